From an optimization exercise on the open Yosys and OpenROAD flow, aimed at small area, a short achievable clock period and few clock cycles per item; shortcuts taken in it are not production practice.
At most, simulation tests tie the RTL to the original design; equivalence was not proved.
Runs are listed by start time; runs that overlapped did not see each other's results, and the first one shown may already differ from the original design.
Some runs may be left out. An edit can pass the tests and still lose a function that they never use.
Function not checked in runs 3, 4, 8 to 11, 15 to 18, 20 to 22 and 24: the RTL went through the layout flow alone.
Power figures rest on the tool's default switching activity, not on a simulated workload.

<file path="flow/run.sh">
#!/bin/bash
# synth_recipe.tcl (not shown) runs the flow's synth.tcl, then flattens the netlist and writes it again
# the make line also repeats each setting of config.mk as NAME=value (left out here)
make -C /OpenROAD-flow-scripts/flow DESIGN_CONFIG=/design/flow/config.mk WORK_HOME=/design/flow/orfs CLKGATE_MAP_FILE= SYNTH_SCRIPT=/design/flow/synth_recipe.tcl finish
</file>
<file path="flow/config.mk">
export PLATFORM = sky130hd
export DESIGN_NAME = dxt1_dxt5_block_decoder_core
export DESIGN_NICKNAME = dxt1_dxt5_block_decoder_core
export VERILOG_FILES = /design/flow/design.v
export SDC_FILE = /design/flow/constraint.sdc
export NUM_CORES = 4
export LEC_CHECK = 0
export CAP_MARGIN = 20
export CORE_MARGIN = 2
export CORE_UTILIZATION = 40
export SLEW_MARGIN = 20
</file>
<file path="flow/constraint.sdc">
create_clock -name core_clock -period 9.0 [get_ports {i_clk}]
set_input_delay 1.8000 -clock core_clock [delete_from_list [all_inputs] [get_ports {i_clk}]]
set_output_delay 1.8000 -clock core_clock [all_outputs]
set_load 0.01 [all_outputs]
</file>
<file path="flow/design.v">
`timescale 1ns / 1ps
package dxtdec_pkg;
    localparam int PIX_IDX_W = 24;
    localparam logic [1:0] CFG_IDX_FORMAT = 2'd0;
    localparam logic [1:0] CFG_IDX_WIDTH  = 2'd1;
    localparam logic [1:0] CFG_IDX_HEIGHT = 2'd2;
    typedef struct packed {
        logic        fmt_dxt5;
        logic [12:0] width;
        logic [12:0] height;
    } t_cfg;
    typedef struct packed {
        logic [3:0][31:0]          pal;
        logic [7:0][7:0]           apal;
        logic [31:0]               cidx;
        logic [47:0]               aidx;
        logic                      dxt5;
        logic [PIX_IDX_W-1:0]      base;
        logic [PIX_IDX_W-1:0]      step;
        logic                      last_img;
    } t_blk;
    typedef struct packed {
        logic full;
        logic empty;
    } t_q_stat;
endpackage
`timescale 1ns / 1ps
module dxtdec_front #(
    parameter int MAX_DIMENSION = 4096
) (
    input  logic              i_clk,
    input  logic              i_rst_n,
    input  dxtdec_pkg::t_cfg  i_cfg,
    input  logic              i_valid,
    output logic              o_ready,
    input  logic [127:0]      i_data,
    output logic              o_push,
    output dxtdec_pkg::t_blk  o_blk,
    input  logic              i_full
);
    localparam int PixW      = dxtdec_pkg::PIX_IDX_W;
    localparam int MaxDimRaw = MAX_DIMENSION - (MAX_DIMENSION % 4);
    localparam int MaxDim    = (MaxDimRaw < 4) ? 4 : MaxDimRaw;
    localparam int DimW      = $clog2(MaxDim + 1);
    localparam int BlkW      = ($clog2(MaxDim / 4) < 1) ? 1 : $clog2(MaxDim / 4);
    localparam int ProdW     = BlkW + 2 + DimW;
    function automatic logic [DimW-1:0] eff_dim(input logic [12:0] v);
        logic [12:0] r;
        r = {v[12:2], 2'b00};
        if (r < 13'd4) begin
            r = 13'd4;
        end
        if (32'(r) > 32'(MaxDim)) begin
            eff_dim = DimW'(MaxDim);
        end else begin
            eff_dim = DimW'(r);
        end
    endfunction
    function automatic logic [23:0] expand565(input logic [15:0] v);
        expand565 = {v[4:0], v[4:2], v[10:5], v[10:9], v[15:11], v[15:13]};
    endfunction
    function automatic logic [7:0] div3(input logic [9:0] n);
        logic [20:0] p;
        p = 21'(n) * 21'd683;
        div3 = p[18:11];
    endfunction
    function automatic logic [7:0] div5(input logic [10:0] n);
        logic [22:0] p;
        p = 23'(n) * 23'd3277;
        div5 = p[21:14];
    endfunction
    function automatic logic [7:0] div7(input logic [10:0] n);
        logic [22:0] p;
        p = 23'(n) * 23'd2341;
        div7 = p[21:14];
    endfunction
    logic [BlkW-1:0]      r_col, r_row;
    logic [BlkW-1:0]      n_col, n_row;
    logic                 r1_v, n1_v;
    logic [63:0]          r1_cword, r1_aword;
    logic                 r1_dxt5;
    logic [dxtdec_pkg::PIX_IDX_W-1:0] r1_rowpix, r1_col4, r1_step;
    logic                 r1_last;
    logic [DimW-1:0]      w_w, w_h, w_bw, w_bh;
    logic                 w_last_col, w_last_row, w_accept;
    logic [ProdW-1:0]     w_prod;
    assign w_w  = eff_dim(i_cfg.width);
    assign w_h  = eff_dim(i_cfg.height);
    assign w_bw = w_w >> 2;
    assign w_bh = w_h >> 2;
    assign w_last_col = (32'(r_col) + 32'd1) >= 32'(w_bw);
    assign w_last_row = (32'(r_row) + 32'd1) >= 32'(w_bh);
    assign w_prod     = ProdW'({r_row, 2'b00}) * ProdW'(w_w);
    assign o_ready  = !r1_v || !i_full;
    assign w_accept = i_valid && o_ready;
    assign o_push   = r1_v && !i_full;
    always_comb begin
        n_col = r_col;
        n_row = r_row;
        if (w_accept) begin
            if (w_last_col) begin
                n_col = '0;
                n_row = w_last_row ? '0 : r_row + 1'b1;
            end else begin
                n_col = r_col + 1'b1;
            end
        end
        n1_v = r1_v;
        if (w_accept) begin
            n1_v = 1'b1;
        end else if (o_push) begin
            n1_v = 1'b0;
        end
    end
    always_ff @(posedge i_clk) begin
        if (!i_rst_n) begin
            r_col <= '0;
            r_row <= '0;
            r1_v  <= 1'b0;
        end else begin
            r_col <= n_col;
            r_row <= n_row;
            r1_v  <= n1_v;
        end
    end
    always_ff @(posedge i_clk) begin
        if (w_accept) begin
            r1_dxt5   <= i_cfg.fmt_dxt5;
            r1_cword  <= i_cfg.fmt_dxt5 ? i_data[127:64] : i_data[63:0];
            r1_aword  <= i_data[63:0];
            r1_rowpix <= PixW'(w_prod);
            r1_col4   <= PixW'({r_col, 2'b00});
            r1_step   <= PixW'(w_w);
            r1_last   <= w_last_col && w_last_row;
        end
    end
    logic [15:0] w_c0raw, w_c1raw;
    logic [23:0] w_e0, w_e1;
    logic        w_four, w_seven;
    logic [7:0]  w_a0, w_a1, w_ca, w_cb;
    logic [9:0]  w_n2, w_n3, w_nm;
    logic [10:0] w_n7, w_n5;
    logic [7:0]  w_q7, w_q5;
    always_comb begin
        w_c0raw = r1_cword[15:0];
        w_c1raw = r1_cword[31:16];
        w_e0    = expand565(w_c0raw);
        w_e1    = expand565(w_c1raw);
        w_four  = r1_dxt5 || (w_c0raw > w_c1raw);
        w_a0    = r1_aword[7:0];
        w_a1    = r1_aword[15:8];
        w_seven = w_a0 > w_a1;
        o_blk          = '0;
        o_blk.pal[0]   = {8'd255, w_e0};
        o_blk.pal[1]   = {8'd255, w_e1};
        o_blk.pal[2][31:24] = 8'd255;
        o_blk.pal[3][31:24] = w_four ? 8'd255 : 8'd0;
        for (int ch = 0; ch < 3; ch++) begin
            w_ca = w_e0[ch*8 +: 8];
            w_cb = w_e1[ch*8 +: 8];
            w_n2 = {1'b0, w_ca, 1'b0} + 10'(w_cb);
            w_n3 = 10'(w_ca) + {1'b0, w_cb, 1'b0};
            w_nm = 10'(w_ca) + 10'(w_cb);
            o_blk.pal[2][ch*8 +: 8] = w_four ? div3(w_n2) : w_nm[8:1];
            o_blk.pal[3][ch*8 +: 8] = w_four ? div3(w_n3) : 8'd0;
        end
        o_blk.apal[0] = w_a0;
        o_blk.apal[1] = w_a1;
        for (int i = 1; i < 7; i++) begin
            w_n7 = 11'(w_a0) * 11'(7 - i) + 11'(w_a1) * 11'(i);
            w_q7 = div7(w_n7);
            if (i < 5) begin
                w_n5 = 11'(w_a0) * 11'(5 - i) + 11'(w_a1) * 11'(i);
                w_q5 = div5(w_n5);
            end else begin
                w_n5 = '0;
                w_q5 = (i == 5) ? 8'd0 : 8'd255;
            end
            o_blk.apal[i+1] = w_seven ? w_q7 : w_q5;
        end
        o_blk.cidx     = r1_cword[63:32];
        o_blk.aidx     = r1_aword[63:16];
        o_blk.dxt5     = r1_dxt5;
        o_blk.base     = r1_rowpix + r1_col4;
        o_blk.step     = r1_step;
        o_blk.last_img = r1_last;
    end
endmodule
`timescale 1ns / 1ps
module dxtdec_fifo (
    input  logic                i_clk,
    input  logic                i_rst_n,
    input  logic                i_push,
    input  dxtdec_pkg::t_blk    i_blk,
    input  logic                i_pop,
    output dxtdec_pkg::t_blk    o_blk,
    output dxtdec_pkg::t_q_stat o_stat
);
    dxtdec_pkg::t_blk       r_mem0, r_mem1;
    logic       r_wr, r_rd;
    logic [1:0] r_cnt;
    logic       n_wr, n_rd;
    logic [1:0] n_cnt;
    assign o_blk        = r_rd ? r_mem1 : r_mem0;
    assign o_stat.full  = (r_cnt == 2'd2);
    assign o_stat.empty = (r_cnt == 2'd0);
    always_comb begin
        n_wr  = i_push ? !r_wr : r_wr;
        n_rd  = i_pop ? !r_rd : r_rd;
        n_cnt = r_cnt;
        if (i_push && !i_pop) begin
            n_cnt = r_cnt + 2'd1;
        end else if (!i_push && i_pop) begin
            n_cnt = r_cnt - 2'd1;
        end
    end
    always_ff @(posedge i_clk) begin
        if (!i_rst_n) begin
            r_wr  <= 1'b0;
            r_rd  <= 1'b0;
            r_cnt <= 2'd0;
        end else begin
            r_wr  <= n_wr;
            r_rd  <= n_rd;
            r_cnt <= n_cnt;
        end
    end
    always_ff @(posedge i_clk) begin
        if (i_push && !r_wr) begin
            r_mem0 <= i_blk;
        end
        if (i_push && r_wr) begin
            r_mem1 <= i_blk;
        end
    end
endmodule
`timescale 1ns / 1ps
module dxtdec_back (
    input  logic                i_clk,
    input  logic                i_rst_n,
    input  dxtdec_pkg::t_blk    i_blk,
    input  dxtdec_pkg::t_q_stat i_stat,
    output logic                o_pop,
    output logic                o_valid,
    input  logic                i_ready,
    output logic [55:0]         o_data,
    output logic                o_last,
    output logic                o_user
);
    localparam int PixW = dxtdec_pkg::PIX_IDX_W;
    logic [3:0]           r_k, n_k;
    logic                 r_out_v, n_out_v;
    logic [dxtdec_pkg::PIX_IDX_W-1:0] r_row_base, n_row_base;
    logic [55:0]          r_data;
    logic                 r_last, r_user;
    logic                 w_load;
    logic [dxtdec_pkg::PIX_IDX_W-1:0] w_cur_base;
    logic [1:0]           w_ci;
    logic [5:0]           w_apos;
    logic [2:0]           w_ai;
    logic [31:0]          w_pix;
    logic [7:0]           w_alpha;
    assign w_load = !i_stat.empty && (!r_out_v || i_ready);
    assign o_pop  = w_load && (r_k == 4'd15);
    always_comb begin
        w_cur_base = (r_k == 4'd0) ? i_blk.base : r_row_base;
        w_ci       = i_blk.cidx[{r_k, 1'b0} +: 2];
        w_apos     = 6'(r_k) * 6'd3;
        w_ai       = i_blk.aidx[w_apos +: 3];
        w_pix      = i_blk.pal[w_ci];
        w_alpha    = i_blk.dxt5 ? i_blk.apal[w_ai] : w_pix[31:24];
        n_k        = w_load ? r_k + 4'd1 : r_k;
        n_row_base = r_row_base;
        if (w_load) begin
            n_row_base = (r_k[1:0] == 2'd3) ? w_cur_base + i_blk.step : w_cur_base;
        end
        n_out_v = r_out_v;
        if (w_load) begin
            n_out_v = 1'b1;
        end else if (i_ready) begin
            n_out_v = 1'b0;
        end
    end
    always_ff @(posedge i_clk) begin
        if (!i_rst_n) begin
            r_k     <= 4'd0;
            r_out_v <= 1'b0;
        end else begin
            r_k     <= n_k;
            r_out_v <= n_out_v;
        end
    end
    always_ff @(posedge i_clk) begin
        r_row_base <= n_row_base;
        if (w_load) begin
            r_data <= {w_cur_base + PixW'(r_k[1:0]), w_alpha, w_pix[23:0]};
            r_last <= (r_k == 4'd15);
            r_user <= (r_k == 4'd15) && i_blk.last_img;
        end
    end
    assign o_valid = r_out_v;
    assign o_data  = r_data;
    assign o_last  = r_last;
    assign o_user  = r_user;
endmodule
`timescale 1ns / 1ps
module dxt1_dxt5_block_decoder_core #(
    parameter int MAX_DIMENSION = 4096
) (
    input  logic         i_clk,
    input  logic         i_rst_n,
    input  logic         i_cfg_valid,
    output logic         o_cfg_ready,
    input  logic [1:0]   i_cfg_index,
    input  logic [12:0]  i_cfg_data,
    input  logic         s_axis_tvalid,
    output logic         s_axis_tready,
    input  logic [127:0] s_axis_tdata,    
    output logic         m_axis_tvalid,
    input  logic         m_axis_tready,
    output logic [55:0]  m_axis_tdata,    
    output logic         m_axis_tlast,
    output logic [0:0]   m_axis_tuser     
);
    dxtdec_pkg::t_cfg    r_cfg, n_cfg;
    dxtdec_pkg::t_blk    w_push_blk, w_head_blk;
    dxtdec_pkg::t_q_stat w_q_stat;
    logic    w_push, w_pop;
    assign o_cfg_ready = 1'b1;
    always_comb begin
        n_cfg = r_cfg;
        if (i_cfg_valid) begin
            case (i_cfg_index)
                dxtdec_pkg::CFG_IDX_FORMAT: n_cfg.fmt_dxt5 = i_cfg_data[0];
                dxtdec_pkg::CFG_IDX_WIDTH:  n_cfg.width    = i_cfg_data;
                dxtdec_pkg::CFG_IDX_HEIGHT: n_cfg.height   = i_cfg_data;
                default:        n_cfg          = r_cfg;
            endcase
        end
    end
    always_ff @(posedge i_clk) begin
        if (!i_rst_n) begin
            r_cfg.fmt_dxt5 <= 1'b0;
            r_cfg.width    <= 13'd4;
            r_cfg.height   <= 13'd4;
        end else begin
            r_cfg <= n_cfg;
        end
    end
    dxtdec_front #(
        .MAX_DIMENSION(MAX_DIMENSION)
    ) u_front (
        .i_clk   (i_clk),
        .i_rst_n (i_rst_n),
        .i_cfg   (r_cfg),
        .i_valid (s_axis_tvalid),
        .o_ready (s_axis_tready),
        .i_data  (s_axis_tdata),
        .o_push  (w_push),
        .o_blk   (w_push_blk),
        .i_full  (w_q_stat.full)
    );
    dxtdec_fifo u_fifo (
        .i_clk   (i_clk),
        .i_rst_n (i_rst_n),
        .i_push  (w_push),
        .i_blk   (w_push_blk),
        .i_pop   (w_pop),
        .o_blk   (w_head_blk),
        .o_stat  (w_q_stat)
    );
    dxtdec_back u_back (
        .i_clk   (i_clk),
        .i_rst_n (i_rst_n),
        .i_blk   (w_head_blk),
        .i_stat  (w_q_stat),
        .o_pop   (w_pop),
        .o_valid (m_axis_tvalid),
        .i_ready (m_axis_tready),
        .o_data  (m_axis_tdata),
        .o_last  (m_axis_tlast),
        .o_user  (m_axis_tuser[0])
    );
endmodule
</file>
==> results of run 1 <==
cells by family (layout without fill, tap and decap cells):
kind of cell	count (synthesis)	count (layout)	synth area share
AOI/OAI and AO/OA	718	718	0.06638
buffers and inverters	1001	1350	0.05576
adders and majority gates	1691	1691	0.3534
DFF	826	826	0.3504
xor gates and xnor gates	389	389	0.04938
other	1	7	0.00005413
and+or+nand+nor	871	871	0.06152
muxes	274	274	0.06311
through the flow:
stage / cell area, µm² / cells / setup WS (ps)
2_1_floorplan: 69280 / 5771 / 1133
3_3_place_gp: 74460 / 8262 / 533.6
3_5_place_dp: 74460 / 8262 / 449.2
4_1_cts: 77340 / 8430 / 408.1
5_1_grt: 77380 / 8433 / 41.62
6_report: 77380 / 8436 / 576.9
cell type report:
class,instances,area [µm²]
antenna,6,15.01
clock buffer,112,2387
clock inverter,56,494.2
fill,15780,94540
inverter,899,3382
multi-input combinational,3944,41240
sequential,826,24280
tap,2310,2890
timing repair buffer,283,2698
state kept, by name, summed over array words and instances (netlist names), 11 cells and up:
signal and flops:
u_back.r_row_base 24, u_front.r1_step 11, u_fifo.r_mem0 260, u_front.r1_rowpix 20
u_front.r1_cword 64, r_cfg 23, u_fifo.r_mem1 260, u_front.r1_aword 64
u_back.r_data 56
cell usage after synthesis (20+ instances only):
library cell | n | area share
mux2i_1 | 63 | 0.0091
nand2_1 | 217 | 0.012
fa_1 | 443 | 0.13
xor2_1 | 117 | 0.015
nand4_1 | 22 | 0.0020
clkbuf_1 | 61 | 0.0033
inv_1 | 896 | 0.049
o21ai_0 | 117 | 0.0085
edfxtp_1 | 773 | 0.34
o21bai_1 | 72 | 0.0078
nor2_1 | 223 | 0.012
ha_1 | 1248 | 0.23
o21ai_1 | 20 | 0.0014
nand3_1 | 68 | 0.0049
mux2_2 | 89 | 0.014
and2_1 | 77 | 0.0070
and3_1 | 35 | 0.0032
nor3_1 | 63 | 0.0046
a21o_1 | 70 | 0.0076
nor2b_1 | 74 | 0.0067
a21boi_0 | 26 | 0.0028
mux4_2 | 118 | 0.038
a21oi_1 | 228 | 0.016
nand2b_1 | 23 | 0.0021
xnor2_1 | 271 | 0.034
o21a_1 | 37 | 0.0040
buf_2 | 23 | 0.0017
dfxtp_1 | 53 | 0.015
per-layer routing:
| metal | GRT usage | up-vias | wire length (µm) |
|---|---|---|---|
| met4 | 0.04824 | 2 | 4130 |
| met3 | 0.01835 | 153 | 4735 |
| met1 | 0.2496 | 21160 | 72610 |
| li1 | - | 20830 | - |
| met5 | 0 | - | 7 |
| met2 | 0.3271 | 557 | 79560 |
final timing paths:
path                              from                 end  slack (ps)  depth (start not counted)
hold reg to reg   u_front.r1_aword[33]   u_fifo.r_mem1[67]         430                          0
setup reg to reg   u_front.r1_aword[9]  u_fifo.r_mem0[169]         580                         32
hold / removal    u_front.r1_aword[33]   u_fifo.r_mem1[67]         430                          0
setup / recovery   u_front.r1_aword[9]  u_fifo.r_mem0[169]         580                         32
worst max-delay path: cells and delay by family (launching register included):
family                   cells  cell delay (ps)
multiplexers                 1              270
buffers and inverters        8              730
adder cells (fa/ha/maj)     10             3520
XOR/XNOR                     2              890
flip-flops                   1              560
AO/OA/AOI/OAI               10             2120
AND/OR/NAND/NOR              1               90
==> impl_metrics.tcl, run 1 <==
set metrics [dict create \
    run_status "complete, no violations" \
    timing.critical_path.fanout_max 8 \
    die_width_um 420.2 \
    design.final.nets 7885 \
    cts.path.max_buffers 3 \
    cts-htree-levels 3 \
    row_count 152 \
    grt_pass1_vias 45050 \
    synth-seq-area-share 0.3504 \
    async_reset_ff_frac 0 \
    grt_start_max_net_pins 129 \
    die_y_um 420.2 \
    most_frequent_standard_cell_in_the_layout_excluding_fill_and_tap_cells "ha_1" \
    synth-main-ff-cell "edfxtp_1" \
    worst_max_slew_margin_expressed_relative_to_the_limit 0.3177 \
    clk_root_buffer_cell "clkbuf_16" \
    cts-buffers-inserted 92 \
    dpl.hpwl_mm 127.0 \
    syn-num-nets 7610 \
    critical_path.most_common_cell "inv_1" \
    crit_required_ps 9480 \
    critPathLaunchType "flip-flop" \
    synth-seq-cells 826 \
    area_growth_pct 11.71 \
    endpoint_kind "flip-flop" \
    fmaxAchievable_ghz 0.1187 \
    criticalPathCategory "reg2reg" \
    setup_repair_after_global_routing_missed_its_margin "false" \
    clock-skew-final_ps 40.91 \
    grt_overflow 0 \
    post_cts_hold_buffer_count 0 \
    via_count 42700 \
    route.detailed.drc 0 \
    vias_per_cell 5.061 \
    syn-instance-count 5771 \
    synth_area_per_cell_um2 12.00 \
    route.antenna.remaining_nets 0 \
    io_pins 209 \
    first_pass_iters 5 \
    fin_crit_sh 0.9359 \
    slowest_delay_ps 560 \
    post_drt_wl_per_cell_um 19.09 \
    wire_length_of_the_first_global_routing_pass_mm 256.3 \
    clk_pin_slew_ps 60 \
    finalHoldViolations 0 \
    post_route_cells_drive_above_1_share 0.07647 \
    cp_data_arrival_time_ps 8900 \
    final.hold.worst_slack_ps 431.4 \
    syn-cell-area_mm2 0.06928 \
    cts_repair_resize_count 0 \
    critical-path-slowest-cell "edfxtp_1" \
    commonest_cells_after_routing_fill_and_taps_aside "1248 x ha_1, 896 x inv_1, 773 x edfxtp_1" \
    setup_viol_count_final 0 \
    report.final.slew_viol_count 0 \
    fp.dieArea_mm2 0.1765 \
    transition_at_the_pin_with_the_smallest_max_transition_slack_ps 1016 \
    routability_cong 0.8619 \
    min-delay-path-class "reg2reg" \
    synthesis.yosys.warnings 4 \
    postCtsSetupBuffers 0 \
    post-route-min-period_ps 8423 \
    buffer_ports.inserted 206 \
    grt_antenna_before_repair 7 \
    synth.distinct_cells 85 \
    drt_first_iter_violations 2334 \
    core_area_mm2 0.1719 \
    maximum_capacitance_violations 0 \
    globalRouteTotalUtil 0.1877 \
    setup_total_negative_slack_ps 0 \
    finished_core_util 0.4501 \
    initial_core_util 0.4029 \
    tritoncts "done" \
    synth-edff-count 773 \
    insertion_delay_ps 710 \
    tritoncts_num_sinks 826 \
    routed_wirelength_mm 161.0 \
]
Testbench counts, summed over its fixed seeds: cycles 16,432, items 16,384.
Power of run 1 is not shown: default switching activity piles up to over one toggle a cycle in this logic, so the estimate is an artifact.
==> run 2: changes to the inputs <==
==> flow/design.v (replaced) <==
`timescale 1ns / 1ps
package dxtdec_pkg;
    localparam int PIX_IDX_W = 24;
    localparam logic [1:0] CFG_IDX_FORMAT = 2'd0;
    localparam logic [1:0] CFG_IDX_WIDTH  = 2'd1;
    localparam logic [1:0] CFG_IDX_HEIGHT = 2'd2;
    typedef struct packed {
        logic        fmt_dxt5;
        logic [12:0] width;
        logic [12:0] height;
    } t_cfg;
    typedef struct packed {
        logic [3:0][31:0]          pal;
        logic [7:0][7:0]           apal;
        logic [31:0]               cidx;
        logic [47:0]               aidx;
        logic                      dxt5;
        logic [PIX_IDX_W-1:0]      base;
        logic [PIX_IDX_W-1:0]      step;
        logic                      last_img;
    } t_blk;
    typedef struct packed {
        logic full;
        logic empty;
    } t_q_stat;
endpackage
`timescale 1ns / 1ps
module dxt1_dxt5_block_decoder_core #(
    parameter int MAX_DIMENSION = 4096
) (
    input  logic         i_clk,
    input  logic         i_rst_n,
    input  logic         i_cfg_valid,
    output logic         o_cfg_ready,
    input  logic [1:0]   i_cfg_index,
    input  logic [12:0]  i_cfg_data,
    input  logic         s_axis_tvalid,
    output logic         s_axis_tready,
    input  logic [127:0] s_axis_tdata,    
    output logic         m_axis_tvalid,
    input  logic         m_axis_tready,
    output logic [55:0]  m_axis_tdata,    
    output logic         m_axis_tlast,
    output logic [0:0]   m_axis_tuser     
);
    function automatic logic [10:0] blkdim(input logic [12:0] v);
        if (v[12]) begin
            blkdim = 11'd1024;
        end else if (v[11:2] == 10'd0) begin
            blkdim = 11'd1;
        end else begin
            blkdim = {1'b0, v[11:2]};
        end
    endfunction
    function automatic logic [23:0] expand565(input logic [15:0] v);
        expand565 = {v[4:0], v[4:2], v[10:5], v[10:9], v[15:11], v[15:13]};
    endfunction
    function automatic logic [8:0] dm3_5(input logic [4:0] v);
        case (v)
            5'd0: dm3_5 = 9'd0;
            5'd1: dm3_5 = 9'd10;
            5'd2: dm3_5 = 9'd21;
            5'd3: dm3_5 = 9'd32;
            5'd4: dm3_5 = 9'd44;
            5'd5: dm3_5 = 9'd54;
            5'd6: dm3_5 = 9'd65;
            5'd7: dm3_5 = 9'd76;
            5'd8: dm3_5 = 9'd88;
            5'd9: dm3_5 = 9'd98;
            5'd10: dm3_5 = 9'd109;
            5'd11: dm3_5 = 9'd120;
            5'd12: dm3_5 = 9'd132;
            5'd13: dm3_5 = 9'd142;
            5'd14: dm3_5 = 9'd153;
            5'd15: dm3_5 = 9'd164;
            5'd16: dm3_5 = 9'd176;
            5'd17: dm3_5 = 9'd186;
            5'd18: dm3_5 = 9'd197;
            5'd19: dm3_5 = 9'd208;
            5'd20: dm3_5 = 9'd220;
            5'd21: dm3_5 = 9'd230;
            5'd22: dm3_5 = 9'd241;
            5'd23: dm3_5 = 9'd252;
            5'd24: dm3_5 = 9'd264;
            5'd25: dm3_5 = 9'd274;
            5'd26: dm3_5 = 9'd285;
            5'd27: dm3_5 = 9'd296;
            5'd28: dm3_5 = 9'd308;
            5'd29: dm3_5 = 9'd318;
            5'd30: dm3_5 = 9'd329;
            5'd31: dm3_5 = 9'd340;
            default: dm3_5 = 9'd0;
        endcase
    endfunction
    function automatic logic [8:0] dm3_6(input logic [5:0] v);
        case (v)
            6'd0: dm3_6 = 9'd0;
            6'd1: dm3_6 = 9'd5;
            6'd2: dm3_6 = 9'd10;
            6'd3: dm3_6 = 9'd16;
            6'd4: dm3_6 = 9'd21;
            6'd5: dm3_6 = 9'd26;
            6'd6: dm3_6 = 9'd32;
            6'd7: dm3_6 = 9'd37;
            6'd8: dm3_6 = 9'd42;
            6'd9: dm3_6 = 9'd48;
            6'd10: dm3_6 = 9'd53;
            6'd11: dm3_6 = 9'd58;
            6'd12: dm3_6 = 9'd64;
            6'd13: dm3_6 = 9'd69;
            6'd14: dm3_6 = 9'd74;
            6'd15: dm3_6 = 9'd80;
            6'd16: dm3_6 = 9'd86;
            6'd17: dm3_6 = 9'd92;
            6'd18: dm3_6 = 9'd97;
            6'd19: dm3_6 = 9'd102;
            6'd20: dm3_6 = 9'd108;
            6'd21: dm3_6 = 9'd113;
            6'd22: dm3_6 = 9'd118;
            6'd23: dm3_6 = 9'd124;
            6'd24: dm3_6 = 9'd129;
            6'd25: dm3_6 = 9'd134;
            6'd26: dm3_6 = 9'd140;
            6'd27: dm3_6 = 9'd145;
            6'd28: dm3_6 = 9'd150;
            6'd29: dm3_6 = 9'd156;
            6'd30: dm3_6 = 9'd161;
            6'd31: dm3_6 = 9'd166;
            6'd32: dm3_6 = 9'd173;
            6'd33: dm3_6 = 9'd178;
            6'd34: dm3_6 = 9'd184;
            6'd35: dm3_6 = 9'd189;
            6'd36: dm3_6 = 9'd194;
            6'd37: dm3_6 = 9'd200;
            6'd38: dm3_6 = 9'd205;
            6'd39: dm3_6 = 9'd210;
            6'd40: dm3_6 = 9'd216;
            6'd41: dm3_6 = 9'd221;
            6'd42: dm3_6 = 9'd226;
            6'd43: dm3_6 = 9'd232;
            6'd44: dm3_6 = 9'd237;
            6'd45: dm3_6 = 9'd242;
            6'd46: dm3_6 = 9'd248;
            6'd47: dm3_6 = 9'd253;
            6'd48: dm3_6 = 9'd260;
            6'd49: dm3_6 = 9'd265;
            6'd50: dm3_6 = 9'd270;
            6'd51: dm3_6 = 9'd276;
            6'd52: dm3_6 = 9'd281;
            6'd53: dm3_6 = 9'd286;
            6'd54: dm3_6 = 9'd292;
            6'd55: dm3_6 = 9'd297;
            6'd56: dm3_6 = 9'd302;
            6'd57: dm3_6 = 9'd308;
            6'd58: dm3_6 = 9'd313;
            6'd59: dm3_6 = 9'd318;
            6'd60: dm3_6 = 9'd324;
            6'd61: dm3_6 = 9'd329;
            6'd62: dm3_6 = 9'd334;
            6'd63: dm3_6 = 9'd340;
            default: dm3_6 = 9'd0;
        endcase
    endfunction
    function automatic logic [5:0] oct7(input logic [5:0] v);
        case (v)
            6'd0: oct7 = 6'd0;
            6'd1: oct7 = 6'd1;
            6'd2: oct7 = 6'd2;
            6'd3: oct7 = 6'd3;
            6'd4: oct7 = 6'd4;
            6'd5: oct7 = 6'd5;
            6'd6: oct7 = 6'd6;
            6'd7: oct7 = 6'd8;
            6'd8: oct7 = 6'd9;
            6'd9: oct7 = 6'd10;
            6'd10: oct7 = 6'd11;
            6'd11: oct7 = 6'd12;
            6'd12: oct7 = 6'd13;
            6'd13: oct7 = 6'd14;
            6'd14: oct7 = 6'd16;
            6'd15: oct7 = 6'd17;
            6'd16: oct7 = 6'd18;
            6'd17: oct7 = 6'd19;
            6'd18: oct7 = 6'd20;
            6'd19: oct7 = 6'd21;
            6'd20: oct7 = 6'd22;
            6'd21: oct7 = 6'd24;
            6'd22: oct7 = 6'd25;
            6'd23: oct7 = 6'd26;
            6'd24: oct7 = 6'd27;
            6'd25: oct7 = 6'd28;
            6'd26: oct7 = 6'd29;
            6'd27: oct7 = 6'd30;
            6'd28: oct7 = 6'd32;
            6'd29: oct7 = 6'd33;
            6'd30: oct7 = 6'd34;
            6'd31: oct7 = 6'd35;
            6'd32: oct7 = 6'd36;
            6'd33: oct7 = 6'd37;
            6'd34: oct7 = 6'd38;
            6'd35: oct7 = 6'd40;
            6'd36: oct7 = 6'd41;
            6'd37: oct7 = 6'd42;
            6'd38: oct7 = 6'd43;
            6'd39: oct7 = 6'd44;
            6'd40: oct7 = 6'd45;
            6'd41: oct7 = 6'd46;
            6'd42: oct7 = 6'd48;
            6'd43: oct7 = 6'd49;
            6'd44: oct7 = 6'd50;
            6'd45: oct7 = 6'd51;
            6'd46: oct7 = 6'd52;
            6'd47: oct7 = 6'd53;
            6'd48: oct7 = 6'd54;
            6'd49: oct7 = 6'd56;
            6'd50: oct7 = 6'd57;
            6'd51: oct7 = 6'd58;
            6'd52: oct7 = 6'd59;
            6'd53: oct7 = 6'd60;
            6'd54: oct7 = 6'd61;
            6'd55: oct7 = 6'd62;
            6'd56: oct7 = 6'd0;
            6'd57: oct7 = 6'd0;
            6'd58: oct7 = 6'd0;
            6'd59: oct7 = 6'd0;
            6'd60: oct7 = 6'd0;
            6'd61: oct7 = 6'd0;
            6'd62: oct7 = 6'd0;
            6'd63: oct7 = 6'd0;
            default: oct7 = 6'd0;
        endcase
    endfunction
    function automatic logic [6:0] hex5(input logic [6:0] v);
        case (v)
            7'd0: hex5 = 7'd0;
            7'd1: hex5 = 7'd1;
            7'd2: hex5 = 7'd2;
            7'd3: hex5 = 7'd3;
            7'd4: hex5 = 7'd4;
            7'd5: hex5 = 7'd8;
            7'd6: hex5 = 7'd9;
            7'd7: hex5 = 7'd10;
            7'd8: hex5 = 7'd11;
            7'd9: hex5 = 7'd12;
            7'd10: hex5 = 7'd16;
            7'd11: hex5 = 7'd17;
            7'd12: hex5 = 7'd18;
            7'd13: hex5 = 7'd19;
            7'd14: hex5 = 7'd20;
            7'd15: hex5 = 7'd24;
            7'd16: hex5 = 7'd25;
            7'd17: hex5 = 7'd26;
            7'd18: hex5 = 7'd27;
            7'd19: hex5 = 7'd28;
            7'd20: hex5 = 7'd32;
            7'd21: hex5 = 7'd33;
            7'd22: hex5 = 7'd34;
            7'd23: hex5 = 7'd35;
            7'd24: hex5 = 7'd36;
            7'd25: hex5 = 7'd40;
            7'd26: hex5 = 7'd41;
            7'd27: hex5 = 7'd42;
            7'd28: hex5 = 7'd43;
            7'd29: hex5 = 7'd44;
            7'd30: hex5 = 7'd48;
            7'd31: hex5 = 7'd49;
            7'd32: hex5 = 7'd50;
            7'd33: hex5 = 7'd51;
            7'd34: hex5 = 7'd52;
            7'd35: hex5 = 7'd56;
            7'd36: hex5 = 7'd57;
            7'd37: hex5 = 7'd58;
            7'd38: hex5 = 7'd59;
            7'd39: hex5 = 7'd60;
            7'd40: hex5 = 7'd64;
            7'd41: hex5 = 7'd65;
            7'd42: hex5 = 7'd66;
            7'd43: hex5 = 7'd67;
            7'd44: hex5 = 7'd68;
            7'd45: hex5 = 7'd72;
            7'd46: hex5 = 7'd73;
            7'd47: hex5 = 7'd74;
            7'd48: hex5 = 7'd75;
            7'd49: hex5 = 7'd76;
            7'd50: hex5 = 7'd80;
            7'd51: hex5 = 7'd81;
            7'd52: hex5 = 7'd82;
            7'd53: hex5 = 7'd83;
            7'd54: hex5 = 7'd84;
            7'd55: hex5 = 7'd88;
            7'd56: hex5 = 7'd89;
            7'd57: hex5 = 7'd90;
            7'd58: hex5 = 7'd91;
            7'd59: hex5 = 7'd92;
            7'd60: hex5 = 7'd96;
            7'd61: hex5 = 7'd97;
            7'd62: hex5 = 7'd98;
            7'd63: hex5 = 7'd99;
            7'd64: hex5 = 7'd100;
            7'd65: hex5 = 7'd104;
            7'd66: hex5 = 7'd105;
            7'd67: hex5 = 7'd106;
            7'd68: hex5 = 7'd107;
            7'd69: hex5 = 7'd108;
            7'd70: hex5 = 7'd112;
            7'd71: hex5 = 7'd113;
            7'd72: hex5 = 7'd114;
            7'd73: hex5 = 7'd115;
            7'd74: hex5 = 7'd116;
            7'd75: hex5 = 7'd120;
            7'd76: hex5 = 7'd121;
            7'd77: hex5 = 7'd122;
            7'd78: hex5 = 7'd123;
            7'd79: hex5 = 7'd124;
            7'd80: hex5 = 7'd0;
            7'd81: hex5 = 7'd0;
            7'd82: hex5 = 7'd0;
            7'd83: hex5 = 7'd0;
            7'd84: hex5 = 7'd0;
            7'd85: hex5 = 7'd0;
            7'd86: hex5 = 7'd0;
            7'd87: hex5 = 7'd0;
            7'd88: hex5 = 7'd0;
            7'd89: hex5 = 7'd0;
            7'd90: hex5 = 7'd0;
            7'd91: hex5 = 7'd0;
            7'd92: hex5 = 7'd0;
            7'd93: hex5 = 7'd0;
            7'd94: hex5 = 7'd0;
            7'd95: hex5 = 7'd0;
            7'd96: hex5 = 7'd0;
            7'd97: hex5 = 7'd0;
            7'd98: hex5 = 7'd0;
            7'd99: hex5 = 7'd0;
            7'd100: hex5 = 7'd0;
            7'd101: hex5 = 7'd0;
            7'd102: hex5 = 7'd0;
            7'd103: hex5 = 7'd0;
            7'd104: hex5 = 7'd0;
            7'd105: hex5 = 7'd0;
            7'd106: hex5 = 7'd0;
            7'd107: hex5 = 7'd0;
            7'd108: hex5 = 7'd0;
            7'd109: hex5 = 7'd0;
            7'd110: hex5 = 7'd0;
            7'd111: hex5 = 7'd0;
            7'd112: hex5 = 7'd0;
            7'd113: hex5 = 7'd0;
            7'd114: hex5 = 7'd0;
            7'd115: hex5 = 7'd0;
            7'd116: hex5 = 7'd0;
            7'd117: hex5 = 7'd0;
            7'd118: hex5 = 7'd0;
            7'd119: hex5 = 7'd0;
            7'd120: hex5 = 7'd0;
            7'd121: hex5 = 7'd0;
            7'd122: hex5 = 7'd0;
            7'd123: hex5 = 7'd0;
            7'd124: hex5 = 7'd0;
            7'd125: hex5 = 7'd0;
            7'd126: hex5 = 7'd0;
            7'd127: hex5 = 7'd0;
            default: hex5 = 7'd0;
        endcase
    endfunction
    function automatic logic [2:0] galpha(input logic [6:0] v);
        case (v)
            7'd0: galpha = 3'd0;
            7'd1: galpha = 3'd0;
            7'd2: galpha = 3'd0;
            7'd3: galpha = 3'd0;
            7'd4: galpha = 3'd0;
            7'd5: galpha = 3'd0;
            7'd6: galpha = 3'd0;
            7'd7: galpha = 3'd0;
            7'd8: galpha = 3'd0;
            7'd9: galpha = 3'd0;
            7'd10: galpha = 3'd0;
            7'd11: galpha = 3'd0;
            7'd12: galpha = 3'd0;
            7'd13: galpha = 3'd1;
            7'd14: galpha = 3'd1;
            7'd15: galpha = 3'd1;
            7'd16: galpha = 3'd0;
            7'd17: galpha = 3'd0;
            7'd18: galpha = 3'd0;
            7'd19: galpha = 3'd1;
            7'd20: galpha = 3'd1;
            7'd21: galpha = 3'd2;
            7'd22: galpha = 3'd2;
            7'd23: galpha = 3'd2;
            7'd24: galpha = 3'd0;
            7'd25: galpha = 3'd0;
            7'd26: galpha = 3'd1;
            7'd27: galpha = 3'd1;
            7'd28: galpha = 3'd2;
            7'd29: galpha = 3'd3;
            7'd30: galpha = 3'd3;
            7'd31: galpha = 3'd4;
            7'd32: galpha = 3'd0;
            7'd33: galpha = 3'd0;
            7'd34: galpha = 3'd1;
            7'd35: galpha = 3'd2;
            7'd36: galpha = 3'd3;
            7'd37: galpha = 3'd4;
            7'd38: galpha = 3'd4;
            7'd39: galpha = 3'd5;
            7'd40: galpha = 3'd0;
            7'd41: galpha = 3'd1;
            7'd42: galpha = 3'd2;
            7'd43: galpha = 3'd3;
            7'd44: galpha = 3'd4;
            7'd45: galpha = 3'd5;
            7'd46: galpha = 3'd6;
            7'd47: galpha = 3'd7;
            7'd48: galpha = 3'd0;
            7'd49: galpha = 3'd1;
            7'd50: galpha = 3'd2;
            7'd51: galpha = 3'd3;
            7'd52: galpha = 3'd4;
            7'd53: galpha = 3'd6;
            7'd54: galpha = 3'd7;
            7'd55: galpha = 3'd0;
            7'd56: galpha = 3'd0;
            7'd57: galpha = 3'd1;
            7'd58: galpha = 3'd2;
            7'd59: galpha = 3'd4;
            7'd60: galpha = 3'd5;
            7'd61: galpha = 3'd7;
            7'd62: galpha = 3'd0;
            7'd63: galpha = 3'd1;
            7'd64: galpha = 3'd0;
            7'd65: galpha = 3'd0;
            7'd66: galpha = 3'd0;
            7'd67: galpha = 3'd0;
            7'd68: galpha = 3'd0;
            7'd69: galpha = 3'd0;
            7'd70: galpha = 3'd0;
            7'd71: galpha = 3'd0;
            7'd72: galpha = 3'd0;
            7'd73: galpha = 3'd1;
            7'd74: galpha = 3'd1;
            7'd75: galpha = 3'd1;
            7'd76: galpha = 3'd1;
            7'd77: galpha = 3'd1;
            7'd78: galpha = 3'd1;
            7'd79: galpha = 3'd1;
            7'd80: galpha = 3'd0;
            7'd81: galpha = 3'd1;
            7'd82: galpha = 3'd1;
            7'd83: galpha = 3'd1;
            7'd84: galpha = 3'd2;
            7'd85: galpha = 3'd2;
            7'd86: galpha = 3'd2;
            7'd87: galpha = 3'd2;
            7'd88: galpha = 3'd0;
            7'd89: galpha = 3'd1;
            7'd90: galpha = 3'd1;
            7'd91: galpha = 3'd2;
            7'd92: galpha = 3'd2;
            7'd93: galpha = 3'd3;
            7'd94: galpha = 3'd3;
            7'd95: galpha = 3'd3;
            7'd96: galpha = 3'd0;
            7'd97: galpha = 3'd1;
            7'd98: galpha = 3'd2;
            7'd99: galpha = 3'd2;
            7'd100: galpha = 3'd3;
            7'd101: galpha = 3'd3;
            7'd102: galpha = 3'd4;
            7'd103: galpha = 3'd4;
            7'd104: galpha = 3'd0;
            7'd105: galpha = 3'd1;
            7'd106: galpha = 3'd2;
            7'd107: galpha = 3'd3;
            7'd108: galpha = 3'd3;
            7'd109: galpha = 3'd4;
            7'd110: galpha = 3'd5;
            7'd111: galpha = 3'd5;
            7'd112: galpha = 3'd0;
            7'd113: galpha = 3'd1;
            7'd114: galpha = 3'd2;
            7'd115: galpha = 3'd3;
            7'd116: galpha = 3'd4;
            7'd117: galpha = 3'd5;
            7'd118: galpha = 3'd6;
            7'd119: galpha = 3'd6;
            7'd120: galpha = 3'd0;
            7'd121: galpha = 3'd1;
            7'd122: galpha = 3'd2;
            7'd123: galpha = 3'd3;
            7'd124: galpha = 3'd4;
            7'd125: galpha = 3'd5;
            7'd126: galpha = 3'd6;
            7'd127: galpha = 3'd7;
            default: galpha = 3'd0;
        endcase
    endfunction
    function automatic logic [8:0] dm57(input logic [7:0] d, input logic seven);
        logic [5:0] s1, s0;
        logic [6:0] h1, h0;
        s1 = oct7({1'b0, d[7:6], d[5:3]});
        s0 = oct7({s1[2:0], d[2:0]});
        h1 = hex5({3'd0, d[7:4]});
        h0 = hex5({h1[2:0], d[3:0]});
        if (seven) begin
            dm57 = {s1[5:3], s0[5:3], s0[2:0]};
        end else begin
            dm57 = {h1[4:3], h0[6:3], h0[2:0]};
        end
    endfunction
    logic        r_fmt;
    logic [10:0] r_bw, r_bh;
    assign o_cfg_ready = 1'b1;
    always_ff @(posedge i_clk) begin
        if (!i_rst_n) begin
            r_fmt <= 1'b0;
            r_bw  <= 11'd1;
            r_bh  <= 11'd1;
        end else if (i_cfg_valid) begin
            if (i_cfg_index == 2'd0) r_fmt <= i_cfg_data[0];
            if (i_cfg_index == 2'd1) r_bw  <= blkdim(i_cfg_data);
            if (i_cfg_index == 2'd2) r_bh  <= blkdim(i_cfg_data);
        end
    end
    logic [9:0]   r_col, r_row;
    logic [19:0]  r_rbq;           
    logic         r_busy;          
    logic [3:0]   r_it;
    logic         r_rdy;           
    logic         r_bv;            
    logic [63:0]  r_lo, r_hi;
    logic         r_bfmt;
    logic [10:0]  r_bbw;
    logic         r_lc, r_lr;
    logic [3:0]   r_k;             
    logic         r_cv;
    logic [23:0]  r_crgb;
    logic [2:0]   r_cai;
    logic         r_czero;
    logic         r_pdxt5;
    logic         r_pseven;
    logic [7:0]   r_pa0;           
    logic [5:0]   r_pq;
    logic [2:0]   r_pr;
    logic         r_ov;
    logic [31:0]  r_rgba;
    logic [21:0]  r_idx;
    logic [3:0]   r_ok;            
    logic         r_blast;         
    logic w_acc, w_go, w_sel, w_first, w_pend, w_wwrite, w_bset, w_step;
    logic w_bv_n, w_busy_n;
    logic [19:0] w_aug, w_add, w_sum;
    logic [10:0] w_col1, w_row1;
    assign w_acc    = s_axis_tvalid && r_rdy;
    assign w_go     = r_cv && (!r_ov || m_axis_tready);
    assign w_sel    = r_bv && (!r_cv || w_go);
    assign w_first  = w_go && (r_ok == 4'd0);
    assign w_pend   = (r_bv && r_k == 4'd0) || (r_cv && r_ok == 4'd0);
    assign w_wwrite = i_cfg_valid && (i_cfg_index == 2'd1);
    assign w_bset   = w_wwrite && ((r_row != 10'd0) || r_bv || r_cv || w_acc);
    assign w_step   = r_busy && !w_pend;
    assign w_col1 = {1'b0, r_col} + 11'd1;
    assign w_row1 = {1'b0, r_row} + 11'd1;
    assign w_aug = w_step ? {r_rbq[18:0], 1'b0} : r_rbq;
    assign w_add = w_step ? ((r_it != 4'd10 && r_row[r_it]) ? 20'(r_bw) : 20'd0) : 20'(r_bbw);
    assign w_sum = w_aug + w_add;
    assign w_bv_n   = w_acc ? 1'b1 : (w_sel && r_k == 4'd15) ? 1'b0 : r_bv;
    assign w_busy_n = w_bset ? 1'b1 : (w_step && r_it == 4'd0) ? 1'b0 : r_busy;
    always_ff @(posedge i_clk) begin
        if (!i_rst_n) begin
            r_col  <= 10'd0;
            r_row  <= 10'd0;
            r_rbq  <= 20'd0;
            r_busy <= 1'b0;
            r_it   <= 4'd0;
            r_rdy  <= 1'b1;
            r_bv   <= 1'b0;
            r_k    <= 4'd0;
            r_cv   <= 1'b0;
            r_ok   <= 4'd0;
            r_ov   <= 1'b0;
        end else begin
            r_bv   <= w_bv_n;
            r_busy <= w_busy_n;
            r_rdy  <= !w_bv_n && !w_busy_n;
            if (w_sel) r_k <= r_k + 4'd1;
            r_cv <= w_sel || (r_cv && !w_go);
            if (w_go) r_ok <= r_ok + 4'd1;
            r_ov <= w_go || (r_ov && !m_axis_tready);
            if (w_bset) begin
                r_it <= 4'd10;
            end else if (w_step) begin
                r_it <= r_it - 4'd1;
                r_rbq <= (r_it == 4'd10) ? 20'd0 : w_sum;
            end
            if (w_first) begin
                if (r_lc) begin
                    r_col <= 10'd0;
                    if (r_lr) begin
                        r_row <= 10'd0;
                        r_rbq <= 20'd0;
                    end else begin
                        r_row <= w_row1[9:0];
                        r_rbq <= w_sum;
                    end
                end else begin
                    r_col <= w_col1[9:0];
                end
            end
        end
    end
    always_ff @(posedge i_clk) begin
        if (r_rdy) begin
            r_lo   <= s_axis_tdata[63:0];
            r_hi   <= s_axis_tdata[127:64];
            r_bfmt <= r_fmt;
            r_bbw  <= r_bw;
            r_lc   <= (w_col1 >= r_bw);
            r_lr   <= (w_row1 >= r_bh);
        end
    end
    logic [63:0] w_cw;
    logic [15:0] w_c0, w_c1;
    logic [23:0] w_e0, w_e1;
    logic [1:0]  w_ci;
    logic        w_four, w_zero, w_sx, w_sy;
    logic [23:0] w_rgb;
    logic [8:0]  w_d0, w_d1, w_dx, w_dy;
    logic [7:0]  w_ex, w_ey;
    logic [1:0]  w_f;
    logic [2:0]  w_f3;
    logic [8:0]  w_o1, w_o2, w_s9;
    logic [2:0]  w_ai;
    always_comb begin
        w_cw   = r_bfmt ? r_hi : r_lo;
        w_c0   = w_cw[15:0];
        w_c1   = w_cw[31:16];
        w_e0   = expand565(w_c0);
        w_e1   = expand565(w_c1);
        w_ci   = w_cw[32 + 2 * r_k +: 2];
        w_ai   = r_lo[16 + 3 * r_k +: 3];
        w_four = r_bfmt || (w_c0 > w_c1);
        w_zero = !w_four && (w_ci == 2'd3);
        w_sx   = w_ci[0];
        w_sy   = w_ci[0] ^ w_ci[1];
        for (int ch = 0; ch < 3; ch++) begin
            if (ch == 1) begin
                w_d0 = dm3_6(w_c0[10:5]);
                w_d1 = dm3_6(w_c1[10:5]);
            end else if (ch == 0) begin
                w_d0 = dm3_5(w_c0[15:11]);
                w_d1 = dm3_5(w_c1[15:11]);
            end else begin
                w_d0 = dm3_5(w_c0[4:0]);
                w_d1 = dm3_5(w_c1[4:0]);
            end
            w_dx = w_sx ? w_d1 : w_d0;
            w_dy = w_sy ? w_d1 : w_d0;
            w_ex = w_sx ? w_e1[ch*8 +: 8] : w_e0[ch*8 +: 8];
            w_ey = w_sy ? w_e1[ch*8 +: 8] : w_e0[ch*8 +: 8];
            w_f3 = {w_dx[1:0], 1'b0} + {1'b0, w_dy[1:0]};
            w_f  = (w_f3 >= 3'd6) ? 2'd2 : (w_f3 >= 3'd3) ? 2'd1 : 2'd0;
            if (w_four) begin
                w_o1 = {1'b0, w_dx[8:2], 1'b0};
                w_o2 = {2'b00, w_dy[8:2]} + {7'd0, w_f};
            end else begin
                w_o1 = {1'b0, w_ex};
                w_o2 = {1'b0, w_ey};
            end
            w_s9 = w_o1 + w_o2;
            if (w_zero) begin
                w_rgb[ch*8 +: 8] = 8'd0;
            end else if (w_four) begin
                w_rgb[ch*8 +: 8] = w_s9[7:0];
            end else begin
                w_rgb[ch*8 +: 8] = w_s9[8:1];
            end
        end
    end
    logic [7:0] w_a0, w_a1, w_ad;
    logic       w_seven;
    logic [8:0] w_qr;
    always_comb begin
        w_a0    = r_lo[7:0];
        w_a1    = r_lo[15:8];
        w_seven = w_a0 > w_a1;
        w_ad    = w_seven ? (w_a0 - w_a1) : (w_a1 - w_a0);
        w_qr    = dm57(w_ad, w_seven);
    end
    always_ff @(posedge i_clk) begin
        if (w_sel) begin
            r_crgb  <= w_rgb;
            r_cai   <= w_ai;
            r_czero <= w_zero;
            if (r_k == 4'd0) begin
                r_pdxt5  <= r_bfmt;
                r_pseven <= w_seven;
                r_pa0    <= w_seven ? ~w_a0 : w_a0;
                r_pq     <= w_qr[8:3];
                r_pr     <= w_qr[2:0];
            end
        end
    end
    logic [2:0] w_j;
    logic [2:0] w_g;
    logic [7:0] w_z, w_alpha;
    always_comb begin
        case (r_cai)
            3'd0:    w_j = 3'd0;
            3'd1:    w_j = r_pseven ? 3'd7 : 3'd5;
            default: w_j = r_cai - 3'd1;
        endcase
        w_g  = galpha({r_pseven, w_j, r_pr});
        w_z  = r_pa0 + (w_j[0] ? 8'(r_pq) : 8'd0) + (w_j[1] ? 8'({r_pq, 1'b0}) : 8'd0)
             + (w_j[2] ? 8'({r_pq, 2'b00}) : 8'd0) + 8'(w_g);
        if (!r_pdxt5) begin
            w_alpha = r_czero ? 8'd0 : 8'd255;
        end else if (!r_pseven && r_cai == 3'd6) begin
            w_alpha = 8'd0;
        end else if (!r_pseven && r_cai == 3'd7) begin
            w_alpha = 8'd255;
        end else begin
            w_alpha = r_pseven ? ~w_z : w_z;
        end
    end
    always_ff @(posedge i_clk) begin
        if (w_go) begin
            r_rgba <= {w_alpha, r_crgb};
            if (r_ok == 4'd0) begin
                r_idx   <= {r_rbq, 2'b00} + 22'(r_col);
                r_blast <= r_lc && r_lr;
            end else if (r_ok[1:0] == 2'd0) begin
                r_idx <= r_idx + 22'(r_bbw);
            end
        end
    end
    assign s_axis_tready = r_rdy;
    assign m_axis_tvalid = r_ov;
    assign m_axis_tdata  = {r_idx, r_ok[1:0] - 2'd1, r_rgba};
    assign m_axis_tlast  = (r_ok == 4'd0);
    assign m_axis_tuser  = (r_ok == 4'd0) && r_blast;
endmodule
==> impl_metrics.tcl, run 2 <==
set metrics [dict create \
    dpl.hpwl_mm 51.72 \
    report.final.slew_viol_count 0 \
    critical_path.reg2reg.endpoint "r_crgb[14]" \
    synth.distinct_cells 92 \
    grt_overflow 0 \
    cts_repair_resize_count 0 \
    peakVddDrop_mv 0.1363 \
    fin_crit_sh 0.8091 \
    setup_total_negative_slack_ps 0 \
    syn-cell-area_mm2 0.02480 \
    io_pins 209 \
    p_int_mw 4.675 \
    power.share.combinational 0.534 \
    synth-seq-cells 324 \
    design.final.nets 3172 \
    synth-main-ff-cell "edfxtp_1" \
    worst-r2r-setup-slack_ps 1720 \
    cp-startpoint "r_bfmt" \
    run_status "complete, no violations" \
    p_clk_frac 0.206 \
    die_width_um 253.0 \
    fp.dieArea_mm2 0.06401 \
    grt_start_max_net_pins 87 \
    power_density_mw_per_mm2 276.5 \
    finalHoldViolations 0 \
    cell_type_contributing_the_most_total_cell_area_after_synthesis "edfxtp_1" \
    most_frequent_standard_cell_in_the_layout_excluding_fill_and_tap_cells "nand2_1" \
    route.antenna.remaining_nets 0 \
    maximum_capacitance_violations 0 \
    setup_ws_ps 1718 \
    initial_core_util 0.4034 \
    post_cts_hold_buffer_count 0 \
    clk_root_buffer_cell "clkbuf_16" \
    sw_frac_of_total 0.4129 \
    routed_wirelength_mm 69.65 \
    syn-instance-count 2687 \
    criticalPathCategory "reg2reg" \
    cts-buffers-inserted 38 \
    tritoncts_num_sinks 324 \
    buffer_ports.inserted 206 \
    critPathLaunchType "flip-flop" \
    cts-htree-levels 2 \
    share_seq_of_total_power 0.261 \
    synth_area_leaders "edfxtp_1 30%, ha_1 9.9%, dfxtp_1 6.5%" \
    postCtsSetupBuffers 0 \
    setup_viol_count_final 0 \
    wire_length_of_the_first_global_routing_pass_mm 108.8 \
    area_growth_pct 16.13 \
    clk_pin_slew_ps 60 \
    post_drt_wl_per_cell_um 19.21 \
    synth-edff-count 244 \
    yosysTopAreaCellShare 0.2954 \
    via_count 20530 \
    clock-skew-final_ps 24.52 \
    post-route-min-period_ps 7282 \
    route.detailed.drc 0 \
    synth.cells.most_frequent "352 x nand2_1, 244 x edfxtp_1, 197 x ha_1" \
    timing.critical_path.to "r_crgb[14]" \
    grt_antenna_before_repair 2 \
    p_leak_nw 11.14 \
    insertion_delay_ps 570 \
    pre_cts_slack_ps 1716 \
    row_count 91 \
    cp_data_arrival_time_ps 7670 \
    tritoncts "done" \
    endpoint_kind "flip-flop" \
    async_reset_ff_frac 0 \
    die_y_um 253.0 \
    post_route_cells_drive_above_1_share 0.07274 \
    synthesis.yosys.warnings 1 \
    commonest_cells_after_routing_fill_and_taps_aside "352 x nand2_1, 244 x edfxtp_1, 205 x clkdlybuf4s50_1" \
    largest_registers "r_hi (64), r_lo (64), r_rgba (32)" \
    r2r_start "r_bfmt" \
    syn-num-nets 3057 \
    crit_required_ps 9390 \
    min-delay-path-class "reg2reg" \
    grt_pass1_vias 20090 \
    fmaxAchievable_ghz 0.1373 \
    first_pass_iters 5 \
    drt_first_iter_violations 1830 \
    synth_area_per_cell_um2 9.231 \
    yosys.cell_count.top_type "nand2_1" \
    globalRouteTotalUtil 0.2135 \
    synth-seq-area-share 0.3600 \
    setup_repair_after_global_routing_missed_its_margin "false" \
    timing.critical_path.fanout_max 18 \
    switchingPower_mw 3.288 \
    reg2regPathDepth 26 \
    vias_per_cell 5.663 \
    cts.path.max_buffers 3 \
    transition_at_the_pin_with_the_smallest_max_transition_slack_ps 1046 \
    layout.filler_cells 5747 \
    core_area_mm2 0.06148 \
    routability_cong 0.8906 \
    worst_max_slew_margin_expressed_relative_to_the_limit 0.3017 \
]
run 2: cell count changes after synthesis, moves of 135 or more:
| cell | delta |
|---|---|
| edfxtp_1 | -529 |
| nand2_1 | +135 |
| fa_1 | -418 |
| ha_1 | -1051 |
| inv_1 | -733 |
| xnor2_1 | -179 |
run 2: worst max-delay path, cell delays in order, from the launching register on:
cell	delay, ps
edfxtp_1	980
buf_4	430
mux2i_1	680
inv_1	310
ha_1	440
nand2_1	170
o21ai_0	130
a221o_1	340
nand2_1	60
o21ai_0	110
mux2_2	290
ha_1	210
xor2_1	240
mux2i_1	220
ha_1	220
fa_1	420
a21o_1	190
ha_1	280
a21o_1	180
a21oi_1	220
o21bai_1	90
a21oi_1	220
o21bai_1	90
a21oi_1	190
xnor2_1	160
nand2_1	90
o21ai_0	160
run 2: cell type report:
type / instances / area [µm²] / share of cell area
Multi-Input combinational cell: 2027 / 14610 / 0.5071
Sequential cell: 324 / 8934 / 0.3102
Timing Repair Buffer: 239 / 2305 / 0.08001
Clock buffer: 50 / 1059 / 0.03675
Tap cell: 790 / 988.4 / 0.03432
Inverter: 172 / 645.6 / 0.02241
Clock inverter: 20 / 260.3 / 0.009035
Antenna cell: 3 / 7.507 / 0.0002606
run 2: metrics by stage:
step | hold WS (ps) | util | instances | total power, mW | instance area (µm²)
2_1_floorplan | 400.3 | - | 2687 | 5.323 | 24800
3_3_place_gp | 405.7 | 0.4467 | 3552 | 6.229 | 27460
3_5_place_dp | 409.2 | 0.4468 | 3552 | 6.326 | 27470
4_1_cts | 427.0 | 0.4682 | 3622 | 8.003 | 28790
5_1_grt | 434.5 | 0.4684 | 3622 | 8.595 | 28800
6_report | 423.1 | 0.4685 | 3625 | 7.963 | 28800
run 2: routing by layer:
metal | wire [µm] | global-route usage | vias up | share of wire
met4 | 2042 | 0.07253 | 2 | 0.029
met1 | 30240 | 0.2698 | 9896 | 0.43
met2 | 34260 | 0.3768 | 585 | 0.49
met3 | 3080 | 0.02508 | 106 | 0.044
li1 | - | - | 9938 | -
met5 | 17 | 0 | - | 0.00024
run 2: logic make-up (layout without fill, tap and decap cells):
kind of cell	Yosys count	after routing	synth area share
compound gates	727	727	0.1893
other cells	1	4	0.0001512
flops	324	324	0.3600
xor+xnor	139	139	0.05014
mux	127	127	0.07728
simple gates	810	810	0.1502
fa+ha+maj	223	223	0.1200
buf+inv	336	481	0.05297
run 2: how the worst min path moves through the flow:
stage / start / endpoint / slack, ps / depth (start not counted)
after floorplan: r_crgb[0] / r_rgba[0] / 400 / 0
after global placement: r_crgb[8] / r_rgba[8] / 410 / 0
after detailed placement: r_crgb[17] / r_rgba[17] / 410 / 0
after CTS: r_crgb[17] / r_rgba[17] / 430 / 0
after global routing: r_crgb[21] / r_rgba[21] / 430 / 0
final: r_crgb[17] / r_rgba[17] / 420 / 0
run 2: power groups by stage:
| stage | sequential [mW] | clock [mW] | combinational (mW) |
|---|---|---|---|
| finish | 2.08 | 1.64 | 4.25 |
| global route | 2.10 | 1.73 | 4.76 |
| CTS | 2.09 | 1.68 | 4.24 |
| detailed placement | 2.12 | 0 | 4.21 |
| global placement | 2.11 | 0 | 4.12 |
| floorplan | 2.05 | 0 | 3.28 |
Testbench counts for the RTL of run 2, summed over its fixed seeds: cycles 17,440, items 16,384.
==> run 3: changes to the inputs <==
==> flow/design.v (replaced) <==
`timescale 1ns / 1ps
package dxtdec_pkg;
    localparam int PIX_IDX_W = 24;
    localparam logic [1:0] CFG_IDX_FORMAT = 2'd0;
    localparam logic [1:0] CFG_IDX_WIDTH  = 2'd1;
    localparam logic [1:0] CFG_IDX_HEIGHT = 2'd2;
    typedef struct packed {
        logic        fmt_dxt5;
        logic [12:0] width;
        logic [12:0] height;
    } t_cfg;
    typedef struct packed {
        logic [3:0][31:0]          pal;
        logic [7:0][7:0]           apal;
        logic [31:0]               cidx;
        logic [47:0]               aidx;
        logic                      dxt5;
        logic [PIX_IDX_W-1:0]      base;
        logic [PIX_IDX_W-1:0]      step;
        logic                      last_img;
    } t_blk;
    typedef struct packed {
        logic full;
        logic empty;
    } t_q_stat;
endpackage
`timescale 1ns / 1ps
module dxt1_dxt5_block_decoder_core #(
    parameter int MAX_DIMENSION = 4096
) (
    input  logic         i_clk,
    input  logic         i_rst_n,
    input  logic         i_cfg_valid,
    output logic         o_cfg_ready,
    input  logic [1:0]   i_cfg_index,
    input  logic [12:0]  i_cfg_data,
    input  logic         s_axis_tvalid,
    output logic         s_axis_tready,
    input  logic [127:0] s_axis_tdata,    
    output logic         m_axis_tvalid,
    input  logic         m_axis_tready,
    output logic [55:0]  m_axis_tdata,    
    output logic         m_axis_tlast,
    output logic [0:0]   m_axis_tuser     
);
    localparam logic [1:0] AM_INTERP = 2'd0;
    localparam logic [1:0] AM_ZERO   = 2'd1;
    localparam logic [1:0] AM_FULL   = 2'd2;
    function automatic logic [10:0] blkdim(input logic [12:0] v);
        if (v[12]) begin
            blkdim = 11'd1024;
        end else if (v[11:2] == 10'd0) begin
            blkdim = 11'd1;
        end else begin
            blkdim = {1'b0, v[11:2]};
        end
    endfunction
    function automatic logic [23:0] expand565(input logic [15:0] v);
        expand565 = {v[4:0], v[4:2], v[10:5], v[10:9], v[15:11], v[15:13]};
    endfunction
    function automatic logic [7:0] div3(input logic [9:0] n);
        logic r1, r0, t1, t0, b;
        logic [9:0] q;
        r1 = 1'b0;
        r0 = 1'b0;
        for (int i = 9; i >= 0; i--) begin
            b    = n[i];
            q[i] = r1 | (r0 & b);
            t1   = (r0 & !b) | (r1 & b);
            t0   = (!r1 & !r0 & b) | (r1 & !b);
            r1   = t1;
            r0   = t0;
        end
        div3 = q[7:0];
    endfunction
    function automatic logic [8:0] divmod57(input logic [7:0] d, input logic seven);
        logic [2:0] r7, r5;
        logic [3:0] s;
        logic [7:0] q7, q5;
        r7 = 3'd0;
        r5 = 3'd0;
        for (int i = 7; i >= 0; i--) begin
            s     = st7({r7, d[i]});
            q7[i] = s[3];
            r7    = s[2:0];
            s     = st5({r5, d[i]});
            q5[i] = s[3];
            r5    = s[2:0];
        end
        divmod57 = seven ? {q7[5:0], r7} : {q5[5:0], r5};
    endfunction
    function automatic logic [2:0] galpha(input logic [6:0] v);
        case (v)
            7'd0: galpha = 3'd0;
            7'd1: galpha = 3'd0;
            7'd2: galpha = 3'd0;
            7'd3: galpha = 3'd0;
            7'd4: galpha = 3'd0;
            7'd5: galpha = 3'd0;
            7'd6: galpha = 3'd0;
            7'd7: galpha = 3'd0;
            7'd8: galpha = 3'd0;
            7'd9: galpha = 3'd0;
            7'd10: galpha = 3'd0;
            7'd11: galpha = 3'd0;
            7'd12: galpha = 3'd0;
            7'd13: galpha = 3'd1;
            7'd14: galpha = 3'd1;
            7'd15: galpha = 3'd1;
            7'd16: galpha = 3'd0;
            7'd17: galpha = 3'd0;
            7'd18: galpha = 3'd0;
            7'd19: galpha = 3'd1;
            7'd20: galpha = 3'd1;
            7'd21: galpha = 3'd2;
            7'd22: galpha = 3'd2;
            7'd23: galpha = 3'd2;
            7'd24: galpha = 3'd0;
            7'd25: galpha = 3'd0;
            7'd26: galpha = 3'd1;
            7'd27: galpha = 3'd1;
            7'd28: galpha = 3'd2;
            7'd29: galpha = 3'd3;
            7'd30: galpha = 3'd3;
            7'd31: galpha = 3'd4;
            7'd32: galpha = 3'd0;
            7'd33: galpha = 3'd0;
            7'd34: galpha = 3'd1;
            7'd35: galpha = 3'd2;
            7'd36: galpha = 3'd3;
            7'd37: galpha = 3'd4;
            7'd38: galpha = 3'd4;
            7'd39: galpha = 3'd5;
            7'd40: galpha = 3'd0;
            7'd41: galpha = 3'd1;
            7'd42: galpha = 3'd2;
            7'd43: galpha = 3'd3;
            7'd44: galpha = 3'd4;
            7'd45: galpha = 3'd5;
            7'd46: galpha = 3'd6;
            7'd47: galpha = 3'd7;
            7'd48: galpha = 3'd0;
            7'd49: galpha = 3'd1;
            7'd50: galpha = 3'd2;
            7'd51: galpha = 3'd3;
            7'd52: galpha = 3'd4;
            7'd53: galpha = 3'd6;
            7'd54: galpha = 3'd7;
            7'd55: galpha = 3'd0;
            7'd56: galpha = 3'd0;
            7'd57: galpha = 3'd1;
            7'd58: galpha = 3'd2;
            7'd59: galpha = 3'd4;
            7'd60: galpha = 3'd5;
            7'd61: galpha = 3'd7;
            7'd62: galpha = 3'd0;
            7'd63: galpha = 3'd1;
            7'd64: galpha = 3'd0;
            7'd65: galpha = 3'd0;
            7'd66: galpha = 3'd0;
            7'd67: galpha = 3'd0;
            7'd68: galpha = 3'd0;
            7'd69: galpha = 3'd0;
            7'd70: galpha = 3'd0;
            7'd71: galpha = 3'd0;
            7'd72: galpha = 3'd0;
            7'd73: galpha = 3'd1;
            7'd74: galpha = 3'd1;
            7'd75: galpha = 3'd1;
            7'd76: galpha = 3'd1;
            7'd77: galpha = 3'd1;
            7'd78: galpha = 3'd1;
            7'd79: galpha = 3'd1;
            7'd80: galpha = 3'd0;
            7'd81: galpha = 3'd1;
            7'd82: galpha = 3'd1;
            7'd83: galpha = 3'd1;
            7'd84: galpha = 3'd2;
            7'd85: galpha = 3'd2;
            7'd86: galpha = 3'd2;
            7'd87: galpha = 3'd2;
            7'd88: galpha = 3'd0;
            7'd89: galpha = 3'd1;
            7'd90: galpha = 3'd1;
            7'd91: galpha = 3'd2;
            7'd92: galpha = 3'd2;
            7'd93: galpha = 3'd3;
            7'd94: galpha = 3'd3;
            7'd95: galpha = 3'd3;
            7'd96: galpha = 3'd0;
            7'd97: galpha = 3'd1;
            7'd98: galpha = 3'd2;
            7'd99: galpha = 3'd2;
            7'd100: galpha = 3'd3;
            7'd101: galpha = 3'd3;
            7'd102: galpha = 3'd4;
            7'd103: galpha = 3'd4;
            7'd104: galpha = 3'd0;
            7'd105: galpha = 3'd1;
            7'd106: galpha = 3'd2;
            7'd107: galpha = 3'd3;
            7'd108: galpha = 3'd3;
            7'd109: galpha = 3'd4;
            7'd110: galpha = 3'd5;
            7'd111: galpha = 3'd5;
            7'd112: galpha = 3'd0;
            7'd113: galpha = 3'd1;
            7'd114: galpha = 3'd2;
            7'd115: galpha = 3'd3;
            7'd116: galpha = 3'd4;
            7'd117: galpha = 3'd5;
            7'd118: galpha = 3'd6;
            7'd119: galpha = 3'd6;
            7'd120: galpha = 3'd0;
            7'd121: galpha = 3'd1;
            7'd122: galpha = 3'd2;
            7'd123: galpha = 3'd3;
            7'd124: galpha = 3'd4;
            7'd125: galpha = 3'd5;
            7'd126: galpha = 3'd6;
            7'd127: galpha = 3'd7;
            default: galpha = 3'd0;
        endcase
    endfunction
    function automatic logic [3:0] st7(input logic [3:0] v);
        case (v)
            4'd0: st7 = 4'd0;
            4'd1: st7 = 4'd1;
            4'd2: st7 = 4'd2;
            4'd3: st7 = 4'd3;
            4'd4: st7 = 4'd4;
            4'd5: st7 = 4'd5;
            4'd6: st7 = 4'd6;
            4'd7: st7 = 4'd8;
            4'd8: st7 = 4'd9;
            4'd9: st7 = 4'd10;
            4'd10: st7 = 4'd11;
            4'd11: st7 = 4'd12;
            4'd12: st7 = 4'd13;
            4'd13: st7 = 4'd14;
            4'd14: st7 = 4'd0;
            4'd15: st7 = 4'd0;
            default: st7 = 4'd0;
        endcase
    endfunction
    function automatic logic [3:0] st5(input logic [3:0] v);
        case (v)
            4'd0: st5 = 4'd0;
            4'd1: st5 = 4'd1;
            4'd2: st5 = 4'd2;
            4'd3: st5 = 4'd3;
            4'd4: st5 = 4'd4;
            4'd5: st5 = 4'd8;
            4'd6: st5 = 4'd9;
            4'd7: st5 = 4'd10;
            4'd8: st5 = 4'd11;
            4'd9: st5 = 4'd12;
            4'd10: st5 = 4'd0;
            4'd11: st5 = 4'd0;
            4'd12: st5 = 4'd0;
            4'd13: st5 = 4'd0;
            4'd14: st5 = 4'd0;
            4'd15: st5 = 4'd0;
            default: st5 = 4'd0;
        endcase
    endfunction
    logic        r_fmt;
    logic [10:0] r_bw, r_bh;
    assign o_cfg_ready = 1'b1;
    always_ff @(posedge i_clk) begin
        if (!i_rst_n) begin
            r_fmt <= 1'b0;
            r_bw  <= 11'd1;
            r_bh  <= 11'd1;
        end else if (i_cfg_valid) begin
            if (i_cfg_index == 2'd0) r_fmt <= i_cfg_data[0];
            if (i_cfg_index == 2'd1) r_bw  <= blkdim(i_cfg_data);
            if (i_cfg_index == 2'd2) r_bh  <= blkdim(i_cfg_data);
        end
    end
    logic [9:0]   r_col, r_row;
    logic [19:0]  r_rbq;           
    logic         r_busy;          
    logic [3:0]   r_it;
    logic         r_rdy;           
    logic         r_bv;            
    logic [63:0]  r_lo, r_hi;
    logic         r_bfmt;
    logic [10:0]  r_bbw;
    logic         r_lc, r_lr;
    logic [7:0]   r_bad;           
    logic         r_bseven;        
    logic [3:0]   r_k;             
    logic         r_cv;
    logic [29:0]  r_cn;            
    logic         r_cfour;
    logic [2:0]   r_cj;            
    logic [1:0]   r_cam;           
    logic         r_pseven;
    logic [7:0]   r_pa0;           
    logic [5:0]   r_pq;
    logic [2:0]   r_pr;
    logic         r_ov;
    logic [31:0]  r_rgba;
    logic [21:0]  r_idx;
    logic [3:0]   r_ok;            
    logic         r_blast;         
    logic w_acc, w_go, w_sel, w_first, w_pend, w_wwrite, w_bset, w_step;
    logic w_bv_n, w_busy_n;
    logic [19:0] w_aug, w_add, w_sum;
    logic [10:0] w_col1, w_row1;
    assign w_acc    = s_axis_tvalid && r_rdy;
    assign w_go     = r_cv && (!r_ov || m_axis_tready);
    assign w_sel    = r_bv && (!r_cv || w_go);
    assign w_first  = w_go && (r_ok == 4'd0);
    assign w_pend   = (r_bv && r_k == 4'd0) || (r_cv && r_ok == 4'd0);
    assign w_wwrite = i_cfg_valid && (i_cfg_index == 2'd1);
    assign w_bset   = w_wwrite && ((r_row != 10'd0) || r_bv || r_cv || w_acc);
    assign w_step   = r_busy && !w_pend;
    assign w_col1 = {1'b0, r_col} + 11'd1;
    assign w_row1 = {1'b0, r_row} + 11'd1;
    assign w_aug = w_step ? {r_rbq[18:0], 1'b0} : r_rbq;
    assign w_add = w_step ? ((r_it != 4'd10 && r_row[r_it]) ? 20'(r_bw) : 20'd0) : 20'(r_bbw);
    assign w_sum = w_aug + w_add;
    assign w_bv_n   = w_acc ? 1'b1 : (w_sel && r_k == 4'd15) ? 1'b0 : r_bv;
    assign w_busy_n = w_bset ? 1'b1 : (w_step && r_it == 4'd0) ? 1'b0 : r_busy;
    always_ff @(posedge i_clk) begin
        if (!i_rst_n) begin
            r_col  <= 10'd0;
            r_row  <= 10'd0;
            r_rbq  <= 20'd0;
            r_busy <= 1'b0;
            r_it   <= 4'd0;
            r_rdy  <= 1'b1;
            r_bv   <= 1'b0;
            r_k    <= 4'd0;
            r_cv   <= 1'b0;
            r_ok   <= 4'd0;
            r_ov   <= 1'b0;
        end else begin
            r_bv   <= w_bv_n;
            r_busy <= w_busy_n;
            r_rdy  <= !w_bv_n && !w_busy_n;
            if (w_sel) r_k <= r_k + 4'd1;
            r_cv <= w_sel || (r_cv && !w_go);
            if (w_go) r_ok <= r_ok + 4'd1;
            r_ov <= w_go || (r_ov && !m_axis_tready);
            if (w_bset) begin
                r_it <= 4'd10;
            end else if (w_step) begin
                r_it <= r_it - 4'd1;
                r_rbq <= (r_it == 4'd10) ? 20'd0 : w_sum;
            end
            if (w_first) begin
                if (r_lc) begin
                    r_col <= 10'd0;
                    if (r_lr) begin
                        r_row <= 10'd0;
                        r_rbq <= 20'd0;
                    end else begin
                        r_row <= w_row1[9:0];
                        r_rbq <= w_sum;
                    end
                end else begin
                    r_col <= w_col1[9:0];
                end
            end
        end
    end
    logic [7:0] w_ia0, w_ia1;
    assign w_ia0 = s_axis_tdata[7:0];
    assign w_ia1 = s_axis_tdata[15:8];
    always_ff @(posedge i_clk) begin
        if (r_rdy) begin
            r_lo     <= s_axis_tdata[63:0];
            r_hi     <= s_axis_tdata[127:64];
            r_bfmt   <= r_fmt;
            r_bbw    <= r_bw;
            r_lc     <= (w_col1 >= r_bw);
            r_lr     <= (w_row1 >= r_bh);
            r_bseven <= (w_ia0 > w_ia1);
            r_bad    <= (w_ia0 > w_ia1) ? (w_ia0 - w_ia1) : (w_ia1 - w_ia0);
        end
    end
    logic [63:0] w_cw;
    logic [15:0] w_c0, w_c1;
    logic [23:0] w_e0, w_e1;
    logic [1:0]  w_ci;
    logic [2:0]  w_ai;
    logic        w_four, w_zero, w_sx, w_sy;
    logic [7:0]  w_ex, w_ey;
    logic [29:0] w_n;
    logic [2:0]  w_j;
    logic [1:0]  w_am;
    always_comb begin
        w_cw   = r_bfmt ? r_hi : r_lo;
        w_c0   = w_cw[15:0];
        w_c1   = w_cw[31:16];
        w_e0   = expand565(w_c0);
        w_e1   = expand565(w_c1);
        w_ci   = w_cw[32 + 2 * r_k +: 2];
        w_ai   = r_lo[16 + 3 * r_k +: 3];
        w_four = r_bfmt || (w_c0 > w_c1);
        w_zero = !w_four && (w_ci == 2'd3);
        w_sx   = w_ci[0];
        w_sy   = w_ci[0] ^ w_ci[1];
        for (int ch = 0; ch < 3; ch++) begin
            w_ex = w_sx ? w_e1[ch*8 +: 8] : w_e0[ch*8 +: 8];
            w_ey = w_sy ? w_e1[ch*8 +: 8] : w_e0[ch*8 +: 8];
            if (w_zero) begin
                w_n[ch*10 +: 10] = 10'd0;
            end else if (w_four) begin
                w_n[ch*10 +: 10] = {1'b0, w_ex, 1'b0} + {2'b00, w_ey};
            end else begin
                w_n[ch*10 +: 10] = {2'b00, w_ex} + {2'b00, w_ey};
            end
        end
        case (w_ai)
            3'd0:    w_j = 3'd0;
            3'd1:    w_j = r_bseven ? 3'd7 : 3'd5;
            default: w_j = w_ai - 3'd1;
        endcase
        if (!r_bfmt) begin
            w_am = w_zero ? AM_ZERO : AM_FULL;
        end else if (!r_bseven && w_ai == 3'd6) begin
            w_am = AM_ZERO;
        end else if (!r_bseven && w_ai == 3'd7) begin
            w_am = AM_FULL;
        end else begin
            w_am = AM_INTERP;
        end
    end
    logic [8:0] w_qr;
    assign w_qr = divmod57(r_bad, r_bseven);
    always_ff @(posedge i_clk) begin
        if (w_sel) begin
            r_cn    <= w_n;
            r_cfour <= w_four;
            r_cj    <= w_j;
            r_cam   <= w_am;
            if (r_k == 4'd0) begin
                r_pseven <= r_bseven;
                r_pa0    <= r_bseven ? ~r_lo[7:0] : r_lo[7:0];
                r_pq     <= w_qr[8:3];
                r_pr     <= w_qr[2:0];
            end
        end
    end
    logic [23:0] w_rgb;
    logic [2:0]  w_g;
    logic [7:0]  w_z, w_alpha;
    always_comb begin
        for (int ch = 0; ch < 3; ch++) begin
            w_rgb[ch*8 +: 8] = r_cfour ? div3(r_cn[ch*10 +: 10]) : r_cn[ch*10+1 +: 8];
        end
        w_g = galpha({r_pseven, r_cj, r_pr});
        w_z = r_pa0 + (r_cj[0] ? 8'(r_pq) : 8'd0) + (r_cj[1] ? 8'({r_pq, 1'b0}) : 8'd0)
            + (r_cj[2] ? 8'({r_pq, 2'b00}) : 8'd0) + 8'(w_g);
        case (r_cam)
            AM_ZERO: w_alpha = 8'd0;
            AM_FULL: w_alpha = 8'd255;
            default: w_alpha = r_pseven ? ~w_z : w_z;
        endcase
    end
    always_ff @(posedge i_clk) begin
        if (w_go) begin
            r_rgba <= {w_alpha, w_rgb};
            if (r_ok == 4'd0) begin
                r_idx   <= {r_rbq, 2'b00} + 22'(r_col);
                r_blast <= r_lc && r_lr;
            end else if (r_ok[1:0] == 2'd0) begin
                r_idx <= r_idx + 22'(r_bbw);
            end
        end
    end
    assign s_axis_tready = r_rdy;
    assign m_axis_tvalid = r_ov;
    assign m_axis_tdata  = {r_idx, r_ok[1:0] - 2'd1, r_rgba};
    assign m_axis_tlast  = (r_ok == 4'd0);
    assign m_axis_tuser  = (r_ok == 4'd0) && r_blast;
endmodule
--- a/flow/config.mk
+++ b/flow/config.mk
@@ -9,3 +9,4 @@
 export CORE_MARGIN = 2
 export CORE_UTILIZATION = 40
+export SETUP_SLACK_MARGIN = 4
 export SLEW_MARGIN = 20
==> impl_metrics.tcl, run 3 <==
set metrics [dict create \
    run_status "complete, no violations" \
    syn-instance-count 2363 \
    finished_core_util 0.4829 \
    area_growth_pct 19.73 \
    io_pins 209 \
    synth-edff-count 260 \
    globalRouteTotalUtil 0.2032 \
    first_pass_iters 6 \
    yosys.cell_count.top_type "nand2_1" \
    worst_max_slew_margin_expressed_relative_to_the_limit 0.2882 \
    synth.distinct_cells 80 \
    worstPathBufferInverterCount 2 \
    largest_registers "r_hi (64), r_lo (64), r_rgba (32)" \
    r2r_start "r_k[0]" \
    endpoint_kind "flip-flop" \
    finalNonFillerCells 3343 \
    cts-buffers-inserted 40 \
    cp_data_arrival_time_ps 5090 \
    setup_viol_count_final 0 \
    yosysTopAreaCellShare 0.3368 \
    insertion_delay_ps 560 \
    critical_path.most_common_cell "a21o_1" \
    post_route_cells_drive_above_1_share 0.09783 \
    peakVddDrop_mv 0.1633 \
    synth-seq-area-share 0.4059 \
    cp-startpoint "r_k[0]" \
    cts-htree-levels 2 \
    route.detailed.drc 0 \
    initial_core_util 0.4034 \
    clock-skew-final_ps 25.42 \
    report.final.slew_viol_count 0 \
    synth_area_per_cell_um2 9.811 \
    critPathLaunchType "flip-flop" \
    grt_start_max_net_pins 82 \
    slowest_delay_ps 540 \
    transition_at_the_pin_with_the_smallest_max_transition_slack_ps 1068 \
    dpl.hpwl_mm 45.75 \
    grt_pass1_vias 17420 \
    power_density_mw_per_mm2 269.6 \
    tritoncts "done" \
    cp_top_delay_family "multiplexers" \
    design.final.nets 2895 \
    worst-r2r-setup-slack_ps 4210 \
    timing.critical_path.to "r_cn[18]" \
    core_area_mm2 0.05748 \
    cell_type_contributing_the_most_total_cell_area_after_synthesis "edfxtp_1" \
    post_cts_hold_buffer_count 0 \
    criticalPathCategory "reg2reg" \
    commonest_cells_after_routing_fill_and_taps_aside "279 x nand2_1, 260 x edfxtp_1, 205 x clkdlybuf4s50_1" \
    post_drt_wl_per_cell_um 18.47 \
    place.detailed.instances 3239 \
    setup_ws_ps 4210 \
    crit_required_ps 9300 \
    synth-main-ff-cell "edfxtp_1" \
    finalHoldViolations 0 \
    syn-num-nets 2710 \
    reg2regPathDepth 18 \
    post-route-min-period_ps 4790 \
    drt_first_iter_violations 1290 \
    route.antenna.remaining_nets 0 \
    synth.cells.most_frequent "285 x nand2_1, 260 x edfxtp_1, 174 x ha_1" \
    tritoncts_num_sinks 340 \
    min-delay-path-class "reg2reg" \
    grt_antenna_before_repair 6 \
    most_frequent_standard_cell_in_the_layout_excluding_fill_and_tap_cells "nand2_1" \
    fmaxAchievable_ghz 0.2087 \
    die_y_um 244.7 \
    wire_length_of_the_first_global_routing_pass_mm 96.66 \
    async_reset_ff_frac 0 \
    fp.dieArea_mm2 0.05990 \
    clk_pin_slew_ps 60 \
    critical_path.reg2reg.endpoint "r_cn[18]" \
    synth-seq-cells 340 \
    critical-path-slowest-cell "mux4_2" \
    setup_repair_after_global_routing_missed_its_margin "false" \
    die_width_um 244.7 \
    final.hold.worst_slack_ps 463.9 \
    worstPathCellList "buf_6, mux4_2, mux4_2, mux2_2, ha_4, buf_4, nand2_1, o21a_2, ha_1, a21o_1, a21o_1, a21o_1, a21oi_2, nor2b_1, o21ai_0, nand2_1, xor2_1, a21o_1" \
    maximum_capacitance_violations 0 \
    timing.critical_path.fanout_max 13 \
    buffer_ports.inserted 206 \
    clk_root_buffer_cell "clkbuf_16" \
    routed_wirelength_mm 61.75 \
    p_leak_nw 10.84 \
    grt_overflow 0 \
    synth_area_leaders "edfxtp_1 34%, ha_1 9.4%, dfxtp_1 6.9%" \
    worst-path-stages 18 \
    syn-cell-area_mm2 0.02318 \
    pre_cts_slack_ps 2626 \
    row_count 88 \
    routability_cong 0.8412 \
    cts.path.max_buffers 3 \
    fin_crit_sh 0.5323 \
    vias_per_cell 5.438 \
    setup_total_negative_slack_ps 0 \
    via_count 18180 \
    synthesis.yosys.warnings 1 \
]
==> run 3: cell types whose count changed after synthesis, sizes merged, moves of 18 or more <==
cell    change
nand2      -67
o21ai      -48
clkbuf     -40
a211oi     -33
ha         -23
nor2       -20
a21oi      -18
==> run 3: layout make-up <==
type | instances | area [µm²]
antenna | 2 | 5.005
clock buffer | 48 | 1105
clock inverter | 22 | 177.7
fill | 5311 | 29720
inverter | 161 | 605.6
multi-input combinational | 1747 | 12950
sequential | 340 | 9418
tap | 765 | 957.2
timing repair buffer | 258 | 2536
==> run 3: logic make-up (layout without fill, tap and decap cells) <==
| logic type | after synthesis | after routing | synth area share |
|---|---|---|---|
| simple gates | 695 | 695 | 0.1404 |
| fa+ha+maj | 200 | 200 | 0.1159 |
| other cells | 1 | 3 | 0.0001618 |
| compound gates | 579 | 579 | 0.1605 |
| buf+inv | 276 | 489 | 0.04587 |
| flops | 340 | 340 | 0.4059 |
| xor+xnor | 144 | 144 | 0.05440 |
| mux | 128 | 128 | 0.07685 |
==> run 3: stage by stage <==
step	area [µm²]	total power [mW]
finish	27760	7.484
global route	27750	8.028
CTS	27430	7.394
detailed placement	25950	5.692
global placement	25940	5.575
floorplan	23220	4.892
==> run 3: metal layers <==
| layer | track usage | share of wire |
|---|---|---|
| met1 | 0.2912 | 0.47 |
| met2 | 0.3185 | 0.45 |
| met3 | 0.02821 | 0.055 |
| met4 | 0.06115 | 0.026 |
| met5 | 0 | 0 |
==> run 3: worst min path at each step <==
stage             from       to  cells past startpoint
3_5_place_dp   r_bh[5]  r_bh[5]                      2
6_report       r_bh[5]  r_bh[5]                      2
5_1_grt        r_bh[8]  r_bh[8]                      2
2_1_floorplan    r_fmt   r_bfmt                      0
4_1_cts        r_bh[5]  r_bh[5]                      2
3_3_place_gp   r_bh[6]  r_bh[6]                      2
==> run 3: where the power goes <==
part           switching [mW]  internal [mW]  leakage [nW]
Combinational            2.01           1.67          7.00
Sequential              0.201           2.00          3.20
Clock                   0.669          0.933         0.637
==> run 3: worst register-to-register path, cell delays in order, from the launching register on <==
cell and delay, ps:
dfxtp_4 490, buf_6 230, mux4_2 540, mux4_2 480, mux2_2 330, ha_4 340
buf_4 190, nand2_1 70, o21a_2 180, ha_1 250, a21o_1 170, a21o_1 200
a21o_1 200, a21oi_2 200, nor2b_1 60, o21ai_0 170, nand2_1 90, xor2_1 140
a21o_1 210
==> run 3: what timing repair did <==
item / CTS / global route
endpoints found under the setup margin: 42 / 28
gates cloned: 0 / 1
setup buffers: 16 / 15
resized for setup: 19 / 53
pin swaps: 3 / 6
==> run 4: changes to the inputs <==
--- a/flow/config.mk
+++ b/flow/config.mk
@@ -9,4 +9,3 @@
 export CORE_MARGIN = 2
 export CORE_UTILIZATION = 40
-export SETUP_SLACK_MARGIN = 4
 export SLEW_MARGIN = 20
==> impl_metrics.tcl, run 4 <==
set metrics [dict create \
    post_route_cells_drive_above_1_share 0.06795 \
    cts-buffers-inserted 40 \
    grt_antenna_before_repair 4 \
    p_clk_frac 0.230 \
    vias_per_cell 5.427 \
    via_count 17980 \
    post_cts_hold_buffer_count 0 \
    io_pins 209 \
    clk_root_buffer_cell "clkbuf_16" \
    reg2regPathDepth 18 \
    most_frequent_standard_cell_in_the_layout_excluding_fill_and_tap_cells "nand2_1" \
    globalRouteTotalUtil 0.2018 \
    yosysTopAreaCellShare 0.3368 \
    grt_start_max_net_pins 86 \
    buffer_ports.inserted 206 \
    synth-edff-count 260 \
    power_density_mw_per_mm2 270.4 \
    design.final.nets 2862 \
    route.detailed.drc 0 \
    grt_overflow 0 \
    sw_frac_of_total 0.3818 \
    fin_crit_sh 0.7851 \
    share_seq_of_total_power 0.302 \
    synthesized_area_fraction_occupied_by_ao_oa_aoi_and_oai_cells 0.1605 \
    synth_area_per_cell_um2 9.811 \
    cts_repair_resize_count 0 \
    endpoint_kind "flip-flop" \
    synth_area_leaders "edfxtp_1 34%, ha_1 9.4%, dfxtp_1 6.9%" \
    post_synth_xor_area_fraction 0.05440 \
    clock-skew-final_ps 24.71 \
    route.antenna.remaining_nets 0 \
    initial_core_util 0.4034 \
    cell_type_contributing_the_most_total_cell_area_after_synthesis "edfxtp_1" \
    synth_mux_area_frac 0.07685 \
    synth-simple-area-share 0.1404 \
    finalHoldViolations 0 \
    report.final.slew_viol_count 0 \
    first_pass_iters 5 \
    synth-main-ff-cell "edfxtp_1" \
    worst_hold_path.num_cells 0 \
    holdPathEnd "r_bfmt" \
    cp_data_arrival_time_ps 7430 \
    cts.path.max_buffers 3 \
    routed_wirelength_mm 61.05 \
    worst_max_slew_margin_expressed_relative_to_the_limit 0.2811 \
    setup_viol_count_final 0 \
    maximum_capacitance_violations 0 \
    worst_hold_startpoint "r_fmt" \
    synth-seq-cells 340 \
    run_status "complete, no violations" \
    final.hold.worst_slack_ps 446.1 \
    layout.filler_cells 5383 \
    die_y_um 244.7 \
    post-route-min-period_ps 7066 \
    tritoncts_num_sinks 340 \
    synthesis.yosys.warnings 1 \
    p_leak_nw 10.63 \
    die_width_um 244.7 \
    synth_fa_ha_area_frac 0.1159 \
    async_reset_ff_frac 0 \
    wire_length_of_the_first_global_routing_pass_mm 95.99 \
    r2r_start "r_k[1]" \
    tritoncts "done" \
    worst-r2r-setup-slack_ps 1930 \
    core_area_mm2 0.05748 \
    synth.distinct_cells 80 \
    dpl.hpwl_mm 46.11 \
    yosys.cell_count.top_type "nand2_1" \
    crit_required_ps 9370 \
    post_drt_wl_per_cell_um 18.43 \
    setup_total_negative_slack_ps 0 \
    cts-htree-levels 2 \
    switchingPower_mw 2.820 \
    transition_at_the_pin_with_the_smallest_max_transition_slack_ps 1078 \
    clk_pin_slew_ps 60 \
    synth.cells.most_frequent "285 x nand2_1, 260 x edfxtp_1, 174 x ha_1" \
    critical_path.reg2reg.endpoint "r_cn[28]" \
    critPathLaunchType "flip-flop" \
    area_growth_pct 17.83 \
    syn-num-nets 2710 \
    row_count 88 \
    synth-seq-area-share 0.4059 \
    insertion_delay_ps 570 \
    routability_cong 0.8579 \
    power.share.combinational 0.467 \
    setup_repair_after_global_routing_missed_its_margin "false" \
    criticalPathCategory "reg2reg" \
    grt_pass1_vias 17600 \
    peakVddDrop_mv 0.1996 \
    syn-cell-area_mm2 0.02318 \
    min-delay-path-class "reg2reg" \
    fmaxAchievable_ghz 0.1415 \
    syn-instance-count 2363 \
    timing.critical_path.fanout_max 31 \
    commonest_cells_after_routing_fill_and_taps_aside "285 x nand2_1, 260 x edfxtp_1, 205 x clkdlybuf4s50_1" \
    p_int_mw 4.567 \
    synth_comb_area_leader "compound AO/OA/AOI/OAI gates" \
    largest_registers "r_hi (64), r_lo (64), r_rgba (32)" \
    fp.dieArea_mm2 0.05990 \
    drt_first_iter_violations 1220 \
    postCtsSetupBuffers 0 \
]
==> run 4: power groups by stage <==
| stage | logic [mW] | registers (mW) | clock network [mW] |
|---|---|---|---|
| after global placement | 3.30 | 2.25 | 0 |
| after global routing | 3.86 | 2.27 | 1.80 |
| after CTS | 3.45 | 2.23 | 1.74 |
| after floorplan | 2.72 | 2.17 | 0 |
| final | 3.45 | 2.23 | 1.70 |
| after detailed placement | 3.42 | 2.26 | 0 |
==> run 4: worst max-delay path by stage <==
| stage | slack, ps | from | cells after the start | to |
|---|---|---|---|---|
| CTS | 1940 | r_k[1] | 18 | r_cn[28] |
| global route | 1380 | r_k[1] | 18 | r_cn[28] |
| detailed placement | 1990 | r_k[1] | 18 | r_cn[28] |
| global placement | 2080 | r_k[1] | 18 | r_cn[28] |
| floorplan | 3540 | r_rdy | 0 | s_axis_tready |
| finish | 1930 | r_k[1] | 18 | r_cn[28] |
==> run 4: critical path, stage by stage, from the launching register on <==
cell,delay (ps)
dfxtp_1,900
mux4_2,600
mux4_2,490
o21ai_1,550
clkinv_1,760
ha_1,1170
nor2_1,110
a21oi_1,370
ha_1,260
inv_1,70
fa_1,420
nor2b_1,130
o21ai_0,80
nand2b_1,120
a21oi_1,100
o21ai_0,270
a21o_1,170
a21oi_1,60
o31ai_1,220
==> run 4: cell families (layout without fill, tap and decap cells) <==
logic type                 count (synthesis)  count (layout)
xor gates and xnor gates                 144             144
other                                      1               3
adders and majority gates                200             200
buffers and inverters                    276             459
and+or+nand+nor                          695             695
DFF                                      340             340
muxes                                    128             128
AOI/OAI and AO/OA                        579             579
==> run 4: layout make-up <==
| type | instances | area (µm²) | share of cell area |
|---|---|---|---|
| Clock inverter | 22 | 227.7 | 0.008336 |
| Clock buffer | 51 | 1150 | 0.04209 |
| Tap cell | 765 | 957.2 | 0.03504 |
| Inverter | 161 | 604.3 | 0.02212 |
| Sequential cell | 340 | 9414 | 0.3446 |
| Timing Repair Buffer | 225 | 2220 | 0.08126 |
| Antenna cell | 2 | 5.005 | 0.0001832 |
| Multi-Input combinational cell | 1747 | 12740 | 0.4663 |
==> run 4: routing by layer <==
metal / track usage / routed length [µm] / up-vias
met5: 0 / 0 / -
met2: 0.3166 / 27060 / 540
met1: 0.2816 / 28630 / 8577
li1: - / - / 8762
met4: 0.07084 / 1787 / 0
met3: 0.03346 / 3575 / 99
==> run 4: stage by stage <==
| stage | power, mW | setup slack [ps] | utilization | cells | area (µm²) |
|---|---|---|---|---|---|
| 2_1_floorplan | 4.882 | 3540 | - | 2363 | 23180 |
| 3_3_place_gp | 5.551 | 2078 | 0.4507 | 3237 | 25900 |
| 3_5_place_dp | 5.685 | 1986 | 0.4507 | 3237 | 25900 |
| 4_1_cts | 7.419 | 1938 | 0.4747 | 3310 | 27280 |
| 5_1_grt | 7.926 | 1378 | 0.4753 | 3313 | 27320 |
| 6_report | 7.386 | 1934 | 0.4753 | 3313 | 27320 |
==> run 5: changes to the inputs <==
--- a/flow/design.v
+++ b/flow/design.v
@@ -60,15 +60,12 @@
     endfunction
     function automatic logic [7:0] div3(input logic [9:0] n);
-        logic r1, r0, t1, t0, b;
+        logic [1:0] r;
+        logic [3:0] t;
         logic [9:0] q;
-        r1 = 1'b0;
-        r0 = 1'b0;
-        for (int i = 9; i >= 0; i--) begin
-            b    = n[i];
-            q[i] = r1 | (r0 & b);
-            t1   = (r0 & !b) | (r1 & b);
-            t0   = (!r1 & !r0 & b) | (r1 & !b);
-            r1   = t1;
-            r0   = t0;
+        r = 2'd0;
+        for (int i = 4; i >= 0; i--) begin
+            t = st3({r, n[2*i +: 2]});
+            q[2*i +: 2] = t[3:2];
+            r = t[1:0];
         end
         div3 = q[7:0];
@@ -265,4 +262,25 @@
         endcase
     endfunction
+    function automatic logic [3:0] st3(input logic [3:0] v);
+        case (v)
+            4'd0: st3 = 4'd0;
+            4'd1: st3 = 4'd1;
+            4'd2: st3 = 4'd2;
+            4'd3: st3 = 4'd4;
+            4'd4: st3 = 4'd5;
+            4'd5: st3 = 4'd6;
+            4'd6: st3 = 4'd8;
+            4'd7: st3 = 4'd9;
+            4'd8: st3 = 4'd10;
+            4'd9: st3 = 4'd12;
+            4'd10: st3 = 4'd13;
+            4'd11: st3 = 4'd14;
+            4'd12: st3 = 4'd0;
+            4'd13: st3 = 4'd0;
+            4'd14: st3 = 4'd0;
+            4'd15: st3 = 4'd0;
+            default: st3 = 4'd0;
+        endcase
+    endfunction
     logic        r_fmt;
     logic [10:0] r_bw, r_bh;
@@ -280,5 +298,5 @@
     end
     logic [9:0]   r_col, r_row;
-    logic [19:0]  r_rbq;           
+    logic [21:0]  r_bb;            
     logic         r_busy;          
     logic [3:0]   r_it;
@@ -292,4 +310,6 @@
     logic         r_bseven;        
     logic [3:0]   r_k;             
+    logic [1:0]   r_nci;           
+    logic [2:0]   r_nai;           
     logic         r_cv;
     logic [29:0]  r_cn;            
@@ -306,7 +326,8 @@
     logic [3:0]   r_ok;            
     logic         r_blast;         
-    logic w_acc, w_go, w_sel, w_first, w_pend, w_wwrite, w_bset, w_step;
+    logic w_acc, w_go, w_sel, w_first, w_pend, w_wwrite, w_bset, w_step, w_nrow;
     logic w_bv_n, w_busy_n;
-    logic [19:0] w_aug, w_add, w_sum;
+    logic [21:0] w_aug, w_add, w_sum;
+    logic [11:0] w_rm;
     logic [10:0] w_col1, w_row1;
     assign w_acc    = s_axis_tvalid && r_rdy;
@@ -316,18 +337,30 @@
     assign w_pend   = (r_bv && r_k == 4'd0) || (r_cv && r_ok == 4'd0);
     assign w_wwrite = i_cfg_valid && (i_cfg_index == 2'd1);
-    assign w_bset   = w_wwrite && ((r_row != 10'd0) || r_bv || r_cv || w_acc);
+    assign w_nrow   = w_first && r_lc && !r_lr;
+    assign w_bset   = (w_wwrite && ((r_row != 10'd0) || r_bv || r_cv || w_acc)) || w_nrow;
     assign w_step   = r_busy && !w_pend;
     assign w_col1 = {1'b0, r_col} + 11'd1;
     assign w_row1 = {1'b0, r_row} + 11'd1;
-    assign w_aug = w_step ? {r_rbq[18:0], 1'b0} : r_rbq;
-    assign w_add = w_step ? ((r_it != 4'd10 && r_row[r_it]) ? 20'(r_bw) : 20'd0) : 20'(r_bbw);
+    assign w_rm  = {r_row, 2'b00};
+    always_comb begin
+        if (!w_step) begin
+            w_aug = r_bb;
+            w_add = 22'd1;
+        end else if (r_it == 4'd12) begin
+            w_aug = r_bb;
+            w_add = 22'(r_col);
+        end else begin
+            w_aug = (r_it == 4'd0) ? 22'd0 : {r_bb[20:0], 1'b0};
+            w_add = w_rm[4'd11 - r_it] ? 22'(r_bw) : 22'd0;
+        end
+    end
     assign w_sum = w_aug + w_add;
     assign w_bv_n   = w_acc ? 1'b1 : (w_sel && r_k == 4'd15) ? 1'b0 : r_bv;
-    assign w_busy_n = w_bset ? 1'b1 : (w_step && r_it == 4'd0) ? 1'b0 : r_busy;
+    assign w_busy_n = w_bset ? 1'b1 : (w_step && r_it == 4'd12) ? 1'b0 : r_busy;
     always_ff @(posedge i_clk) begin
         if (!i_rst_n) begin
             r_col  <= 10'd0;
             r_row  <= 10'd0;
-            r_rbq  <= 20'd0;
+            r_bb   <= 22'd0;
             r_busy <= 1'b0;
             r_it   <= 4'd0;
@@ -347,8 +380,8 @@
             r_ov <= w_go || (r_ov && !m_axis_tready);
             if (w_bset) begin
-                r_it <= 4'd10;
+                r_it <= 4'd0;
             end else if (w_step) begin
-                r_it <= r_it - 4'd1;
-                r_rbq <= (r_it == 4'd10) ? 20'd0 : w_sum;
+                r_it <= r_it + 4'd1;
+                r_bb <= w_sum;
             end
             if (w_first) begin
@@ -357,11 +390,11 @@
                     if (r_lr) begin
                         r_row <= 10'd0;
-                        r_rbq <= 20'd0;
+                        r_bb  <= 22'd0;
                     end else begin
                         r_row <= w_row1[9:0];
-                        r_rbq <= w_sum;
                     end
                 end else begin
                     r_col <= w_col1[9:0];
+                    r_bb  <= w_sum;
                 end
             end
@@ -383,4 +416,15 @@
         end
     end
+    logic [3:0] w_k1;
+    assign w_k1 = r_k + 4'd1;
+    always_ff @(posedge i_clk) begin
+        if (r_rdy) begin
+            r_nci <= r_fmt ? s_axis_tdata[97:96] : s_axis_tdata[33:32];
+            r_nai <= s_axis_tdata[18:16];
+        end else if (w_sel) begin
+            r_nci <= r_bfmt ? r_hi[32 + 2 * w_k1 +: 2] : r_lo[32 + 2 * w_k1 +: 2];
+            r_nai <= r_lo[16 + 3 * w_k1 +: 3];
+        end
+    end
     logic [63:0] w_cw;
     logic [15:0] w_c0, w_c1;
@@ -399,6 +443,6 @@
         w_e0   = expand565(w_c0);
         w_e1   = expand565(w_c1);
-        w_ci   = w_cw[32 + 2 * r_k +: 2];
-        w_ai   = r_lo[16 + 3 * r_k +: 3];
+        w_ci   = r_nci;
+        w_ai   = r_nai;
         w_four = r_bfmt || (w_c0 > w_c1);
         w_zero = !w_four && (w_ci == 2'd3);
@@ -467,5 +511,5 @@
             r_rgba <= {w_alpha, w_rgb};
             if (r_ok == 4'd0) begin
-                r_idx   <= {r_rbq, 2'b00} + 22'(r_col);
+                r_idx   <= r_bb;
                 r_blast <= r_lc && r_lr;
             end else if (r_ok[1:0] == 2'd0) begin
--- a/flow/config.mk
+++ b/flow/config.mk
@@ -9,3 +9,4 @@
 export CORE_MARGIN = 2
 export CORE_UTILIZATION = 40
+export SETUP_SLACK_MARGIN = 5
 export SLEW_MARGIN = 20
==> impl_metrics.tcl, run 5 <==
set metrics [dict create \
    grt_antenna_before_repair 8 \
    setup_repair_after_global_routing_missed_its_margin "true" \
    synth-main-ff-cell "edfxtp_1" \
    most_frequent_standard_cell_in_the_layout_excluding_fill_and_tap_cells "edfxtp_1" \
    grt_start_max_net_pins 91 \
    synth-seq-area-share 0.4127 \
    core_area_mm2 0.05759 \
    timing.critical_path.fanout_max 4 \
    endpoint_kind "flip-flop" \
    r2r_start "r_bad[6]" \
    p_leak_nw 11.41 \
    yosysTopAreaCellShare 0.3421 \
    post_drt_wl_per_cell_um 18.18 \
    buffer_ports.inserted 206 \
    clock-skew-final_ps 23.98 \
    die_width_um 245.1 \
    cts.path.max_buffers 3 \
    post_cts_hold_buffer_count 0 \
    fmaxAchievable_ghz 0.2229 \
    syn-num-nets 2693 \
    row_count 88 \
    synthesis.yosys.warnings 1 \
    clk_pin_slew_ps 60 \
    syn-instance-count 2324 \
    critPathLaunchType "flip-flop" \
    reg2regPathDepth 23 \
    worst_hold_startpoint "r_bh[4]" \
    commonest_cells_after_routing_fill_and_taps_aside "265 x edfxtp_1, 232 x nand2_1, 189 x clkdlybuf4s50_1" \
    routability_cong 0.8348 \
    vias_per_cell 5.336 \
    synth.cells.most_frequent "265 x edfxtp_1, 240 x nand2_1, 197 x ha_1" \
    setup_viol_count_final 0 \
    final.hold.worst_slack_ps 463.1 \
    report.final.slew_viol_count 0 \
    cp_data_arrival_time_ps 4810 \
    crit_required_ps 9330 \
    min-delay-path-class "reg2reg" \
    tritoncts "done" \
    yosys.cell_count.top_type "edfxtp_1" \
    pwr_total_mw 8.167 \
    area_growth_pct 25.08 \
    worst_hold_path.num_cells 2 \
    async_reset_ff_frac 0 \
    initial_core_util 0.4039 \
    critical_path.reg2reg.endpoint "r_pr[0]" \
    largest_registers "r_hi (64), r_lo (64), r_rgba (32)" \
    via_count 18010 \
    tritoncts_num_sinks 347 \
    transition_at_the_pin_with_the_smallest_max_transition_slack_ps 990.6 \
    power_density_mw_per_mm2 280.7 \
    wire_length_of_the_first_global_routing_pass_mm 94.75 \
    post-route-min-period_ps 4487 \
    insertion_delay_ps 590 \
    synth_area_per_cell_um2 10.01 \
    final-seq-area_mm2 0.009619 \
    grt_pass1_vias 17680 \
    finalHoldViolations 0 \
    holdPathEnd "r_bh[4]" \
    synth-edff-count 265 \
    fp.dieArea_mm2 0.06009 \
    synth-seq-cells 347 \
    synth.distinct_cells 82 \
    run_status "complete, no violations" \
    setup_total_negative_slack_ps 0 \
    worst-r2r-setup-slack_ps 4510 \
    peakVddDrop_mv 0.1473 \
    io_pins 209 \
    globalRouteTotalUtil 0.1979 \
    die_y_um 245.1 \
    route.detailed.drc 0 \
    fin_crit_sh 0.4986 \
    first_pass_iters 7 \
    worst_max_slew_margin_expressed_relative_to_the_limit 0.3376 \
    cell_type_contributing_the_most_total_cell_area_after_synthesis "edfxtp_1" \
    maximum_capacitance_violations 0 \
    cts-buffers-inserted 42 \
    post_route_cells_drive_above_1_share 0.1651 \
    grt_overflow 0 \
    cts-htree-levels 2 \
    route.antenna.remaining_nets 0 \
    dpl.hpwl_mm 43.47 \
    multi_input_comb_area_mm2 0.01335 \
    synth_area_leaders "edfxtp_1 34%, ha_1 11%, dfxtp_1 7.1%" \
    routed_wirelength_mm 61.38 \
    drt_first_iter_violations 1079 \
    design.final.nets 2946 \
    syn-cell-area_mm2 0.02326 \
    clk_root_buffer_cell "clkbuf_16" \
    layout.filler_cells 5193 \
    criticalPathCategory "reg2reg" \
]
==> run 5: final cells by class <==
type | count | share of cell area
clock inverters | 26 | 0.01204
clock buffers | 51 | 0.03978
well taps | 765 | 0.03290
diodes | 1 | 0.00008601
flip-flops and latches | 347 | 0.3306
inverters | 169 | 0.02266
repair buffers | 311 | 0.1029
multi-input cells | 1706 | 0.4590
==> run 5: what timing repair did <==
| item | CTS | global route |
|---|---|---|
| gates cloned | 3 | 2 |
| hold endpoints to repair | 0 | 0 |
| resized for setup | 118 | 83 |
| pin swaps | 47 | 47 |
| setup buffers | 58 | 28 |
| setup endpoints to repair | 89 | 39 |
==> run 5: kinds of logic (layout without fill, tap and decap cells) <==
logic type / count (synthesis) / count (layout) / synth area share
XOR/XNOR: 124 / 124 / 0.04669
AND/OR/NAND/NOR: 680 / 681 / 0.1360
AO/OA/AOI/OAI: 525 / 525 / 0.1420
buffers and inverters: 272 / 557 / 0.04513
flip-flops: 347 / 347 / 0.4127
multiplexers: 153 / 153 / 0.09026
other: 1 / 2 / 0.0001612
adder cells (fa/ha/maj): 222 / 222 / 0.1271
==> run 5: worst max-delay path by stage <==
stage / start / end / slack [ps]
floorplan: r_bad[7] / r_pr[0] / 4310
global placement: m_axis_tready / r_bb[21] / 3240
detailed placement: m_axis_tready / r_bb[15] / 3210
CTS: r_bad[4] / r_pr[0] / 4580
global route: r_bad[6] / r_pr[0] / 4300
finish: r_bad[6] / r_pr[0] / 4510
==> run 5: per-layer routing <==
layer / up-vias / GRT usage / wire length [µm]
li1: 8884 / - / -
met1: 8634 / 0.2682 / 28340
met2: 391 / 0.3236 / 28550
met3: 93 / 0.03182 / 2794
met4: 12 / 0.06223 / 1616
met5: - / 0 / 79
==> run 5: power by group <==
| part | switching, mW | total [mW] | internal (mW) |
|---|---|---|---|
| combinational | 2.15 | 4.07 | 1.93 |
| clock | 0.719 | 1.84 | 1.12 |
| sequential | 0.191 | 2.25 | 2.06 |
| total | 3.06 | 8.17 | 5.11 |
==> run 5: critical path, cell delays in order (launching register included) <==
cell and delay (ps):
edfxtp_1 460, nand2_2 120, nand2_4 60, ha_4 150, nor2b_1 120, mux4_2 510, buf_6 150, mux2_4 300
nand3_4 90, inv_6 40, ha_4 140, mux2_4 280, mux2i_4 230, ha_4 180, buf_4 110, nand3_2 70
a21oi_2 160, a311oi_2 70, mux2i_2 190, inv_1 90, ha_2 180, mux2i_1 150, mux2i_1 120, mux2_4 260
==> run 5: metrics by stage <==
step | utilization | worst slack (ps) | cells | area, µm²
after floorplan | - | 4308 | 2324 | 23580
after global placement | 0.4549 | 3240 | 3207 | 26200
after detailed placement | 0.4549 | 3211 | 3207 | 26200
after CTS | 0.4965 | 4583 | 3345 | 28590
after global routing | 0.5052 | 4305 | 3376 | 29090
final | 0.5052 | 4513 | 3376 | 29090
Testbench counts for the RTL of run 5, summed over its fixed seeds: cycles 17,440, items 16,384.
==> run 6: changes to the inputs <==
--- a/flow/config.mk
+++ b/flow/config.mk
@@ -6,4 +6,5 @@
 export NUM_CORES = 4
 export LEC_CHECK = 0
+export ABC_AREA = 1
 export CAP_MARGIN = 20
 export CORE_MARGIN = 2
==> impl_metrics.tcl, run 6 <==
set metrics [dict create \
    setup_viol_count_final 0 \
    post_route_cells_drive_above_1_share 0.09768 \
    r2r_start "r_ok[0]" \
    synth-edff-count 265 \
    io_pins 209 \
    vias_per_cell 5.258 \
    via_count 19900 \
    synth_area_leaders "edfxtp_1 34%, ha_1 11%, nand2_1 8.5%" \
    syn-instance-count 2755 \
    wire_length_of_the_first_global_routing_pass_mm 103.3 \
    route.detailed.drc 0 \
    synth.cells.most_frequent "525 x nand2_1, 361 x inv_1, 265 x edfxtp_1" \
    die_y_um 244.4 \
    power_density_mw_per_mm2 282.9 \
    clock-skew-final_ps 29.31 \
    core_area_mm2 0.05737 \
    area_growth_pct 22.18 \
    row_count 88 \
    setup_total_negative_slack_ps 0 \
    worst_hold_path.num_cells 0 \
    worstPathCellList "clkdlybuf4s50_1, inv_1, nand2_1, nand2_1, nor2_1, clkinvlp_4, nor2_4, clkinv_2, nand2_2, nand3_1, a21oi_1" \
    min-delay-path-class "reg2reg" \
    cell_type_contributing_the_most_total_cell_area_after_synthesis "edfxtp_1" \
    dpl.hpwl_mm 48.03 \
    slowest_delay_ps 460 \
    synth_area_per_cell_um2 8.390 \
    synthesis.yosys.warnings 1 \
    crit_required_ps 9480 \
    grtUsageMet3 0.02831 \
    worstPathBufferInverterCount 4 \
    peakVddDrop_mv 0.1369 \
    grt_overflow 0 \
    post_drt_wl_per_cell_um 17.17 \
    synth-main-ff-cell "edfxtp_1" \
    routability_cong 0.8764 \
    holdPathEnd "r_bbw[3]" \
    cp_top_delay_family "simple AND/OR/NAND/NOR gates" \
    grt_pass1_vias 19460 \
    maximum_capacitance_violations 0 \
    pwr_total_mw 7.988 \
    grt_busiest_layer "met2" \
    syn-cell-area_mm2 0.02311 \
    worst_hold_startpoint "r_bw[3]" \
    syn-num-nets 3124 \
    synth-seq-area-share 0.4153 \
    initial_core_util 0.4029 \
    criticalPathCategory "in2reg" \
    post-route-min-period_ps 3982 \
    synth.distinct_cells 60 \
    globalRouteMet2Util 0.3634 \
    transition_at_the_pin_with_the_smallest_max_transition_slack_ps 1035 \
    globalRouteTotalUtil 0.2151 \
    timing.critical_path.fanout_max 13 \
    design.final.nets 3358 \
    first_pass_iters 6 \
    clk_root_buffer_cell "clkbuf_16" \
    worst_max_slew_margin_expressed_relative_to_the_limit 0.3097 \
    clk_pin_slew_ps 60 \
    pre_cts_slack_ps 3599 \
    yosys.cell_count.top_type "nand2_1" \
    cts-htree-levels 2 \
    p_leak_nw 11.97 \
    commonest_cells_after_routing_fill_and_taps_aside "510 x nand2_1, 347 x inv_1, 265 x edfxtp_1" \
    yosysTopAreaCellShare 0.3443 \
    setup_ws_ps 5018 \
    critPathLaunchType "input pin" \
    drt_first_iter_violations 1359 \
    globalRouteMet1Util 0.2925 \
    run_status "complete, no violations" \
    layout.filler_cells 5429 \
    finalHoldViolations 0 \
    tritoncts "done" \
    async_reset_ff_frac 0 \
    fp.dieArea_mm2 0.05972 \
    tritoncts_num_sinks 347 \
    cts.path.max_buffers 3 \
    setup_repair_after_global_routing_missed_its_margin "true" \
    fmaxAchievable_ghz 0.2511 \
    cp_data_arrival_time_ps 4460 \
    worst-r2r-setup-slack_ps 5020 \
    synth-seq-cells 347 \
    reg2regPathDepth 29 \
    most_frequent_standard_cell_in_the_layout_excluding_fill_and_tap_cells "nand2_1" \
    insertion_delay_ps 570 \
    critical-path-slowest-cell "clkdlybuf4s50_1" \
    critical_path.reg2reg.endpoint "r_bb[18]" \
    grt_antenna_before_repair 0 \
    routed_wirelength_mm 65.01 \
    buffer_ports.inserted 206 \
    diodes 0 \
    fin_crit_sh 0.4425 \
    endpoint_kind "flip-flop" \
    die_width_um 244.4 \
    largest_registers "r_hi (64), r_lo (64), r_rgba (32)" \
    cts-buffers-inserted 41 \
    grt_start_max_net_pins 79 \
    critical_path.most_common_cell "nand2_1" \
    route.antenna.remaining_nets 0 \
    report.final.slew_viol_count 0 \
]
==> run 6: changes by cell type in the layout (fill, tap and decap cells not counted), sizes merged, moves of 52 or more <==
cell   delta
nand2   +300
inv     +210
o21ai   +122
nand3   +103
a21oi    +63
mux2     -58
xnor2    -52
==> run 6: final cells by class <==
type                            instances  area [µm²]  share of cell area
Timing Repair inverter                  1       7.507           0.0002658
Timing Repair Buffer                  270        2638             0.09339
Clock inverter                         29       305.3             0.01081
Clock buffer                           45        1072             0.03797
Sequential cell                       347        9610              0.3403
Inverter                              383        1496             0.05299
Tap cell                              765       957.2             0.03389
Multi-Input combinational cell       1945       12150              0.4304
==> run 6: cells by family after synthesis <==
group / share of synthesized area
flops: 0.4153
xor+xnor: 0.03410
simple gates: 0.1812
other cells: 0.0001622
compound gates: 0.1578
buf+inv: 0.07617
mux: 0.007795
fa+ha+maj: 0.1274
==> run 6: worst max path at each step <==
stage | start | to | slack (ps) | depth (start not counted)
after global placement | m_axis_tready | r_bb[13] | 3590 | 11
final | m_axis_tready | r_bb[4] | 5020 | 11
after floorplan | r_k[0] | r_bb[20] | 4990 | 33
after CTS | r_ok[0] | r_bb[20] | 4970 | 30
after global routing | r_ok[0] | r_bb[18] | 4750 | 30
after detailed placement | m_axis_tready | r_bb[4] | 3600 | 11
==> run 6: timing repair <==
item	in CTS	in global routing
pin swaps	17	29
gates cloned	3	0
endpoints found under the setup margin	65	61
resized for setup	69	71
hold buffers	0	0
setup buffers	31	20
==> run 6: routing by layer <==
layer,wire [µm],share of wire
met1,29830,0.46
met2,30530,0.47
met3,3311,0.051
met4,1327,0.020
met5,0,0
==> run 6: per-stage QoR <==
step	hold WS (ps)	instance area (µm²)	cells	util
finish	457.3	28240	3785	0.4923
global route	470.6	28240	3785	0.4923
CTS	454.3	27830	3765	0.4851
detailed placement	427.8	25960	3657	0.4525
global placement	435.2	25960	3657	0.4525
floorplan	408.2	23200	2755	-
==> run 6: report_power, final <==
group	internal, mW	switching, mW	leakage (nW)
logic	1.54	2.50	8.03
registers	2.07	0.159	3.27
clock network	1.03	0.685	0.680
total	4.65	3.34	12.0
==> run 7: changes to the inputs <==
==> flow/flow/run.sh (new file) <==
#!/bin/bash
set -o pipefail
echo 'export SETUP_SLACK_MARGIN = 6' >> config.mk
bash standard.sh > standard_run.log 2>&1
==> flow/standard.sh (new file) <==
#!/bin/bash
# synth_recipe.tcl (not shown) runs the flow's synth.tcl, then flattens the netlist and writes it again
# the make line also repeats each setting of config.mk as NAME=value (left out here)
make -C /OpenROAD-flow-scripts/flow DESIGN_CONFIG=/design/flow/config.mk WORK_HOME=/design/flow/orfs CLKGATE_MAP_FILE= SYNTH_SCRIPT=/design/flow/synth_recipe.tcl "${@:-finish}"
--- a/flow/config.mk
+++ b/flow/config.mk
@@ -10,4 +10,4 @@
 export CORE_MARGIN = 2
 export CORE_UTILIZATION = 40
-export SETUP_SLACK_MARGIN = 5
 export SLEW_MARGIN = 20
+export SETUP_SLACK_MARGIN = 6
removed: flow/run.sh
==> impl_metrics.tcl, run 7 <==
set metrics [dict create \
    cts-htree-levels 2 \
    insertion_delay_ps 610 \
    synth_area_per_cell_um2 8.390 \
    via_count 21320 \
    critical-path-slowest-cell "edfxtp_1" \
    cts.path.max_buffers 3 \
    p_leak_nw 13.64 \
    yosysTopAreaCellShare 0.3443 \
    design.final.nets 3601 \
    crit_required_ps 9320 \
    most_frequent_standard_cell_in_the_layout_excluding_fill_and_tap_cells "nand2_1" \
    fp.dieArea_mm2 0.05972 \
    synth.cells.most_frequent "525 x nand2_1, 361 x inv_1, 265 x edfxtp_1" \
    dpl.hpwl_mm 48.15 \
    synth-seq-area-share 0.4153 \
    synth_area_leaders "edfxtp_1 34%, ha_1 11%, nand2_1 8.5%" \
    grt_pass1_vias 21020 \
    fmaxAchievable_ghz 0.2551 \
    clock-skew-final_ps 44.67 \
    buffer_ports.inserted 206 \
    worstPathBufferInverterCount 3 \
    report.final.slew_viol_count 0 \
    initial_core_util 0.4029 \
    synthesis.yosys.warnings 1 \
    setup_repair_after_global_routing_missed_its_margin "true" \
    wire_length_of_the_first_global_routing_pass_mm 113.0 \
    yosys.cell_count.top_type "nand2_1" \
    cp_top_delay_family "adder cells" \
    die_y_um 244.4 \
    routed_wirelength_mm 73.32 \
    die_width_um 244.4 \
    final.hold.worst_slack_ps 431.7 \
    syn-cell-area_mm2 0.02311 \
    row_count 88 \
    async_reset_ff_frac 0 \
    clk_pin_slew_ps 60 \
    globalRouteMet2Util 0.4040 \
    synth-edff-count 265 \
    post_drt_wl_per_cell_um 18.19 \
    power_density_mw_per_mm2 305.5 \
    post-route-min-period_ps 3921 \
    first_pass_iters 5 \
    commonest_cells_after_routing_fill_and_taps_aside "453 x nand2_1, 288 x inv_1, 265 x edfxtp_1" \
    area_growth_pct 41.43 \
    worst_max_slew_margin_expressed_relative_to_the_limit 0.3654 \
    fin_crit_sh 0.4356 \
    drt_first_iter_violations 1482 \
    syn-num-nets 3124 \
    endpoint_kind "flip-flop" \
    synth-main-ff-cell "edfxtp_1" \
    route.detailed.drc 0 \
    layout.filler_cells 4944 \
    critPathLaunchType "flip-flop" \
    post_cts_hold_buffer_count 0 \
    run_status "complete, no violations" \
    timing.critical_path.fanout_max 5 \
    transition_at_the_pin_with_the_smallest_max_transition_slack_ps 951.9 \
    setup_viol_count_final 0 \
    worst_hold_startpoint "r_bw[10]" \
    clk_root_buffer_cell "clkbuf_16" \
    grt_overflow 0 \
    slowest_delay_ps 520 \
    finalHoldViolations 0 \
    min-delay-path-class "reg2reg" \
    pre_cts_slack_ps 3657 \
    grt_busiest_layer "met2" \
    maximum_capacitance_violations 0 \
    largest_registers "r_hi (64), r_lo (64), r_rgba (32)" \
    globalRouteMet1Util 0.3155 \
    synth.distinct_cells 60 \
    vias_per_cell 5.290 \
    critical_path.most_common_cell "fa_2" \
    tritoncts_num_sinks 347 \
    globalRouteTotalUtil 0.2376 \
    tritoncts "done" \
    cp-startpoint "r_pr[0]" \
    criticalPathCategory "reg2reg" \
    worstPathCellList "inv_4, ha_4, o21ai_4, nor2_1, o21ai_1, o21ai_1, a21oi_2, a31oi_2, fa_2, fa_2, inv_2, fa_2, inv_2, ha_4, fa_2, nand3_2, nand2_2, xor2_2, xor2_1, nand2_1, nand2_1" \
    routability_cong 0.8796 \
    syn-instance-count 2755 \
    cp_data_arrival_time_ps 4240 \
    cell_type_contributing_the_most_total_cell_area_after_synthesis "edfxtp_1" \
    peakVddDrop_mv 0.2273 \
    r2r_start "r_pr[0]" \
    grt_start_max_net_pins 70 \
    cts-buffers-inserted 40 \
    grtUsageMet3 0.02777 \
    synth-seq-cells 347 \
    setup_total_negative_slack_ps 0 \
    post_route_cells_drive_above_1_share 0.3021 \
    route.antenna.remaining_nets 0 \
    grt_antenna_before_repair 3 \
    setup_ws_ps 5079 \
    io_pins 209 \
    core_area_mm2 0.05737 \
]
[run 7: layout make-up]
class,count,area (µm²),share of cell area
multi-input combinational,1946,14520,0.4440
sequential,347,9617,0.2942
timing repair buffer,502,4592,0.1405
inverter,383,1605,0.04911
clock buffer,53,1070,0.03272
tap,765,957.2,0.02928
clock inverter,21,231.5,0.007081
timing repair inverter,12,97.59,0.002985
antenna,2,5.005,0.0001531
[run 7: final timing paths]
path / slack [ps] / depth (start not counted) / endpoint
worst max-delay path: 5080 / 21 / r_rgba[31]
worst min-delay path: 430 / 0 / r_bbw[10]
worst max register to register: 5080 / 21 / r_rgba[31]
worst min register to register: 430 / 0 / r_bbw[10]
[run 7: per-layer routing]
| metal | vias to the layer above | routed length [µm] |
|---|---|---|
| met5 | - | 0 |
| met4 | 0 | 2053 |
| met3 | 129 | 3826 |
| met2 | 653 | 35200 |
| met1 | 10180 | 32240 |
| li1 | 10360 | - |
[run 7: what timing repair did]
action,CTS,global route
setup buffers,205,77
gates resized for setup,680,330
pin swaps,134,188
endpoints found under the setup margin,267,153
cloned,17,2
hold endpoints to repair,0,0
[run 7: power breakdown]
part           leakage [nW]  switching, mW  internal [mW]  total [mW]
sequential             3.27          0.170           2.07        2.25
combinational          9.75           3.45           2.67        6.12
clock                 0.620          0.710          0.911        1.62
total                  13.6           4.33           5.65        9.99
[run 7: cells by family (layout without fill, tap and decap cells)]
group,after synthesis,after routing,share of synthesized area
compound gates,649,649,0.1578
xor+xnor,90,90,0.03410
fa+ha+maj,221,221,0.1274
buf+inv,464,971,0.07617
flops,347,347,0.4153
mux,18,18,0.007795
other cells,1,3,0.0001622
simple gates,965,967,0.1812
[run 7: metrics by stage]
step	area, µm²	util	instances	total power [mW]
after global placement	26370	0.4596	3654	6.090
after detailed placement	26370	0.4596	3654	6.211
after floorplan	23700	-	2755	5.241
final	32690	0.5699	4031	9.988
after global routing	32690	0.5699	4031	10.68
after CTS	30970	0.5400	3950	8.954
==> run 8: changes to the inputs <==
--- a/flow/design.v
+++ b/flow/design.v
@@ -326,5 +326,8 @@
     logic [3:0]   r_ok;            
     logic         r_blast;         
-    logic w_acc, w_go, w_sel, w_first, w_pend, w_wwrite, w_bset, w_step, w_nrow;
+    logic         r_olast, r_ouser;
+    logic [1:0]   r_oklo;          
+    logic         r_upd;           
+    logic w_acc, w_go, w_sel, w_first, w_pend, w_wwrite, w_bset, w_step, w_nrow, w_upd;
     logic w_bv_n, w_busy_n;
     logic [21:0] w_aug, w_add, w_sum;
@@ -335,8 +338,9 @@
     assign w_sel    = r_bv && (!r_cv || w_go);
     assign w_first  = w_go && (r_ok == 4'd0);
-    assign w_pend   = (r_bv && r_k == 4'd0) || (r_cv && r_ok == 4'd0);
+    assign w_upd    = r_upd;
+    assign w_pend   = (r_bv && r_k == 4'd0) || (r_cv && r_ok == 4'd0) || r_upd;
     assign w_wwrite = i_cfg_valid && (i_cfg_index == 2'd1);
-    assign w_nrow   = w_first && r_lc && !r_lr;
-    assign w_bset   = (w_wwrite && ((r_row != 10'd0) || r_bv || r_cv || w_acc)) || w_nrow;
+    assign w_nrow   = w_upd && r_lc && !r_lr;
+    assign w_bset   = (w_wwrite && ((r_row != 10'd0) || r_bv || r_cv || r_upd || w_acc)) || w_nrow;
     assign w_step   = r_busy && !w_pend;
     assign w_col1 = {1'b0, r_col} + 11'd1;
@@ -371,5 +375,7 @@
             r_ok   <= 4'd0;
             r_ov   <= 1'b0;
+            r_upd  <= 1'b0;
         end else begin
+            r_upd  <= w_first;
             r_bv   <= w_bv_n;
             r_busy <= w_busy_n;
@@ -385,5 +391,5 @@
                 r_bb <= w_sum;
             end
-            if (w_first) begin
+            if (w_upd) begin
                 if (r_lc) begin
                     r_col <= 10'd0;
@@ -493,5 +499,6 @@
     logic [23:0] w_rgb;
     logic [2:0]  w_g;
-    logic [7:0]  w_z, w_alpha;
+    logic [7:0]  w_z, w_alpha, w_p0, w_p1, w_p2, w_s1, w_s2, w_s3;
+    logic [8:0]  w_y1, w_y2, w_y3;
     always_comb begin
         for (int ch = 0; ch < 3; ch++) begin
@@ -499,6 +506,14 @@
         end
         w_g = galpha({r_pseven, r_cj, r_pr});
-        w_z = r_pa0 + (r_cj[0] ? 8'(r_pq) : 8'd0) + (r_cj[1] ? 8'({r_pq, 1'b0}) : 8'd0)
-            + (r_cj[2] ? 8'({r_pq, 2'b00}) : 8'd0) + 8'(w_g);
+        w_p0 = r_cj[0] ? 8'(r_pq) : 8'd0;
+        w_p1 = r_cj[1] ? 8'({r_pq, 1'b0}) : 8'd0;
+        w_p2 = r_cj[2] ? 8'({r_pq, 2'b00}) : 8'd0;
+        w_s1 = r_pa0 ^ w_p0 ^ w_p1;
+        w_y1 = {(r_pa0 & w_p0) | (r_pa0 & w_p1) | (w_p0 & w_p1), 1'b0};
+        w_s2 = w_s1 ^ w_y1[7:0] ^ w_p2;
+        w_y2 = {(w_s1 & w_y1[7:0]) | (w_s1 & w_p2) | (w_y1[7:0] & w_p2), 1'b0};
+        w_s3 = w_s2 ^ w_y2[7:0] ^ 8'(w_g);
+        w_y3 = {(w_s2 & w_y2[7:0]) | (w_s2 & 8'(w_g)) | (w_y2[7:0] & 8'(w_g)), 1'b0};
+        w_z  = w_s3 + w_y3[7:0];
         case (r_cam)
             AM_ZERO: w_alpha = 8'd0;
@@ -509,5 +524,8 @@
     always_ff @(posedge i_clk) begin
         if (w_go) begin
-            r_rgba <= {w_alpha, w_rgb};
+            r_rgba  <= {w_alpha, w_rgb};
+            r_olast <= (r_ok == 4'd15);
+            r_ouser <= (r_ok == 4'd15) && r_blast;
+            r_oklo  <= r_ok[1:0];
             if (r_ok == 4'd0) begin
                 r_idx   <= r_bb;
@@ -520,6 +538,6 @@
     assign s_axis_tready = r_rdy;
     assign m_axis_tvalid = r_ov;
-    assign m_axis_tdata  = {r_idx, r_ok[1:0] - 2'd1, r_rgba};
-    assign m_axis_tlast  = (r_ok == 4'd0);
-    assign m_axis_tuser  = (r_ok == 4'd0) && r_blast;
+    assign m_axis_tdata  = {r_idx, r_oklo, r_rgba};
+    assign m_axis_tlast  = r_olast;
+    assign m_axis_tuser  = r_ouser;
 endmodule
==> flow/flow/run.sh (replaced) <==
#!/bin/bash
set -o pipefail
cat >> config.mk <<'CFG'
export SETUP_SLACK_MARGIN = 5.5
export BUFFER_PORTS_ARGS = -buffer_cell sky130_fd_sc_hd__buf_1
CFG
bash standard.sh > standard_run.log 2>&1
--- a/flow/config.mk
+++ b/flow/config.mk
@@ -11,3 +11,4 @@
 export CORE_UTILIZATION = 40
 export SLEW_MARGIN = 20
-export SETUP_SLACK_MARGIN = 6
+export SETUP_SLACK_MARGIN = 5.5
+export BUFFER_PORTS_ARGS = -buffer_cell sky130_fd_sc_hd__buf_1
==> impl_metrics.tcl, run 8 <==
set metrics [dict create \
    cell_type_contributing_the_most_total_cell_area_after_synthesis "edfxtp_1" \
    reg2regPathDepth 27 \
    fmaxAchievable_ghz 0.2777 \
    timing.critical_path.fanout_max 6 \
    largest_registers "r_hi (64), r_lo (64), r_rgba (32)" \
    finished_core_util 0.4977 \
    synth-main-ff-cell "edfxtp_1" \
    worst-r2r-setup-slack_ps 5400 \
    vias_per_cell 5.274 \
    tritoncts_num_sinks 352 \
    syn-cell-area_mm2 0.02326 \
    syn-instance-count 2784 \
    dpl.hpwl_mm 48.22 \
    criticalPathCategory "reg2reg" \
    post-route-min-period_ps 3602 \
    clk_root_buffer_cell "clkbuf_16" \
    synth-edff-count 269 \
    area_growth_pct 23.19 \
    critPathLaunchType "flip-flop" \
    yosys.cell_count.top_type "nand2_1" \
    yosysTopAreaCellShare 0.3472 \
    wire_length_of_the_first_global_routing_pass_mm 104.7 \
    route.antenna.remaining_nets 0 \
    synth.distinct_cells 59 \
    finalHoldViolations 0 \
    transition_at_the_pin_with_the_smallest_max_transition_slack_ps 1134 \
    synth-seq-cells 352 \
    p_clk_frac 0.200 \
    post_route_cells_drive_above_1_share 0.1591 \
    tritoncts "done" \
    layout.filler_cells 5382 \
    initial_core_util 0.4040 \
    worst_hold_path.num_cells 0 \
    r2r_start "r_ok[0]" \
    final.hold.worst_slack_ps 445.8 \
    grt_start_max_net_pins 74 \
    cp_data_arrival_time_ps 4070 \
    worst_max_slew_margin_expressed_relative_to_the_limit 0.2409 \
    power_density_mw_per_mm2 293.4 \
    maximum_capacitance_violations 0 \
    synth_area_per_cell_um2 8.357 \
    worst_hold_startpoint "r_bw[9]" \
    row_count 88 \
    critical_path.reg2reg.endpoint "r_bb[19]" \
    post_drt_wl_per_cell_um 17.46 \
    route.detailed.drc 0 \
    insertion_delay_ps 600 \
    setup_viol_count_final 0 \
    min-delay-path-class "reg2reg" \
    via_count 20540 \
    cts-buffers-inserted 41 \
    synth-seq-area-share 0.4186 \
    report.final.slew_viol_count 0 \
    clk_pin_slew_ps 60 \
    peakVddDrop_mv 0.2168 \
    power.share.combinational 0.533 \
    die_y_um 245.2 \
    cts-htree-levels 2 \
    grt_pass1_vias 19570 \
    sw_frac_of_total 0.4290 \
    routability_cong 0.8716 \
    p_int_mw 4.802 \
    syn-num-nets 3157 \
    most_frequent_standard_cell_in_the_layout_excluding_fill_and_tap_cells "nand2_1" \
    buffer_ports.inserted 206 \
    design.final.nets 3466 \
    die_width_um 245.2 \
    clock-skew-final_ps 40.69 \
    fin_crit_sh 0.4002 \
    endpoint_kind "flip-flop" \
    commonest_cells_after_routing_fill_and_taps_aside "521 x nand2_1, 328 x inv_1, 269 x edfxtp_1" \
    first_pass_iters 5 \
    synthesis.yosys.warnings 1 \
    p_leak_nw 11.95 \
    holdPathEnd "r_bbw[9]" \
    cts.path.max_buffers 3 \
    globalRouteTotalUtil 0.2186 \
    drt_first_iter_violations 1519 \
    crit_required_ps 9470 \
    switchingPower_mw 3.607 \
    routed_wirelength_mm 67.99 \
    async_reset_ff_frac 0 \
    synth_area_leaders "edfxtp_1 35%, ha_1 11%, nand2_1 9.2%" \
    synth.cells.most_frequent "569 x nand2_1, 359 x inv_1, 282 x o21ai_0" \
    setup_repair_after_global_routing_missed_its_margin "true" \
    grt_antenna_before_repair 8 \
    run_status "complete, no violations" \
    io_pins 209 \
    grt_overflow 0 \
    core_area_mm2 0.05759 \
    fp.dieArea_mm2 0.06011 \
    pwr_total_mw 8.409 \
    share_seq_of_total_power 0.267 \
    setup_total_negative_slack_ps 0 \
]
[run 8: cell types whose count changed after synthesis, moves of 8 or more]
cell | before | now
nor2_1 | 181 | 169
nand2_1 | 525 | 569
nand3_1 | 150 | 129
a22oi_1 | 9 | 0
o21ai_0 | 258 | 282
o21a_1 | 4 | 12
[run 8: metrics by stage]
stage	setup WS (ps)	instance area, µm²	cells
finish	5398	28660	3894
global route	5156	28660	3894
CTS	5413	27210	3826
detailed placement	3830	25030	3694
global placement	3831	25030	3694
floorplan	5197	23530	2784
[run 8: worst max path at each step]
stage,from,end
after floorplan,r_k[0],r_bb[12]
after global placement,r_bfmt,r_cn[20]
after detailed placement,r_bfmt,r_cn[10]
after CTS,r_k[0],r_bb[12]
after global routing,r_k[0],r_bb[18]
final,r_ok[0],r_bb[19]
[run 8: layout make-up]
class	count	area [µm²]	share of cell area
multi-input combinational	1975	13080	0.4563
sequential	352	9754	0.3403
timing repair buffer	340	1976	0.06893
inverter	379	1508	0.05261
clock buffer	57	1126	0.03929
tap	765	957.2	0.03340
clock inverter	17	219.0	0.007640
timing repair inverter	4	28.78	0.001004
antenna	5	12.51	0.0004366
[run 8: power groups by stage]
stage	clock network (mW)	logic [mW]	registers, mW
floorplan	0	2.73	2.24
global placement	0	3.44	2.28
detailed placement	0	3.55	2.29
CTS	1.73	3.73	2.24
global route	1.79	5.02	2.27
finish	1.68	4.48	2.24
[run 8: metal layers]
| layer | vias to the layer above | track usage | share of wire |
|---|---|---|---|
| met4 | 4 | 0.07783 | 0.030 |
| met1 | 9644 | 0.3013 | 0.45 |
| met3 | 127 | 0.03564 | 0.060 |
| met5 | - | 0 | 0.00041 |
| met2 | 654 | 0.3465 | 0.46 |
| li1 | 10110 | - | - |
[run 8: critical path: stages (launching register included)]
cell and delay [ps]:
dfxtp_2 320, inv_2 80, ha_4 130, inv_2 50
nor3_4 170, buf_12 160, inv_16 40, o21ai_4 240
a21oi_4 100, inv_8 90, buf_4 110, nor3_1 40
a21oi_1 130, inv_1 80, ha_4 290, nand2_2 40
nor2_1 120, a211oi_2 90, o21ai_2 210, a21boi_2 100
o21ai_2 180, inv_2 80, nor2_4 190, nand2_4 80
nor2_2 110, a21boi_1 70, o21bai_1 130, inv_1 50
[run 8: kinds of logic (layout without fill, tap and decap cells)]
| family | after synthesis | after routing | share of synthesized area |
|---|---|---|---|
| AO/OA/AOI/OAI | 670 | 670 | 0.1608 |
| XOR/XNOR | 85 | 85 | 0.03200 |
| adder cells (fa/ha/maj) | 225 | 225 | 0.1281 |
| buffers and inverters | 457 | 797 | 0.07438 |
| flip-flops | 352 | 352 | 0.4186 |
| multiplexers | 18 | 18 | 0.007744 |
| other | 1 | 6 | 0.0001612 |
| AND/OR/NAND/NOR | 976 | 976 | 0.1782 |
[run 8: what timing repair did]
item	4_1_cts	5_1_grt
pin swaps	28	80
cloned	7	1
resized for setup	104	234
setup buffers	51	62
hold buffers	0	0
endpoints found under the setup margin	63	64
==> run 9: changes to the inputs <==
--- a/flow/design.v
+++ b/flow/design.v
@@ -47,11 +47,11 @@
     localparam logic [1:0] AM_ZERO   = 2'd1;
     localparam logic [1:0] AM_FULL   = 2'd2;
-    function automatic logic [10:0] blkdim(input logic [12:0] v);
+    function automatic logic [9:0] blkdim1(input logic [12:0] v);
         if (v[12]) begin
-            blkdim = 11'd1024;
+            blkdim1 = 10'd1023;
         end else if (v[11:2] == 10'd0) begin
-            blkdim = 11'd1;
+            blkdim1 = 10'd0;
         end else begin
-            blkdim = {1'b0, v[11:2]};
+            blkdim1 = v[11:2] - 10'd1;
         end
     endfunction
@@ -284,15 +284,15 @@
     endfunction
     logic        r_fmt;
-    logic [10:0] r_bw, r_bh;
+    logic [9:0]  r_bw, r_bh;        
     assign o_cfg_ready = 1'b1;
     always_ff @(posedge i_clk) begin
         if (!i_rst_n) begin
             r_fmt <= 1'b0;
-            r_bw  <= 11'd1;
-            r_bh  <= 11'd1;
+            r_bw  <= 10'd0;
+            r_bh  <= 10'd0;
         end else if (i_cfg_valid) begin
             if (i_cfg_index == 2'd0) r_fmt <= i_cfg_data[0];
-            if (i_cfg_index == 2'd1) r_bw  <= blkdim(i_cfg_data);
-            if (i_cfg_index == 2'd2) r_bh  <= blkdim(i_cfg_data);
+            if (i_cfg_index == 2'd1) r_bw  <= blkdim1(i_cfg_data);
+            if (i_cfg_index == 2'd2) r_bh  <= blkdim1(i_cfg_data);
         end
     end
@@ -305,5 +305,5 @@
     logic [63:0]  r_lo, r_hi;
     logic         r_bfmt;
-    logic [10:0]  r_bbw;
+    logic [9:0]   r_bbw;           
     logic         r_lc, r_lr;
     logic [7:0]   r_bad;           
@@ -334,4 +334,5 @@
     logic [11:0] w_rm;
     logic [10:0] w_col1, w_row1;
+    logic        w_cin;
     assign w_acc    = s_axis_tvalid && r_rdy;
     assign w_go     = r_cv && (!r_ov || m_axis_tready);
@@ -350,14 +351,17 @@
         if (!w_step) begin
             w_aug = r_bb;
-            w_add = 22'd1;
+            w_add = 22'd0;
+            w_cin = 1'b1;
         end else if (r_it == 4'd12) begin
             w_aug = r_bb;
             w_add = 22'(r_col);
+            w_cin = 1'b0;
         end else begin
             w_aug = (r_it == 4'd0) ? 22'd0 : {r_bb[20:0], 1'b0};
-            w_add = w_rm[4'd11 - r_it] ? 22'(r_bw) : 22'd0;
+            w_cin = w_rm[4'd11 - r_it];
+            w_add = w_cin ? 22'(r_bw) : 22'd0;
         end
     end
-    assign w_sum = w_aug + w_add;
+    assign w_sum = w_aug + w_add + 22'(w_cin);
     assign w_bv_n   = w_acc ? 1'b1 : (w_sel && r_k == 4'd15) ? 1'b0 : r_bv;
     assign w_busy_n = w_bset ? 1'b1 : (w_step && r_it == 4'd12) ? 1'b0 : r_busy;
@@ -416,6 +420,6 @@
             r_bfmt   <= r_fmt;
             r_bbw    <= r_bw;
-            r_lc     <= (w_col1 >= r_bw);
-            r_lr     <= (w_row1 >= r_bh);
+            r_lc     <= (r_col >= r_bw);
+            r_lr     <= (r_row >= r_bh);
             r_bseven <= (w_ia0 > w_ia1);
             r_bad    <= (w_ia0 > w_ia1) ? (w_ia0 - w_ia1) : (w_ia1 - w_ia0);
@@ -532,5 +536,5 @@
                 r_blast <= r_lc && r_lr;
             end else if (r_ok[1:0] == 2'd0) begin
-                r_idx <= r_idx + 22'(r_bbw);
+                r_idx <= r_idx + 22'(r_bbw) + 22'd1;
             end
         end
==> flow/flow/run.sh (replaced) <==
#!/bin/bash
set -o pipefail
cat >> config.mk <<'CFG'
export SETUP_SLACK_MARGIN = 5
export BUFFER_PORTS_ARGS = -buffer_cell sky130_fd_sc_hd__buf_1
CFG
bash standard.sh > standard_run.log 2>&1
--- a/flow/config.mk
+++ b/flow/config.mk
@@ -11,4 +11,4 @@
 export CORE_UTILIZATION = 40
 export SLEW_MARGIN = 20
-export SETUP_SLACK_MARGIN = 5.5
+export SETUP_SLACK_MARGIN = 5
 export BUFFER_PORTS_ARGS = -buffer_cell sky130_fd_sc_hd__buf_1
==> impl_metrics.tcl, run 9 <==
set metrics [dict create \
    synth_area_per_cell_um2 8.345 \
    finalNonFillerCells 3812 \
    async_reset_ff_frac 0 \
    fmaxAchievable_ghz 0.2591 \
    area_growth_pct 15.39 \
    insertion_delay_ps 590 \
    grt_antenna_before_repair 3 \
    yosysTopAreaCellShare 0.3463 \
    cts-htree-levels 2 \
    critPathLaunchType "input pin" \
    die_width_um 245.0 \
    peakVddDrop_mv 0.1689 \
    io_pins 209 \
    clk_pin_slew_ps 60 \
    endpoint_kind "flip-flop" \
    post_route_cells_drive_above_1_share 0.08374 \
    cts-buffers-inserted 41 \
    tritoncts_num_sinks 349 \
    grt_overflow 0 \
    via_count 20060 \
    fin_crit_sh 0.4289 \
    drt_first_iter_violations 1469 \
    worst_max_slew_margin_expressed_relative_to_the_limit 0.3105 \
    routability_cong 0.8721 \
    row_count 88 \
    final-seq-area_mm2 0.009679 \
    min-delay-path-class "reg2reg" \
    setup_total_negative_slack_ps 0 \
    fp.dieArea_mm2 0.06005 \
    synth_mux_area_frac 0.006030 \
    run_status "complete, no violations" \
    synth-edff-count 268 \
    clk_root_buffer_cell "clkbuf_16" \
    synth-main-ff-cell "edfxtp_1" \
    grt_start_max_net_pins 80 \
    synth.cells.most_frequent "514 x nand2_1, 380 x inv_1, 290 x o21ai_0" \
    syn-cell-area_mm2 0.02324 \
    vias_per_cell 5.262 \
    synth-simple-area-share 0.1814 \
    synth_area_leaders "edfxtp_1 35%, ha_1 11%, nand2_1 8.3%" \
    synthesized_area_fraction_occupied_by_ao_oa_aoi_and_oai_cells 0.1629 \
    cp_data_arrival_time_ps 4360 \
    multi_input_comb_area_mm2 0.01210 \
    routed_wirelength_mm 65.32 \
    worst_hold_startpoint "r_bw[7]" \
    synth_fa_ha_area_frac 0.1269 \
    synth.distinct_cells 58 \
    synth-seq-area-share 0.4160 \
    criticalPathCategory "in2reg" \
    timing.critical_path.fanout_max 22 \
    largest_registers "r_hi (64), r_lo (64), r_rgba (32)" \
    route.antenna.remaining_nets 0 \
    synth-seq-cells 349 \
    yosys.cell_count.top_type "nand2_1" \
    clock-skew-final_ps 41.72 \
    globalRouteTotalUtil 0.2140 \
    dpl.hpwl_mm 48.75 \
    initial_core_util 0.4036 \
    cp-startpoint "s_axis_tvalid" \
    route.detailed.drc 0 \
    die_y_um 245.0 \
    r2r_start "r_k[0]" \
    most_frequent_standard_cell_in_the_layout_excluding_fill_and_tap_cells "nand2_1" \
    design.final.nets 3384 \
    synth_comb_area_leader "simple AND/OR/NAND/NOR gates" \
    syn-num-nets 3155 \
    wire_length_of_the_first_global_routing_pass_mm 102.8 \
    crit_required_ps 9500 \
    p_leak_nw 11.45 \
    post_synth_xor_area_fraction 0.02939 \
    synthesis.yosys.warnings 1 \
    commonest_cells_after_routing_fill_and_taps_aside "500 x nand2_1, 374 x inv_1, 273 x o21ai_0" \
    grt_pass1_vias 19300 \
    transition_at_the_pin_with_the_smallest_max_transition_slack_ps 1034 \
    tritoncts "done" \
    finalHoldViolations 0 \
    report.final.slew_viol_count 0 \
    setup_viol_count_final 0 \
    syn-instance-count 2785 \
    post_cts_hold_buffer_count 0 \
    maximum_capacitance_violations 0 \
    power_density_mw_per_mm2 287.7 \
    reg2regPathDepth 26 \
    worst_hold_path.num_cells 0 \
    layout.filler_cells 5618 \
    setup_repair_after_global_routing_missed_its_margin "true" \
    first_pass_iters 5 \
    cell_type_contributing_the_most_total_cell_area_after_synthesis "edfxtp_1" \
    post_drt_wl_per_cell_um 17.14 \
    post-route-min-period_ps 3860 \
    cts.path.max_buffers 3 \
    place.detailed.instances 3694 \
    pwr_total_mw 7.714 \
    core_area_mm2 0.05759 \
    buffer_ports.inserted 206 \
]
==> run 9: path summary, 6_finish.rpt <==
path	endpoint	slack, ps
setup / recovery	r_bb[0]	5140
hold / removal	r_bbw[7]	460
setup reg to reg	r_bb[21]	5280
hold reg to reg	r_bbw[7]	460
==> run 9: layer usage <==
layer | vias up | global-route usage | wire, µm
met1 | 9463 | 0.2940 | 29930
met2 | 546 | 0.3527 | 30440
met4 | 0 | 0.05111 | 1134
li1 | 9976 | - | -
met3 | 73 | 0.03357 | 3812
met5 | - | 0 | 0
==> run 9: area by class of cell <==
cell class / instances / area share
multi-input combinational: 1966 / 0.4514
inverter: 399 / 0.05669
timing repair buffer: 255 / 0.04358
sequential: 349 / 0.3609
tap: 765 / 0.03569
antenna: 2 / 0.0001866
clock buffer: 54 / 0.04194
timing repair inverter: 2 / 0.0004199
clock inverter: 20 / 0.009191
==> run 9: metrics by stage <==
step	cell area [µm²]	util	hold slack, ps	setup WS (ps)
final	26820	0.4657	460.3	5140
after global routing	26810	0.4656	466.2	4949
after CTS	26350	0.4576	464.6	4979
after detailed placement	24790	0.4305	449.2	3479
after global placement	24790	0.4305	444.7	3580
after floorplan	23250	-	408.2	5006
==> run 9: cell families after synthesis <==
kind of cell / after synthesis
compound gates: 676
xor+xnor: 78
fa+ha+maj: 222
buf+inv: 473
flops: 349
mux: 14
other cells: 1
simple gates: 972
==> run 9: repair_timing <==
action,in CTS,in global routing
pin swaps,4,18
gates cloned,2,3
setup buffers,11,26
hold endpoints to repair,0,0
gates resized for setup,32,73
setup endpoints to repair,60,42
==> run 9: worst max-delay path: stages <==
cell,delay (ps)
buf_1,70
nand2_1,150
nand4_1,120
o31ai_1,210
nand2_1,120
nor2_1,110
clkinv_1,570
nand2_4,500
inv_1,240
or2_2,320
a21oi_1,120
==> run 9: report_power, final <==
part / leakage, nW / internal [mW] / switching (mW)
sequential: 3.29 / 2.08 / 0.158
combinational: 7.50 / 1.37 / 2.42
clock: 0.656 / 0.980 / 0.703
total: 11.4 / 4.43 / 3.28
==> run 10: changes to the inputs <==
--- a/flow/design.v
+++ b/flow/design.v
@@ -73,15 +73,15 @@
     function automatic logic [8:0] divmod57(input logic [7:0] d, input logic seven);
         logic [2:0] r7, r5;
-        logic [3:0] s;
+        logic [4:0] s;
         logic [7:0] q7, q5;
         r7 = 3'd0;
         r5 = 3'd0;
-        for (int i = 7; i >= 0; i--) begin
-            s     = st7({r7, d[i]});
-            q7[i] = s[3];
-            r7    = s[2:0];
-            s     = st5({r5, d[i]});
-            q5[i] = s[3];
-            r5    = s[2:0];
+        for (int i = 3; i >= 0; i--) begin
+            s = st7({r7, d[2*i +: 2]});
+            q7[2*i +: 2] = s[4:3];
+            r7 = s[2:0];
+            s = st5({r5, d[2*i +: 2]});
+            q5[2*i +: 2] = s[4:3];
+            r5 = s[2:0];
         end
         divmod57 = seven ? {q7[5:0], r7} : {q5[5:0], r5};
@@ -220,44 +220,76 @@
         endcase
     endfunction
-    function automatic logic [3:0] st7(input logic [3:0] v);
+    function automatic logic [4:0] st7(input logic [4:0] v);
         case (v)
-            4'd0: st7 = 4'd0;
-            4'd1: st7 = 4'd1;
-            4'd2: st7 = 4'd2;
-            4'd3: st7 = 4'd3;
-            4'd4: st7 = 4'd4;
-            4'd5: st7 = 4'd5;
-            4'd6: st7 = 4'd6;
-            4'd7: st7 = 4'd8;
-            4'd8: st7 = 4'd9;
-            4'd9: st7 = 4'd10;
-            4'd10: st7 = 4'd11;
-            4'd11: st7 = 4'd12;
-            4'd12: st7 = 4'd13;
-            4'd13: st7 = 4'd14;
-            4'd14: st7 = 4'd0;
-            4'd15: st7 = 4'd0;
-            default: st7 = 4'd0;
+            5'd0: st7 = 5'd0;
+            5'd1: st7 = 5'd1;
+            5'd2: st7 = 5'd2;
+            5'd3: st7 = 5'd3;
+            5'd4: st7 = 5'd4;
+            5'd5: st7 = 5'd5;
+            5'd6: st7 = 5'd6;
+            5'd7: st7 = 5'd8;
+            5'd8: st7 = 5'd9;
+            5'd9: st7 = 5'd10;
+            5'd10: st7 = 5'd11;
+            5'd11: st7 = 5'd12;
+            5'd12: st7 = 5'd13;
+            5'd13: st7 = 5'd14;
+            5'd14: st7 = 5'd16;
+            5'd15: st7 = 5'd17;
+            5'd16: st7 = 5'd18;
+            5'd17: st7 = 5'd19;
+            5'd18: st7 = 5'd20;
+            5'd19: st7 = 5'd21;
+            5'd20: st7 = 5'd22;
+            5'd21: st7 = 5'd24;
+            5'd22: st7 = 5'd25;
+            5'd23: st7 = 5'd26;
+            5'd24: st7 = 5'd27;
+            5'd25: st7 = 5'd28;
+            5'd26: st7 = 5'd29;
+            5'd27: st7 = 5'd30;
+            5'd28: st7 = 5'd0;
+            5'd29: st7 = 5'd0;
+            5'd30: st7 = 5'd0;
+            5'd31: st7 = 5'd0;
+            default: st7 = 5'd0;
         endcase
     endfunction
-    function automatic logic [3:0] st5(input logic [3:0] v);
+    function automatic logic [4:0] st5(input logic [4:0] v);
         case (v)
-            4'd0: st5 = 4'd0;
-            4'd1: st5 = 4'd1;
-            4'd2: st5 = 4'd2;
-            4'd3: st5 = 4'd3;
-            4'd4: st5 = 4'd4;
-            4'd5: st5 = 4'd8;
-            4'd6: st5 = 4'd9;
-            4'd7: st5 = 4'd10;
-            4'd8: st5 = 4'd11;
-            4'd9: st5 = 4'd12;
-            4'd10: st5 = 4'd0;
-            4'd11: st5 = 4'd0;
-            4'd12: st5 = 4'd0;
-            4'd13: st5 = 4'd0;
-            4'd14: st5 = 4'd0;
-            4'd15: st5 = 4'd0;
-            default: st5 = 4'd0;
+            5'd0: st5 = 5'd0;
+            5'd1: st5 = 5'd1;
+            5'd2: st5 = 5'd2;
+            5'd3: st5 = 5'd3;
+            5'd4: st5 = 5'd4;
+            5'd5: st5 = 5'd8;
+            5'd6: st5 = 5'd9;
+            5'd7: st5 = 5'd10;
+            5'd8: st5 = 5'd11;
+            5'd9: st5 = 5'd12;
+            5'd10: st5 = 5'd16;
+            5'd11: st5 = 5'd17;
+            5'd12: st5 = 5'd18;
+            5'd13: st5 = 5'd19;
+            5'd14: st5 = 5'd20;
+            5'd15: st5 = 5'd24;
+            5'd16: st5 = 5'd25;
+            5'd17: st5 = 5'd26;
+            5'd18: st5 = 5'd27;
+            5'd19: st5 = 5'd28;
+            5'd20: st5 = 5'd0;
+            5'd21: st5 = 5'd0;
+            5'd22: st5 = 5'd0;
+            5'd23: st5 = 5'd0;
+            5'd24: st5 = 5'd0;
+            5'd25: st5 = 5'd0;
+            5'd26: st5 = 5'd0;
+            5'd27: st5 = 5'd0;
+            5'd28: st5 = 5'd0;
+            5'd29: st5 = 5'd0;
+            5'd30: st5 = 5'd0;
+            5'd31: st5 = 5'd0;
+            default: st5 = 5'd0;
         endcase
     endfunction
@@ -349,5 +381,5 @@
     assign w_rm  = {r_row, 2'b00};
     always_comb begin
-        if (!w_step) begin
+        if (!r_busy) begin
             w_aug = r_bb;
             w_add = 22'd0;
@@ -406,5 +438,5 @@
                 end else begin
                     r_col <= w_col1[9:0];
-                    r_bb  <= w_sum;
+                    if (!r_busy) r_bb <= w_sum;
                 end
             end
==> flow/flow/run.sh (replaced) <==
#!/bin/bash
set -o pipefail
cat >> config.mk <<'CFG'
export SETUP_SLACK_MARGIN = 5.5
export BUFFER_PORTS_ARGS = -buffer_cell sky130_fd_sc_hd__buf_1
CFG
bash standard.sh > standard_run.log 2>&1
--- a/flow/config.mk
+++ b/flow/config.mk
@@ -9,6 +9,6 @@
 export CAP_MARGIN = 20
 export CORE_MARGIN = 2
-export CORE_UTILIZATION = 40
+export CORE_UTILIZATION = 60
 export SLEW_MARGIN = 20
-export SETUP_SLACK_MARGIN = 5
+export SETUP_SLACK_MARGIN = 5.5
 export BUFFER_PORTS_ARGS = -buffer_cell sky130_fd_sc_hd__buf_1
==> impl_metrics.tcl, run 10 <==
set metrics [dict create \
    worstPathBufferInverterCount 4 \
    synth_mux_area_frac 0.005480 \
    cell_type_contributing_the_most_total_cell_area_after_synthesis "edfxtp_1" \
    criticalPathCategory "reg2reg" \
    clk_root_buffer_cell "clkbuf_16" \
    synth-main-ff-cell "edfxtp_1" \
    synth-simple-area-share 0.2088 \
    reg2regPathDepth 16 \
    syn-num-nets 3220 \
    area_growth_pct 13.28 \
    finalNonFillerCells 3627 \
    critical-path-slowest-cell "fa_1" \
    synth.distinct_cells 69 \
    syn-cell-area_mm2 0.02375 \
    dpl.hpwl_mm 45.82 \
    critPathLaunchType "flip-flop" \
    buffer_ports.inserted 206 \
    largest_registers "r_hi (64), r_lo (64), r_rgba (32)" \
    report.final.slew_viol_count 0 \
    crit_required_ps 9290 \
    cp_top_delay_family "adder cells" \
    yosys.cell_count.top_type "nand2_1" \
    fp.dieArea_mm2 0.04118 \
    maximum_capacitance_violations 0 \
    grt_pass1_vias 19000 \
    power_density_mw_per_mm2 275.1 \
    globalRouteTotalUtil 0.2936 \
    clk_pin_slew_ps 60 \
    routed_wirelength_mm 61.78 \
    place.detailed.instances 3511 \
    synth-edff-count 268 \
    row_count 72 \
    pre_cts_slack_ps 4703 \
    transition_at_the_pin_with_the_smallest_max_transition_slack_ps 1031 \
    synthesis.yosys.warnings 1 \
    post-route-min-period_ps 3626 \
    synth_comb_area_leader "simple AND/OR/NAND/NOR gates" \
    io_pins 209 \
    synthesized_area_fraction_occupied_by_ao_oa_aoi_and_oai_cells 0.1465 \
    drt_first_iter_violations 1765 \
    worstPathCellList "nand2_1, inv_1, fa_1, fa_1, fa_1, ha_1, a21oi_2, nor2_1, nor2_1, nor2_1, buf_4, buf_4, inv_1, nand3_1, nand2_1, o21ai_0" \
    yosysTopAreaCellShare 0.3389 \
    wire_length_of_the_first_global_routing_pass_mm 96.99 \
    setup_ws_ps 5374 \
    tritoncts "done" \
    core_area_mm2 0.03883 \
    setup_repair_after_global_routing_missed_its_margin "true" \
    cts-htree-levels 2 \
    finalHoldViolations 0 \
    die_width_um 202.9 \
    grt_antenna_before_repair 8 \
    die_y_um 202.9 \
    synth_fa_ha_area_frac 0.1206 \
    cts-buffers-inserted 39 \
    fmaxAchievable_ghz 0.2758 \
    routability_cong 0.9323 \
    commonest_cells_after_routing_fill_and_taps_aside "589 x nand2_1, 336 x inv_1, 268 x edfxtp_1" \
    first_pass_iters 6 \
    timing.critical_path.fanout_max 5 \
    insertion_delay_ps 560 \
    clock-skew-final_ps 11.58 \
    async_reset_ff_frac 0 \
    tritoncts_num_sinks 349 \
    min-delay-path-class "reg2reg" \
    cts.path.max_buffers 3 \
    worst-path-stages 16 \
    endpoint_kind "flip-flop" \
    synth-seq-cells 349 \
    p_leak_nw 11.61 \
    vias_per_cell 5.647 \
    route.antenna.remaining_nets 0 \
    run_status "complete, no violations" \
    initial_core_util 0.6116 \
    via_count 20480 \
    worst_max_slew_margin_expressed_relative_to_the_limit 0.3125 \
    synth.cells.most_frequent "596 x nand2_1, 343 x inv_1, 271 x o21ai_0" \
    peakVddDrop_mv 0.1794 \
    worst_hold_path.num_cells 0 \
    design.final.nets 3440 \
    most_frequent_standard_cell_in_the_layout_excluding_fill_and_tap_cells "nand2_1" \
    fin_crit_sh 0.4029 \
    route.detailed.drc 0 \
    post_route_cells_drive_above_1_share 0.09916 \
    setup_viol_count_final 0 \
    synth_area_per_cell_um2 8.312 \
    grt_overflow 0 \
    setup_total_negative_slack_ps 0 \
    grt_start_max_net_pins 88 \
    post_drt_wl_per_cell_um 17.03 \
    syn-instance-count 2857 \
    slowest_delay_ps 540 \
    synth_area_leaders "edfxtp_1 34%, ha_1 10%, nand2_1 9.4%" \
    post_synth_xor_area_fraction 0.03504 \
    cp_data_arrival_time_ps 3910 \
    synth-seq-area-share 0.4072 \
]
[run 10: metal layers]
metal / part of all wire / GRT usage / vias to the layer above
li1: - / - / 10150
met1: 0.44 / 0.4000 / 9547
met2: 0.46 / 0.4818 / 667
met3: 0.067 / 0.05120 / 108
met4: 0.029 / 0.08655 / 8
met5: 0.00095 / 0 / -
[run 10: cell families (layout without fill, tap and decap cells)]
logic type | after synthesis | in the layout
AO/OA/AOI/OAI | 621 | 621
XOR/XNOR | 95 | 95
adder cells (fa/ha/maj) | 215 | 215
buffers and inverters | 458 | 706
flip-flops | 349 | 349
multiplexers | 13 | 13
other | 1 | 4
AND/OR/NAND/NOR | 1105 | 1106
[run 10: final timing paths]
| kind | from | end | slack (ps) |
|---|---|---|---|
| worst min register to register | r_bw[6] | r_bbw[6] | 480 |
| worst min-delay path | r_bw[6] | r_bbw[6] | 480 |
| worst max register to register | r_cj[0] | r_rgba[28] | 5370 |
| worst max-delay path | r_cj[0] | r_rgba[28] | 5370 |
[run 10: where the power goes]
part | internal (mW) | switching [mW] | total [mW]
Clock | 0.861 | 0.660 | 1.52
Sequential | 2.08 | 0.179 | 2.25
Combinational | 1.35 | 2.27 | 3.62
[run 10: final cells by class]
type | count | area, µm²
multi-input cells | 2051 | 12600
fillers | 3172 | 11930
flip-flops and latches | 349 | 9683
inverters | 378 | 1453
repair buffers | 258 | 1303
clock buffers | 51 | 1052
well taps | 518 | 648.1
clock inverters | 19 | 155.1
diodes | 3 | 7.507
[run 10: timing repair]
action / in CTS / in global routing
gates resized for setup: 46 / 62
setup buffers: 14 / 25
pin swaps: 10 / 15
gates cloned: 2 / 2
hold buffers: 0 / 0
endpoints found under the setup margin: 53 / 61
[run 10: through the flow]
step                      utilization  area, µm²  power [mW]  hold WS (ps)
after floorplan                     -      23850       4.881         420.6
after global placement         0.6422      24930       5.519         452.2
after detailed placement       0.6423      24940       5.629         450.6
after CTS                      0.6806      26420       7.257         468.7
after global routing           0.6926      26890       7.968         492.3
final                          0.6928      26900       7.399         481.1
==> run 11: changes to the inputs <==
--- a/flow/config.mk
+++ b/flow/config.mk
@@ -9,5 +9,5 @@
 export CAP_MARGIN = 20
 export CORE_MARGIN = 2
-export CORE_UTILIZATION = 60
+export CORE_UTILIZATION = 40
 export SLEW_MARGIN = 20
 export SETUP_SLACK_MARGIN = 5.5
==> impl_metrics.tcl, run 11 <==
set metrics [dict create \
    run_status "complete, no violations" \
    p_leak_nw 11.60 \
    r2r_start "r_cj[0]" \
    fp.dieArea_mm2 0.06133 \
    yosys.cell_count.top_type "nand2_1" \
    power_density_mw_per_mm2 276.9 \
    syn-num-nets 3220 \
    pwr_total_mw 7.567 \
    timing.critical_path.fanout_max 5 \
    buffer_ports.inserted 206 \
    first_pass_iters 8 \
    globalRouteTotalUtil 0.2075 \
    reg2regPathDepth 15 \
    worst_hold_path.num_cells 2 \
    dpl.hpwl_mm 48.79 \
    tritoncts "done" \
    syn-instance-count 2857 \
    crit_required_ps 9320 \
    io_pins 209 \
    routability_cong 0.8738 \
    critPathLaunchType "flip-flop" \
    clock-skew-final_ps 26.45 \
    synth_area_per_cell_um2 8.312 \
    most_frequent_standard_cell_in_the_layout_excluding_fill_and_tap_cells "nand2_1" \
    peakVddDrop_mv 0.1489 \
    tritoncts_num_sinks 349 \
    clk_pin_slew_ps 60 \
    grt_start_max_net_pins 77 \
    route.antenna.remaining_nets 0 \
    worst_max_slew_margin_expressed_relative_to_the_limit 0.2654 \
    grt_overflow 0 \
    area_growth_pct 15.07 \
    fmaxAchievable_ghz 0.2878 \
    route.detailed.drc 0 \
    critical_path.reg2reg.endpoint "r_rgba[30]" \
    synth-main-ff-cell "edfxtp_1" \
    cts.path.max_buffers 3 \
    cts-htree-levels 2 \
    syn-cell-area_mm2 0.02375 \
    grt_antenna_before_repair 5 \
    largest_registers "r_hi (64), r_lo (64), r_rgba (32)" \
    report.final.slew_viol_count 0 \
    worst_hold_startpoint "r_bb[5]" \
    synth-seq-area-share 0.4072 \
    synthesis.yosys.warnings 1 \
    post_drt_wl_per_cell_um 16.65 \
    maximum_capacitance_violations 0 \
    insertion_delay_ps 580 \
    cp_data_arrival_time_ps 3800 \
    setup_viol_count_final 0 \
    cts-buffers-inserted 41 \
    synth-seq-cells 349 \
    core_area_mm2 0.05891 \
    row_count 89 \
    setup_total_negative_slack_ps 0 \
    endpoint_kind "flip-flop" \
    synth.cells.most_frequent "596 x nand2_1, 343 x inv_1, 271 x o21ai_0" \
    cell_type_contributing_the_most_total_cell_area_after_synthesis "edfxtp_1" \
    async_reset_ff_frac 0 \
    design.final.nets 3433 \
    commonest_cells_after_routing_fill_and_taps_aside "591 x nand2_1, 333 x inv_1, 268 x edfxtp_1" \
    clk_root_buffer_cell "clkbuf_16" \
    criticalPathCategory "reg2reg" \
    worst-r2r-setup-slack_ps 5520 \
    synth-edff-count 268 \
    wire_length_of_the_first_global_routing_pass_mm 101.7 \
    transition_at_the_pin_with_the_smallest_max_transition_slack_ps 1102 \
    die_y_um 247.7 \
    yosysTopAreaCellShare 0.3389 \
    grt_pass1_vias 18960 \
    vias_per_cell 5.205 \
    post-route-min-period_ps 3475 \
    min-delay-path-class "reg2reg" \
    via_count 20180 \
    routed_wirelength_mm 64.56 \
    drt_first_iter_violations 1441 \
    fin_crit_sh 0.3861 \
    setup_repair_after_global_routing_missed_its_margin "true" \
    holdPathEnd "r_bb[5]" \
    synth_area_leaders "edfxtp_1 34%, ha_1 10%, nand2_1 9.4%" \
    post_cts_hold_buffer_count 0 \
    post_route_cells_drive_above_1_share 0.1018 \
    initial_core_util 0.4031 \
    die_width_um 247.7 \
    finalHoldViolations 0 \
    synth.distinct_cells 69 \
]
-- run 11: cell counts after synthesis --
No cell type changed its count.
-- run 11: timing repair --
| action | CTS | global route |
|---|---|---|
| gates cloned | 0 | 2 |
| setup buffers | 15 | 12 |
| pin swaps | 4 | 18 |
| gates resized for setup | 42 | 73 |
| endpoints found under the setup margin | 45 | 60 |
-- run 11: layout make-up --
type | instances | area, µm²
clock inverters | 24 | 297.8
clock buffers | 52 | 1097
fillers | 5687 | 31580
flip-flops and latches | 349 | 9684
well taps | 773 | 967.2
diodes | 1 | 2.502
repair buffers | 249 | 1170
inverters | 378 | 1461
multi-input cells | 2051 | 12650
-- run 11: how the worst max path moves through the flow --
stage,startpoint,endpoint,cells after the start
2_1_floorplan,r_rdy,s_axis_tready,0
3_3_place_gp,r_bfmt,r_cn[21],14
3_5_place_dp,r_bfmt,r_cn[1],14
4_1_cts,r_bfmt,r_cn[1],16
5_1_grt,r_pr[0],r_rgba[31],19
6_report,r_cj[0],r_rgba[30],15
-- run 11: where the power goes --
part / switching, mW / total [mW] / internal, mW
clock: 0.720 / 1.72 / 0.996
combinational: 2.27 / 3.59 / 1.32
sequential: 0.181 / 2.26 / 2.08
total: 3.17 / 7.57 / 4.39
-- run 11: cell families after synthesis --
logic type,synth area share
fa+ha+maj,0.1206
flops,0.4072
simple gates,0.2088
xor+xnor,0.03504
buf+inv,0.07635
compound gates,0.1465
mux,0.005480
other cells,0.0001579
-- run 11: metal layers --
| metal | share of wire | wire length (µm) | GRT usage |
|---|---|---|---|
| met1 | 0.48 | 30730 | 0.2913 |
| met2 | 0.46 | 29800 | 0.3387 |
| met3 | 0.047 | 3029 | 0.03255 |
| met4 | 0.015 | 941 | 0.04244 |
| met5 | 0.00082 | 53 | 0 |
-- run 11: critical path, cell delays in order, from the launching register on --
cell      delay [ps]
edfxtp_1         460
nand2_1          110
inv_2             40
fa_1             510
fa_1             430
fa_1             460
ha_1             320
a21oi_2          130
nor2_1            50
nor2_1           130
nor2_1            70
o21ai_1          110
nand2_1           80
or2_4            230
nand3_2           50
nand2_1           50
-- run 11: metrics by stage --
step	hold slack [ps]	util	cells	area (µm²)	worst slack [ps]
floorplan	420.6	-	2857	23850	5122
global placement	477.0	0.4293	3771	25290	4766
detailed placement	480.8	0.4294	3771	25300	4708
CTS	490.2	0.4572	3862	26930	5493
global route	513.5	0.4639	3877	27330	5273
finish	486.2	0.4639	3877	27330	5525
==> run 12: changes to the inputs <==
--- a/flow/design.v
+++ b/flow/design.v
@@ -335,5 +335,8 @@
     logic         r_rdy;           
     logic         r_bv;            
-    logic [63:0]  r_lo, r_hi;
+    logic [63:0]  r_lo;            
+    logic [31:0]  r_hidx;          
+    logic [31:0]  r_chdr;          
+    logic         r_bfour;         
     logic         r_bfmt;
     logic [9:0]   r_bbw;           
@@ -443,5 +446,7 @@
         end
     end
-    logic [7:0] w_ia0, w_ia1;
+    logic [7:0]  w_ia0, w_ia1;
+    logic [31:0] w_ihdr;
+    assign w_ihdr = r_fmt ? s_axis_tdata[95:64] : s_axis_tdata[31:0];
     assign w_ia0 = s_axis_tdata[7:0];
     assign w_ia1 = s_axis_tdata[15:8];
@@ -449,5 +454,7 @@
         if (r_rdy) begin
             r_lo     <= s_axis_tdata[63:0];
-            r_hi     <= s_axis_tdata[127:64];
+            r_hidx   <= s_axis_tdata[127:96];
+            r_chdr   <= w_ihdr;
+            r_bfour  <= r_fmt || (w_ihdr[15:0] > w_ihdr[31:16]);
             r_bfmt   <= r_fmt;
             r_bbw    <= r_bw;
@@ -465,9 +472,8 @@
             r_nai <= s_axis_tdata[18:16];
         end else if (w_sel) begin
-            r_nci <= r_bfmt ? r_hi[32 + 2 * w_k1 +: 2] : r_lo[32 + 2 * w_k1 +: 2];
+            r_nci <= r_bfmt ? r_hidx[2 * w_k1 +: 2] : r_lo[32 + 2 * w_k1 +: 2];
             r_nai <= r_lo[16 + 3 * w_k1 +: 3];
         end
     end
-    logic [63:0] w_cw;
     logic [15:0] w_c0, w_c1;
     logic [23:0] w_e0, w_e1;
@@ -480,12 +486,11 @@
     logic [1:0]  w_am;
     always_comb begin
-        w_cw   = r_bfmt ? r_hi : r_lo;
-        w_c0   = w_cw[15:0];
-        w_c1   = w_cw[31:16];
+        w_c0   = r_chdr[15:0];
+        w_c1   = r_chdr[31:16];
         w_e0   = expand565(w_c0);
         w_e1   = expand565(w_c1);
         w_ci   = r_nci;
         w_ai   = r_nai;
-        w_four = r_bfmt || (w_c0 > w_c1);
+        w_four = r_bfour;
         w_zero = !w_four && (w_ci == 2'd3);
         w_sx   = w_ci[0];
--- a/flow/config.mk
+++ b/flow/config.mk
@@ -10,4 +10,5 @@
 export CORE_MARGIN = 2
 export CORE_UTILIZATION = 40
+export CTS_BUF_LIST = sky130_fd_sc_hd__clkbuf_4 sky130_fd_sc_hd__clkbuf_8
 export SLEW_MARGIN = 20
 export SETUP_SLACK_MARGIN = 5.5
==> impl_metrics.tcl, run 12 <==
set metrics [dict create \
    post_route_cells_drive_above_1_share 0.09879 \
    post_cts_hold_buffer_count 0 \
    drt_first_iter_violations 1496 \
    io_pins 209 \
    synth-seq-area-share 0.4057 \
    timing.critical_path.fanout_max 5 \
    critical-path-slowest-cell "fa_1" \
    critical_path.reg2reg.endpoint "r_rgba[29]" \
    finalHoldViolations 0 \
    fmaxAchievable_ghz 0.2807 \
    largest_reg_flops 56 \
    yosysTopAreaCellShare 0.3362 \
    setup_repair_after_global_routing_missed_its_margin "true" \
    area_growth_pct 14.18 \
    buffer_ports.inserted 206 \
    vias_per_cell 5.202 \
    async_reset_ff_frac 0 \
    commonest_cells_after_routing_fill_and_taps_aside "537 x nand2_1, 378 x inv_1, 284 x o21ai_0" \
    syn-cell-area_mm2 0.02331 \
    critPathLaunchType "flip-flop" \
    reg2regPathDepth 15 \
    worstPathBufferInverterCount 5 \
    fp.dieArea_mm2 0.06023 \
    synth-main-ff-cell "edfxtp_1" \
    clock-skew-final_ps 54.20 \
    power_density_mw_per_mm2 250.9 \
    r2r_start "r_cj[0]" \
    dpl.hpwl_mm 47.24 \
    multi_input_comb_area_mm2 0.01221 \
    core_area_mm2 0.05770 \
    synth.cells.most_frequent "544 x nand2_1, 389 x inv_1, 302 x o21ai_0" \
    peakVddDrop_mv 0.1263 \
    layout.filler_cells 5724 \
    cts-buffers-inserted 61 \
    route.antenna.remaining_nets 0 \
    tritoncts_num_sinks 342 \
    grt_start_max_net_pins 85 \
    routed_wirelength_mm 62.91 \
    worst-path-stages 15 \
    grt_antenna_before_repair 4 \
    synth-seq-cells 342 \
    worst_max_slew_margin_expressed_relative_to_the_limit 0.2792 \
    crit_required_ps 9430 \
    finalNonFillerCells 3914 \
    worst-r2r-setup-slack_ps 5440 \
    post_drt_wl_per_cell_um 16.07 \
    synth_area_leaders "edfxtp_1 34%, ha_1 10%, nand2_1 8.8%" \
    endpoint_kind "flip-flop" \
    worstPathCellList "buf_6, buf_4, nand2_1, inv_1, fa_1, fa_1, ha_1, ha_1, inv_1, o31ai_4, buf_4, xnor2_2, or2_4, nand3_2, nand2_2" \
    route.detailed.drc 0 \
    setup_total_negative_slack_ps 0 \
    timing.critical_path.to "r_rgba[29]" \
    via_count 20360 \
    synth_area_per_cell_um2 8.132 \
    row_count 88 \
    syn-num-nets 3230 \
    run_status "complete, no violations" \
    clk_pin_slew_ps 60 \
    grt_overflow 0 \
    cp_top_delay_family "adder cells" \
    post-route-min-period_ps 3562 \
    die_width_um 245.4 \
    synth-edff-count 261 \
    tritoncts "done" \
    final.hold.worst_slack_ps 475.2 \
    final-seq-area_mm2 0.009477 \
    yosys.cell_count.top_type "nand2_1" \
    wire_length_of_the_first_global_routing_pass_mm 100.2 \
    die_y_um 245.4 \
    cell_type_contributing_the_most_total_cell_area_after_synthesis "edfxtp_1" \
    maximum_capacitance_violations 0 \
    criticalPathCategory "reg2reg" \
    p_leak_nw 11.34 \
    cts-htree-levels 2 \
    design.final.nets 3462 \
    synth.distinct_cells 61 \
    most_frequent_standard_cell_in_the_layout_excluding_fill_and_tap_cells "nand2_1" \
    min-delay-path-class "reg2reg" \
    grt_pass1_vias 19170 \
    cp-startpoint "r_cj[0]" \
    slowest_delay_ps 490 \
    initial_core_util 0.4041 \
    report.final.slew_viol_count 0 \
    first_pass_iters 5 \
    cts.path.max_buffers 3 \
    routability_cong 0.8909 \
    fin_crit_sh 0.3958 \
    cp_data_arrival_time_ps 4000 \
    transition_at_the_pin_with_the_smallest_max_transition_slack_ps 1081 \
    syn-instance-count 2867 \
    clk_root_buffer_cell "clkbuf_8" \
    top_register "r_lo" \
    synthesis.yosys.warnings 1 \
    globalRouteTotalUtil 0.2060 \
    insertion_delay_ps 700 \
    place.detailed.instances 3767 \
    pwr_total_mw 6.680 \
    setup_viol_count_final 0 \
]
==> run 12: logic make-up (layout without fill, tap and decap cells) <==
group,count (synthesis),in the layout,share of synthesized area
buf+inv,493,774,0.08238
xor+xnor,73,73,0.02742
compound gates,689,689,0.1634
simple gates,1054,1054,0.1982
flops,342,342,0.4057
fa+ha+maj,215,215,0.1228
other cells,1,2,0.0001608
==> run 12: area by class of cell <==
cell class / count / area share
Antenna cell: 1 / 0.00009400
Clock buffer: 84 / 0.03873
Clock inverter: 28 / 0.008131
Inverter: 407 / 0.05819
Multi-Input combinational cell: 2032 / 0.4588
Sequential cell: 342 / 0.3560
Tap cell: 765 / 0.03596
Timing Repair Buffer: 255 / 0.04409
==> run 12: where the power goes <==
group	total, mW	switching, mW	internal (mW)
Combinational	3.01	1.90	1.11
Clock	1.52	0.689	0.827
Sequential	2.15	0.154	2.00
==> run 12: routing by layer <==
| metal | GRT usage | wire length [µm] | vias up |
|---|---|---|---|
| met5 | 0 | 46 | - |
| li1 | - | - | 10210 |
| met2 | 0.3291 | 28040 | 558 |
| met3 | 0.03972 | 3913 | 107 |
| met4 | 0.05686 | 1545 | 6 |
| met1 | 0.2844 | 29360 | 9483 |
==> run 12: worst min-delay path by stage <==
stage / from / to / depth (start not counted)
final: r_row[0] / r_row[0] / 1
after global routing: r_row[0] / r_row[0] / 1
after CTS: r_col[9] / r_col[9] / 1
after detailed placement: r_bb[5] / r_bb[5] / 2
after global placement: r_k[1] / r_k[1] / 2
after floorplan: r_bseven / r_pseven / 0
==> run 12: metrics by stage <==
step / setup WS (ps) / util / instance area [µm²]
2_1_floorplan: 5184 / - / 23400
3_3_place_gp: 4604 / 0.4306 / 24850
3_5_place_dp: 4633 / 0.4306 / 24850
4_1_cts: 5457 / 0.4563 / 26330
5_1_grt: 5262 / 0.4614 / 26620
6_report: 5438 / 0.4614 / 26620
==> run 12: what timing repair did <==
action	in CTS	in global routing
endpoints found under the setup margin	58	32
gates resized for setup	25	71
hold endpoints to repair	0	0
pin swaps	2	24
gates cloned	0	1
setup buffers	20	13
Testbench counts for the RTL of run 12, summed over its fixed seeds: cycles 17,440, items 16,384.
==> run 13: changes to the inputs <==
==> flow/flow/run.sh (replaced) <==
#!/bin/bash
set -o pipefail
cat >> config.mk <<'CFG'
export SETUP_SLACK_MARGIN = 6
export BUFFER_PORTS_ARGS = -buffer_cell sky130_fd_sc_hd__buf_1
CFG
bash standard.sh > standard_run.log 2>&1
--- a/flow/config.mk
+++ b/flow/config.mk
@@ -10,6 +10,5 @@
 export CORE_MARGIN = 2
 export CORE_UTILIZATION = 40
-export CTS_BUF_LIST = sky130_fd_sc_hd__clkbuf_4 sky130_fd_sc_hd__clkbuf_8
 export SLEW_MARGIN = 20
-export SETUP_SLACK_MARGIN = 5.5
+export SETUP_SLACK_MARGIN = 6
 export BUFFER_PORTS_ARGS = -buffer_cell sky130_fd_sc_hd__buf_1
==> impl_metrics.tcl, run 13 <==
set metrics [dict create \
    initial_core_util 0.4041 \
    maximum_capacitance_violations 0 \
    vias_per_cell 5.271 \
    async_reset_ff_frac 0 \
    tritoncts "done" \
    largest_reg_flops 56 \
    die_width_um 245.4 \
    synthesis.yosys.warnings 1 \
    cts.path.max_buffers 3 \
    tritoncts_num_sinks 342 \
    grt_antenna_before_repair 4 \
    layout.filler_cells 5466 \
    post-route-min-period_ps 3565 \
    grt_start_max_net_pins 65 \
    criticalPathCategory "reg2reg" \
    yosysTopAreaCellShare 0.3362 \
    design.final.nets 3531 \
    route.antenna.remaining_nets 0 \
    synth_area_leaders "edfxtp_1 34%, ha_1 10%, nand2_1 8.8%" \
    multi_input_comb_area_mm2 0.01339 \
    synth-seq-area-share 0.4057 \
    post_drt_wl_per_cell_um 16.88 \
    crit_required_ps 9320 \
    grt_pass1_vias 19620 \
    fp.dieArea_mm2 0.06023 \
    yosys.cell_count.top_type "nand2_1" \
    row_count 88 \
    die_y_um 245.4 \
    transition_at_the_pin_with_the_smallest_max_transition_slack_ps 1088 \
    worst_max_slew_margin_expressed_relative_to_the_limit 0.2744 \
    critPathLaunchType "flip-flop" \
    synth.cells.most_frequent "544 x nand2_1, 389 x inv_1, 302 x o21ai_0" \
    report.final.slew_viol_count 0 \
    cp_data_arrival_time_ps 3890 \
    synth-seq-cells 342 \
    clk_root_buffer_cell "clkbuf_16" \
    post_cts_hold_buffer_count 0 \
    clock-skew-final_ps 31.52 \
    worst-r2r-setup-slack_ps 5430 \
    final-seq-area_mm2 0.009483 \
    syn-instance-count 2867 \
    top_register "r_lo" \
    most_frequent_standard_cell_in_the_layout_excluding_fill_and_tap_cells "nand2_1" \
    finalHoldViolations 0 \
    run_status "complete, no violations" \
    buffer_ports.inserted 206 \
    fmaxAchievable_ghz 0.2805 \
    area_growth_pct 23.35 \
    worst_hold_path.num_cells 0 \
    setup_repair_after_global_routing_missed_its_margin "true" \
    io_pins 209 \
    fin_crit_sh 0.3961 \
    pre_cts_slack_ps 4698 \
    min-delay-path-class "reg2reg" \
    pwr_total_mw 7.337 \
    r2r_start "r_cj[0]" \
    finished_core_util 0.4985 \
    setup_ws_ps 5435 \
    first_pass_iters 5 \
    route.detailed.drc 0 \
    commonest_cells_after_routing_fill_and_taps_aside "508 x nand2_1, 362 x inv_1, 261 x edfxtp_1" \
    worst_hold_startpoint "r_bw[5]" \
    synth-main-ff-cell "edfxtp_1" \
    routability_cong 0.8859 \
    holdPathEnd "r_bbw[5]" \
    globalRouteTotalUtil 0.2132 \
    syn-num-nets 3230 \
    peakVddDrop_mv 0.1426 \
    drt_first_iter_violations 1586 \
    timing.critical_path.fanout_max 4 \
    synth_area_per_cell_um2 8.132 \
    routed_wirelength_mm 66.95 \
    power_density_mw_per_mm2 255.1 \
    syn-cell-area_mm2 0.02331 \
    wire_length_of_the_first_global_routing_pass_mm 103.6 \
    core_area_mm2 0.05770 \
    endpoint_kind "flip-flop" \
    cell_type_contributing_the_most_total_cell_area_after_synthesis "edfxtp_1" \
    clk_pin_slew_ps 60 \
    dpl.hpwl_mm 47.03 \
    final.hold.worst_slack_ps 496.7 \
    cts-htree-levels 2 \
    synth-edff-count 261 \
    via_count 20910 \
    cts-buffers-inserted 42 \
    insertion_delay_ps 580 \
    post_route_cells_drive_above_1_share 0.1774 \
    setup_viol_count_final 0 \
    setup_total_negative_slack_ps 0 \
    synth.distinct_cells 61 \
    grt_overflow 0 \
    reg2regPathDepth 16 \
    p_leak_nw 12.06 \
    critical_path.reg2reg.endpoint "r_rgba[30]" \
]
run 13: cell counts after synthesis:
No cell type changed its count.
run 13: logic make-up after synthesis:
group | Yosys count | share of synthesized area
xor+xnor | 73 | 0.02742
buf+inv | 493 | 0.08238
other cells | 1 | 0.0001608
compound gates | 689 | 0.1634
flops | 342 | 0.4057
simple gates | 1054 | 0.1982
fa+ha+maj | 215 | 0.1228
run 13: worst max path at each step:
stage          cells after the start  slack, ps             from         end
5_1_grt                           16       5280          r_cj[0]  r_rgba[30]
4_1_cts                           14       5450          r_cj[1]  r_rgba[31]
3_5_place_dp                      12       4700  s_axis_tdata[0]    r_bad[1]
2_1_floorplan                     17       5440          r_cj[0]  r_rgba[30]
3_3_place_gp                      12       4640  s_axis_tdata[0]    r_bad[1]
6_report                          16       5430          r_cj[0]  r_rgba[30]
run 13: area by class of cell:
cell class | instances | area share
well taps | 765 | 0.03328
repair buffers | 339 | 0.06665
inverters | 407 | 0.05599
diodes | 1 | 0.00008701
flip-flops and latches | 342 | 0.3297
clock inverters | 28 | 0.008788
multi-input cells | 2034 | 0.4657
repair inverters | 2 | 0.0005221
clock buffers | 49 | 0.03924
run 13: power by group:
part	internal [mW]	total, mW	switching [mW]
combinational	1.37	3.47	2.10
clock	1.01	1.71	0.702
sequential	2.00	2.15	0.151
total	4.38	7.34	2.96
run 13: critical path, stage by stage, from the launching register on:
cell      delay [ps]
edfxtp_1         400
buf_6            150
nand2_2           50
inv_2             40
fa_1             460
fa_1             510
fa_1             440
ha_1             300
a21oi_2          120
nor2_1            50
nor2_1           150
nor2_1            80
o21ai_1          130
nand2_1           80
or2_4            230
nand3_2           70
nand2_1           60
run 13: per-layer routing:
metal	routed length (µm)	up-vias	track usage	share of wire
met1	30340	9807	0.2923	0.45
li1	-	10360	-	-
met5	31	-	0	0.00046
met3	3939	108	0.03361	0.059
met2	30950	636	0.3464	0.46
met4	1684	6	0.06381	0.025
run 13: stage by stage:
stage	instance area, µm²	instances
finish	28760	3967
global route	28760	3967
CTS	27470	3902
detailed placement	24970	3764
global placement	24970	3764
floorplan	23590	2867
run 13: timing repair:
item                                    in CTS  in global routing
pin swaps                                   52                 96
resized for setup                          212                206
setup buffers                               58                 62
endpoints found under the setup margin     110                 91
cloned                                       3                  2
==> run 14: changes to the inputs <==
==> flow/flow/run.sh (replaced) <==
#!/bin/bash
set -o pipefail
cat >> config.mk <<'CFG'
export SETUP_SLACK_MARGIN = 5.5
export BUFFER_PORTS_ARGS = -buffer_cell sky130_fd_sc_hd__buf_1
CFG
bash standard.sh > standard_run.log 2>&1
--- a/flow/config.mk
+++ b/flow/config.mk
@@ -11,4 +11,4 @@
 export CORE_UTILIZATION = 40
 export SLEW_MARGIN = 20
-export SETUP_SLACK_MARGIN = 6
+export SETUP_SLACK_MARGIN = 5.5
 export BUFFER_PORTS_ARGS = -buffer_cell sky130_fd_sc_hd__buf_1
==> impl_metrics.tcl, run 14 <==
set metrics [dict create \
    clk_pin_slew_ps 60 \
    route.antenna.remaining_nets 0 \
    clock-skew-final_ps 42.45 \
    cp_data_arrival_time_ps 3910 \
    setup_viol_count_final 0 \
    synth-main-ff-cell "edfxtp_1" \
    layout.filler_cells 5694 \
    share_seq_of_total_power 0.319 \
    cts.path.max_buffers 3 \
    cts-htree-levels 2 \
    timing.critical_path.fanout_max 8 \
    synth-edff-count 261 \
    run_status "complete, no violations" \
    p_clk_frac 0.243 \
    fp.dieArea_mm2 0.06023 \
    diodes 0 \
    synth_area_per_cell_um2 8.132 \
    min-delay-path-class "reg2reg" \
    dpl.hpwl_mm 47.24 \
    finalHoldViolations 0 \
    area_growth_pct 14.06 \
    worst_hold_startpoint "r_row[0]" \
    initial_core_util 0.4041 \
    core_area_mm2 0.05770 \
    via_count 20230 \
    worst_max_slew_margin_expressed_relative_to_the_limit 0.2795 \
    p_int_mw 4.019 \
    critPathLaunchType "flip-flop" \
    tritoncts "done" \
    most_frequent_standard_cell_in_the_layout_excluding_fill_and_tap_cells "nand2_1" \
    synth-seq-area-share 0.4057 \
    placement.cell_area_mm2 0.02485 \
    synth.cells.most_frequent "544 x nand2_1, 389 x inv_1, 302 x o21ai_0" \
    finish.instance_area_mm2 0.02659 \
    cell_type_contributing_the_most_total_cell_area_after_synthesis "edfxtp_1" \
    post_route_cells_drive_above_1_share 0.08180 \
    setup_total_negative_slack_ps 0 \
    die_width_um 245.4 \
    routed_wirelength_mm 62.31 \
    syn-cell-area_mm2 0.02331 \
    peakVddDrop_mv 0.1604 \
    power_density_mw_per_mm2 253.6 \
    grt_overflow 0 \
    post_cts_hold_buffer_count 0 \
    tritoncts_num_sinks 342 \
    setup_repair_after_global_routing_missed_its_margin "true" \
    design.final.nets 3438 \
    synth_area_leaders "edfxtp_1 34%, ha_1 10%, nand2_1 8.8%" \
    drt_first_iter_violations 1486 \
    commonest_cells_after_routing_fill_and_taps_aside "541 x nand2_1, 380 x inv_1, 285 x o21ai_0" \
    globalRouteTotalUtil 0.2043 \
    pwr_total_mw 6.743 \
    largest_reg_flops 56 \
    maximum_capacitance_violations 0 \
    synth.distinct_cells 61 \
    buffer_ports.inserted 206 \
    routability_cong 0.8909 \
    vias_per_cell 5.228 \
    insertion_delay_ps 600 \
    criticalPathCategory "reg2reg" \
    synthesis.yosys.warnings 1 \
    yosys.cell_count.top_type "nand2_1" \
    wire_length_of_the_first_global_routing_pass_mm 99.43 \
    transition_at_the_pin_with_the_smallest_max_transition_slack_ps 1081 \
    grt_start_max_net_pins 85 \
    post-route-min-period_ps 3607 \
    synth-seq-cells 342 \
    power.share.combinational 0.437 \
    syn-num-nets 3230 \
    r2r_start "r_cj[0]" \
    crit_required_ps 9300 \
    sw_frac_of_total 0.4040 \
    top_register "r_lo" \
    route.detailed.drc 0 \
    post_drt_wl_per_cell_um 16.10 \
    fmaxAchievable_ghz 0.2772 \
    row_count 88 \
    grt_pass1_vias 18970 \
    switchingPower_mw 2.724 \
    syn-instance-count 2867 \
    first_pass_iters 6 \
    fin_crit_sh 0.4008 \
    endpoint_kind "flip-flop" \
    cts-buffers-inserted 40 \
    async_reset_ff_frac 0 \
    yosysTopAreaCellShare 0.3362 \
    report.final.slew_viol_count 0 \
    final.hold.worst_slack_ps 474.2 \
    die_y_um 245.4 \
    clk_root_buffer_cell "clkbuf_16" \
    io_pins 209 \
    grt_antenna_before_repair 3 \
    p_leak_nw 11.30 \
    cp-startpoint "r_cj[0]" \
]
-- run 14: cell count changes in the layout (fill, tap and decap cells not counted), moves of 18 or more --
cell	delta
o21ai_2	-26
a21oi_1	+41
o21ai_0	+67
nand2_1	+33
ha_4	-21
a21oi_2	-26
inv_1	+18
buf_4	-69
ha_1	+28
o21ai_1	-28
nand2_2	-22
-- run 14: cell families after synthesis --
kind of cell | after synthesis | share of synthesized area
AO/OA/AOI/OAI | 689 | 0.1634
buffers and inverters | 493 | 0.08238
adder cells (fa/ha/maj) | 215 | 0.1228
XOR/XNOR | 73 | 0.02742
other | 1 | 0.0001608
AND/OR/NAND/NOR | 1054 | 0.1982
flip-flops | 342 | 0.4057
-- run 14: worst max-delay path, cell delays in order (launching register included) --
cell	delay, ps
edfxtp_1	370
buf_6	150
nand2_2	50
inv_2	40
fa_1	530
fa_1	440
fa_1	540
buf_4	110
inv_1	40
fa_2	360
o31ai_4	210
nand2_1	80
nand2_1	60
a21oi_1	60
xor2_1	200
o21ai_1	100
-- run 14: cell type report --
class	instances	area [µm²]	area share
clock buffer	51	1082	0.04070
clock inverter	21	226.5	0.008516
inverter	407	1551	0.05834
multi-input combinational	2033	12170	0.4575
sequential	342	9475	0.3563
tap	765	957.2	0.03599
timing repair buffer	251	1132	0.04258
-- run 14: power groups by stage --
stage          clock [mW]  combinational (mW)  sequential, mW
4_1_cts              1.68                2.88            2.15
3_3_place_gp            0                2.74            2.20
3_5_place_dp            0                2.80            2.21
5_1_grt              1.73                3.38            2.18
6_report             1.64                2.95            2.15
2_1_floorplan           0                2.20            2.15
-- run 14: per-stage QoR --
stage / worst slack, ps / cells / utilization
finish: 5393 / 3870 / 0.4609
global route: 5196 / 3870 / 0.4609
CTS: 5473 / 3858 / 0.4573
detailed placement: 4633 / 3767 / 0.4306
global placement: 4604 / 3767 / 0.4306
floorplan: 5184 / 2867 / -
-- run 14: final timing paths --
| path | endpoint | slack [ps] | cells past startpoint |
|---|---|---|---|
| worst min register to register | r_row[0] | 470 | 1 |
| worst max-delay path | r_rgba[31] | 5390 | 15 |
| worst max register to register | r_rgba[31] | 5390 | 15 |
| worst min-delay path | r_row[0] | 470 | 1 |
-- run 14: layer usage --
| layer | wire, µm | vias to the layer above | GRT usage |
|---|---|---|---|
| met5 | 49 | - | 0 |
| li1 | - | 10150 | - |
| met4 | 1615 | 6 | 0.06168 |
| met2 | 27760 | 545 | 0.3258 |
| met1 | 29270 | 9438 | 0.2839 |
| met3 | 3617 | 91 | 0.03383 |
-- run 14: what timing repair did --
item | CTS | global route
endpoints found under the setup margin | 59 | 39
setup buffers | 19 | 11
pin swaps | 2 | 22
gates resized for setup | 25 | 54
cloned | 0 | 1
==> run 15: changes to the inputs <==
--- a/flow/design.v
+++ b/flow/design.v
@@ -73,15 +73,15 @@
     function automatic logic [8:0] divmod57(input logic [7:0] d, input logic seven);
         logic [2:0] r7, r5;
-        logic [4:0] s;
+        logic [3:0] s;
         logic [7:0] q7, q5;
         r7 = 3'd0;
         r5 = 3'd0;
-        for (int i = 3; i >= 0; i--) begin
-            s = st7({r7, d[2*i +: 2]});
-            q7[2*i +: 2] = s[4:3];
-            r7 = s[2:0];
-            s = st5({r5, d[2*i +: 2]});
-            q5[2*i +: 2] = s[4:3];
-            r5 = s[2:0];
+        for (int i = 7; i >= 0; i--) begin
+            s     = st7({r7, d[i]});
+            q7[i] = s[3];
+            r7    = s[2:0];
+            s     = st5({r5, d[i]});
+            q5[i] = s[3];
+            r5    = s[2:0];
         end
         divmod57 = seven ? {q7[5:0], r7} : {q5[5:0], r5};
@@ -220,76 +220,44 @@
         endcase
     endfunction
-    function automatic logic [4:0] st7(input logic [4:0] v);
+    function automatic logic [3:0] st7(input logic [3:0] v);
         case (v)
-            5'd0: st7 = 5'd0;
-            5'd1: st7 = 5'd1;
-            5'd2: st7 = 5'd2;
-            5'd3: st7 = 5'd3;
-            5'd4: st7 = 5'd4;
-            5'd5: st7 = 5'd5;
-            5'd6: st7 = 5'd6;
-            5'd7: st7 = 5'd8;
-            5'd8: st7 = 5'd9;
-            5'd9: st7 = 5'd10;
-            5'd10: st7 = 5'd11;
-            5'd11: st7 = 5'd12;
-            5'd12: st7 = 5'd13;
-            5'd13: st7 = 5'd14;
-            5'd14: st7 = 5'd16;
-            5'd15: st7 = 5'd17;
-            5'd16: st7 = 5'd18;
-            5'd17: st7 = 5'd19;
-            5'd18: st7 = 5'd20;
-            5'd19: st7 = 5'd21;
-            5'd20: st7 = 5'd22;
-            5'd21: st7 = 5'd24;
-            5'd22: st7 = 5'd25;
-            5'd23: st7 = 5'd26;
-            5'd24: st7 = 5'd27;
-            5'd25: st7 = 5'd28;
-            5'd26: st7 = 5'd29;
-            5'd27: st7 = 5'd30;
-            5'd28: st7 = 5'd0;
-            5'd29: st7 = 5'd0;
-            5'd30: st7 = 5'd0;
-            5'd31: st7 = 5'd0;
-            default: st7 = 5'd0;
+            4'd0: st7 = 4'd0;
+            4'd1: st7 = 4'd1;
+            4'd2: st7 = 4'd2;
+            4'd3: st7 = 4'd3;
+            4'd4: st7 = 4'd4;
+            4'd5: st7 = 4'd5;
+            4'd6: st7 = 4'd6;
+            4'd7: st7 = 4'd8;
+            4'd8: st7 = 4'd9;
+            4'd9: st7 = 4'd10;
+            4'd10: st7 = 4'd11;
+            4'd11: st7 = 4'd12;
+            4'd12: st7 = 4'd13;
+            4'd13: st7 = 4'd14;
+            4'd14: st7 = 4'd0;
+            4'd15: st7 = 4'd0;
+            default: st7 = 4'd0;
         endcase
     endfunction
-    function automatic logic [4:0] st5(input logic [4:0] v);
+    function automatic logic [3:0] st5(input logic [3:0] v);
         case (v)
-            5'd0: st5 = 5'd0;
-            5'd1: st5 = 5'd1;
-            5'd2: st5 = 5'd2;
-            5'd3: st5 = 5'd3;
-            5'd4: st5 = 5'd4;
-            5'd5: st5 = 5'd8;
-            5'd6: st5 = 5'd9;
-            5'd7: st5 = 5'd10;
-            5'd8: st5 = 5'd11;
-            5'd9: st5 = 5'd12;
-            5'd10: st5 = 5'd16;
-            5'd11: st5 = 5'd17;
-            5'd12: st5 = 5'd18;
-            5'd13: st5 = 5'd19;
-            5'd14: st5 = 5'd20;
-            5'd15: st5 = 5'd24;
-            5'd16: st5 = 5'd25;
-            5'd17: st5 = 5'd26;
-            5'd18: st5 = 5'd27;
-            5'd19: st5 = 5'd28;
-            5'd20: st5 = 5'd0;
-            5'd21: st5 = 5'd0;
-            5'd22: st5 = 5'd0;
-            5'd23: st5 = 5'd0;
-            5'd24: st5 = 5'd0;
-            5'd25: st5 = 5'd0;
-            5'd26: st5 = 5'd0;
-            5'd27: st5 = 5'd0;
-            5'd28: st5 = 5'd0;
-            5'd29: st5 = 5'd0;
-            5'd30: st5 = 5'd0;
-            5'd31: st5 = 5'd0;
-            default: st5 = 5'd0;
+            4'd0: st5 = 4'd0;
+            4'd1: st5 = 4'd1;
+            4'd2: st5 = 4'd2;
+            4'd3: st5 = 4'd3;
+            4'd4: st5 = 4'd4;
+            4'd5: st5 = 4'd8;
+            4'd6: st5 = 4'd9;
+            4'd7: st5 = 4'd10;
+            4'd8: st5 = 4'd11;
+            4'd9: st5 = 4'd12;
+            4'd10: st5 = 4'd0;
+            4'd11: st5 = 4'd0;
+            4'd12: st5 = 4'd0;
+            4'd13: st5 = 4'd0;
+            4'd14: st5 = 4'd0;
+            4'd15: st5 = 4'd0;
+            default: st5 = 4'd0;
         endcase
     endfunction
==> flow/flow/run.sh (replaced) <==
#!/bin/bash
set -o pipefail
cat >> config.mk <<'CFG'
export SETUP_SLACK_MARGIN = 5.4
export BUFFER_PORTS_ARGS = -buffer_cell sky130_fd_sc_hd__buf_1
CFG
bash standard.sh > standard_run.log 2>&1
--- a/flow/config.mk
+++ b/flow/config.mk
@@ -11,4 +11,4 @@
 export CORE_UTILIZATION = 40
 export SLEW_MARGIN = 20
-export SETUP_SLACK_MARGIN = 5.5
+export SETUP_SLACK_MARGIN = 5.4
 export BUFFER_PORTS_ARGS = -buffer_cell sky130_fd_sc_hd__buf_1
==> impl_metrics.tcl, run 15 <==
set metrics [dict create \
    async_reset_ff_frac 0 \
    fmaxAchievable_ghz 0.2695 \
    route.antenna.remaining_nets 0 \
    criticalPathCategory "reg2reg" \
    synth.cells.most_frequent "479 x nand2_1, 386 x inv_1, 319 x o21ai_0" \
    yosys.cell_count.top_type "nand2_1" \
    clk_root_buffer_cell "clkbuf_16" \
    setup_viol_count_final 0 \
    synth-seq-cells 342 \
    worstPathBufferInverterCount 9 \
    globalRouteTotalUtil 0.2034 \
    initial_core_util 0.4051 \
    drt_first_iter_violations 1411 \
    critical-path-slowest-cell "dfxtp_4" \
    timing.critical_path.to "r_bb[14]" \
    worstPathCellList "inv_6, ha_4, nand2_4, clkinvlp_4, buf_4, buf_12, nor2_4, buf_6, clkinvlp_4, nand2_2, o31ai_2, ha_1, buf_4, nand2_1, inv_1, a21oi_4, o21ai_2, a21oi_2, o21ai_2, nand4_1, xor2_1, o211ai_1, inv_1" \
    cts-htree-levels 2 \
    area_growth_pct 19.28 \
    clock-skew-final_ps 17.55 \
    transition_at_the_pin_with_the_smallest_max_transition_slack_ps 1086 \
    slowest_delay_ps 380 \
    r2r_start "r_it[1]" \
    synth.distinct_cells 55 \
    design.final.nets 3399 \
    pre_cts_slack_ps 4324 \
    setup_ws_ps 5290 \
    route.detailed.drc 0 \
    p_leak_nw 11.49 \
    reg2regPathDepth 23 \
    die_y_um 243.0 \
    worst-path-stages 23 \
    cell_type_contributing_the_most_total_cell_area_after_synthesis "edfxtp_1" \
    syn-instance-count 2765 \
    core_area_mm2 0.05639 \
    cp_data_arrival_time_ps 4170 \
    critical_path.reg2reg.endpoint "r_bb[14]" \
    cp-startpoint "r_it[1]" \
    row_count 87 \
    power_density_mw_per_mm2 281.7 \
    insertion_delay_ps 570 \
    synthesis.yosys.warnings 1 \
    clk_pin_slew_ps 60 \
    setup_repair_after_global_routing_missed_its_margin "true" \
    synth-edff-count 261 \
    commonest_cells_after_routing_fill_and_taps_aside "444 x nand2_1, 364 x inv_1, 297 x o21ai_0" \
    synth_area_leaders "edfxtp_1 34%, ha_1 11%, nand2_1 7.9%" \
    worst-r2r-setup-slack_ps 5290 \
    run_status "complete, no violations" \
    post_drt_wl_per_cell_um 16.30 \
    synth_area_per_cell_um2 8.260 \
    grt_pass1_vias 18980 \
    post_cts_hold_buffer_count 0 \
    syn-cell-area_mm2 0.02284 \
    crit_required_ps 9460 \
    timing.critical_path.fanout_max 8 \
    top_register "r_lo" \
    setup_total_negative_slack_ps 0 \
    synth-seq-area-share 0.4142 \
    most_frequent_standard_cell_in_the_layout_excluding_fill_and_tap_cells "nand2_1" \
    routability_cong 0.8914 \
    largest_reg_flops 56 \
    endpoint_kind "flip-flop" \
    peakVddDrop_mv 0.1652 \
    post_route_cells_drive_above_1_share 0.1232 \
    buffer_ports.inserted 206 \
    fp.dieArea_mm2 0.05902 \
    grt_antenna_before_repair 4 \
    cts.path.max_buffers 3 \
    tritoncts "done" \
    vias_per_cell 5.234 \
    routed_wirelength_mm 62.25 \
    grt_start_max_net_pins 84 \
    die_width_um 243.0 \
    cts-buffers-inserted 41 \
    report.final.slew_viol_count 0 \
    yosysTopAreaCellShare 0.3432 \
    first_pass_iters 6 \
    cp_top_delay_family "buffers and inverters" \
    post-route-min-period_ps 3710 \
    critPathLaunchType "flip-flop" \
    grt_overflow 0 \
    tritoncts_num_sinks 342 \
    via_count 20000 \
    wire_length_of_the_first_global_routing_pass_mm 97.75 \
    syn-num-nets 3135 \
    dpl.hpwl_mm 45.48 \
    finalHoldViolations 0 \
    io_pins 209 \
    maximum_capacitance_violations 0 \
    min-delay-path-class "reg2reg" \
    worst_max_slew_margin_expressed_relative_to_the_limit 0.2757 \
    synth-main-ff-cell "edfxtp_1" \
    fin_crit_sh 0.4123 \
]
==> run 15: report_power, final <==
part	switching [mW]	internal, mW
logic	2.35	1.42
registers	0.152	2.01
clock network	0.688	1.05
==> run 15: repair_timing <==
item                       CTS  global route
cloned                       2             2
setup endpoints to repair   53            39
gates resized for setup     50           151
hold endpoints to repair     0             0
pin swaps                   18            72
setup buffers               34            42
==> run 15: cells by family after synthesis <==
logic type | share of synthesized area
mux | 0.001753
buf+inv | 0.07889
flops | 0.4142
xor+xnor | 0.02608
simple gates | 0.1761
other cells | 0.0001642
compound gates | 0.1737
fa+ha+maj | 0.1292
==> run 15: layout make-up <==
| type | instances | area [µm²] |
|---|---|---|
| flip-flops and latches | 342 | 9475 |
| multi-input cells | 1946 | 12330 |
| repair buffers | 298 | 1533 |
| well taps | 756 | 945.9 |
| inverters | 397 | 1528 |
| clock buffers | 52 | 1109 |
| fillers | 5504 | 29140 |
| repair inverters | 3 | 15.01 |
| diodes | 3 | 7.507 |
| clock inverters | 23 | 299.0 |
==> run 15: metrics by stage <==
| step | util | power (mW) | std cells | hold slack [ps] | instance area [µm²] |
|---|---|---|---|---|---|
| after global routing | 0.4831 | 8.305 | 3819 | 517.8 | 27240 |
| after CTS | 0.4663 | 7.263 | 3772 | 505.1 | 26290 |
| after floorplan | - | 4.634 | 2765 | 424.4 | 22930 |
| final | 0.4831 | 7.675 | 3820 | 502.1 | 27240 |
| after global placement | 0.4332 | 5.275 | 3661 | 483.1 | 24420 |
| after detailed placement | 0.4333 | 5.388 | 3661 | 489.3 | 24430 |
==> run 15: routing by layer <==
layer / up-vias / part of all wire / track usage
met1: 9354 / 0.45 / 0.2745
li1: 9956 / - / -
met4: 0 / 0.036 / 0.08300
met5: - / 0 / 0
met3: 120 / 0.056 / 0.03184
met2: 565 / 0.45 / 0.3258
==> run 15: worst min-delay path by stage <==
stage                 start        end  depth (start not counted)
CTS                 r_ok[0]  r_oklo[0]                          0
finish              r_bw[5]   r_bbw[5]                          0
detailed placement  r_ok[0]  r_oklo[0]                          0
global route        r_bw[3]   r_bbw[3]                          0
global placement     r_k[1]     r_k[1]                          2
floorplan           r_bfour    r_cfour                          0
==> run 16: changes to the inputs <==
--- a/flow/design.v
+++ b/flow/design.v
@@ -283,4 +283,78 @@
         endcase
     endfunction
+    function automatic logic [2:0] mod7s(input logic [4:0] v);
+        case (v)
+            5'd0: mod7s = 3'd0;
+            5'd1: mod7s = 3'd1;
+            5'd2: mod7s = 3'd2;
+            5'd3: mod7s = 3'd3;
+            5'd4: mod7s = 3'd4;
+            5'd5: mod7s = 3'd5;
+            5'd6: mod7s = 3'd6;
+            5'd7: mod7s = 3'd0;
+            5'd8: mod7s = 3'd1;
+            5'd9: mod7s = 3'd2;
+            5'd10: mod7s = 3'd3;
+            5'd11: mod7s = 3'd4;
+            5'd12: mod7s = 3'd5;
+            5'd13: mod7s = 3'd6;
+            5'd14: mod7s = 3'd0;
+            5'd15: mod7s = 3'd1;
+            5'd16: mod7s = 3'd2;
+            5'd17: mod7s = 3'd3;
+            5'd18: mod7s = 3'd4;
+            5'd19: mod7s = 3'd5;
+            5'd20: mod7s = 3'd6;
+            5'd21: mod7s = 3'd0;
+            5'd22: mod7s = 3'd1;
+            5'd23: mod7s = 3'd2;
+            5'd24: mod7s = 3'd3;
+            5'd25: mod7s = 3'd4;
+            5'd26: mod7s = 3'd5;
+            5'd27: mod7s = 3'd6;
+            5'd28: mod7s = 3'd0;
+            5'd29: mod7s = 3'd1;
+            5'd30: mod7s = 3'd2;
+            5'd31: mod7s = 3'd3;
+            default: mod7s = 3'd0;
+        endcase
+    endfunction
+    function automatic logic [2:0] mod5s(input logic [4:0] v);
+        case (v)
+            5'd0: mod5s = 3'd0;
+            5'd1: mod5s = 3'd1;
+            5'd2: mod5s = 3'd2;
+            5'd3: mod5s = 3'd3;
+            5'd4: mod5s = 3'd4;
+            5'd5: mod5s = 3'd0;
+            5'd6: mod5s = 3'd1;
+            5'd7: mod5s = 3'd2;
+            5'd8: mod5s = 3'd3;
+            5'd9: mod5s = 3'd4;
+            5'd10: mod5s = 3'd0;
+            5'd11: mod5s = 3'd1;
+            5'd12: mod5s = 3'd2;
+            5'd13: mod5s = 3'd3;
+            5'd14: mod5s = 3'd4;
+            5'd15: mod5s = 3'd0;
+            5'd16: mod5s = 3'd1;
+            5'd17: mod5s = 3'd2;
+            5'd18: mod5s = 3'd3;
+            5'd19: mod5s = 3'd4;
+            5'd20: mod5s = 3'd0;
+            5'd21: mod5s = 3'd1;
+            5'd22: mod5s = 3'd2;
+            5'd23: mod5s = 3'd3;
+            5'd24: mod5s = 3'd4;
+            5'd25: mod5s = 3'd0;
+            5'd26: mod5s = 3'd1;
+            5'd27: mod5s = 3'd2;
+            5'd28: mod5s = 3'd3;
+            5'd29: mod5s = 3'd4;
+            5'd30: mod5s = 3'd0;
+            5'd31: mod5s = 3'd1;
+            default: mod5s = 3'd0;
+        endcase
+    endfunction
     logic        r_fmt;
     logic [9:0]  r_bw, r_bh;        
@@ -319,9 +393,8 @@
     logic         r_cfour;
     logic [2:0]   r_cj;            
+    logic [7:0]   r_cag;           
     logic [1:0]   r_cam;           
     logic         r_pseven;
-    logic [7:0]   r_pa0;           
     logic [5:0]   r_pq;
-    logic [2:0]   r_pr;
     logic         r_ov;
     logic [31:0]  r_rgba;
@@ -491,5 +564,11 @@
     end
     logic [8:0] w_qr;
+    logic [2:0] w_r, w_gs;
+    logic [7:0] w_ag;
     assign w_qr = divmod57(r_bad, r_bseven);
+    assign w_r  = r_bseven ? mod7s(5'(r_bad[7:6]) + 5'(r_bad[5:3]) + 5'(r_bad[2:0]))
+                           : mod5s(5'(r_bad[7:4]) + 5'(r_bad[3:0]));
+    assign w_gs = galpha({r_bseven, w_j, w_r});
+    assign w_ag = (r_bseven ? ~r_lo[7:0] : r_lo[7:0]) + 8'(w_gs);
     always_ff @(posedge i_clk) begin
         if (w_sel) begin
@@ -497,32 +576,27 @@
             r_cfour <= w_four;
             r_cj    <= w_j;
+            r_cag   <= w_ag;
             r_cam   <= w_am;
             if (r_k == 4'd0) begin
                 r_pseven <= r_bseven;
-                r_pa0    <= r_bseven ? ~r_lo[7:0] : r_lo[7:0];
                 r_pq     <= w_qr[8:3];
-                r_pr     <= w_qr[2:0];
             end
         end
     end
     logic [23:0] w_rgb;
-    logic [2:0]  w_g;
-    logic [7:0]  w_z, w_alpha, w_p0, w_p1, w_p2, w_s1, w_s2, w_s3;
-    logic [8:0]  w_y1, w_y2, w_y3;
+    logic [7:0]  w_z, w_alpha, w_p0, w_p1, w_p2, w_s1, w_s2;
+    logic [8:0]  w_y1, w_y2;
     always_comb begin
         for (int ch = 0; ch < 3; ch++) begin
             w_rgb[ch*8 +: 8] = r_cfour ? div3(r_cn[ch*10 +: 10]) : r_cn[ch*10+1 +: 8];
         end
-        w_g = galpha({r_pseven, r_cj, r_pr});
         w_p0 = r_cj[0] ? 8'(r_pq) : 8'd0;
         w_p1 = r_cj[1] ? 8'({r_pq, 1'b0}) : 8'd0;
         w_p2 = r_cj[2] ? 8'({r_pq, 2'b00}) : 8'd0;
-        w_s1 = r_pa0 ^ w_p0 ^ w_p1;
-        w_y1 = {(r_pa0 & w_p0) | (r_pa0 & w_p1) | (w_p0 & w_p1), 1'b0};
+        w_s1 = r_cag ^ w_p0 ^ w_p1;
+        w_y1 = {(r_cag & w_p0) | (r_cag & w_p1) | (w_p0 & w_p1), 1'b0};
         w_s2 = w_s1 ^ w_y1[7:0] ^ w_p2;
         w_y2 = {(w_s1 & w_y1[7:0]) | (w_s1 & w_p2) | (w_y1[7:0] & w_p2), 1'b0};
-        w_s3 = w_s2 ^ w_y2[7:0] ^ 8'(w_g);
-        w_y3 = {(w_s2 & w_y2[7:0]) | (w_s2 & 8'(w_g)) | (w_y2[7:0] & 8'(w_g)), 1'b0};
-        w_z  = w_s3 + w_y3[7:0];
+        w_z  = w_s2 + w_y2[7:0];
         case (r_cam)
             AM_ZERO: w_alpha = 8'd0;
==> impl_metrics.tcl, run 16 <==
set metrics [dict create \
    synth-seq-cells 339 \
    yosysTopAreaCellShare 0.3310 \
    crit_required_ps 9310 \
    cts-buffers-inserted 39 \
    clk_pin_slew_ps 60 \
    top_register "r_lo" \
    io_pins 209 \
    synth.distinct_cells 60 \
    via_count 20490 \
    critPathLaunchType "flip-flop" \
    syn-num-nets 3264 \
    criticalPathCategory "reg2reg" \
    wire_length_of_the_first_global_routing_pass_mm 100.4 \
    synthesis.yosys.warnings 1 \
    p_leak_nw 11.74 \
    clk_root_buffer_cell "clkbuf_16" \
    async_reset_ff_frac 0 \
    post-route-min-period_ps 4882 \
    fp.dieArea_mm2 0.06047 \
    cts-htree-levels 2 \
    syn-instance-count 2880 \
    pwr_total_mw 8.305 \
    die_width_um 245.9 \
    synth.cells.most_frequent "537 x nand2_1, 421 x inv_1, 325 x o21ai_0" \
    drt_first_iter_violations 1141 \
    design.final.nets 3528 \
    report.final.slew_viol_count 0 \
    p_clk_frac 0.191 \
    transition_at_the_pin_with_the_smallest_max_transition_slack_ps 986.6 \
    die_y_um 245.9 \
    grt_start_max_net_pins 63 \
    timing.critical_path.fanout_max 7 \
    synth-edff-count 258 \
    finalHoldViolations 0 \
    share_seq_of_total_power 0.258 \
    most_frequent_standard_cell_in_the_layout_excluding_fill_and_tap_cells "nand2_1" \
    initial_core_util 0.4049 \
    run_status "complete, no violations" \
    worst_max_slew_margin_expressed_relative_to_the_limit 0.3353 \
    min-delay-path-class "reg2reg" \
    fmaxAchievable_ghz 0.2048 \
    core_area_mm2 0.05781 \
    dpl.hpwl_mm 47.36 \
    endpoint_kind "flip-flop" \
    power_density_mw_per_mm2 299.9 \
    grt_pass1_vias 19600 \
    post_cts_hold_buffer_count 0 \
    setup_repair_after_global_routing_missed_its_margin "true" \
    setup_ws_ps 4118 \
    insertion_delay_ps 580 \
    grt_antenna_before_repair 2 \
    sw_frac_of_total 0.4322 \
    cts.path.max_buffers 3 \
    power.share.combinational 0.551 \
    tritoncts_num_sinks 339 \
    tritoncts "done" \
    setup_viol_count_final 0 \
    yosys.cell_count.top_type "nand2_1" \
    setup_total_negative_slack_ps 0 \
    synth-seq-area-share 0.4003 \
    pre_cts_slack_ps 3753 \
    finished_core_util 0.4791 \
    synth_area_leaders "edfxtp_1 33%, ha_1 11%, nand2_1 8.6%" \
    maximum_capacitance_violations 0 \
    route.detailed.drc 0 \
    routed_wirelength_mm 63.29 \
    routability_cong 0.8894 \
    syn-cell-area_mm2 0.02341 \
    post_route_cells_drive_above_1_share 0.1166 \
    switchingPower_mw 3.589 \
    row_count 88 \
    peakVddDrop_mv 0.2155 \
    cp_data_arrival_time_ps 5190 \
    post_drt_wl_per_cell_um 16.07 \
    commonest_cells_after_routing_fill_and_taps_aside "506 x nand2_1, 399 x inv_1, 301 x o21ai_0" \
    route.antenna.remaining_nets 0 \
    globalRouteTotalUtil 0.2056 \
    synth-main-ff-cell "edfxtp_1" \
    first_pass_iters 5 \
    synth_area_per_cell_um2 8.127 \
    grt_overflow 0 \
    placement.cell_area_mm2 0.02511 \
    vias_per_cell 5.204 \
    largest_reg_flops 56 \
    cell_type_contributing_the_most_total_cell_area_after_synthesis "edfxtp_1" \
    area_growth_pct 18.32 \
    fin_crit_sh 0.5424 \
    clock-skew-final_ps 37.28 \
    buffer_ports.inserted 206 \
    p_int_mw 4.716 \
    finish.instance_area_mm2 0.02769 \
]
run 16: cell types whose count changed after synthesis, moves of 5 or more:
cell / previous run / this run
nor2_1: 203 / 185
o21ai_0: 319 / 325
o211ai_1: 20 / 30
nand3_1: 130 / 153
o22ai_1: 36 / 24
xor2_1: 48 / 42
nand2_1: 479 / 537
or2_2: 34 / 26
inv_1: 386 / 421
ha_1: 199 / 209
xnor2_1: 20 / 29
inv_2: 4 / 10
clkinv_1: 6 / 11
run 16: worst max-delay path, cell delays in order (launching register included):
cell	delay, ps
edfxtp_1	420
fa_1	510
ha_2	210
fa_2	410
xnor2_4	300
buf_6	150
nand2_1	50
o2111ai_1	80
nand3_1	150
o21ai_4	250
inv_2	100
ha_4	190
buf_4	130
o21ai_2	110
nand3_1	80
nand2_1	80
nand2_1	70
nand2_1	80
nand2_2	60
inv_2	60
ha_4	130
inv_2	40
fa_2	350
nor2_2	140
o21ai_2	100
o21ai_2	140
o31ai_2	90
xnor2_1	140
run 16: cell families (layout without fill, tap and decap cells):
kind of cell    Yosys count  in the layout  synth area share
buf+inv                 520            812           0.08483
mux                       6              6          0.002566
other cells               1              2         0.0001602
simple gates            983            983            0.1773
compound gates          722            722            0.1721
fa+ha+maj               236            236            0.1348
xor+xnor                 73             73           0.02796
flops                   339            339            0.4003
run 16: worst paths after layout:
kind | start | to | slack, ps | cells past startpoint
min | r_bb[3] | r_bb[3] | 480 | 2
max | r_bad[1] | r_cag[6] | 4120 | 27
min reg2reg | r_bb[3] | r_bb[3] | 480 | 2
max reg2reg | r_bad[1] | r_cag[6] | 4120 | 27
run 16: timing repair:
action,4_1_cts,5_1_grt
gates resized for setup,53,159
pin swaps,41,79
endpoints found under the setup margin,42,35
cloned,0,1
setup buffers,39,34
run 16: power by group through the flow:
stage | logic (mW) | clock network [mW] | registers, mW
after global routing | 5.16 | 1.67 | 2.17
after global placement | 3.70 | 0 | 2.19
final | 4.58 | 1.58 | 2.15
after detailed placement | 3.82 | 0 | 2.20
after CTS | 4.11 | 1.62 | 2.15
after floorplan | 2.98 | 0 | 2.16
run 16: final cells by class:
type                       instances  area [µm²]
clock buffer                      50        1037
inverter                         442        1702
sequential                       339        9383
clock inverter                    19       216.5
fill                            5548       30110
tap                              765       957.2
timing repair buffer             301        1539
multi-input combinational       2021       12860
antenna                            1       2.502
run 16: per-stage QoR:
stage,instances,hold WS (ps)
after detailed placement,3794,466.4
final,3938,476.2
after global placement,3794,460.7
after CTS,3902,476.2
after floorplan,2880,420.6
after global routing,3937,506.7
run 16: per-layer routing:
metal  global-route usage  part of all wire  routed length (µm)  vias up
met1               0.2783              0.46               29260     9583
li1                     -                 -                   -    10280
met5                    0           0.00019                  12        -
met2               0.3406              0.46               29170      530
met4              0.06150             0.026                1677        2
met3              0.02892             0.050                3162       94
==> run 17: changes to the inputs <==
--- a/flow/design.v
+++ b/flow/design.v
@@ -411,4 +411,5 @@
     logic [10:0] w_col1, w_row1;
     logic        w_cin;
+    logic [22:0] w_sum23, w_idx23;
     assign w_acc    = s_axis_tvalid && r_rdy;
     assign w_go     = r_cv && (!r_ov || m_axis_tready);
@@ -439,5 +440,6 @@
         end
     end
-    assign w_sum = w_aug + w_add + 22'(w_cin);
+    assign w_sum23 = {w_aug, 1'b1} + {w_add, w_cin};
+    assign w_sum   = w_sum23[22:1];
     assign w_bv_n   = w_acc ? 1'b1 : (w_sel && r_k == 4'd15) ? 1'b0 : r_bv;
     assign w_busy_n = w_bset ? 1'b1 : (w_step && r_it == 4'd12) ? 1'b0 : r_busy;
@@ -605,4 +607,5 @@
         endcase
     end
+    assign w_idx23 = {r_idx, 1'b1} + {12'd0, r_bbw, 1'b1};
     always_ff @(posedge i_clk) begin
         if (w_go) begin
@@ -615,5 +618,5 @@
                 r_blast <= r_lc && r_lr;
             end else if (r_ok[1:0] == 2'd0) begin
-                r_idx <= r_idx + 22'(r_bbw) + 22'd1;
+                r_idx <= w_idx23[22:1];
             end
         end
--- a/flow/config.mk
+++ b/flow/config.mk
@@ -10,4 +10,6 @@
 export CORE_MARGIN = 2
 export CORE_UTILIZATION = 40
+export CTS_CLUSTER_DIAMETER = 80
+export CTS_CLUSTER_SIZE = 20
 export SLEW_MARGIN = 20
 export SETUP_SLACK_MARGIN = 5.4
==> impl_metrics.tcl, run 17 <==
set metrics [dict create \
    run_status "complete, no violations" \
    syn-instance-count 2960 \
    globalRouteTotalUtil 0.2066 \
    power.share.combinational 0.567 \
    syn-cell-area_mm2 0.02379 \
    design.final.nets 3601 \
    sw_frac_of_total 0.4368 \
    route.detailed.drc 0 \
    critical-path-slowest-cell "fa_2" \
    clock-skew-final_ps 25.15 \
    criticalPathCategory "reg2reg" \
    post_route_cells_drive_above_1_share 0.1078 \
    placement.cell_area_mm2 0.02547 \
    tritoncts_num_sinks 339 \
    first_pass_iters 7 \
    slowest_delay_ps 600 \
    top_register "r_lo" \
    synth_area_per_cell_um2 8.036 \
    route.met3.wl_mm 3.850 \
    cell_type_contributing_the_most_total_cell_area_after_synthesis "edfxtp_1" \
    finish.instance_area_mm2 0.02775 \
    fin_crit_sh 0.5458 \
    syn-num-nets 3345 \
    finalHoldViolations 0 \
    share_seq_of_total_power 0.265 \
    synth-seq-area-share 0.3939 \
    top_layer_used "met5" \
    synth.cells.most_frequent "552 x nand2_1, 442 x inv_1, 305 x o21ai_0" \
    fp.dieArea_mm2 0.06143 \
    grt_overflow 0 \
    grt_pass1_vias 19020 \
    power_density_mw_per_mm2 290.2 \
    most_frequent_standard_cell_in_the_layout_excluding_fill_and_tap_cells "nand2_1" \
    buffer_ports.inserted 206 \
    yosys.cell_count.top_type "nand2_1" \
    area_growth_pct 16.69 \
    insertion_delay_ps 610 \
    p_int_mw 4.536 \
    p_leak_nw 11.91 \
    transition_at_the_pin_with_the_smallest_max_transition_slack_ps 1038 \
    post_drt_wl_per_cell_um 15.99 \
    grt_antenna_before_repair 6 \
    yosysTopAreaCellShare 0.3257 \
    cts-htree-levels 1 \
    commonest_cells_after_routing_fill_and_taps_aside "526 x nand2_1, 421 x inv_1, 285 x o21ai_0" \
    setup_repair_after_global_routing_missed_its_margin "true" \
    async_reset_ff_frac 0 \
    peakVddDrop_mv 0.1860 \
    p_clk_frac 0.168 \
    cts.path.max_buffers 3 \
    min-delay-path-class "reg2reg" \
    core_area_mm2 0.05891 \
    worst_max_slew_margin_expressed_relative_to_the_limit 0.3081 \
    maximum_capacitance_violations 0 \
    initial_core_util 0.4038 \
    routed_wirelength_mm 64.17 \
    dr_wl_met2_mm 27.58 \
    setup_total_negative_slack_ps 0 \
    crit_required_ps 9340 \
    die_y_um 247.9 \
    layout.filler_cells 5715 \
    synth-seq-cells 339 \
    wire_length_of_the_first_global_routing_pass_mm 101.1 \
    dpl.hpwl_mm 47.75 \
    synth-main-ff-cell "edfxtp_1" \
    setup_viol_count_final 0 \
    fmaxAchievable_ghz 0.2036 \
    endpoint_kind "flip-flop" \
    tritoncts "done" \
    report.final.slew_viol_count 0 \
    die_width_um 247.9 \
    synth-edff-count 258 \
    wirelength_met1_mm 30.70 \
    drt_first_iter_violations 1397 \
    largest_reg_flops 56 \
    synthesis.yosys.warnings 1 \
    cp_data_arrival_time_ps 5250 \
    routability_cong 0.9112 \
    cts-buffers-inserted 28 \
    clk_root_buffer_cell "clkbuf_16" \
    synth_area_leaders "edfxtp_1 33%, ha_1 11%, nand2_1 8.7%" \
    critPathLaunchType "flip-flop" \
    clk_pin_slew_ps 80 \
    route.antenna.remaining_nets 0 \
    timing.critical_path.fanout_max 6 \
    row_count 89 \
    vias_per_cell 5.140 \
    io_pins 209 \
    grt_start_max_net_pins 57 \
    switchingPower_mw 3.519 \
    post-route-min-period_ps 4912 \
    via_count 20630 \
    finished_core_util 0.4711 \
    synth.distinct_cells 61 \
]
==> run 17: cell types whose count changed after synthesis, moves of 7 or more <==
cell | previous run | this run
or2_2 | 26 | 33
nand2_2 | 7 | 14
o21ai_0 | 325 | 305
o21ai_1 | 8 | 15
inv_1 | 421 | 442
nand2_1 | 537 | 552
a21oi_1 | 223 | 236
o211ai_1 | 30 | 38
nor2_1 | 185 | 209
==> run 17: timing repair <==
action	4_1_cts	5_1_grt
setup endpoints to repair	45	37
setup buffers	45	30
hold buffers	0	0
cloned	0	1
gates resized for setup	44	132
pin swaps	22	65
==> run 17: logic make-up after synthesis <==
logic type / Yosys count / share of synthesized area
flip-flops: 339 / 0.3939
other: 1 / 0.0001577
buffers and inverters: 536 / 0.08538
XOR/XNOR: 69 / 0.02572
AO/OA/AOI/OAI: 730 / 0.1725
multiplexers: 5 / 0.002104
AND/OR/NAND/NOR: 1043 / 0.1873
adder cells (fa/ha/maj): 237 / 0.1329
==> run 17: critical path: cells and delay by family (launching register included) <==
kind                     cells  cell delay [ps]
AO/OA/AOI/OAI                7              900
XOR/XNOR                     1              100
adder cells (fa/ha/maj)      6             1930
buffers and inverters        6              480
flip-flops                   1              420
AND/OR/NAND/NOR             10              800
==> run 17: cell type report <==
| cell class | instances | area [µm²] | area share |
|---|---|---|---|
| clock inverter | 16 | 198.9 | 0.007168 |
| inverter | 462 | 1770 | 0.06379 |
| multi-input combinational | 2085 | 13060 | 0.4704 |
| tap | 773 | 967.2 | 0.03485 |
| clock buffer | 36 | 795.8 | 0.02867 |
| antenna | 3 | 7.507 | 0.0002705 |
| timing repair buffer | 299 | 1574 | 0.05671 |
| sequential | 339 | 9376 | 0.3378 |
| timing repair inverter | 1 | 7.507 | 0.0002705 |
==> run 17: path summary, 6_finish.rpt <==
kind | start | end | slack [ps] | depth (start not counted)
worst max register to register | r_bad[4] | r_cag[6] | 4090 | 30
worst min-delay path | r_bb[5] | r_bb[5] | 470 | 2
worst max-delay path | r_bad[4] | r_cag[6] | 4090 | 30
worst min register to register | r_bb[5] | r_bb[5] | 470 | 2
==> run 17: through the flow <==
stage / instances / setup WS, ps / hold slack, ps / total power [mW]
CTS: 3980 / 4152 / 476.8 / 7.629
global route: 4014 / 3882 / 504.9 / 8.780
global placement: 3883 / 3505 / 457.4 / 5.880
floorplan: 2960 / 4271 / 424.4 / 5.095
detailed placement: 3883 / 3499 / 464.4 / 5.905
finish: 4014 / 4088 / 472.9 / 8.054
==> run 17: power by group through the flow <==
stage,clock network (mW),registers (mW),logic [mW]
final,1.35,2.14,4.57
after global placement,0,2.20,3.68
after floorplan,0,2.15,2.94
after detailed placement,0,2.20,3.70
after global routing,1.44,2.16,5.18
after CTS,1.39,2.14,4.10
==> run 17: per-layer routing <==
layer | GRT usage | up-vias
li1 | - | 10530
met1 | 0.2969 | 9445
met5 | 0 | -
met2 | 0.3170 | 565
met4 | 0.06552 | 4
met3 | 0.03255 | 88
==> run 18: changes to the inputs <==
--- a/flow/design.v
+++ b/flow/design.v
@@ -283,78 +283,4 @@
         endcase
     endfunction
-    function automatic logic [2:0] mod7s(input logic [4:0] v);
-        case (v)
-            5'd0: mod7s = 3'd0;
-            5'd1: mod7s = 3'd1;
-            5'd2: mod7s = 3'd2;
-            5'd3: mod7s = 3'd3;
-            5'd4: mod7s = 3'd4;
-            5'd5: mod7s = 3'd5;
-            5'd6: mod7s = 3'd6;
-            5'd7: mod7s = 3'd0;
-            5'd8: mod7s = 3'd1;
-            5'd9: mod7s = 3'd2;
-            5'd10: mod7s = 3'd3;
-            5'd11: mod7s = 3'd4;
-            5'd12: mod7s = 3'd5;
-            5'd13: mod7s = 3'd6;
-            5'd14: mod7s = 3'd0;
-            5'd15: mod7s = 3'd1;
-            5'd16: mod7s = 3'd2;
-            5'd17: mod7s = 3'd3;
-            5'd18: mod7s = 3'd4;
-            5'd19: mod7s = 3'd5;
-            5'd20: mod7s = 3'd6;
-            5'd21: mod7s = 3'd0;
-            5'd22: mod7s = 3'd1;
-            5'd23: mod7s = 3'd2;
-            5'd24: mod7s = 3'd3;
-            5'd25: mod7s = 3'd4;
-            5'd26: mod7s = 3'd5;
-            5'd27: mod7s = 3'd6;
-            5'd28: mod7s = 3'd0;
-            5'd29: mod7s = 3'd1;
-            5'd30: mod7s = 3'd2;
-            5'd31: mod7s = 3'd3;
-            default: mod7s = 3'd0;
-        endcase
-    endfunction
-    function automatic logic [2:0] mod5s(input logic [4:0] v);
-        case (v)
-            5'd0: mod5s = 3'd0;
-            5'd1: mod5s = 3'd1;
-            5'd2: mod5s = 3'd2;
-            5'd3: mod5s = 3'd3;
-            5'd4: mod5s = 3'd4;
-            5'd5: mod5s = 3'd0;
-            5'd6: mod5s = 3'd1;
-            5'd7: mod5s = 3'd2;
-            5'd8: mod5s = 3'd3;
-            5'd9: mod5s = 3'd4;
-            5'd10: mod5s = 3'd0;
-            5'd11: mod5s = 3'd1;
-            5'd12: mod5s = 3'd2;
-            5'd13: mod5s = 3'd3;
-            5'd14: mod5s = 3'd4;
-            5'd15: mod5s = 3'd0;
-            5'd16: mod5s = 3'd1;
-            5'd17: mod5s = 3'd2;
-            5'd18: mod5s = 3'd3;
-            5'd19: mod5s = 3'd4;
-            5'd20: mod5s = 3'd0;
-            5'd21: mod5s = 3'd1;
-            5'd22: mod5s = 3'd2;
-            5'd23: mod5s = 3'd3;
-            5'd24: mod5s = 3'd4;
-            5'd25: mod5s = 3'd0;
-            5'd26: mod5s = 3'd1;
-            5'd27: mod5s = 3'd2;
-            5'd28: mod5s = 3'd3;
-            5'd29: mod5s = 3'd4;
-            5'd30: mod5s = 3'd0;
-            5'd31: mod5s = 3'd1;
-            default: mod5s = 3'd0;
-        endcase
-    endfunction
     logic        r_fmt;
     logic [9:0]  r_bw, r_bh;        
@@ -393,8 +319,9 @@
     logic         r_cfour;
     logic [2:0]   r_cj;            
-    logic [7:0]   r_cag;           
     logic [1:0]   r_cam;           
     logic         r_pseven;
+    logic [7:0]   r_pa0;           
     logic [5:0]   r_pq;
+    logic [2:0]   r_pr;
     logic         r_ov;
     logic [31:0]  r_rgba;
@@ -566,11 +493,5 @@
     end
     logic [8:0] w_qr;
-    logic [2:0] w_r, w_gs;
-    logic [7:0] w_ag;
     assign w_qr = divmod57(r_bad, r_bseven);
-    assign w_r  = r_bseven ? mod7s(5'(r_bad[7:6]) + 5'(r_bad[5:3]) + 5'(r_bad[2:0]))
-                           : mod5s(5'(r_bad[7:4]) + 5'(r_bad[3:0]));
-    assign w_gs = galpha({r_bseven, w_j, w_r});
-    assign w_ag = (r_bseven ? ~r_lo[7:0] : r_lo[7:0]) + 8'(w_gs);
     always_ff @(posedge i_clk) begin
         if (w_sel) begin
@@ -578,27 +499,32 @@
             r_cfour <= w_four;
             r_cj    <= w_j;
-            r_cag   <= w_ag;
             r_cam   <= w_am;
             if (r_k == 4'd0) begin
                 r_pseven <= r_bseven;
+                r_pa0    <= r_bseven ? ~r_lo[7:0] : r_lo[7:0];
                 r_pq     <= w_qr[8:3];
+                r_pr     <= w_qr[2:0];
             end
         end
     end
     logic [23:0] w_rgb;
-    logic [7:0]  w_z, w_alpha, w_p0, w_p1, w_p2, w_s1, w_s2;
-    logic [8:0]  w_y1, w_y2;
+    logic [2:0]  w_g;
+    logic [7:0]  w_z, w_alpha, w_p0, w_p1, w_p2, w_s1, w_s2, w_s3;
+    logic [8:0]  w_y1, w_y2, w_y3;
     always_comb begin
         for (int ch = 0; ch < 3; ch++) begin
             w_rgb[ch*8 +: 8] = r_cfour ? div3(r_cn[ch*10 +: 10]) : r_cn[ch*10+1 +: 8];
         end
+        w_g = galpha({r_pseven, r_cj, r_pr});
         w_p0 = r_cj[0] ? 8'(r_pq) : 8'd0;
         w_p1 = r_cj[1] ? 8'({r_pq, 1'b0}) : 8'd0;
         w_p2 = r_cj[2] ? 8'({r_pq, 2'b00}) : 8'd0;
-        w_s1 = r_cag ^ w_p0 ^ w_p1;
-        w_y1 = {(r_cag & w_p0) | (r_cag & w_p1) | (w_p0 & w_p1), 1'b0};
+        w_s1 = r_pa0 ^ w_p0 ^ w_p1;
+        w_y1 = {(r_pa0 & w_p0) | (r_pa0 & w_p1) | (w_p0 & w_p1), 1'b0};
         w_s2 = w_s1 ^ w_y1[7:0] ^ w_p2;
         w_y2 = {(w_s1 & w_y1[7:0]) | (w_s1 & w_p2) | (w_y1[7:0] & w_p2), 1'b0};
-        w_z  = w_s2 + w_y2[7:0];
+        w_s3 = w_s2 ^ w_y2[7:0] ^ 8'(w_g);
+        w_y3 = {(w_s2 & w_y2[7:0]) | (w_s2 & 8'(w_g)) | (w_y2[7:0] & 8'(w_g)), 1'b0};
+        w_z  = w_s3 + w_y3[7:0];
         case (r_cam)
             AM_ZERO: w_alpha = 8'd0;
==> flow/flow/run.sh (replaced) <==
#!/bin/bash
set -o pipefail
cat >> config.mk <<'CFG'
export SETUP_SLACK_MARGIN = 5.5
export BUFFER_PORTS_ARGS = -buffer_cell sky130_fd_sc_hd__buf_1
CFG
bash standard.sh > standard_run.log 2>&1
--- a/flow/config.mk
+++ b/flow/config.mk
@@ -13,4 +13,4 @@
 export CTS_CLUSTER_SIZE = 20
 export SLEW_MARGIN = 20
-export SETUP_SLACK_MARGIN = 5.4
+export SETUP_SLACK_MARGIN = 5.5
 export BUFFER_PORTS_ARGS = -buffer_cell sky130_fd_sc_hd__buf_1
==> impl_metrics.tcl, run 18 <==
set metrics [dict create \
    run_status "complete, no violations" \
    cell_type_contributing_the_most_total_cell_area_after_synthesis "edfxtp_1" \
    synth.distinct_cells 63 \
    tritoncts "done" \
    slowest_delay_ps 590 \
    critical-path-slowest-cell "fa_2" \
    io_pins 209 \
    dpl.hpwl_mm 46.90 \
    worstPathBufferInverterCount 2 \
    syn-num-nets 3180 \
    post-route-min-period_ps 3509 \
    synth.cells.most_frequent "491 x nand2_1, 403 x inv_1, 317 x o21ai_0" \
    commonest_cells_after_routing_fill_and_taps_aside "462 x nand2_1, 383 x inv_1, 295 x o21ai_0" \
    finalHoldViolations 0 \
    yosysTopAreaCellShare 0.3380 \
    setup_viol_count_final 0 \
    setup_repair_after_global_routing_missed_its_margin "true" \
    area_growth_pct 18.60 \
    synth-seq-area-share 0.4079 \
    die_y_um 244.8 \
    first_pass_iters 6 \
    finished_core_util 0.4785 \
    diodes 0 \
    reg2regPathDepth 13 \
    synth-edff-count 261 \
    critPathLaunchType "flip-flop" \
    drt_first_iter_violations 1444 \
    clock-skew-final_ps 21.78 \
    cp_data_arrival_time_ps 3820 \
    post_route_cells_drive_above_1_share 0.1355 \
    route.antenna.remaining_nets 0 \
    power_density_mw_per_mm2 275.2 \
    synth-main-ff-cell "edfxtp_1" \
    fp.dieArea_mm2 0.05991 \
    vias_per_cell 5.289 \
    transition_at_the_pin_with_the_smallest_max_transition_slack_ps 898.1 \
    most_frequent_standard_cell_in_the_layout_excluding_fill_and_tap_cells "nand2_1" \
    tritoncts_num_sinks 342 \
    finalNonFillerCells 3850 \
    routed_wirelength_mm 63.80 \
    setup_total_negative_slack_ps 0 \
    wire_length_of_the_first_global_routing_pass_mm 100.5 \
    share_seq_of_total_power 0.285 \
    worst_hold_path.num_cells 2 \
    sw_frac_of_total 0.4324 \
    initial_core_util 0.4035 \
    synth_area_per_cell_um2 8.255 \
    routability_cong 0.8862 \
    p_leak_nw 11.51 \
    clk_pin_slew_ps 80 \
    yosys.cell_count.top_type "nand2_1" \
    insertion_delay_ps 580 \
    cts-buffers-inserted 26 \
    worst_hold_startpoint "r_bb[5]" \
    worst_max_slew_margin_expressed_relative_to_the_limit 0.4013 \
    place.detailed.instances 3711 \
    grt_pass1_vias 19270 \
    maximum_capacitance_violations 0 \
    grt_overflow 0 \
    power.share.combinational 0.550 \
    synth_area_leaders "edfxtp_1 34%, ha_1 11%, nand2_1 7.9%" \
    peakVddDrop_mv 0.2634 \
    criticalPathCategory "reg2reg" \
    row_count 88 \
    globalRouteTotalUtil 0.2041 \
    die_width_um 244.8 \
    grt_start_max_net_pins 87 \
    worstPathCellList "nand2_1, inv_2, fa_1, fa_1, fa_2, inv_2, fa_2, o21ai_4, nand2_1, nand2_1, a21oi_2, xor2_1, o21ai_1" \
    cts-htree-levels 1 \
    endpoint_kind "flip-flop" \
    min-delay-path-class "reg2reg" \
    post_drt_wl_per_cell_um 16.57 \
    timing.critical_path.fanout_max 5 \
    async_reset_ff_frac 0 \
    crit_required_ps 9310 \
    syn-cell-area_mm2 0.02319 \
    top_register "r_lo" \
    grt_antenna_before_repair 0 \
    worst-r2r-setup-slack_ps 5490 \
    holdPathEnd "r_bb[5]" \
    syn-instance-count 2809 \
    synth-seq-cells 342 \
    critical_path.most_common_cell "nand2_1" \
    cts.path.max_buffers 3 \
    buffer_ports.inserted 206 \
    via_count 20360 \
    fin_crit_sh 0.3899 \
    design.final.nets 3436 \
    cp_top_delay_family "adder cells" \
    critical_path.reg2reg.endpoint "r_rgba[31]" \
    largest_reg_flops 56 \
    fmaxAchievable_ghz 0.2850 \
    p_int_mw 4.297 \
    r2r_start "r_cj[0]" \
    core_area_mm2 0.05748 \
    clk_root_buffer_cell "clkbuf_16" \
    synthesis.yosys.warnings 1 \
    report.final.slew_viol_count 0 \
    route.detailed.drc 0 \
    p_clk_frac 0.165 \
    pwr_total_mw 7.570 \
    switchingPower_mw 3.273 \
]
## run 18: cell count changes in the layout (fill, tap and decap cells not counted), sizes merged, moves of 5 or more
cell / change
or2: +7
a31oi: +5
nor2: -29
nand2: -58
inv: -45
ha: -10
a21oi: -20
o22ai: +7
nor4: -5
nor3: -7
clkinv: -5
## run 18: how the worst max path moves through the flow
stage	startpoint	depth (start not counted)	endpoint
3_5_place_dp	r_it[0]	23	r_bb[17]
6_report	r_cj[0]	13	r_rgba[31]
2_1_floorplan	s_axis_tdata[0]	10	r_bad[5]
3_3_place_gp	r_it[0]	23	r_bb[17]
5_1_grt	r_cj[0]	20	r_rgba[30]
4_1_cts	r_it[0]	25	r_bb[17]
## run 18: worst reg2reg max path, delay by kind of cell, from the launching register on
| family | cells | cell delay (ps) |
|---|---|---|
| buffers and inverters | 2 | 90 |
| AO/OA/AOI/OAI | 3 | 310 |
| XOR/XNOR | 1 | 170 |
| adder cells (fa/ha/maj) | 4 | 1920 |
| AND/OR/NAND/NOR | 3 | 260 |
| flip-flops | 1 | 510 |
## run 18: logic make-up after synthesis
kind of cell | count (synthesis) | synth area share
compound gates | 714 | 0.1722
xor+xnor | 66 | 0.02493
fa+ha+maj | 223 | 0.1274
buf+inv | 498 | 0.08137
flops | 342 | 0.4079
mux | 4 | 0.001727
other cells | 1 | 0.0001617
simple gates | 961 | 0.1842
## run 18: area by class of cell
type                            instances  area (µm²)
Inverter                              416        1598
Clock buffer                           35       730.7
Timing Repair Buffer                  306        1633
Clock inverter                         13       165.2
Timing Repair inverter                  3       22.52
Sequential cell                       342        9469
Multi-Input combinational cell       1970       12930
Tap cell                              765       957.2
Fill cell                            5525       29970
## run 18: power groups by stage
stage | combinational [mW] | clock (mW) | sequential (mW)
final | 4.16 | 1.25 | 2.16
after global routing | 4.66 | 1.34 | 2.19
after CTS | 3.44 | 1.29 | 2.16
after detailed placement | 3.25 | 0 | 2.22
after global placement | 3.13 | 0 | 2.21
after floorplan | 2.55 | 0 | 2.16
## run 18: what timing repair did
item | 4_1_cts | 5_1_grt
setup endpoints to repair | 59 | 45
pin swaps | 13 | 78
resized for setup | 33 | 220
cloned | 3 | 2
setup buffers | 29 | 56
hold buffers | 0 | 0
## run 18: layer usage
| layer | global-route usage | up-vias | wire [µm] |
|---|---|---|---|
| li1 | - | 10100 | - |
| met1 | 0.2825 | 9639 | 29350 |
| met2 | 0.3424 | 555 | 30080 |
| met3 | 0.02165 | 67 | 2963 |
| met4 | 0.04896 | 0 | 1404 |
| met5 | 0 | - | 0 |
## run 18: through the flow
stage	cell area [µm²]	setup slack [ps]	hold WS, ps
6_report	27500	5491	486.9
5_1_grt	27500	5308	499.3
4_1_cts	26080	5344	481.7
3_5_place_dp	24830	4619	469.6
3_3_place_gp	24830	4690	458.4
2_1_floorplan	23330	5498	424.4
==> run 19: changes to the inputs <==
--- a/flow/design.v
+++ b/flow/design.v
@@ -73,15 +73,15 @@
     function automatic logic [8:0] divmod57(input logic [7:0] d, input logic seven);
         logic [2:0] r7, r5;
-        logic [3:0] s;
+        logic [4:0] s;
         logic [7:0] q7, q5;
         r7 = 3'd0;
         r5 = 3'd0;
-        for (int i = 7; i >= 0; i--) begin
-            s     = st7({r7, d[i]});
-            q7[i] = s[3];
-            r7    = s[2:0];
-            s     = st5({r5, d[i]});
-            q5[i] = s[3];
-            r5    = s[2:0];
+        for (int i = 3; i >= 0; i--) begin
+            s = st7({r7, d[2*i +: 2]});
+            q7[2*i +: 2] = s[4:3];
+            r7 = s[2:0];
+            s = st5({r5, d[2*i +: 2]});
+            q5[2*i +: 2] = s[4:3];
+            r5 = s[2:0];
         end
         divmod57 = seven ? {q7[5:0], r7} : {q5[5:0], r5};
@@ -220,44 +220,76 @@
         endcase
     endfunction
-    function automatic logic [3:0] st7(input logic [3:0] v);
+    function automatic logic [4:0] st7(input logic [4:0] v);
         case (v)
-            4'd0: st7 = 4'd0;
-            4'd1: st7 = 4'd1;
-            4'd2: st7 = 4'd2;
-            4'd3: st7 = 4'd3;
-            4'd4: st7 = 4'd4;
-            4'd5: st7 = 4'd5;
-            4'd6: st7 = 4'd6;
-            4'd7: st7 = 4'd8;
-            4'd8: st7 = 4'd9;
-            4'd9: st7 = 4'd10;
-            4'd10: st7 = 4'd11;
-            4'd11: st7 = 4'd12;
-            4'd12: st7 = 4'd13;
-            4'd13: st7 = 4'd14;
-            4'd14: st7 = 4'd0;
-            4'd15: st7 = 4'd0;
-            default: st7 = 4'd0;
+            5'd0: st7 = 5'd0;
+            5'd1: st7 = 5'd1;
+            5'd2: st7 = 5'd2;
+            5'd3: st7 = 5'd3;
+            5'd4: st7 = 5'd4;
+            5'd5: st7 = 5'd5;
+            5'd6: st7 = 5'd6;
+            5'd7: st7 = 5'd8;
+            5'd8: st7 = 5'd9;
+            5'd9: st7 = 5'd10;
+            5'd10: st7 = 5'd11;
+            5'd11: st7 = 5'd12;
+            5'd12: st7 = 5'd13;
+            5'd13: st7 = 5'd14;
+            5'd14: st7 = 5'd16;
+            5'd15: st7 = 5'd17;
+            5'd16: st7 = 5'd18;
+            5'd17: st7 = 5'd19;
+            5'd18: st7 = 5'd20;
+            5'd19: st7 = 5'd21;
+            5'd20: st7 = 5'd22;
+            5'd21: st7 = 5'd24;
+            5'd22: st7 = 5'd25;
+            5'd23: st7 = 5'd26;
+            5'd24: st7 = 5'd27;
+            5'd25: st7 = 5'd28;
+            5'd26: st7 = 5'd29;
+            5'd27: st7 = 5'd30;
+            5'd28: st7 = 5'd0;
+            5'd29: st7 = 5'd0;
+            5'd30: st7 = 5'd0;
+            5'd31: st7 = 5'd0;
+            default: st7 = 5'd0;
         endcase
     endfunction
-    function automatic logic [3:0] st5(input logic [3:0] v);
+    function automatic logic [4:0] st5(input logic [4:0] v);
         case (v)
-            4'd0: st5 = 4'd0;
-            4'd1: st5 = 4'd1;
-            4'd2: st5 = 4'd2;
-            4'd3: st5 = 4'd3;
-            4'd4: st5 = 4'd4;
-            4'd5: st5 = 4'd8;
-            4'd6: st5 = 4'd9;
-            4'd7: st5 = 4'd10;
-            4'd8: st5 = 4'd11;
-            4'd9: st5 = 4'd12;
-            4'd10: st5 = 4'd0;
-            4'd11: st5 = 4'd0;
-            4'd12: st5 = 4'd0;
-            4'd13: st5 = 4'd0;
-            4'd14: st5 = 4'd0;
-            4'd15: st5 = 4'd0;
-            default: st5 = 4'd0;
+            5'd0: st5 = 5'd0;
+            5'd1: st5 = 5'd1;
+            5'd2: st5 = 5'd2;
+            5'd3: st5 = 5'd3;
+            5'd4: st5 = 5'd4;
+            5'd5: st5 = 5'd8;
+            5'd6: st5 = 5'd9;
+            5'd7: st5 = 5'd10;
+            5'd8: st5 = 5'd11;
+            5'd9: st5 = 5'd12;
+            5'd10: st5 = 5'd16;
+            5'd11: st5 = 5'd17;
+            5'd12: st5 = 5'd18;
+            5'd13: st5 = 5'd19;
+            5'd14: st5 = 5'd20;
+            5'd15: st5 = 5'd24;
+            5'd16: st5 = 5'd25;
+            5'd17: st5 = 5'd26;
+            5'd18: st5 = 5'd27;
+            5'd19: st5 = 5'd28;
+            5'd20: st5 = 5'd0;
+            5'd21: st5 = 5'd0;
+            5'd22: st5 = 5'd0;
+            5'd23: st5 = 5'd0;
+            5'd24: st5 = 5'd0;
+            5'd25: st5 = 5'd0;
+            5'd26: st5 = 5'd0;
+            5'd27: st5 = 5'd0;
+            5'd28: st5 = 5'd0;
+            5'd29: st5 = 5'd0;
+            5'd30: st5 = 5'd0;
+            5'd31: st5 = 5'd0;
+            default: st5 = 5'd0;
         endcase
     endfunction
==> impl_metrics.tcl, run 19 <==
set metrics [dict create \
    run_status "complete, no violations" \
    synth-seq-area-share 0.4033 \
    cts.path.max_buffers 3 \
    syn-num-nets 3273 \
    pwr_total_mw 6.382 \
    grt_antenna_before_repair 1 \
    finalNonFillerCells 3880 \
    vias_per_cell 5.209 \
    finish.instance_area_mm2 0.02614 \
    first_pass_iters 6 \
    transition_at_the_pin_with_the_smallest_max_transition_slack_ps 974.6 \
    power_density_mw_per_mm2 244.2 \
    design.final.nets 3458 \
    crit_required_ps 9320 \
    commonest_cells_after_routing_fill_and_taps_aside "585 x nand2_1, 396 x inv_1, 289 x o21ai_0" \
    io_pins 209 \
    routability_cong 0.8998 \
    most_frequent_standard_cell_in_the_layout_excluding_fill_and_tap_cells "nand2_1" \
    cts-htree-levels 1 \
    wire_length_of_the_first_global_routing_pass_mm 100.7 \
    finished_core_util 0.4522 \
    diodes 0 \
    critical_path.most_common_cell "nand2_1" \
    post_cts_hold_buffer_count 0 \
    synth-main-ff-cell "edfxtp_1" \
    criticalPathCategory "reg2reg" \
    die_y_um 246.1 \
    area_growth_pct 11.45 \
    route.detailed.drc 0 \
    worstPathCellList "nand2_1, inv_2, fa_1, fa_1, fa_1, ha_1, nand2_1, nor2_1, a211oi_2, nor2_1, o21ai_1, nand2_1, or2_4, nand3_2, nand2_1" \
    report.final.slew_viol_count 0 \
    setup_total_negative_slack_ps 0 \
    fmaxAchievable_ghz 0.2838 \
    initial_core_util 0.4057 \
    layout.filler_cells 5665 \
    via_count 20210 \
    synth-edff-count 261 \
    worst-r2r-setup-slack_ps 5480 \
    maximum_capacitance_violations 0 \
    row_count 88 \
    grt_start_max_net_pins 80 \
    synth_area_leaders "edfxtp_1 33%, ha_1 10%, nand2_1 9.4%" \
    clock-skew-final_ps 40.18 \
    cts-buffers-inserted 26 \
    grt_overflow 0 \
    finalHoldViolations 0 \
    syn-instance-count 2910 \
    yosysTopAreaCellShare 0.3342 \
    place.detailed.instances 3814 \
    tritoncts_num_sinks 342 \
    synthesis.yosys.warnings 1 \
    synth_area_per_cell_um2 8.059 \
    multi_input_comb_area_mm2 0.01218 \
    die_width_um 246.1 \
    placement.cell_area_mm2 0.02497 \
    routed_wirelength_mm 62.34 \
    peakVddDrop_mv 0.1540 \
    p_leak_nw 11.12 \
    clk_pin_slew_ps 90 \
    async_reset_ff_frac 0 \
    endpoint_kind "flip-flop" \
    setup_viol_count_final 0 \
    largest_reg_flops 56 \
    core_area_mm2 0.05781 \
    dpl.hpwl_mm 47.53 \
    drt_first_iter_violations 1450 \
    slowest_delay_ps 520 \
    grt_pass1_vias 19250 \
    buffer_ports.inserted 206 \
    post_drt_wl_per_cell_um 16.07 \
    insertion_delay_ps 600 \
    cell_type_contributing_the_most_total_cell_area_after_synthesis "edfxtp_1" \
    route.antenna.remaining_nets 0 \
    globalRouteTotalUtil 0.2037 \
    synth.cells.most_frequent "586 x nand2_1, 399 x inv_1, 304 x o21ai_0" \
    final.hold.worst_slack_ps 503.2 \
    cp_top_delay_family "adder cells" \
    post-route-min-period_ps 3523 \
    pre_cts_slack_ps 4782 \
    timing.critical_path.fanout_max 4 \
    cp_data_arrival_time_ps 3840 \
    setup_repair_after_global_routing_missed_its_margin "true" \
    clk_root_buffer_cell "clkbuf_16" \
    tritoncts "done" \
    min-delay-path-class "reg2reg" \
    worstPathBufferInverterCount 1 \
    top_register "r_lo" \
    setup_ws_ps 5477 \
    synth-seq-cells 342 \
    post_route_cells_drive_above_1_share 0.06870 \
    yosys.cell_count.top_type "nand2_1" \
    final-seq-area_mm2 0.009469 \
    worst_max_slew_margin_expressed_relative_to_the_limit 0.3503 \
    fin_crit_sh 0.3915 \
    syn-cell-area_mm2 0.02345 \
    critPathLaunchType "flip-flop" \
    synth.distinct_cells 64 \
    fp.dieArea_mm2 0.06058 \
    critical-path-slowest-cell "fa_1" \
]
-- run 19: area by class of cell --
class,count,area share
Tap cell,765,0.03662
Sequential cell,342,0.3623
Timing Repair Buffer,239,0.03940
Inverter,420,0.06132
Clock buffer,34,0.02685
Multi-Input combinational cell,2065,0.4660
Clock inverter,14,0.007276
Timing Repair inverter,1,0.0002872
-- run 19: logic make-up after synthesis --
| logic type | synth area share |
|---|---|
| AOI/OAI and AO/OA | 0.1609 |
| and+or+nand+nor | 0.2067 |
| buffers and inverters | 0.08323 |
| xor gates and xnor gates | 0.02315 |
| muxes | 0.0008536 |
| other | 0.0001599 |
| DFF | 0.4033 |
| adders and majority gates | 0.1217 |
-- run 19: final timing paths --
check,startpoint,to,depth (start not counted)
max reg2reg,r_cj[0],r_rgba[30],15
max,r_cj[0],r_rgba[30],15
min reg2reg,r_bw[7],r_bbw[7],0
min,r_bw[7],r_bbw[7],0
-- run 19: timing repair --
item                       4_1_cts  5_1_grt
setup endpoints to repair       35       37
pin swaps                        1        5
gates resized for setup          6       41
setup buffers                    8        9
gates cloned                     0        1
-- run 19: routing by layer --
| metal | routed length, µm | GRT usage |
|---|---|---|
| met2 | 28080 | 0.3329 |
| met1 | 29550 | 0.2861 |
| met4 | 1447 | 0.04777 |
| met5 | 13 | 0 |
| met3 | 3247 | 0.02593 |
-- run 19: where the power goes --
group / leakage (nW) / switching (mW) / internal, mW
Sequential: 3.22 / 0.163 / 2.00
Clock: 0.427 / 0.625 / 0.608
Combinational: 7.47 / 1.91 / 1.07
Testbench counts for the RTL of run 19, summed over its fixed seeds: cycles 17,440, items 16,384.
==> run 20: changes to the inputs <==
--- a/flow/design.v
+++ b/flow/design.v
@@ -105,20 +105,20 @@
             7'd14: galpha = 3'd1;
             7'd15: galpha = 3'd1;
-            7'd16: galpha = 3'd0;
-            7'd17: galpha = 3'd0;
-            7'd18: galpha = 3'd0;
-            7'd19: galpha = 3'd1;
-            7'd20: galpha = 3'd1;
-            7'd21: galpha = 3'd2;
-            7'd22: galpha = 3'd2;
-            7'd23: galpha = 3'd2;
-            7'd24: galpha = 3'd0;
-            7'd25: galpha = 3'd0;
-            7'd26: galpha = 3'd1;
-            7'd27: galpha = 3'd1;
-            7'd28: galpha = 3'd2;
-            7'd29: galpha = 3'd3;
-            7'd30: galpha = 3'd3;
-            7'd31: galpha = 3'd4;
+            7'd16: galpha = 3'd1;
+            7'd17: galpha = 3'd1;
+            7'd18: galpha = 3'd1;
+            7'd19: galpha = 3'd2;
+            7'd20: galpha = 3'd2;
+            7'd21: galpha = 3'd3;
+            7'd22: galpha = 3'd3;
+            7'd23: galpha = 3'd3;
+            7'd24: galpha = 3'd1;
+            7'd25: galpha = 3'd1;
+            7'd26: galpha = 3'd2;
+            7'd27: galpha = 3'd2;
+            7'd28: galpha = 3'd3;
+            7'd29: galpha = 3'd4;
+            7'd30: galpha = 3'd4;
+            7'd31: galpha = 3'd5;
             7'd32: galpha = 3'd0;
             7'd33: galpha = 3'd0;
@@ -137,20 +137,20 @@
             7'd46: galpha = 3'd6;
             7'd47: galpha = 3'd7;
-            7'd48: galpha = 3'd0;
-            7'd49: galpha = 3'd1;
-            7'd50: galpha = 3'd2;
-            7'd51: galpha = 3'd3;
-            7'd52: galpha = 3'd4;
-            7'd53: galpha = 3'd6;
-            7'd54: galpha = 3'd7;
-            7'd55: galpha = 3'd0;
-            7'd56: galpha = 3'd0;
-            7'd57: galpha = 3'd1;
-            7'd58: galpha = 3'd2;
-            7'd59: galpha = 3'd4;
-            7'd60: galpha = 3'd5;
-            7'd61: galpha = 3'd7;
-            7'd62: galpha = 3'd0;
-            7'd63: galpha = 3'd1;
+            7'd48: galpha = 3'd1;
+            7'd49: galpha = 3'd2;
+            7'd50: galpha = 3'd3;
+            7'd51: galpha = 3'd4;
+            7'd52: galpha = 3'd5;
+            7'd53: galpha = 3'd7;
+            7'd54: galpha = 3'd0;
+            7'd55: galpha = 3'd1;
+            7'd56: galpha = 3'd1;
+            7'd57: galpha = 3'd2;
+            7'd58: galpha = 3'd3;
+            7'd59: galpha = 3'd5;
+            7'd60: galpha = 3'd6;
+            7'd61: galpha = 3'd0;
+            7'd62: galpha = 3'd1;
+            7'd63: galpha = 3'd2;
             7'd64: galpha = 3'd0;
             7'd65: galpha = 3'd0;
@@ -169,20 +169,20 @@
             7'd78: galpha = 3'd1;
             7'd79: galpha = 3'd1;
-            7'd80: galpha = 3'd0;
-            7'd81: galpha = 3'd1;
-            7'd82: galpha = 3'd1;
-            7'd83: galpha = 3'd1;
-            7'd84: galpha = 3'd2;
-            7'd85: galpha = 3'd2;
-            7'd86: galpha = 3'd2;
-            7'd87: galpha = 3'd2;
-            7'd88: galpha = 3'd0;
-            7'd89: galpha = 3'd1;
-            7'd90: galpha = 3'd1;
-            7'd91: galpha = 3'd2;
-            7'd92: galpha = 3'd2;
-            7'd93: galpha = 3'd3;
-            7'd94: galpha = 3'd3;
-            7'd95: galpha = 3'd3;
+            7'd80: galpha = 3'd1;
+            7'd81: galpha = 3'd2;
+            7'd82: galpha = 3'd2;
+            7'd83: galpha = 3'd2;
+            7'd84: galpha = 3'd3;
+            7'd85: galpha = 3'd3;
+            7'd86: galpha = 3'd3;
+            7'd87: galpha = 3'd3;
+            7'd88: galpha = 3'd1;
+            7'd89: galpha = 3'd2;
+            7'd90: galpha = 3'd2;
+            7'd91: galpha = 3'd3;
+            7'd92: galpha = 3'd3;
+            7'd93: galpha = 3'd4;
+            7'd94: galpha = 3'd4;
+            7'd95: galpha = 3'd4;
             7'd96: galpha = 3'd0;
             7'd97: galpha = 3'd1;
@@ -201,20 +201,20 @@
             7'd110: galpha = 3'd5;
             7'd111: galpha = 3'd5;
-            7'd112: galpha = 3'd0;
-            7'd113: galpha = 3'd1;
-            7'd114: galpha = 3'd2;
-            7'd115: galpha = 3'd3;
-            7'd116: galpha = 3'd4;
-            7'd117: galpha = 3'd5;
-            7'd118: galpha = 3'd6;
-            7'd119: galpha = 3'd6;
-            7'd120: galpha = 3'd0;
-            7'd121: galpha = 3'd1;
-            7'd122: galpha = 3'd2;
-            7'd123: galpha = 3'd3;
-            7'd124: galpha = 3'd4;
-            7'd125: galpha = 3'd5;
-            7'd126: galpha = 3'd6;
-            7'd127: galpha = 3'd7;
+            7'd112: galpha = 3'd1;
+            7'd113: galpha = 3'd2;
+            7'd114: galpha = 3'd3;
+            7'd115: galpha = 3'd4;
+            7'd116: galpha = 3'd5;
+            7'd117: galpha = 3'd6;
+            7'd118: galpha = 3'd7;
+            7'd119: galpha = 3'd7;
+            7'd120: galpha = 3'd1;
+            7'd121: galpha = 3'd2;
+            7'd122: galpha = 3'd3;
+            7'd123: galpha = 3'd4;
+            7'd124: galpha = 3'd5;
+            7'd125: galpha = 3'd6;
+            7'd126: galpha = 3'd7;
+            7'd127: galpha = 3'd0;
             default: galpha = 3'd0;
         endcase
@@ -542,6 +542,6 @@
     logic [23:0] w_rgb;
     logic [2:0]  w_g;
-    logic [7:0]  w_z, w_alpha, w_p0, w_p1, w_p2, w_s1, w_s2, w_s3;
-    logic [8:0]  w_y1, w_y2, w_y3;
+    logic [7:0]  w_z, w_alpha, w_p0, w_p2, w_s1, w_s2;
+    logic [8:0]  w_y1, w_y2;
     always_comb begin
         for (int ch = 0; ch < 3; ch++) begin
@@ -549,14 +549,20 @@
         end
         w_g = galpha({r_pseven, r_cj, r_pr});
-        w_p0 = r_cj[0] ? 8'(r_pq) : 8'd0;
-        w_p1 = r_cj[1] ? 8'({r_pq, 1'b0}) : 8'd0;
-        w_p2 = r_cj[2] ? 8'({r_pq, 2'b00}) : 8'd0;
-        w_s1 = r_pa0 ^ w_p0 ^ w_p1;
-        w_y1 = {(r_pa0 & w_p0) | (r_pa0 & w_p1) | (w_p0 & w_p1), 1'b0};
-        w_s2 = w_s1 ^ w_y1[7:0] ^ w_p2;
-        w_y2 = {(w_s1 & w_y1[7:0]) | (w_s1 & w_p2) | (w_y1[7:0] & w_p2), 1'b0};
-        w_s3 = w_s2 ^ w_y2[7:0] ^ 8'(w_g);
-        w_y3 = {(w_s2 & w_y2[7:0]) | (w_s2 & 8'(w_g)) | (w_y2[7:0] & 8'(w_g)), 1'b0};
-        w_z  = w_s3 + w_y3[7:0];
+        case (r_cj[2:1])
+            2'b00:   w_p2 = 8'd0;
+            2'b11:   w_p2 = 8'({r_pq, 3'b000});
+            default: w_p2 = 8'({r_pq, 2'b00});
+        endcase
+        case (r_cj[1:0])
+            2'b00:   w_p0 = 8'd0;
+            2'b01:   w_p0 = 8'(r_pq);
+            2'b10:   w_p0 = ~(8'({r_pq, 1'b0}));
+            default: w_p0 = ~(8'(r_pq));
+        endcase
+        w_s1 = r_pa0 ^ w_p0 ^ w_p2;
+        w_y1 = {(r_pa0 & w_p0) | (r_pa0 & w_p2) | (w_p0 & w_p2), 1'b0};
+        w_s2 = w_s1 ^ w_y1[7:0] ^ 8'(w_g);
+        w_y2 = {(w_s1 & w_y1[7:0]) | (w_s1 & 8'(w_g)) | (w_y1[7:0] & 8'(w_g)), 1'b0};
+        w_z  = w_s2 + w_y2[7:0];
         case (r_cam)
             AM_ZERO: w_alpha = 8'd0;
==> impl_metrics.tcl, run 20 <==
set metrics [dict create \
    post_cts_hold_buffer_count 0 \
    fp.dieArea_mm2 0.06020 \
    cts.path.max_buffers 3 \
    wire_length_of_the_first_global_routing_pass_mm 102.1 \
    transition_at_the_pin_with_the_smallest_max_transition_slack_ps 1041 \
    largest_reg_flops 56 \
    reg2regPathDepth 16 \
    endpoint_kind "flip-flop" \
    post_route_cells_drive_above_1_share 0.06961 \
    core_area_mm2 0.05770 \
    worst-r2r-setup-slack_ps 5510 \
    top_register "r_lo" \
    initial_core_util 0.4039 \
    route.antenna.remaining_nets 0 \
    setup_total_negative_slack_ps 0 \
    globalRouteTotalUtil 0.2085 \
    finalHoldViolations 0 \
    first_pass_iters 5 \
    synth-edff-count 261 \
    design.final.nets 3482 \
    setup_repair_after_global_routing_missed_its_margin "true" \
    critPathLaunchType "input pin" \
    yosysTopAreaCellShare 0.3363 \
    worst_max_slew_margin_expressed_relative_to_the_limit 0.3062 \
    p_leak_nw 11.14 \
    cp_data_arrival_time_ps 3860 \
    switchingPower_mw 2.742 \
    synth-seq-area-share 0.4059 \
    tritoncts "done" \
    post_drt_wl_per_cell_um 16.29 \
    grt_start_max_net_pins 83 \
    crit_required_ps 9370 \
    synth-main-ff-cell "edfxtp_1" \
    insertion_delay_ps 620 \
    p_int_mw 3.706 \
    fmaxAchievable_ghz 0.2859 \
    syn-num-nets 3279 \
    die_width_um 245.4 \
    route.detailed.drc 0 \
    vias_per_cell 5.247 \
    dpl.hpwl_mm 48.21 \
    maximum_capacitance_violations 0 \
    synth-seq-cells 342 \
    worst_hold_path.num_cells 2 \
    sw_frac_of_total 0.4252 \
    grt_antenna_before_repair 4 \
    cts-buffers-inserted 27 \
    routability_cong 0.8964 \
    clock-skew-final_ps 48.91 \
    setup_viol_count_final 0 \
    min-delay-path-class "reg2reg" \
    place.detailed.instances 3830 \
    clk_root_buffer_cell "clkbuf_16" \
    post-route-min-period_ps 3498 \
    tritoncts_num_sinks 342 \
    syn-cell-area_mm2 0.02330 \
    power_density_mw_per_mm2 246.2 \
    worst_hold_startpoint "r_bb[5]" \
    synthesis.yosys.warnings 1 \
    synth_area_per_cell_um2 7.975 \
    routed_wirelength_mm 63.76 \
    row_count 88 \
    area_growth_pct 12.40 \
    synth.distinct_cells 61 \
    cts-htree-levels 1 \
    r2r_start "r_pr[0]" \
    clk_pin_slew_ps 90 \
    fin_crit_sh 0.3886 \
    async_reset_ff_frac 0 \
    report.final.slew_viol_count 0 \
    io_pins 209 \
    grt_overflow 0 \
    power.share.combinational 0.468 \
    peakVddDrop_mv 0.1642 \
    syn-instance-count 2922 \
    commonest_cells_after_routing_fill_and_taps_aside "600 x nand2_1, 380 x inv_1, 309 x o21ai_0" \
    final.hold.worst_slack_ps 491.7 \
    criticalPathCategory "in2reg" \
    synth.cells.most_frequent "607 x nand2_1, 385 x inv_1, 324 x o21ai_0" \
    run_status "complete, no violations" \
    holdPathEnd "r_bb[5]" \
    synth_area_leaders "edfxtp_1 34%, ha_1 10%, nand2_1 9.8%" \
    drt_first_iter_violations 1463 \
    grt_pass1_vias 19350 \
    most_frequent_standard_cell_in_the_layout_excluding_fill_and_tap_cells "nand2_1" \
    timing.critical_path.fanout_max 3 \
    finalNonFillerCells 3914 \
    via_count 20540 \
    buffer_ports.inserted 206 \
    p_clk_frac 0.197 \
    yosys.cell_count.top_type "nand2_1" \
    share_seq_of_total_power 0.335 \
    die_y_um 245.4 \
    cell_type_contributing_the_most_total_cell_area_after_synthesis "edfxtp_1" \
    critical_path.reg2reg.endpoint "r_rgba[29]" \
]
## run 20: changes by cell type in the layout (fill, tap and decap cells not counted), moves of 15 or more
| cell | delta |
|---|---|
| inv_1 | -16 |
| nor2_1 | +22 |
| nand2_1 | +15 |
| o21ai_0 | +20 |
## run 20: power by group through the flow
stage / Clock, mW / Combinational (mW) / Sequential [mW]
after detailed placement: 0 / 2.84 / 2.22
after global placement: 0 / 2.78 / 2.21
after floorplan: 0 / 2.20 / 2.16
final: 1.27 / 3.01 / 2.16
after global routing: 1.36 / 3.45 / 2.19
after CTS: 1.31 / 2.91 / 2.16
## run 20: repair_timing
| action | 4_1_cts | 5_1_grt |
|---|---|---|
| setup buffers | 10 | 19 |
| gates cloned | 1 | 1 |
| resized for setup | 15 | 46 |
| setup endpoints to repair | 48 | 64 |
| pin swaps | 0 | 8 |
## run 20: worst max-delay path: stages
cell and delay (ps):
buf_1 140, inv_1 70, o21ai_0 630, ha_1 360, nand2_1 60, inv_1 40
a221oi_1 320, o21ai_0 140, nand3_1 80, o2111ai_1 90, nand2_1 70, nand2_1 40
## run 20: worst max-delay path by stage
stage	from	end	slack [ps]	cells after the start
CTS	r_pr[0]	r_rgba[29]	5410	16
detailed placement	s_axis_tdata[0]	r_bad[7]	4720	13
finish	s_axis_tdata[2]	r_bfour	5500	12
global placement	s_axis_tdata[0]	r_bad[7]	4700	13
global route	r_pr[0]	r_rgba[29]	5370	16
floorplan	r_rdy	s_axis_tready	5200	0
## run 20: per-stage QoR
stage                     utilization  total power, mW  setup WS (ps)  instance area (µm²)
after floorplan                     -            4.363           5204                23360
after global placement         0.4309            4.989           4703                24860
after detailed placement       0.4309            5.065           4717                24860
after CTS                      0.4488            6.380           5410                25890
after global routing           0.4540            7.002           5365                26190
final                          0.4540            6.448           5502                26190
## run 20: kinds of logic after synthesis
family / after synthesis / synth area share
simple gates: 1131 / 0.2069
compound gates: 695 / 0.1652
buf+inv: 483 / 0.08054
flops: 342 / 0.4059
fa+ha+maj: 209 / 0.1180
xor+xnor: 60 / 0.02287
other cells: 1 / 0.0001609
mux: 1 / 0.0004296
## run 20: routing by layer
layer	part of all wire	track usage	vias to the layer above
met5	0.00020	0	-
met4	0.028	0.06025	2
met3	0.051	0.02848	92
met2	0.45	0.3342	552
met1	0.47	0.2935	9581
li1	-	-	10310
## run 20: final cells by class
type,instances,area (µm²)
Fill cell,5759,31500
Antenna cell,3,7.507
Timing Repair Buffer,250,1129
Tap cell,765,957.2
Multi-Input combinational cell,2097,12160
Clock buffer,33,719.4
Inverter,405,1558
Clock inverter,17,188.9
Sequential cell,342,9464
Timing Repair inverter,2,12.51
==> run 21: changes to the inputs <==
--- a/flow/design.v
+++ b/flow/design.v
@@ -458,5 +458,5 @@
             r_hidx   <= s_axis_tdata[127:96];
             r_chdr   <= w_ihdr;
-            r_bfour  <= r_fmt || (w_ihdr[15:0] > w_ihdr[31:16]);
+            r_bfour  <= r_fmt || (s_axis_tdata[15:0] > s_axis_tdata[31:16]);   
             r_bfmt   <= r_fmt;
             r_bbw    <= r_bw;
==> impl_metrics.tcl, run 21 <==
set metrics [dict create \
    die_y_um 246.6 \
    place.detailed.instances 3839 \
    final-seq-area_mm2 0.009467 \
    grt_overflow 0 \
    clk_pin_slew_ps 80 \
    routability_cong 0.8940 \
    syn-num-nets 3298 \
    top_register "r_lo" \
    via_count 20700 \
    maximum_capacitance_violations 0 \
    clk_root_buffer_cell "clkbuf_16" \
    tritoncts "done" \
    insertion_delay_ps 600 \
    vias_per_cell 5.267 \
    synth-seq-area-share 0.4019 \
    report.final.slew_viol_count 0 \
    synth.cells.most_frequent "594 x nand2_1, 393 x inv_1, 308 x o21ai_0" \
    critical_path.most_common_cell "nor2_1" \
    synth_area_leaders "edfxtp_1 33%, ha_1 10%, nand2_1 9.5%" \
    post-route-min-period_ps 3423 \
    endpoint_kind "flip-flop" \
    pwr_total_mw 6.414 \
    design.final.nets 3501 \
    setup_total_negative_slack_ps 0 \
    syn-cell-area_mm2 0.02354 \
    synth.distinct_cells 64 \
    grt_start_max_net_pins 83 \
    timing.critical_path.fanout_max 4 \
    min-delay-path-class "reg2reg" \
    multi_input_comb_area_mm2 0.01228 \
    initial_core_util 0.4064 \
    power_density_mw_per_mm2 242.9 \
    synth-main-ff-cell "edfxtp_1" \
    fmaxAchievable_ghz 0.2922 \
    worst_max_slew_margin_expressed_relative_to_the_limit 0.3083 \
    clock-skew-final_ps 36.47 \
    route.antenna.remaining_nets 0 \
    syn-instance-count 2941 \
    cts-buffers-inserted 26 \
    row_count 88 \
    post_drt_wl_per_cell_um 16.84 \
    worstPathCellList "buf_4, nand2_1, o21ai_0, o21ai_1, fa_1, inv_1, fa_1, ha_4, a21oi_1, inv_1, a31oi_2, nor2_1, nor2_1, nor2_1, o21a_1, o31ai_2" \
    commonest_cells_after_routing_fill_and_taps_aside "591 x nand2_1, 384 x inv_1, 298 x o21ai_0" \
    p_leak_nw 11.15 \
    synth_area_per_cell_um2 8.003 \
    core_area_mm2 0.05792 \
    io_pins 209 \
    peakVddDrop_mv 0.1834 \
    setup_repair_after_global_routing_missed_its_margin "true" \
    finalNonFillerCells 3929 \
    diodes 0 \
    yosysTopAreaCellShare 0.3330 \
    fp.dieArea_mm2 0.06080 \
    cp_data_arrival_time_ps 3810 \
    cell_type_contributing_the_most_total_cell_area_after_synthesis "edfxtp_1" \
    most_frequent_standard_cell_in_the_layout_excluding_fill_and_tap_cells "nand2_1" \
    tritoncts_num_sinks 342 \
    fin_crit_sh 0.3803 \
    transition_at_the_pin_with_the_smallest_max_transition_slack_ps 1037 \
    drt_first_iter_violations 1363 \
    route.detailed.drc 0 \
    run_status "complete, no violations" \
    layout.filler_cells 5795 \
    setup_viol_count_final 0 \
    synth-edff-count 261 \
    critical-path-slowest-cell "edfxtp_1" \
    routed_wirelength_mm 66.15 \
    crit_required_ps 9390 \
    globalRouteTotalUtil 0.2133 \
    area_growth_pct 12.20 \
    yosys.cell_count.top_type "nand2_1" \
    grt_pass1_vias 19710 \
    slowest_delay_ps 510 \
    criticalPathCategory "reg2reg" \
    buffer_ports.inserted 206 \
    critPathLaunchType "flip-flop" \
    largest_reg_flops 56 \
    cts.path.max_buffers 3 \
    wire_length_of_the_first_global_routing_pass_mm 104.3 \
    die_width_um 246.6 \
    synth-seq-cells 342 \
    first_pass_iters 6 \
    cts-htree-levels 1 \
    post_route_cells_drive_above_1_share 0.08470 \
    dpl.hpwl_mm 50.17 \
    synthesis.yosys.warnings 1 \
    async_reset_ff_frac 0 \
    post_cts_hold_buffer_count 0 \
    finalHoldViolations 0 \
    grt_antenna_before_repair 3 \
]
[run 21: changes by cell type after synthesis, moves of 5 or more]
cell and change:
o21ai_0 -16, or2_2 -15, nor2_1 -14, nand2_1 -13, nand2_2 +13, inv_2 +12, o21ai_2 +11, nand4_1 +9
inv_1 +8, o211ai_1 +8, a21oi_1 -7, xor2_1 +6, nand3b_1 +5, o21ai_1 +5
[run 21: final timing paths]
| kind | end | start | slack [ps] | cells past startpoint |
|---|---|---|---|---|
| worst max register to register | r_rgba[30] | r_cj[1] | 5580 | 16 |
| worst min-delay path | r_bbw[2] | r_bw[2] | 490 | 0 |
| worst min register to register | r_bbw[2] | r_bw[2] | 490 | 0 |
| worst max-delay path | r_rgba[30] | r_cj[1] | 5580 | 16 |
[run 21: cells by family after synthesis]
family	share of synthesized area
DFF	0.4019
buffers and inverters	0.08494
xor gates and xnor gates	0.02381
other	0.0001593
and+or+nand+nor	0.2079
AOI/OAI and AO/OA	0.1636
muxes	0.0008506
adders and majority gates	0.1168
[run 21: area by class of cell]
type | instances | area share
Multi-Input combinational cell | 2090 | 0.4650
Sequential cell | 342 | 0.3585
Timing Repair inverter | 1 | 0.0002843
Inverter | 424 | 0.06135
Tap cell | 765 | 0.03624
Clock inverter | 15 | 0.005638
Clock buffer | 33 | 0.02762
Timing Repair Buffer | 259 | 0.04539
[run 21: metrics by stage]
| stage | hold WS, ps | utilization | instance area (µm²) | setup slack, ps |
|---|---|---|---|---|
| floorplan | 424.4 | - | 23550 | 5504 |
| global placement | 467.3 | 0.4314 | 24980 | 4809 |
| detailed placement | 465.1 | 0.4314 | 24980 | 4735 |
| CTS | 486.5 | 0.4494 | 26030 | 5503 |
| global route | 500.8 | 0.4560 | 26410 | 5287 |
| finish | 486.7 | 0.4560 | 26410 | 5577 |
[run 21: timing repair]
| item | 4_1_cts | 5_1_grt |
|---|---|---|
| setup buffers | 17 | 23 |
| setup endpoints to repair | 33 | 41 |
| pin swaps | 0 | 22 |
| resized for setup | 11 | 56 |
| gates cloned | 0 | 1 |
[run 21: power by group]
part | switching [mW] | total (mW) | internal, mW
registers | 0.164 | 2.16 | 2.00
logic | 1.93 | 3.03 | 1.09
clock network | 0.624 | 1.22 | 0.598
[run 21: worst max-delay path: cells and delay by family, from the launching register on]
kind | cells | cell delay [ps]
AOI/OAI and AO/OA | 6 | 870
adders and majority gates | 3 | 1250
buffers and inverters | 3 | 320
DFF | 1 | 510
and+or+nand+nor | 4 | 290
[run 21: layer usage]
metal  part of all wire  wire length [µm]  vias to the layer above  global-route usage
met2               0.45             29720                      536              0.3456
met4              0.023              1530                        6             0.05298
li1                   -                 -                    10360                   -
met1               0.48             31610                     9701              0.2996
met3              0.049              3243                       89             0.02941
met5            0.00060                40                        -                   0
==> run 22: changes to the inputs <==
--- a/flow/design.v
+++ b/flow/design.v
@@ -87,137 +87,4 @@
         divmod57 = seven ? {q7[5:0], r7} : {q5[5:0], r5};
     endfunction
-    function automatic logic [2:0] galpha(input logic [6:0] v);
-        case (v)
-            7'd0: galpha = 3'd0;
-            7'd1: galpha = 3'd0;
-            7'd2: galpha = 3'd0;
-            7'd3: galpha = 3'd0;
-            7'd4: galpha = 3'd0;
-            7'd5: galpha = 3'd0;
-            7'd6: galpha = 3'd0;
-            7'd7: galpha = 3'd0;
-            7'd8: galpha = 3'd0;
-            7'd9: galpha = 3'd0;
-            7'd10: galpha = 3'd0;
-            7'd11: galpha = 3'd0;
-            7'd12: galpha = 3'd0;
-            7'd13: galpha = 3'd1;
-            7'd14: galpha = 3'd1;
-            7'd15: galpha = 3'd1;
-            7'd16: galpha = 3'd1;
-            7'd17: galpha = 3'd1;
-            7'd18: galpha = 3'd1;
-            7'd19: galpha = 3'd2;
-            7'd20: galpha = 3'd2;
-            7'd21: galpha = 3'd3;
-            7'd22: galpha = 3'd3;
-            7'd23: galpha = 3'd3;
-            7'd24: galpha = 3'd1;
-            7'd25: galpha = 3'd1;
-            7'd26: galpha = 3'd2;
-            7'd27: galpha = 3'd2;
-            7'd28: galpha = 3'd3;
-            7'd29: galpha = 3'd4;
-            7'd30: galpha = 3'd4;
-            7'd31: galpha = 3'd5;
-            7'd32: galpha = 3'd0;
-            7'd33: galpha = 3'd0;
-            7'd34: galpha = 3'd1;
-            7'd35: galpha = 3'd2;
-            7'd36: galpha = 3'd3;
-            7'd37: galpha = 3'd4;
-            7'd38: galpha = 3'd4;
-            7'd39: galpha = 3'd5;
-            7'd40: galpha = 3'd0;
-            7'd41: galpha = 3'd1;
-            7'd42: galpha = 3'd2;
-            7'd43: galpha = 3'd3;
-            7'd44: galpha = 3'd4;
-            7'd45: galpha = 3'd5;
-            7'd46: galpha = 3'd6;
-            7'd47: galpha = 3'd7;
-            7'd48: galpha = 3'd1;
-            7'd49: galpha = 3'd2;
-            7'd50: galpha = 3'd3;
-            7'd51: galpha = 3'd4;
-            7'd52: galpha = 3'd5;
-            7'd53: galpha = 3'd7;
-            7'd54: galpha = 3'd0;
-            7'd55: galpha = 3'd1;
-            7'd56: galpha = 3'd1;
-            7'd57: galpha = 3'd2;
-            7'd58: galpha = 3'd3;
-            7'd59: galpha = 3'd5;
-            7'd60: galpha = 3'd6;
-            7'd61: galpha = 3'd0;
-            7'd62: galpha = 3'd1;
-            7'd63: galpha = 3'd2;
-            7'd64: galpha = 3'd0;
-            7'd65: galpha = 3'd0;
-            7'd66: galpha = 3'd0;
-            7'd67: galpha = 3'd0;
-            7'd68: galpha = 3'd0;
-            7'd69: galpha = 3'd0;
-            7'd70: galpha = 3'd0;
-            7'd71: galpha = 3'd0;
-            7'd72: galpha = 3'd0;
-            7'd73: galpha = 3'd1;
-            7'd74: galpha = 3'd1;
-            7'd75: galpha = 3'd1;
-            7'd76: galpha = 3'd1;
-            7'd77: galpha = 3'd1;
-            7'd78: galpha = 3'd1;
-            7'd79: galpha = 3'd1;
-            7'd80: galpha = 3'd1;
-            7'd81: galpha = 3'd2;
-            7'd82: galpha = 3'd2;
-            7'd83: galpha = 3'd2;
-            7'd84: galpha = 3'd3;
-            7'd85: galpha = 3'd3;
-            7'd86: galpha = 3'd3;
-            7'd87: galpha = 3'd3;
-            7'd88: galpha = 3'd1;
-            7'd89: galpha = 3'd2;
-            7'd90: galpha = 3'd2;
-            7'd91: galpha = 3'd3;
-            7'd92: galpha = 3'd3;
-            7'd93: galpha = 3'd4;
-            7'd94: galpha = 3'd4;
-            7'd95: galpha = 3'd4;
-            7'd96: galpha = 3'd0;
-            7'd97: galpha = 3'd1;
-            7'd98: galpha = 3'd2;
-            7'd99: galpha = 3'd2;
-            7'd100: galpha = 3'd3;
-            7'd101: galpha = 3'd3;
-            7'd102: galpha = 3'd4;
-            7'd103: galpha = 3'd4;
-            7'd104: galpha = 3'd0;
-            7'd105: galpha = 3'd1;
-            7'd106: galpha = 3'd2;
-            7'd107: galpha = 3'd3;
-            7'd108: galpha = 3'd3;
-            7'd109: galpha = 3'd4;
-            7'd110: galpha = 3'd5;
-            7'd111: galpha = 3'd5;
-            7'd112: galpha = 3'd1;
-            7'd113: galpha = 3'd2;
-            7'd114: galpha = 3'd3;
-            7'd115: galpha = 3'd4;
-            7'd116: galpha = 3'd5;
-            7'd117: galpha = 3'd6;
-            7'd118: galpha = 3'd7;
-            7'd119: galpha = 3'd7;
-            7'd120: galpha = 3'd1;
-            7'd121: galpha = 3'd2;
-            7'd122: galpha = 3'd3;
-            7'd123: galpha = 3'd4;
-            7'd124: galpha = 3'd5;
-            7'd125: galpha = 3'd6;
-            7'd126: galpha = 3'd7;
-            7'd127: galpha = 3'd0;
-            default: galpha = 3'd0;
-        endcase
-    endfunction
     function automatic logic [4:0] st7(input logic [4:0] v);
         case (v)
@@ -355,5 +222,5 @@
     logic [7:0]   r_pa0;           
     logic [5:0]   r_pq;
-    logic [2:0]   r_pr;
+    logic [5:0]   r_pf;            
     logic         r_ov;
     logic [31:0]  r_rgba;
@@ -525,4 +392,26 @@
     end
     logic [8:0] w_qr;
+    logic [5:0] w_f;
+    always_comb begin
+        if (r_bseven) begin
+            case (w_qr[2:0])         
+                3'd1:    w_f = 6'd9;
+                3'd2:    w_f = 6'd18;
+                3'd3:    w_f = 6'd27;
+                3'd4:    w_f = 6'd36;
+                3'd5:    w_f = 6'd45;
+                3'd6:    w_f = 6'd54;
+                default: w_f = 6'd0;
+            endcase
+        end else begin
+            case (w_qr[2:0])         
+                3'd1:    w_f = 6'd13;
+                3'd2:    w_f = 6'd26;
+                3'd3:    w_f = 6'd39;
+                3'd4:    w_f = 6'd52;
+                default: w_f = 6'd0;
+            endcase
+        end
+    end
     assign w_qr = divmod57(r_bad, r_bseven);
     always_ff @(posedge i_clk) begin
@@ -536,33 +425,34 @@
                 r_pa0    <= r_bseven ? ~r_lo[7:0] : r_lo[7:0];
                 r_pq     <= w_qr[8:3];
-                r_pr     <= w_qr[2:0];
+                r_pf     <= w_f;
             end
         end
     end
     logic [23:0] w_rgb;
-    logic [2:0]  w_g;
-    logic [7:0]  w_z, w_alpha, w_p0, w_p2, w_s1, w_s2;
-    logic [8:0]  w_y1, w_y2;
+    logic [7:0]  w_z, w_alpha;
+    logic [11:0] w_qq;
+    logic [13:0] w_a, w_p0, w_p2, w_s1;
+    logic [14:0] w_y1, w_z15;
     always_comb begin
         for (int ch = 0; ch < 3; ch++) begin
             w_rgb[ch*8 +: 8] = r_cfour ? div3(r_cn[ch*10 +: 10]) : r_cn[ch*10+1 +: 8];
         end
-        w_g = galpha({r_pseven, r_cj, r_pr});
+        w_qq = {r_pq, r_pf};
+        w_a  = {r_pa0, {6{r_pseven}}};
         case (r_cj[2:1])
-            2'b00:   w_p2 = 8'd0;
-            2'b11:   w_p2 = 8'({r_pq, 3'b000});
-            default: w_p2 = 8'({r_pq, 2'b00});
+            2'b00:   w_p2 = 14'd0;
+            2'b11:   w_p2 = 14'({w_qq, 3'b000});
+            default: w_p2 = 14'({w_qq, 2'b00});
         endcase
         case (r_cj[1:0])
-            2'b00:   w_p0 = 8'd0;
-            2'b01:   w_p0 = 8'(r_pq);
-            2'b10:   w_p0 = ~(8'({r_pq, 1'b0}));
-            default: w_p0 = ~(8'(r_pq));
+            2'b00:   w_p0 = 14'd0;
+            2'b01:   w_p0 = 14'(w_qq);
+            2'b10:   w_p0 = ~(14'({w_qq, 1'b0}));
+            default: w_p0 = ~(14'(w_qq));
         endcase
-        w_s1 = r_pa0 ^ w_p0 ^ w_p2;
-        w_y1 = {(r_pa0 & w_p0) | (r_pa0 & w_p2) | (w_p0 & w_p2), 1'b0};
-        w_s2 = w_s1 ^ w_y1[7:0] ^ 8'(w_g);
-        w_y2 = {(w_s1 & w_y1[7:0]) | (w_s1 & 8'(w_g)) | (w_y1[7:0] & 8'(w_g)), 1'b0};
-        w_z  = w_s2 + w_y2[7:0];
+        w_s1  = w_a ^ w_p0 ^ w_p2;
+        w_y1  = {(w_a & w_p0) | (w_a & w_p2) | (w_p0 & w_p2), 1'b0};
+        w_z15 = {w_s1, 1'b1} + {w_y1[13:0], r_cj[1]};
+        w_z   = w_z15[14:7];
         case (r_cam)
             AM_ZERO: w_alpha = 8'd0;
==> impl_metrics.tcl, run 22 <==
set metrics [dict create \
    design.final.nets 3458 \
    holdPathEnd "r_bb[3]" \
    crit_required_ps 9330 \
    pwr_total_mw 6.757 \
    clock-skew-final_ps 43.74 \
    worst_hold_startpoint "r_bb[3]" \
    tritoncts "done" \
    final.hold.worst_slack_ps 481.5 \
    initial_core_util 0.4057 \
    largest_reg_flops 56 \
    grt_start_max_net_pins 66 \
    row_count 88 \
    min-delay-path-class "reg2reg" \
    wire_length_of_the_first_global_routing_pass_mm 103.4 \
    worst_max_slew_margin_expressed_relative_to_the_limit 0.2429 \
    cell_type_contributing_the_most_total_cell_area_after_synthesis "edfxtp_1" \
    via_count 20470 \
    critical_path.most_common_cell "inv_1" \
    critical_path.reg2reg.endpoint "r_cn[17]" \
    area_growth_pct 13.76 \
    cp_data_arrival_time_ps 3710 \
    critPathLaunchType "flip-flop" \
    peakVddDrop_mv 0.1584 \
    setup_total_negative_slack_ps 0 \
    finished_core_util 0.4616 \
    async_reset_ff_frac 0 \
    routed_wirelength_mm 65.89 \
    die_width_um 246.1 \
    r2r_start "r_nci[0]" \
    criticalPathCategory "reg2reg" \
    worst-r2r-setup-slack_ps 5610 \
    dpl.hpwl_mm 50.06 \
    top_register "r_lo" \
    synth.distinct_cells 63 \
    synthesis.yosys.warnings 1 \
    globalRouteTotalUtil 0.2135 \
    transition_at_the_pin_with_the_smallest_max_transition_slack_ps 1136 \
    worstPathCellList "buf_8, ha_4, nand2_1, o21ai_1, ha_1, inv_1, fa_1, o31ai_2, inv_1, nor2_1, o21ai_0, nand2_1, inv_1, nor2_1, inv_1, nand3_1, a21oi_1" \
    endpoint_kind "flip-flop" \
    worst_hold_path.num_cells 2 \
    post_cts_hold_buffer_count 0 \
    p_leak_nw 11.32 \
    finish.instance_area_mm2 0.02668 \
    synth_area_leaders "edfxtp_1 34%, ha_1 9.8%, nand2_1 9.1%" \
    core_area_mm2 0.05781 \
    grt_overflow 0 \
    synth_area_per_cell_um2 8.071 \
    post_route_cells_drive_above_1_share 0.08919 \
    finalHoldViolations 0 \
    synth-edff-count 264 \
    drt_first_iter_violations 1496 \
    synth.cells.most_frequent "570 x nand2_1, 408 x inv_1, 306 x o21ai_0" \
    grt_pass1_vias 19210 \
    critical-path-slowest-cell "fa_1" \
    fp.dieArea_mm2 0.06059 \
    route.detailed.drc 0 \
    setup_viol_count_final 0 \
    vias_per_cell 5.254 \
    setup_ws_ps 5615 \
    routability_cong 0.8981 \
    tritoncts_num_sinks 345 \
    route.antenna.remaining_nets 0 \
    post-route-min-period_ps 3385 \
    first_pass_iters 5 \
    power_density_mw_per_mm2 253.2 \
    cts-buffers-inserted 29 \
    synth-seq-cells 345 \
    placement.cell_area_mm2 0.02505 \
    setup_repair_after_global_routing_missed_its_margin "true" \
    cts-htree-levels 1 \
    yosys.cell_count.top_type "nand2_1" \
    yosysTopAreaCellShare 0.3380 \
    buffer_ports.inserted 206 \
    grt_antenna_before_repair 4 \
    die_y_um 246.1 \
    io_pins 209 \
    report.final.slew_viol_count 0 \
    reg2regPathDepth 17 \
    most_frequent_standard_cell_in_the_layout_excluding_fill_and_tap_cells "nand2_1" \
    cts.path.max_buffers 3 \
    syn-cell-area_mm2 0.02345 \
    clk_root_buffer_cell "clkbuf_16" \
    post_drt_wl_per_cell_um 16.91 \
    pre_cts_slack_ps 4637 \
    maximum_capacitance_violations 0 \
    insertion_delay_ps 620 \
    run_status "complete, no violations" \
    synth-seq-area-share 0.4071 \
    fmaxAchievable_ghz 0.2954 \
    syn-instance-count 2906 \
    timing.critical_path.fanout_max 33 \
    clk_pin_slew_ps 90 \
    commonest_cells_after_routing_fill_and_taps_aside "558 x nand2_1, 396 x inv_1, 291 x o21ai_0" \
    finalNonFillerCells 3896 \
    fin_crit_sh 0.3762 \
    syn-num-nets 3259 \
    synth-main-ff-cell "edfxtp_1" \
    slowest_delay_ps 460 \
    place.detailed.instances 3814 \
]
## run 22: cell types whose count changed after synthesis, sizes merged, moves of 5 or more
cell | previous run | this run
a21oi | 212 | 217
a22oi | 1 | 10
clkbuf | 65 | 58
clkinv | 7 | 13
ha | 191 | 184
inv | 417 | 422
nand2 | 618 | 602
nand3 | 206 | 161
nand4 | 22 | 12
nor3 | 24 | 34
o21ai | 346 | 325
xor2 | 41 | 47
## run 22: worst max path at each step
| stage | startpoint | to | slack, ps |
|---|---|---|---|
| global placement | i_cfg_index[0] | r_bb[13] | 4660 |
| CTS | r_rdy | s_axis_tready | 5500 |
| detailed placement | i_cfg_index[0] | r_bb[13] | 4640 |
| floorplan | s_axis_tdata[0] | r_bad[7] | 5440 |
| finish | r_nci[0] | r_cn[17] | 5610 |
| global route | r_nci[0] | r_cn[17] | 5350 |
## run 22: report_power, final
part	internal, mW	total [mW]	switching, mW	leakage [nW]
clock network	0.632	1.32	0.689	0.468
logic	1.19	3.24	2.05	7.60
registers	2.03	2.20	0.172	3.25
total	3.85	6.76	2.91	11.3
## run 22: logic make-up after synthesis
kind of cell	synth area share
xor+xnor	0.02689
flops	0.4071
mux	0.001280
other cells	0.0001599
compound gates	0.1656
fa+ha+maj	0.1161
buf+inv	0.08402
simple gates	0.1988
## run 22: routing by layer
| metal | vias to the layer above | wire (µm) | global-route usage |
|---|---|---|---|
| met3 | 76 | 4194 | 0.02734 |
| li1 | 10230 | - | - |
| met4 | 2 | 1293 | 0.04920 |
| met1 | 9531 | 31020 | 0.3088 |
| met2 | 632 | 29370 | 0.3386 |
| met5 | - | 19 | 0 |
## run 22: cell type report
| cell class | instances | area [µm²] |
|---|---|---|
| Tap cell | 765 | 957.2 |
| Antenna cell | 3 | 7.507 |
| Inverter | 435 | 1677 |
| Sequential cell | 345 | 9568 |
| Timing Repair Buffer | 247 | 1169 |
| Multi-Input combinational cell | 2047 | 12330 |
| Clock inverter | 21 | 234.0 |
| Clock buffer | 33 | 740.7 |
| Fill cell | 5653 | 31120 |
## run 22: what timing repair did
item                       CTS  global route
pin swaps                    2            27
cloned                       0             1
setup endpoints to repair   51            49
setup buffers                9            15
hold endpoints to repair     0             0
gates resized for setup     29            98
## run 22: worst max-delay path: cells and delay by family (launching register included)
kind	cells	cell delay [ps]
compound gates	4	700
fa+ha+maj	3	1110
buf+inv	5	470
simple gates	5	400
flops	1	430
==> run 23: changes to the inputs <==
--- a/flow/design.v
+++ b/flow/design.v
@@ -56,4 +56,7 @@
         end
     endfunction
+    function automatic logic [1:0] sxy(input logic [1:0] c);
+        sxy = {c[0] ^ c[1], c[0]};
+    endfunction
     function automatic logic [23:0] expand565(input logic [15:0] v);
         expand565 = {v[4:0], v[4:2], v[10:5], v[10:9], v[15:11], v[15:13]};
@@ -338,8 +341,8 @@
     always_ff @(posedge i_clk) begin
         if (r_rdy) begin
-            r_nci <= r_fmt ? s_axis_tdata[97:96] : s_axis_tdata[33:32];
+            r_nci <= sxy(r_fmt ? s_axis_tdata[97:96] : s_axis_tdata[33:32]);
             r_nai <= s_axis_tdata[18:16];
         end else if (w_sel) begin
-            r_nci <= r_bfmt ? r_hidx[2 * w_k1 +: 2] : r_lo[32 + 2 * w_k1 +: 2];
+            r_nci <= sxy(r_bfmt ? r_hidx[2 * w_k1 +: 2] : r_lo[32 + 2 * w_k1 +: 2]);
             r_nai <= r_lo[16 + 3 * w_k1 +: 3];
         end
@@ -359,10 +362,10 @@
         w_e0   = expand565(w_c0);
         w_e1   = expand565(w_c1);
-        w_ci   = r_nci;
+        w_ci   = {r_nci[1] ^ r_nci[0], r_nci[0]};
         w_ai   = r_nai;
         w_four = r_bfour;
-        w_zero = !w_four && (w_ci == 2'd3);
-        w_sx   = w_ci[0];
-        w_sy   = w_ci[0] ^ w_ci[1];
+        w_sx   = r_nci[0];
+        w_sy   = r_nci[1];
+        w_zero = !w_four && w_sx && !w_sy;       
         for (int ch = 0; ch < 3; ch++) begin
             w_ex = w_sx ? w_e1[ch*8 +: 8] : w_e0[ch*8 +: 8];
==> impl_metrics.tcl, run 23 <==
set metrics [dict create \
    run_status "complete, no violations" \
    synth-edff-count 264 \
    finalNonFillerCells 3877 \
    timing.critical_path.fanout_max 8 \
    share_seq_of_total_power 0.338 \
    via_count 20510 \
    synth_area_leaders "edfxtp_1 34%, ha_1 9.8%, nand2_1 9.0%" \
    post-route-min-period_ps 3422 \
    sw_frac_of_total 0.4195 \
    cp-startpoint "s_axis_tdata[4]" \
    initial_core_util 0.4048 \
    worstPathCellList "buf_2, inv_1, ha_2, nand2_1, nor2_1, nand4_1, nand2_2, mux2i_1, nor2_1, nor4_1, nor2_1" \
    tritoncts_num_sinks 345 \
    clk_root_buffer_cell "clkbuf_16" \
    switchingPower_mw 2.667 \
    worst_hold_startpoint "r_bb[19]" \
    criticalPathCategory "in2reg" \
    insertion_delay_ps 610 \
    post_drt_wl_per_cell_um 17.06 \
    setup_repair_after_global_routing_missed_its_margin "true" \
    drt_first_iter_violations 1695 \
    cts.path.max_buffers 3 \
    core_area_mm2 0.05781 \
    cts-htree-levels 1 \
    die_y_um 245.9 \
    report.final.slew_viol_count 0 \
    synth.cells.most_frequent "564 x nand2_1, 408 x inv_1, 298 x o21ai_0" \
    design.final.nets 3436 \
    dpl.hpwl_mm 49.94 \
    tritoncts "done" \
    grt_start_max_net_pins 64 \
    commonest_cells_after_routing_fill_and_taps_aside "553 x nand2_1, 394 x inv_1, 286 x o21ai_0" \
    grt_overflow 0 \
    finalHoldViolations 0 \
    die_width_um 245.9 \
    fmaxAchievable_ghz 0.2922 \
    route.antenna.remaining_nets 0 \
    yosys.cell_count.top_type "nand2_1" \
    peakVddDrop_mv 0.1852 \
    finished_core_util 0.4584 \
    syn-num-nets 3241 \
    p_clk_frac 0.206 \
    critical_path.most_common_cell "nor2_1" \
    route.detailed.drc 0 \
    worstPathBufferInverterCount 2 \
    synth-seq-cells 345 \
    synth-seq-area-share 0.4080 \
    cp_data_arrival_time_ps 3760 \
    endpoint_kind "flip-flop" \
    wire_length_of_the_first_global_routing_pass_mm 103.7 \
    fp.dieArea_mm2 0.06046 \
    setup_viol_count_final 0 \
    worst_max_slew_margin_expressed_relative_to_the_limit 0.3262 \
    layout.filler_cells 5695 \
    slowest_delay_ps 390 \
    synthesis.yosys.warnings 1 \
    place.detailed.instances 3794 \
    synth_area_per_cell_um2 8.101 \
    first_pass_iters 6 \
    transition_at_the_pin_with_the_smallest_max_transition_slack_ps 1010 \
    synth-main-ff-cell "edfxtp_1" \
    grt_antenna_before_repair 9 \
    row_count 88 \
    critPathLaunchType "input pin" \
    globalRouteTotalUtil 0.2144 \
    async_reset_ff_frac 0 \
    power.share.combinational 0.455 \
    crit_required_ps 9340 \
    area_growth_pct 13.24 \
    cts-buffers-inserted 28 \
    post_route_cells_drive_above_1_share 0.08146 \
    top_register "r_lo" \
    io_pins 209 \
    grt_pass1_vias 19480 \
    worst-r2r-setup-slack_ps 5660 \
    min-delay-path-class "reg2reg" \
    p_leak_nw 11.22 \
    most_frequent_standard_cell_in_the_layout_excluding_fill_and_tap_cells "nand2_1" \
    p_int_mw 3.691 \
    maximum_capacitance_violations 0 \
    cell_type_contributing_the_most_total_cell_area_after_synthesis "edfxtp_1" \
    buffer_ports.inserted 206 \
    synth.distinct_cells 61 \
    syn-instance-count 2889 \
    cp_top_delay_family "simple AND/OR/NAND/NOR gates" \
    setup_total_negative_slack_ps 0 \
    clock-skew-final_ps 40.04 \
    yosysTopAreaCellShare 0.3388 \
    syn-cell-area_mm2 0.02340 \
    vias_per_cell 5.290 \
    critical-path-slowest-cell "ha_2" \
    r2r_start "r_cj[1]" \
    routability_cong 0.9285 \
    clk_pin_slew_ps 80 \
    fin_crit_sh 0.3802 \
    largest_reg_flops 56 \
    power_density_mw_per_mm2 239.9 \
    routed_wirelength_mm 66.14 \
]
-- run 23: cell count changes in the layout (fill, tap and decap cells not counted), sizes merged, moves of 6 or more --
cell and delta:
clkinv -7, inv -7, nand2 -10, nand3 +26
nor2 -20, o211ai +16, o21a +6, o21ai -10
xor2 -8
-- run 23: worst reg2reg max path, stage by stage (launching register included) --
cell       delay, ps
edfxtp_1         450
ha_4             310
inv_2             50
nand2_4          100
clkinv_4          90
a22oi_2          190
fa_1             460
inv_2             90
ha_4             200
a21oi_2          140
o21ai_2           70
nand2_1           90
o2111ai_2        150
a21o_1           230
xnor2_1          140
or2_4            230
nand3_2           60
nand2_2           40
-- run 23: layer usage --
layer	vias to the layer above	GRT usage	routed length, µm
li1	10210	-	-
met1	9617	0.3034	30960
met2	582	0.3379	29180
met3	94	0.03132	3978
met4	6	0.06488	1995
met5	-	0	30
-- run 23: path summary, 6_finish.rpt --
kind | endpoint | cells past startpoint
worst max-delay path | r_bad[6] | 11
worst min-delay path | r_bb[19] | 2
worst max register to register | r_rgba[29] | 17
worst min register to register | r_bb[19] | 2
-- run 23: through the flow --
step / instance area (µm²) / total power [mW] / worst slack [ps] / hold slack [ps]
finish: 26500 / 6.358 / 5578 / 490.6
global route: 26500 / 6.895 / 5475 / 513.9
CTS: 26110 / 6.266 / 5503 / 493.8
detailed placement: 24990 / 4.918 / 4268 / 473.0
global placement: 24990 / 4.831 / 4284 / 471.6
floorplan: 23480 / 4.262 / 5372 / 424.4
-- run 23: area by class of cell --
cell class                      count  area, µm²  area share
Multi-Input combinational cell   2038      12260      0.4628
Sequential cell                   345       9559      0.3607
Inverter                          423       1633     0.06161
Timing Repair Buffer              245       1100     0.04150
Tap cell                          765      957.2     0.03612
Clock buffer                       34      764.5     0.02885
Clock inverter                     18      190.2    0.007177
Timing Repair inverter              3      17.52   0.0006610
Antenna cell                        6      15.01   0.0005666
-- run 23: cells by family after synthesis --
logic type	Yosys count	share of synthesized area
AO/OA/AOI/OAI	691	0.1661
XOR/XNOR	62	0.02320
adder cells (fa/ha/maj)	204	0.1158
buffers and inverters	507	0.08314
flip-flops	345	0.4080
multiplexers	5	0.002192
other	1	0.0001602
AND/OR/NAND/NOR	1074	0.2013
-- run 23: power by group through the flow --
stage               sequential [mW]  clock (mW)  combinational, mW
floorplan                      2.16           0               2.10
global placement               2.19           0               2.65
detailed placement             2.19           0               2.73
CTS                            2.15        1.35               2.77
global route                   2.18        1.40               3.32
finish                         2.15        1.31               2.89
-- run 23: repair_timing --
| action | CTS | global route |
|---|---|---|
| pin swaps | 2 | 17 |
| gates cloned | 1 | 4 |
| setup endpoints to repair | 33 | 31 |
| setup buffers | 9 | 11 |
| hold buffers | 0 | 0 |
| gates resized for setup | 31 | 69 |
| endpoints found under the hold margin | 0 | 0 |
Testbench counts for the RTL of run 23, summed over its fixed seeds: cycles 17,440, items 16,384.
==> run 24: changes to the inputs <==
--- a/flow/design.v
+++ b/flow/design.v
@@ -56,7 +56,4 @@
         end
     endfunction
-    function automatic logic [1:0] sxy(input logic [1:0] c);
-        sxy = {c[0] ^ c[1], c[0]};
-    endfunction
     function automatic logic [23:0] expand565(input logic [15:0] v);
         expand565 = {v[4:0], v[4:2], v[10:5], v[10:9], v[15:11], v[15:13]};
@@ -341,8 +338,8 @@
     always_ff @(posedge i_clk) begin
         if (r_rdy) begin
-            r_nci <= sxy(r_fmt ? s_axis_tdata[97:96] : s_axis_tdata[33:32]);
+            r_nci <= r_fmt ? s_axis_tdata[97:96] : s_axis_tdata[33:32];
             r_nai <= s_axis_tdata[18:16];
         end else if (w_sel) begin
-            r_nci <= sxy(r_bfmt ? r_hidx[2 * w_k1 +: 2] : r_lo[32 + 2 * w_k1 +: 2]);
+            r_nci <= r_bfmt ? r_hidx[2 * w_k1 +: 2] : r_lo[32 + 2 * w_k1 +: 2];
             r_nai <= r_lo[16 + 3 * w_k1 +: 3];
         end
@@ -362,10 +359,10 @@
         w_e0   = expand565(w_c0);
         w_e1   = expand565(w_c1);
-        w_ci   = {r_nci[1] ^ r_nci[0], r_nci[0]};
+        w_ci   = r_nci;
         w_ai   = r_nai;
         w_four = r_bfour;
-        w_sx   = r_nci[0];
-        w_sy   = r_nci[1];
-        w_zero = !w_four && w_sx && !w_sy;       
+        w_zero = !w_four && (w_ci == 2'd3);
+        w_sx   = w_ci[0];
+        w_sy   = w_ci[0] ^ w_ci[1];
         for (int ch = 0; ch < 3; ch++) begin
             w_ex = w_sx ? w_e1[ch*8 +: 8] : w_e0[ch*8 +: 8];
==> flow/flow/run.sh (replaced) <==
#!/bin/bash
set -o pipefail
cat >> config.mk <<'CFG'
export SETUP_SLACK_MARGIN = 5.8
export BUFFER_PORTS_ARGS = -buffer_cell sky130_fd_sc_hd__buf_1
CFG
bash standard.sh > standard_run.log 2>&1
--- a/flow/config.mk
+++ b/flow/config.mk
@@ -13,4 +13,4 @@
 export CTS_CLUSTER_SIZE = 20
 export SLEW_MARGIN = 20
-export SETUP_SLACK_MARGIN = 5.5
+export SETUP_SLACK_MARGIN = 5.8
 export BUFFER_PORTS_ARGS = -buffer_cell sky130_fd_sc_hd__buf_1
==> impl_metrics.tcl, run 24 <==
set metrics [dict create \
    run_status "complete, no violations" \
    synth.distinct_cells 63 \
    yosys.cell_count.top_type "nand2_1" \
    fmaxAchievable_ghz 0.2950 \
    setup_total_negative_slack_ps 0 \
    report.final.slew_viol_count 0 \
    cts-buffers-inserted 26 \
    design.final.nets 3510 \
    synth.cells.most_frequent "570 x nand2_1, 408 x inv_1, 306 x o21ai_0" \
    largest_reg_flops 56 \
    transition_at_the_pin_with_the_smallest_max_transition_slack_ps 1104 \
    globalRouteTotalUtil 0.2182 \
    final.hold.worst_slack_ps 478.4 \
    clock-skew-final_ps 31.67 \
    placement.cell_area_mm2 0.02507 \
    synth_area_leaders "edfxtp_1 34%, ha_1 9.8%, nand2_1 9.1%" \
    post_drt_wl_per_cell_um 17.34 \
    cts-htree-levels 1 \
    dpl.hpwl_mm 50.32 \
    vias_per_cell 5.289 \
    synthesis.yosys.warnings 1 \
    post_route_cells_drive_above_1_share 0.1348 \
    post-route-min-period_ps 3390 \
    setup_ws_ps 5610 \
    insertion_delay_ps 600 \
    finish.instance_area_mm2 0.02778 \
    synth_area_per_cell_um2 8.071 \
    tritoncts_num_sinks 345 \
    worst_max_slew_margin_expressed_relative_to_the_limit 0.2643 \
    synth-edff-count 264 \
    initial_core_util 0.4057 \
    area_growth_pct 18.44 \
    maximum_capacitance_violations 0 \
    core_area_mm2 0.05781 \
    via_count 20860 \
    die_y_um 246.1 \
    worstPathCellList "ha_4, buf_12, buf_16, a22oi_2, fa_1, inv_2, ha_4, nand2_2, nor2_4, nand3_1, o2111ai_2, a21o_1, nand2_2, a21boi_2, nor2_1, nand2_1, nand3_1, nand2_1" \
    grt_antenna_before_repair 8 \
    timing.critical_path.fanout_max 4 \
    drt_first_iter_violations 1400 \
    synth-seq-cells 345 \
    clk_root_buffer_cell "clkbuf_16" \
    most_frequent_standard_cell_in_the_layout_excluding_fill_and_tap_cells "nand2_1" \
    async_reset_ff_frac 0 \
    critPathLaunchType "flip-flop" \
    cp_data_arrival_time_ps 3730 \
    fin_crit_sh 0.3767 \
    finalHoldViolations 0 \
    p_leak_nw 11.77 \
    io_pins 209 \
    route.antenna.remaining_nets 0 \
    criticalPathCategory "reg2reg" \
    slowest_delay_ps 520 \
    routed_wirelength_mm 68.38 \
    syn-num-nets 3259 \
    commonest_cells_after_routing_fill_and_taps_aside "545 x nand2_1, 386 x inv_1, 264 x edfxtp_1" \
    post_cts_hold_buffer_count 0 \
    grt_overflow 0 \
    cts.path.max_buffers 3 \
    buffer_ports.inserted 206 \
    wire_length_of_the_first_global_routing_pass_mm 105.7 \
    tritoncts "done" \
    grt_start_max_net_pins 66 \
    syn-instance-count 2906 \
    peakVddDrop_mv 0.1633 \
    grt_pass1_vias 19830 \
    fp.dieArea_mm2 0.06059 \
    setup_repair_after_global_routing_missed_its_margin "true" \
    critical-path-slowest-cell "edfxtp_1" \
    syn-cell-area_mm2 0.02345 \
    row_count 88 \
    endpoint_kind "flip-flop" \
    synth-seq-area-share 0.4071 \
    die_width_um 246.1 \
    route.detailed.drc 0 \
    clk_pin_slew_ps 90 \
    cell_type_contributing_the_most_total_cell_area_after_synthesis "edfxtp_1" \
    power_density_mw_per_mm2 256.5 \
    synth-main-ff-cell "edfxtp_1" \
    yosysTopAreaCellShare 0.3380 \
    crit_required_ps 9340 \
    routability_cong 0.8979 \
    first_pass_iters 6 \
    pre_cts_slack_ps 4587 \
    min-delay-path-class "reg2reg" \
    setup_viol_count_final 0 \
    top_register "r_lo" \
]
[run 24: worst max-delay path, delay by kind of cell, from the launching register on]
kind                       cells  cell delay [ps]
AOI/OAI and AO/OA              4              600
DFF                            1              520
buffers and inverters          3              340
and+or+nand+nor                8              680
adders and majority gates      3              990
[run 24: final timing paths]
check          start    endpoint  slack (ps)  cells after the start
min          r_bb[3]     r_bb[3]         480                      2
max reg2reg  r_cj[1]  r_rgba[31]        5610                     18
min reg2reg  r_bb[3]     r_bb[3]         480                      2
max          r_cj[1]  r_rgba[31]        5610                     18
[run 24: logic make-up (layout without fill, tap and decap cells)]
kind of cell,count (synthesis),count (layout),share of synthesized area
xor+xnor,72,72,0.02689
other cells,1,4,0.0001599
fa+ha+maj,205,205,0.1161
flops,345,345,0.4071
compound gates,696,696,0.1656
buf+inv,514,783,0.08402
mux,3,3,0.001280
simple gates,1070,1071,0.1988
[run 24: timing repair]
item,4_1_cts,5_1_grt
pin swaps,29,52
setup endpoints to repair,67,68
resized for setup,140,178
gates cloned,5,2
setup buffers,45,27
[run 24: layer usage]
layer | global-route usage | routed length [µm] | vias up
li1 | - | - | 10330
met1 | 0.3033 | 31130 | 9775
met2 | 0.3568 | 31190 | 641
met3 | 0.03192 | 4393 | 99
met4 | 0.05223 | 1589 | 10
met5 | 0 | 69 | -
[run 24: layout make-up]
| cell class | instances | area (µm²) |
|---|---|---|
| fill | 5498 | 30030 |
| multi-input combinational | 2048 | 12860 |
| sequential | 345 | 9570 |
| timing repair buffer | 300 | 1793 |
| inverter | 435 | 1685 |
| tap | 765 | 957.2 |
| clock buffer | 33 | 708.2 |
| clock inverter | 14 | 185.2 |
| timing repair inverter | 1 | 7.507 |
| antenna | 3 | 7.507 |
[run 24: power breakdown]
group,switching [mW],total (mW),internal [mW]
Clock,0.649,1.28,0.627
Combinational,2.23,3.66,1.42
Sequential,0.166,2.19,2.02
[run 24: metrics by stage]
stage               total power [mW]  std cells    util
floorplan                      4.494       2906       -
global placement               5.112       3815  0.4337
detailed placement             5.223       3815  0.4337
CTS                            6.819       3912  0.4656
global route                   7.673       3943  0.4805
finish                         7.125       3944  0.4806
==> run 25: changes to the inputs <==
--- a/flow/design.v
+++ b/flow/design.v
@@ -56,4 +56,7 @@
         end
     endfunction
+    function automatic logic [1:0] sxy(input logic [1:0] c);
+        sxy = {c[0] ^ c[1], c[0]};
+    endfunction
     function automatic logic [23:0] expand565(input logic [15:0] v);
         expand565 = {v[4:0], v[4:2], v[10:5], v[10:9], v[15:11], v[15:13]};
@@ -338,8 +341,8 @@
     always_ff @(posedge i_clk) begin
         if (r_rdy) begin
-            r_nci <= r_fmt ? s_axis_tdata[97:96] : s_axis_tdata[33:32];
+            r_nci <= sxy(r_fmt ? s_axis_tdata[97:96] : s_axis_tdata[33:32]);
             r_nai <= s_axis_tdata[18:16];
         end else if (w_sel) begin
-            r_nci <= r_bfmt ? r_hidx[2 * w_k1 +: 2] : r_lo[32 + 2 * w_k1 +: 2];
+            r_nci <= sxy(r_bfmt ? r_hidx[2 * w_k1 +: 2] : r_lo[32 + 2 * w_k1 +: 2]);
             r_nai <= r_lo[16 + 3 * w_k1 +: 3];
         end
@@ -359,10 +362,10 @@
         w_e0   = expand565(w_c0);
         w_e1   = expand565(w_c1);
-        w_ci   = r_nci;
+        w_ci   = {r_nci[1] ^ r_nci[0], r_nci[0]};
         w_ai   = r_nai;
         w_four = r_bfour;
-        w_zero = !w_four && (w_ci == 2'd3);
-        w_sx   = w_ci[0];
-        w_sy   = w_ci[0] ^ w_ci[1];
+        w_sx   = r_nci[0];
+        w_sy   = r_nci[1];
+        w_zero = !w_four && w_sx && !w_sy;       
         for (int ch = 0; ch < 3; ch++) begin
             w_ex = w_sx ? w_e1[ch*8 +: 8] : w_e0[ch*8 +: 8];
==> impl_metrics.tcl, run 25 <==
set metrics [dict create \
    via_count 20680 \
    tritoncts "done" \
    most_frequent_standard_cell_in_the_layout_excluding_fill_and_tap_cells "nand2_1" \
    row_count 88 \
    dpl.hpwl_mm 50.00 \
    fmaxAchievable_ghz 0.3012 \
    worst_max_slew_margin_expressed_relative_to_the_limit 0.3253 \
    p_leak_nw 11.47 \
    worstPathBufferInverterCount 4 \
    async_reset_ff_frac 0 \
    commonest_cells_after_routing_fill_and_taps_aside "541 x nand2_1, 384 x inv_1, 265 x o21ai_0" \
    report.final.slew_viol_count 0 \
    vias_per_cell 5.286 \
    cts-htree-levels 1 \
    grt_start_max_net_pins 68 \
    synth_area_leaders "edfxtp_1 34%, ha_1 9.8%, nand2_1 9.0%" \
    slowest_delay_ps 450 \
    critPathLaunchType "flip-flop" \
    reg2regPathDepth 18 \
    min-delay-path-class "reg2reg" \
    post_drt_wl_per_cell_um 17.33 \
    core_area_mm2 0.05781 \
    peakVddDrop_mv 0.1393 \
    synthesis.yosys.warnings 1 \
    timing.critical_path.fanout_max 8 \
    clk_root_buffer_cell "clkbuf_16" \
    post_route_cells_drive_above_1_share 0.1203 \
    layout.filler_cells 5602 \
    syn-num-nets 3241 \
    synth-main-ff-cell "edfxtp_1" \
    transition_at_the_pin_with_the_smallest_max_transition_slack_ps 1011 \
    syn-instance-count 2889 \
    worstPathCellList "buf_6, ha_4, inv_4, nand2_4, inv_8, a22oi_2, fa_1, inv_2, ha_4, a21oi_2, o21ai_2, nand2_1, o2111ai_2, a21o_1, xnor2_2, or2_4, nand3_2, nand2_1" \
    synth.cells.most_frequent "564 x nand2_1, 408 x inv_1, 298 x o21ai_0" \
    cell_type_contributing_the_most_total_cell_area_after_synthesis "edfxtp_1" \
    grt_busiest_layer "met2" \
    insertion_delay_ps 560 \
    clk_pin_slew_ps 80 \
    criticalPathCategory "reg2reg" \
    post-route-min-period_ps 3320 \
    endpoint_kind "flip-flop" \
    die_y_um 245.9 \
    worst-path-stages 18 \
    globalRouteMet1Util 0.3087 \
    first_pass_iters 5 \
    route.detailed.drc 0 \
    setup_total_negative_slack_ps 0 \
    place.detailed.instances 3792 \
    cp_top_delay_family "adder cells" \
    yosys.cell_count.top_type "nand2_1" \
    maximum_capacitance_violations 0 \
    grt_pass1_vias 19490 \
    initial_core_util 0.4048 \
    setup_repair_after_global_routing_missed_its_margin "true" \
    cp_data_arrival_time_ps 3630 \
    top_register "r_lo" \
    synth-seq-cells 345 \
    synth.distinct_cells 61 \
    routed_wirelength_mm 67.80 \
    globalRouteTotalUtil 0.2176 \
    worst_hold_path.num_cells 2 \
    routability_cong 0.9180 \
    syn-cell-area_mm2 0.02340 \
    setup_viol_count_final 0 \
    synth-seq-area-share 0.4080 \
    finalHoldViolations 0 \
    yosysTopAreaCellShare 0.3388 \
    grtUsageMet3 0.02794 \
    wire_length_of_the_first_global_routing_pass_mm 104.6 \
    area_growth_pct 16.53 \
    design.final.nets 3476 \
    run_status "complete, no violations" \
    drt_first_iter_violations 1558 \
    grt_antenna_before_repair 8 \
    cts-buffers-inserted 25 \
    critical-path-slowest-cell "fa_1" \
    buffer_ports.inserted 206 \
    fp.dieArea_mm2 0.06046 \
    synth-edff-count 264 \
    power_density_mw_per_mm2 235.8 \
    fin_crit_sh 0.3688 \
    clock-skew-final_ps 22.48 \
    crit_required_ps 9310 \
    route.antenna.remaining_nets 0 \
    largest_reg_flops 56 \
    globalRouteMet2Util 0.3520 \
    die_width_um 245.9 \
    io_pins 209 \
    cts.path.max_buffers 3 \
    tritoncts_num_sinks 345 \
    grt_overflow 0 \
    synth_area_per_cell_um2 8.101 \
    finalNonFillerCells 3913 \
]
-- run 25: changes by cell type after synthesis, sizes merged, moves of 8 or more --
cell | previous run | this run
nand3 | 161 | 187
nor2 | 216 | 196
o211ai | 22 | 38
nand2 | 602 | 591
o21ai | 325 | 315
clkinv | 13 | 5
xor2 | 47 | 39
-- run 25: worst paths after layout --
kind / startpoint / to / slack [ps]
setup / recovery: r_cj[1] / r_rgba[29] / 5680
hold / removal: r_bb[1] / r_bb[1] / 490
setup reg to reg: r_cj[1] / r_rgba[29] / 5680
hold reg to reg: r_bb[1] / r_bb[1] / 490
-- run 25: worst reg2reg max path: cells and delay by family, from the launching register on --
| kind | cells | cell delay (ps) |
|---|---|---|
| buffers and inverters | 4 | 340 |
| xor gates and xnor gates | 1 | 140 |
| DFF | 1 | 440 |
| and+or+nand+nor | 5 | 500 |
| adders and majority gates | 3 | 930 |
| AOI/OAI and AO/OA | 5 | 740 |
-- run 25: what timing repair did --
action | CTS | global route
resized for setup | 104 | 163
endpoints found under the setup margin | 49 | 117
cloned | 5 | 5
pin swaps | 25 | 61
setup buffers | 27 | 33
hold buffers | 0 | 0
-- run 25: logic make-up after synthesis --
kind of cell | share of synthesized area
other | 0.0001602
DFF | 0.4080
AOI/OAI and AO/OA | 0.1661
and+or+nand+nor | 0.2013
adders and majority gates | 0.1158
buffers and inverters | 0.08314
muxes | 0.002192
xor gates and xnor gates | 0.02320
-- run 25: area by class of cell --
| cell class | instances | area (µm²) | share of cell area |
|---|---|---|---|
| sequential | 345 | 9572 | 0.3510 |
| timing repair buffer | 283 | 1524 | 0.05588 |
| multi-input combinational | 2039 | 12700 | 0.4657 |
| clock inverter | 14 | 118.9 | 0.004359 |
| antenna | 6 | 15.01 | 0.0005506 |
| tap | 765 | 957.2 | 0.03510 |
| clock buffer | 31 | 679.4 | 0.02491 |
| timing repair inverter | 7 | 51.30 | 0.001881 |
| inverter | 423 | 1653 | 0.06061 |
-- run 25: metal layers --
metal	vias to the layer above	routed length, µm
met5	-	26
met4	4	1324
met3	81	4378
met2	622	30580
met1	9681	31500
li1	10300	-
-- run 25: through the flow --
step	utilization	power, mW	area, µm²	hold slack [ps]	setup WS (ps)
final	0.4718	6.431	27270	486.0	5680
after global routing	0.4717	6.952	27270	518.4	5522
after CTS	0.4575	6.270	26450	488.0	5687
after detailed placement	0.4322	4.921	24980	476.5	4321
after global placement	0.4322	4.840	24980	471.2	4300
after floorplan	-	4.264	23500	424.4	5372
-- run 25: where the power goes --
group          switching, mW  total, mW  internal [mW]
Sequential             0.144       2.15           2.01
Clock                  0.605       1.16          0.555
Combinational           1.95       3.12           1.17
Testbench counts for the RTL of run 25, summed over its fixed seeds: cycles 17,440, items 16,384.
==> run 26: changes to the inputs <==
--- a/flow/config.mk
+++ b/flow/config.mk
@@ -7,10 +7,10 @@
 export LEC_CHECK = 0
 export ABC_AREA = 1
-export CAP_MARGIN = 20
+export CAP_MARGIN = 10
 export CORE_MARGIN = 2
 export CORE_UTILIZATION = 40
 export CTS_CLUSTER_DIAMETER = 80
 export CTS_CLUSTER_SIZE = 20
-export SLEW_MARGIN = 20
+export SLEW_MARGIN = 10
 export SETUP_SLACK_MARGIN = 5.8
 export BUFFER_PORTS_ARGS = -buffer_cell sky130_fd_sc_hd__buf_1
==> impl_metrics.tcl, run 26 <==
set metrics [dict create \
    run_status "complete, no violations" \
    post-route-min-period_ps 3321 \
    crit_required_ps 9310 \
    async_reset_ff_frac 0 \
    endpoint_kind "flip-flop" \
    commonest_cells_after_routing_fill_and_taps_aside "541 x nand2_1, 385 x inv_1, 265 x o21ai_0" \
    criticalPathCategory "reg2reg" \
    post_drt_wl_per_cell_um 17.39 \
    worst_max_slew_margin_expressed_relative_to_the_limit 0.2428 \
    drt_first_iter_violations 1512 \
    design.final.nets 3478 \
    synth_fa_ha_area_frac 0.1158 \
    slowest_delay_ps 450 \
    most_frequent_standard_cell_in_the_layout_excluding_fill_and_tap_cells "nand2_1" \
    buffer_ports.inserted 206 \
    wire_length_of_the_first_global_routing_pass_mm 104.6 \
    finalHoldViolations 0 \
    routability_cong 0.9180 \
    post_route_cells_drive_above_1_share 0.1205 \
    critical-path-slowest-cell "fa_1" \
    route.detailed.drc 0 \
    syn-num-nets 3241 \
    top_register "r_lo" \
    vias_per_cell 5.296 \
    maximum_capacitance_violations 0 \
    io_pins 209 \
    post_cts_hold_buffer_count 0 \
    cp_data_arrival_time_ps 3630 \
    synth.cells.most_frequent "564 x nand2_1, 408 x inv_1, 298 x o21ai_0" \
    place.detailed.instances 3792 \
    yosysTopAreaCellShare 0.3388 \
    synth-simple-area-share 0.2013 \
    post_synth_xor_area_fraction 0.02320 \
    largest_reg_flops 56 \
    report.final.slew_viol_count 0 \
    layout.filler_cells 5596 \
    yosys.cell_count.top_type "nand2_1" \
    transition_at_the_pin_with_the_smallest_max_transition_slack_ps 1136 \
    die_y_um 245.9 \
    fp.dieArea_mm2 0.06046 \
    grt_overflow 0 \
    synthesis.yosys.warnings 1 \
    peakVddDrop_mv 0.1394 \
    setup_total_negative_slack_ps 0 \
    route.antenna.remaining_nets 0 \
    cts.path.max_buffers 3 \
    syn-instance-count 2889 \
    area_growth_pct 16.67 \
    p_leak_nw 11.50 \
    worstPathCellList "buf_6, ha_4, inv_4, nand2_4, inv_8, a22oi_2, fa_1, inv_2, ha_4, a21oi_2, o21ai_2, nand2_1, o2111ai_2, a21o_1, xnor2_2, or2_4, nand3_2, nand2_1" \
    synth.distinct_cells 61 \
    critPathLaunchType "flip-flop" \
    insertion_delay_ps 560 \
    fin_crit_sh 0.3689 \
    tritoncts_num_sinks 345 \
    routed_wirelength_mm 68.08 \
    synthesized_area_fraction_occupied_by_ao_oa_aoi_and_oai_cells 0.1661 \
    tritoncts "done" \
    first_pass_iters 5 \
    clk_root_buffer_cell "clkbuf_16" \
    clock-skew-final_ps 17.63 \
    finalNonFillerCells 3914 \
    row_count 88 \
    cts-htree-levels 1 \
    synth_comb_area_leader "simple AND/OR/NAND/NOR gates" \
    setup_viol_count_final 0 \
    synth_area_per_cell_um2 8.101 \
    core_area_mm2 0.05781 \
    die_width_um 245.9 \
    cell_type_contributing_the_most_total_cell_area_after_synthesis "edfxtp_1" \
    grt_pass1_vias 19490 \
    initial_core_util 0.4048 \
    grt_antenna_before_repair 8 \
    synth_mux_area_frac 0.002192 \
    synth-edff-count 264 \
    synth-seq-area-share 0.4080 \
    synth-main-ff-cell "edfxtp_1" \
    grt_start_max_net_pins 68 \
    globalRouteTotalUtil 0.2176 \
    min-delay-path-class "reg2reg" \
    via_count 20730 \
    synth-seq-cells 345 \
    setup_repair_after_global_routing_missed_its_margin "true" \
    synth_area_leaders "edfxtp_1 34%, ha_1 9.8%, nand2_1 9.0%" \
    syn-cell-area_mm2 0.02340 \
    dpl.hpwl_mm 50.00 \
    clk_pin_slew_ps 80 \
    power_density_mw_per_mm2 236.5 \
    cts-buffers-inserted 25 \
    fmaxAchievable_ghz 0.3012 \
    timing.critical_path.fanout_max 8 \
]
[run 26: cell type report]
type / instances / area (µm²) / area share
Multi-Input combinational cell: 2039 / 12700 / 0.4650
Sequential cell: 345 / 9569 / 0.3505
Inverter: 423 / 1649 / 0.06040
Timing Repair Buffer: 286 / 1578 / 0.05779
Tap cell: 765 / 957.2 / 0.03506
Clock buffer: 31 / 679.4 / 0.02488
Clock inverter: 14 / 118.9 / 0.004353
Timing Repair inverter: 6 / 43.79 / 0.001604
Antenna cell: 5 / 12.51 / 0.0004583
[run 26: final timing paths]
path                start    endpoint  slack (ps)  depth (start not counted)
setup / recovery  r_cj[1]  r_rgba[29]        5680                         18
hold / removal    r_bb[1]     r_bb[1]         490                          2
setup reg to reg  r_cj[1]  r_rgba[29]        5680                         18
hold reg to reg   r_bb[1]     r_bb[1]         490                          2
[run 26: per-stage QoR]
step	util	setup WS, ps	power [mW]	instance area (µm²)	hold WS (ps)
5_1_grt	0.4723	5522	6.970	27300	518.4
3_5_place_dp	0.4322	4321	4.921	24980	476.5
4_1_cts	0.4575	5687	6.270	26450	488.0
3_3_place_gp	0.4322	4300	4.840	24980	471.2
2_1_floorplan	-	5372	4.264	23500	424.4
6_report	0.4723	5679	6.457	27300	486.3
[run 26: repair_timing]
action / 4_1_cts / 5_1_grt
setup buffers: 27 / 34
resized for setup: 104 / 158
pin swaps: 25 / 60
gates cloned: 5 / 6
setup endpoints to repair: 49 / 108
[run 26: kinds of logic after synthesis]
logic type / Yosys count
and+or+nand+nor: 1074
buffers and inverters: 507
DFF: 345
xor gates and xnor gates: 62
muxes: 5
other: 1
adders and majority gates: 204
AOI/OAI and AO/OA: 691
[run 26: power breakdown]
part	switching [mW]	internal [mW]	total, mW
clock network	0.608	0.555	1.16
logic	1.97	1.18	3.14
registers	0.142	2.01	2.15
[run 26: worst max-delay path, delay by kind of cell, from the launching register on]
kind	cells	cell delay [ps]
adder cells (fa/ha/maj)	3	930
AO/OA/AOI/OAI	5	730
AND/OR/NAND/NOR	5	500
flip-flops	1	440
buffers and inverters	4	330
XOR/XNOR	1	140
[run 26: metal layers]
layer / vias up / share of wire / GRT usage / routed length (µm)
met5: - / 0.00038 / 0 / 26
met4: 4 / 0.020 / 0.05116 / 1330
met2: 589 / 0.45 / 0.3520 / 30610
met1: 9762 / 0.47 / 0.3087 / 31830
met3: 78 / 0.063 / 0.02794 / 4283
li1: 10300 / - / - / -
==> run 27: changes to the inputs <==
--- a/flow/design.v
+++ b/flow/design.v
@@ -59,4 +59,11 @@
         sxy = {c[0] ^ c[1], c[0]};
     endfunction
+    function automatic logic [4:0] booth(input logic [2:0] j);
+        booth[4] = j[2] & j[1];
+        booth[3] = j[2] ^ j[1];
+        booth[2] = j[1] & !j[0];
+        booth[1] = j[0];
+        booth[0] = j[1];
+    endfunction
     function automatic logic [23:0] expand565(input logic [15:0] v);
         expand565 = {v[4:0], v[4:2], v[10:5], v[10:9], v[15:11], v[15:13]};
@@ -220,5 +227,5 @@
     logic [29:0]  r_cn;            
     logic         r_cfour;
-    logic [2:0]   r_cj;            
+    logic [4:0]   r_cb;            
     logic [1:0]   r_cam;           
     logic         r_pseven;
@@ -422,5 +429,5 @@
             r_cn    <= w_n;
             r_cfour <= w_four;
-            r_cj    <= w_j;
+            r_cb    <= booth(w_j);
             r_cam   <= w_am;
             if (r_k == 4'd0) begin
@@ -443,18 +450,10 @@
         w_qq = {r_pq, r_pf};
         w_a  = {r_pa0, {6{r_pseven}}};
-        case (r_cj[2:1])
-            2'b00:   w_p2 = 14'd0;
-            2'b11:   w_p2 = 14'({w_qq, 3'b000});
-            default: w_p2 = 14'({w_qq, 2'b00});
-        endcase
-        case (r_cj[1:0])
-            2'b00:   w_p0 = 14'd0;
-            2'b01:   w_p0 = 14'(w_qq);
-            2'b10:   w_p0 = ~(14'({w_qq, 1'b0}));
-            default: w_p0 = ~(14'(w_qq));
-        endcase
+        w_p2 = (r_cb[4] ? 14'({w_qq, 3'b000}) : 14'd0) | (r_cb[3] ? 14'({w_qq, 2'b00}) : 14'd0);
+        w_p0 = ((r_cb[2] ? 14'({w_qq, 1'b0}) : 14'd0) | (r_cb[1] ? 14'(w_qq) : 14'd0))
+             ^ {14{r_cb[0]}};
         w_s1  = w_a ^ w_p0 ^ w_p2;
         w_y1  = {(w_a & w_p0) | (w_a & w_p2) | (w_p0 & w_p2), 1'b0};
-        w_z15 = {w_s1, 1'b1} + {w_y1[13:0], r_cj[1]};
+        w_z15 = {w_s1, 1'b1} + {w_y1[13:0], r_cb[0]};
         w_z   = w_z15[14:7];
         case (r_cam)
==> flow/flow/run.sh (replaced) <==
#!/bin/bash
set -o pipefail
cat >> config.mk <<'CFG'
export SETUP_SLACK_MARGIN = 6
export BUFFER_PORTS_ARGS = -buffer_cell sky130_fd_sc_hd__buf_1
CFG
bash standard.sh > standard_run.log 2>&1
--- a/flow/config.mk
+++ b/flow/config.mk
@@ -7,10 +7,10 @@
 export LEC_CHECK = 0
 export ABC_AREA = 1
-export CAP_MARGIN = 10
+export CAP_MARGIN = 20
 export CORE_MARGIN = 2
 export CORE_UTILIZATION = 40
 export CTS_CLUSTER_DIAMETER = 80
 export CTS_CLUSTER_SIZE = 20
-export SLEW_MARGIN = 10
-export SETUP_SLACK_MARGIN = 5.8
+export SLEW_MARGIN = 20
+export SETUP_SLACK_MARGIN = 6
 export BUFFER_PORTS_ARGS = -buffer_cell sky130_fd_sc_hd__buf_1
==> impl_metrics.tcl, run 27 <==
set metrics [dict create \
    design.final.nets 3498 \
    cell_type_contributing_the_most_total_cell_area_after_synthesis "edfxtp_1" \
    yosys.cell_count.top_type "nand2_1" \
    route.antenna.remaining_nets 0 \
    cts.path.max_buffers 3 \
    clk_root_buffer_cell "clkbuf_16" \
    routability_cong 0.9325 \
    synth.cells.most_frequent "569 x nand2_1, 391 x inv_1, 296 x o21ai_0" \
    grt_overflow 0 \
    synth-edff-count 266 \
    maximum_capacitance_violations 0 \
    wire_length_of_the_first_global_routing_pass_mm 104.2 \
    initial_core_util 0.4043 \
    fp.dieArea_mm2 0.06026 \
    yosysTopAreaCellShare 0.3425 \
    post-route-min-period_ps 3277 \
    async_reset_ff_frac 0 \
    run_status "complete, no violations" \
    timing.critical_path.fanout_max 5 \
    synth-main-ff-cell "edfxtp_1" \
    commonest_cells_after_routing_fill_and_taps_aside "529 x nand2_1, 355 x inv_1, 266 x edfxtp_1" \
    synthesis.yosys.warnings 1 \
    crit_required_ps 9320 \
    fin_crit_sh 0.3641 \
    tritoncts "done" \
    layout.filler_cells 5454 \
    syn-instance-count 2855 \
    core_area_mm2 0.05770 \
    grt_pass1_vias 19460 \
    vias_per_cell 5.324 \
    placement.cell_area_mm2 0.02512 \
    via_count 20930 \
    most_frequent_standard_cell_in_the_layout_excluding_fill_and_tap_cells "nand2_1" \
    post_cts_hold_buffer_count 0 \
    cts-htree-levels 1 \
    worst_hold_path.num_cells 0 \
    setup_repair_after_global_routing_missed_its_margin "true" \
    critPathLaunchType "flip-flop" \
    finish.instance_area_mm2 0.02855 \
    finalHoldViolations 0 \
    transition_at_the_pin_with_the_smallest_max_transition_slack_ps 1053 \
    clk_pin_slew_ps 80 \
    synth-seq-area-share 0.4120 \
    buffer_ports.inserted 206 \
    fmaxAchievable_ghz 0.3051 \
    reg2regPathDepth 15 \
    top_register "r_lo" \
    route.detailed.drc 0 \
    die_width_um 245.5 \
    io_pins 209 \
    p_leak_nw 11.92 \
    synth_area_per_cell_um2 8.169 \
    power_density_mw_per_mm2 245.5 \
    syn-num-nets 3207 \
    drt_first_iter_violations 1433 \
    setup_viol_count_final 0 \
    endpoint_kind "flip-flop" \
    worst_max_slew_margin_expressed_relative_to_the_limit 0.2977 \
    routed_wirelength_mm 68.46 \
    post_route_cells_drive_above_1_share 0.1693 \
    post_drt_wl_per_cell_um 17.41 \
    tritoncts_num_sinks 347 \
    pwr_total_mw 7.008 \
    synth_area_leaders "edfxtp_1 34%, ha_1 9.8%, nand2_1 9.2%" \
    first_pass_iters 7 \
    report.final.slew_viol_count 0 \
    synth.distinct_cells 61 \
    clock-skew-final_ps 25.80 \
    globalRouteTotalUtil 0.2166 \
    criticalPathCategory "reg2reg" \
    row_count 88 \
    worst-r2r-setup-slack_ps 5720 \
    cts-buffers-inserted 27 \
    grt_antenna_before_repair 3 \
    area_growth_pct 22.40 \
    grt_start_max_net_pins 78 \
    final.hold.worst_slack_ps 476.7 \
    insertion_delay_ps 580 \
    dpl.hpwl_mm 49.27 \
    min-delay-path-class "reg2reg" \
    setup_total_negative_slack_ps 0 \
    syn-cell-area_mm2 0.02332 \
    peakVddDrop_mv 0.1637 \
    cp_data_arrival_time_ps 3600 \
    largest_reg_flops 56 \
    die_y_um 245.5 \
    synth-seq-cells 347 \
]
run 27: critical path: stages (launching register included):
cell and delay, ps:
edfxtp_1 490, inv_4 160, o22ai_2 90, xor2_1 180
fa_1 590, ha_4 230, buf_4 150, a211oi_4 200
nand3_2 110, buf_4 150, buf_6 100, buf_4 120
xnor2_2 120, or2_4 230, nand3_2 50, nand2_1 50
run 27: path summary, 6_finish.rpt:
check,start,to
max,r_cb[2],r_rgba[26]
min,r_fmt,r_bfmt
max reg2reg,r_cb[2],r_rgba[26]
min reg2reg,r_fmt,r_bfmt
run 27: repair_timing:
item / 4_1_cts / 5_1_grt
endpoints found under the setup margin: 170 / 99
pin swaps: 33 / 108
gates cloned: 5 / 5
resized for setup: 127 / 265
setup buffers: 55 / 60
run 27: stage by stage:
step                  util  setup slack (ps)  cells
detailed placement  0.4353              4822   3756
global placement    0.4353              4810   3756
floorplan                -              5495   2855
finish              0.4948              5723   3932
global route        0.4948              5563   3931
CTS                 0.4670              5855   3865
run 27: cell type report:
class | instances | area [µm²] | area share
well taps | 765 | 957.2 | 0.03353
inverters | 409 | 1657 | 0.05803
clock inverters | 15 | 175.2 | 0.006136
clock buffers | 34 | 754.5 | 0.02643
repair buffers | 335 | 2032 | 0.07118
flip-flops and latches | 347 | 9641 | 0.3377
repair inverters | 7 | 50.05 | 0.001753
diodes | 1 | 2.502 | 0.00008766
multi-input cells | 2019 | 13280 | 0.4652
run 27: cells by family after synthesis:
family	share of synthesized area
AND/OR/NAND/NOR	0.1945
other	0.0001608
multiplexers	0.003111
adder cells (fa/ha/maj)	0.1162
buffers and inverters	0.08100
XOR/XNOR	0.03042
flip-flops	0.4120
AO/OA/AOI/OAI	0.1627
run 27: power by group:
part,switching (mW),internal (mW)
logic,2.17,1.38
clock network,0.641,0.651
registers,0.140,2.03
run 27: per-layer routing:
layer	up-vias	track usage	wire, µm
li1	10320	-	-
met1	9880	0.3033	31410
met3	94	0.02619	3807
met2	632	0.3551	31510
met4	6	0.05472	1696
met5	-	0	40
Testbench counts for the RTL of run 27, summed over its fixed seeds: cycles 17,440, items 16,384.
==> run 28: changes to the inputs <==
==> flow/flow/run.sh (replaced) <==
#!/bin/bash
set -o pipefail
cat >> config.mk <<'CFG'
export SETUP_SLACK_MARGIN = 5.8
export BUFFER_PORTS_ARGS = -buffer_cell sky130_fd_sc_hd__buf_1
CFG
bash standard.sh > standard_run.log 2>&1
--- a/flow/config.mk
+++ b/flow/config.mk
@@ -13,4 +13,4 @@
 export CTS_CLUSTER_SIZE = 20
 export SLEW_MARGIN = 20
-export SETUP_SLACK_MARGIN = 6
+export SETUP_SLACK_MARGIN = 5.8
 export BUFFER_PORTS_ARGS = -buffer_cell sky130_fd_sc_hd__buf_1
==> impl_metrics.tcl, run 28 <==
set metrics [dict create \
    timing.critical_path.fanout_max 5 \
    clk_pin_slew_ps 80 \
    final.hold.worst_slack_ps 477.9 \
    fmaxAchievable_ghz 0.3144 \
    post_drt_wl_per_cell_um 17.55 \
    row_count 88 \
    grt_start_max_net_pins 67 \
    synth_area_leaders "edfxtp_1 34%, ha_1 9.8%, nand2_1 9.2%" \
    wire_length_of_the_first_global_routing_pass_mm 105.2 \
    endpoint_kind "flip-flop" \
    die_y_um 245.5 \
    finish.instance_area_mm2 0.02720 \
    post-route-min-period_ps 3181 \
    crit_required_ps 9360 \
    synth-main-ff-cell "edfxtp_1" \
    core_area_mm2 0.05770 \
    yosys.cell_count.top_type "nand2_1" \
    first_pass_iters 6 \
    most_frequent_standard_cell_in_the_layout_excluding_fill_and_tap_cells "nand2_1" \
    cell_type_contributing_the_most_total_cell_area_after_synthesis "edfxtp_1" \
    setup_total_negative_slack_ps 0 \
    syn-instance-count 2855 \
    design.final.nets 3428 \
    area_growth_pct 16.60 \
    clock-skew-final_ps 33.53 \
    largest_reg_flops 56 \
    vias_per_cell 5.369 \
    synth-seq-area-share 0.4120 \
    report.final.slew_viol_count 0 \
    peakVddDrop_mv 0.1541 \
    post_cts_hold_buffer_count 0 \
    fp.dieArea_mm2 0.06026 \
    cts.path.max_buffers 3 \
    setup_repair_after_global_routing_missed_its_margin "true" \
    dpl.hpwl_mm 49.70 \
    buffer_ports.inserted 206 \
    min-delay-path-class "reg2reg" \
    die_width_um 245.5 \
    synth_area_per_cell_um2 8.169 \
    grt_pass1_vias 19640 \
    route.antenna.remaining_nets 0 \
    pwr_total_mw 6.774 \
    syn-num-nets 3207 \
    worst_max_slew_margin_expressed_relative_to_the_limit 0.3229 \
    tritoncts "done" \
    insertion_delay_ps 610 \
    syn-cell-area_mm2 0.02332 \
    fin_crit_sh 0.3534 \
    post_route_cells_drive_above_1_share 0.1117 \
    drt_first_iter_violations 1352 \
    synth.distinct_cells 61 \
    finished_core_util 0.4714 \
    power_density_mw_per_mm2 249.1 \
    async_reset_ff_frac 0 \
    io_pins 209 \
    synth-seq-cells 347 \
    commonest_cells_after_routing_fill_and_taps_aside "545 x nand2_1, 373 x inv_1, 268 x o21ai_0" \
    top_register "r_lo" \
    route.detailed.drc 0 \
    transition_at_the_pin_with_the_smallest_max_transition_slack_ps 1006 \
    maximum_capacitance_violations 0 \
    tritoncts_num_sinks 347 \
    placement.cell_area_mm2 0.02494 \
    setup_viol_count_final 0 \
    cts-buffers-inserted 28 \
    grt_antenna_before_repair 3 \
    routability_cong 0.9323 \
    synthesis.yosys.warnings 1 \
    run_status "complete, no violations" \
    globalRouteTotalUtil 0.2176 \
    critPathLaunchType "input pin" \
    cts-htree-levels 1 \
    yosysTopAreaCellShare 0.3425 \
    p_leak_nw 11.37 \
    cp_data_arrival_time_ps 3540 \
    finalHoldViolations 0 \
    grt_overflow 0 \
    synth-edff-count 266 \
    synth.cells.most_frequent "569 x nand2_1, 391 x inv_1, 296 x o21ai_0" \
    via_count 20760 \
    routed_wirelength_mm 67.84 \
    criticalPathCategory "in2reg" \
    initial_core_util 0.4043 \
    clk_root_buffer_cell "clkbuf_16" \
]
-- run 28: area by class of cell --
class	count	area [µm²]
Sequential cell	347	9638
Clock inverter	17	245.2
Clock buffer	35	790.8
Timing Repair Buffer	269	1346
Tap cell	765	957.2
Fill cell	5592	30500
Inverter	409	1607
Timing Repair inverter	3	20.02
Multi-Input combinational cell	2018	12580
Antenna cell	3	7.507
-- run 28: worst max-delay path: stages --
cell      delay, ps
buf_4           150
inv_2            70
ha_4            280
inv_1            90
nor3_4          230
nand4_1         180
nand2_4         160
mux2i_4         260
o221ai_2        130
xor2_1          170
-- run 28: where the power goes --
group / internal, mW / total (mW) / leakage [nW] / switching (mW)
sequential: 2.03 / 2.17 / 3.27 / 0.141
combinational: 1.19 / 3.21 / 7.59 / 2.03
clock: 0.716 / 1.39 / 0.504 / 0.677
-- run 28: cell families (layout without fill, tap and decap cells) --
logic type	Yosys count	count (layout)	synth area share
flops	347	347	0.4120
other cells	1	4	0.0001608
buf+inv	491	733	0.08100
fa+ha+maj	204	204	0.1162
mux	7	7	0.003111
xor+xnor	81	81	0.03042
compound gates	680	680	0.1627
simple gates	1044	1045	0.1945
-- run 28: worst paths after layout --
check	to	slack, ps	start	cells after the start
setup / recovery	r_bad[5]	5820	s_axis_tdata[4]	10
hold / removal	r_bb[3]	480	r_bb[3]	2
setup reg to reg	r_rgba[31]	5860	r_cb[1]	17
hold reg to reg	r_bb[3]	480	r_bb[3]	2
-- run 28: per-stage QoR --
| step | setup WS [ps] | instances |
|---|---|---|
| 2_1_floorplan | 5495 | 2855 |
| 3_3_place_gp | 4269 | 3759 |
| 3_5_place_dp | 4263 | 3759 |
| 4_1_cts | 5780 | 3832 |
| 5_1_grt | 5681 | 3864 |
| 6_report | 5819 | 3866 |
-- run 28: timing repair --
item / CTS / global route
setup buffers: 20 / 28
gates cloned: 1 / 3
endpoints found under the setup margin: 54 / 54
pin swaps: 15 / 57
gates resized for setup: 71 / 151
-- run 28: layer usage --
metal / up-vias / share of wire / track usage
met5: - / 0.00019 / 0
met4: 2 / 0.027 / 0.05419
met3: 90 / 0.055 / 0.02597
met2: 637 / 0.46 / 0.3632
met1: 9874 / 0.45 / 0.2998
li1: 10150 / - / -
==> run 29: changes to the inputs <==
==> flow/flow/run.sh (replaced) <==
#!/bin/bash
set -o pipefail
cat >> config.mk <<'CFG'
export SETUP_SLACK_MARGIN = 5.7
export BUFFER_PORTS_ARGS = -buffer_cell sky130_fd_sc_hd__buf_1
CFG
bash standard.sh > standard_run.log 2>&1
--- a/flow/config.mk
+++ b/flow/config.mk
@@ -13,4 +13,4 @@
 export CTS_CLUSTER_SIZE = 20
 export SLEW_MARGIN = 20
-export SETUP_SLACK_MARGIN = 5.8
+export SETUP_SLACK_MARGIN = 5.7
 export BUFFER_PORTS_ARGS = -buffer_cell sky130_fd_sc_hd__buf_1
==> impl_metrics.tcl, run 29 <==
set metrics [dict create \
    io_pins 209 \
    globalRouteTotalUtil 0.2113 \
    grt_overflow 0 \
    grt_antenna_before_repair 1 \
    largest_reg_flops 56 \
    fmaxAchievable_ghz 0.3067 \
    timing.critical_path.fanout_max 6 \
    routed_wirelength_mm 65.85 \
    area_growth_pct 14.39 \
    transition_at_the_pin_with_the_smallest_max_transition_slack_ps 1036 \
    synth_area_leaders "edfxtp_1 34%, ha_1 9.8%, nand2_1 9.2%" \
    tritoncts_num_sinks 347 \
    route.detailed.drc 0 \
    post-route-min-period_ps 3261 \
    yosys.cell_count.top_type "nand2_1" \
    die_width_um 245.5 \
    fin_crit_sh 0.3623 \
    final-seq-area_mm2 0.009632 \
    diodes 0 \
    syn-instance-count 2855 \
    wire_length_of_the_first_global_routing_pass_mm 101.8 \
    post_route_cells_drive_above_1_share 0.08819 \
    cts-htree-levels 1 \
    synth.distinct_cells 61 \
    crit_required_ps 9350 \
    layout.filler_cells 5737 \
    die_y_um 245.5 \
    setup_total_negative_slack_ps 0 \
    route.antenna.remaining_nets 0 \
    peakVddDrop_mv 0.1610 \
    fp.dieArea_mm2 0.06026 \
    commonest_cells_after_routing_fill_and_taps_aside "556 x nand2_1, 379 x inv_1, 288 x o21ai_0" \
    row_count 88 \
    clock-skew-final_ps 36.13 \
    grt_pass1_vias 19320 \
    min-delay-path-class "reg2reg" \
    critPathLaunchType "input pin" \
    clk_root_buffer_cell "clkbuf_16" \
    tritoncts "done" \
    place.detailed.instances 3757 \
    run_status "complete, no violations" \
    via_count 20410 \
    finalNonFillerCells 3838 \
    cp_data_arrival_time_ps 3610 \
    synth_area_per_cell_um2 8.169 \
    drt_first_iter_violations 1479 \
    initial_core_util 0.4043 \
    yosysTopAreaCellShare 0.3425 \
    synth-main-ff-cell "edfxtp_1" \
    syn-cell-area_mm2 0.02332 \
    setup_repair_after_global_routing_missed_its_margin "true" \
    cell_type_contributing_the_most_total_cell_area_after_synthesis "edfxtp_1" \
    finalHoldViolations 0 \
    insertion_delay_ps 610 \
    grt_busiest_layer "met2" \
    setup_ws_ps 5739 \
    setup_viol_count_final 0 \
    cts-buffers-inserted 27 \
    synth-edff-count 266 \
    globalRouteMet1Util 0.2951 \
    dpl.hpwl_mm 49.57 \
    most_frequent_standard_cell_in_the_layout_excluding_fill_and_tap_cells "nand2_1" \
    grt_start_max_net_pins 67 \
    async_reset_ff_frac 0 \
    syn-num-nets 3207 \
    endpoint_kind "flip-flop" \
    cts.path.max_buffers 3 \
    first_pass_iters 5 \
    finish.instance_area_mm2 0.02668 \
    buffer_ports.inserted 206 \
    finished_core_util 0.4624 \
    criticalPathCategory "in2reg" \
    design.final.nets 3405 \
    pre_cts_slack_ps 4232 \
    top_register "r_lo" \
    synth-seq-area-share 0.4120 \
    p_leak_nw 11.17 \
    synthesis.yosys.warnings 1 \
    power_density_mw_per_mm2 248.2 \
    multi_input_comb_area_mm2 0.01239 \
    final.hold.worst_slack_ps 473.0 \
    routability_cong 0.9016 \
    pwr_total_mw 6.623 \
    synth-seq-cells 347 \
    post_cts_hold_buffer_count 0 \
    post_drt_wl_per_cell_um 17.16 \
    placement.cell_area_mm2 0.02492 \
    worst_max_slew_margin_expressed_relative_to_the_limit 0.3029 \
    grtUsageMet3 0.02270 \
    maximum_capacitance_violations 0 \
    core_area_mm2 0.05770 \
    synth.cells.most_frequent "569 x nand2_1, 391 x inv_1, 296 x o21ai_0" \
    globalRouteMet2Util 0.3456 \
    vias_per_cell 5.317 \
    report.final.slew_viol_count 0 \
    clk_pin_slew_ps 90 \
]
[run 29: cell counts after synthesis]
No cell type changed its count.
[run 29: kinds of logic after synthesis]
logic type | synth area share
adder cells (fa/ha/maj) | 0.1162
XOR/XNOR | 0.03042
multiplexers | 0.003111
AND/OR/NAND/NOR | 0.1945
AO/OA/AOI/OAI | 0.1627
other | 0.0001608
flip-flops | 0.4120
buffers and inverters | 0.08100
[run 29: area by class of cell]
type | instances | share of cell area
clock buffers | 34 | 0.02711
clock inverters | 15 | 0.007316
inverters | 409 | 0.05932
multi-input cells | 2018 | 0.4643
flip-flops and latches | 347 | 0.3610
well taps | 765 | 0.03588
repair buffers | 247 | 0.04441
repair inverters | 3 | 0.0006565
[run 29: what timing repair did]
item,4_1_cts,5_1_grt
setup buffers,9,19
gates resized for setup,42,93
endpoints found under the setup margin,50,44
cloned,1,3
pin swaps,0,41
[run 29: report_power, final]
group	leakage, nW	total (mW)	switching, mW	internal (mW)
Combinational	7.46	3.17	2.01	1.16
Sequential	3.27	2.18	0.152	2.03
Clock	0.435	1.28	0.646	0.630
[run 29: path summary, 6_finish.rpt]
check	slack [ps]	startpoint	endpoint	cells after the start
setup / recovery	5740	s_axis_tdata[13]	r_bad[6]	9
hold / removal	470	r_bw[1]	r_bbw[1]	0
setup reg to reg	5810	r_cb[1]	r_rgba[31]	17
hold reg to reg	470	r_bw[1]	r_bbw[1]	0
[run 29: critical path, cell delays in order]
cell and delay (ps):
buf_1 190, ha_4 350, nand2_1 90, nor3_2 250, nand4_1 180, nand2_4 170
mux2i_4 260, o221ai_1 140, xor2_1 170
[run 29: layer usage]
layer | part of all wire | vias to the layer above
met5 | 0 | -
met4 | 0.029 | 0
met3 | 0.051 | 89
met2 | 0.46 | 578
met1 | 0.46 | 9620
li1 | - | 10120

[static timing again, ports no longer ideal]
No port has a modelled driver above. Below, the same layouts with a new extraction and two added sets of constraints.
Step 1 (the two cells are an assumption about what drives the block):
set clk [get_ports {i_clk}]
set_driving_cell -lib_cell sky130_fd_sc_hd__clkbuf_16 $clk
set_driving_cell -lib_cell sky130_fd_sc_hd__buf_2 [delete_from_list [all_inputs] $clk]
Step 2 moves the port delays by t, midway between the first and last clock arrival at a register: inputs arrive t later, outputs are due t later. That takes back most of the time a late clock gives input paths.
Three values: ideal, step 1, step 2; two values: the first two.
run	shift t [ns]	setup slack, ns	clock arrival spread, ns
run 1	0.774	0.577 / 0.577 / 0.577	0.042 / 0.042
run 2	0.619	1.718 / 1.718 / 1.718	0.025 / 0.025
run 3	0.611	4.210 / 4.210 / 3.714	0.031 / 0.031
run 4	0.619	1.934 / 1.934 / 1.934	0.025 / 0.025
run 5	0.639	4.513 / 4.513 / 4.491	0.028 / 0.027
run 6	0.613	5.018 / 5.018 / 4.435	0.030 / 0.029
run 7	0.650	5.079 / 5.030 / 5.079	0.046 / 0.046
run 8	0.639	5.398 / 5.398 / 4.981	0.041 / 0.042
run 9	0.627	5.140 / 5.173 / 4.546	0.042 / 0.042
run 10	0.611	5.374 / 5.374 / 5.036	0.014 / 0.014
run 11	0.630	5.525 / 5.525 / 5.023	0.027 / 0.028
run 12	0.728	5.438 / 5.438 / 4.937	0.059 / 0.059
run 13	0.628	5.435 / 5.435 / 5.175	0.032 / 0.032
run 14	0.637	5.393 / 5.393 / 5.058	0.044 / 0.044
run 15	0.629	5.290 / 5.290 / 4.871	0.026 / 0.025
run 16	0.619	4.118 / 4.118 / 4.118	0.040 / 0.040
run 17	0.657	4.088 / 4.088 / 4.088	0.028 / 0.028
run 18	0.628	5.491 / 5.491 / 5.027	0.028 / 0.028
run 19	0.645	5.477 / 5.477 / 5.004	0.044 / 0.044
run 20	0.662	5.502 / 5.510 / 4.864	0.051 / 0.051
run 21	0.647	5.577 / 5.571 / 4.968	0.041 / 0.041
run 22	0.659	5.615 / 5.615 / 4.966	0.045 / 0.045
run 23	0.649	5.578 / 5.589 / 4.939	0.040 / 0.041
run 24	0.640	5.610 / 5.610 / 5.111	0.032 / 0.032
run 25	0.613	5.680 / 5.680 / 5.116	0.026 / 0.025
run 26	0.617	5.679 / 5.679 / 5.110	0.025 / 0.025
run 27	0.633	5.723 / 5.723 / 5.321	0.026 / 0.026
run 28	0.656	5.819 / 5.799 / 5.155	0.040 / 0.040
run 29	0.647	5.739 / 5.714 / 5.095	0.037 / 0.038
After both steps every run listed still meets setup and hold. For run 28, which loses most, drivers alone change the setup slack by -0.020 ns; drivers and shift together by -0.664 ns.
